Context: an optimization exercise on an open-source flow, tuned for small area, a short achievable clock period and few clock cycles per item. The choices shown serve that exercise and are no tape-out recipe.
The RTL was checked by simulation tests, not by an equivalence proof against the original design.
The runs stand in the order in which they began. Some may have run side by side, so a run need not build on the results above it, and the first need not be the original design.
Not every run is shown, and edits may drop behaviour that the tests do not exercise.
Power is estimated from default activity; no workload was simulated.

$ cat design/flow/design.v
package epcg_pkg;
  localparam int FRAME_COUNT_WIDTH = 16;
  localparam int SINE_TABLE_DEPTH  = 256;
  localparam int LEVEL_FRAC_BITS   = 16;
  localparam int FRAME_W   = FRAME_COUNT_WIDTH;
  localparam int FRAC_W    = LEVEL_FRAC_BITS;
  localparam int T_W       = FRAC_W + 1;                   
  localparam int IDX_W     = $clog2(SINE_TABLE_DEPTH + 1);
  localparam int DEPTH_LOG = $clog2(SINE_TABLE_DEPTH);
  localparam int DUR_W     = 16;
  localparam int LVL_W     = 17;                           
  localparam int Q16       = 16;
  localparam int GAIN_W    = 8;
  localparam int CFG_IDX_W = 2;
  localparam int DIV_W = (FRAME_W + FRAC_W > FRAME_W + DEPTH_LOG + 2) ?
                         (FRAME_W + FRAC_W) : (FRAME_W + DEPTH_LOG + 2);
  localparam int DVS_W = FRAME_W + 1;
  localparam int DCNT_W = $clog2(DIV_W + 1);
  localparam int MA_W   = 19;
  localparam int MB_W   = (T_W > LVL_W) ? T_W : LVL_W;
  localparam int PROD_W = MA_W + MB_W;
  localparam logic [LVL_W-1:0] MASTER_RESET = LVL_W'(65536);
  localparam logic [LVL_W-1:0] BUS_RESET    = LVL_W'(58982);
  localparam logic [CFG_IDX_W-1:0] CFG_MASTER = CFG_IDX_W'(0);
  localparam logic [CFG_IDX_W-1:0] CFG_BUS    = CFG_IDX_W'(1);
  typedef enum logic [4:0] {
    ST_IDLE, ST_START_RES, ST_IDLE_RES, ST_DIVT, ST_DIVT_WAIT, ST_DIVI,
    ST_DIVI_WAIT, ST_M1, ST_M2, ST_M3, ST_M4, ST_M5, ST_M6, ST_M7, ST_M8,
    ST_M9, ST_M10, ST_FIN
  } state_t;
  typedef enum logic [2:0] {
    MS_NONE, MS_START_ONEMT, MS_END_T, MS_LVL_W, MS_MV_BUS, MS_V_RATE, MS_V_LVL
  } mul_sel_t;
  typedef enum logic [2:0] {
    WB_NONE, WB_ACC, WB_LERP, WB_LVL, WB_V, WB_GAIN
  } wb_sel_t;
  typedef enum logic [1:0] {
    RES_NONE, RES_START, RES_IDLE, RES_TICK
  } res_sel_t;
  typedef struct packed {
    logic     load_fade;
    logic     step_elapsed;
    logic     div_start;
    logic     div_sel_idx;
    logic     cap_t;
    logic     cap_idx;
    mul_sel_t mul_sel;
    wb_sel_t  wb_sel;
    logic     trk;
    res_sel_t res_sel;
  } cmd_t;
  typedef struct packed {
    logic kind;
    logic active;
    logic div_done;
    logic out_full;
  } stat_t;
  typedef struct packed {
    logic             kind;
    logic [DUR_W-1:0] duration_frames;
    logic             has_out_track;
    logic             has_in_track;
    logic [LVL_W-1:0] out_start_level;
    logic [LVL_W-1:0] out_end_level;
    logic [LVL_W-1:0] in_start_level;
    logic [LVL_W-1:0] in_end_level;
    logic [LVL_W-1:0] out_clip_rate;
    logic [LVL_W-1:0] in_clip_rate;
  } in_item_t;
  typedef struct packed {
    logic [GAIN_W-1:0] out_gain;
    logic [GAIN_W-1:0] in_gain;
    logic              out_valid;
    logic              in_valid;
    logic              stop_out;
    logic              fade_done;
    logic              fading;
  } out_item_t;
endpackage
module epcg_sine_rom (
  input  logic [8:0]  idx,
  output logic [16:0] val
);
  always_comb begin
    case (idx)
      9'd0: val = 17'd0;
      9'd1: val = 17'd402;
      9'd2: val = 17'd804;
      9'd3: val = 17'd1206;
      9'd4: val = 17'd1608;
      9'd5: val = 17'd2010;
      9'd6: val = 17'd2412;
      9'd7: val = 17'd2814;
      9'd8: val = 17'd3216;
      9'd9: val = 17'd3617;
      9'd10: val = 17'd4019;
      9'd11: val = 17'd4420;
      9'd12: val = 17'd4821;
      9'd13: val = 17'd5222;
      9'd14: val = 17'd5623;
      9'd15: val = 17'd6023;
      9'd16: val = 17'd6424;
      9'd17: val = 17'd6824;
      9'd18: val = 17'd7224;
      9'd19: val = 17'd7623;
      9'd20: val = 17'd8022;
      9'd21: val = 17'd8421;
      9'd22: val = 17'd8820;
      9'd23: val = 17'd9218;
      9'd24: val = 17'd9616;
      9'd25: val = 17'd10014;
      9'd26: val = 17'd10411;
      9'd27: val = 17'd10808;
      9'd28: val = 17'd11204;
      9'd29: val = 17'd11600;
      9'd30: val = 17'd11996;
      9'd31: val = 17'd12391;
      9'd32: val = 17'd12785;
      9'd33: val = 17'd13180;
      9'd34: val = 17'd13573;
      9'd35: val = 17'd13966;
      9'd36: val = 17'd14359;
      9'd37: val = 17'd14751;
      9'd38: val = 17'd15143;
      9'd39: val = 17'd15534;
      9'd40: val = 17'd15924;
      9'd41: val = 17'd16314;
      9'd42: val = 17'd16703;
      9'd43: val = 17'd17091;
      9'd44: val = 17'd17479;
      9'd45: val = 17'd17867;
      9'd46: val = 17'd18253;
      9'd47: val = 17'd18639;
      9'd48: val = 17'd19024;
      9'd49: val = 17'd19409;
      9'd50: val = 17'd19792;
      9'd51: val = 17'd20175;
      9'd52: val = 17'd20557;
      9'd53: val = 17'd20939;
      9'd54: val = 17'd21320;
      9'd55: val = 17'd21699;
      9'd56: val = 17'd22078;
      9'd57: val = 17'd22457;
      9'd58: val = 17'd22834;
      9'd59: val = 17'd23210;
      9'd60: val = 17'd23586;
      9'd61: val = 17'd23961;
      9'd62: val = 17'd24335;
      9'd63: val = 17'd24708;
      9'd64: val = 17'd25080;
      9'd65: val = 17'd25451;
      9'd66: val = 17'd25821;
      9'd67: val = 17'd26190;
      9'd68: val = 17'd26558;
      9'd69: val = 17'd26925;
      9'd70: val = 17'd27291;
      9'd71: val = 17'd27656;
      9'd72: val = 17'd28020;
      9'd73: val = 17'd28383;
      9'd74: val = 17'd28745;
      9'd75: val = 17'd29106;
      9'd76: val = 17'd29466;
      9'd77: val = 17'd29824;
      9'd78: val = 17'd30182;
      9'd79: val = 17'd30538;
      9'd80: val = 17'd30893;
      9'd81: val = 17'd31248;
      9'd82: val = 17'd31600;
      9'd83: val = 17'd31952;
      9'd84: val = 17'd32303;
      9'd85: val = 17'd32652;
      9'd86: val = 17'd33000;
      9'd87: val = 17'd33347;
      9'd88: val = 17'd33692;
      9'd89: val = 17'd34037;
      9'd90: val = 17'd34380;
      9'd91: val = 17'd34721;
      9'd92: val = 17'd35062;
      9'd93: val = 17'd35401;
      9'd94: val = 17'd35738;
      9'd95: val = 17'd36075;
      9'd96: val = 17'd36410;
      9'd97: val = 17'd36744;
      9'd98: val = 17'd37076;
      9'd99: val = 17'd37407;
      9'd100: val = 17'd37736;
      9'd101: val = 17'd38064;
      9'd102: val = 17'd38391;
      9'd103: val = 17'd38716;
      9'd104: val = 17'd39040;
      9'd105: val = 17'd39362;
      9'd106: val = 17'd39683;
      9'd107: val = 17'd40002;
      9'd108: val = 17'd40320;
      9'd109: val = 17'd40636;
      9'd110: val = 17'd40951;
      9'd111: val = 17'd41264;
      9'd112: val = 17'd41576;
      9'd113: val = 17'd41886;
      9'd114: val = 17'd42194;
      9'd115: val = 17'd42501;
      9'd116: val = 17'd42806;
      9'd117: val = 17'd43110;
      9'd118: val = 17'd43412;
      9'd119: val = 17'd43713;
      9'd120: val = 17'd44011;
      9'd121: val = 17'd44308;
      9'd122: val = 17'd44604;
      9'd123: val = 17'd44898;
      9'd124: val = 17'd45190;
      9'd125: val = 17'd45480;
      9'd126: val = 17'd45769;
      9'd127: val = 17'd46056;
      9'd128: val = 17'd46341;
      9'd129: val = 17'd46624;
      9'd130: val = 17'd46906;
      9'd131: val = 17'd47186;
      9'd132: val = 17'd47464;
      9'd133: val = 17'd47741;
      9'd134: val = 17'd48015;
      9'd135: val = 17'd48288;
      9'd136: val = 17'd48559;
      9'd137: val = 17'd48828;
      9'd138: val = 17'd49095;
      9'd139: val = 17'd49361;
      9'd140: val = 17'd49624;
      9'd141: val = 17'd49886;
      9'd142: val = 17'd50146;
      9'd143: val = 17'd50404;
      9'd144: val = 17'd50660;
      9'd145: val = 17'd50914;
      9'd146: val = 17'd51166;
      9'd147: val = 17'd51417;
      9'd148: val = 17'd51665;
      9'd149: val = 17'd51911;
      9'd150: val = 17'd52156;
      9'd151: val = 17'd52398;
      9'd152: val = 17'd52639;
      9'd153: val = 17'd52878;
      9'd154: val = 17'd53114;
      9'd155: val = 17'd53349;
      9'd156: val = 17'd53581;
      9'd157: val = 17'd53812;
      9'd158: val = 17'd54040;
      9'd159: val = 17'd54267;
      9'd160: val = 17'd54491;
      9'd161: val = 17'd54714;
      9'd162: val = 17'd54934;
      9'd163: val = 17'd55152;
      9'd164: val = 17'd55368;
      9'd165: val = 17'd55582;
      9'd166: val = 17'd55794;
      9'd167: val = 17'd56004;
      9'd168: val = 17'd56212;
      9'd169: val = 17'd56418;
      9'd170: val = 17'd56621;
      9'd171: val = 17'd56823;
      9'd172: val = 17'd57022;
      9'd173: val = 17'd57219;
      9'd174: val = 17'd57414;
      9'd175: val = 17'd57607;
      9'd176: val = 17'd57798;
      9'd177: val = 17'd57986;
      9'd178: val = 17'd58172;
      9'd179: val = 17'd58356;
      9'd180: val = 17'd58538;
      9'd181: val = 17'd58718;
      9'd182: val = 17'd58896;
      9'd183: val = 17'd59071;
      9'd184: val = 17'd59244;
      9'd185: val = 17'd59415;
      9'd186: val = 17'd59583;
      9'd187: val = 17'd59750;
      9'd188: val = 17'd59914;
      9'd189: val = 17'd60075;
      9'd190: val = 17'd60235;
      9'd191: val = 17'd60392;
      9'd192: val = 17'd60547;
      9'd193: val = 17'd60700;
      9'd194: val = 17'd60851;
      9'd195: val = 17'd60999;
      9'd196: val = 17'd61145;
      9'd197: val = 17'd61288;
      9'd198: val = 17'd61429;
      9'd199: val = 17'd61568;
      9'd200: val = 17'd61705;
      9'd201: val = 17'd61839;
      9'd202: val = 17'd61971;
      9'd203: val = 17'd62101;
      9'd204: val = 17'd62228;
      9'd205: val = 17'd62353;
      9'd206: val = 17'd62476;
      9'd207: val = 17'd62596;
      9'd208: val = 17'd62714;
      9'd209: val = 17'd62830;
      9'd210: val = 17'd62943;
      9'd211: val = 17'd63054;
      9'd212: val = 17'd63162;
      9'd213: val = 17'd63268;
      9'd214: val = 17'd63372;
      9'd215: val = 17'd63473;
      9'd216: val = 17'd63572;
      9'd217: val = 17'd63668;
      9'd218: val = 17'd63763;
      9'd219: val = 17'd63854;
      9'd220: val = 17'd63944;
      9'd221: val = 17'd64031;
      9'd222: val = 17'd64115;
      9'd223: val = 17'd64197;
      9'd224: val = 17'd64277;
      9'd225: val = 17'd64354;
      9'd226: val = 17'd64429;
      9'd227: val = 17'd64501;
      9'd228: val = 17'd64571;
      9'd229: val = 17'd64639;
      9'd230: val = 17'd64704;
      9'd231: val = 17'd64766;
      9'd232: val = 17'd64827;
      9'd233: val = 17'd64884;
      9'd234: val = 17'd64940;
      9'd235: val = 17'd64993;
      9'd236: val = 17'd65043;
      9'd237: val = 17'd65091;
      9'd238: val = 17'd65137;
      9'd239: val = 17'd65180;
      9'd240: val = 17'd65220;
      9'd241: val = 17'd65259;
      9'd242: val = 17'd65294;
      9'd243: val = 17'd65328;
      9'd244: val = 17'd65358;
      9'd245: val = 17'd65387;
      9'd246: val = 17'd65413;
      9'd247: val = 17'd65436;
      9'd248: val = 17'd65457;
      9'd249: val = 17'd65476;
      9'd250: val = 17'd65492;
      9'd251: val = 17'd65505;
      9'd252: val = 17'd65516;
      9'd253: val = 17'd65525;
      9'd254: val = 17'd65531;
      9'd255: val = 17'd65535;
      9'd256: val = 17'd65536;
      default: val = 17'd0;
    endcase
  end
endmodule
import epcg_pkg::*;
module epcg_divider (
  input  logic                      clk,
  input  logic                      rst_n,
  input  logic                      start,
  input  logic [epcg_pkg::DIV_W-1:0] dividend,
  input  logic [epcg_pkg::DVS_W-1:0] divisor,
  output logic [epcg_pkg::DIV_W-1:0] quotient,
  output logic                      done
);
  logic              busy_r, busy_nxt;
  logic              done_r, done_nxt;
  logic [DCNT_W-1:0] cnt_r, cnt_nxt;
  logic [DVS_W-1:0]  rem_r, rem_nxt;
  logic [DIV_W-1:0]  quo_r, quo_nxt;
  logic [DVS_W-1:0]  dvs_r, dvs_nxt;
  logic [DVS_W:0]    trial;
  logic [DVS_W:0]    diff;
  assign trial = {rem_r, quo_r[DIV_W-1]};
  assign diff  = trial - {1'b0, dvs_r};
  always_comb begin
    busy_nxt = busy_r;
    done_nxt = done_r;
    cnt_nxt  = cnt_r;
    rem_nxt  = rem_r;
    quo_nxt  = quo_r;
    dvs_nxt  = dvs_r;
    if (start) begin
      busy_nxt = 1'b1;
      done_nxt = 1'b0;
      cnt_nxt  = DCNT_W'(DIV_W);
      rem_nxt  = '0;
      quo_nxt  = dividend;
      dvs_nxt  = divisor;
    end else if (busy_r) begin
      if (trial >= {1'b0, dvs_r}) begin
        rem_nxt = diff[DVS_W-1:0];
        quo_nxt = {quo_r[DIV_W-2:0], 1'b1};
      end else begin
        rem_nxt = trial[DVS_W-1:0];
        quo_nxt = {quo_r[DIV_W-2:0], 1'b0};
      end
      cnt_nxt = cnt_r - 1'b1;
      if (cnt_r == DCNT_W'(1)) begin
        busy_nxt = 1'b0;
        done_nxt = 1'b1;
      end
    end
  end
  always_ff @(posedge clk) begin
    if (!rst_n) begin
      busy_r <= 1'b0;
      done_r <= 1'b0;
      cnt_r  <= '0;
    end else begin
      busy_r <= busy_nxt;
      done_r <= done_nxt;
      cnt_r  <= cnt_nxt;
    end
  end
  always_ff @(posedge clk) begin
    rem_r <= rem_nxt;
    quo_r <= quo_nxt;
    dvs_r <= dvs_nxt;
  end
  assign quotient = quo_r;
  assign done     = done_r;
endmodule
import epcg_pkg::*;
module epcg_controller (
  input  logic            clk,
  input  logic            rst_n,
  input  logic            in_valid,
  output logic            in_ready,
  input  epcg_pkg::stat_t stat,
  output epcg_pkg::cmd_t  cmd
);
  epcg_pkg::state_t state_r;
  epcg_pkg::state_t state_nxt;
  logic   trk_r, trk_nxt;
  always_comb begin
    state_nxt = state_r;
    trk_nxt   = trk_r;
    case (state_r)
      ST_IDLE: begin
        if (in_valid) begin
          if (stat.kind)        state_nxt = ST_START_RES;
          else if (stat.active) state_nxt = ST_DIVT;
          else                  state_nxt = ST_IDLE_RES;
        end
      end
      ST_START_RES: if (!stat.out_full) state_nxt = ST_IDLE;
      ST_IDLE_RES:  if (!stat.out_full) state_nxt = ST_IDLE;
      ST_DIVT:      state_nxt = ST_DIVT_WAIT;
      ST_DIVT_WAIT: if (stat.div_done) state_nxt = ST_DIVI;
      ST_DIVI:      state_nxt = ST_DIVI_WAIT;
      ST_DIVI_WAIT: begin
        if (stat.div_done) begin
          state_nxt = ST_M1;
          trk_nxt   = 1'b0;
        end
      end
      ST_M1:  state_nxt = ST_M2;
      ST_M2:  state_nxt = ST_M3;
      ST_M3:  state_nxt = ST_M4;
      ST_M4:  state_nxt = ST_M5;
      ST_M5:  state_nxt = ST_M6;
      ST_M6:  state_nxt = ST_M7;
      ST_M7:  state_nxt = ST_M8;
      ST_M8:  state_nxt = ST_M9;
      ST_M9:  state_nxt = ST_M10;
      ST_M10: begin
        if (trk_r) begin
          state_nxt = ST_FIN;
        end else begin
          state_nxt = ST_M1;
          trk_nxt   = 1'b1;
        end
      end
      ST_FIN:  if (!stat.out_full) state_nxt = ST_IDLE;
      default: state_nxt = ST_IDLE;
    endcase
  end
  always_comb begin
    cmd      = '0;
    cmd.trk  = trk_r;
    in_ready = 1'b0;
    case (state_r)
      ST_IDLE: begin
        in_ready         = 1'b1;
        cmd.load_fade    = in_valid & stat.kind;
        cmd.step_elapsed = in_valid & ~stat.kind & stat.active;
      end
      ST_START_RES: if (!stat.out_full) cmd.res_sel = RES_START;
      ST_IDLE_RES:  if (!stat.out_full) cmd.res_sel = RES_IDLE;
      ST_DIVT:      cmd.div_start = 1'b1;
      ST_DIVT_WAIT: cmd.cap_t = stat.div_done;
      ST_DIVI: begin
        cmd.div_start   = 1'b1;
        cmd.div_sel_idx = 1'b1;
      end
      ST_DIVI_WAIT: cmd.cap_idx = stat.div_done;
      ST_M1:  cmd.mul_sel = MS_START_ONEMT;
      ST_M2: begin
        cmd.mul_sel = MS_END_T;
        cmd.wb_sel  = WB_ACC;
      end
      ST_M3:  cmd.wb_sel = WB_LERP;
      ST_M4:  cmd.mul_sel = MS_LVL_W;
      ST_M5: begin
        cmd.mul_sel = MS_MV_BUS;
        cmd.wb_sel  = WB_LVL;
      end
      ST_M6:  cmd.wb_sel = WB_V;
      ST_M7:  cmd.mul_sel = MS_V_RATE;
      ST_M8:  cmd.wb_sel = WB_V;
      ST_M9:  cmd.mul_sel = MS_V_LVL;
      ST_M10: cmd.wb_sel = WB_GAIN;
      ST_FIN: if (!stat.out_full) cmd.res_sel = RES_TICK;
      default: cmd = '0;
    endcase
  end
  always_ff @(posedge clk) begin
    if (!rst_n) begin
      state_r <= ST_IDLE;
      trk_r   <= 1'b0;
    end else begin
      state_r <= state_nxt;
      trk_r   <= trk_nxt;
    end
  end
endmodule
import epcg_pkg::*;
module epcg_datapath (
  input  logic                          clk,
  input  logic                          rst_n,
  input  epcg_pkg::cmd_t                cmd,
  output epcg_pkg::stat_t               stat,
  input  epcg_pkg::in_item_t            in_item,
  input  logic                          cfg_wr,
  input  logic [epcg_pkg::CFG_IDX_W-1:0] cfg_index,
  input  logic [epcg_pkg::LVL_W-1:0]    cfg_data,
  input  logic                          out_pop,
  output logic                          out_full,
  output epcg_pkg::out_item_t           out_item
);
  localparam logic [T_W-1:0]   ONE_T   = T_W'(1) << FRAC_W;
  localparam logic [PROD_W:0]  HALF_T  = (PROD_W + 1)'(1) << (FRAC_W - 1);
  localparam logic [PROD_W:0]  HALF_16 = (PROD_W + 1)'(1) << (Q16 - 1);
  localparam logic [LVL_W-1:0] LVL_ONE = LVL_W'(1) << Q16;
  localparam logic [IDX_W-1:0] DEPTH_I = IDX_W'(SINE_TABLE_DEPTH);
  logic [LVL_W-1:0]   mv_r, bus_r;
  logic               active_r;
  logic [FRAME_W-1:0] elapsed_r;
  logic [FRAME_W-1:0] len_r;
  logic [1:0]         present_r;
  logic [LVL_W-1:0]   ep_r [4];
  logic [LVL_W-1:0]   rate_r [2];
  logic [T_W-1:0]     t_r;
  logic [IDX_W-1:0]   idx_r;
  logic [PROD_W-1:0]  prod_r;
  logic [PROD_W:0]    acc_r;
  logic [LVL_W-1:0]   lvl_r;
  logic [MA_W-1:0]    v_r;
  logic [GAIN_W-1:0]  gain_r [2];
  logic               out_full_r;
  epcg_pkg::out_item_t          out_item_r;
  logic [DIV_W-1:0]   div_num;
  logic [DVS_W-1:0]   div_den;
  logic [DIV_W-1:0]   div_q;
  logic               div_done;
  assign div_num = cmd.div_sel_idx ?
                   (DIV_W'(elapsed_r) * DIV_W'(2 * SINE_TABLE_DEPTH) + DIV_W'(len_r)) :
                   (DIV_W'(elapsed_r) << FRAC_W);
  assign div_den = cmd.div_sel_idx ? {len_r, 1'b0} : DVS_W'(len_r);
  epcg_divider u_div (
    .clk      (clk),
    .rst_n    (rst_n),
    .start    (cmd.div_start),
    .dividend (div_num),
    .divisor  (div_den),
    .quotient (div_q),
    .done     (div_done)
  );
  logic [LVL_W-1:0]  trk_start, trk_end, trk_rate;
  logic [T_W-1:0]    trk_w;
  logic [MA_W-1:0]   mul_a;
  logic [MB_W-1:0]   mul_b;
  logic [PROD_W-1:0] prod_nxt;
  assign trk_start = cmd.trk ? ep_r[2] : ep_r[0];
  assign trk_end   = cmd.trk ? ep_r[3] : ep_r[1];
  assign trk_rate  = rate_r[cmd.trk];
  logic [T_W-1:0]    sin_w, cos_w;
  epcg_sine_rom u_sin (.idx(idx_r),           .val(sin_w));
  epcg_sine_rom u_cos (.idx(DEPTH_I - idx_r), .val(cos_w));
  assign trk_w     = cmd.trk ? sin_w : cos_w;
  always_comb begin
    mul_a = '0;
    mul_b = '0;
    case (cmd.mul_sel)
      MS_START_ONEMT: begin mul_a = MA_W'(trk_start); mul_b = MB_W'(ONE_T - t_r); end
      MS_END_T:       begin mul_a = MA_W'(trk_end);   mul_b = MB_W'(t_r);         end
      MS_LVL_W:       begin mul_a = MA_W'(lvl_r);     mul_b = MB_W'(trk_w);       end
      MS_MV_BUS:      begin mul_a = MA_W'(mv_r);      mul_b = MB_W'(bus_r);       end
      MS_V_RATE:      begin mul_a = v_r;              mul_b = MB_W'(trk_rate);    end
      MS_V_LVL:       begin mul_a = v_r;              mul_b = MB_W'(lvl_r);       end
      default:        begin mul_a = '0;               mul_b = '0;                 end
    endcase
  end
  assign prod_nxt = PROD_W'(mul_a) * PROD_W'(mul_b);
  logic [PROD_W:0]   lerp_sum, rnd_t, rnd_16;
  logic [LVL_W-1:0]  v_clamp;
  logic [23:0]       gain_sum;
  logic [GAIN_W-1:0] gain_new;
  assign lerp_sum = acc_r + {1'b0, prod_r} + HALF_T;
  assign rnd_t    = {1'b0, prod_r} + HALF_T;
  assign rnd_16   = {1'b0, prod_r} + HALF_16;
  assign v_clamp  = ((rnd_16 >> Q16) > (PROD_W + 1)'(LVL_ONE)) ? LVL_ONE :
                    LVL_W'(rnd_16 >> Q16);
  assign gain_sum = ({7'd0, v_clamp} << 8) - {7'd0, v_clamp} + 24'd32768;
  assign gain_new = gain_sum[23:16];
  logic [T_W-1:0]   t_clamp;
  logic [IDX_W-1:0] idx_clamp;
  assign t_clamp   = (div_q > DIV_W'(ONE_T)) ? ONE_T : T_W'(div_q);
  assign idx_clamp = (div_q > DIV_W'(SINE_TABLE_DEPTH)) ? DEPTH_I : IDX_W'(div_q);
  logic t_done;
  assign t_done = (t_r >= ONE_T);
  always_ff @(posedge clk) begin
    if (!rst_n) begin
      mv_r      <= MASTER_RESET;
      bus_r     <= BUS_RESET;
      active_r  <= 1'b0;
      elapsed_r <= '0;
      len_r     <= '0;
      present_r <= '0;
      for (int i = 0; i < 4; i++) ep_r[i] <= '0;
      for (int i = 0; i < 2; i++) rate_r[i] <= '0;
    end else begin
      if (cfg_wr) begin
        case (cfg_index)
          CFG_MASTER: mv_r  <= cfg_data;
          CFG_BUS:    bus_r <= cfg_data;
          default:    ;
        endcase
      end
      if (cmd.load_fade) begin
        len_r     <= FRAME_W'(in_item.duration_frames);
        present_r <= {in_item.has_in_track, in_item.has_out_track};
        ep_r[0]   <= in_item.out_start_level;
        ep_r[1]   <= in_item.out_end_level;
        ep_r[2]   <= in_item.in_start_level;
        ep_r[3]   <= in_item.in_end_level;
        rate_r[0] <= in_item.out_clip_rate;
        rate_r[1] <= in_item.in_clip_rate;
        elapsed_r <= '0;
        active_r  <= (FRAME_W'(in_item.duration_frames) != '0);
      end else if (cmd.step_elapsed) begin
        if (elapsed_r < len_r) elapsed_r <= FRAME_W'(elapsed_r + 1'b1);
      end else if (cmd.res_sel == RES_TICK && t_done) begin
        active_r  <= 1'b0;
        elapsed_r <= '0;
        len_r     <= '0;
        present_r <= '0;
        for (int i = 0; i < 4; i++) ep_r[i] <= '0;
        for (int i = 0; i < 2; i++) rate_r[i] <= '0;
      end
    end
  end
  always_ff @(posedge clk) begin
    if (cmd.cap_t)   t_r   <= t_clamp;
    if (cmd.cap_idx) idx_r <= idx_clamp;
    if (cmd.mul_sel != MS_NONE) prod_r <= prod_nxt;
    case (cmd.wb_sel)
      WB_ACC:  acc_r         <= {1'b0, prod_r};
      WB_LERP: lvl_r         <= LVL_W'(lerp_sum >> FRAC_W);
      WB_LVL:  lvl_r         <= LVL_W'(rnd_t >> FRAC_W);
      WB_V:    v_r           <= MA_W'(rnd_16 >> Q16);
      WB_GAIN: gain_r[cmd.trk] <= gain_new;
      default: ;
    endcase
  end
  epcg_pkg::out_item_t res_nxt;
  always_comb begin
    res_nxt = '0;
    case (cmd.res_sel)
      RES_START: res_nxt.fading = active_r;
      RES_TICK: begin
        res_nxt.out_gain  = present_r[0] ? gain_r[0] : '0;
        res_nxt.in_gain   = present_r[1] ? gain_r[1] : '0;
        res_nxt.out_valid = present_r[0];
        res_nxt.in_valid  = present_r[1];
        res_nxt.stop_out  = present_r[0] & t_done;
        res_nxt.fade_done = t_done;
        res_nxt.fading    = ~t_done;
      end
      default: res_nxt = '0;
    endcase
  end
  always_ff @(posedge clk) begin
    if (!rst_n) begin
      out_full_r <= 1'b0;
    end else if (cmd.res_sel != RES_NONE) begin
      out_full_r <= 1'b1;
    end else if (out_pop) begin
      out_full_r <= 1'b0;
    end
  end
  always_ff @(posedge clk) begin
    if (cmd.res_sel != RES_NONE) out_item_r <= res_nxt;
  end
  assign out_full      = out_full_r;
  assign out_item      = out_item_r;
  assign stat.kind     = in_item.kind;
  assign stat.active   = active_r;
  assign stat.div_done = div_done;
  assign stat.out_full = out_full_r;
endmodule
import epcg_pkg::*;
module equal_power_crossfade_gain (
  input  logic        clk,
  input  logic        rst_n,
  input  logic        in_valid,
  output logic        in_ready,
  input  logic        in_kind,
  input  logic [15:0] in_duration_frames,
  input  logic        in_has_out_track,
  input  logic        in_has_in_track,
  input  logic [16:0] in_out_start_level,
  input  logic [16:0] in_out_end_level,
  input  logic [16:0] in_in_start_level,
  input  logic [16:0] in_in_end_level,
  input  logic [16:0] in_out_clip_rate,
  input  logic [16:0] in_in_clip_rate,
  output logic        out_valid,
  input  logic        out_ready,
  output logic [7:0]  out_out_gain,
  output logic [7:0]  out_in_gain,
  output logic        out_out_valid,
  output logic        out_in_valid,
  output logic        out_stop_out,
  output logic        out_fade_done,
  output logic        out_fading,
  input  logic        cfg_valid,
  output logic        cfg_ready,
  input  logic [1:0]  cfg_index,
  input  logic [16:0] cfg_data
);
  epcg_pkg::cmd_t      cmd;
  epcg_pkg::stat_t     stat;
  epcg_pkg::in_item_t  in_item;
  epcg_pkg::out_item_t out_item;
  logic      out_full;
  assign in_item.kind            = in_kind;
  assign in_item.duration_frames = in_duration_frames;
  assign in_item.has_out_track   = in_has_out_track;
  assign in_item.has_in_track    = in_has_in_track;
  assign in_item.out_start_level = in_out_start_level;
  assign in_item.out_end_level   = in_out_end_level;
  assign in_item.in_start_level  = in_in_start_level;
  assign in_item.in_end_level    = in_in_end_level;
  assign in_item.out_clip_rate   = in_out_clip_rate;
  assign in_item.in_clip_rate    = in_in_clip_rate;
  assign cfg_ready = 1'b1;
  epcg_controller u_ctrl (
    .clk      (clk),
    .rst_n    (rst_n),
    .in_valid (in_valid),
    .in_ready (in_ready),
    .stat     (stat),
    .cmd      (cmd)
  );
  epcg_datapath u_dp (
    .clk       (clk),
    .rst_n     (rst_n),
    .cmd       (cmd),
    .stat      (stat),
    .in_item   (in_item),
    .cfg_wr    (cfg_valid),
    .cfg_index (cfg_index),
    .cfg_data  (cfg_data),
    .out_pop   (out_valid & out_ready),
    .out_full  (out_full),
    .out_item  (out_item)
  );
  assign out_valid     = out_full;
  assign out_out_gain  = out_item.out_gain;
  assign out_in_gain   = out_item.in_gain;
  assign out_out_valid = out_item.out_valid;
  assign out_in_valid  = out_item.in_valid;
  assign out_stop_out  = out_item.stop_out;
  assign out_fade_done = out_item.fade_done;
  assign out_fading    = out_item.fading;
endmodule
$ cat design/flow/constraint.sdc
create_clock -name core_clock -period 12.0 [get_ports {clk}]
set_input_delay 2.4000 -clock core_clock [delete_from_list [all_inputs] [get_ports {clk}]]
set_output_delay 2.4000 -clock core_clock [all_outputs]
set_load 0.01 [all_outputs]
$ cat design/flow/config.mk
export PLATFORM = sky130hd
export DESIGN_NAME = equal_power_crossfade_gain
export DESIGN_NICKNAME = equal_power_crossfade_gain
export VERILOG_FILES = /design/flow/design.v
export SDC_FILE = /design/flow/constraint.sdc
export NUM_CORES = 4
export LEC_CHECK = 0
export CAP_MARGIN = 20
export CORE_MARGIN = 2
export CORE_UTILIZATION = 40
export SLEW_MARGIN = 20
export SYNTH_MEMORY_MAX_BITS = 16384
$ cat design/flow/run.sh
#!/bin/bash
# synth_recipe.tcl (not shown) runs the flow's synth.tcl, then flattens the netlist and writes it again
# the make line also repeats each setting of config.mk as NAME=value (left out here)
make -C /OpenROAD-flow-scripts/flow DESIGN_CONFIG=/design/flow/config.mk WORK_HOME=/design/flow/orfs CLKGATE_MAP_FILE= SYNTH_SCRIPT=/design/flow/synth_recipe.tcl finish
==> results of run 1 <==
routing by layer:
| metal | vias to the layer above | wire length [µm] | GRT usage |
|---|---|---|---|
| met5 | - | 69 | 0 |
| met1 | 18399 | 66000 | 0.419 |
| met2 | 2249 | 67800 | 0.457 |
| met4 | 10 | 7090 | 0.119 |
| met3 | 402 | 18300 | 0.0812 |
| li1 | 17118 | - | - |
synth_stat cells, drive strengths merged, types with 9 or more instances:
cell type	count	area, µm²
or3	12	80.1
a211o	9	78.8
or2	16	100
a222oi	16	160
nand2b	36	225
mux2i	42	420
nor3b	11	92.6
a221oi	26	228
o21a	27	203
nand2	638	2400
a2111oi	13	134
o22ai	16	100
o31ai	16	134
clkbuf	213	800
o2111ai	14	123
a22o	124	1090
edfxtp	217	6520
xnor2	65	569
o221ai	24	210
o311ai	30	270
nor2b	23	144
fa	256	5120
a31oi	70	450
a311oi	38	333
a211oi	101	758
nor3	78	390
ha	286	3580
a32oi	10	87.6
nand3	122	611
xor2	69	604
and2	56	350
nor4	25	156
o21ai	292	1500
o211ai	57	428
a22oi	15	113
a21oi	349	1760
nand4	24	150
a21o	41	308
dfxtp	220	4400
and3	46	288
buf	114	613
o21bai	12	90.1
nor2	438	1650
inv	413	1550
cell families (layout without fill, tap and decap cells):
logic type / after synthesis / in the layout
AOI/OAI and AO/OA: 1353 / 1353
xor gates and xnor gates: 134 / 134
adders and majority gates: 542 / 542
buffers and inverters: 744 / 829
DFF: 437 / 437
muxes: 48 / 48
other: 1 / 4
and+or+nand+nor: 1554 / 1554
how the worst max path moves through the flow:
stage	to	slack, ps	depth (start not counted)
CTS	u_dp.prod_r[35]	810	35
global placement	u_dp.prod_r[35]	900	35
floorplan	u_dp.prod_r[34]	1350	39
global route	u_dp.prod_r[35]	260	35
finish	u_dp.prod_r[35]	750	35
detailed placement	u_dp.prod_r[35]	850	35
per-stage QoR:
| step | worst slack (ps) | cells | hold slack [ps] | cell area [µm²] | utilization |
|---|---|---|---|---|---|
| 2_1_floorplan | 1350 | 4813 | 427 | 40200 | - |
| 3_3_place_gp | 905 | 6098 | 440 | 43500 | 0.435 |
| 3_5_place_dp | 847 | 6099 | 442 | 43500 | 0.436 |
| 4_1_cts | 811 | 6195 | 437 | 45200 | 0.453 |
| 5_1_grt | 259 | 6196 | 468 | 45300 | 0.453 |
| 6_report | 746 | 6199 | 438 | 45300 | 0.454 |
cell type report:
class	instances	area, µm²
Antenna cell	3	7.51
Clock buffer	71	1440
Clock inverter	25	290
Fill cell	9853	54600
Inverter	417	1570
Multi-Input combinational cell	3632	26600
Sequential cell	437	10900
Tap cell	1298	1620
Timing Repair Buffer	316	2860
state kept, by name, summed over array words and instances (netlist names), 5 cells and up:
name	cells
u_dp.v_r	19
u_dp.u_div.rem_r	17
u_dp.out_item_r	21
u_ctrl.state_r	5
u_dp.t_r	17
u_dp.u_div.cnt_r	6
u_dp.idx_r	9
u_dp.elapsed_r	16
u_dp.gain_r	16
u_dp.acc_r	33
u_dp.ep_r	68
u_dp.bus_r	17
u_dp.lvl_r	17
u_dp.sin_w	17
u_dp.u_div.quo_r	32
u_dp.u_div.dvs_r	17
u_dp.rate_r	34
u_dp.len_r	16
u_dp.prod_r	36
u_dp.mv_r	17
critical path, delay by kind of cell, from the launching register on:
kind	cells	cell delay [ps]
compound gates	11	3390
fa+ha+maj	7	3490
buf+inv	7	1540
simple gates	9	2020
xor+xnor	1	100
flops	1	410
report_power, final:
group	internal, mW	switching (mW)
sequential	1.79	0.149
combinational	0.428	0.582
clock	0.935	0.685
==> summary.md, run 1 <==
| Metric | Value |
|---|---|
| Outcome | `timing/DRC/antenna clean` |
| Largest family of logic cells by synthesized area | `compound AO/OA/AOI/OAI gates` |
| CTS H-Tree Depth | `2` |
| Total wire length | `159,000 µm` |
| Hold Path Class | `flop to flop` |
| Crit-path most repeated cell | `fa_1` |
| FMAX | `88.9 MHz` |
| Clock latency on the worst-skew pair | `640 ps` |
| RR Endpoint | `u_dp.prod_r[35]` |
| Vias | `38,178` |
| I/O pin cnt | `169` |
| Simple-Gate Fraction of Synth Area | `0.171` |
| PnR Total Power | `4.57 mW` |
| Nature of the critical path endpoint | `flop` |
| # setup viols final | `0` |
| Pwr per Cell Area | `101 mW/mm²` |
| Die ar. | `0.103 mm²` |
| Num rows | `116` |
| Crit-path max FO | `38` |
| Number of synthesized flops with an enable pin | `217` |
| Final critical-path required period | `11,250 ps` |
| Die X | `321 µm` |
| Area of the mapped netlist | `0.0402 mm²` |
| Initial core utilization | `0.403` |
| Setup repair bufs after CTS | `0` |
| Residual DRC | `0` |
| Num CTS Buffers | `51` |
| Yosys Warn Count | `6` |
| Final net count | `5,542` |
| Largest net degree at the start of global routing | `84` |
| Clk sinks | `437` |
| Final ANT Viol Nets | `0` |
| Post-CTS resize count | `0` |
| Tcrit/Tclk final | `0.938` |
| Ys async rst share | `0` |
| Yosys reg bits | `437` |
| Compound-Gate Fraction of Synth Area | `0.225` |
| Yosys cell types | `95` |
| Static Leak | `18.5 nW` |
| Ys flop type | `dfxtp_1` |
| Clk slew on worst S/H paths | `60 ps` |
| Drt initial violations | `5,073` |
| Global route overflow | `0` |
| Worst Reg-to-Reg Cells | `35` |
| Port Buf Inserts | `167` |
| Fin. max-slew vios | `0` |
| Post-synthesis mux area share | `0.0130` |
| Worst r2r src | `u_dp.idx_r[1]` |
| Post-synthesis xor/xnor area fraction | `0.0292` |
| Cts hold-fix bufs | `0` |
| Worst Skew | `35.0 ps` |
| Vias per inst | `6.16` |
| Critical path arrival | `11,630 ps` |
| Antenna violations before repair | `9` |
| First-pass GRT wire length | `239,000 µm` |
| Dpl hpwl | `119,000 µm` |
| Vias in the first global route | `36,807` |
| Peak supply drop | `0.141 mV` |
| RePlAce Congestion | `1.02` |
| Most common cell after layout, fill and taps aside | `nand2_1` |
| Crit start category | `flop` |
| Post-synthesis sequential area ratio | `0.271` |
| Max transition margin | `0.239` |
| CTS tree | `built` |
| Total track usage | `0.306` |
| Fin. Hold Viols | `0` |
| R2r setup slk | `750 ps` |
| Tightest Pin Transition | `1130 ps` |
| Hold path start | `u_dp.prod_r[2]` |
| DIE HEIGHT | `321 µm` |
| DRT Pass-1 Iters | `8` |
| Setup_tns | `0 ps` |
| Synthesized area per cell | `8.36 µm²` |
| CP max stage cell | `o31ai_4` |
| Mapped Nets | `5,500` |
| Clock buffer depth | `3` |
| Max_cap viols | `0` |
| Commonest cells after routing, fill and taps aside | `637 x nand2_1, 430 x nor2_1, 408 x inv_1, 346 x a21oi_1, 285 x ha_1` |
| Share of layout cells above drive strength 1 | `0.0649` |
| Hold Crit Endpoint | `u_dp.acc_r[2]` |
| Adder-Cell Fraction of Synth Area | `0.216` |
| Crit path largest cell delay | `650 ps` |
| Worst Setup Path Type | `flop to flop` |
| Root Driver | `clkbuf_16` |
| RSZ-0062 raised after global routing | `no` |
| Total core area | `0.0999 mm²` |
| Data required time of the critical path | `12,380 ps` |
| WHS Path Cells | `0` |
| Area Growth Syn to Fin | `12.5%` |
| Gate Count Post-Synth | `4,813` |
| Wire per inst | `25.7 µm` |
| CP Launch Point | `u_dp.idx_r[1]` |
Testbench counts, summed over its fixed seeds: cycles 479,200, items 5,760.
## Run 2: large edit since run 1, in outline
design/flow/design.v: 779 -> 4382 lines; modules unchanged: 0
  epcg_sine_rom: edited, 267 -> 530 lines
  epcg_divider: edited, 67 -> 94 lines
  epcg_outbuf: new, 42 lines
  epcg_gain: new, 10 lines
  epcg_m1_tree: new, 1636 lines, not shown
  epcg_m2_tree: new, 1730 lines, shown in part
  equal_power_crossfade_gain: edited, 75 -> 336 lines
  removed: epcg_controller, epcg_datapath
  code outside the modules changed too, not shown
==> module epcg_sine_rom as of run 2 <==
module epcg_sine_rom (
  input  logic [8:0]  idx,
  output logic [16:0] sin_v,
  output logic [16:0] cos_v
);
  always_comb begin
    case (idx)
      9'd0: sin_v = 17'd0;
      9'd1: sin_v = 17'd402;
      9'd2: sin_v = 17'd804;
      9'd3: sin_v = 17'd1206;
      9'd4: sin_v = 17'd1608;
      9'd5: sin_v = 17'd2010;
      9'd6: sin_v = 17'd2412;
      9'd7: sin_v = 17'd2814;
      9'd8: sin_v = 17'd3216;
      9'd9: sin_v = 17'd3617;
      9'd10: sin_v = 17'd4019;
      9'd11: sin_v = 17'd4420;
      9'd12: sin_v = 17'd4821;
      9'd13: sin_v = 17'd5222;
      9'd14: sin_v = 17'd5623;
      9'd15: sin_v = 17'd6023;
      9'd16: sin_v = 17'd6424;
      9'd17: sin_v = 17'd6824;
      9'd18: sin_v = 17'd7224;
      9'd19: sin_v = 17'd7623;
      9'd20: sin_v = 17'd8022;
      9'd21: sin_v = 17'd8421;
      9'd22: sin_v = 17'd8820;
      9'd23: sin_v = 17'd9218;
      9'd24: sin_v = 17'd9616;
      9'd25: sin_v = 17'd10014;
      9'd26: sin_v = 17'd10411;
      9'd27: sin_v = 17'd10808;
      9'd28: sin_v = 17'd11204;
      9'd29: sin_v = 17'd11600;
      9'd30: sin_v = 17'd11996;
      9'd31: sin_v = 17'd12391;
      9'd32: sin_v = 17'd12785;
      9'd33: sin_v = 17'd13180;
      9'd34: sin_v = 17'd13573;
      9'd35: sin_v = 17'd13966;
      9'd36: sin_v = 17'd14359;
      9'd37: sin_v = 17'd14751;
      9'd38: sin_v = 17'd15143;
      9'd39: sin_v = 17'd15534;
      9'd40: sin_v = 17'd15924;
      9'd41: sin_v = 17'd16314;
      9'd42: sin_v = 17'd16703;
      9'd43: sin_v = 17'd17091;
      9'd44: sin_v = 17'd17479;
      9'd45: sin_v = 17'd17867;
      9'd46: sin_v = 17'd18253;
      9'd47: sin_v = 17'd18639;
      9'd48: sin_v = 17'd19024;
      9'd49: sin_v = 17'd19409;
      9'd50: sin_v = 17'd19792;
      9'd51: sin_v = 17'd20175;
      9'd52: sin_v = 17'd20557;
      9'd53: sin_v = 17'd20939;
      9'd54: sin_v = 17'd21320;
      9'd55: sin_v = 17'd21699;
      9'd56: sin_v = 17'd22078;
      9'd57: sin_v = 17'd22457;
      9'd58: sin_v = 17'd22834;
      9'd59: sin_v = 17'd23210;
      9'd60: sin_v = 17'd23586;
      9'd61: sin_v = 17'd23961;
      9'd62: sin_v = 17'd24335;
      9'd63: sin_v = 17'd24708;
      9'd64: sin_v = 17'd25080;
      9'd65: sin_v = 17'd25451;
      9'd66: sin_v = 17'd25821;
      9'd67: sin_v = 17'd26190;
      9'd68: sin_v = 17'd26558;
      9'd69: sin_v = 17'd26925;
      9'd70: sin_v = 17'd27291;
      9'd71: sin_v = 17'd27656;
      9'd72: sin_v = 17'd28020;
      9'd73: sin_v = 17'd28383;
      9'd74: sin_v = 17'd28745;
      9'd75: sin_v = 17'd29106;
      9'd76: sin_v = 17'd29466;
      9'd77: sin_v = 17'd29824;
      9'd78: sin_v = 17'd30182;
      9'd79: sin_v = 17'd30538;
      9'd80: sin_v = 17'd30893;
      9'd81: sin_v = 17'd31248;
      9'd82: sin_v = 17'd31600;
      9'd83: sin_v = 17'd31952;
      9'd84: sin_v = 17'd32303;
      9'd85: sin_v = 17'd32652;
      9'd86: sin_v = 17'd33000;
      9'd87: sin_v = 17'd33347;
      9'd88: sin_v = 17'd33692;
      9'd89: sin_v = 17'd34037;
      9'd90: sin_v = 17'd34380;
      9'd91: sin_v = 17'd34721;
      9'd92: sin_v = 17'd35062;
      9'd93: sin_v = 17'd35401;
      9'd94: sin_v = 17'd35738;
      9'd95: sin_v = 17'd36075;
      9'd96: sin_v = 17'd36410;
      9'd97: sin_v = 17'd36744;
      9'd98: sin_v = 17'd37076;
      9'd99: sin_v = 17'd37407;
      9'd100: sin_v = 17'd37736;
      9'd101: sin_v = 17'd38064;
      9'd102: sin_v = 17'd38391;
      9'd103: sin_v = 17'd38716;
      9'd104: sin_v = 17'd39040;
      9'd105: sin_v = 17'd39362;
      9'd106: sin_v = 17'd39683;
      9'd107: sin_v = 17'd40002;
      9'd108: sin_v = 17'd40320;
      9'd109: sin_v = 17'd40636;
      9'd110: sin_v = 17'd40951;
      9'd111: sin_v = 17'd41264;
      9'd112: sin_v = 17'd41576;
      9'd113: sin_v = 17'd41886;
      9'd114: sin_v = 17'd42194;
      9'd115: sin_v = 17'd42501;
      9'd116: sin_v = 17'd42806;
      9'd117: sin_v = 17'd43110;
      9'd118: sin_v = 17'd43412;
      9'd119: sin_v = 17'd43713;
      9'd120: sin_v = 17'd44011;
      9'd121: sin_v = 17'd44308;
      9'd122: sin_v = 17'd44604;
      9'd123: sin_v = 17'd44898;
      9'd124: sin_v = 17'd45190;
      9'd125: sin_v = 17'd45480;
      9'd126: sin_v = 17'd45769;
      9'd127: sin_v = 17'd46056;
      9'd128: sin_v = 17'd46341;
      9'd129: sin_v = 17'd46624;
      9'd130: sin_v = 17'd46906;
      9'd131: sin_v = 17'd47186;
      9'd132: sin_v = 17'd47464;
      9'd133: sin_v = 17'd47741;
      9'd134: sin_v = 17'd48015;
      9'd135: sin_v = 17'd48288;
      9'd136: sin_v = 17'd48559;
      9'd137: sin_v = 17'd48828;
      9'd138: sin_v = 17'd49095;
      9'd139: sin_v = 17'd49361;
      9'd140: sin_v = 17'd49624;
      9'd141: sin_v = 17'd49886;
      9'd142: sin_v = 17'd50146;
      9'd143: sin_v = 17'd50404;
      9'd144: sin_v = 17'd50660;
      9'd145: sin_v = 17'd50914;
      9'd146: sin_v = 17'd51166;
      9'd147: sin_v = 17'd51417;
      9'd148: sin_v = 17'd51665;
      9'd149: sin_v = 17'd51911;
      9'd150: sin_v = 17'd52156;
      9'd151: sin_v = 17'd52398;
      9'd152: sin_v = 17'd52639;
      9'd153: sin_v = 17'd52878;
      9'd154: sin_v = 17'd53114;
      9'd155: sin_v = 17'd53349;
      9'd156: sin_v = 17'd53581;
      9'd157: sin_v = 17'd53812;
      9'd158: sin_v = 17'd54040;
      9'd159: sin_v = 17'd54267;
      9'd160: sin_v = 17'd54491;
      9'd161: sin_v = 17'd54714;
      9'd162: sin_v = 17'd54934;
      9'd163: sin_v = 17'd55152;
      9'd164: sin_v = 17'd55368;
      9'd165: sin_v = 17'd55582;
      9'd166: sin_v = 17'd55794;
      9'd167: sin_v = 17'd56004;
      9'd168: sin_v = 17'd56212;
      9'd169: sin_v = 17'd56418;
      9'd170: sin_v = 17'd56621;
      9'd171: sin_v = 17'd56823;
      9'd172: sin_v = 17'd57022;
      9'd173: sin_v = 17'd57219;
      9'd174: sin_v = 17'd57414;
      9'd175: sin_v = 17'd57607;
      9'd176: sin_v = 17'd57798;
      9'd177: sin_v = 17'd57986;
      9'd178: sin_v = 17'd58172;
      9'd179: sin_v = 17'd58356;
      9'd180: sin_v = 17'd58538;
      9'd181: sin_v = 17'd58718;
      9'd182: sin_v = 17'd58896;
      9'd183: sin_v = 17'd59071;
      9'd184: sin_v = 17'd59244;
      9'd185: sin_v = 17'd59415;
      9'd186: sin_v = 17'd59583;
      9'd187: sin_v = 17'd59750;
      9'd188: sin_v = 17'd59914;
      9'd189: sin_v = 17'd60075;
      9'd190: sin_v = 17'd60235;
      9'd191: sin_v = 17'd60392;
      9'd192: sin_v = 17'd60547;
      9'd193: sin_v = 17'd60700;
      9'd194: sin_v = 17'd60851;
      9'd195: sin_v = 17'd60999;
      9'd196: sin_v = 17'd61145;
      9'd197: sin_v = 17'd61288;
      9'd198: sin_v = 17'd61429;
      9'd199: sin_v = 17'd61568;
      9'd200: sin_v = 17'd61705;
      9'd201: sin_v = 17'd61839;
      9'd202: sin_v = 17'd61971;
      9'd203: sin_v = 17'd62101;
      9'd204: sin_v = 17'd62228;
      9'd205: sin_v = 17'd62353;
      9'd206: sin_v = 17'd62476;
      9'd207: sin_v = 17'd62596;
      9'd208: sin_v = 17'd62714;
      9'd209: sin_v = 17'd62830;
      9'd210: sin_v = 17'd62943;
      9'd211: sin_v = 17'd63054;
      9'd212: sin_v = 17'd63162;
      9'd213: sin_v = 17'd63268;
      9'd214: sin_v = 17'd63372;
      9'd215: sin_v = 17'd63473;
      9'd216: sin_v = 17'd63572;
      9'd217: sin_v = 17'd63668;
      9'd218: sin_v = 17'd63763;
      9'd219: sin_v = 17'd63854;
      9'd220: sin_v = 17'd63944;
      9'd221: sin_v = 17'd64031;
      9'd222: sin_v = 17'd64115;
      9'd223: sin_v = 17'd64197;
      9'd224: sin_v = 17'd64277;
      9'd225: sin_v = 17'd64354;
      9'd226: sin_v = 17'd64429;
      9'd227: sin_v = 17'd64501;
      9'd228: sin_v = 17'd64571;
      9'd229: sin_v = 17'd64639;
      9'd230: sin_v = 17'd64704;
      9'd231: sin_v = 17'd64766;
      9'd232: sin_v = 17'd64827;
      9'd233: sin_v = 17'd64884;
      9'd234: sin_v = 17'd64940;
      9'd235: sin_v = 17'd64993;
      9'd236: sin_v = 17'd65043;
      9'd237: sin_v = 17'd65091;
      9'd238: sin_v = 17'd65137;
      9'd239: sin_v = 17'd65180;
      9'd240: sin_v = 17'd65220;
      9'd241: sin_v = 17'd65259;
      9'd242: sin_v = 17'd65294;
      9'd243: sin_v = 17'd65328;
      9'd244: sin_v = 17'd65358;
      9'd245: sin_v = 17'd65387;
      9'd246: sin_v = 17'd65413;
      9'd247: sin_v = 17'd65436;
      9'd248: sin_v = 17'd65457;
      9'd249: sin_v = 17'd65476;
      9'd250: sin_v = 17'd65492;
      9'd251: sin_v = 17'd65505;
      9'd252: sin_v = 17'd65516;
      9'd253: sin_v = 17'd65525;
      9'd254: sin_v = 17'd65531;
      9'd255: sin_v = 17'd65535;
      9'd256: sin_v = 17'd65536;
      default: sin_v = 17'd0;
    endcase
  end
  always_comb begin
    case (idx)
      9'd0: cos_v = 17'd65536;
      9'd1: cos_v = 17'd65535;
      9'd2: cos_v = 17'd65531;
      9'd3: cos_v = 17'd65525;
      9'd4: cos_v = 17'd65516;
      9'd5: cos_v = 17'd65505;
      9'd6: cos_v = 17'd65492;
      9'd7: cos_v = 17'd65476;
      9'd8: cos_v = 17'd65457;
      9'd9: cos_v = 17'd65436;
      9'd10: cos_v = 17'd65413;
      9'd11: cos_v = 17'd65387;
      9'd12: cos_v = 17'd65358;
      9'd13: cos_v = 17'd65328;
      9'd14: cos_v = 17'd65294;
      9'd15: cos_v = 17'd65259;
      9'd16: cos_v = 17'd65220;
      9'd17: cos_v = 17'd65180;
      9'd18: cos_v = 17'd65137;
      9'd19: cos_v = 17'd65091;
      9'd20: cos_v = 17'd65043;
      9'd21: cos_v = 17'd64993;
      9'd22: cos_v = 17'd64940;
      9'd23: cos_v = 17'd64884;
      9'd24: cos_v = 17'd64827;
      9'd25: cos_v = 17'd64766;
      9'd26: cos_v = 17'd64704;
      9'd27: cos_v = 17'd64639;
      9'd28: cos_v = 17'd64571;
      9'd29: cos_v = 17'd64501;
      9'd30: cos_v = 17'd64429;
      9'd31: cos_v = 17'd64354;
      9'd32: cos_v = 17'd64277;
      9'd33: cos_v = 17'd64197;
      9'd34: cos_v = 17'd64115;
      9'd35: cos_v = 17'd64031;
      9'd36: cos_v = 17'd63944;
      9'd37: cos_v = 17'd63854;
      9'd38: cos_v = 17'd63763;
      9'd39: cos_v = 17'd63668;
      9'd40: cos_v = 17'd63572;
      9'd41: cos_v = 17'd63473;
      9'd42: cos_v = 17'd63372;
      9'd43: cos_v = 17'd63268;
      9'd44: cos_v = 17'd63162;
      9'd45: cos_v = 17'd63054;
      9'd46: cos_v = 17'd62943;
      9'd47: cos_v = 17'd62830;
      9'd48: cos_v = 17'd62714;
      9'd49: cos_v = 17'd62596;
      9'd50: cos_v = 17'd62476;
      9'd51: cos_v = 17'd62353;
      9'd52: cos_v = 17'd62228;
      9'd53: cos_v = 17'd62101;
      9'd54: cos_v = 17'd61971;
      9'd55: cos_v = 17'd61839;
      9'd56: cos_v = 17'd61705;
      9'd57: cos_v = 17'd61568;
      9'd58: cos_v = 17'd61429;
      9'd59: cos_v = 17'd61288;
      9'd60: cos_v = 17'd61145;
      9'd61: cos_v = 17'd60999;
      9'd62: cos_v = 17'd60851;
      9'd63: cos_v = 17'd60700;
      9'd64: cos_v = 17'd60547;
      9'd65: cos_v = 17'd60392;
      9'd66: cos_v = 17'd60235;
      9'd67: cos_v = 17'd60075;
      9'd68: cos_v = 17'd59914;
      9'd69: cos_v = 17'd59750;
      9'd70: cos_v = 17'd59583;
      9'd71: cos_v = 17'd59415;
      9'd72: cos_v = 17'd59244;
      9'd73: cos_v = 17'd59071;
      9'd74: cos_v = 17'd58896;
      9'd75: cos_v = 17'd58718;
      9'd76: cos_v = 17'd58538;
      9'd77: cos_v = 17'd58356;
      9'd78: cos_v = 17'd58172;
      9'd79: cos_v = 17'd57986;
      9'd80: cos_v = 17'd57798;
      9'd81: cos_v = 17'd57607;
      9'd82: cos_v = 17'd57414;
      9'd83: cos_v = 17'd57219;
      9'd84: cos_v = 17'd57022;
      9'd85: cos_v = 17'd56823;
      9'd86: cos_v = 17'd56621;
      9'd87: cos_v = 17'd56418;
      9'd88: cos_v = 17'd56212;
      9'd89: cos_v = 17'd56004;
      9'd90: cos_v = 17'd55794;
      9'd91: cos_v = 17'd55582;
      9'd92: cos_v = 17'd55368;
      9'd93: cos_v = 17'd55152;
      9'd94: cos_v = 17'd54934;
      9'd95: cos_v = 17'd54714;
      9'd96: cos_v = 17'd54491;
      9'd97: cos_v = 17'd54267;
      9'd98: cos_v = 17'd54040;
      9'd99: cos_v = 17'd53812;
      9'd100: cos_v = 17'd53581;
      9'd101: cos_v = 17'd53349;
      9'd102: cos_v = 17'd53114;
      9'd103: cos_v = 17'd52878;
      9'd104: cos_v = 17'd52639;
      9'd105: cos_v = 17'd52398;
      9'd106: cos_v = 17'd52156;
      9'd107: cos_v = 17'd51911;
      9'd108: cos_v = 17'd51665;
      9'd109: cos_v = 17'd51417;
      9'd110: cos_v = 17'd51166;
      9'd111: cos_v = 17'd50914;
      9'd112: cos_v = 17'd50660;
      9'd113: cos_v = 17'd50404;
      9'd114: cos_v = 17'd50146;
      9'd115: cos_v = 17'd49886;
      9'd116: cos_v = 17'd49624;
      9'd117: cos_v = 17'd49361;
      9'd118: cos_v = 17'd49095;
      9'd119: cos_v = 17'd48828;
      9'd120: cos_v = 17'd48559;
      9'd121: cos_v = 17'd48288;
      9'd122: cos_v = 17'd48015;
      9'd123: cos_v = 17'd47741;
      9'd124: cos_v = 17'd47464;
      9'd125: cos_v = 17'd47186;
      9'd126: cos_v = 17'd46906;
      9'd127: cos_v = 17'd46624;
      9'd128: cos_v = 17'd46341;
      9'd129: cos_v = 17'd46056;
      9'd130: cos_v = 17'd45769;
      9'd131: cos_v = 17'd45480;
      9'd132: cos_v = 17'd45190;
      9'd133: cos_v = 17'd44898;
      9'd134: cos_v = 17'd44604;
      9'd135: cos_v = 17'd44308;
      9'd136: cos_v = 17'd44011;
      9'd137: cos_v = 17'd43713;
      9'd138: cos_v = 17'd43412;
      9'd139: cos_v = 17'd43110;
      9'd140: cos_v = 17'd42806;
      9'd141: cos_v = 17'd42501;
      9'd142: cos_v = 17'd42194;
      9'd143: cos_v = 17'd41886;
      9'd144: cos_v = 17'd41576;
      9'd145: cos_v = 17'd41264;
      9'd146: cos_v = 17'd40951;
      9'd147: cos_v = 17'd40636;
      9'd148: cos_v = 17'd40320;
      9'd149: cos_v = 17'd40002;
      9'd150: cos_v = 17'd39683;
      9'd151: cos_v = 17'd39362;
      9'd152: cos_v = 17'd39040;
      9'd153: cos_v = 17'd38716;
      9'd154: cos_v = 17'd38391;
      9'd155: cos_v = 17'd38064;
      9'd156: cos_v = 17'd37736;
      9'd157: cos_v = 17'd37407;
      9'd158: cos_v = 17'd37076;
      9'd159: cos_v = 17'd36744;
      9'd160: cos_v = 17'd36410;
      9'd161: cos_v = 17'd36075;
      9'd162: cos_v = 17'd35738;
      9'd163: cos_v = 17'd35401;
      9'd164: cos_v = 17'd35062;
      9'd165: cos_v = 17'd34721;
      9'd166: cos_v = 17'd34380;
      9'd167: cos_v = 17'd34037;
      9'd168: cos_v = 17'd33692;
      9'd169: cos_v = 17'd33347;
      9'd170: cos_v = 17'd33000;
      9'd171: cos_v = 17'd32652;
      9'd172: cos_v = 17'd32303;
      9'd173: cos_v = 17'd31952;
      9'd174: cos_v = 17'd31600;
      9'd175: cos_v = 17'd31248;
      9'd176: cos_v = 17'd30893;
      9'd177: cos_v = 17'd30538;
      9'd178: cos_v = 17'd30182;
      9'd179: cos_v = 17'd29824;
      9'd180: cos_v = 17'd29466;
      9'd181: cos_v = 17'd29106;
      9'd182: cos_v = 17'd28745;
      9'd183: cos_v = 17'd28383;
      9'd184: cos_v = 17'd28020;
      9'd185: cos_v = 17'd27656;
      9'd186: cos_v = 17'd27291;
      9'd187: cos_v = 17'd26925;
      9'd188: cos_v = 17'd26558;
      9'd189: cos_v = 17'd26190;
      9'd190: cos_v = 17'd25821;
      9'd191: cos_v = 17'd25451;
      9'd192: cos_v = 17'd25080;
      9'd193: cos_v = 17'd24708;
      9'd194: cos_v = 17'd24335;
      9'd195: cos_v = 17'd23961;
      9'd196: cos_v = 17'd23586;
      9'd197: cos_v = 17'd23210;
      9'd198: cos_v = 17'd22834;
      9'd199: cos_v = 17'd22457;
      9'd200: cos_v = 17'd22078;
      9'd201: cos_v = 17'd21699;
      9'd202: cos_v = 17'd21320;
      9'd203: cos_v = 17'd20939;
      9'd204: cos_v = 17'd20557;
      9'd205: cos_v = 17'd20175;
      9'd206: cos_v = 17'd19792;
      9'd207: cos_v = 17'd19409;
      9'd208: cos_v = 17'd19024;
      9'd209: cos_v = 17'd18639;
      9'd210: cos_v = 17'd18253;
      9'd211: cos_v = 17'd17867;
      9'd212: cos_v = 17'd17479;
      9'd213: cos_v = 17'd17091;
      9'd214: cos_v = 17'd16703;
      9'd215: cos_v = 17'd16314;
      9'd216: cos_v = 17'd15924;
      9'd217: cos_v = 17'd15534;
      9'd218: cos_v = 17'd15143;
      9'd219: cos_v = 17'd14751;
      9'd220: cos_v = 17'd14359;
      9'd221: cos_v = 17'd13966;
      9'd222: cos_v = 17'd13573;
      9'd223: cos_v = 17'd13180;
      9'd224: cos_v = 17'd12785;
      9'd225: cos_v = 17'd12391;
      9'd226: cos_v = 17'd11996;
      9'd227: cos_v = 17'd11600;
      9'd228: cos_v = 17'd11204;
      9'd229: cos_v = 17'd10808;
      9'd230: cos_v = 17'd10411;
      9'd231: cos_v = 17'd10014;
      9'd232: cos_v = 17'd9616;
      9'd233: cos_v = 17'd9218;
      9'd234: cos_v = 17'd8820;
      9'd235: cos_v = 17'd8421;
      9'd236: cos_v = 17'd8022;
      9'd237: cos_v = 17'd7623;
      9'd238: cos_v = 17'd7224;
      9'd239: cos_v = 17'd6824;
      9'd240: cos_v = 17'd6424;
      9'd241: cos_v = 17'd6023;
      9'd242: cos_v = 17'd5623;
      9'd243: cos_v = 17'd5222;
      9'd244: cos_v = 17'd4821;
      9'd245: cos_v = 17'd4420;
      9'd246: cos_v = 17'd4019;
      9'd247: cos_v = 17'd3617;
      9'd248: cos_v = 17'd3216;
      9'd249: cos_v = 17'd2814;
      9'd250: cos_v = 17'd2412;
      9'd251: cos_v = 17'd2010;
      9'd252: cos_v = 17'd1608;
      9'd253: cos_v = 17'd1206;
      9'd254: cos_v = 17'd804;
      9'd255: cos_v = 17'd402;
      9'd256: cos_v = 17'd0;
      default: cos_v = 17'd0;
    endcase
  end
endmodule
==> module epcg_divider as of run 2 <==
module epcg_divider (
  input  logic        clk,
  input  logic        rst_n,
  input  logic        load,
  input  logic [15:0] len,      
  input  logic [17:0] dlo,      
  input  logic [17:0] dli,      
  output logic [15:0] len_q,    
  output logic [17:0] dlo_q,    
  output logic [17:0] dli_q,
  output logic [16:0] q0,
  output logic [15:0] r0,
  output logic [32:0] dqo,
  output logic [32:0] dqi,
  output logic        done
);
  logic [3:0]  cnt;
  logic [15:0] len_r;
  logic [17:0] len3_r;
  logic [17:0] dlo_r, dli_r;
  logic [15:0] rem;
  logic [16:0] quo;
  logic [1:0]  dig_r;
  logic        dig_v;
  logic [32:0] acc_o, acc_i;
  logic [17:0] rem4;
  logic [18:0] s1, s2, s3;
  logic [1:0]  dig;
  logic [15:0] rem_nxt;
  assign rem4 = {rem, 2'b00};
  assign s1 = {1'b0, rem4} - {3'b000, len_r};
  assign s2 = {1'b0, rem4} - {2'b00, len_r, 1'b0};
  assign s3 = {1'b0, rem4} - {1'b0, len3_r};
  always_comb begin
    if (!s3[18]) begin
      dig = 2'd3; rem_nxt = s3[15:0];
    end else if (!s2[18]) begin
      dig = 2'd2; rem_nxt = s2[15:0];
    end else if (!s1[18]) begin
      dig = 2'd1; rem_nxt = s1[15:0];
    end else begin
      dig = 2'd0; rem_nxt = rem4[15:0];
    end
  end
  logic [32:0] xo, xi;
  assign xo = ({33{dig_r[1]}} & {{14{dlo_r[17]}}, dlo_r, 1'b0}) +
              ({33{dig_r[0]}} & {{15{dlo_r[17]}}, dlo_r});
  assign xi = ({33{dig_r[1]}} & {{14{dli_r[17]}}, dli_r, 1'b0}) +
              ({33{dig_r[0]}} & {{15{dli_r[17]}}, dli_r});
  logic one;
  assign one = (len == 16'd1);
  always_ff @(posedge clk) begin
    if (!rst_n) begin
      cnt   <= '0;
      dig_v <= 1'b0;
    end else if (load) begin
      cnt   <= 4'd9;
      dig_v <= 1'b0;
    end else if (cnt != 4'd0) begin
      cnt   <= cnt - 4'd1;
      dig_v <= (cnt >= 4'd2);
    end
  end
  always_ff @(posedge clk) begin
    if (load) begin
      len_r  <= len;
      len3_r <= {2'b00, len} + {1'b0, len, 1'b0};
      dlo_r  <= dlo;
      dli_r  <= dli;
      rem    <= one ? 16'd0 : 16'd1;
      quo    <= {16'd0, one};
      acc_o  <= one ? {{15{dlo[17]}}, dlo} : 33'd0;
      acc_i  <= one ? {{15{dli[17]}}, dli} : 33'd0;
    end else begin
      if (cnt >= 4'd2) begin
        rem   <= rem_nxt;
        quo   <= {quo[14:0], dig};
        dig_r <= dig;
      end
      if (dig_v) begin
        acc_o <= {acc_o[30:0], 2'b00} + xo;
        acc_i <= {acc_i[30:0], 2'b00} + xi;
      end
    end
  end
  assign len_q = len_r;
  assign dlo_q = dlo_r;
  assign dli_q = dli_r;
  assign q0   = quo;
  assign r0   = rem;
  assign dqo  = acc_o;
  assign dqi  = acc_i;
  assign done = (cnt == 4'd0);
endmodule
==> module epcg_outbuf as of run 2 <==
module epcg_outbuf #(
  parameter int W = 21,
  parameter int D = 6
) (
  input  logic         clk,
  input  logic         rst_n,
  input  logic         in_v,
  input  logic [W-1:0] in_d,
  input  logic         out_ready,
  output logic         o_v,
  output logic [W-1:0] o_d,
  output logic         pop
);
  logic [W-1:0] mem [D];
  logic [2:0]   rd, wr;
  logic [2:0]   cnt;
  logic take, from_fifo, push;
  assign pop       = o_v & out_ready;
  assign take      = ~o_v | pop;
  assign from_fifo = take & (cnt != 3'd0);
  assign push      = in_v & ~(take & (cnt == 3'd0));
  function automatic logic [2:0] nxt(input logic [2:0] p);
    nxt = (p == 3'(D - 1)) ? 3'd0 : p + 3'd1;
  endfunction
  always_ff @(posedge clk) begin
    if (!rst_n) begin
      o_v <= 1'b0;
      rd  <= '0;
      wr  <= '0;
      cnt <= '0;
    end else begin
      if (take) o_v <= (cnt != 3'd0) | in_v;
      if (from_fifo) rd <= nxt(rd);
      if (push) wr <= nxt(wr);
      cnt <= cnt + 3'(push) - 3'(from_fifo);
    end
  end
  always_ff @(posedge clk) begin
    if (take) o_d <= (cnt != 3'd0) ? mem[rd] : in_d;
    if (push) mem[wr] <= in_d;
  end
endmodule
==> module epcg_gain as of run 2 <==
module epcg_gain (
  input  logic [35:0] x,
  output logic [7:0]  g
);
  logic [16:0] v;
  logic [24:0] s;
  assign v = (x[35:16] > 20'd65536) ? 17'd65536 : x[32:16];
  assign s = {v, 8'd0} - {8'd0, v} + 25'd32768;
  assign g = s[23:16];
endmodule
==> module epcg_m2_tree as of run 2, first 139 of 1730 lines <==
module epcg_m2_tree (input wire [18:0] a, input wire [16:0] b, output wire [35:0] s, output wire [35:0] c);
  wire n1;
  wire n2;
  wire n3;
  wire n4;
  wire n5;
  wire n6;
  wire n7;
  wire n8;
  wire n9;
  wire n10;
  wire n11;
  wire n12;
  wire n13;
  wire n14;
  wire n15;
  wire n16;
  wire n17;
  wire n18;
  wire n19;
  wire n20;
  wire n21;
  wire n22;
  wire n23;
  wire n24;
  wire n25;
  wire n26;
  wire n27;
  wire n28;
  wire n29;
  wire n30;
  wire n31;
  wire n32;
  wire n33;
  wire n34;
  wire n35;
  wire n36;
  wire n37;
  wire n38;
  wire n39;
  wire n40;
  wire n41;
  wire n42;
  wire n43;
  wire n44;
  wire n45;
  wire n46;
  wire n47;
  wire n48;
  wire n49;
  wire n50;
  wire n51;
  wire n52;
  wire n53;
  wire n54;
  wire n55;
  wire n56;
  wire n57;
  wire n58;
  wire n59;
  wire n60;
  wire n61;
  wire n62;
  wire n63;
  wire n64;
  wire n65;
  wire n66;
  wire n67;
  wire n68;
  wire n69;
  wire n70;
  wire n71;
  wire n72;
  wire n73;
  wire n74;
  wire n75;
  wire n76;
  wire n77;
  wire n78;
  wire n79;
  wire n80;
  wire n81;
  wire n82;
  wire n83;
  wire n84;
  wire n85;
  wire n86;
  wire n87;
  wire n88;
  wire n89;
  wire n90;
  wire n91;
  wire n92;
  wire n93;
  wire n94;
  wire n95;
  wire n96;
  wire n97;
  wire n98;
  wire n99;
  wire n100;
  wire n101;
  wire n102;
  wire n103;
  wire n104;
  wire n105;
  wire n106;
  wire n107;
  wire n108;
  wire n109;
  wire n110;
  wire n111;
  wire n112;
  wire n113;
  wire n114;
  wire n115;
  wire n116;
  wire n117;
  wire n118;
  wire n119;
  wire n120;
  wire n121;
  wire n122;
  wire n123;
  wire n124;
  wire n125;
  wire n126;
  wire n127;
  wire n128;
  wire n129;
  wire n130;
  wire n131;
  wire n132;
  wire n133;
  wire n134;
  wire n135;
  wire n136;
  wire n137;
  wire n138;
==> module equal_power_crossfade_gain as of run 2 <==
module equal_power_crossfade_gain (
  input  logic        clk,
  input  logic        rst_n,
  input  logic        in_valid,
  output logic        in_ready,
  input  logic        in_kind,
  input  logic [15:0] in_duration_frames,
  input  logic        in_has_out_track,
  input  logic        in_has_in_track,
  input  logic [16:0] in_out_start_level,
  input  logic [16:0] in_out_end_level,
  input  logic [16:0] in_in_start_level,
  input  logic [16:0] in_in_end_level,
  input  logic [16:0] in_out_clip_rate,
  input  logic [16:0] in_in_clip_rate,
  output logic        out_valid,
  input  logic        out_ready,
  output logic [7:0]  out_out_gain,
  output logic [7:0]  out_in_gain,
  output logic        out_out_valid,
  output logic        out_in_valid,
  output logic        out_stop_out,
  output logic        out_fade_done,
  output logic        out_fading,
  input  logic        cfg_valid,
  output logic        cfg_ready,
  input  logic [1:0]  cfg_index,
  input  logic [16:0] cfg_data
);
  localparam int QD = 16;    
  localparam int NO = 7;     
  logic [16:0] m_r, b_r;
  logic [17:0] mb_r;         
  logic [2:0]  cw_cnt;       
  logic        cw_hold, cw_kpass;
  assign cfg_ready = 1'b1;
  always_ff @(posedge clk) begin
    if (!rst_n) begin
      m_r    <= 17'd65536;
      b_r    <= 17'd58982;
      cw_cnt <= '0;
    end else begin
      if (cfg_valid) begin
        if (cfg_index == 2'd0) m_r <= cfg_data;
        if (cfg_index == 2'd1) b_r <= cfg_data;
      end
      if (cfg_valid) cw_cnt <= 3'd4;
      else if (cw_cnt != 3'd0) cw_cnt <= cw_cnt - 3'd1;
    end
  end
  assign cw_hold  = (cw_cnt >= 3'd2);
  assign cw_kpass = (cw_cnt == 3'd1);
  logic [QD-1:0] q_kind;
  logic [3:0]    q_rd, q_wr;
  logic [4:0]    q_cnt;
  logic          in_ready_r;
  logic          acc, head_k, issue, iss_start, iss_tick;
  assign in_ready = in_ready_r;
  assign acc      = in_valid & in_ready_r;
  assign head_k   = q_kind[q_rd];
  logic        hold_v;
  logic [15:0] h_len;
  logic        h_ho, h_hi;
  logic [16:0] h_os, h_oe, h_is, h_ie, h_or, h_ir;
  logic        dset_v, dset_load;
  logic        d_ho, d_hi;
  logic [16:0] d_os, d_is, d_or, d_ir;
  logic [15:0] dv_len;
  logic [17:0] dv_dlo, dv_dli;
  logic [16:0] dv_q0;
  logic [15:0] dv_r0;
  logic [32:0] dv_dqo, dv_dqi;
  logic        dv_done;
  always_ff @(posedge clk) begin
    if (acc & in_kind) begin
      h_len <= in_duration_frames;
      h_ho  <= in_has_out_track;
      h_hi  <= in_has_in_track;
      h_os  <= in_out_start_level;
      h_oe  <= in_out_end_level;
      h_is  <= in_in_start_level;
      h_ie  <= in_in_end_level;
      h_or  <= in_out_clip_rate;
      h_ir  <= in_in_clip_rate;
    end
    if (dset_load) begin
      d_ho <= h_ho;
      d_hi <= h_hi;
      d_os <= h_os;
      d_is <= h_is;
      d_or <= h_or;
      d_ir <= h_ir;
    end
  end
  epcg_divider u_div (
    .clk   (clk),
    .rst_n (rst_n),
    .load  (dset_load),
    .len   (h_len),
    .dlo   ({1'b0, h_oe} - {1'b0, h_os}),
    .dli   ({1'b0, h_ie} - {1'b0, h_is}),
    .len_q (dv_len),
    .dlo_q (dv_dlo),
    .dli_q (dv_dli),
    .q0    (dv_q0),
    .r0    (dv_r0),
    .dqo   (dv_dqo),
    .dqi   (dv_dqi),
    .done  (dv_done)
  );
  logic [2:0] ocnt;          
  logic       out_pop;
  assign issue     = (q_cnt != 5'd0) && (ocnt != 3'(NO)) && !cw_hold && (!head_k || (dset_v && dv_done));
  assign iss_start = issue & head_k;
  assign iss_tick  = issue & ~head_k;
  assign dset_load = hold_v & (~dset_v | iss_start);
  logic       hold_v_nxt, dset_v_nxt;
  logic [4:0] q_cnt_nxt;
  assign hold_v_nxt = (acc & in_kind) | (hold_v & ~dset_load);
  assign dset_v_nxt = dset_load | (dset_v & ~iss_start);
  assign q_cnt_nxt  = q_cnt + 5'(acc) - 5'(issue);
  always_ff @(posedge clk) begin
    if (!rst_n) begin
      q_rd       <= '0;
      q_wr       <= '0;
      q_cnt      <= '0;
      hold_v     <= 1'b0;
      dset_v     <= 1'b0;
      ocnt       <= '0;
      in_ready_r <= 1'b1;
    end else begin
      if (acc) q_wr <= q_wr + 4'd1;
      if (issue) q_rd <= q_rd + 4'd1;
      q_cnt      <= q_cnt_nxt;
      hold_v     <= hold_v_nxt;
      dset_v     <= dset_v_nxt;
      ocnt       <= ocnt + 3'(issue) - 3'(out_pop);
      in_ready_r <= (q_cnt_nxt != 5'(QD)) & ~(hold_v_nxt & dset_v_nxt);
    end
  end
  always_ff @(posedge clk) begin
    if (acc) q_kind[q_wr] <= in_kind;
  end
  logic        act_r, fo_r, fi_r;
  logic [15:0] len_r, r0_r, rr_r;
  logic [16:0] q0_r, u_r;           
  logic [32:0] po_r, pi_r;          
  logic [17:0] dlo_r, dli_r;
  logic [32:0] dqo_r, dqi_r;
  logic [16:0] ro_r, ri_r;          
  logic [16:0] rsum;
  logic [17:0] rdif;
  logic        cy, done;
  logic [16:0] u0, u1, u_new;
  logic [32:0] po0, po1, pi0, pi1, po_new, pi_new;
  assign rsum  = {1'b0, rr_r} + {1'b0, r0_r};
  assign rdif  = {1'b0, rsum} - {2'b00, len_r};
  assign cy    = ~rdif[17];
  assign u0    = u_r + q0_r;
  assign u1    = u_r + q0_r + 17'd1;
  assign u_new = cy ? u1 : u0;
  assign done  = u_new[16] & u_new[7];       
  assign po0   = po_r + dqo_r;
  assign po1   = po_r + dqo_r + {{15{dlo_r[17]}}, dlo_r};
  assign pi0   = pi_r + dqi_r;
  assign pi1   = pi_r + dqi_r + {{15{dli_r[17]}}, dli_r};
  assign po_new = cy ? po1 : po0;
  assign pi_new = cy ? pi1 : pi0;
  always_ff @(posedge clk) begin
    if (!rst_n) begin
      act_r <= 1'b0;
    end else if (iss_start) begin
      act_r <= (dv_len != 16'd0);
    end else if (iss_tick & act_r & done) begin
      act_r <= 1'b0;
    end
  end
  always_ff @(posedge clk) begin
    if (iss_start) begin
      len_r <= dv_len;
      q0_r  <= dv_q0;
      r0_r  <= dv_r0;
      rr_r  <= '0;
      u_r   <= 17'd128;
      fo_r  <= d_ho;
      fi_r  <= d_hi;
      po_r  <= {d_os, 16'h8000};
      pi_r  <= {d_is, 16'h8000};
      dlo_r <= dv_dlo;
      dli_r <= dv_dli;
      dqo_r <= dv_dqo;
      dqi_r <= dv_dqi;
      ro_r  <= d_or;
      ri_r  <= d_ir;
    end else if (iss_tick & act_r) begin
      rr_r <= cy ? rdif[15:0] : rsum[15:0];
      u_r  <= u_new;
      po_r <= po_new;
      pi_r <= pi_new;
    end
  end
  logic        b_v, c_v, d_v, e_v, f_v;
  logic        b_k, c_k, d_k;
  logic        c_kw, d_kw;          
  logic [4:0]  b_fl, c_fl, d_fl, e_fl, f_fl;
  logic [8:0]  b_idx;
  logic [16:0] b_lo, b_li;
  logic [17:0] c_ao, c_ai;
  logic [16:0] c_bo, c_bi;
  logic [34:0] d_so1, d_co1, d_si1, d_ci1;
  logic [16:0] e_lo, e_li;
  logic [35:0] f_so, f_co, f_si, f_ci;
  logic [18:0] ko_r, ki_r;
  always_ff @(posedge clk) begin
    if (!rst_n) begin
      b_v <= 1'b0;
      c_v <= 1'b0;
      d_v <= 1'b0;
      e_v <= 1'b0;
      f_v <= 1'b0;
    end else begin
      b_v <= issue;
      c_v <= b_v;
      d_v <= c_v;
      e_v <= d_v;
      f_v <= e_v;
    end
  end
  logic tk_act;
  assign tk_act = iss_tick & act_r;
  always_ff @(posedge clk) begin
    b_k   <= head_k;
    b_idx <= u_new[16:8];
    b_lo  <= iss_start ? d_or : po_new[32:16];
    b_li  <= iss_start ? d_ir : pi_new[32:16];
    b_fl  <= {tk_act & fo_r, tk_act & fi_r, tk_act & done & fo_r, tk_act & done,
              iss_start ? (dv_len != 16'd0) : (tk_act & ~done)};
  end
  logic [16:0] w_sin, w_cos;
  epcg_sine_rom u_rom (.idx(b_idx), .sin_v(w_sin), .cos_v(w_cos));
  always_ff @(posedge clk) begin
    c_k  <= b_k;
    c_kw <= b_v ? b_k : cw_kpass;
    c_fl <= b_fl;
    if (!b_v && cw_kpass) begin
      c_ao <= mb_r;
      c_bo <= ro_r;
    end else if (!b_v) begin
      c_ao <= {1'b0, m_r};
      c_bo <= b_r;
    end else if (b_k) begin
      c_ao <= mb_r;
      c_bo <= b_lo;
    end else begin
      c_ao <= {1'b0, b_lo};
      c_bo <= w_cos;
    end
    if (!b_v) begin
      c_ai <= mb_r;
      c_bi <= ri_r;
    end else if (b_k) begin
      c_ai <= mb_r;
      c_bi <= b_li;
    end else begin
      c_ai <= {1'b0, b_li};
      c_bi <= w_sin;
    end
  end
  logic [34:0] m1o_s, m1o_c, m1i_s, m1i_c;
  epcg_m1_tree u_m1o (.a(c_ao), .b(c_bo), .s(m1o_s), .c(m1o_c));
  epcg_m1_tree u_m1i (.a(c_ai), .b(c_bi), .s(m1i_s), .c(m1i_c));
  always_ff @(posedge clk) begin
    d_k   <= c_k;
    d_kw  <= c_kw;
    d_fl  <= c_fl;
    d_so1 <= m1o_s;
    d_co1 <= m1o_c;
    d_si1 <= m1i_s;
    d_ci1 <= m1i_c;
  end
  logic [34:0] p1o, p1i;
  assign p1o = d_so1 + d_co1;
  assign p1i = d_si1 + d_ci1;
  always_ff @(posedge clk) begin
    if (!rst_n) begin
      mb_r <= 18'd58982;
    end else if (!d_v && !d_kw) begin
      mb_r <= p1o[33:16];
    end
  end
  always_ff @(posedge clk) begin
    if (d_kw) begin
      ko_r <= p1o[34:16];
      ki_r <= p1i[34:16];
    end
    e_fl <= d_fl;
    e_lo <= p1o[32:16];
    e_li <= p1i[32:16];
  end
  logic [35:0] m2o_s, m2o_c, m2i_s, m2i_c;
  epcg_m2_tree u_m2o (.a(ko_r), .b(e_lo), .s(m2o_s), .c(m2o_c));
  epcg_m2_tree u_m2i (.a(ki_r), .b(e_li), .s(m2i_s), .c(m2i_c));
  always_ff @(posedge clk) begin
    f_fl <= e_fl;
    f_so <= m2o_s;
    f_co <= m2o_c;
    f_si <= m2i_s;
    f_ci <= m2i_c;
  end
  logic [35:0] p2o, p2i;
  logic [7:0]  g_o, g_i, go_raw, gi_raw;
  assign p2o = f_so + f_co;
  assign p2i = f_si + f_ci;
  epcg_gain u_go (.x(p2o), .g(go_raw));
  epcg_gain u_gi (.x(p2i), .g(gi_raw));
  assign g_o = f_fl[4] ? go_raw : 8'd0;
  assign g_i = f_fl[3] ? gi_raw : 8'd0;
  logic [20:0] o_d;
  epcg_outbuf #(.W(21), .D(NO - 1)) u_out (
    .clk       (clk),
    .rst_n     (rst_n),
    .in_v      (f_v),
    .in_d      ({g_o, g_i, f_fl}),
    .out_ready (out_ready),
    .o_v       (out_valid),
    .o_d       (o_d),
    .pop       (out_pop)
  );
  assign out_out_gain  = o_d[20:13];
  assign out_in_gain   = o_d[12:5];
  assign out_out_valid = o_d[4];
  assign out_in_valid  = o_d[3];
  assign out_stop_out  = o_d[2];
  assign out_fade_done = o_d[1];
  assign out_fading    = o_d[0];
endmodule
==> summary.md, run 2 <==
| Metric | Value |
|---|---|
| Outcome | `timing/DRC/antenna clean` |
| Reg area | `0.0360 mm² (+230%)` |
| Largest family of logic cells by synthesized area | `adder cells` |
| Post-synthesis sequential area ratio | `0.333 (+0.0615)` |
| Tightest Pin Transition | `1210 ps (+74.5 ps)` |
| Ys flop type | `edfxtp_1` |
| Yosys reg bits | `1,413 (+220%)` |
| Critical path arrival | `9510 ps (-2120 ps)` |
| Post-synthesis mux area share | `0.0167 (+0.00377)` |
| Fin. max-slew vios | `0 (unchanged)` |
| Post-Place Cell Area | `0.114 mm² (+160%)` |
| CTS tree | `built` |
| Residual DRC | `0 (unchanged)` |
| Wire per inst | `23.7 µm (-7.8%)` |
| Synthesized area per cell | `9.68 µm² (+16%)` |
| Final non-filler cell total | `14,845 (+140%)` |
| Final critical-path required period | `8820 ps (-2430 ps)` |
| Post-CTS resize count | `0 (unchanged)` |
| Max transition margin | `0.191 (-0.0476)` |
| FMAX | `113 MHz (+28%)` |
| Largest net degree at the start of global routing | `128 (+52%)` |
| Clock buffer depth | `4 (+1)` |
| Tcrit/Tclk final | `0.735 (-0.203)` |
| Total core area | `0.268 mm² (+170%)` |
| Die ar. | `0.274 mm² (+170%)` |
| Most flop-heavy register | `u_out.mem` |
| Compound-Gate Fraction of Synth Area | `0.128 (-0.0973)` |
| Adder-Cell Fraction of Synth Area | `0.270 (+0.0539)` |
| Worst Reg-to-Reg Cells | `29 (-17%)` |
| Max reg flops | `126 (+85%)` |
| Fin. Hold Viols | `0 (unchanged)` |
| Drt initial violations | `6,418 (+27%)` |
| Worst Skew | `57.4 ps (+22.4 ps)` |
| Crit path largest cell delay | `740 ps (+90 ps)` |
| Vias per inst | `5.49 (-11%)` |
| Setup repair bufs after CTS | `0 (unchanged)` |
| Area share of the largest cell type after synthesis | `0.213 (+0.0510)` |
| Total track usage | `0.255 (-0.0504)` |
| Clk slew on worst S/H paths | `60 ps (about the same)` |
| Number of synthesized flops with an enable pin | `766 (+250%)` |
| Commonest cells after routing, fill and taps aside | `1,547 x inv_1, 1,158 x nand2_1, 1,062 x fa_1, 934 x and2_1, 766 x edfxtp_1` |
| CTS H-Tree Depth | `4 (+2)` |
| Antenna violations before repair | `21 (+12)` |
| Max_cap viols | `0 (unchanged)` |
| Die X | `524 µm (+63%)` |
| Ys async rst share | `0 (unchanged)` |
| Setup_tns | `0 ps (unchanged)` |
| Largest cells by area after synthesis | `edfxtp_1 21%, fa_1 20%, dfxtp_1 12%` |
| R2r setup slk | `3180 ps (+2430 ps)` |
| # setup viols final | `0 (unchanged)` |
| Vias in the first global route | `84,982 (+130%)` |
| Initial core utilization | `0.403 (about the same)` |
| Worst r2r src | `r0_r[0]` |
| Port Buf Inserts | `167 (unchanged)` |
| Nature of the critical path endpoint | `flop` |
| CP max stage cell | `nor2_1` |
| Worst Setup Path Type | `flop to flop` |
| Placed insts | `14,526 (+140%)` |
| Vias | `81,491 (+110%)` |
| Gate Count Post-Synth | `11,155 (+130%)` |
| Area occupied by multi-input gates | `0.0646 mm² (+140%)` |
| DIE HEIGHT | `524 µm (+63%)` |
| RSZ-0062 raised after global routing | `no` |
| Leading area contributor after synthesis | `edfxtp_1` |
| Final net count | `12,983 (+130%)` |
| Total wire length | `352,000 µm (+120%)` |
| Fill cells | `25,561 (+160%)` |
| First-pass GRT wire length | `531,000 µm (+120%)` |
| Global route overflow | `0 (unchanged)` |
| Crit-path most repeated cell | `nor2_1` |
| Top-count cell post-synth | `inv_1` |
| Simple-Gate Fraction of Synth Area | `0.150 (-0.0216)` |
| Root Driver | `clkbuf_16` |
| Share of layout cells above drive strength 1 | `0.0529 (-0.0120)` |
| Final core utilization | `0.445 (-0.00883)` |
| Clock latency on the worst-skew pair | `880 ps (+240 ps)` |
| Hold path start | `d_fl[4]` |
| Crit start category | `flop` |
| Final ANT Viol Nets | `0 (unchanged)` |
| WHS Path Cells | `0 (unchanged)` |
| Hold Path Class | `flop to flop` |
| Post-synthesis xor/xnor area fraction | `0.0309 (+0.00171)` |
| Final std cell area, no fill | `0.119 mm² (+160%)` |
| Clk sinks | `1,413 (+220%)` |
| Cts hold-fix bufs | `0 (unchanged)` |
| RR Endpoint | `w_sin[9]` |
| Most common cell after layout, fill and taps aside | `inv_1` |
| Area Growth Syn to Fin | `10.4%` |
| Yosys Warn Count | `4 (-2)` |
| Data required time of the critical path | `12,680 ps (+300 ps)` |
| Num rows | `190 (+64%)` |
| RePlAce Congestion | `1.00 (-1.5%)` |
| Crit-path max FO | `23 (-39%)` |
| DRT Pass-1 Iters | `6 (-2)` |
| Post-synth top cells | `1,550 x inv_1, 1,163 x nand2_1, 1,062 x fa_1` |
| Num CTS Buffers | `168 (+230%)` |
| Area of the mapped netlist | `0.108 mm² (+170%)` |
| Yosys cell types | `100 (+5.3%)` |
| Dpl hpwl | `258,000 µm (+120%)` |
| Mapped Nets | `12,994 (+140%)` |
| I/O pin cnt | `169 (unchanged)` |
| Hold Crit Endpoint | `e_fl[4]` |
==> run 2: through the flow <==
| step | setup slack (ps) | hold WS (ps) |
|---|---|---|
| 3_3_place_gp | 3320 | 312 |
| 4_1_cts | 3440 | 325 |
| 6_report | 3180 | 324 |
| 3_5_place_dp | 3470 | 312 |
| 2_1_floorplan | 4120 | 310 |
| 5_1_grt | 3010 | 323 |
==> run 2: cell families after synthesis <==
kind of cell / after synthesis
DFF: 1413
and+or+nand+nor: 3285
other: 1
AOI/OAI and AO/OA: 2202
xor gates and xnor gates: 373
buffers and inverters: 2042
muxes: 144
adders and majority gates: 1695
==> run 2: area by class of cell <==
| type | instances | share of cell area |
|---|---|---|
| Clock buffer | 234 | 0.0401 |
| Tap cell | 3552 | 0.0373 |
| Inverter | 1552 | 0.0490 |
| Antenna cell | 9 | 0.000189 |
| Sequential cell | 1413 | 0.302 |
| Clock inverter | 76 | 0.00709 |
| Timing Repair Buffer | 309 | 0.0234 |
| Multi-Input combinational cell | 7700 | 0.541 |
==> run 2: how the worst max path moves through the flow <==
| stage | start | end | slack (ps) | cells after the start |
|---|---|---|---|---|
| after floorplan | cw_cnt[0] | dli_r[0] | 4120 | 8 |
| after global placement | r0_r[0] | w_sin[9] | 3320 | 29 |
| after detailed placement | r0_r[0] | w_sin[9] | 3470 | 29 |
| after CTS | r0_r[0] | w_sin[9] | 3440 | 29 |
| after global routing | r0_r[0] | w_sin[9] | 3010 | 29 |
| final | r0_r[0] | w_sin[9] | 3180 | 29 |
==> run 2: worst max-delay path, delay by kind of cell, from the launching register on <==
family,cells,cell delay (ps)
xor gates and xnor gates,2,270
buffers and inverters,5,1700
DFF,1,370
AOI/OAI and AO/OA,13,3560
and+or+nand+nor,5,1170
adders and majority gates,4,1550
==> run 2: routing by layer <==
| metal | up-vias | routed length (µm) | track usage |
|---|---|---|---|
| li1 | 37161 | - | - |
| met1 | 41076 | 148000 | 0.325 |
| met2 | 2547 | 166000 | 0.428 |
| met3 | 697 | 19800 | 0.0361 |
| met4 | 10 | 18400 | 0.118 |
| met5 | - | 153 | 0.00260 |
Testbench counts for the RTL of run 2, summed over its fixed seeds: cycles 6,835, items 5,760.
Power of run 2 is left out: the tool's default activity adds up to more than one toggle a clock period on the data nets, which glitch-free logic cannot reach.
==> run 3, diff against run 2 <==
--- a/design/flow/design.v
+++ b/design/flow/design.v
@@ -7,530 +7,8 @@
   output logic [16:0] sin_v,
   output logic [16:0] cos_v
 );
-  always_comb begin
-    case (idx)
-      9'd0: sin_v = 17'd0;
-      9'd1: sin_v = 17'd402;
-      9'd2: sin_v = 17'd804;
-      9'd3: sin_v = 17'd1206;
-      9'd4: sin_v = 17'd1608;
-      9'd5: sin_v = 17'd2010;
-      9'd6: sin_v = 17'd2412;
-      9'd7: sin_v = 17'd2814;
-      9'd8: sin_v = 17'd3216;
-      9'd9: sin_v = 17'd3617;
-      9'd10: sin_v = 17'd4019;
-      9'd11: sin_v = 17'd4420;
-      9'd12: sin_v = 17'd4821;
-      9'd13: sin_v = 17'd5222;
-      9'd14: sin_v = 17'd5623;
-      9'd15: sin_v = 17'd6023;
-      9'd16: sin_v = 17'd6424;
-      9'd17: sin_v = 17'd6824;
-      9'd18: sin_v = 17'd7224;
-      9'd19: sin_v = 17'd7623;
-      9'd20: sin_v = 17'd8022;
-      9'd21: sin_v = 17'd8421;
-      9'd22: sin_v = 17'd8820;
-      9'd23: sin_v = 17'd9218;
-      9'd24: sin_v = 17'd9616;
-      9'd25: sin_v = 17'd10014;
-      9'd26: sin_v = 17'd10411;
-      9'd27: sin_v = 17'd10808;
-      9'd28: sin_v = 17'd11204;
-      9'd29: sin_v = 17'd11600;
-      9'd30: sin_v = 17'd11996;
-      9'd31: sin_v = 17'd12391;
-      9'd32: sin_v = 17'd12785;
-      9'd33: sin_v = 17'd13180;
-      9'd34: sin_v = 17'd13573;
-      9'd35: sin_v = 17'd13966;
-      9'd36: sin_v = 17'd14359;
-      9'd37: sin_v = 17'd14751;
-      9'd38: sin_v = 17'd15143;
-      9'd39: sin_v = 17'd15534;
-      9'd40: sin_v = 17'd15924;
-      9'd41: sin_v = 17'd16314;
-      9'd42: sin_v = 17'd16703;
-      9'd43: sin_v = 17'd17091;
-      9'd44: sin_v = 17'd17479;
-      9'd45: sin_v = 17'd17867;
-      9'd46: sin_v = 17'd18253;
-      9'd47: sin_v = 17'd18639;
-      9'd48: sin_v = 17'd19024;
-      9'd49: sin_v = 17'd19409;
-      9'd50: sin_v = 17'd19792;
-      9'd51: sin_v = 17'd20175;
-      9'd52: sin_v = 17'd20557;
-      9'd53: sin_v = 17'd20939;
-      9'd54: sin_v = 17'd21320;
-      9'd55: sin_v = 17'd21699;
-      9'd56: sin_v = 17'd22078;
-      9'd57: sin_v = 17'd22457;
-      9'd58: sin_v = 17'd22834;
-      9'd59: sin_v = 17'd23210;
-      9'd60: sin_v = 17'd23586;
-      9'd61: sin_v = 17'd23961;
-      9'd62: sin_v = 17'd24335;
-      9'd63: sin_v = 17'd24708;
-      9'd64: sin_v = 17'd25080;
-      9'd65: sin_v = 17'd25451;
-      9'd66: sin_v = 17'd25821;
-      9'd67: sin_v = 17'd26190;
-      9'd68: sin_v = 17'd26558;
-      9'd69: sin_v = 17'd26925;
-      9'd70: sin_v = 17'd27291;
-      9'd71: sin_v = 17'd27656;
-      9'd72: sin_v = 17'd28020;
-      9'd73: sin_v = 17'd28383;
-      9'd74: sin_v = 17'd28745;
-      9'd75: sin_v = 17'd29106;
-      9'd76: sin_v = 17'd29466;
-      9'd77: sin_v = 17'd29824;
-      9'd78: sin_v = 17'd30182;
-      9'd79: sin_v = 17'd30538;
-      9'd80: sin_v = 17'd30893;
-      9'd81: sin_v = 17'd31248;
-      9'd82: sin_v = 17'd31600;
-      9'd83: sin_v = 17'd31952;
-      9'd84: sin_v = 17'd32303;
-      9'd85: sin_v = 17'd32652;
-      9'd86: sin_v = 17'd33000;
-      9'd87: sin_v = 17'd33347;
-      9'd88: sin_v = 17'd33692;
-      9'd89: sin_v = 17'd34037;
-      9'd90: sin_v = 17'd34380;
-      9'd91: sin_v = 17'd34721;
-      9'd92: sin_v = 17'd35062;
-      9'd93: sin_v = 17'd35401;
-      9'd94: sin_v = 17'd35738;
-      9'd95: sin_v = 17'd36075;
-      9'd96: sin_v = 17'd36410;
-      9'd97: sin_v = 17'd36744;
-      9'd98: sin_v = 17'd37076;
-      9'd99: sin_v = 17'd37407;
-      9'd100: sin_v = 17'd37736;
-      9'd101: sin_v = 17'd38064;
-      9'd102: sin_v = 17'd38391;
-      9'd103: sin_v = 17'd38716;
-      9'd104: sin_v = 17'd39040;
-      9'd105: sin_v = 17'd39362;
-      9'd106: sin_v = 17'd39683;
-      9'd107: sin_v = 17'd40002;
-      9'd108: sin_v = 17'd40320;
-      9'd109: sin_v = 17'd40636;
-      9'd110: sin_v = 17'd40951;
-      9'd111: sin_v = 17'd41264;
-      9'd112: sin_v = 17'd41576;
-      9'd113: sin_v = 17'd41886;
-      9'd114: sin_v = 17'd42194;
-      9'd115: sin_v = 17'd42501;
-      9'd116: sin_v = 17'd42806;
-      9'd117: sin_v = 17'd43110;
-      9'd118: sin_v = 17'd43412;
-      9'd119: sin_v = 17'd43713;
-      9'd120: sin_v = 17'd44011;
-      9'd121: sin_v = 17'd44308;
-      9'd122: sin_v = 17'd44604;
-      9'd123: sin_v = 17'd44898;
-      9'd124: sin_v = 17'd45190;
-      9'd125: sin_v = 17'd45480;
-      9'd126: sin_v = 17'd45769;
-      9'd127: sin_v = 17'd46056;
-      9'd128: sin_v = 17'd46341;
-      9'd129: sin_v = 17'd46624;
-      9'd130: sin_v = 17'd46906;
-      9'd131: sin_v = 17'd47186;
-      9'd132: sin_v = 17'd47464;
-      9'd133: sin_v = 17'd47741;
-      9'd134: sin_v = 17'd48015;
-      9'd135: sin_v = 17'd48288;
-      9'd136: sin_v = 17'd48559;
-      9'd137: sin_v = 17'd48828;
-      9'd138: sin_v = 17'd49095;
-      9'd139: sin_v = 17'd49361;
-      9'd140: sin_v = 17'd49624;
-      9'd141: sin_v = 17'd49886;
-      9'd142: sin_v = 17'd50146;
-      9'd143: sin_v = 17'd50404;
-      9'd144: sin_v = 17'd50660;
-      9'd145: sin_v = 17'd50914;
-      9'd146: sin_v = 17'd51166;
-      9'd147: sin_v = 17'd51417;
-      9'd148: sin_v = 17'd51665;
-      9'd149: sin_v = 17'd51911;
-      9'd150: sin_v = 17'd52156;
-      9'd151: sin_v = 17'd52398;
-      9'd152: sin_v = 17'd52639;
-      9'd153: sin_v = 17'd52878;
-      9'd154: sin_v = 17'd53114;
-      9'd155: sin_v = 17'd53349;
-      9'd156: sin_v = 17'd53581;
-      9'd157: sin_v = 17'd53812;
-      9'd158: sin_v = 17'd54040;
-      9'd159: sin_v = 17'd54267;
-      9'd160: sin_v = 17'd54491;
-      9'd161: sin_v = 17'd54714;
-      9'd162: sin_v = 17'd54934;
-      9'd163: sin_v = 17'd55152;
-      9'd164: sin_v = 17'd55368;
-      9'd165: sin_v = 17'd55582;
-      9'd166: sin_v = 17'd55794;
-      9'd167: sin_v = 17'd56004;
-      9'd168: sin_v = 17'd56212;
-      9'd169: sin_v = 17'd56418;
-      9'd170: sin_v = 17'd56621;
-      9'd171: sin_v = 17'd56823;
-      9'd172: sin_v = 17'd57022;
-      9'd173: sin_v = 17'd57219;
-      9'd174: sin_v = 17'd57414;
-      9'd175: sin_v = 17'd57607;
-      9'd176: sin_v = 17'd57798;
-      9'd177: sin_v = 17'd57986;
-      9'd178: sin_v = 17'd58172;
-      9'd179: sin_v = 17'd58356;
-      9'd180: sin_v = 17'd58538;
-      9'd181: sin_v = 17'd58718;
-      9'd182: sin_v = 17'd58896;
-      9'd183: sin_v = 17'd59071;
-      9'd184: sin_v = 17'd59244;
-      9'd185: sin_v = 17'd59415;
-      9'd186: sin_v = 17'd59583;
-      9'd187: sin_v = 17'd59750;
-      9'd188: sin_v = 17'd59914;
-      9'd189: sin_v = 17'd60075;
-      9'd190: sin_v = 17'd60235;
-      9'd191: sin_v = 17'd60392;
-      9'd192: sin_v = 17'd60547;
-      9'd193: sin_v = 17'd60700;
-      9'd194: sin_v = 17'd60851;
-      9'd195: sin_v = 17'd60999;
-      9'd196: sin_v = 17'd61145;
-      9'd197: sin_v = 17'd61288;
-      9'd198: sin_v = 17'd61429;
-      9'd199: sin_v = 17'd61568;
-      9'd200: sin_v = 17'd61705;
-      9'd201: sin_v = 17'd61839;
-      9'd202: sin_v = 17'd61971;
-      9'd203: sin_v = 17'd62101;
-      9'd204: sin_v = 17'd62228;
-      9'd205: sin_v = 17'd62353;
-      9'd206: sin_v = 17'd62476;
-      9'd207: sin_v = 17'd62596;
-      9'd208: sin_v = 17'd62714;
-      9'd209: sin_v = 17'd62830;
-      9'd210: sin_v = 17'd62943;
-      9'd211: sin_v = 17'd63054;
-      9'd212: sin_v = 17'd63162;
-      9'd213: sin_v = 17'd63268;
-      9'd214: sin_v = 17'd63372;
-      9'd215: sin_v = 17'd63473;
-      9'd216: sin_v = 17'd63572;
-      9'd217: sin_v = 17'd63668;
-      9'd218: sin_v = 17'd63763;
-      9'd219: sin_v = 17'd63854;
-      9'd220: sin_v = 17'd63944;
-      9'd221: sin_v = 17'd64031;
-      9'd222: sin_v = 17'd64115;
-      9'd223: sin_v = 17'd64197;
-      9'd224: sin_v = 17'd64277;
-      9'd225: sin_v = 17'd64354;
-      9'd226: sin_v = 17'd64429;
-      9'd227: sin_v = 17'd64501;
-      9'd228: sin_v = 17'd64571;
-      9'd229: sin_v = 17'd64639;
-      9'd230: sin_v = 17'd64704;
-      9'd231: sin_v = 17'd64766;
-      9'd232: sin_v = 17'd64827;
-      9'd233: sin_v = 17'd64884;
-      9'd234: sin_v = 17'd64940;
-      9'd235: sin_v = 17'd64993;
-      9'd236: sin_v = 17'd65043;
-      9'd237: sin_v = 17'd65091;
-      9'd238: sin_v = 17'd65137;
-      9'd239: sin_v = 17'd65180;
-      9'd240: sin_v = 17'd65220;
-      9'd241: sin_v = 17'd65259;
-      9'd242: sin_v = 17'd65294;
-      9'd243: sin_v = 17'd65328;
-      9'd244: sin_v = 17'd65358;
-      9'd245: sin_v = 17'd65387;
-      9'd246: sin_v = 17'd65413;
-      9'd247: sin_v = 17'd65436;
-      9'd248: sin_v = 17'd65457;
-      9'd249: sin_v = 17'd65476;
-      9'd250: sin_v = 17'd65492;
-      9'd251: sin_v = 17'd65505;
-      9'd252: sin_v = 17'd65516;
-      9'd253: sin_v = 17'd65525;
-      9'd254: sin_v = 17'd65531;
-      9'd255: sin_v = 17'd65535;
-      9'd256: sin_v = 17'd65536;
-      default: sin_v = 17'd0;
-    endcase
-  end
-  always_comb begin
-    case (idx)
-      9'd0: cos_v = 17'd65536;
-      9'd1: cos_v = 17'd65535;
-      9'd2: cos_v = 17'd65531;
-      9'd3: cos_v = 17'd65525;
-      9'd4: cos_v = 17'd65516;
-      9'd5: cos_v = 17'd65505;
-      9'd6: cos_v = 17'd65492;
-      9'd7: cos_v = 17'd65476;
-      9'd8: cos_v = 17'd65457;
-      9'd9: cos_v = 17'd65436;
-      9'd10: cos_v = 17'd65413;
-      9'd11: cos_v = 17'd65387;
-      9'd12: cos_v = 17'd65358;
-      9'd13: cos_v = 17'd65328;
-      9'd14: cos_v = 17'd65294;
-      9'd15: cos_v = 17'd65259;
-      9'd16: cos_v = 17'd65220;
-      9'd17: cos_v = 17'd65180;
-      9'd18: cos_v = 17'd65137;
-      9'd19: cos_v = 17'd65091;
-      9'd20: cos_v = 17'd65043;
-      9'd21: cos_v = 17'd64993;
-      9'd22: cos_v = 17'd64940;
-      9'd23: cos_v = 17'd64884;
-      9'd24: cos_v = 17'd64827;
-      9'd25: cos_v = 17'd64766;
-      9'd26: cos_v = 17'd64704;
-      9'd27: cos_v = 17'd64639;
-      9'd28: cos_v = 17'd64571;
-      9'd29: cos_v = 17'd64501;
-      9'd30: cos_v = 17'd64429;
-      9'd31: cos_v = 17'd64354;
-      9'd32: cos_v = 17'd64277;
-      9'd33: cos_v = 17'd64197;
-      9'd34: cos_v = 17'd64115;
-      9'd35: cos_v = 17'd64031;
-      9'd36: cos_v = 17'd63944;
-      9'd37: cos_v = 17'd63854;
-      9'd38: cos_v = 17'd63763;
-      9'd39: cos_v = 17'd63668;
-      9'd40: cos_v = 17'd63572;
-      9'd41: cos_v = 17'd63473;
-      9'd42: cos_v = 17'd63372;
-      9'd43: cos_v = 17'd63268;
-      9'd44: cos_v = 17'd63162;
-      9'd45: cos_v = 17'd63054;
-      9'd46: cos_v = 17'd62943;
-      9'd47: cos_v = 17'd62830;
-      9'd48: cos_v = 17'd62714;
-      9'd49: cos_v = 17'd62596;
-      9'd50: cos_v = 17'd62476;
-      9'd51: cos_v = 17'd62353;
-      9'd52: cos_v = 17'd62228;
-      9'd53: cos_v = 17'd62101;
-      9'd54: cos_v = 17'd61971;
-      9'd55: cos_v = 17'd61839;
-      9'd56: cos_v = 17'd61705;
-      9'd57: cos_v = 17'd61568;
-      9'd58: cos_v = 17'd61429;
-      9'd59: cos_v = 17'd61288;
-      9'd60: cos_v = 17'd61145;
-      9'd61: cos_v = 17'd60999;
-      9'd62: cos_v = 17'd60851;
-      9'd63: cos_v = 17'd60700;
-      9'd64: cos_v = 17'd60547;
-      9'd65: cos_v = 17'd60392;
-      9'd66: cos_v = 17'd60235;
-      9'd67: cos_v = 17'd60075;
-      9'd68: cos_v = 17'd59914;
-      9'd69: cos_v = 17'd59750;
-      9'd70: cos_v = 17'd59583;
-      9'd71: cos_v = 17'd59415;
-      9'd72: cos_v = 17'd59244;
-      9'd73: cos_v = 17'd59071;
-      9'd74: cos_v = 17'd58896;
-      9'd75: cos_v = 17'd58718;
-      9'd76: cos_v = 17'd58538;
-      9'd77: cos_v = 17'd58356;
-      9'd78: cos_v = 17'd58172;
-      9'd79: cos_v = 17'd57986;
-      9'd80: cos_v = 17'd57798;
-      9'd81: cos_v = 17'd57607;
-      9'd82: cos_v = 17'd57414;
-      9'd83: cos_v = 17'd57219;
-      9'd84: cos_v = 17'd57022;
-      9'd85: cos_v = 17'd56823;
-      9'd86: cos_v = 17'd56621;
-      9'd87: cos_v = 17'd56418;
-      9'd88: cos_v = 17'd56212;
-      9'd89: cos_v = 17'd56004;
-      9'd90: cos_v = 17'd55794;
-      9'd91: cos_v = 17'd55582;
-      9'd92: cos_v = 17'd55368;
-      9'd93: cos_v = 17'd55152;
-      9'd94: cos_v = 17'd54934;
-      9'd95: cos_v = 17'd54714;
-      9'd96: cos_v = 17'd54491;
-      9'd97: cos_v = 17'd54267;
-      9'd98: cos_v = 17'd54040;
-      9'd99: cos_v = 17'd53812;
-      9'd100: cos_v = 17'd53581;
-      9'd101: cos_v = 17'd53349;
-      9'd102: cos_v = 17'd53114;
-      9'd103: cos_v = 17'd52878;
-      9'd104: cos_v = 17'd52639;
-      9'd105: cos_v = 17'd52398;
-      9'd106: cos_v = 17'd52156;
-      9'd107: cos_v = 17'd51911;
-      9'd108: cos_v = 17'd51665;
-      9'd109: cos_v = 17'd51417;
-      9'd110: cos_v = 17'd51166;
-      9'd111: cos_v = 17'd50914;
-      9'd112: cos_v = 17'd50660;
-      9'd113: cos_v = 17'd50404;
-      9'd114: cos_v = 17'd50146;
-      9'd115: cos_v = 17'd49886;
-      9'd116: cos_v = 17'd49624;
-      9'd117: cos_v = 17'd49361;
-      9'd118: cos_v = 17'd49095;
-      9'd119: cos_v = 17'd48828;
-      9'd120: cos_v = 17'd48559;
-      9'd121: cos_v = 17'd48288;
-      9'd122: cos_v = 17'd48015;
-      9'd123: cos_v = 17'd47741;
-      9'd124: cos_v = 17'd47464;
-      9'd125: cos_v = 17'd47186;
-      9'd126: cos_v = 17'd46906;
-      9'd127: cos_v = 17'd46624;
-      9'd128: cos_v = 17'd46341;
-      9'd129: cos_v = 17'd46056;
-      9'd130: cos_v = 17'd45769;
-      9'd131: cos_v = 17'd45480;
-      9'd132: cos_v = 17'd45190;
-      9'd133: cos_v = 17'd44898;
-      9'd134: cos_v = 17'd44604;
-      9'd135: cos_v = 17'd44308;
-      9'd136: cos_v = 17'd44011;
-      9'd137: cos_v = 17'd43713;
-      9'd138: cos_v = 17'd43412;
-      9'd139: cos_v = 17'd43110;
-      9'd140: cos_v = 17'd42806;
-      9'd141: cos_v = 17'd42501;
-      9'd142: cos_v = 17'd42194;
-      9'd143: cos_v = 17'd41886;
-      9'd144: cos_v = 17'd41576;
-      9'd145: cos_v = 17'd41264;
-      9'd146: cos_v = 17'd40951;
-      9'd147: cos_v = 17'd40636;
-      9'd148: cos_v = 17'd40320;
-      9'd149: cos_v = 17'd40002;
-      9'd150: cos_v = 17'd39683;
-      9'd151: cos_v = 17'd39362;
-      9'd152: cos_v = 17'd39040;
-      9'd153: cos_v = 17'd38716;
-      9'd154: cos_v = 17'd38391;
-      9'd155: cos_v = 17'd38064;
-      9'd156: cos_v = 17'd37736;
-      9'd157: cos_v = 17'd37407;
-      9'd158: cos_v = 17'd37076;
-      9'd159: cos_v = 17'd36744;
-      9'd160: cos_v = 17'd36410;
-      9'd161: cos_v = 17'd36075;
-      9'd162: cos_v = 17'd35738;
-      9'd163: cos_v = 17'd35401;
-      9'd164: cos_v = 17'd35062;
-      9'd165: cos_v = 17'd34721;
-      9'd166: cos_v = 17'd34380;
-      9'd167: cos_v = 17'd34037;
-      9'd168: cos_v = 17'd33692;
-      9'd169: cos_v = 17'd33347;
-      9'd170: cos_v = 17'd33000;
-      9'd171: cos_v = 17'd32652;
-      9'd172: cos_v = 17'd32303;
-      9'd173: cos_v = 17'd31952;
-      9'd174: cos_v = 17'd31600;
-      9'd175: cos_v = 17'd31248;
-      9'd176: cos_v = 17'd30893;
-      9'd177: cos_v = 17'd30538;
-      9'd178: cos_v = 17'd30182;
-      9'd179: cos_v = 17'd29824;
-      9'd180: cos_v = 17'd29466;
-      9'd181: cos_v = 17'd29106;
-      9'd182: cos_v = 17'd28745;
-      9'd183: cos_v = 17'd28383;
-      9'd184: cos_v = 17'd28020;
-      9'd185: cos_v = 17'd27656;
-      9'd186: cos_v = 17'd27291;
-      9'd187: cos_v = 17'd26925;
-      9'd188: cos_v = 17'd26558;
-      9'd189: cos_v = 17'd26190;
-      9'd190: cos_v = 17'd25821;
-      9'd191: cos_v = 17'd25451;
-      9'd192: cos_v = 17'd25080;
-      9'd193: cos_v = 17'd24708;
-      9'd194: cos_v = 17'd24335;
-      9'd195: cos_v = 17'd23961;
-      9'd196: cos_v = 17'd23586;
-      9'd197: cos_v = 17'd23210;
-      9'd198: cos_v = 17'd22834;
-      9'd199: cos_v = 17'd22457;
-      9'd200: cos_v = 17'd22078;
-      9'd201: cos_v = 17'd21699;
-      9'd202: cos_v = 17'd21320;
-      9'd203: cos_v = 17'd20939;
-      9'd204: cos_v = 17'd20557;
-      9'd205: cos_v = 17'd20175;
-      9'd206: cos_v = 17'd19792;
-      9'd207: cos_v = 17'd19409;
-      9'd208: cos_v = 17'd19024;
-      9'd209: cos_v = 17'd18639;
-      9'd210: cos_v = 17'd18253;
-      9'd211: cos_v = 17'd17867;
-      9'd212: cos_v = 17'd17479;
-      9'd213: cos_v = 17'd17091;
-      9'd214: cos_v = 17'd16703;
-      9'd215: cos_v = 17'd16314;
-      9'd216: cos_v = 17'd15924;
-      9'd217: cos_v = 17'd15534;
-      9'd218: cos_v = 17'd15143;
-      9'd219: cos_v = 17'd14751;
-      9'd220: cos_v = 17'd14359;
-      9'd221: cos_v = 17'd13966;
-      9'd222: cos_v = 17'd13573;
-      9'd223: cos_v = 17'd13180;
-      9'd224: cos_v = 17'd12785;
-      9'd225: cos_v = 17'd12391;
-      9'd226: cos_v = 17'd11996;
-      9'd227: cos_v = 17'd11600;
-      9'd228: cos_v = 17'd11204;
-      9'd229: cos_v = 17'd10808;
-      9'd230: cos_v = 17'd10411;
-      9'd231: cos_v = 17'd10014;
-      9'd232: cos_v = 17'd9616;
-      9'd233: cos_v = 17'd9218;
-      9'd234: cos_v = 17'd8820;
-      9'd235: cos_v = 17'd8421;
-      9'd236: cos_v = 17'd8022;
-      9'd237: cos_v = 17'd7623;
-      9'd238: cos_v = 17'd7224;
-      9'd239: cos_v = 17'd6824;
-      9'd240: cos_v = 17'd6424;
-      9'd241: cos_v = 17'd6023;
-      9'd242: cos_v = 17'd5623;
-      9'd243: cos_v = 17'd5222;
-      9'd244: cos_v = 17'd4821;
-      9'd245: cos_v = 17'd4420;
-      9'd246: cos_v = 17'd4019;
-      9'd247: cos_v = 17'd3617;
-      9'd248: cos_v = 17'd3216;
-      9'd249: cos_v = 17'd2814;
-      9'd250: cos_v = 17'd2412;
-      9'd251: cos_v = 17'd2010;
-      9'd252: cos_v = 17'd1608;
-      9'd253: cos_v = 17'd1206;
-      9'd254: cos_v = 17'd804;
-      9'd255: cos_v = 17'd402;
-      9'd256: cos_v = 17'd0;
-      default: cos_v = 17'd0;
-    endcase
-  end
+  assign sin_v = (idx[8] ? (idx[7] ? 17'd0 : (idx[6] ? 17'd0 : (idx[5] ? 17'd0 : (idx[4] ? 17'd0 : (idx[3] ? 17'd0 : (idx[2] ? 17'd0 : (idx[1] ? 17'd0 : (idx[0] ? 17'd0 : 17'd65536)))))))) : (idx[7] ? (idx[6] ? (idx[5] ? (idx[4] ? (idx[3] ? (idx[2] ? (idx[1] ? (idx[0] ? 17'd65535 : 17'd65531) : (idx[0] ? 17'd65525 : 17'd65516)) : (idx[1] ? (idx[0] ? 17'd65505 : 17'd65492) : (idx[0] ? 17'd65476 : 17'd65457))) : (idx[2] ? (idx[1] ? (idx[0] ? 17'd65436 : 17'd65413) : (idx[0] ? 17'd65387 : 17'd65358)) : (idx[1] ? (idx[0] ? 17'd65328 : 17'd65294) : (idx[0] ? 17'd65259 : 17'd65220)))) : (idx[3] ? (idx[2] ? (idx[1] ? (idx[0] ? 17'd65180 : 17'd65137) : (idx[0] ? 17'd65091 : 17'd65043)) : (idx[1] ? (idx[0] ? 17'd64993 : 17'd64940) : (idx[0] ? 17'd64884 : 17'd64827))) : (idx[2] ? (idx[1] ? (idx[0] ? 17'd64766 : 17'd64704) : (idx[0] ? 17'd64639 : 17'd64571)) : (idx[1] ? (idx[0] ? 17'd64501 : 17'd64429) : (idx[0] ? 17'd64354 : 17'd64277))))) : (idx[4] ? (idx[3] ? (idx[2] ? (idx[1] ? (idx[0] ? 17'd64197 : 17'd64115) : (idx[0] ? 17'd64031 : 17'd63944)) : (idx[1] ? (idx[0] ? 17'd63854 : 17'd63763) : (idx[0] ? 17'd63668 : 17'd63572))) : (idx[2] ? (idx[1] ? (idx[0] ? 17'd63473 : 17'd63372) : (idx[0] ? 17'd63268 : 17'd63162)) : (idx[1] ? (idx[0] ? 17'd63054 : 17'd62943) : (idx[0] ? 17'd62830 : 17'd62714)))) : (idx[3] ? (idx[2] ? (idx[1] ? (idx[0] ? 17'd62596 : 17'd62476) : (idx[0] ? 17'd62353 : 17'd62228)) : (idx[1] ? (idx[0] ? 17'd62101 : 17'd61971) : (idx[0] ? 17'd61839 : 17'd61705))) : (idx[2] ? (idx[1] ? (idx[0] ? 17'd61568 : 17'd61429) : (idx[0] ? 17'd61288 : 17'd61145)) : (idx[1] ? (idx[0] ? 17'd60999 : 17'd60851) : (idx[0] ? 17'd60700 : 17'd60547)))))) : (idx[5] ? (idx[4] ? (idx[3] ? (idx[2] ? (idx[1] ? (idx[0] ? 17'd60392 : 17'd60235) : (idx[0] ? 17'd60075 : 17'd59914)) : (idx[1] ? (idx[0] ? 17'd59750 : 17'd59583) : (idx[0] ? 17'd59415 : 17'd59244))) : (idx[2] ? (idx[1] ? (idx[0] ? 17'd59071 : 17'd58896) : (idx[0] ? 17'd58718 : 17'd58538)) : (idx[1] ? (idx[0] ? 17'd58356 : 17'd58172) : (idx[0] ? 17'd57986 : 17'd57798)))) : (idx[3] ? (idx[2] ? (idx[1] ? (idx[0] ? 17'd57607 : 17'd57414) : (idx[0] ? 17'd57219 : 17'd57022)) : (idx[1] ? (idx[0] ? 17'd56823 : 17'd56621) : (idx[0] ? 17'd56418 : 17'd56212))) : (idx[2] ? (idx[1] ? (idx[0] ? 17'd56004 : 17'd55794) : (idx[0] ? 17'd55582 : 17'd55368)) : (idx[1] ? (idx[0] ? 17'd55152 : 17'd54934) : (idx[0] ? 17'd54714 : 17'd54491))))) : (idx[4] ? (idx[3] ? (idx[2] ? (idx[1] ? (idx[0] ? 17'd54267 : 17'd54040) : (idx[0] ? 17'd53812 : 17'd53581)) : (idx[1] ? (idx[0] ? 17'd53349 : 17'd53114) : (idx[0] ? 17'd52878 : 17'd52639))) : (idx[2] ? (idx[1] ? (idx[0] ? 17'd52398 : 17'd52156) : (idx[0] ? 17'd51911 : 17'd51665)) : (idx[1] ? (idx[0] ? 17'd51417 : 17'd51166) : (idx[0] ? 17'd50914 : 17'd50660)))) : (idx[3] ? (idx[2] ? (idx[1] ? (idx[0] ? 17'd50404 : 17'd50146) : (idx[0] ? 17'd49886 : 17'd49624)) : (idx[1] ? (idx[0] ? 17'd49361 : 17'd49095) : (idx[0] ? 17'd48828 : 17'd48559))) : (idx[2] ? (idx[1] ? (idx[0] ? 17'd48288 : 17'd48015) : (idx[0] ? 17'd47741 : 17'd47464)) : (idx[1] ? (idx[0] ? 17'd47186 : 17'd46906) : (idx[0] ? 17'd46624 : 17'd46341))))))) : (idx[6] ? (idx[5] ? (idx[4] ? (idx[3] ? (idx[2] ? (idx[1] ? (idx[0] ? 17'd46056 : 17'd45769) : (idx[0] ? 17'd45480 : 17'd45190)) : (idx[1] ? (idx[0] ? 17'd44898 : 17'd44604) : (idx[0] ? 17'd44308 : 17'd44011))) : (idx[2] ? (idx[1] ? (idx[0] ? 17'd43713 : 17'd43412) : (idx[0] ? 17'd43110 : 17'd42806)) : (idx[1] ? (idx[0] ? 17'd42501 : 17'd42194) : (idx[0] ? 17'd41886 : 17'd41576)))) : (idx[3] ? (idx[2] ? (idx[1] ? (idx[0] ? 17'd41264 : 17'd40951) : (idx[0] ? 17'd40636 : 17'd40320)) : (idx[1] ? (idx[0] ? 17'd40002 : 17'd39683) : (idx[0] ? 17'd39362 : 17'd39040))) : (idx[2] ? (idx[1] ? (idx[0] ? 17'd38716 : 17'd38391) : (idx[0] ? 17'd38064 : 17'd37736)) : (idx[1] ? (idx[0] ? 17'd37407 : 17'd37076) : (idx[0] ? 17'd36744 : 17'd36410))))) : (idx[4] ? (idx[3] ? (idx[2] ? (idx[1] ? (idx[0] ? 17'd36075 : 17'd35738) : (idx[0] ? 17'd35401 : 17'd35062)) : (idx[1] ? (idx[0] ? 17'd34721 : 17'd34380) : (idx[0] ? 17'd34037 : 17'd33692))) : (idx[2] ? (idx[1] ? (idx[0] ? 17'd33347 : 17'd33000) : (idx[0] ? 17'd32652 : 17'd32303)) : (idx[1] ? (idx[0] ? 17'd31952 : 17'd31600) : (idx[0] ? 17'd31248 : 17'd30893)))) : (idx[3] ? (idx[2] ? (idx[1] ? (idx[0] ? 17'd30538 : 17'd30182) : (idx[0] ? 17'd29824 : 17'd29466)) : (idx[1] ? (idx[0] ? 17'd29106 : 17'd28745) : (idx[0] ? 17'd28383 : 17'd28020))) : (idx[2] ? (idx[1] ? (idx[0] ? 17'd27656 : 17'd27291) : (idx[0] ? 17'd26925 : 17'd26558)) : (idx[1] ? (idx[0] ? 17'd26190 : 17'd25821) : (idx[0] ? 17'd25451 : 17'd25080)))))) : (idx[5] ? (idx[4] ? (idx[3] ? (idx[2] ? (idx[1] ? (idx[0] ? 17'd24708 : 17'd24335) : (idx[0] ? 17'd23961 : 17'd23586)) : (idx[1] ? (idx[0] ? 17'd23210 : 17'd22834) : (idx[0] ? 17'd22457 : 17'd22078))) : (idx[2] ? (idx[1] ? (idx[0] ? 17'd21699 : 17'd21320) : (idx[0] ? 17'd20939 : 17'd20557)) : (idx[1] ? (idx[0] ? 17'd20175 : 17'd19792) : (idx[0] ? 17'd19409 : 17'd19024)))) : (idx[3] ? (idx[2] ? (idx[1] ? (idx[0] ? 17'd18639 : 17'd18253) : (idx[0] ? 17'd17867 : 17'd17479)) : (idx[1] ? (idx[0] ? 17'd17091 : 17'd16703) : (idx[0] ? 17'd16314 : 17'd15924))) : (idx[2] ? (idx[1] ? (idx[0] ? 17'd15534 : 17'd15143) : (idx[0] ? 17'd14751 : 17'd14359)) : (idx[1] ? (idx[0] ? 17'd13966 : 17'd13573) : (idx[0] ? 17'd13180 : 17'd12785))))) : (idx[4] ? (idx[3] ? (idx[2] ? (idx[1] ? (idx[0] ? 17'd12391 : 17'd11996) : (idx[0] ? 17'd11600 : 17'd11204)) : (idx[1] ? (idx[0] ? 17'd10808 : 17'd10411) : (idx[0] ? 17'd10014 : 17'd9616))) : (idx[2] ? (idx[1] ? (idx[0] ? 17'd9218 : 17'd8820) : (idx[0] ? 17'd8421 : 17'd8022)) : (idx[1] ? (idx[0] ? 17'd7623 : 17'd7224) : (idx[0] ? 17'd6824 : 17'd6424)))) : (idx[3] ? (idx[2] ? (idx[1] ? (idx[0] ? 17'd6023 : 17'd5623) : (idx[0] ? 17'd5222 : 17'd4821)) : (idx[1] ? (idx[0] ? 17'd4420 : 17'd4019) : (idx[0] ? 17'd3617 : 17'd3216))) : (idx[2] ? (idx[1] ? (idx[0] ? 17'd2814 : 17'd2412) : (idx[0] ? 17'd2010 : 17'd1608)) : (idx[1] ? (idx[0] ? 17'd1206 : 17'd804) : (idx[0] ? 17'd402 : 17'd0)))))))));
+  assign cos_v = (idx[8] ? 17'd0 : (idx[7] ? (idx[6] ? (idx[5] ? (idx[4] ? (idx[3] ? (idx[2] ? (idx[1] ? (idx[0] ? 17'd402 : 17'd804) : (idx[0] ? 17'd1206 : 17'd1608)) : (idx[1] ? (idx[0] ? 17'd2010 : 17'd2412) : (idx[0] ? 17'd2814 : 17'd3216))) : (idx[2] ? (idx[1] ? (idx[0] ? 17'd3617 : 17'd4019) : (idx[0] ? 17'd4420 : 17'd4821)) : (idx[1] ? (idx[0] ? 17'd5222 : 17'd5623) : (idx[0] ? 17'd6023 : 17'd6424)))) : (idx[3] ? (idx[2] ? (idx[1] ? (idx[0] ? 17'd6824 : 17'd7224) : (idx[0] ? 17'd7623 : 17'd8022)) : (idx[1] ? (idx[0] ? 17'd8421 : 17'd8820) : (idx[0] ? 17'd9218 : 17'd9616))) : (idx[2] ? (idx[1] ? (idx[0] ? 17'd10014 : 17'd10411) : (idx[0] ? 17'd10808 : 17'd11204)) : (idx[1] ? (idx[0] ? 17'd11600 : 17'd11996) : (idx[0] ? 17'd12391 : 17'd12785))))) : (idx[4] ? (idx[3] ? (idx[2] ? (idx[1] ? (idx[0] ? 17'd13180 : 17'd13573) : (idx[0] ? 17'd13966 : 17'd14359)) : (idx[1] ? (idx[0] ? 17'd14751 : 17'd15143) : (idx[0] ? 17'd15534 : 17'd15924))) : (idx[2] ? (idx[1] ? (idx[0] ? 17'd16314 : 17'd16703) : (idx[0] ? 17'd17091 : 17'd17479)) : (idx[1] ? (idx[0] ? 17'd17867 : 17'd18253) : (idx[0] ? 17'd18639 : 17'd19024)))) : (idx[3] ? (idx[2] ? (idx[1] ? (idx[0] ? 17'd19409 : 17'd19792) : (idx[0] ? 17'd20175 : 17'd20557)) : (idx[1] ? (idx[0] ? 17'd20939 : 17'd21320) : (idx[0] ? 17'd21699 : 17'd22078))) : (idx[2] ? (idx[1] ? (idx[0] ? 17'd22457 : 17'd22834) : (idx[0] ? 17'd23210 : 17'd23586)) : (idx[1] ? (idx[0] ? 17'd23961 : 17'd24335) : (idx[0] ? 17'd24708 : 17'd25080)))))) : (idx[5] ? (idx[4] ? (idx[3] ? (idx[2] ? (idx[1] ? (idx[0] ? 17'd25451 : 17'd25821) : (idx[0] ? 17'd26190 : 17'd26558)) : (idx[1] ? (idx[0] ? 17'd26925 : 17'd27291) : (idx[0] ? 17'd27656 : 17'd28020))) : (idx[2] ? (idx[1] ? (idx[0] ? 17'd28383 : 17'd28745) : (idx[0] ? 17'd29106 : 17'd29466)) : (idx[1] ? (idx[0] ? 17'd29824 : 17'd30182) : (idx[0] ? 17'd30538 : 17'd30893)))) : (idx[3] ? (idx[2] ? (idx[1] ? (idx[0] ? 17'd31248 : 17'd31600) : (idx[0] ? 17'd31952 : 17'd32303)) : (idx[1] ? (idx[0] ? 17'd32652 : 17'd33000) : (idx[0] ? 17'd33347 : 17'd33692))) : (idx[2] ? (idx[1] ? (idx[0] ? 17'd34037 : 17'd34380) : (idx[0] ? 17'd34721 : 17'd35062)) : (idx[1] ? (idx[0] ? 17'd35401 : 17'd35738) : (idx[0] ? 17'd36075 : 17'd36410))))) : (idx[4] ? (idx[3] ? (idx[2] ? (idx[1] ? (idx[0] ? 17'd36744 : 17'd37076) : (idx[0] ? 17'd37407 : 17'd37736)) : (idx[1] ? (idx[0] ? 17'd38064 : 17'd38391) : (idx[0] ? 17'd38716 : 17'd39040))) : (idx[2] ? (idx[1] ? (idx[0] ? 17'd39362 : 17'd39683) : (idx[0] ? 17'd40002 : 17'd40320)) : (idx[1] ? (idx[0] ? 17'd40636 : 17'd40951) : (idx[0] ? 17'd41264 : 17'd41576)))) : (idx[3] ? (idx[2] ? (idx[1] ? (idx[0] ? 17'd41886 : 17'd42194) : (idx[0] ? 17'd42501 : 17'd42806)) : (idx[1] ? (idx[0] ? 17'd43110 : 17'd43412) : (idx[0] ? 17'd43713 : 17'd44011))) : (idx[2] ? (idx[1] ? (idx[0] ? 17'd44308 : 17'd44604) : (idx[0] ? 17'd44898 : 17'd45190)) : (idx[1] ? (idx[0] ? 17'd45480 : 17'd45769) : (idx[0] ? 17'd46056 : 17'd46341))))))) : (idx[6] ? (idx[5] ? (idx[4] ? (idx[3] ? (idx[2] ? (idx[1] ? (idx[0] ? 17'd46624 : 17'd46906) : (idx[0] ? 17'd47186 : 17'd47464)) : (idx[1] ? (idx[0] ? 17'd47741 : 17'd48015) : (idx[0] ? 17'd48288 : 17'd48559))) : (idx[2] ? (idx[1] ? (idx[0] ? 17'd48828 : 17'd49095) : (idx[0] ? 17'd49361 : 17'd49624)) : (idx[1] ? (idx[0] ? 17'd49886 : 17'd50146) : (idx[0] ? 17'd50404 : 17'd50660)))) : (idx[3] ? (idx[2] ? (idx[1] ? (idx[0] ? 17'd50914 : 17'd51166) : (idx[0] ? 17'd51417 : 17'd51665)) : (idx[1] ? (idx[0] ? 17'd51911 : 17'd52156) : (idx[0] ? 17'd52398 : 17'd52639))) : (idx[2] ? (idx[1] ? (idx[0] ? 17'd52878 : 17'd53114) : (idx[0] ? 17'd53349 : 17'd53581)) : (idx[1] ? (idx[0] ? 17'd53812 : 17'd54040) : (idx[0] ? 17'd54267 : 17'd54491))))) : (idx[4] ? (idx[3] ? (idx[2] ? (idx[1] ? (idx[0] ? 17'd54714 : 17'd54934) : (idx[0] ? 17'd55152 : 17'd55368)) : (idx[1] ? (idx[0] ? 17'd55582 : 17'd55794) : (idx[0] ? 17'd56004 : 17'd56212))) : (idx[2] ? (idx[1] ? (idx[0] ? 17'd56418 : 17'd56621) : (idx[0] ? 17'd56823 : 17'd57022)) : (idx[1] ? (idx[0] ? 17'd57219 : 17'd57414) : (idx[0] ? 17'd57607 : 17'd57798)))) : (idx[3] ? (idx[2] ? (idx[1] ? (idx[0] ? 17'd57986 : 17'd58172) : (idx[0] ? 17'd58356 : 17'd58538)) : (idx[1] ? (idx[0] ? 17'd58718 : 17'd58896) : (idx[0] ? 17'd59071 : 17'd59244))) : (idx[2] ? (idx[1] ? (idx[0] ? 17'd59415 : 17'd59583) : (idx[0] ? 17'd59750 : 17'd59914)) : (idx[1] ? (idx[0] ? 17'd60075 : 17'd60235) : (idx[0] ? 17'd60392 : 17'd60547)))))) : (idx[5] ? (idx[4] ? (idx[3] ? (idx[2] ? (idx[1] ? (idx[0] ? 17'd60700 : 17'd60851) : (idx[0] ? 17'd60999 : 17'd61145)) : (idx[1] ? (idx[0] ? 17'd61288 : 17'd61429) : (idx[0] ? 17'd61568 : 17'd61705))) : (idx[2] ? (idx[1] ? (idx[0] ? 17'd61839 : 17'd61971) : (idx[0] ? 17'd62101 : 17'd62228)) : (idx[1] ? (idx[0] ? 17'd62353 : 17'd62476) : (idx[0] ? 17'd62596 : 17'd62714)))) : (idx[3] ? (idx[2] ? (idx[1] ? (idx[0] ? 17'd62830 : 17'd62943) : (idx[0] ? 17'd63054 : 17'd63162)) : (idx[1] ? (idx[0] ? 17'd63268 : 17'd63372) : (idx[0] ? 17'd63473 : 17'd63572))) : (idx[2] ? (idx[1] ? (idx[0] ? 17'd63668 : 17'd63763) : (idx[0] ? 17'd63854 : 17'd63944)) : (idx[1] ? (idx[0] ? 17'd64031 : 17'd64115) : (idx[0] ? 17'd64197 : 17'd64277))))) : (idx[4] ? (idx[3] ? (idx[2] ? (idx[1] ? (idx[0] ? 17'd64354 : 17'd64429) : (idx[0] ? 17'd64501 : 17'd64571)) : (idx[1] ? (idx[0] ? 17'd64639 : 17'd64704) : (idx[0] ? 17'd64766 : 17'd64827))) : (idx[2] ? (idx[1] ? (idx[0] ? 17'd64884 : 17'd64940) : (idx[0] ? 17'd64993 : 17'd65043)) : (idx[1] ? (idx[0] ? 17'd65091 : 17'd65137) : (idx[0] ? 17'd65180 : 17'd65220)))) : (idx[3] ? (idx[2] ? (idx[1] ? (idx[0] ? 17'd65259 : 17'd65294) : (idx[0] ? 17'd65328 : 17'd65358)) : (idx[1] ? (idx[0] ? 17'd65387 : 17'd65413) : (idx[0] ? 17'd65436 : 17'd65457))) : (idx[2] ? (idx[1] ? (idx[0] ? 17'd65476 : 17'd65492) : (idx[0] ? 17'd65505 : 17'd65516)) : (idx[1] ? (idx[0] ? 17'd65525 : 17'd65531) : (idx[0] ? 17'd65535 : 17'd65536)))))))));
 endmodule
 module epcg_divider (
   input  logic        clk,
==> summary.md, run 3 <==
| Metric | Value |
|---|---|
| CTS tree | `built` |
| Number of synthesized flops with an enable pin | `766 (unchanged)` |
| Ys async rst share | `0 (unchanged)` |
| RePlAce Congestion | `1.04 (+3.3%)` |
| Root Driver | `clkbuf_16` |
| FMAX | `144 MHz (+27%)` |
| Total track usage | `0.251 (-0.00368)` |
| Worst Setup Path Type | `flop to flop` |
| Area share of the largest cell type after synthesis | `0.215 (+0.00203)` |
| DRT Pass-1 Iters | `9 (+3)` |
| Crit-path max FO | `6 (-74%)` |
| Die ar. | `0.272 mm² (-0.94%)` |
| Mapped Nets | `12,923 (-0.55%)` |
| Yosys Warn Count | `3 (-1)` |
| Top-count cell post-synth | `inv_1` |
| Vias | `80,699 (-0.97%)` |
| Crit path largest cell delay | `480 ps (-260 ps)` |
| Initial core utilization | `0.403 (about the same)` |
| Post-synth top cells | `1,570 x inv_1, 1,200 x nand2_1, 1,062 x fa_1` |
| Tightest Pin Transition | `1260 ps (+51.7 ps)` |
| RSZ-0062 raised after global routing | `no` |
| Final ANT Viol Nets | `0 (unchanged)` |
| Die X | `521 µm (-0.47%)` |
| Critical path arrival | `7590 ps (-1920 ps)` |
| Leading area contributor after synthesis | `edfxtp_1` |
| Num CTS Buffers | `165 (-1.8%)` |
| Vias in the first global route | `84,466 (-0.61%)` |
| Final critical-path required period | `6940 ps (-1880 ps)` |
| Fill cells | `25,239 (-1.3%)` |
| Port Buf Inserts | `167 (unchanged)` |
| Max transition margin | `0.157 (-0.0346)` |
| Residual DRC | `0 (unchanged)` |
| Worst path bufs/invs | `0 (-5)` |
| Most flop-heavy register | `u_out.mem` |
| Total wire length | `343,000 µm (-2.4%)` |
| Synthesized area per cell | `9.65 µm² (-0.33%)` |
| Data required time of the critical path | `12,640 ps (-40 ps)` |
| Post-CTS resize count | `0 (unchanged)` |
| Total core area | `0.266 mm² (-0.97%)` |
| Num rows | `189 (-0.53%)` |
| Global route overflow | `0 (unchanged)` |
| Clock buffer depth | `4 (unchanged)` |
| Antenna violations before repair | `19 (-9.5%)` |
| Ys flop type | `edfxtp_1` |
| # setup viols final | `0 (unchanged)` |
| Commonest cells after routing, fill and taps aside | `1,568 x inv_1, 1,199 x nand2_1, 1,062 x fa_1, 921 x and2_1, 766 x edfxtp_1` |
| Setup_tns | `0 ps (unchanged)` |
| Post-synthesis sequential area ratio | `0.331 (-0.00150)` |
| Largest cells by area after synthesis | `edfxtp_1 22%, fa_1 20%, dfxtp_1 12%` |
| Clk slew on worst S/H paths | `70 ps (about the same)` |
| Cts hold-fix bufs | `0 (unchanged)` |
| Vias per inst | `5.48 (-0.25%)` |
| Max_cap viols | `0 (unchanged)` |
| Fin. Hold Viols | `0 (unchanged)` |
| Setup repair bufs after CTS | `0 (unchanged)` |
| Area Growth Syn to Fin | `10.2%` |
| I/O pin cnt | `169 (unchanged)` |
| Outcome | `timing/DRC/antenna clean` |
| Gate Count Post-Synth | `11,086 (-0.62%)` |
| First-pass GRT wire length | `522,000 µm (-1.7%)` |
| CP max stage cell | `a2111oi_0` |
| Clock latency on the worst-skew pair | `860 ps (-20 ps)` |
| Tcrit/Tclk final | `0.579 (-0.157)` |
| Largest net degree at the start of global routing | `126 (-1.6%)` |
| Wire per inst | `23.3 µm (-1.7%)` |
| Final net count | `12,905 (-0.60%)` |
| Yosys cell types | `109 (+9.0%)` |
| Worst Skew | `59.3 ps (+1.95 ps)` |
| Hold Path Class | `flop to flop` |
| DIE HEIGHT | `521 µm (-0.47%)` |
| Crit start category | `flop` |
| Clk sinks | `1,388 (-1.8%)` |
| Yosys reg bits | `1,388 (-1.8%)` |
| Dpl hpwl | `254,000 µm (-1.4%)` |
| Nature of the critical path endpoint | `flop` |
| CTS H-Tree Depth | `4 (unchanged)` |
| CP top delay family | `compound AO/OA/AOI/OAI gates` |
| Most common cell after layout, fill and taps aside | `inv_1` |
| Fin. max-slew vios | `0 (unchanged)` |
| Max reg flops | `126 (unchanged)` |
| Area of the mapped netlist | `0.107 mm² (-0.95%)` |
| Drt initial violations | `6,330 (-1.4%)` |
| Share of layout cells above drive strength 1 | `0.0497 (-0.00325)` |
-- run 3: cell types whose count changed after synthesis, sizes merged, moves of 16 or more --
cell | before | now
inv | 1552 | 1571
nand2 | 1163 | 1200
buf | 99 | 55
a21oi | 629 | 648
clkbuf | 391 | 423
dfxtp | 647 | 622
and2 | 939 | 923
a22oi | 14 | 44
o21ai | 628 | 579
o21a | 68 | 52
mux2i | 85 | 61
-- run 3: per-stage QoR --
stage	hold WS [ps]	instance area (µm²)	std cells	worst slack, ps	util
2_1_floorplan	310	107000	11086	4380	-
3_3_place_gp	313	112000	14434	4950	0.423
3_5_place_dp	312	112000	14434	5020	0.423
4_1_cts	326	118000	14730	4970	0.444
5_1_grt	330	118000	14732	4410	0.444
6_report	325	118000	14738	5060	0.444
-- run 3: per-layer routing --
metal / up-vias / share of wire / GRT usage
met4: 14 / 0.064 / 0.142
met2: 2862 / 0.46 / 0.413
met1: 40163 / 0.41 / 0.317
li1: 36826 / - / -
met3: 834 / 0.061 / 0.0371
met5: - / 0.00043 / 0.00105
-- run 3: worst reg2reg max path, delay by kind of cell, from the launching register on --
kind,cells,cell delay (ps)
adder cells (fa/ha/maj),3,920
XOR/XNOR,1,110
AND/OR/NAND/NOR,9,2030
AO/OA/AOI/OAI,16,3380
flip-flops,1,300
-- run 3: final timing paths --
kind,from,endpoint,slack (ps),cells after the start
worst max register to register,f_si[13],u_out.mem[5][12],5060,29
worst min-delay path,e_fl[1],f_fl[1],320,0
worst max-delay path,f_si[13],u_out.mem[5][12],5060,29
worst min register to register,e_fl[1],f_fl[1],320,0
-- run 3: layout make-up --
cell class	count	area [µm²]	area share
antenna	8	20.0	0.000170
clock buffer	210	4510	0.0382
clock inverter	86	970	0.00822
inverter	1577	5930	0.0503
multi-input combinational	7643	63900	0.542
sequential	1388	35500	0.301
tap	3533	4420	0.0375
timing repair buffer	293	2660	0.0226
-- run 3: cell families after synthesis --
logic type,synth area share
adder cells (fa/ha/maj),0.272
AND/OR/NAND/NOR,0.150
XOR/XNOR,0.0299
AO/OA/AOI/OAI,0.128
buffers and inverters,0.0725
multiplexers,0.0150
other,0.0000351
flip-flops,0.331
Testbench counts for the RTL of run 3, summed over its fixed seeds: cycles 6,835, items 5,760.
Power of run 3 is left out for the same reason.
==> run 4, diff against run 3 <==
--- a/design/flow/design.v
+++ b/design/flow/design.v
@@ -54,11 +54,11 @@
       dig = 2'd0; rem_nxt = rem4[15:0];
     end
   end
-  logic [32:0] xo, xi;
-  assign xo = ({33{dig_r[1]}} & {{14{dlo_r[17]}}, dlo_r, 1'b0}) +
-              ({33{dig_r[0]}} & {{15{dlo_r[17]}}, dlo_r});
-  assign xi = ({33{dig_r[1]}} & {{14{dli_r[17]}}, dli_r, 1'b0}) +
-              ({33{dig_r[0]}} & {{15{dli_r[17]}}, dli_r});
+  logic [32:0] xo1, xo2, xi1, xi2;
+  assign xo2 = {33{dig_r[1]}} & {{14{dlo_r[17]}}, dlo_r, 1'b0};
+  assign xo1 = {33{dig_r[0]}} & {{15{dlo_r[17]}}, dlo_r};
+  assign xi2 = {33{dig_r[1]}} & {{14{dli_r[17]}}, dli_r, 1'b0};
+  assign xi1 = {33{dig_r[0]}} & {{15{dli_r[17]}}, dli_r};
   logic one;
   assign one = (len == 16'd1);
   always_ff @(posedge clk) begin
@@ -90,8 +90,8 @@
         dig_r <= dig;
       end
       if (dig_v) begin
-        acc_o <= {acc_o[30:0], 2'b00} + xo;
-        acc_i <= {acc_i[30:0], 2'b00} + xi;
+        acc_o <= {acc_o[30:0], 2'b00} + xo2 + xo1;
+        acc_i <= {acc_i[30:0], 2'b00} + xi2 + xi1;
       end
     end
   end
@@ -147,12 +147,10 @@
   end
 endmodule
 module epcg_gain (
-  input  logic [35:0] x,
+  input  logic [16:0] v,
   output logic [7:0]  g
 );
-  logic [16:0] v;
   logic [24:0] s;
-  assign v = (x[35:16] > 20'd65536) ? 17'd65536 : x[32:16];
   assign s = {v, 8'd0} - {8'd0, v} + 25'd32768;
   assign g = s[23:16];
 endmodule
@@ -3552,7 +3550,7 @@
   input  logic [16:0] cfg_data
 );
   localparam int QD = 16;    
-  localparam int NO = 7;     
+  localparam int NO = 8;     
   logic [16:0] m_r, b_r;
   logic [17:0] mb_r;         
   logic [2:0]  cw_cnt;       
@@ -3575,13 +3573,12 @@
   assign cw_hold  = (cw_cnt >= 3'd2);
   assign cw_kpass = (cw_cnt == 3'd1);
   logic [QD-1:0] q_kind;
-  logic [3:0]    q_rd, q_wr;
   logic [4:0]    q_cnt;
   logic          in_ready_r;
   logic          acc, head_k, issue, iss_start, iss_tick;
   assign in_ready = in_ready_r;
   assign acc      = in_valid & in_ready_r;
-  assign head_k   = q_kind[q_rd];
+  assign head_k   = q_kind[0];
   logic        hold_v;
   logic [15:0] h_len;
   logic        h_ho, h_hi;
@@ -3632,9 +3629,9 @@
     .dqi   (dv_dqi),
     .done  (dv_done)
   );
-  logic [2:0] ocnt;          
+  logic [3:0] ocnt;          
   logic       out_pop;
-  assign issue     = (q_cnt != 5'd0) && (ocnt != 3'(NO)) && !cw_hold && (!head_k || (dset_v && dv_done));
+  assign issue     = (q_cnt != 5'd0) && (ocnt != 4'(NO)) && !cw_hold && (!head_k || (dset_v && dv_done));
   assign iss_start = issue & head_k;
   assign iss_tick  = issue & ~head_k;
   assign dset_load = hold_v & (~dset_v | iss_start);
@@ -3645,51 +3642,45 @@
   assign q_cnt_nxt  = q_cnt + 5'(acc) - 5'(issue);
   always_ff @(posedge clk) begin
     if (!rst_n) begin
-      q_rd       <= '0;
-      q_wr       <= '0;
       q_cnt      <= '0;
       hold_v     <= 1'b0;
       dset_v     <= 1'b0;
       ocnt       <= '0;
       in_ready_r <= 1'b1;
     end else begin
-      if (acc) q_wr <= q_wr + 4'd1;
-      if (issue) q_rd <= q_rd + 4'd1;
       q_cnt      <= q_cnt_nxt;
       hold_v     <= hold_v_nxt;
       dset_v     <= dset_v_nxt;
-      ocnt       <= ocnt + 3'(issue) - 3'(out_pop);
+      ocnt       <= ocnt + 4'(issue) - 4'(out_pop);
       in_ready_r <= (q_cnt_nxt != 5'(QD)) & ~(hold_v_nxt & dset_v_nxt);
     end
   end
   always_ff @(posedge clk) begin
-    if (acc) q_kind[q_wr] <= in_kind;
+    for (int i = 0; i < QD; i++) begin
+      if (acc && (5'(i) == q_cnt - 5'(issue)))
+        q_kind[i] <= in_kind;
+      else if (issue)
+        q_kind[i] <= (i == QD - 1) ? 1'b0 : q_kind[i + 1];
+    end
   end
   logic        act_r, fo_r, fi_r;
-  logic [15:0] len_r, r0_r, rr_r;
+  logic [15:0] r0_r;
+  logic [16:0] r0ml_r;               
+  logic [16:0] x_r;                  
   logic [16:0] q0_r, u_r;           
   logic [32:0] po_r, pi_r;          
   logic [17:0] dlo_r, dli_r;
   logic [32:0] dqo_r, dqi_r;
   logic [16:0] ro_r, ri_r;          
-  logic [16:0] rsum;
-  logic [17:0] rdif;
   logic        cy, done;
-  logic [16:0] u0, u1, u_new;
-  logic [32:0] po0, po1, pi0, pi1, po_new, pi_new;
-  assign rsum  = {1'b0, rr_r} + {1'b0, r0_r};
-  assign rdif  = {1'b0, rsum} - {2'b00, len_r};
-  assign cy    = ~rdif[17];
-  assign u0    = u_r + q0_r;
-  assign u1    = u_r + q0_r + 17'd1;
-  assign u_new = cy ? u1 : u0;
-  assign done  = u_new[16] & u_new[7];       
-  assign po0   = po_r + dqo_r;
-  assign po1   = po_r + dqo_r + {{15{dlo_r[17]}}, dlo_r};
-  assign pi0   = pi_r + dqi_r;
-  assign pi1   = pi_r + dqi_r + {{15{dli_r[17]}}, dli_r};
-  assign po_new = cy ? po1 : po0;
-  assign pi_new = cy ? pi1 : pi0;
+  logic [16:0] u_new, x_new;
+  logic [32:0] po_new, pi_new;
+  assign cy     = ~x_r[16];
+  assign x_new  = x_r + (cy ? r0ml_r : {1'b0, r0_r});
+  assign u_new  = u_r + q0_r + {16'd0, cy};
+  assign done   = u_new[16] & u_new[7];       
+  assign po_new = po_r + dqo_r + ({33{cy}} & {{15{dlo_r[17]}}, dlo_r});
+  assign pi_new = pi_r + dqi_r + ({33{cy}} & {{15{dli_r[17]}}, dli_r});
   always_ff @(posedge clk) begin
     if (!rst_n) begin
       act_r <= 1'b0;
@@ -3701,23 +3692,23 @@
   end
   always_ff @(posedge clk) begin
     if (iss_start) begin
-      len_r <= dv_len;
-      q0_r  <= dv_q0;
-      r0_r  <= dv_r0;
-      rr_r  <= '0;
-      u_r   <= 17'd128;
-      fo_r  <= d_ho;
-      fi_r  <= d_hi;
-      po_r  <= {d_os, 16'h8000};
-      pi_r  <= {d_is, 16'h8000};
-      dlo_r <= dv_dlo;
-      dli_r <= dv_dli;
-      dqo_r <= dv_dqo;
-      dqi_r <= dv_dqi;
-      ro_r  <= d_or;
-      ri_r  <= d_ir;
+      q0_r   <= dv_q0;
+      r0_r   <= dv_r0;
+      r0ml_r <= {1'b0, dv_r0} - {1'b0, dv_len};
+      x_r    <= {1'b0, dv_r0} - {1'b0, dv_len};
+      u_r    <= 17'd128;
+      fo_r   <= d_ho;
+      fi_r   <= d_hi;
+      po_r   <= {d_os, 16'h8000};
+      pi_r   <= {d_is, 16'h8000};
+      dlo_r  <= dv_dlo;
+      dli_r  <= dv_dli;
+      dqo_r  <= dv_dqo;
+      dqi_r  <= dv_dqi;
+      ro_r   <= d_or;
+      ri_r   <= d_ir;
     end else if (iss_tick & act_r) begin
-      rr_r <= cy ? rdif[15:0] : rsum[15:0];
+      x_r  <= x_new;
       u_r  <= u_new;
       po_r <= po_new;
       pi_r <= pi_new;
@@ -3832,19 +3823,31 @@
     f_ci <= m2i_c;
   end
   logic [35:0] p2o, p2i;
-  logic [7:0]  g_o, g_i, go_raw, gi_raw;
+  logic [16:0] g_vo, g_vi;
+  logic [4:0]  g_fl;
+  logic        g_v;
   assign p2o = f_so + f_co;
   assign p2i = f_si + f_ci;
-  epcg_gain u_go (.x(p2o), .g(go_raw));
-  epcg_gain u_gi (.x(p2i), .g(gi_raw));
-  assign g_o = f_fl[4] ? go_raw : 8'd0;
-  assign g_i = f_fl[3] ? gi_raw : 8'd0;
+  always_ff @(posedge clk) begin
+    if (!rst_n) g_v <= 1'b0;
+    else        g_v <= f_v;
+  end
+  always_ff @(posedge clk) begin
+    g_fl <= f_fl;
+    g_vo <= (p2o[35:16] > 20'd65536) ? 17'd65536 : p2o[32:16];
+    g_vi <= (p2i[35:16] > 20'd65536) ? 17'd65536 : p2i[32:16];
+  end
+  logic [7:0]  g_o, g_i, go_raw, gi_raw;
+  epcg_gain u_go (.v(g_vo), .g(go_raw));
+  epcg_gain u_gi (.v(g_vi), .g(gi_raw));
+  assign g_o = g_fl[4] ? go_raw : 8'd0;
+  assign g_i = g_fl[3] ? gi_raw : 8'd0;
   logic [20:0] o_d;
   epcg_outbuf #(.W(21), .D(NO - 1)) u_out (
     .clk       (clk),
     .rst_n     (rst_n),
-    .in_v      (f_v),
-    .in_d      ({g_o, g_i, f_fl}),
+    .in_v      (g_v),
+    .in_d      ({g_o, g_i, g_fl}),
     .out_ready (out_ready),
     .o_v       (out_valid),
     .o_d       (o_d),
==> summary.md, run 4 <==
| Metric | Value |
|---|---|
| First-pass GRT wire length | `499,000 µm (-4.4%)` |
| Worst Setup Path Type | `flop to flop` |
| Cts hold-fix bufs | `0 (unchanged)` |
| Ys flop type | `edfxtp_1` |
| Gate Count Post-Synth | `10,467 (-5.6%)` |
| Final ANT Viol Nets | `0 (unchanged)` |
| Data required time of the critical path | `12,600 ps (-40 ps)` |
| Max_cap viols | `0 (unchanged)` |
| Port Buf Inserts | `167 (unchanged)` |
| # setup viols final | `0 (unchanged)` |
| Die ar. | `0.268 mm² (-1.5%)` |
| Final net count | `12,281 (-4.8%)` |
| CTS tree | `built` |
| Global route overflow | `0 (unchanged)` |
| Area share of the largest cell type after synthesis | `0.229 (+0.0144)` |
| FMAX | `200 MHz (+39%)` |
| Vias | `77,756 (-3.6%)` |
| Drt initial violations | `7,170 (+13%)` |
| Yosys reg bits | `1,444 (+4.0%)` |
| Synthesized area per cell | `10.1 µm² (+4.3%)` |
| Clock buffer depth | `3 (-1)` |
| Setup_tns | `0 ps (unchanged)` |
| Root Driver | `clkbuf_16` |
| Num rows | `188 (-0.53%)` |
| Largest net degree at the start of global routing | `157 (+25%)` |
| Leading area contributor after synthesis | `edfxtp_1` |
| Initial core utilization | `0.402 (-0.00110)` |
| Post-synthesis sequential area ratio | `0.351 (+0.0194)` |
| Worst Skew | `39.9 ps (-19.4 ps)` |
| Clk sinks | `1,444 (+4.0%)` |
| Nature of the critical path endpoint | `flop` |
| Total wire length | `329,000 µm (-4.2%)` |
| Tcrit/Tclk final | `0.416 (-0.162)` |
| Yosys cell types | `100 (-8.3%)` |
| Share of layout cells above drive strength 1 | `0.0555 (+0.00588)` |
| Post-CTS resize count | `0 (unchanged)` |
| Die X | `517 µm (-0.75%)` |
| Dpl hpwl | `241,000 µm (-5.3%)` |
| RSZ-0062 raised after global routing | `no` |
| Setup repair bufs after CTS | `0 (unchanged)` |
| Most common cell after layout, fill and taps aside | `nand2_1` |
| Most flop-heavy register | `u_out.mem` |
| Residual DRC | `0 (unchanged)` |
| Area of the mapped netlist | `0.105 mm² (-1.5%)` |
| CTS H-Tree Depth | `4 (unchanged)` |
| Wire per inst | `23.3 µm (about the same)` |
| Hold Path Class | `flop to flop` |
| Final critical-path required period | `5000 ps (-1950 ps)` |
| Post-synth top cells | `1,336 x nand2_1, 1,313 x inv_1, 1,125 x fa_1` |
| Yosys Warn Count | `3 (unchanged)` |
| Top-count cell post-synth | `nand2_1` |
| Commonest cells after routing, fill and taps aside | `1,335 x nand2_1, 1,306 x inv_1, 1,125 x fa_1, 805 x edfxtp_1, 691 x and2_1` |
| Largest cells by area after synthesis | `edfxtp_1 23%, fa_1 21%, dfxtp_1 12%` |
| Tightest Pin Transition | `1270 ps (+10.7 ps)` |
| Ys async rst share | `0 (unchanged)` |
| Mapped Nets | `12,300 (-4.8%)` |
| Total core area | `0.262 mm² (-1.2%)` |
| Fin. max-slew vios | `0 (unchanged)` |
| Outcome | `timing/DRC/antenna clean` |
| Crit-path max FO | `25 (+19)` |
| DIE HEIGHT | `517 µm (-0.75%)` |
| Vias in the first global route | `80,023 (-5.3%)` |
| Clk slew on worst S/H paths | `60 ps (about the same)` |
| Num CTS Buffers | `165 (unchanged)` |
| Area Growth Syn to Fin | `10.5%` |
| Crit start category | `flop` |
| Fin. Hold Viols | `0 (unchanged)` |
| Antenna violations before repair | `28 (+9)` |
| I/O pin cnt | `169 (unchanged)` |
| Max reg flops | `147 (+17%)` |
| Clock latency on the worst-skew pair | `820 ps (-40 ps)` |
| Number of synthesized flops with an enable pin | `805 (+5.1%)` |
| DRT Pass-1 Iters | `6 (-3)` |
| Critical path arrival | `5590 ps (-2000 ps)` |
| Max transition margin | `0.150 (-0.00715)` |
| RePlAce Congestion | `1.05 (+1.6%)` |
| Total track usage | `0.246 (-0.00583)` |
| Vias per inst | `5.51 (+0.63%)` |
run 4: cell types whose count changed in the layout (fill, tap and decap cells not counted), moves of 63 or more:
cell / previous run / this run
ha_1: 628 / 563
and2_1: 921 / 691
o21ai_0: 554 / 403
fa_1: 1062 / 1125
a21oi_1: 643 / 528
nand2_1: 1199 / 1335
inv_1: 1568 / 1306
run 4: cell type report:
type | instances | area [µm²]
clock buffer | 221 | 4620
multi-input combinational | 7226 | 61800
sequential | 1444 | 37000
inverter | 1315 | 4950
tap | 3515 | 4400
antenna | 8 | 20.0
timing repair buffer | 296 | 2660
fill | 24459 | 146000
clock inverter | 86 | 1040
run 4: per-stage QoR:
step / instances / utilization / hold slack (ps) / area [µm²] / setup slack (ps)
detailed placement: 13796 / 0.422 / 312 / 111000 / 6580
global placement: 13795 / 0.422 / 310 / 111000 / 6660
finish: 14111 / 0.444 / 299 / 116000 / 7000
floorplan: 10467 / - / 310 / 105000 / 3890
global route: 14109 / 0.444 / 313 / 116000 / 6670
CTS: 14103 / 0.444 / 315 / 116000 / 6990
run 4: routing by layer:
layer,up-vias,routed length [µm],GRT usage
li1,35013,-,-
met1,38855,139000,0.328
met2,3104,146000,0.382
met3,772,23800,0.0430
met4,12,19300,0.127
met5,-,95,0
run 4: worst max-delay path: stages, from the launching register on:
cell	delay, ps
edfxtp_1	320
buf_4	320
buf_4	350
nor2b_1	120
fa_1	450
ha_1	230
fa_1	460
a21o_1	180
a21o_1	190
a21oi_1	190
o21ai_1	160
a211oi_1	400
o31ai_1	200
a2111oi_0	470
nor3_1	180
a21oi_1	200
xnor2_1	110
a22o_1	200
run 4: cells by family (layout without fill, tap and decap cells):
kind of cell / after synthesis / after routing / synth area share
simple gates: 3178 / 3178 / 0.143
compound gates: 1921 / 1921 / 0.118
buf+inv: 1797 / 1918 / 0.0643
fa+ha+maj: 1689 / 1689 / 0.281
flops: 1444 / 1444 / 0.351
xor+xnor: 275 / 275 / 0.0229
mux: 162 / 162 / 0.0196
other cells: 1 / 9 / 0.0000356
run 4: path summary, 6_finish.rpt:
| check | from | to | slack, ps | cells after the start |
|---|---|---|---|---|
| setup / recovery | x_r[16] | pi_r[31] | 7000 | 17 |
| setup reg to reg | x_r[16] | pi_r[31] | 7000 | 17 |
| hold / removal | f_fl[2] | g_fl[2] | 300 | 0 |
| hold reg to reg | f_fl[2] | g_fl[2] | 300 | 0 |
Testbench counts for the RTL of run 4, summed over its fixed seeds: cycles 6,883, items 5,760.
Power of run 4 is left out for the same reason.
==> run 5, diff against run 4 <==
--- a/design/flow/design.v
+++ b/design/flow/design.v
@@ -24,7 +24,8 @@
   output logic [15:0] r0,
   output logic [32:0] dqo,
   output logic [32:0] dqi,
-  output logic        done
+  output logic        done,
+  output logic        done_nxt    
 );
   logic [3:0]  cnt;
   logic [15:0] len_r;
@@ -54,11 +55,14 @@
       dig = 2'd0; rem_nxt = rem4[15:0];
     end
   end
+  logic [17:0] bo, bi;
   logic [32:0] xo1, xo2, xi1, xi2;
-  assign xo2 = {33{dig_r[1]}} & {{14{dlo_r[17]}}, dlo_r, 1'b0};
-  assign xo1 = {33{dig_r[0]}} & {{15{dlo_r[17]}}, dlo_r};
-  assign xi2 = {33{dig_r[1]}} & {{14{dli_r[17]}}, dli_r, 1'b0};
-  assign xi1 = {33{dig_r[0]}} & {{15{dli_r[17]}}, dli_r};
+  assign bo  = {~dlo_r[17], dlo_r[16:0]};
+  assign bi  = {~dli_r[17], dli_r[16:0]};
+  assign xo2 = {13'd0, {19{dig_r[1]}} & {bo, 1'b0}};
+  assign xo1 = {15'd0, {18{dig_r[0]}} & bo};
+  assign xi2 = {13'd0, {19{dig_r[1]}} & {bi, 1'b0}};
+  assign xi1 = {15'd0, {18{dig_r[0]}} & bi};
   logic one;
   assign one = (len == 16'd1);
   always_ff @(posedge clk) begin
@@ -81,8 +85,8 @@
       dli_r  <= dli;
       rem    <= one ? 16'd0 : 16'd1;
       quo    <= {16'd0, one};
-      acc_o  <= one ? {{15{dlo[17]}}, dlo} : 33'd0;
-      acc_i  <= one ? {{15{dli[17]}}, dli} : 33'd0;
+      acc_o  <= one ? {15'd0, ~dlo[17], dlo[16:0]} : 33'd0;
+      acc_i  <= one ? {15'd0, ~dli[17], dli[16:0]} : 33'd0;
     end else begin
       if (cnt >= 4'd2) begin
         rem   <= rem_nxt;
@@ -100,9 +104,10 @@
   assign dli_q = dli_r;
   assign q0   = quo;
   assign r0   = rem;
-  assign dqo  = acc_o;
-  assign dqi  = acc_i;
+  assign dqo  = acc_o - {quo[15:0], 17'd0};
+  assign dqi  = acc_i - {quo[15:0], 17'd0};
   assign done = (cnt == 4'd0);
+  assign done_nxt = ~load & (cnt <= 4'd1);
 endmodule
 module epcg_outbuf #(
   parameter int W = 21,
@@ -3554,14 +3559,16 @@
   logic [16:0] m_r, b_r;
   logic [17:0] mb_r;         
   logic [2:0]  cw_cnt;       
-  logic        cw_hold, cw_kpass;
+  logic        cw_kpass;
   assign cfg_ready = 1'b1;
   always_ff @(posedge clk) begin
     if (!rst_n) begin
       m_r    <= 17'd65536;
       b_r    <= 17'd58982;
       cw_cnt <= '0;
+      cwh_r  <= 1'b0;
     end else begin
+      cwh_r  <= cfg_valid | (cw_cnt >= 3'd3);
       if (cfg_valid) begin
         if (cfg_index == 2'd0) m_r <= cfg_data;
         if (cfg_index == 2'd1) b_r <= cfg_data;
@@ -3570,7 +3577,6 @@
       else if (cw_cnt != 3'd0) cw_cnt <= cw_cnt - 3'd1;
     end
   end
-  assign cw_hold  = (cw_cnt >= 3'd2);
   assign cw_kpass = (cw_cnt == 3'd1);
   logic [QD-1:0] q_kind;
   logic [4:0]    q_cnt;
@@ -3591,7 +3597,7 @@
   logic [16:0] dv_q0;
   logic [15:0] dv_r0;
   logic [32:0] dv_dqo, dv_dqi;
-  logic        dv_done;
+  logic        dv_done, dv_done_nxt;
   always_ff @(posedge clk) begin
     if (acc & in_kind) begin
       h_len <= in_duration_frames;
@@ -3627,31 +3633,41 @@
     .r0    (dv_r0),
     .dqo   (dv_dqo),
     .dqi   (dv_dqi),
-    .done  (dv_done)
+    .done  (dv_done),
+    .done_nxt (dv_done_nxt)
   );
   logic [3:0] ocnt;          
   logic       out_pop;
-  assign issue     = (q_cnt != 5'd0) && (ocnt != 4'(NO)) && !cw_hold && (!head_k || (dset_v && dv_done));
+  logic q_ne_r, cr_r, cwh_r, so_r;
+  assign issue     = q_ne_r & cr_r & ~cwh_r & (~head_k | so_r);
   assign iss_start = issue & head_k;
   assign iss_tick  = issue & ~head_k;
-  assign dset_load = hold_v & (~dset_v | iss_start);
+  assign dset_load = hold_v & ~dset_v;
   logic       hold_v_nxt, dset_v_nxt;
   logic [4:0] q_cnt_nxt;
   assign hold_v_nxt = (acc & in_kind) | (hold_v & ~dset_load);
   assign dset_v_nxt = dset_load | (dset_v & ~iss_start);
   assign q_cnt_nxt  = q_cnt + 5'(acc) - 5'(issue);
+  logic [3:0] ocnt_nxt;
+  assign ocnt_nxt   = ocnt + 4'(issue) - 4'(out_pop);
   always_ff @(posedge clk) begin
     if (!rst_n) begin
       q_cnt      <= '0;
       hold_v     <= 1'b0;
       dset_v     <= 1'b0;
       ocnt       <= '0;
+      q_ne_r     <= 1'b0;
+      cr_r       <= 1'b1;
+      so_r       <= 1'b0;
       in_ready_r <= 1'b1;
     end else begin
       q_cnt      <= q_cnt_nxt;
       hold_v     <= hold_v_nxt;
       dset_v     <= dset_v_nxt;
-      ocnt       <= ocnt + 4'(issue) - 4'(out_pop);
+      ocnt       <= ocnt_nxt;
+      q_ne_r     <= (q_cnt_nxt != 5'd0);
+      cr_r       <= (ocnt_nxt != 4'(NO));
+      so_r       <= dset_v_nxt & dv_done_nxt;
       in_ready_r <= (q_cnt_nxt != 5'(QD)) & ~(hold_v_nxt & dset_v_nxt);
     end
   end
@@ -3664,23 +3680,23 @@
     end
   end
   logic        act_r, fo_r, fi_r;
-  logic [15:0] r0_r;
+  logic [15:0] r0_r, n_r;           
   logic [16:0] r0ml_r;               
   logic [16:0] x_r;                  
   logic [16:0] q0_r, u_r;           
-  logic [32:0] po_r, pi_r;          
+  logic [15:0] plo_r, pli_r;        
   logic [17:0] dlo_r, dli_r;
   logic [32:0] dqo_r, dqi_r;
   logic [16:0] ro_r, ri_r;          
   logic        cy, done;
   logic [16:0] u_new, x_new;
-  logic [32:0] po_new, pi_new;
-  assign cy     = ~x_r[16];
-  assign x_new  = x_r + (cy ? r0ml_r : {1'b0, r0_r});
-  assign u_new  = u_r + q0_r + {16'd0, cy};
-  assign done   = u_new[16] & u_new[7];       
-  assign po_new = po_r + dqo_r + ({33{cy}} & {{15{dlo_r[17]}}, dlo_r});
-  assign pi_new = pi_r + dqi_r + ({33{cy}} & {{15{dli_r[17]}}, dli_r});
+  logic [17:0] plo_new, pli_new;    
+  assign cy      = ~x_r[16];
+  assign x_new   = x_r + (cy ? r0ml_r : {1'b0, r0_r});
+  assign u_new   = u_r + q0_r + {16'd0, cy};
+  assign done    = (n_r == 16'd1);
+  assign plo_new = {2'b00, plo_r} + {2'b00, dqo_r[15:0]} + {2'b00, {16{cy}} & dlo_r[15:0]};
+  assign pli_new = {2'b00, pli_r} + {2'b00, dqi_r[15:0]} + {2'b00, {16{cy}} & dli_r[15:0]};
   always_ff @(posedge clk) begin
     if (!rst_n) begin
       act_r <= 1'b0;
@@ -3697,10 +3713,11 @@
       r0ml_r <= {1'b0, dv_r0} - {1'b0, dv_len};
       x_r    <= {1'b0, dv_r0} - {1'b0, dv_len};
       u_r    <= 17'd128;
+      n_r    <= dv_len;
       fo_r   <= d_ho;
       fi_r   <= d_hi;
-      po_r   <= {d_os, 16'h8000};
-      pi_r   <= {d_is, 16'h8000};
+      plo_r  <= 16'h8000;
+      pli_r  <= 16'h8000;
       dlo_r  <= dv_dlo;
       dli_r  <= dv_dli;
       dqo_r  <= dv_dqo;
@@ -3708,10 +3725,11 @@
       ro_r   <= d_or;
       ri_r   <= d_ir;
     end else if (iss_tick & act_r) begin
-      x_r  <= x_new;
-      u_r  <= u_new;
-      po_r <= po_new;
-      pi_r <= pi_new;
+      x_r   <= x_new;
+      u_r   <= u_new;
+      n_r   <= n_r - 16'd1;
+      plo_r <= plo_new[15:0];
+      pli_r <= pli_new[15:0];
     end
   end
   logic        b_v, c_v, d_v, e_v, f_v;
@@ -3719,7 +3737,8 @@
   logic        c_kw, d_kw;          
   logic [4:0]  b_fl, c_fl, d_fl, e_fl, f_fl;
   logic [8:0]  b_idx;
-  logic [16:0] b_lo, b_li;
+  logic        b_act, b_c;
+  logic [1:0]  b_coo, b_coi;
   logic [17:0] c_ao, c_ai;
   logic [16:0] c_bo, c_bi;
   logic [34:0] d_so1, d_co1, d_si1, d_ci1;
@@ -3746,13 +3765,28 @@
   always_ff @(posedge clk) begin
     b_k   <= head_k;
     b_idx <= u_new[16:8];
-    b_lo  <= iss_start ? d_or : po_new[32:16];
-    b_li  <= iss_start ? d_ir : pi_new[32:16];
+    b_act <= tk_act;
+    b_c   <= cy;
+    b_coo <= plo_new[17:16];
+    b_coi <= pli_new[17:16];
     b_fl  <= {tk_act & fo_r, tk_act & fi_r, tk_act & done & fo_r, tk_act & done,
               iss_start ? (dv_len != 16'd0) : (tk_act & ~done)};
   end
   logic [16:0] w_sin, w_cos;
   epcg_sine_rom u_rom (.idx(b_idx), .sin_v(w_sin), .cos_v(w_cos));
+  logic [16:0] pho_r, phi_r;        
+  logic [16:0] b_lo, b_li;
+  assign b_lo = pho_r + dqo_r[32:16] + ({17{b_c}} & {{15{dlo_r[17]}}, dlo_r[17:16]}) + {15'd0, b_coo};
+  assign b_li = phi_r + dqi_r[32:16] + ({17{b_c}} & {{15{dli_r[17]}}, dli_r[17:16]}) + {15'd0, b_coi};
+  always_ff @(posedge clk) begin
+    if (iss_start) begin
+      pho_r <= d_os;
+      phi_r <= d_is;
+    end else if (b_v & b_act) begin
+      pho_r <= b_lo;
+      phi_r <= b_li;
+    end
+  end
   always_ff @(posedge clk) begin
     c_k  <= b_k;
     c_kw <= b_v ? b_k : cw_kpass;
@@ -3765,7 +3799,7 @@
       c_bo <= b_r;
     end else if (b_k) begin
       c_ao <= mb_r;
-      c_bo <= b_lo;
+      c_bo <= ro_r;
     end else begin
       c_ao <= {1'b0, b_lo};
       c_bo <= w_cos;
@@ -3775,7 +3809,7 @@
       c_bi <= ri_r;
     end else if (b_k) begin
       c_ai <= mb_r;
-      c_bi <= b_li;
+      c_bi <= ri_r;
     end else begin
       c_ai <= {1'b0, b_li};
       c_bi <= w_sin;
==> summary.md, run 5 <==
| Metric | Value |
|---|---|
| Max reg flops | `147 (unchanged)` |
| Ys flop type | `edfxtp_1` |
| Tcrit/Tclk final | `0.429 (+0.0128)` |
| DIE HEIGHT | `515 µm (-0.40%)` |
| Final ANT Viol Nets | `0 (unchanged)` |
| Global route overflow | `0 (unchanged)` |
| Drt initial violations | `5,911 (-18%)` |
| Dpl ws | `6270 ps (-309 ps)` |
| Yosys cell types | `92 (-8.0%)` |
| Setup_tns | `0 ps (unchanged)` |
| Dpl hpwl | `238,000 µm (-1.1%)` |
| Number of synthesized flops with an enable pin | `821 (+2.0%)` |
| Gate Count Post-Synth | `10,467 (unchanged)` |
| CTS tree | `built` |
| Cts hold-fix bufs | `0 (unchanged)` |
| Fin. Hold Viols | `0 (unchanged)` |
| Worst Setup Path Type | `flop to flop` |
| Data required time of the critical path | `12,680 ps (+80 ps)` |
| Crit start category | `flop` |
| Total wire length | `327,000 µm (-0.59%)` |
| Die X | `515 µm (-0.40%)` |
| Critical path arrival | `5830 ps (+240 ps)` |
| Final worst slack | `6850 ps (-154 ps)` |
| Top-count cell post-synth | `nand2_1` |
| Vias in the first global route | `79,649 (-0.47%)` |
| Commonest cells after routing, fill and taps aside | `1,451 x nand2_1, 1,359 x inv_1, 1,103 x fa_1, 821 x edfxtp_1, 699 x and2_1` |
| WHS Path Cells | `0 (unchanged)` |
| Setup repair bufs after CTS | `0 (unchanged)` |
| Tightest Pin Transition | `1190 ps (-82.1 ps)` |
| Yosys reg bits | `1,436 (-0.55%)` |
| Residual DRC | `0 (unchanged)` |
| DRT Pass-1 Iters | `9 (+3)` |
| Clock buffer depth | `3 (unchanged)` |
| Top sig layer | `met5` |
| Area Growth Syn to Fin | `10.6% (about the same)` |
| Crit-path max FO | `36 (+44%)` |
| Port Buf Inserts | `167 (unchanged)` |
| Clk sinks | `1,436 (-0.55%)` |
| Fill cells | `24,604 (+0.59%)` |
| Hold path start | `c_fl[4]` |
| Total core area | `0.260 mm² (-0.98%)` |
| Root Driver | `clkbuf_16` |
| Area of the mapped netlist | `0.105 mm² (-0.80%)` |
| # setup viols final | `0 (unchanged)` |
| Wire per inst | `23.3 µm (about the same)` |
| Nature of the critical path endpoint | `flop` |
| Final net count | `12,317 (+0.29%)` |
| Met3 WL | `21,800 µm (-8.3%)` |
| Vias per inst | `5.47 (-0.79%)` |
| Die ar. | `0.265 mm² (-0.79%)` |
| Worst Reg-to-Reg Cells | `18 (+1)` |
| Most flop-heavy register | `u_out.mem` |
| R2r setup slk | `6850 ps (-150 ps)` |
| Mapped Nets | `12,312 (+0.098%)` |
| Worst r2r src | `u_div.dig_r[0]` |
| Total track usage | `0.246 (about the same)` |
| Hold Path Class | `flop to flop` |
| CTS H-Tree Depth | `4 (unchanged)` |
| Num rows | `187 (-0.53%)` |
| Worst Skew | `74.4 ps (+34.5 ps)` |
| Largest cells by area after synthesis | `edfxtp_1 24%, fa_1 21%, dfxtp_1 12%` |
| First-pass GRT wire length | `493,000 µm (-1.0%)` |
| Leading area contributor after synthesis | `edfxtp_1` |
| Max_cap viols | `0 (unchanged)` |
| RR Endpoint | `u_div.acc_o[32]` |
| Share of layout cells above drive strength 1 | `0.0506 (-0.00494)` |
| WL met2 | `152,000 µm (+3.7%)` |
| Num CTS Buffers | `165 (unchanged)` |
| Max transition margin | `0.199 (+0.0495)` |
| Fin. max-slew vios | `0 (unchanged)` |
| Largest net degree at the start of global routing | `124 (-21%)` |
| RSZ-0062 raised after global routing | `no` |
| Hold Crit Endpoint | `d_fl[4]` |
| Antenna violations before repair | `9 (-68%)` |
| Ys async rst share | `0 (unchanged)` |
| Most common cell after layout, fill and taps aside | `nand2_1` |
| Yosys Warn Count | `3 (unchanged)` |
| Post-synthesis sequential area ratio | `0.354 (+0.00281)` |
| Vias | `76,655 (-1.4%)` |
| Synthesized area per cell | `9.99 µm² (-0.80%)` |
| Post-CTS resize count | `0 (unchanged)` |
| Clock latency on the worst-skew pair | `880 ps (+60 ps)` |
| FMAX | `194 MHz (-3.0%)` |
| Final critical-path required period | `5150 ps (+154 ps)` |
| WL met1 | `134,000 µm (-3.6%)` |
| RePlAce Congestion | `1.08 (+2.4%)` |
| Outcome | `timing/DRC/antenna clean` |
| Post-synth top cells | `1,452 x nand2_1, 1,364 x inv_1, 1,103 x fa_1` |
| I/O pin cnt | `169 (unchanged)` |
| Area share of the largest cell type after synthesis | `0.236 (+0.00644)` |
| Clk slew on worst S/H paths | `60 ps (about the same)` |
| Initial core utilization | `0.402 (+0.000740)` |
## run 5: routing by layer
layer / vias to the layer above / GRT usage
met5: - / 0
met4: 6 / 0.129
met3: 738 / 0.0427
met2: 2745 / 0.401
met1: 38452 / 0.312
li1: 34714 / -
## run 5: layout make-up
type | instances | area [µm²] | share of cell area
well taps | 3402 | 4260 | 0.0368
clock buffers | 226 | 4620 | 0.0400
diodes | 6 | 15.0 | 0.000130
inverters | 1370 | 5160 | 0.0446
repair buffers | 301 | 2710 | 0.0234
multi-input cells | 7198 | 60800 | 0.526
flip-flops and latches | 1436 | 37000 | 0.320
clock inverters | 83 | 1070 | 0.00928
## run 5: cell families after synthesis
family,share of synthesized area
compound gates,0.106
xor+xnor,0.0270
fa+ha+maj,0.283
buf+inv,0.0661
flops,0.354
mux,0.0168
other cells,0.0000359
simple gates,0.147
## run 5: how the worst max path moves through the flow
stage	startpoint	endpoint	slack (ps)
after floorplan	q_kind[0]	dli_r[0]	4650
after global placement	out_ready	u_out.mem[5][18]	6310
after detailed placement	out_ready	u_out.mem[5][18]	6270
after CTS	u_div.dig_r[0]	u_div.acc_o[32]	6910
after global routing	u_div.dig_r[0]	u_div.acc_o[32]	6460
final	u_div.dig_r[0]	u_div.acc_o[32]	6850
## run 5: metrics by stage
stage | hold WS [ps] | cells | area, µm² | utilization
after floorplan | 310 | 10467 | 105000 | -
after global placement | 311 | 13706 | 110000 | 0.423
after detailed placement | 312 | 13707 | 110000 | 0.423
after CTS | 317 | 14016 | 116000 | 0.445
after global routing | 330 | 14018 | 116000 | 0.445
final | 326 | 14022 | 116000 | 0.445
## run 5: critical path, cell delays in order (launching register included)
cell and delay [ps]:
edfxtp_1 320, buf_4 390, nand2_1 140, fa_1 480, inv_1 80, ha_1 160
inv_1 60, fa_1 460, nor2b_1 120, o21ai_0 100, a21boi_0 250, o21ai_0 160
a21boi_0 260, o21ai_0 150, a21boi_0 530, o31a_1 330, o2111ai_1 370, or3_1 470
a21oi_1 140
Testbench counts for the RTL of run 5, summed over its fixed seeds: cycles 6,903, items 5,760.
Power of run 5 is left out for the same reason.
==> run 6, diff against run 5 <==
--- a/design/flow/config.mk
+++ b/design/flow/config.mk
@@ -7,6 +7,6 @@
 export LEC_CHECK = 0
 export CAP_MARGIN = 20
 export CORE_MARGIN = 2
-export CORE_UTILIZATION = 40
+export CORE_UTILIZATION = 60
 export SLEW_MARGIN = 20
 export SYNTH_MEMORY_MAX_BITS = 16384
==> summary.md, run 6 <==
| Metric | Value |
|---|---|
| Outcome | `timing/DRC/antenna clean` |
| Dpl hpwl | `235,000 µm (-1.3%)` |
| Ys flop type | `edfxtp_1` |
| Clk slew on worst S/H paths | `60 ps (about the same)` |
| Synthesized area per cell | `9.99 µm² (unchanged)` |
| Tcrit/Tclk final | `0.443 (+0.0139)` |
| Drt initial violations | `7,614 (+29%)` |
| First-pass GRT wire length | `495,000 µm (+0.23%)` |
| Crit start category | `flop` |
| Crit-path max FO | `27 (-25%)` |
| Area share of the largest cell type after synthesis | `0.236 (unchanged)` |
| R2r setup slk | `6680 ps (-170 ps)` |
| Hold Path Class | `flop to flop` |
| Area occupied by multi-input gates | `0.0608 mm² (about the same)` |
| Leading area contributor after synthesis | `edfxtp_1` |
| Largest net degree at the start of global routing | `166 (+34%)` |
| Top-count cell post-synth | `nand2_1` |
| Gate Count Post-Synth | `10,467 (unchanged)` |
| CTS H-Tree Depth | `4 (unchanged)` |
| Global route overflow | `0 (unchanged)` |
| Dpl ws | `6420 ps (+148 ps)` |
| DRT Pass-1 Iters | `8 (-1)` |
| Die ar. | `0.178 mm² (-33%)` |
| Num CTS Buffers | `154 (-6.7%)` |
| Placed insts | `12,623 (-7.9%)` |
| Critical path arrival | `6090 ps (+260 ps)` |
| Share of layout cells above drive strength 1 | `0.0503 (-0.000334)` |
| I/O pin cnt | `169 (unchanged)` |
| Total track usage | `0.368 (+0.122)` |
| Area Growth Syn to Fin | `8.94%` |
| Vias | `78,305 (+2.2%)` |
| Clock buffer depth | `3 (unchanged)` |
| Max reg flops | `147 (unchanged)` |
| Wire per inst | `25.1 µm (+7.9%)` |
| Worst Skew | `52.4 ps (-22.0 ps)` |
| Yosys Warn Count | `3 (unchanged)` |
| Post-synthesis sequential area ratio | `0.354 (unchanged)` |
| Total core area | `0.173 mm² (-33%)` |
| Data required time of the critical path | `12,770 ps (+90 ps)` |
| Clk sinks | `1,436 (unchanged)` |
| Vias per inst | `6.06 (+11%)` |
| Most flop-heavy register | `u_out.mem` |
| Die X | `421 µm (-18%)` |
| Fin. max-slew vios | `0 (unchanged)` |
| Most common cell after layout, fill and taps aside | `nand2_1` |
| Mapped Nets | `12,312 (unchanged)` |
| Worst Setup Path Type | `flop to flop` |
| Ys async rst share | `0 (unchanged)` |
| Area of the mapped netlist | `0.105 mm² (unchanged)` |
| Vias in the first global route | `81,434 (+2.2%)` |
| Total wire length | `325,000 µm (-0.58%)` |
| Final critical-path required period | `5320 ps (+167 ps)` |
| Commonest cells after routing, fill and taps aside | `1,451 x nand2_1, 1,360 x inv_1, 1,103 x fa_1, 821 x edfxtp_1, 699 x and2_1` |
| Final non-filler cell total | `12,919 (-7.9%)` |
| Residual DRC | `0 (unchanged)` |
| DIE HEIGHT | `421 µm (-18%)` |
| Yosys cell types | `92 (unchanged)` |
| Cts hold-fix bufs | `0 (unchanged)` |
| Fill cells | `13,599 (-45%)` |
| RePlAce Congestion | `1.09 (+0.81%)` |
| Final worst slack | `6680 ps (-167 ps)` |
| Post-synth top cells | `1,452 x nand2_1, 1,364 x inv_1, 1,103 x fa_1` |
| Largest cells by area after synthesis | `edfxtp_1 24%, fa_1 21%, dfxtp_1 12%` |
| Antenna violations before repair | `19 (+10)` |
| Yosys reg bits | `1,436 (unchanged)` |
| Final net count | `12,299 (-0.15%)` |
| Number of synthesized flops with an enable pin | `821 (unchanged)` |
| # setup viols final | `0 (unchanged)` |
| Final core utilization | `0.657 (+0.211)` |
| Setup_tns | `0 ps (unchanged)` |
| Final ANT Viol Nets | `0 (unchanged)` |
| Tightest Pin Transition | `1260 ps (+67.8 ps)` |
| Setup repair bufs after CTS | `0 (unchanged)` |
| Max transition margin | `0.154 (-0.0457)` |
| Initial core utilization | `0.603 (+0.200)` |
| CTS tree | `built` |
| Reg area | `0.0370 mm² (about the same)` |
| Num rows | `153 (-18%)` |
| Fin. Hold Viols | `0 (unchanged)` |
| FMAX | `188 MHz (-3.1%)` |
| Port Buf Inserts | `167 (unchanged)` |
| Max_cap viols | `0 (unchanged)` |
| Post-CTS resize count | `0 (unchanged)` |
| Nature of the critical path endpoint | `flop` |
| RSZ-0062 raised after global routing | `no` |
| Root Driver | `clkbuf_16` |
| Clock latency on the worst-skew pair | `860 ps (-20 ps)` |
## run 6: cell counts after synthesis
No cell type changed its count.
## run 6: final cells by class
| cell class | count | area share |
|---|---|---|
| Antenna cell | 9 | 0.000198 |
| Timing Repair Buffer | 294 | 0.0232 |
| Clock buffer | 193 | 0.0374 |
| Inverter | 1370 | 0.0453 |
| Tap cell | 2325 | 0.0255 |
| Multi-Input combinational cell | 7198 | 0.534 |
| Sequential cell | 1436 | 0.325 |
| Clock inverter | 94 | 0.00971 |
## run 6: cells by family after synthesis
kind of cell	count (synthesis)	share of synthesized area
AOI/OAI and AO/OA	1766	0.106
adders and majority gates	1700	0.283
xor gates and xnor gates	322	0.0270
other	1	0.0000359
DFF	1436	0.354
muxes	139	0.0168
buffers and inverters	1833	0.0661
and+or+nand+nor	3270	0.147
## run 6: layer usage
metal / vias up / global-route usage / part of all wire
li1: 34679 / - / -
met1: 38977 / 0.471 / 0.38
met2: 3755 / 0.585 / 0.46
met3: 886 / 0.0746 / 0.088
met4: 8 / 0.211 / 0.066
met5: - / 0 / 0.00015
## run 6: final timing paths
kind / startpoint / to / depth (start not counted)
setup / recovery: b_idx[0] / c_bo[8] / 11
hold reg to reg: f_fl[4] / g_fl[4] / 0
setup reg to reg: b_idx[0] / c_bo[8] / 11
hold / removal: f_fl[4] / g_fl[4] / 0
## run 6: through the flow
step	hold WS, ps	area [µm²]
floorplan	310	105000
global placement	311	108000
detailed placement	312	108000
CTS	323	114000
global route	328	114000
finish	320	114000
## run 6: worst max-delay path, cell delays in order (launching register included)
cell and delay (ps):
dfxtp_2 310, buf_4 410, inv_1 530, ha_1 920, nor2b_1 820, nor3_1 230, a311oi_1 340, a21oi_1 80
mux4_2 500, o21ai_1 740, a22o_1 240, a22o_1 120
Power of run 6 is left out for the same reason.
==> run 7, diff against run 6 <==
--- a/design/flow/design.v
+++ b/design/flow/design.v
@@ -4,11 +4,9 @@
 endpackage
 module epcg_sine_rom (
   input  logic [8:0]  idx,
-  output logic [16:0] sin_v,
-  output logic [16:0] cos_v
+  output logic [16:0] val
 );
-  assign sin_v = (idx[8] ? (idx[7] ? 17'd0 : (idx[6] ? 17'd0 : (idx[5] ? 17'd0 : (idx[4] ? 17'd0 : (idx[3] ? 17'd0 : (idx[2] ? 17'd0 : (idx[1] ? 17'd0 : (idx[0] ? 17'd0 : 17'd65536)))))))) : (idx[7] ? (idx[6] ? (idx[5] ? (idx[4] ? (idx[3] ? (idx[2] ? (idx[1] ? (idx[0] ? 17'd65535 : 17'd65531) : (idx[0] ? 17'd65525 : 17'd65516)) : (idx[1] ? (idx[0] ? 17'd65505 : 17'd65492) : (idx[0] ? 17'd65476 : 17'd65457))) : (idx[2] ? (idx[1] ? (idx[0] ? 17'd65436 : 17'd65413) : (idx[0] ? 17'd65387 : 17'd65358)) : (idx[1] ? (idx[0] ? 17'd65328 : 17'd65294) : (idx[0] ? 17'd65259 : 17'd65220)))) : (idx[3] ? (idx[2] ? (idx[1] ? (idx[0] ? 17'd65180 : 17'd65137) : (idx[0] ? 17'd65091 : 17'd65043)) : (idx[1] ? (idx[0] ? 17'd64993 : 17'd64940) : (idx[0] ? 17'd64884 : 17'd64827))) : (idx[2] ? (idx[1] ? (idx[0] ? 17'd64766 : 17'd64704) : (idx[0] ? 17'd64639 : 17'd64571)) : (idx[1] ? (idx[0] ? 17'd64501 : 17'd64429) : (idx[0] ? 17'd64354 : 17'd64277))))) : (idx[4] ? (idx[3] ? (idx[2] ? (idx[1] ? (idx[0] ? 17'd64197 : 17'd64115) : (idx[0] ? 17'd64031 : 17'd63944)) : (idx[1] ? (idx[0] ? 17'd63854 : 17'd63763) : (idx[0] ? 17'd63668 : 17'd63572))) : (idx[2] ? (idx[1] ? (idx[0] ? 17'd63473 : 17'd63372) : (idx[0] ? 17'd63268 : 17'd63162)) : (idx[1] ? (idx[0] ? 17'd63054 : 17'd62943) : (idx[0] ? 17'd62830 : 17'd62714)))) : (idx[3] ? (idx[2] ? (idx[1] ? (idx[0] ? 17'd62596 : 17'd62476) : (idx[0] ? 17'd62353 : 17'd62228)) : (idx[1] ? (idx[0] ? 17'd62101 : 17'd61971) : (idx[0] ? 17'd61839 : 17'd61705))) : (idx[2] ? (idx[1] ? (idx[0] ? 17'd61568 : 17'd61429) : (idx[0] ? 17'd61288 : 17'd61145)) : (idx[1] ? (idx[0] ? 17'd60999 : 17'd60851) : (idx[0] ? 17'd60700 : 17'd60547)))))) : (idx[5] ? (idx[4] ? (idx[3] ? (idx[2] ? (idx[1] ? (idx[0] ? 17'd60392 : 17'd60235) : (idx[0] ? 17'd60075 : 17'd59914)) : (idx[1] ? (idx[0] ? 17'd59750 : 17'd59583) : (idx[0] ? 17'd59415 : 17'd59244))) : (idx[2] ? (idx[1] ? (idx[0] ? 17'd59071 : 17'd58896) : (idx[0] ? 17'd58718 : 17'd58538)) : (idx[1] ? (idx[0] ? 17'd58356 : 17'd58172) : (idx[0] ? 17'd57986 : 17'd57798)))) : (idx[3] ? (idx[2] ? (idx[1] ? (idx[0] ? 17'd57607 : 17'd57414) : (idx[0] ? 17'd57219 : 17'd57022)) : (idx[1] ? (idx[0] ? 17'd56823 : 17'd56621) : (idx[0] ? 17'd56418 : 17'd56212))) : (idx[2] ? (idx[1] ? (idx[0] ? 17'd56004 : 17'd55794) : (idx[0] ? 17'd55582 : 17'd55368)) : (idx[1] ? (idx[0] ? 17'd55152 : 17'd54934) : (idx[0] ? 17'd54714 : 17'd54491))))) : (idx[4] ? (idx[3] ? (idx[2] ? (idx[1] ? (idx[0] ? 17'd54267 : 17'd54040) : (idx[0] ? 17'd53812 : 17'd53581)) : (idx[1] ? (idx[0] ? 17'd53349 : 17'd53114) : (idx[0] ? 17'd52878 : 17'd52639))) : (idx[2] ? (idx[1] ? (idx[0] ? 17'd52398 : 17'd52156) : (idx[0] ? 17'd51911 : 17'd51665)) : (idx[1] ? (idx[0] ? 17'd51417 : 17'd51166) : (idx[0] ? 17'd50914 : 17'd50660)))) : (idx[3] ? (idx[2] ? (idx[1] ? (idx[0] ? 17'd50404 : 17'd50146) : (idx[0] ? 17'd49886 : 17'd49624)) : (idx[1] ? (idx[0] ? 17'd49361 : 17'd49095) : (idx[0] ? 17'd48828 : 17'd48559))) : (idx[2] ? (idx[1] ? (idx[0] ? 17'd48288 : 17'd48015) : (idx[0] ? 17'd47741 : 17'd47464)) : (idx[1] ? (idx[0] ? 17'd47186 : 17'd46906) : (idx[0] ? 17'd46624 : 17'd46341))))))) : (idx[6] ? (idx[5] ? (idx[4] ? (idx[3] ? (idx[2] ? (idx[1] ? (idx[0] ? 17'd46056 : 17'd45769) : (idx[0] ? 17'd45480 : 17'd45190)) : (idx[1] ? (idx[0] ? 17'd44898 : 17'd44604) : (idx[0] ? 17'd44308 : 17'd44011))) : (idx[2] ? (idx[1] ? (idx[0] ? 17'd43713 : 17'd43412) : (idx[0] ? 17'd43110 : 17'd42806)) : (idx[1] ? (idx[0] ? 17'd42501 : 17'd42194) : (idx[0] ? 17'd41886 : 17'd41576)))) : (idx[3] ? (idx[2] ? (idx[1] ? (idx[0] ? 17'd41264 : 17'd40951) : (idx[0] ? 17'd40636 : 17'd40320)) : (idx[1] ? (idx[0] ? 17'd40002 : 17'd39683) : (idx[0] ? 17'd39362 : 17'd39040))) : (idx[2] ? (idx[1] ? (idx[0] ? 17'd38716 : 17'd38391) : (idx[0] ? 17'd38064 : 17'd37736)) : (idx[1] ? (idx[0] ? 17'd37407 : 17'd37076) : (idx[0] ? 17'd36744 : 17'd36410))))) : (idx[4] ? (idx[3] ? (idx[2] ? (idx[1] ? (idx[0] ? 17'd36075 : 17'd35738) : (idx[0] ? 17'd35401 : 17'd35062)) : (idx[1] ? (idx[0] ? 17'd34721 : 17'd34380) : (idx[0] ? 17'd34037 : 17'd33692))) : (idx[2] ? (idx[1] ? (idx[0] ? 17'd33347 : 17'd33000) : (idx[0] ? 17'd32652 : 17'd32303)) : (idx[1] ? (idx[0] ? 17'd31952 : 17'd31600) : (idx[0] ? 17'd31248 : 17'd30893)))) : (idx[3] ? (idx[2] ? (idx[1] ? (idx[0] ? 17'd30538 : 17'd30182) : (idx[0] ? 17'd29824 : 17'd29466)) : (idx[1] ? (idx[0] ? 17'd29106 : 17'd28745) : (idx[0] ? 17'd28383 : 17'd28020))) : (idx[2] ? (idx[1] ? (idx[0] ? 17'd27656 : 17'd27291) : (idx[0] ? 17'd26925 : 17'd26558)) : (idx[1] ? (idx[0] ? 17'd26190 : 17'd25821) : (idx[0] ? 17'd25451 : 17'd25080)))))) : (idx[5] ? (idx[4] ? (idx[3] ? (idx[2] ? (idx[1] ? (idx[0] ? 17'd24708 : 17'd24335) : (idx[0] ? 17'd23961 : 17'd23586)) : (idx[1] ? (idx[0] ? 17'd23210 : 17'd22834) : (idx[0] ? 17'd22457 : 17'd22078))) : (idx[2] ? (idx[1] ? (idx[0] ? 17'd21699 : 17'd21320) : (idx[0] ? 17'd20939 : 17'd20557)) : (idx[1] ? (idx[0] ? 17'd20175 : 17'd19792) : (idx[0] ? 17'd19409 : 17'd19024)))) : (idx[3] ? (idx[2] ? (idx[1] ? (idx[0] ? 17'd18639 : 17'd18253) : (idx[0] ? 17'd17867 : 17'd17479)) : (idx[1] ? (idx[0] ? 17'd17091 : 17'd16703) : (idx[0] ? 17'd16314 : 17'd15924))) : (idx[2] ? (idx[1] ? (idx[0] ? 17'd15534 : 17'd15143) : (idx[0] ? 17'd14751 : 17'd14359)) : (idx[1] ? (idx[0] ? 17'd13966 : 17'd13573) : (idx[0] ? 17'd13180 : 17'd12785))))) : (idx[4] ? (idx[3] ? (idx[2] ? (idx[1] ? (idx[0] ? 17'd12391 : 17'd11996) : (idx[0] ? 17'd11600 : 17'd11204)) : (idx[1] ? (idx[0] ? 17'd10808 : 17'd10411) : (idx[0] ? 17'd10014 : 17'd9616))) : (idx[2] ? (idx[1] ? (idx[0] ? 17'd9218 : 17'd8820) : (idx[0] ? 17'd8421 : 17'd8022)) : (idx[1] ? (idx[0] ? 17'd7623 : 17'd7224) : (idx[0] ? 17'd6824 : 17'd6424)))) : (idx[3] ? (idx[2] ? (idx[1] ? (idx[0] ? 17'd6023 : 17'd5623) : (idx[0] ? 17'd5222 : 17'd4821)) : (idx[1] ? (idx[0] ? 17'd4420 : 17'd4019) : (idx[0] ? 17'd3617 : 17'd3216))) : (idx[2] ? (idx[1] ? (idx[0] ? 17'd2814 : 17'd2412) : (idx[0] ? 17'd2010 : 17'd1608)) : (idx[1] ? (idx[0] ? 17'd1206 : 17'd804) : (idx[0] ? 17'd402 : 17'd0)))))))));
-  assign cos_v = (idx[8] ? 17'd0 : (idx[7] ? (idx[6] ? (idx[5] ? (idx[4] ? (idx[3] ? (idx[2] ? (idx[1] ? (idx[0] ? 17'd402 : 17'd804) : (idx[0] ? 17'd1206 : 17'd1608)) : (idx[1] ? (idx[0] ? 17'd2010 : 17'd2412) : (idx[0] ? 17'd2814 : 17'd3216))) : (idx[2] ? (idx[1] ? (idx[0] ? 17'd3617 : 17'd4019) : (idx[0] ? 17'd4420 : 17'd4821)) : (idx[1] ? (idx[0] ? 17'd5222 : 17'd5623) : (idx[0] ? 17'd6023 : 17'd6424)))) : (idx[3] ? (idx[2] ? (idx[1] ? (idx[0] ? 17'd6824 : 17'd7224) : (idx[0] ? 17'd7623 : 17'd8022)) : (idx[1] ? (idx[0] ? 17'd8421 : 17'd8820) : (idx[0] ? 17'd9218 : 17'd9616))) : (idx[2] ? (idx[1] ? (idx[0] ? 17'd10014 : 17'd10411) : (idx[0] ? 17'd10808 : 17'd11204)) : (idx[1] ? (idx[0] ? 17'd11600 : 17'd11996) : (idx[0] ? 17'd12391 : 17'd12785))))) : (idx[4] ? (idx[3] ? (idx[2] ? (idx[1] ? (idx[0] ? 17'd13180 : 17'd13573) : (idx[0] ? 17'd13966 : 17'd14359)) : (idx[1] ? (idx[0] ? 17'd14751 : 17'd15143) : (idx[0] ? 17'd15534 : 17'd15924))) : (idx[2] ? (idx[1] ? (idx[0] ? 17'd16314 : 17'd16703) : (idx[0] ? 17'd17091 : 17'd17479)) : (idx[1] ? (idx[0] ? 17'd17867 : 17'd18253) : (idx[0] ? 17'd18639 : 17'd19024)))) : (idx[3] ? (idx[2] ? (idx[1] ? (idx[0] ? 17'd19409 : 17'd19792) : (idx[0] ? 17'd20175 : 17'd20557)) : (idx[1] ? (idx[0] ? 17'd20939 : 17'd21320) : (idx[0] ? 17'd21699 : 17'd22078))) : (idx[2] ? (idx[1] ? (idx[0] ? 17'd22457 : 17'd22834) : (idx[0] ? 17'd23210 : 17'd23586)) : (idx[1] ? (idx[0] ? 17'd23961 : 17'd24335) : (idx[0] ? 17'd24708 : 17'd25080)))))) : (idx[5] ? (idx[4] ? (idx[3] ? (idx[2] ? (idx[1] ? (idx[0] ? 17'd25451 : 17'd25821) : (idx[0] ? 17'd26190 : 17'd26558)) : (idx[1] ? (idx[0] ? 17'd26925 : 17'd27291) : (idx[0] ? 17'd27656 : 17'd28020))) : (idx[2] ? (idx[1] ? (idx[0] ? 17'd28383 : 17'd28745) : (idx[0] ? 17'd29106 : 17'd29466)) : (idx[1] ? (idx[0] ? 17'd29824 : 17'd30182) : (idx[0] ? 17'd30538 : 17'd30893)))) : (idx[3] ? (idx[2] ? (idx[1] ? (idx[0] ? 17'd31248 : 17'd31600) : (idx[0] ? 17'd31952 : 17'd32303)) : (idx[1] ? (idx[0] ? 17'd32652 : 17'd33000) : (idx[0] ? 17'd33347 : 17'd33692))) : (idx[2] ? (idx[1] ? (idx[0] ? 17'd34037 : 17'd34380) : (idx[0] ? 17'd34721 : 17'd35062)) : (idx[1] ? (idx[0] ? 17'd35401 : 17'd35738) : (idx[0] ? 17'd36075 : 17'd36410))))) : (idx[4] ? (idx[3] ? (idx[2] ? (idx[1] ? (idx[0] ? 17'd36744 : 17'd37076) : (idx[0] ? 17'd37407 : 17'd37736)) : (idx[1] ? (idx[0] ? 17'd38064 : 17'd38391) : (idx[0] ? 17'd38716 : 17'd39040))) : (idx[2] ? (idx[1] ? (idx[0] ? 17'd39362 : 17'd39683) : (idx[0] ? 17'd40002 : 17'd40320)) : (idx[1] ? (idx[0] ? 17'd40636 : 17'd40951) : (idx[0] ? 17'd41264 : 17'd41576)))) : (idx[3] ? (idx[2] ? (idx[1] ? (idx[0] ? 17'd41886 : 17'd42194) : (idx[0] ? 17'd42501 : 17'd42806)) : (idx[1] ? (idx[0] ? 17'd43110 : 17'd43412) : (idx[0] ? 17'd43713 : 17'd44011))) : (idx[2] ? (idx[1] ? (idx[0] ? 17'd44308 : 17'd44604) : (idx[0] ? 17'd44898 : 17'd45190)) : (idx[1] ? (idx[0] ? 17'd45480 : 17'd45769) : (idx[0] ? 17'd46056 : 17'd46341))))))) : (idx[6] ? (idx[5] ? (idx[4] ? (idx[3] ? (idx[2] ? (idx[1] ? (idx[0] ? 17'd46624 : 17'd46906) : (idx[0] ? 17'd47186 : 17'd47464)) : (idx[1] ? (idx[0] ? 17'd47741 : 17'd48015) : (idx[0] ? 17'd48288 : 17'd48559))) : (idx[2] ? (idx[1] ? (idx[0] ? 17'd48828 : 17'd49095) : (idx[0] ? 17'd49361 : 17'd49624)) : (idx[1] ? (idx[0] ? 17'd49886 : 17'd50146) : (idx[0] ? 17'd50404 : 17'd50660)))) : (idx[3] ? (idx[2] ? (idx[1] ? (idx[0] ? 17'd50914 : 17'd51166) : (idx[0] ? 17'd51417 : 17'd51665)) : (idx[1] ? (idx[0] ? 17'd51911 : 17'd52156) : (idx[0] ? 17'd52398 : 17'd52639))) : (idx[2] ? (idx[1] ? (idx[0] ? 17'd52878 : 17'd53114) : (idx[0] ? 17'd53349 : 17'd53581)) : (idx[1] ? (idx[0] ? 17'd53812 : 17'd54040) : (idx[0] ? 17'd54267 : 17'd54491))))) : (idx[4] ? (idx[3] ? (idx[2] ? (idx[1] ? (idx[0] ? 17'd54714 : 17'd54934) : (idx[0] ? 17'd55152 : 17'd55368)) : (idx[1] ? (idx[0] ? 17'd55582 : 17'd55794) : (idx[0] ? 17'd56004 : 17'd56212))) : (idx[2] ? (idx[1] ? (idx[0] ? 17'd56418 : 17'd56621) : (idx[0] ? 17'd56823 : 17'd57022)) : (idx[1] ? (idx[0] ? 17'd57219 : 17'd57414) : (idx[0] ? 17'd57607 : 17'd57798)))) : (idx[3] ? (idx[2] ? (idx[1] ? (idx[0] ? 17'd57986 : 17'd58172) : (idx[0] ? 17'd58356 : 17'd58538)) : (idx[1] ? (idx[0] ? 17'd58718 : 17'd58896) : (idx[0] ? 17'd59071 : 17'd59244))) : (idx[2] ? (idx[1] ? (idx[0] ? 17'd59415 : 17'd59583) : (idx[0] ? 17'd59750 : 17'd59914)) : (idx[1] ? (idx[0] ? 17'd60075 : 17'd60235) : (idx[0] ? 17'd60392 : 17'd60547)))))) : (idx[5] ? (idx[4] ? (idx[3] ? (idx[2] ? (idx[1] ? (idx[0] ? 17'd60700 : 17'd60851) : (idx[0] ? 17'd60999 : 17'd61145)) : (idx[1] ? (idx[0] ? 17'd61288 : 17'd61429) : (idx[0] ? 17'd61568 : 17'd61705))) : (idx[2] ? (idx[1] ? (idx[0] ? 17'd61839 : 17'd61971) : (idx[0] ? 17'd62101 : 17'd62228)) : (idx[1] ? (idx[0] ? 17'd62353 : 17'd62476) : (idx[0] ? 17'd62596 : 17'd62714)))) : (idx[3] ? (idx[2] ? (idx[1] ? (idx[0] ? 17'd62830 : 17'd62943) : (idx[0] ? 17'd63054 : 17'd63162)) : (idx[1] ? (idx[0] ? 17'd63268 : 17'd63372) : (idx[0] ? 17'd63473 : 17'd63572))) : (idx[2] ? (idx[1] ? (idx[0] ? 17'd63668 : 17'd63763) : (idx[0] ? 17'd63854 : 17'd63944)) : (idx[1] ? (idx[0] ? 17'd64031 : 17'd64115) : (idx[0] ? 17'd64197 : 17'd64277))))) : (idx[4] ? (idx[3] ? (idx[2] ? (idx[1] ? (idx[0] ? 17'd64354 : 17'd64429) : (idx[0] ? 17'd64501 : 17'd64571)) : (idx[1] ? (idx[0] ? 17'd64639 : 17'd64704) : (idx[0] ? 17'd64766 : 17'd64827))) : (idx[2] ? (idx[1] ? (idx[0] ? 17'd64884 : 17'd64940) : (idx[0] ? 17'd64993 : 17'd65043)) : (idx[1] ? (idx[0] ? 17'd65091 : 17'd65137) : (idx[0] ? 17'd65180 : 17'd65220)))) : (idx[3] ? (idx[2] ? (idx[1] ? (idx[0] ? 17'd65259 : 17'd65294) : (idx[0] ? 17'd65328 : 17'd65358)) : (idx[1] ? (idx[0] ? 17'd65387 : 17'd65413) : (idx[0] ? 17'd65436 : 17'd65457))) : (idx[2] ? (idx[1] ? (idx[0] ? 17'd65476 : 17'd65492) : (idx[0] ? 17'd65505 : 17'd65516)) : (idx[1] ? (idx[0] ? 17'd65525 : 17'd65531) : (idx[0] ? 17'd65535 : 17'd65536)))))))));
+  assign val = (idx[8] ? (idx[7] ? 17'd0 : (idx[6] ? 17'd0 : (idx[5] ? 17'd0 : (idx[4] ? 17'd0 : (idx[3] ? 17'd0 : (idx[2] ? 17'd0 : (idx[1] ? 17'd0 : (idx[0] ? 17'd0 : 17'd65536)))))))) : (idx[7] ? (idx[6] ? (idx[5] ? (idx[4] ? (idx[3] ? (idx[2] ? (idx[1] ? (idx[0] ? 17'd65535 : 17'd65531) : (idx[0] ? 17'd65525 : 17'd65516)) : (idx[1] ? (idx[0] ? 17'd65505 : 17'd65492) : (idx[0] ? 17'd65476 : 17'd65457))) : (idx[2] ? (idx[1] ? (idx[0] ? 17'd65436 : 17'd65413) : (idx[0] ? 17'd65387 : 17'd65358)) : (idx[1] ? (idx[0] ? 17'd65328 : 17'd65294) : (idx[0] ? 17'd65259 : 17'd65220)))) : (idx[3] ? (idx[2] ? (idx[1] ? (idx[0] ? 17'd65180 : 17'd65137) : (idx[0] ? 17'd65091 : 17'd65043)) : (idx[1] ? (idx[0] ? 17'd64993 : 17'd64940) : (idx[0] ? 17'd64884 : 17'd64827))) : (idx[2] ? (idx[1] ? (idx[0] ? 17'd64766 : 17'd64704) : (idx[0] ? 17'd64639 : 17'd64571)) : (idx[1] ? (idx[0] ? 17'd64501 : 17'd64429) : (idx[0] ? 17'd64354 : 17'd64277))))) : (idx[4] ? (idx[3] ? (idx[2] ? (idx[1] ? (idx[0] ? 17'd64197 : 17'd64115) : (idx[0] ? 17'd64031 : 17'd63944)) : (idx[1] ? (idx[0] ? 17'd63854 : 17'd63763) : (idx[0] ? 17'd63668 : 17'd63572))) : (idx[2] ? (idx[1] ? (idx[0] ? 17'd63473 : 17'd63372) : (idx[0] ? 17'd63268 : 17'd63162)) : (idx[1] ? (idx[0] ? 17'd63054 : 17'd62943) : (idx[0] ? 17'd62830 : 17'd62714)))) : (idx[3] ? (idx[2] ? (idx[1] ? (idx[0] ? 17'd62596 : 17'd62476) : (idx[0] ? 17'd62353 : 17'd62228)) : (idx[1] ? (idx[0] ? 17'd62101 : 17'd61971) : (idx[0] ? 17'd61839 : 17'd61705))) : (idx[2] ? (idx[1] ? (idx[0] ? 17'd61568 : 17'd61429) : (idx[0] ? 17'd61288 : 17'd61145)) : (idx[1] ? (idx[0] ? 17'd60999 : 17'd60851) : (idx[0] ? 17'd60700 : 17'd60547)))))) : (idx[5] ? (idx[4] ? (idx[3] ? (idx[2] ? (idx[1] ? (idx[0] ? 17'd60392 : 17'd60235) : (idx[0] ? 17'd60075 : 17'd59914)) : (idx[1] ? (idx[0] ? 17'd59750 : 17'd59583) : (idx[0] ? 17'd59415 : 17'd59244))) : (idx[2] ? (idx[1] ? (idx[0] ? 17'd59071 : 17'd58896) : (idx[0] ? 17'd58718 : 17'd58538)) : (idx[1] ? (idx[0] ? 17'd58356 : 17'd58172) : (idx[0] ? 17'd57986 : 17'd57798)))) : (idx[3] ? (idx[2] ? (idx[1] ? (idx[0] ? 17'd57607 : 17'd57414) : (idx[0] ? 17'd57219 : 17'd57022)) : (idx[1] ? (idx[0] ? 17'd56823 : 17'd56621) : (idx[0] ? 17'd56418 : 17'd56212))) : (idx[2] ? (idx[1] ? (idx[0] ? 17'd56004 : 17'd55794) : (idx[0] ? 17'd55582 : 17'd55368)) : (idx[1] ? (idx[0] ? 17'd55152 : 17'd54934) : (idx[0] ? 17'd54714 : 17'd54491))))) : (idx[4] ? (idx[3] ? (idx[2] ? (idx[1] ? (idx[0] ? 17'd54267 : 17'd54040) : (idx[0] ? 17'd53812 : 17'd53581)) : (idx[1] ? (idx[0] ? 17'd53349 : 17'd53114) : (idx[0] ? 17'd52878 : 17'd52639))) : (idx[2] ? (idx[1] ? (idx[0] ? 17'd52398 : 17'd52156) : (idx[0] ? 17'd51911 : 17'd51665)) : (idx[1] ? (idx[0] ? 17'd51417 : 17'd51166) : (idx[0] ? 17'd50914 : 17'd50660)))) : (idx[3] ? (idx[2] ? (idx[1] ? (idx[0] ? 17'd50404 : 17'd50146) : (idx[0] ? 17'd49886 : 17'd49624)) : (idx[1] ? (idx[0] ? 17'd49361 : 17'd49095) : (idx[0] ? 17'd48828 : 17'd48559))) : (idx[2] ? (idx[1] ? (idx[0] ? 17'd48288 : 17'd48015) : (idx[0] ? 17'd47741 : 17'd47464)) : (idx[1] ? (idx[0] ? 17'd47186 : 17'd46906) : (idx[0] ? 17'd46624 : 17'd46341))))))) : (idx[6] ? (idx[5] ? (idx[4] ? (idx[3] ? (idx[2] ? (idx[1] ? (idx[0] ? 17'd46056 : 17'd45769) : (idx[0] ? 17'd45480 : 17'd45190)) : (idx[1] ? (idx[0] ? 17'd44898 : 17'd44604) : (idx[0] ? 17'd44308 : 17'd44011))) : (idx[2] ? (idx[1] ? (idx[0] ? 17'd43713 : 17'd43412) : (idx[0] ? 17'd43110 : 17'd42806)) : (idx[1] ? (idx[0] ? 17'd42501 : 17'd42194) : (idx[0] ? 17'd41886 : 17'd41576)))) : (idx[3] ? (idx[2] ? (idx[1] ? (idx[0] ? 17'd41264 : 17'd40951) : (idx[0] ? 17'd40636 : 17'd40320)) : (idx[1] ? (idx[0] ? 17'd40002 : 17'd39683) : (idx[0] ? 17'd39362 : 17'd39040))) : (idx[2] ? (idx[1] ? (idx[0] ? 17'd38716 : 17'd38391) : (idx[0] ? 17'd38064 : 17'd37736)) : (idx[1] ? (idx[0] ? 17'd37407 : 17'd37076) : (idx[0] ? 17'd36744 : 17'd36410))))) : (idx[4] ? (idx[3] ? (idx[2] ? (idx[1] ? (idx[0] ? 17'd36075 : 17'd35738) : (idx[0] ? 17'd35401 : 17'd35062)) : (idx[1] ? (idx[0] ? 17'd34721 : 17'd34380) : (idx[0] ? 17'd34037 : 17'd33692))) : (idx[2] ? (idx[1] ? (idx[0] ? 17'd33347 : 17'd33000) : (idx[0] ? 17'd32652 : 17'd32303)) : (idx[1] ? (idx[0] ? 17'd31952 : 17'd31600) : (idx[0] ? 17'd31248 : 17'd30893)))) : (idx[3] ? (idx[2] ? (idx[1] ? (idx[0] ? 17'd30538 : 17'd30182) : (idx[0] ? 17'd29824 : 17'd29466)) : (idx[1] ? (idx[0] ? 17'd29106 : 17'd28745) : (idx[0] ? 17'd28383 : 17'd28020))) : (idx[2] ? (idx[1] ? (idx[0] ? 17'd27656 : 17'd27291) : (idx[0] ? 17'd26925 : 17'd26558)) : (idx[1] ? (idx[0] ? 17'd26190 : 17'd25821) : (idx[0] ? 17'd25451 : 17'd25080)))))) : (idx[5] ? (idx[4] ? (idx[3] ? (idx[2] ? (idx[1] ? (idx[0] ? 17'd24708 : 17'd24335) : (idx[0] ? 17'd23961 : 17'd23586)) : (idx[1] ? (idx[0] ? 17'd23210 : 17'd22834) : (idx[0] ? 17'd22457 : 17'd22078))) : (idx[2] ? (idx[1] ? (idx[0] ? 17'd21699 : 17'd21320) : (idx[0] ? 17'd20939 : 17'd20557)) : (idx[1] ? (idx[0] ? 17'd20175 : 17'd19792) : (idx[0] ? 17'd19409 : 17'd19024)))) : (idx[3] ? (idx[2] ? (idx[1] ? (idx[0] ? 17'd18639 : 17'd18253) : (idx[0] ? 17'd17867 : 17'd17479)) : (idx[1] ? (idx[0] ? 17'd17091 : 17'd16703) : (idx[0] ? 17'd16314 : 17'd15924))) : (idx[2] ? (idx[1] ? (idx[0] ? 17'd15534 : 17'd15143) : (idx[0] ? 17'd14751 : 17'd14359)) : (idx[1] ? (idx[0] ? 17'd13966 : 17'd13573) : (idx[0] ? 17'd13180 : 17'd12785))))) : (idx[4] ? (idx[3] ? (idx[2] ? (idx[1] ? (idx[0] ? 17'd12391 : 17'd11996) : (idx[0] ? 17'd11600 : 17'd11204)) : (idx[1] ? (idx[0] ? 17'd10808 : 17'd10411) : (idx[0] ? 17'd10014 : 17'd9616))) : (idx[2] ? (idx[1] ? (idx[0] ? 17'd9218 : 17'd8820) : (idx[0] ? 17'd8421 : 17'd8022)) : (idx[1] ? (idx[0] ? 17'd7623 : 17'd7224) : (idx[0] ? 17'd6824 : 17'd6424)))) : (idx[3] ? (idx[2] ? (idx[1] ? (idx[0] ? 17'd6023 : 17'd5623) : (idx[0] ? 17'd5222 : 17'd4821)) : (idx[1] ? (idx[0] ? 17'd4420 : 17'd4019) : (idx[0] ? 17'd3617 : 17'd3216))) : (idx[2] ? (idx[1] ? (idx[0] ? 17'd2814 : 17'd2412) : (idx[0] ? 17'd2010 : 17'd1608)) : (idx[1] ? (idx[0] ? 17'd1206 : 17'd804) : (idx[0] ? 17'd402 : 17'd0)))))))));
 endmodule
 module epcg_divider (
   input  logic        clk,
@@ -22,8 +20,10 @@
   output logic [17:0] dli_q,
   output logic [16:0] q0,
   output logic [15:0] r0,
-  output logic [32:0] dqo,
-  output logic [32:0] dqi,
+  output logic [15:0] dqo_lo,    
+  output logic [16:0] dqo_hi,    
+  output logic [15:0] dqi_lo,
+  output logic [16:0] dqi_hi,
   output logic        done,
   output logic        done_nxt    
 );
@@ -56,13 +56,16 @@
     end
   end
   logic [17:0] bo, bi;
-  logic [32:0] xo1, xo2, xi1, xi2;
-  assign bo  = {~dlo_r[17], dlo_r[16:0]};
-  assign bi  = {~dli_r[17], dli_r[16:0]};
-  assign xo2 = {13'd0, {19{dig_r[1]}} & {bo, 1'b0}};
-  assign xo1 = {15'd0, {18{dig_r[0]}} & bo};
-  assign xi2 = {13'd0, {19{dig_r[1]}} & {bi, 1'b0}};
-  assign xi1 = {15'd0, {18{dig_r[0]}} & bi};
+  logic [20:0] lo_o, lo_i;
+  logic [12:0] up_o, up_i;
+  assign bo   = {~dlo_r[17], dlo_r[16:0]};
+  assign bi   = {~dli_r[17], dli_r[16:0]};
+  assign lo_o = {1'b0, acc_o[17:0], 2'b00} + {2'b00, {19{dig_r[1]}} & {bo, 1'b0}} +
+                {3'b000, {18{dig_r[0]}} & bo};
+  assign lo_i = {1'b0, acc_i[17:0], 2'b00} + {2'b00, {19{dig_r[1]}} & {bi, 1'b0}} +
+                {3'b000, {18{dig_r[0]}} & bi};
+  assign up_o = lo_o[20] ? acc_o[30:18] + 13'd1 : acc_o[30:18];
+  assign up_i = lo_i[20] ? acc_i[30:18] + 13'd1 : acc_i[30:18];
   logic one;
   assign one = (len == 16'd1);
   always_ff @(posedge clk) begin
@@ -94,8 +97,8 @@
         dig_r <= dig;
       end
       if (dig_v) begin
-        acc_o <= {acc_o[30:0], 2'b00} + xo2 + xo1;
-        acc_i <= {acc_i[30:0], 2'b00} + xi2 + xi1;
+        acc_o <= {up_o, lo_o[19:0]};
+        acc_i <= {up_i, lo_i[19:0]};
       end
     end
   end
@@ -104,8 +107,10 @@
   assign dli_q = dli_r;
   assign q0   = quo;
   assign r0   = rem;
-  assign dqo  = acc_o - {quo[15:0], 17'd0};
-  assign dqi  = acc_i - {quo[15:0], 17'd0};
+  assign dqo_lo = acc_o[15:0];
+  assign dqi_lo = acc_i[15:0];
+  assign dqo_hi = acc_o[32:16] - {quo[15:0], 1'b0};
+  assign dqi_hi = acc_i[32:16] - {quo[15:0], 1'b0};
   assign done = (cnt == 4'd0);
   assign done_nxt = ~load & (cnt <= 4'd1);
 endmodule
@@ -3591,15 +3596,17 @@
   logic [16:0] h_os, h_oe, h_is, h_ie, h_or, h_ir;
   logic        dset_v, dset_load;
   logic        d_ho, d_hi;
-  logic [16:0] d_os, d_is, d_or, d_ir;
+  logic [16:0] d_os, d_is;
+  logic [16:0] ro_r, ri_r;          
   logic [15:0] dv_len;
   logic [17:0] dv_dlo, dv_dli;
   logic [16:0] dv_q0;
   logic [15:0] dv_r0;
-  logic [32:0] dv_dqo, dv_dqi;
+  logic [15:0] dv_dqo_lo, dv_dqi_lo;
+  logic [16:0] dv_dqo_hi, dv_dqi_hi;
   logic        dv_done, dv_done_nxt;
   always_ff @(posedge clk) begin
-    if (acc & in_kind) begin
+    if (~hold_v | dset_load) begin
       h_len <= in_duration_frames;
       h_ho  <= in_has_out_track;
       h_hi  <= in_has_in_track;
@@ -3611,12 +3618,12 @@
       h_ir  <= in_in_clip_rate;
     end
     if (dset_load) begin
+      ro_r <= h_or;
+      ri_r <= h_ir;
       d_ho <= h_ho;
       d_hi <= h_hi;
       d_os <= h_os;
       d_is <= h_is;
-      d_or <= h_or;
-      d_ir <= h_ir;
     end
   end
   epcg_divider u_div (
@@ -3631,8 +3638,10 @@
     .dli_q (dv_dli),
     .q0    (dv_q0),
     .r0    (dv_r0),
-    .dqo   (dv_dqo),
-    .dqi   (dv_dqi),
+    .dqo_lo (dv_dqo_lo),
+    .dqo_hi (dv_dqo_hi),
+    .dqi_lo (dv_dqi_lo),
+    .dqi_hi (dv_dqi_hi),
     .done  (dv_done),
     .done_nxt (dv_done_nxt)
   );
@@ -3684,19 +3693,21 @@
   logic [16:0] r0ml_r;               
   logic [16:0] x_r;                  
   logic [16:0] q0_r, u_r;           
+  logic [16:0] uc_r;                
   logic [15:0] plo_r, pli_r;        
-  logic [17:0] dlo_r, dli_r;
-  logic [32:0] dqo_r, dqi_r;
-  logic [16:0] ro_r, ri_r;          
+  logic [15:0] f0o_r, f0i_r;
+  logic [16:0] f1o_r, f1i_r;
+  logic [16:0] e0o_r, e0i_r, e1o_r, e1i_r;
   logic        cy, done;
-  logic [16:0] u_new, x_new;
+  logic [16:0] u_new, uc_new, x_new;
   logic [17:0] plo_new, pli_new;    
   assign cy      = ~x_r[16];
   assign x_new   = x_r + (cy ? r0ml_r : {1'b0, r0_r});
   assign u_new   = u_r + q0_r + {16'd0, cy};
+  assign uc_new  = uc_r - q0_r - {16'd0, cy};
   assign done    = (n_r == 16'd1);
-  assign plo_new = {2'b00, plo_r} + {2'b00, dqo_r[15:0]} + {2'b00, {16{cy}} & dlo_r[15:0]};
-  assign pli_new = {2'b00, pli_r} + {2'b00, dqi_r[15:0]} + {2'b00, {16{cy}} & dli_r[15:0]};
+  assign plo_new = {2'b00, plo_r} + {1'b0, cy ? f1o_r : {1'b0, f0o_r}};
+  assign pli_new = {2'b00, pli_r} + {1'b0, cy ? f1i_r : {1'b0, f0i_r}};
   always_ff @(posedge clk) begin
     if (!rst_n) begin
       act_r <= 1'b0;
@@ -3713,20 +3724,24 @@
       r0ml_r <= {1'b0, dv_r0} - {1'b0, dv_len};
       x_r    <= {1'b0, dv_r0} - {1'b0, dv_len};
       u_r    <= 17'd128;
+      uc_r   <= 17'd65663;
       n_r    <= dv_len;
       fo_r   <= d_ho;
       fi_r   <= d_hi;
       plo_r  <= 16'h8000;
       pli_r  <= 16'h8000;
-      dlo_r  <= dv_dlo;
-      dli_r  <= dv_dli;
-      dqo_r  <= dv_dqo;
-      dqi_r  <= dv_dqi;
-      ro_r   <= d_or;
-      ri_r   <= d_ir;
+      f0o_r  <= dv_dqo_lo;
+      f0i_r  <= dv_dqi_lo;
+      f1o_r  <= {1'b0, dv_dqo_lo} + {1'b0, dv_dlo[15:0]};
+      f1i_r  <= {1'b0, dv_dqi_lo} + {1'b0, dv_dli[15:0]};
+      e0o_r  <= dv_dqo_hi;
+      e0i_r  <= dv_dqi_hi;
+      e1o_r  <= dv_dqo_hi + {{15{dv_dlo[17]}}, dv_dlo[17:16]};
+      e1i_r  <= dv_dqi_hi + {{15{dv_dli[17]}}, dv_dli[17:16]};
     end else if (iss_tick & act_r) begin
       x_r   <= x_new;
       u_r   <= u_new;
+      uc_r  <= uc_new;
       n_r   <= n_r - 16'd1;
       plo_r <= plo_new[15:0];
       pli_r <= pli_new[15:0];
@@ -3736,7 +3751,7 @@
   logic        b_k, c_k, d_k;
   logic        c_kw, d_kw;          
   logic [4:0]  b_fl, c_fl, d_fl, e_fl, f_fl;
-  logic [8:0]  b_idx;
+  logic [8:0]  b_idx, b_cidx;
   logic        b_act, b_c;
   logic [1:0]  b_coo, b_coi;
   logic [17:0] c_ao, c_ai;
@@ -3765,6 +3780,7 @@
   always_ff @(posedge clk) begin
     b_k   <= head_k;
     b_idx <= u_new[16:8];
+    b_cidx <= uc_new[16:8];
     b_act <= tk_act;
     b_c   <= cy;
     b_coo <= plo_new[17:16];
@@ -3773,11 +3789,12 @@
               iss_start ? (dv_len != 16'd0) : (tk_act & ~done)};
   end
   logic [16:0] w_sin, w_cos;
-  epcg_sine_rom u_rom (.idx(b_idx), .sin_v(w_sin), .cos_v(w_cos));
+  epcg_sine_rom u_sin (.idx(b_idx), .val(w_sin));
+  epcg_sine_rom u_cos (.idx(b_cidx), .val(w_cos));
   logic [16:0] pho_r, phi_r;        
   logic [16:0] b_lo, b_li;
-  assign b_lo = pho_r + dqo_r[32:16] + ({17{b_c}} & {{15{dlo_r[17]}}, dlo_r[17:16]}) + {15'd0, b_coo};
-  assign b_li = phi_r + dqi_r[32:16] + ({17{b_c}} & {{15{dli_r[17]}}, dli_r[17:16]}) + {15'd0, b_coi};
+  assign b_lo = pho_r + (b_c ? e1o_r : e0o_r) + {15'd0, b_coo};
+  assign b_li = phi_r + (b_c ? e1i_r : e0i_r) + {15'd0, b_coi};
   always_ff @(posedge clk) begin
     if (iss_start) begin
       pho_r <= d_os;
==> summary.md, run 7 <==
| Metric | Value |
|---|---|
| Initial core utilization | `0.603 (about the same)` |
| Most common cell after layout, fill and taps aside | `nand2_1` |
| Vias in the first global route | `84,099 (+3.3%)` |
| Yosys reg bits | `1,460 (+1.7%)` |
| Leading area contributor after synthesis | `edfxtp_1` |
| Commonest cells after routing, fill and taps aside | `1,453 x nand2_1, 1,362 x inv_1, 1,047 x fa_1, 819 x edfxtp_1, 705 x ha_1` |
| Tcrit/Tclk final | `0.424 (-0.0191)` |
| Post-CTS resize count | `0 (unchanged)` |
| Final ANT Viol Nets | `0 (unchanged)` |
| Cts hold-fix bufs | `0 (unchanged)` |
| Global route overflow | `0 (unchanged)` |
| Setup repair bufs after CTS | `0 (unchanged)` |
| Final core utilization | `0.654 (-0.00283)` |
| # setup viols final | `0 (unchanged)` |
| Crit path largest cell delay | `830 ps (-90 ps)` |
| Post-synthesis sequential area ratio | `0.343 (-0.0104)` |
| Area share of the largest cell type after synthesis | `0.226 (-0.0103)` |
| FMAX | `197 MHz (+4.5%)` |
| Yosys Warn Count | `3 (unchanged)` |
| RePlAce Congestion | `0.957 (-12%)` |
| Num rows | `156 (+2.0%)` |
| Fin. max-slew vios | `0 (unchanged)` |
| Crit start category | `input port` |
| I/O pin cnt | `169 (unchanged)` |
| Max transition margin | `0.177 (+0.0232)` |
| Top-count cell post-synth | `nand2_1` |
| Largest cells by area after synthesis | `edfxtp_1 23%, fa_1 19%, dfxtp_1 12%` |
| Area Growth Syn to Fin | `8.36%` |
| Nature of the critical path endpoint | `flop` |
| Root Driver | `clkbuf_16` |
| Critical path arrival | `5600 ps (-490 ps)` |
| R2r setup slk | `7210 ps (+530 ps)` |
| Crit-path max FO | `22 (-19%)` |
| Tightest Pin Transition | `1200 ps (-52.7 ps)` |
| Final critical-path required period | `5090 ps (-229 ps)` |
| Most flop-heavy register | `u_out.mem` |
| Total track usage | `0.322 (-0.0462)` |
| Share of layout cells above drive strength 1 | `0.0511 (+0.000843)` |
| Mapped Nets | `12,962 (+5.3%)` |
| Setup_tns | `0 ps (unchanged)` |
| Dpl hpwl | `216,000 µm (-8.1%)` |
| Clk slew on worst S/H paths | `60 ps (about the same)` |
| Gate Count Post-Synth | `11,065 (+5.7%)` |
| Largest net degree at the start of global routing | `119 (-28%)` |
| Max_cap viols | `0 (unchanged)` |
| Vias | `81,441 (+4.0%)` |
| Total core area | `0.181 mm² (+4.2%)` |
| Num CTS Buffers | `163 (+5.8%)` |
| Final worst slack | `6910 ps (+229 ps)` |
| Data required time of the critical path | `12,510 ps (-260 ps)` |
| CP top delay family | `simple AND/OR/NAND/NOR gates` |
| Worst Skew | `30.8 ps (-21.6 ps)` |
| DRT Pass-1 Iters | `6 (-2)` |
| Ys async rst share | `0 (unchanged)` |
| Port Buf Inserts | `167 (unchanged)` |
| Hold Path Class | `flop to flop` |
| Final net count | `12,909 (+5.0%)` |
| CTS H-Tree Depth | `4 (unchanged)` |
| Area of the mapped netlist | `0.109 mm² (+4.3%)` |
| Worst Setup Path Type | `input port to flop` |
| Dpl ws | `6100 ps (-312 ps)` |
| Ys flop type | `edfxtp_1` |
| Antenna violations before repair | `12 (-7)` |
| DIE HEIGHT | `430 µm (+2.1%)` |
| Fin. Hold Viols | `0 (unchanged)` |
| Vias per inst | `6.02 (-0.66%)` |
| Number of synthesized flops with an enable pin | `819 (-0.24%)` |
| Worst path bufs/invs | `4 (+2)` |
| Wire per inst | `22.0 µm (-13%)` |
| Synthesized area per cell | `9.85 µm² (-1.3%)` |
| Clk sinks | `1,460 (+1.7%)` |
| First-pass GRT wire length | `466,000 µm (-5.8%)` |
| Die X | `430 µm (+2.1%)` |
| Outcome | `timing/DRC/antenna clean` |
| CP max stage cell | `nor3b_2` |
| Total wire length | `297,000 µm (-8.5%)` |
| Clock latency on the worst-skew pair | `830 ps (-30 ps)` |
| Max reg flops | `147 (unchanged)` |
| Clock buffer depth | `3 (unchanged)` |
| Residual DRC | `0 (unchanged)` |
| Crit-path most repeated cell | `nand2_1` |
| CTS tree | `built` |
| Post-synth top cells | `1,455 x nand2_1, 1,365 x inv_1, 1,047 x fa_1` |
| RSZ-0062 raised after global routing | `no` |
| Die ar. | `0.185 mm² (+4.3%)` |
| Drt initial violations | `6,648 (-13%)` |
| Yosys cell types | `91 (-1.1%)` |
| Cell breakdown of the critical path | `clkdlybuf4s50_1 > inv_1 > nand2_1 > nand2_1 > nand2_1 > inv_1 > nand2_1 > nor3b_2 > buf_4` |
==> run 7: area by class of cell <==
class	instances	area, µm²
multi-input cells	7757	64800
fillers	14461	62600
flip-flops and latches	1460	37500
inverters	1370	5160
clock buffers	207	4460
well taps	2370	2970
repair buffers	260	2370
clock inverters	100	976
diodes	2	5.00
==> run 7: logic make-up after synthesis <==
family / Yosys count / share of synthesized area
AO/OA/AOI/OAI: 1939 / 0.113
XOR/XNOR: 390 / 0.0313
adder cells (fa/ha/maj): 1752 / 0.273
buffers and inverters: 1848 / 0.0637
flip-flops: 1460 / 0.343
multiplexers: 220 / 0.0245
other: 1 / 0.0000344
AND/OR/NAND/NOR: 3455 / 0.151
==> run 7: per-layer routing <==
layer,global-route usage,vias to the layer above,wire (µm),share of wire
met5,0,-,44,0.00015
met4,0.138,6,13000,0.044
met3,0.0606,758,22900,0.077
met2,0.524,3219,139000,0.47
met1,0.423,40412,123000,0.41
li1,-,37046,-,-
==> run 7: path summary, 6_finish.rpt <==
kind,startpoint,cells after the start,end
min reg2reg,e_fl[1],0,f_fl[1]
max reg2reg,u_div.quo[0],19,e1i_r[16]
min,e_fl[1],0,f_fl[1]
max,out_ready,9,u_out.mem[3][5]
==> run 7: per-stage QoR <==
stage	hold WS (ps)	instances	area, µm²
global route	327	13525	118000
finish	324	13526	118000
global placement	310	13216	113000
floorplan	310	11065	109000
detailed placement	312	13217	113000
CTS	326	13524	118000
Testbench counts for the RTL of run 7, summed over its fixed seeds: cycles 6,903, items 5,760.
Power of run 7 is left out for the same reason.
==> run 8, diff against run 7 <==
--- a/design/flow/design.v
+++ b/design/flow/design.v
@@ -4,9 +4,11 @@
 endpackage
 module epcg_sine_rom (
   input  logic [8:0]  idx,
-  output logic [16:0] val
+  output logic [16:0] sin_v,
+  output logic [16:0] cos_v
 );
-  assign val = (idx[8] ? (idx[7] ? 17'd0 : (idx[6] ? 17'd0 : (idx[5] ? 17'd0 : (idx[4] ? 17'd0 : (idx[3] ? 17'd0 : (idx[2] ? 17'd0 : (idx[1] ? 17'd0 : (idx[0] ? 17'd0 : 17'd65536)))))))) : (idx[7] ? (idx[6] ? (idx[5] ? (idx[4] ? (idx[3] ? (idx[2] ? (idx[1] ? (idx[0] ? 17'd65535 : 17'd65531) : (idx[0] ? 17'd65525 : 17'd65516)) : (idx[1] ? (idx[0] ? 17'd65505 : 17'd65492) : (idx[0] ? 17'd65476 : 17'd65457))) : (idx[2] ? (idx[1] ? (idx[0] ? 17'd65436 : 17'd65413) : (idx[0] ? 17'd65387 : 17'd65358)) : (idx[1] ? (idx[0] ? 17'd65328 : 17'd65294) : (idx[0] ? 17'd65259 : 17'd65220)))) : (idx[3] ? (idx[2] ? (idx[1] ? (idx[0] ? 17'd65180 : 17'd65137) : (idx[0] ? 17'd65091 : 17'd65043)) : (idx[1] ? (idx[0] ? 17'd64993 : 17'd64940) : (idx[0] ? 17'd64884 : 17'd64827))) : (idx[2] ? (idx[1] ? (idx[0] ? 17'd64766 : 17'd64704) : (idx[0] ? 17'd64639 : 17'd64571)) : (idx[1] ? (idx[0] ? 17'd64501 : 17'd64429) : (idx[0] ? 17'd64354 : 17'd64277))))) : (idx[4] ? (idx[3] ? (idx[2] ? (idx[1] ? (idx[0] ? 17'd64197 : 17'd64115) : (idx[0] ? 17'd64031 : 17'd63944)) : (idx[1] ? (idx[0] ? 17'd63854 : 17'd63763) : (idx[0] ? 17'd63668 : 17'd63572))) : (idx[2] ? (idx[1] ? (idx[0] ? 17'd63473 : 17'd63372) : (idx[0] ? 17'd63268 : 17'd63162)) : (idx[1] ? (idx[0] ? 17'd63054 : 17'd62943) : (idx[0] ? 17'd62830 : 17'd62714)))) : (idx[3] ? (idx[2] ? (idx[1] ? (idx[0] ? 17'd62596 : 17'd62476) : (idx[0] ? 17'd62353 : 17'd62228)) : (idx[1] ? (idx[0] ? 17'd62101 : 17'd61971) : (idx[0] ? 17'd61839 : 17'd61705))) : (idx[2] ? (idx[1] ? (idx[0] ? 17'd61568 : 17'd61429) : (idx[0] ? 17'd61288 : 17'd61145)) : (idx[1] ? (idx[0] ? 17'd60999 : 17'd60851) : (idx[0] ? 17'd60700 : 17'd60547)))))) : (idx[5] ? (idx[4] ? (idx[3] ? (idx[2] ? (idx[1] ? (idx[0] ? 17'd60392 : 17'd60235) : (idx[0] ? 17'd60075 : 17'd59914)) : (idx[1] ? (idx[0] ? 17'd59750 : 17'd59583) : (idx[0] ? 17'd59415 : 17'd59244))) : (idx[2] ? (idx[1] ? (idx[0] ? 17'd59071 : 17'd58896) : (idx[0] ? 17'd58718 : 17'd58538)) : (idx[1] ? (idx[0] ? 17'd58356 : 17'd58172) : (idx[0] ? 17'd57986 : 17'd57798)))) : (idx[3] ? (idx[2] ? (idx[1] ? (idx[0] ? 17'd57607 : 17'd57414) : (idx[0] ? 17'd57219 : 17'd57022)) : (idx[1] ? (idx[0] ? 17'd56823 : 17'd56621) : (idx[0] ? 17'd56418 : 17'd56212))) : (idx[2] ? (idx[1] ? (idx[0] ? 17'd56004 : 17'd55794) : (idx[0] ? 17'd55582 : 17'd55368)) : (idx[1] ? (idx[0] ? 17'd55152 : 17'd54934) : (idx[0] ? 17'd54714 : 17'd54491))))) : (idx[4] ? (idx[3] ? (idx[2] ? (idx[1] ? (idx[0] ? 17'd54267 : 17'd54040) : (idx[0] ? 17'd53812 : 17'd53581)) : (idx[1] ? (idx[0] ? 17'd53349 : 17'd53114) : (idx[0] ? 17'd52878 : 17'd52639))) : (idx[2] ? (idx[1] ? (idx[0] ? 17'd52398 : 17'd52156) : (idx[0] ? 17'd51911 : 17'd51665)) : (idx[1] ? (idx[0] ? 17'd51417 : 17'd51166) : (idx[0] ? 17'd50914 : 17'd50660)))) : (idx[3] ? (idx[2] ? (idx[1] ? (idx[0] ? 17'd50404 : 17'd50146) : (idx[0] ? 17'd49886 : 17'd49624)) : (idx[1] ? (idx[0] ? 17'd49361 : 17'd49095) : (idx[0] ? 17'd48828 : 17'd48559))) : (idx[2] ? (idx[1] ? (idx[0] ? 17'd48288 : 17'd48015) : (idx[0] ? 17'd47741 : 17'd47464)) : (idx[1] ? (idx[0] ? 17'd47186 : 17'd46906) : (idx[0] ? 17'd46624 : 17'd46341))))))) : (idx[6] ? (idx[5] ? (idx[4] ? (idx[3] ? (idx[2] ? (idx[1] ? (idx[0] ? 17'd46056 : 17'd45769) : (idx[0] ? 17'd45480 : 17'd45190)) : (idx[1] ? (idx[0] ? 17'd44898 : 17'd44604) : (idx[0] ? 17'd44308 : 17'd44011))) : (idx[2] ? (idx[1] ? (idx[0] ? 17'd43713 : 17'd43412) : (idx[0] ? 17'd43110 : 17'd42806)) : (idx[1] ? (idx[0] ? 17'd42501 : 17'd42194) : (idx[0] ? 17'd41886 : 17'd41576)))) : (idx[3] ? (idx[2] ? (idx[1] ? (idx[0] ? 17'd41264 : 17'd40951) : (idx[0] ? 17'd40636 : 17'd40320)) : (idx[1] ? (idx[0] ? 17'd40002 : 17'd39683) : (idx[0] ? 17'd39362 : 17'd39040))) : (idx[2] ? (idx[1] ? (idx[0] ? 17'd38716 : 17'd38391) : (idx[0] ? 17'd38064 : 17'd37736)) : (idx[1] ? (idx[0] ? 17'd37407 : 17'd37076) : (idx[0] ? 17'd36744 : 17'd36410))))) : (idx[4] ? (idx[3] ? (idx[2] ? (idx[1] ? (idx[0] ? 17'd36075 : 17'd35738) : (idx[0] ? 17'd35401 : 17'd35062)) : (idx[1] ? (idx[0] ? 17'd34721 : 17'd34380) : (idx[0] ? 17'd34037 : 17'd33692))) : (idx[2] ? (idx[1] ? (idx[0] ? 17'd33347 : 17'd33000) : (idx[0] ? 17'd32652 : 17'd32303)) : (idx[1] ? (idx[0] ? 17'd31952 : 17'd31600) : (idx[0] ? 17'd31248 : 17'd30893)))) : (idx[3] ? (idx[2] ? (idx[1] ? (idx[0] ? 17'd30538 : 17'd30182) : (idx[0] ? 17'd29824 : 17'd29466)) : (idx[1] ? (idx[0] ? 17'd29106 : 17'd28745) : (idx[0] ? 17'd28383 : 17'd28020))) : (idx[2] ? (idx[1] ? (idx[0] ? 17'd27656 : 17'd27291) : (idx[0] ? 17'd26925 : 17'd26558)) : (idx[1] ? (idx[0] ? 17'd26190 : 17'd25821) : (idx[0] ? 17'd25451 : 17'd25080)))))) : (idx[5] ? (idx[4] ? (idx[3] ? (idx[2] ? (idx[1] ? (idx[0] ? 17'd24708 : 17'd24335) : (idx[0] ? 17'd23961 : 17'd23586)) : (idx[1] ? (idx[0] ? 17'd23210 : 17'd22834) : (idx[0] ? 17'd22457 : 17'd22078))) : (idx[2] ? (idx[1] ? (idx[0] ? 17'd21699 : 17'd21320) : (idx[0] ? 17'd20939 : 17'd20557)) : (idx[1] ? (idx[0] ? 17'd20175 : 17'd19792) : (idx[0] ? 17'd19409 : 17'd19024)))) : (idx[3] ? (idx[2] ? (idx[1] ? (idx[0] ? 17'd18639 : 17'd18253) : (idx[0] ? 17'd17867 : 17'd17479)) : (idx[1] ? (idx[0] ? 17'd17091 : 17'd16703) : (idx[0] ? 17'd16314 : 17'd15924))) : (idx[2] ? (idx[1] ? (idx[0] ? 17'd15534 : 17'd15143) : (idx[0] ? 17'd14751 : 17'd14359)) : (idx[1] ? (idx[0] ? 17'd13966 : 17'd13573) : (idx[0] ? 17'd13180 : 17'd12785))))) : (idx[4] ? (idx[3] ? (idx[2] ? (idx[1] ? (idx[0] ? 17'd12391 : 17'd11996) : (idx[0] ? 17'd11600 : 17'd11204)) : (idx[1] ? (idx[0] ? 17'd10808 : 17'd10411) : (idx[0] ? 17'd10014 : 17'd9616))) : (idx[2] ? (idx[1] ? (idx[0] ? 17'd9218 : 17'd8820) : (idx[0] ? 17'd8421 : 17'd8022)) : (idx[1] ? (idx[0] ? 17'd7623 : 17'd7224) : (idx[0] ? 17'd6824 : 17'd6424)))) : (idx[3] ? (idx[2] ? (idx[1] ? (idx[0] ? 17'd6023 : 17'd5623) : (idx[0] ? 17'd5222 : 17'd4821)) : (idx[1] ? (idx[0] ? 17'd4420 : 17'd4019) : (idx[0] ? 17'd3617 : 17'd3216))) : (idx[2] ? (idx[1] ? (idx[0] ? 17'd2814 : 17'd2412) : (idx[0] ? 17'd2010 : 17'd1608)) : (idx[1] ? (idx[0] ? 17'd1206 : 17'd804) : (idx[0] ? 17'd402 : 17'd0)))))))));
+  assign sin_v = (idx[8] ? (idx[7] ? 17'd0 : (idx[6] ? 17'd0 : (idx[5] ? 17'd0 : (idx[4] ? 17'd0 : (idx[3] ? 17'd0 : (idx[2] ? 17'd0 : (idx[1] ? 17'd0 : (idx[0] ? 17'd0 : 17'd65536)))))))) : (idx[7] ? (idx[6] ? (idx[5] ? (idx[4] ? (idx[3] ? (idx[2] ? (idx[1] ? (idx[0] ? 17'd65535 : 17'd65531) : (idx[0] ? 17'd65525 : 17'd65516)) : (idx[1] ? (idx[0] ? 17'd65505 : 17'd65492) : (idx[0] ? 17'd65476 : 17'd65457))) : (idx[2] ? (idx[1] ? (idx[0] ? 17'd65436 : 17'd65413) : (idx[0] ? 17'd65387 : 17'd65358)) : (idx[1] ? (idx[0] ? 17'd65328 : 17'd65294) : (idx[0] ? 17'd65259 : 17'd65220)))) : (idx[3] ? (idx[2] ? (idx[1] ? (idx[0] ? 17'd65180 : 17'd65137) : (idx[0] ? 17'd65091 : 17'd65043)) : (idx[1] ? (idx[0] ? 17'd64993 : 17'd64940) : (idx[0] ? 17'd64884 : 17'd64827))) : (idx[2] ? (idx[1] ? (idx[0] ? 17'd64766 : 17'd64704) : (idx[0] ? 17'd64639 : 17'd64571)) : (idx[1] ? (idx[0] ? 17'd64501 : 17'd64429) : (idx[0] ? 17'd64354 : 17'd64277))))) : (idx[4] ? (idx[3] ? (idx[2] ? (idx[1] ? (idx[0] ? 17'd64197 : 17'd64115) : (idx[0] ? 17'd64031 : 17'd63944)) : (idx[1] ? (idx[0] ? 17'd63854 : 17'd63763) : (idx[0] ? 17'd63668 : 17'd63572))) : (idx[2] ? (idx[1] ? (idx[0] ? 17'd63473 : 17'd63372) : (idx[0] ? 17'd63268 : 17'd63162)) : (idx[1] ? (idx[0] ? 17'd63054 : 17'd62943) : (idx[0] ? 17'd62830 : 17'd62714)))) : (idx[3] ? (idx[2] ? (idx[1] ? (idx[0] ? 17'd62596 : 17'd62476) : (idx[0] ? 17'd62353 : 17'd62228)) : (idx[1] ? (idx[0] ? 17'd62101 : 17'd61971) : (idx[0] ? 17'd61839 : 17'd61705))) : (idx[2] ? (idx[1] ? (idx[0] ? 17'd61568 : 17'd61429) : (idx[0] ? 17'd61288 : 17'd61145)) : (idx[1] ? (idx[0] ? 17'd60999 : 17'd60851) : (idx[0] ? 17'd60700 : 17'd60547)))))) : (idx[5] ? (idx[4] ? (idx[3] ? (idx[2] ? (idx[1] ? (idx[0] ? 17'd60392 : 17'd60235) : (idx[0] ? 17'd60075 : 17'd59914)) : (idx[1] ? (idx[0] ? 17'd59750 : 17'd59583) : (idx[0] ? 17'd59415 : 17'd59244))) : (idx[2] ? (idx[1] ? (idx[0] ? 17'd59071 : 17'd58896) : (idx[0] ? 17'd58718 : 17'd58538)) : (idx[1] ? (idx[0] ? 17'd58356 : 17'd58172) : (idx[0] ? 17'd57986 : 17'd57798)))) : (idx[3] ? (idx[2] ? (idx[1] ? (idx[0] ? 17'd57607 : 17'd57414) : (idx[0] ? 17'd57219 : 17'd57022)) : (idx[1] ? (idx[0] ? 17'd56823 : 17'd56621) : (idx[0] ? 17'd56418 : 17'd56212))) : (idx[2] ? (idx[1] ? (idx[0] ? 17'd56004 : 17'd55794) : (idx[0] ? 17'd55582 : 17'd55368)) : (idx[1] ? (idx[0] ? 17'd55152 : 17'd54934) : (idx[0] ? 17'd54714 : 17'd54491))))) : (idx[4] ? (idx[3] ? (idx[2] ? (idx[1] ? (idx[0] ? 17'd54267 : 17'd54040) : (idx[0] ? 17'd53812 : 17'd53581)) : (idx[1] ? (idx[0] ? 17'd53349 : 17'd53114) : (idx[0] ? 17'd52878 : 17'd52639))) : (idx[2] ? (idx[1] ? (idx[0] ? 17'd52398 : 17'd52156) : (idx[0] ? 17'd51911 : 17'd51665)) : (idx[1] ? (idx[0] ? 17'd51417 : 17'd51166) : (idx[0] ? 17'd50914 : 17'd50660)))) : (idx[3] ? (idx[2] ? (idx[1] ? (idx[0] ? 17'd50404 : 17'd50146) : (idx[0] ? 17'd49886 : 17'd49624)) : (idx[1] ? (idx[0] ? 17'd49361 : 17'd49095) : (idx[0] ? 17'd48828 : 17'd48559))) : (idx[2] ? (idx[1] ? (idx[0] ? 17'd48288 : 17'd48015) : (idx[0] ? 17'd47741 : 17'd47464)) : (idx[1] ? (idx[0] ? 17'd47186 : 17'd46906) : (idx[0] ? 17'd46624 : 17'd46341))))))) : (idx[6] ? (idx[5] ? (idx[4] ? (idx[3] ? (idx[2] ? (idx[1] ? (idx[0] ? 17'd46056 : 17'd45769) : (idx[0] ? 17'd45480 : 17'd45190)) : (idx[1] ? (idx[0] ? 17'd44898 : 17'd44604) : (idx[0] ? 17'd44308 : 17'd44011))) : (idx[2] ? (idx[1] ? (idx[0] ? 17'd43713 : 17'd43412) : (idx[0] ? 17'd43110 : 17'd42806)) : (idx[1] ? (idx[0] ? 17'd42501 : 17'd42194) : (idx[0] ? 17'd41886 : 17'd41576)))) : (idx[3] ? (idx[2] ? (idx[1] ? (idx[0] ? 17'd41264 : 17'd40951) : (idx[0] ? 17'd40636 : 17'd40320)) : (idx[1] ? (idx[0] ? 17'd40002 : 17'd39683) : (idx[0] ? 17'd39362 : 17'd39040))) : (idx[2] ? (idx[1] ? (idx[0] ? 17'd38716 : 17'd38391) : (idx[0] ? 17'd38064 : 17'd37736)) : (idx[1] ? (idx[0] ? 17'd37407 : 17'd37076) : (idx[0] ? 17'd36744 : 17'd36410))))) : (idx[4] ? (idx[3] ? (idx[2] ? (idx[1] ? (idx[0] ? 17'd36075 : 17'd35738) : (idx[0] ? 17'd35401 : 17'd35062)) : (idx[1] ? (idx[0] ? 17'd34721 : 17'd34380) : (idx[0] ? 17'd34037 : 17'd33692))) : (idx[2] ? (idx[1] ? (idx[0] ? 17'd33347 : 17'd33000) : (idx[0] ? 17'd32652 : 17'd32303)) : (idx[1] ? (idx[0] ? 17'd31952 : 17'd31600) : (idx[0] ? 17'd31248 : 17'd30893)))) : (idx[3] ? (idx[2] ? (idx[1] ? (idx[0] ? 17'd30538 : 17'd30182) : (idx[0] ? 17'd29824 : 17'd29466)) : (idx[1] ? (idx[0] ? 17'd29106 : 17'd28745) : (idx[0] ? 17'd28383 : 17'd28020))) : (idx[2] ? (idx[1] ? (idx[0] ? 17'd27656 : 17'd27291) : (idx[0] ? 17'd26925 : 17'd26558)) : (idx[1] ? (idx[0] ? 17'd26190 : 17'd25821) : (idx[0] ? 17'd25451 : 17'd25080)))))) : (idx[5] ? (idx[4] ? (idx[3] ? (idx[2] ? (idx[1] ? (idx[0] ? 17'd24708 : 17'd24335) : (idx[0] ? 17'd23961 : 17'd23586)) : (idx[1] ? (idx[0] ? 17'd23210 : 17'd22834) : (idx[0] ? 17'd22457 : 17'd22078))) : (idx[2] ? (idx[1] ? (idx[0] ? 17'd21699 : 17'd21320) : (idx[0] ? 17'd20939 : 17'd20557)) : (idx[1] ? (idx[0] ? 17'd20175 : 17'd19792) : (idx[0] ? 17'd19409 : 17'd19024)))) : (idx[3] ? (idx[2] ? (idx[1] ? (idx[0] ? 17'd18639 : 17'd18253) : (idx[0] ? 17'd17867 : 17'd17479)) : (idx[1] ? (idx[0] ? 17'd17091 : 17'd16703) : (idx[0] ? 17'd16314 : 17'd15924))) : (idx[2] ? (idx[1] ? (idx[0] ? 17'd15534 : 17'd15143) : (idx[0] ? 17'd14751 : 17'd14359)) : (idx[1] ? (idx[0] ? 17'd13966 : 17'd13573) : (idx[0] ? 17'd13180 : 17'd12785))))) : (idx[4] ? (idx[3] ? (idx[2] ? (idx[1] ? (idx[0] ? 17'd12391 : 17'd11996) : (idx[0] ? 17'd11600 : 17'd11204)) : (idx[1] ? (idx[0] ? 17'd10808 : 17'd10411) : (idx[0] ? 17'd10014 : 17'd9616))) : (idx[2] ? (idx[1] ? (idx[0] ? 17'd9218 : 17'd8820) : (idx[0] ? 17'd8421 : 17'd8022)) : (idx[1] ? (idx[0] ? 17'd7623 : 17'd7224) : (idx[0] ? 17'd6824 : 17'd6424)))) : (idx[3] ? (idx[2] ? (idx[1] ? (idx[0] ? 17'd6023 : 17'd5623) : (idx[0] ? 17'd5222 : 17'd4821)) : (idx[1] ? (idx[0] ? 17'd4420 : 17'd4019) : (idx[0] ? 17'd3617 : 17'd3216))) : (idx[2] ? (idx[1] ? (idx[0] ? 17'd2814 : 17'd2412) : (idx[0] ? 17'd2010 : 17'd1608)) : (idx[1] ? (idx[0] ? 17'd1206 : 17'd804) : (idx[0] ? 17'd402 : 17'd0)))))))));
+  assign cos_v = (idx[8] ? 17'd0 : (idx[7] ? (idx[6] ? (idx[5] ? (idx[4] ? (idx[3] ? (idx[2] ? (idx[1] ? (idx[0] ? 17'd402 : 17'd804) : (idx[0] ? 17'd1206 : 17'd1608)) : (idx[1] ? (idx[0] ? 17'd2010 : 17'd2412) : (idx[0] ? 17'd2814 : 17'd3216))) : (idx[2] ? (idx[1] ? (idx[0] ? 17'd3617 : 17'd4019) : (idx[0] ? 17'd4420 : 17'd4821)) : (idx[1] ? (idx[0] ? 17'd5222 : 17'd5623) : (idx[0] ? 17'd6023 : 17'd6424)))) : (idx[3] ? (idx[2] ? (idx[1] ? (idx[0] ? 17'd6824 : 17'd7224) : (idx[0] ? 17'd7623 : 17'd8022)) : (idx[1] ? (idx[0] ? 17'd8421 : 17'd8820) : (idx[0] ? 17'd9218 : 17'd9616))) : (idx[2] ? (idx[1] ? (idx[0] ? 17'd10014 : 17'd10411) : (idx[0] ? 17'd10808 : 17'd11204)) : (idx[1] ? (idx[0] ? 17'd11600 : 17'd11996) : (idx[0] ? 17'd12391 : 17'd12785))))) : (idx[4] ? (idx[3] ? (idx[2] ? (idx[1] ? (idx[0] ? 17'd13180 : 17'd13573) : (idx[0] ? 17'd13966 : 17'd14359)) : (idx[1] ? (idx[0] ? 17'd14751 : 17'd15143) : (idx[0] ? 17'd15534 : 17'd15924))) : (idx[2] ? (idx[1] ? (idx[0] ? 17'd16314 : 17'd16703) : (idx[0] ? 17'd17091 : 17'd17479)) : (idx[1] ? (idx[0] ? 17'd17867 : 17'd18253) : (idx[0] ? 17'd18639 : 17'd19024)))) : (idx[3] ? (idx[2] ? (idx[1] ? (idx[0] ? 17'd19409 : 17'd19792) : (idx[0] ? 17'd20175 : 17'd20557)) : (idx[1] ? (idx[0] ? 17'd20939 : 17'd21320) : (idx[0] ? 17'd21699 : 17'd22078))) : (idx[2] ? (idx[1] ? (idx[0] ? 17'd22457 : 17'd22834) : (idx[0] ? 17'd23210 : 17'd23586)) : (idx[1] ? (idx[0] ? 17'd23961 : 17'd24335) : (idx[0] ? 17'd24708 : 17'd25080)))))) : (idx[5] ? (idx[4] ? (idx[3] ? (idx[2] ? (idx[1] ? (idx[0] ? 17'd25451 : 17'd25821) : (idx[0] ? 17'd26190 : 17'd26558)) : (idx[1] ? (idx[0] ? 17'd26925 : 17'd27291) : (idx[0] ? 17'd27656 : 17'd28020))) : (idx[2] ? (idx[1] ? (idx[0] ? 17'd28383 : 17'd28745) : (idx[0] ? 17'd29106 : 17'd29466)) : (idx[1] ? (idx[0] ? 17'd29824 : 17'd30182) : (idx[0] ? 17'd30538 : 17'd30893)))) : (idx[3] ? (idx[2] ? (idx[1] ? (idx[0] ? 17'd31248 : 17'd31600) : (idx[0] ? 17'd31952 : 17'd32303)) : (idx[1] ? (idx[0] ? 17'd32652 : 17'd33000) : (idx[0] ? 17'd33347 : 17'd33692))) : (idx[2] ? (idx[1] ? (idx[0] ? 17'd34037 : 17'd34380) : (idx[0] ? 17'd34721 : 17'd35062)) : (idx[1] ? (idx[0] ? 17'd35401 : 17'd35738) : (idx[0] ? 17'd36075 : 17'd36410))))) : (idx[4] ? (idx[3] ? (idx[2] ? (idx[1] ? (idx[0] ? 17'd36744 : 17'd37076) : (idx[0] ? 17'd37407 : 17'd37736)) : (idx[1] ? (idx[0] ? 17'd38064 : 17'd38391) : (idx[0] ? 17'd38716 : 17'd39040))) : (idx[2] ? (idx[1] ? (idx[0] ? 17'd39362 : 17'd39683) : (idx[0] ? 17'd40002 : 17'd40320)) : (idx[1] ? (idx[0] ? 17'd40636 : 17'd40951) : (idx[0] ? 17'd41264 : 17'd41576)))) : (idx[3] ? (idx[2] ? (idx[1] ? (idx[0] ? 17'd41886 : 17'd42194) : (idx[0] ? 17'd42501 : 17'd42806)) : (idx[1] ? (idx[0] ? 17'd43110 : 17'd43412) : (idx[0] ? 17'd43713 : 17'd44011))) : (idx[2] ? (idx[1] ? (idx[0] ? 17'd44308 : 17'd44604) : (idx[0] ? 17'd44898 : 17'd45190)) : (idx[1] ? (idx[0] ? 17'd45480 : 17'd45769) : (idx[0] ? 17'd46056 : 17'd46341))))))) : (idx[6] ? (idx[5] ? (idx[4] ? (idx[3] ? (idx[2] ? (idx[1] ? (idx[0] ? 17'd46624 : 17'd46906) : (idx[0] ? 17'd47186 : 17'd47464)) : (idx[1] ? (idx[0] ? 17'd47741 : 17'd48015) : (idx[0] ? 17'd48288 : 17'd48559))) : (idx[2] ? (idx[1] ? (idx[0] ? 17'd48828 : 17'd49095) : (idx[0] ? 17'd49361 : 17'd49624)) : (idx[1] ? (idx[0] ? 17'd49886 : 17'd50146) : (idx[0] ? 17'd50404 : 17'd50660)))) : (idx[3] ? (idx[2] ? (idx[1] ? (idx[0] ? 17'd50914 : 17'd51166) : (idx[0] ? 17'd51417 : 17'd51665)) : (idx[1] ? (idx[0] ? 17'd51911 : 17'd52156) : (idx[0] ? 17'd52398 : 17'd52639))) : (idx[2] ? (idx[1] ? (idx[0] ? 17'd52878 : 17'd53114) : (idx[0] ? 17'd53349 : 17'd53581)) : (idx[1] ? (idx[0] ? 17'd53812 : 17'd54040) : (idx[0] ? 17'd54267 : 17'd54491))))) : (idx[4] ? (idx[3] ? (idx[2] ? (idx[1] ? (idx[0] ? 17'd54714 : 17'd54934) : (idx[0] ? 17'd55152 : 17'd55368)) : (idx[1] ? (idx[0] ? 17'd55582 : 17'd55794) : (idx[0] ? 17'd56004 : 17'd56212))) : (idx[2] ? (idx[1] ? (idx[0] ? 17'd56418 : 17'd56621) : (idx[0] ? 17'd56823 : 17'd57022)) : (idx[1] ? (idx[0] ? 17'd57219 : 17'd57414) : (idx[0] ? 17'd57607 : 17'd57798)))) : (idx[3] ? (idx[2] ? (idx[1] ? (idx[0] ? 17'd57986 : 17'd58172) : (idx[0] ? 17'd58356 : 17'd58538)) : (idx[1] ? (idx[0] ? 17'd58718 : 17'd58896) : (idx[0] ? 17'd59071 : 17'd59244))) : (idx[2] ? (idx[1] ? (idx[0] ? 17'd59415 : 17'd59583) : (idx[0] ? 17'd59750 : 17'd59914)) : (idx[1] ? (idx[0] ? 17'd60075 : 17'd60235) : (idx[0] ? 17'd60392 : 17'd60547)))))) : (idx[5] ? (idx[4] ? (idx[3] ? (idx[2] ? (idx[1] ? (idx[0] ? 17'd60700 : 17'd60851) : (idx[0] ? 17'd60999 : 17'd61145)) : (idx[1] ? (idx[0] ? 17'd61288 : 17'd61429) : (idx[0] ? 17'd61568 : 17'd61705))) : (idx[2] ? (idx[1] ? (idx[0] ? 17'd61839 : 17'd61971) : (idx[0] ? 17'd62101 : 17'd62228)) : (idx[1] ? (idx[0] ? 17'd62353 : 17'd62476) : (idx[0] ? 17'd62596 : 17'd62714)))) : (idx[3] ? (idx[2] ? (idx[1] ? (idx[0] ? 17'd62830 : 17'd62943) : (idx[0] ? 17'd63054 : 17'd63162)) : (idx[1] ? (idx[0] ? 17'd63268 : 17'd63372) : (idx[0] ? 17'd63473 : 17'd63572))) : (idx[2] ? (idx[1] ? (idx[0] ? 17'd63668 : 17'd63763) : (idx[0] ? 17'd63854 : 17'd63944)) : (idx[1] ? (idx[0] ? 17'd64031 : 17'd64115) : (idx[0] ? 17'd64197 : 17'd64277))))) : (idx[4] ? (idx[3] ? (idx[2] ? (idx[1] ? (idx[0] ? 17'd64354 : 17'd64429) : (idx[0] ? 17'd64501 : 17'd64571)) : (idx[1] ? (idx[0] ? 17'd64639 : 17'd64704) : (idx[0] ? 17'd64766 : 17'd64827))) : (idx[2] ? (idx[1] ? (idx[0] ? 17'd64884 : 17'd64940) : (idx[0] ? 17'd64993 : 17'd65043)) : (idx[1] ? (idx[0] ? 17'd65091 : 17'd65137) : (idx[0] ? 17'd65180 : 17'd65220)))) : (idx[3] ? (idx[2] ? (idx[1] ? (idx[0] ? 17'd65259 : 17'd65294) : (idx[0] ? 17'd65328 : 17'd65358)) : (idx[1] ? (idx[0] ? 17'd65387 : 17'd65413) : (idx[0] ? 17'd65436 : 17'd65457))) : (idx[2] ? (idx[1] ? (idx[0] ? 17'd65476 : 17'd65492) : (idx[0] ? 17'd65505 : 17'd65516)) : (idx[1] ? (idx[0] ? 17'd65525 : 17'd65531) : (idx[0] ? 17'd65535 : 17'd65536)))))))));
 endmodule
 module epcg_divider (
   input  logic        clk,
@@ -3692,19 +3694,18 @@
   logic [15:0] r0_r, n_r;           
   logic [16:0] r0ml_r;               
   logic [16:0] x_r;                  
-  logic [16:0] q0_r, u_r;           
-  logic [16:0] uc_r;                
+  logic [16:0] q0_r;
+  logic [16:0] ua_r, ub_r;          
   logic [15:0] plo_r, pli_r;        
   logic [15:0] f0o_r, f0i_r;
   logic [16:0] f1o_r, f1i_r;
   logic [16:0] e0o_r, e0i_r, e1o_r, e1i_r;
   logic        cy, done;
-  logic [16:0] u_new, uc_new, x_new;
+  logic [16:0] u_new, x_new;
   logic [17:0] plo_new, pli_new;    
   assign cy      = ~x_r[16];
   assign x_new   = x_r + (cy ? r0ml_r : {1'b0, r0_r});
-  assign u_new   = u_r + q0_r + {16'd0, cy};
-  assign uc_new  = uc_r - q0_r - {16'd0, cy};
+  assign u_new   = cy ? ub_r : ua_r;
   assign done    = (n_r == 16'd1);
   assign plo_new = {2'b00, plo_r} + {1'b0, cy ? f1o_r : {1'b0, f0o_r}};
   assign pli_new = {2'b00, pli_r} + {1'b0, cy ? f1i_r : {1'b0, f0i_r}};
@@ -3723,8 +3724,8 @@
       r0_r   <= dv_r0;
       r0ml_r <= {1'b0, dv_r0} - {1'b0, dv_len};
       x_r    <= {1'b0, dv_r0} - {1'b0, dv_len};
-      u_r    <= 17'd128;
-      uc_r   <= 17'd65663;
+      ua_r   <= dv_q0 + 17'd128;
+      ub_r   <= dv_q0 + 17'd129;
       n_r    <= dv_len;
       fo_r   <= d_ho;
       fi_r   <= d_hi;
@@ -3740,8 +3741,8 @@
       e1i_r  <= dv_dqi_hi + {{15{dv_dli[17]}}, dv_dli[17:16]};
     end else if (iss_tick & act_r) begin
       x_r   <= x_new;
-      u_r   <= u_new;
-      uc_r  <= uc_new;
+      ua_r  <= u_new + q0_r;
+      ub_r  <= u_new + q0_r + 17'd1;
       n_r   <= n_r - 16'd1;
       plo_r <= plo_new[15:0];
       pli_r <= pli_new[15:0];
@@ -3751,7 +3752,7 @@
   logic        b_k, c_k, d_k;
   logic        c_kw, d_kw;          
   logic [4:0]  b_fl, c_fl, d_fl, e_fl, f_fl;
-  logic [8:0]  b_idx, b_cidx;
+  logic [16:0] b_ws, b_wc;
   logic        b_act, b_c;
   logic [1:0]  b_coo, b_coi;
   logic [17:0] c_ao, c_ai;
@@ -3775,12 +3776,14 @@
       f_v <= e_v;
     end
   end
+  logic [16:0] w_sin, w_cos;
+  epcg_sine_rom u_rom (.idx(u_new[16:8]), .sin_v(w_sin), .cos_v(w_cos));
   logic tk_act;
   assign tk_act = iss_tick & act_r;
   always_ff @(posedge clk) begin
     b_k   <= head_k;
-    b_idx <= u_new[16:8];
-    b_cidx <= uc_new[16:8];
+    b_ws  <= w_sin;
+    b_wc  <= w_cos;
     b_act <= tk_act;
     b_c   <= cy;
     b_coo <= plo_new[17:16];
@@ -3788,9 +3791,6 @@
     b_fl  <= {tk_act & fo_r, tk_act & fi_r, tk_act & done & fo_r, tk_act & done,
               iss_start ? (dv_len != 16'd0) : (tk_act & ~done)};
   end
-  logic [16:0] w_sin, w_cos;
-  epcg_sine_rom u_sin (.idx(b_idx), .val(w_sin));
-  epcg_sine_rom u_cos (.idx(b_cidx), .val(w_cos));
   logic [16:0] pho_r, phi_r;        
   logic [16:0] b_lo, b_li;
   assign b_lo = pho_r + (b_c ? e1o_r : e0o_r) + {15'd0, b_coo};
@@ -3819,7 +3819,7 @@
       c_bo <= ro_r;
     end else begin
       c_ao <= {1'b0, b_lo};
-      c_bo <= w_cos;
+      c_bo <= b_wc;
     end
     if (!b_v) begin
       c_ai <= mb_r;
@@ -3829,7 +3829,7 @@
       c_bi <= ri_r;
     end else begin
       c_ai <= {1'b0, b_li};
-      c_bi <= w_sin;
+      c_bi <= b_ws;
     end
   end
   logic [34:0] m1o_s, m1o_c, m1i_s, m1i_c;
==> summary.md, run 8 <==
| Metric | Value |
|---|---|
| Vias per inst | `6.19 (+2.7%)` |
| Residual DRC | `0 (unchanged)` |
| Total track usage | `0.363 (+0.0414)` |
| Most common cell after layout, fill and taps aside | `nand2_1` |
| Setup_tns | `0 ps (unchanged)` |
| Final non-filler cell total | `13,597 (+0.52%)` |
| Die X | `431 µm (+0.20%)` |
| Max transition margin | `0.239 (+0.0622)` |
| Worst Skew | `62.9 ps (+32.1 ps)` |
| FMAX | `174 MHz (-11%)` |
| DIE HEIGHT | `431 µm (+0.20%)` |
| Largest net degree at the start of global routing | `143 (+20%)` |
| Cts hold-fix bufs | `0 (unchanged)` |
| Ys flop type | `edfxtp_1` |
| Post-synthesis sequential area ratio | `0.348 (+0.00468)` |
| # setup viols final | `0 (unchanged)` |
| Post-synth top cells | `1,514 x nand2_1, 1,299 x inv_1, 1,044 x fa_1` |
| CTS tree | `built` |
| Worst Setup Path Type | `flop to flop` |
| Global route overflow | `0 (unchanged)` |
| Number of synthesized flops with an enable pin | `853 (+4.2%)` |
| DRT Pass-1 Iters | `9 (+3)` |
| Area of the mapped netlist | `0.109 mm² (+0.40%)` |
| Wire per inst | `24.8 µm (+13%)` |
| Outcome | `timing/DRC/antenna clean` |
| Yosys Warn Count | `3 (unchanged)` |
| Initial core utilization | `0.605 (+0.00173)` |
| Nature of the critical path endpoint | `flop` |
| Mapped Nets | `12,972 (+0.077%)` |
| Fill cells | `14,138 (-2.2%)` |
| Yosys reg bits | `1,476 (+1.1%)` |
| Dpl hpwl | `241,000 µm (+12%)` |
| I/O pin cnt | `169 (unchanged)` |
| Max_cap viols | `0 (unchanged)` |
| RSZ-0062 raised after global routing | `no` |
| Most flop-heavy register | `u_out.mem` |
| Clock latency on the worst-skew pair | `860 ps (+30 ps)` |
| Final net count | `12,941 (+0.25%)` |
| Root Driver | `clkbuf_16` |
| RePlAce Congestion | `1.05 (+9.3%)` |
| Port Buf Inserts | `167 (unchanged)` |
| Vias | `84,117 (+3.3%)` |
| Crit start category | `flop` |
| Max reg flops | `147 (unchanged)` |
| Top-count cell post-synth | `nand2_1` |
| Final critical-path required period | `5740 ps (+650 ps)` |
| Leading area contributor after synthesis | `edfxtp_1` |
| Share of layout cells above drive strength 1 | `0.0560 (+0.00493)` |
| Hold Path Class | `flop to flop` |
| Crit-path max FO | `123 (+460%)` |
| Total core area | `0.181 mm² (+0.11%)` |
| Final core utilization | `0.658 (+0.00471)` |
| First-pass GRT wire length | `514,000 µm (+10%)` |
| Die ar. | `0.186 mm² (+0.39%)` |
| Largest cells by area after synthesis | `edfxtp_1 23%, fa_1 19%, dfxtp_1 11%` |
| Post-CTS resize count | `0 (unchanged)` |
| Antenna violations before repair | `17 (+5)` |
| Yosys cell types | `103 (+13%)` |
| Tcrit/Tclk final | `0.478 (+0.0542)` |
| Synthesized area per cell | `9.85 µm² (about the same)` |
| Num rows | `156 (unchanged)` |
| Setup repair bufs after CTS | `0 (unchanged)` |
| Fin. Hold Viols | `0 (unchanged)` |
| Tightest Pin Transition | `1140 ps (-66.4 ps)` |
| Ys async rst share | `0 (unchanged)` |
| Clock buffer depth | `3 (unchanged)` |
| Clk sinks | `1,476 (+1.1%)` |
| Total wire length | `337,000 µm (+13%)` |
| Clk slew on worst S/H paths | `60 ps (about the same)` |
| Final ANT Viol Nets | `0 (unchanged)` |
| Vias in the first global route | `87,551 (+4.1%)` |
| Placed insts | `13,284 (+0.51%)` |
| Commonest cells after routing, fill and taps aside | `1,512 x nand2_1, 1,294 x inv_1, 1,044 x fa_1, 853 x edfxtp_1, 704 x and2_1` |
| CTS H-Tree Depth | `4 (unchanged)` |
| Critical path arrival | `6410 ps (+810 ps)` |
| Drt initial violations | `7,842 (+18%)` |
| Area Growth Syn to Fin | `8.83%` |
| Fin. max-slew vios | `0 (unchanged)` |
| Gate Count Post-Synth | `11,113 (+0.43%)` |
| Num CTS Buffers | `165 (+1.2%)` |
| Data required time of the critical path | `12,670 ps (+160 ps)` |
| Area share of the largest cell type after synthesis | `0.234 (+0.00844)` |
-- run 8: cell count changes after synthesis, moves of 31 or more --
cell      change
inv_1        -66
nand2_1      +59
a21oi_1      +52
nor2b_1      -37
ha_1         -35
edfxtp_1     +34
a22o_1       -31
nor3_1       +31
-- run 8: worst max-delay path: stages, from the launching register on --
cell	delay, ps
edfxtp_1	320
buf_4	390
buf_4	670
mux2i_4	140
buf_12	250
inv_4	530
buf_4	680
nand2_1	790
o22ai_1	510
nor2_1	70
nor4_1	810
a211oi_1	120
a21oi_1	170
nor2_1	50
-- run 8: stage by stage --
stage	worst slack, ps	hold WS [ps]	instance area, µm²
2_1_floorplan	4260	310	109000
3_5_place_dp	6470	312	113000
4_1_cts	6450	300	119000
5_1_grt	6060	300	119000
3_3_place_gp	6500	312	113000
6_report	6260	299	119000
-- run 8: cell type report --
class,count,area (µm²),share of cell area
clock buffer,222,4640,0.0390
tap,2370,2970,0.0249
antenna,2,5.00,0.0000420
clock inverter,88,1020,0.00860
timing repair buffer,290,2640,0.0222
multi-input combinational,7847,64900,0.544
inverter,1302,4910,0.0412
sequential,1476,38100,0.320
-- run 8: cells by family (layout without fill, tap and decap cells) --
logic type / Yosys count / count (layout) / share of synthesized area
compound gates: 1974 / 1974 / 0.113
xor+xnor: 417 / 417 / 0.0336
flops: 1476 / 1476 / 0.348
mux: 214 / 214 / 0.0231
other cells: 1 / 3 / 0.0000343
fa+ha+maj: 1714 / 1714 / 0.267
simple gates: 3527 / 3527 / 0.153
buf+inv: 1790 / 1902 / 0.0615
-- run 8: worst paths after layout --
| check | startpoint | to | slack (ps) | depth (start not counted) |
|---|---|---|---|---|
| setup / recovery | x_r[16] | b_wc[4] | 6260 | 13 |
| hold / removal | c_kw | d_kw | 300 | 0 |
| setup reg to reg | x_r[16] | b_wc[4] | 6260 | 13 |
| hold reg to reg | c_kw | d_kw | 300 | 0 |
-- run 8: layer usage --
| metal | track usage | part of all wire | wire length, µm | vias up |
|---|---|---|---|---|
| met4 | 0.201 | 0.063 | 21100 | 16 |
| met3 | 0.0703 | 0.087 | 29300 | 1040 |
| met2 | 0.591 | 0.46 | 156000 | 4073 |
| met5 | 0 | 0.00034 | 115 | - |
| li1 | - | - | - | 37357 |
| met1 | 0.458 | 0.39 | 130000 | 41631 |
Testbench counts for the RTL of run 8, summed over its fixed seeds: cycles 6,903, items 5,760.
Power of run 8 is not shown: the default activity estimate is doubtful for this run.
==> run 9, diff against run 8 <==
--- a/design/flow/design.v
+++ b/design/flow/design.v
@@ -4,11 +4,9 @@
 endpackage
 module epcg_sine_rom (
   input  logic [8:0]  idx,
-  output logic [16:0] sin_v,
-  output logic [16:0] cos_v
+  output logic [16:0] val
 );
-  assign sin_v = (idx[8] ? (idx[7] ? 17'd0 : (idx[6] ? 17'd0 : (idx[5] ? 17'd0 : (idx[4] ? 17'd0 : (idx[3] ? 17'd0 : (idx[2] ? 17'd0 : (idx[1] ? 17'd0 : (idx[0] ? 17'd0 : 17'd65536)))))))) : (idx[7] ? (idx[6] ? (idx[5] ? (idx[4] ? (idx[3] ? (idx[2] ? (idx[1] ? (idx[0] ? 17'd65535 : 17'd65531) : (idx[0] ? 17'd65525 : 17'd65516)) : (idx[1] ? (idx[0] ? 17'd65505 : 17'd65492) : (idx[0] ? 17'd65476 : 17'd65457))) : (idx[2] ? (idx[1] ? (idx[0] ? 17'd65436 : 17'd65413) : (idx[0] ? 17'd65387 : 17'd65358)) : (idx[1] ? (idx[0] ? 17'd65328 : 17'd65294) : (idx[0] ? 17'd65259 : 17'd65220)))) : (idx[3] ? (idx[2] ? (idx[1] ? (idx[0] ? 17'd65180 : 17'd65137) : (idx[0] ? 17'd65091 : 17'd65043)) : (idx[1] ? (idx[0] ? 17'd64993 : 17'd64940) : (idx[0] ? 17'd64884 : 17'd64827))) : (idx[2] ? (idx[1] ? (idx[0] ? 17'd64766 : 17'd64704) : (idx[0] ? 17'd64639 : 17'd64571)) : (idx[1] ? (idx[0] ? 17'd64501 : 17'd64429) : (idx[0] ? 17'd64354 : 17'd64277))))) : (idx[4] ? (idx[3] ? (idx[2] ? (idx[1] ? (idx[0] ? 17'd64197 : 17'd64115) : (idx[0] ? 17'd64031 : 17'd63944)) : (idx[1] ? (idx[0] ? 17'd63854 : 17'd63763) : (idx[0] ? 17'd63668 : 17'd63572))) : (idx[2] ? (idx[1] ? (idx[0] ? 17'd63473 : 17'd63372) : (idx[0] ? 17'd63268 : 17'd63162)) : (idx[1] ? (idx[0] ? 17'd63054 : 17'd62943) : (idx[0] ? 17'd62830 : 17'd62714)))) : (idx[3] ? (idx[2] ? (idx[1] ? (idx[0] ? 17'd62596 : 17'd62476) : (idx[0] ? 17'd62353 : 17'd62228)) : (idx[1] ? (idx[0] ? 17'd62101 : 17'd61971) : (idx[0] ? 17'd61839 : 17'd61705))) : (idx[2] ? (idx[1] ? (idx[0] ? 17'd61568 : 17'd61429) : (idx[0] ? 17'd61288 : 17'd61145)) : (idx[1] ? (idx[0] ? 17'd60999 : 17'd60851) : (idx[0] ? 17'd60700 : 17'd60547)))))) : (idx[5] ? (idx[4] ? (idx[3] ? (idx[2] ? (idx[1] ? (idx[0] ? 17'd60392 : 17'd60235) : (idx[0] ? 17'd60075 : 17'd59914)) : (idx[1] ? (idx[0] ? 17'd59750 : 17'd59583) : (idx[0] ? 17'd59415 : 17'd59244))) : (idx[2] ? (idx[1] ? (idx[0] ? 17'd59071 : 17'd58896) : (idx[0] ? 17'd58718 : 17'd58538)) : (idx[1] ? (idx[0] ? 17'd58356 : 17'd58172) : (idx[0] ? 17'd57986 : 17'd57798)))) : (idx[3] ? (idx[2] ? (idx[1] ? (idx[0] ? 17'd57607 : 17'd57414) : (idx[0] ? 17'd57219 : 17'd57022)) : (idx[1] ? (idx[0] ? 17'd56823 : 17'd56621) : (idx[0] ? 17'd56418 : 17'd56212))) : (idx[2] ? (idx[1] ? (idx[0] ? 17'd56004 : 17'd55794) : (idx[0] ? 17'd55582 : 17'd55368)) : (idx[1] ? (idx[0] ? 17'd55152 : 17'd54934) : (idx[0] ? 17'd54714 : 17'd54491))))) : (idx[4] ? (idx[3] ? (idx[2] ? (idx[1] ? (idx[0] ? 17'd54267 : 17'd54040) : (idx[0] ? 17'd53812 : 17'd53581)) : (idx[1] ? (idx[0] ? 17'd53349 : 17'd53114) : (idx[0] ? 17'd52878 : 17'd52639))) : (idx[2] ? (idx[1] ? (idx[0] ? 17'd52398 : 17'd52156) : (idx[0] ? 17'd51911 : 17'd51665)) : (idx[1] ? (idx[0] ? 17'd51417 : 17'd51166) : (idx[0] ? 17'd50914 : 17'd50660)))) : (idx[3] ? (idx[2] ? (idx[1] ? (idx[0] ? 17'd50404 : 17'd50146) : (idx[0] ? 17'd49886 : 17'd49624)) : (idx[1] ? (idx[0] ? 17'd49361 : 17'd49095) : (idx[0] ? 17'd48828 : 17'd48559))) : (idx[2] ? (idx[1] ? (idx[0] ? 17'd48288 : 17'd48015) : (idx[0] ? 17'd47741 : 17'd47464)) : (idx[1] ? (idx[0] ? 17'd47186 : 17'd46906) : (idx[0] ? 17'd46624 : 17'd46341))))))) : (idx[6] ? (idx[5] ? (idx[4] ? (idx[3] ? (idx[2] ? (idx[1] ? (idx[0] ? 17'd46056 : 17'd45769) : (idx[0] ? 17'd45480 : 17'd45190)) : (idx[1] ? (idx[0] ? 17'd44898 : 17'd44604) : (idx[0] ? 17'd44308 : 17'd44011))) : (idx[2] ? (idx[1] ? (idx[0] ? 17'd43713 : 17'd43412) : (idx[0] ? 17'd43110 : 17'd42806)) : (idx[1] ? (idx[0] ? 17'd42501 : 17'd42194) : (idx[0] ? 17'd41886 : 17'd41576)))) : (idx[3] ? (idx[2] ? (idx[1] ? (idx[0] ? 17'd41264 : 17'd40951) : (idx[0] ? 17'd40636 : 17'd40320)) : (idx[1] ? (idx[0] ? 17'd40002 : 17'd39683) : (idx[0] ? 17'd39362 : 17'd39040))) : (idx[2] ? (idx[1] ? (idx[0] ? 17'd38716 : 17'd38391) : (idx[0] ? 17'd38064 : 17'd37736)) : (idx[1] ? (idx[0] ? 17'd37407 : 17'd37076) : (idx[0] ? 17'd36744 : 17'd36410))))) : (idx[4] ? (idx[3] ? (idx[2] ? (idx[1] ? (idx[0] ? 17'd36075 : 17'd35738) : (idx[0] ? 17'd35401 : 17'd35062)) : (idx[1] ? (idx[0] ? 17'd34721 : 17'd34380) : (idx[0] ? 17'd34037 : 17'd33692))) : (idx[2] ? (idx[1] ? (idx[0] ? 17'd33347 : 17'd33000) : (idx[0] ? 17'd32652 : 17'd32303)) : (idx[1] ? (idx[0] ? 17'd31952 : 17'd31600) : (idx[0] ? 17'd31248 : 17'd30893)))) : (idx[3] ? (idx[2] ? (idx[1] ? (idx[0] ? 17'd30538 : 17'd30182) : (idx[0] ? 17'd29824 : 17'd29466)) : (idx[1] ? (idx[0] ? 17'd29106 : 17'd28745) : (idx[0] ? 17'd28383 : 17'd28020))) : (idx[2] ? (idx[1] ? (idx[0] ? 17'd27656 : 17'd27291) : (idx[0] ? 17'd26925 : 17'd26558)) : (idx[1] ? (idx[0] ? 17'd26190 : 17'd25821) : (idx[0] ? 17'd25451 : 17'd25080)))))) : (idx[5] ? (idx[4] ? (idx[3] ? (idx[2] ? (idx[1] ? (idx[0] ? 17'd24708 : 17'd24335) : (idx[0] ? 17'd23961 : 17'd23586)) : (idx[1] ? (idx[0] ? 17'd23210 : 17'd22834) : (idx[0] ? 17'd22457 : 17'd22078))) : (idx[2] ? (idx[1] ? (idx[0] ? 17'd21699 : 17'd21320) : (idx[0] ? 17'd20939 : 17'd20557)) : (idx[1] ? (idx[0] ? 17'd20175 : 17'd19792) : (idx[0] ? 17'd19409 : 17'd19024)))) : (idx[3] ? (idx[2] ? (idx[1] ? (idx[0] ? 17'd18639 : 17'd18253) : (idx[0] ? 17'd17867 : 17'd17479)) : (idx[1] ? (idx[0] ? 17'd17091 : 17'd16703) : (idx[0] ? 17'd16314 : 17'd15924))) : (idx[2] ? (idx[1] ? (idx[0] ? 17'd15534 : 17'd15143) : (idx[0] ? 17'd14751 : 17'd14359)) : (idx[1] ? (idx[0] ? 17'd13966 : 17'd13573) : (idx[0] ? 17'd13180 : 17'd12785))))) : (idx[4] ? (idx[3] ? (idx[2] ? (idx[1] ? (idx[0] ? 17'd12391 : 17'd11996) : (idx[0] ? 17'd11600 : 17'd11204)) : (idx[1] ? (idx[0] ? 17'd10808 : 17'd10411) : (idx[0] ? 17'd10014 : 17'd9616))) : (idx[2] ? (idx[1] ? (idx[0] ? 17'd9218 : 17'd8820) : (idx[0] ? 17'd8421 : 17'd8022)) : (idx[1] ? (idx[0] ? 17'd7623 : 17'd7224) : (idx[0] ? 17'd6824 : 17'd6424)))) : (idx[3] ? (idx[2] ? (idx[1] ? (idx[0] ? 17'd6023 : 17'd5623) : (idx[0] ? 17'd5222 : 17'd4821)) : (idx[1] ? (idx[0] ? 17'd4420 : 17'd4019) : (idx[0] ? 17'd3617 : 17'd3216))) : (idx[2] ? (idx[1] ? (idx[0] ? 17'd2814 : 17'd2412) : (idx[0] ? 17'd2010 : 17'd1608)) : (idx[1] ? (idx[0] ? 17'd1206 : 17'd804) : (idx[0] ? 17'd402 : 17'd0)))))))));
-  assign cos_v = (idx[8] ? 17'd0 : (idx[7] ? (idx[6] ? (idx[5] ? (idx[4] ? (idx[3] ? (idx[2] ? (idx[1] ? (idx[0] ? 17'd402 : 17'd804) : (idx[0] ? 17'd1206 : 17'd1608)) : (idx[1] ? (idx[0] ? 17'd2010 : 17'd2412) : (idx[0] ? 17'd2814 : 17'd3216))) : (idx[2] ? (idx[1] ? (idx[0] ? 17'd3617 : 17'd4019) : (idx[0] ? 17'd4420 : 17'd4821)) : (idx[1] ? (idx[0] ? 17'd5222 : 17'd5623) : (idx[0] ? 17'd6023 : 17'd6424)))) : (idx[3] ? (idx[2] ? (idx[1] ? (idx[0] ? 17'd6824 : 17'd7224) : (idx[0] ? 17'd7623 : 17'd8022)) : (idx[1] ? (idx[0] ? 17'd8421 : 17'd8820) : (idx[0] ? 17'd9218 : 17'd9616))) : (idx[2] ? (idx[1] ? (idx[0] ? 17'd10014 : 17'd10411) : (idx[0] ? 17'd10808 : 17'd11204)) : (idx[1] ? (idx[0] ? 17'd11600 : 17'd11996) : (idx[0] ? 17'd12391 : 17'd12785))))) : (idx[4] ? (idx[3] ? (idx[2] ? (idx[1] ? (idx[0] ? 17'd13180 : 17'd13573) : (idx[0] ? 17'd13966 : 17'd14359)) : (idx[1] ? (idx[0] ? 17'd14751 : 17'd15143) : (idx[0] ? 17'd15534 : 17'd15924))) : (idx[2] ? (idx[1] ? (idx[0] ? 17'd16314 : 17'd16703) : (idx[0] ? 17'd17091 : 17'd17479)) : (idx[1] ? (idx[0] ? 17'd17867 : 17'd18253) : (idx[0] ? 17'd18639 : 17'd19024)))) : (idx[3] ? (idx[2] ? (idx[1] ? (idx[0] ? 17'd19409 : 17'd19792) : (idx[0] ? 17'd20175 : 17'd20557)) : (idx[1] ? (idx[0] ? 17'd20939 : 17'd21320) : (idx[0] ? 17'd21699 : 17'd22078))) : (idx[2] ? (idx[1] ? (idx[0] ? 17'd22457 : 17'd22834) : (idx[0] ? 17'd23210 : 17'd23586)) : (idx[1] ? (idx[0] ? 17'd23961 : 17'd24335) : (idx[0] ? 17'd24708 : 17'd25080)))))) : (idx[5] ? (idx[4] ? (idx[3] ? (idx[2] ? (idx[1] ? (idx[0] ? 17'd25451 : 17'd25821) : (idx[0] ? 17'd26190 : 17'd26558)) : (idx[1] ? (idx[0] ? 17'd26925 : 17'd27291) : (idx[0] ? 17'd27656 : 17'd28020))) : (idx[2] ? (idx[1] ? (idx[0] ? 17'd28383 : 17'd28745) : (idx[0] ? 17'd29106 : 17'd29466)) : (idx[1] ? (idx[0] ? 17'd29824 : 17'd30182) : (idx[0] ? 17'd30538 : 17'd30893)))) : (idx[3] ? (idx[2] ? (idx[1] ? (idx[0] ? 17'd31248 : 17'd31600) : (idx[0] ? 17'd31952 : 17'd32303)) : (idx[1] ? (idx[0] ? 17'd32652 : 17'd33000) : (idx[0] ? 17'd33347 : 17'd33692))) : (idx[2] ? (idx[1] ? (idx[0] ? 17'd34037 : 17'd34380) : (idx[0] ? 17'd34721 : 17'd35062)) : (idx[1] ? (idx[0] ? 17'd35401 : 17'd35738) : (idx[0] ? 17'd36075 : 17'd36410))))) : (idx[4] ? (idx[3] ? (idx[2] ? (idx[1] ? (idx[0] ? 17'd36744 : 17'd37076) : (idx[0] ? 17'd37407 : 17'd37736)) : (idx[1] ? (idx[0] ? 17'd38064 : 17'd38391) : (idx[0] ? 17'd38716 : 17'd39040))) : (idx[2] ? (idx[1] ? (idx[0] ? 17'd39362 : 17'd39683) : (idx[0] ? 17'd40002 : 17'd40320)) : (idx[1] ? (idx[0] ? 17'd40636 : 17'd40951) : (idx[0] ? 17'd41264 : 17'd41576)))) : (idx[3] ? (idx[2] ? (idx[1] ? (idx[0] ? 17'd41886 : 17'd42194) : (idx[0] ? 17'd42501 : 17'd42806)) : (idx[1] ? (idx[0] ? 17'd43110 : 17'd43412) : (idx[0] ? 17'd43713 : 17'd44011))) : (idx[2] ? (idx[1] ? (idx[0] ? 17'd44308 : 17'd44604) : (idx[0] ? 17'd44898 : 17'd45190)) : (idx[1] ? (idx[0] ? 17'd45480 : 17'd45769) : (idx[0] ? 17'd46056 : 17'd46341))))))) : (idx[6] ? (idx[5] ? (idx[4] ? (idx[3] ? (idx[2] ? (idx[1] ? (idx[0] ? 17'd46624 : 17'd46906) : (idx[0] ? 17'd47186 : 17'd47464)) : (idx[1] ? (idx[0] ? 17'd47741 : 17'd48015) : (idx[0] ? 17'd48288 : 17'd48559))) : (idx[2] ? (idx[1] ? (idx[0] ? 17'd48828 : 17'd49095) : (idx[0] ? 17'd49361 : 17'd49624)) : (idx[1] ? (idx[0] ? 17'd49886 : 17'd50146) : (idx[0] ? 17'd50404 : 17'd50660)))) : (idx[3] ? (idx[2] ? (idx[1] ? (idx[0] ? 17'd50914 : 17'd51166) : (idx[0] ? 17'd51417 : 17'd51665)) : (idx[1] ? (idx[0] ? 17'd51911 : 17'd52156) : (idx[0] ? 17'd52398 : 17'd52639))) : (idx[2] ? (idx[1] ? (idx[0] ? 17'd52878 : 17'd53114) : (idx[0] ? 17'd53349 : 17'd53581)) : (idx[1] ? (idx[0] ? 17'd53812 : 17'd54040) : (idx[0] ? 17'd54267 : 17'd54491))))) : (idx[4] ? (idx[3] ? (idx[2] ? (idx[1] ? (idx[0] ? 17'd54714 : 17'd54934) : (idx[0] ? 17'd55152 : 17'd55368)) : (idx[1] ? (idx[0] ? 17'd55582 : 17'd55794) : (idx[0] ? 17'd56004 : 17'd56212))) : (idx[2] ? (idx[1] ? (idx[0] ? 17'd56418 : 17'd56621) : (idx[0] ? 17'd56823 : 17'd57022)) : (idx[1] ? (idx[0] ? 17'd57219 : 17'd57414) : (idx[0] ? 17'd57607 : 17'd57798)))) : (idx[3] ? (idx[2] ? (idx[1] ? (idx[0] ? 17'd57986 : 17'd58172) : (idx[0] ? 17'd58356 : 17'd58538)) : (idx[1] ? (idx[0] ? 17'd58718 : 17'd58896) : (idx[0] ? 17'd59071 : 17'd59244))) : (idx[2] ? (idx[1] ? (idx[0] ? 17'd59415 : 17'd59583) : (idx[0] ? 17'd59750 : 17'd59914)) : (idx[1] ? (idx[0] ? 17'd60075 : 17'd60235) : (idx[0] ? 17'd60392 : 17'd60547)))))) : (idx[5] ? (idx[4] ? (idx[3] ? (idx[2] ? (idx[1] ? (idx[0] ? 17'd60700 : 17'd60851) : (idx[0] ? 17'd60999 : 17'd61145)) : (idx[1] ? (idx[0] ? 17'd61288 : 17'd61429) : (idx[0] ? 17'd61568 : 17'd61705))) : (idx[2] ? (idx[1] ? (idx[0] ? 17'd61839 : 17'd61971) : (idx[0] ? 17'd62101 : 17'd62228)) : (idx[1] ? (idx[0] ? 17'd62353 : 17'd62476) : (idx[0] ? 17'd62596 : 17'd62714)))) : (idx[3] ? (idx[2] ? (idx[1] ? (idx[0] ? 17'd62830 : 17'd62943) : (idx[0] ? 17'd63054 : 17'd63162)) : (idx[1] ? (idx[0] ? 17'd63268 : 17'd63372) : (idx[0] ? 17'd63473 : 17'd63572))) : (idx[2] ? (idx[1] ? (idx[0] ? 17'd63668 : 17'd63763) : (idx[0] ? 17'd63854 : 17'd63944)) : (idx[1] ? (idx[0] ? 17'd64031 : 17'd64115) : (idx[0] ? 17'd64197 : 17'd64277))))) : (idx[4] ? (idx[3] ? (idx[2] ? (idx[1] ? (idx[0] ? 17'd64354 : 17'd64429) : (idx[0] ? 17'd64501 : 17'd64571)) : (idx[1] ? (idx[0] ? 17'd64639 : 17'd64704) : (idx[0] ? 17'd64766 : 17'd64827))) : (idx[2] ? (idx[1] ? (idx[0] ? 17'd64884 : 17'd64940) : (idx[0] ? 17'd64993 : 17'd65043)) : (idx[1] ? (idx[0] ? 17'd65091 : 17'd65137) : (idx[0] ? 17'd65180 : 17'd65220)))) : (idx[3] ? (idx[2] ? (idx[1] ? (idx[0] ? 17'd65259 : 17'd65294) : (idx[0] ? 17'd65328 : 17'd65358)) : (idx[1] ? (idx[0] ? 17'd65387 : 17'd65413) : (idx[0] ? 17'd65436 : 17'd65457))) : (idx[2] ? (idx[1] ? (idx[0] ? 17'd65476 : 17'd65492) : (idx[0] ? 17'd65505 : 17'd65516)) : (idx[1] ? (idx[0] ? 17'd65525 : 17'd65531) : (idx[0] ? 17'd65535 : 17'd65536)))))))));
+  assign val = (idx[8] ? (idx[7] ? 17'd0 : (idx[6] ? 17'd0 : (idx[5] ? 17'd0 : (idx[4] ? 17'd0 : (idx[3] ? 17'd0 : (idx[2] ? 17'd0 : (idx[1] ? 17'd0 : (idx[0] ? 17'd0 : 17'd65536)))))))) : (idx[7] ? (idx[6] ? (idx[5] ? (idx[4] ? (idx[3] ? (idx[2] ? (idx[1] ? (idx[0] ? 17'd65535 : 17'd65531) : (idx[0] ? 17'd65525 : 17'd65516)) : (idx[1] ? (idx[0] ? 17'd65505 : 17'd65492) : (idx[0] ? 17'd65476 : 17'd65457))) : (idx[2] ? (idx[1] ? (idx[0] ? 17'd65436 : 17'd65413) : (idx[0] ? 17'd65387 : 17'd65358)) : (idx[1] ? (idx[0] ? 17'd65328 : 17'd65294) : (idx[0] ? 17'd65259 : 17'd65220)))) : (idx[3] ? (idx[2] ? (idx[1] ? (idx[0] ? 17'd65180 : 17'd65137) : (idx[0] ? 17'd65091 : 17'd65043)) : (idx[1] ? (idx[0] ? 17'd64993 : 17'd64940) : (idx[0] ? 17'd64884 : 17'd64827))) : (idx[2] ? (idx[1] ? (idx[0] ? 17'd64766 : 17'd64704) : (idx[0] ? 17'd64639 : 17'd64571)) : (idx[1] ? (idx[0] ? 17'd64501 : 17'd64429) : (idx[0] ? 17'd64354 : 17'd64277))))) : (idx[4] ? (idx[3] ? (idx[2] ? (idx[1] ? (idx[0] ? 17'd64197 : 17'd64115) : (idx[0] ? 17'd64031 : 17'd63944)) : (idx[1] ? (idx[0] ? 17'd63854 : 17'd63763) : (idx[0] ? 17'd63668 : 17'd63572))) : (idx[2] ? (idx[1] ? (idx[0] ? 17'd63473 : 17'd63372) : (idx[0] ? 17'd63268 : 17'd63162)) : (idx[1] ? (idx[0] ? 17'd63054 : 17'd62943) : (idx[0] ? 17'd62830 : 17'd62714)))) : (idx[3] ? (idx[2] ? (idx[1] ? (idx[0] ? 17'd62596 : 17'd62476) : (idx[0] ? 17'd62353 : 17'd62228)) : (idx[1] ? (idx[0] ? 17'd62101 : 17'd61971) : (idx[0] ? 17'd61839 : 17'd61705))) : (idx[2] ? (idx[1] ? (idx[0] ? 17'd61568 : 17'd61429) : (idx[0] ? 17'd61288 : 17'd61145)) : (idx[1] ? (idx[0] ? 17'd60999 : 17'd60851) : (idx[0] ? 17'd60700 : 17'd60547)))))) : (idx[5] ? (idx[4] ? (idx[3] ? (idx[2] ? (idx[1] ? (idx[0] ? 17'd60392 : 17'd60235) : (idx[0] ? 17'd60075 : 17'd59914)) : (idx[1] ? (idx[0] ? 17'd59750 : 17'd59583) : (idx[0] ? 17'd59415 : 17'd59244))) : (idx[2] ? (idx[1] ? (idx[0] ? 17'd59071 : 17'd58896) : (idx[0] ? 17'd58718 : 17'd58538)) : (idx[1] ? (idx[0] ? 17'd58356 : 17'd58172) : (idx[0] ? 17'd57986 : 17'd57798)))) : (idx[3] ? (idx[2] ? (idx[1] ? (idx[0] ? 17'd57607 : 17'd57414) : (idx[0] ? 17'd57219 : 17'd57022)) : (idx[1] ? (idx[0] ? 17'd56823 : 17'd56621) : (idx[0] ? 17'd56418 : 17'd56212))) : (idx[2] ? (idx[1] ? (idx[0] ? 17'd56004 : 17'd55794) : (idx[0] ? 17'd55582 : 17'd55368)) : (idx[1] ? (idx[0] ? 17'd55152 : 17'd54934) : (idx[0] ? 17'd54714 : 17'd54491))))) : (idx[4] ? (idx[3] ? (idx[2] ? (idx[1] ? (idx[0] ? 17'd54267 : 17'd54040) : (idx[0] ? 17'd53812 : 17'd53581)) : (idx[1] ? (idx[0] ? 17'd53349 : 17'd53114) : (idx[0] ? 17'd52878 : 17'd52639))) : (idx[2] ? (idx[1] ? (idx[0] ? 17'd52398 : 17'd52156) : (idx[0] ? 17'd51911 : 17'd51665)) : (idx[1] ? (idx[0] ? 17'd51417 : 17'd51166) : (idx[0] ? 17'd50914 : 17'd50660)))) : (idx[3] ? (idx[2] ? (idx[1] ? (idx[0] ? 17'd50404 : 17'd50146) : (idx[0] ? 17'd49886 : 17'd49624)) : (idx[1] ? (idx[0] ? 17'd49361 : 17'd49095) : (idx[0] ? 17'd48828 : 17'd48559))) : (idx[2] ? (idx[1] ? (idx[0] ? 17'd48288 : 17'd48015) : (idx[0] ? 17'd47741 : 17'd47464)) : (idx[1] ? (idx[0] ? 17'd47186 : 17'd46906) : (idx[0] ? 17'd46624 : 17'd46341))))))) : (idx[6] ? (idx[5] ? (idx[4] ? (idx[3] ? (idx[2] ? (idx[1] ? (idx[0] ? 17'd46056 : 17'd45769) : (idx[0] ? 17'd45480 : 17'd45190)) : (idx[1] ? (idx[0] ? 17'd44898 : 17'd44604) : (idx[0] ? 17'd44308 : 17'd44011))) : (idx[2] ? (idx[1] ? (idx[0] ? 17'd43713 : 17'd43412) : (idx[0] ? 17'd43110 : 17'd42806)) : (idx[1] ? (idx[0] ? 17'd42501 : 17'd42194) : (idx[0] ? 17'd41886 : 17'd41576)))) : (idx[3] ? (idx[2] ? (idx[1] ? (idx[0] ? 17'd41264 : 17'd40951) : (idx[0] ? 17'd40636 : 17'd40320)) : (idx[1] ? (idx[0] ? 17'd40002 : 17'd39683) : (idx[0] ? 17'd39362 : 17'd39040))) : (idx[2] ? (idx[1] ? (idx[0] ? 17'd38716 : 17'd38391) : (idx[0] ? 17'd38064 : 17'd37736)) : (idx[1] ? (idx[0] ? 17'd37407 : 17'd37076) : (idx[0] ? 17'd36744 : 17'd36410))))) : (idx[4] ? (idx[3] ? (idx[2] ? (idx[1] ? (idx[0] ? 17'd36075 : 17'd35738) : (idx[0] ? 17'd35401 : 17'd35062)) : (idx[1] ? (idx[0] ? 17'd34721 : 17'd34380) : (idx[0] ? 17'd34037 : 17'd33692))) : (idx[2] ? (idx[1] ? (idx[0] ? 17'd33347 : 17'd33000) : (idx[0] ? 17'd32652 : 17'd32303)) : (idx[1] ? (idx[0] ? 17'd31952 : 17'd31600) : (idx[0] ? 17'd31248 : 17'd30893)))) : (idx[3] ? (idx[2] ? (idx[1] ? (idx[0] ? 17'd30538 : 17'd30182) : (idx[0] ? 17'd29824 : 17'd29466)) : (idx[1] ? (idx[0] ? 17'd29106 : 17'd28745) : (idx[0] ? 17'd28383 : 17'd28020))) : (idx[2] ? (idx[1] ? (idx[0] ? 17'd27656 : 17'd27291) : (idx[0] ? 17'd26925 : 17'd26558)) : (idx[1] ? (idx[0] ? 17'd26190 : 17'd25821) : (idx[0] ? 17'd25451 : 17'd25080)))))) : (idx[5] ? (idx[4] ? (idx[3] ? (idx[2] ? (idx[1] ? (idx[0] ? 17'd24708 : 17'd24335) : (idx[0] ? 17'd23961 : 17'd23586)) : (idx[1] ? (idx[0] ? 17'd23210 : 17'd22834) : (idx[0] ? 17'd22457 : 17'd22078))) : (idx[2] ? (idx[1] ? (idx[0] ? 17'd21699 : 17'd21320) : (idx[0] ? 17'd20939 : 17'd20557)) : (idx[1] ? (idx[0] ? 17'd20175 : 17'd19792) : (idx[0] ? 17'd19409 : 17'd19024)))) : (idx[3] ? (idx[2] ? (idx[1] ? (idx[0] ? 17'd18639 : 17'd18253) : (idx[0] ? 17'd17867 : 17'd17479)) : (idx[1] ? (idx[0] ? 17'd17091 : 17'd16703) : (idx[0] ? 17'd16314 : 17'd15924))) : (idx[2] ? (idx[1] ? (idx[0] ? 17'd15534 : 17'd15143) : (idx[0] ? 17'd14751 : 17'd14359)) : (idx[1] ? (idx[0] ? 17'd13966 : 17'd13573) : (idx[0] ? 17'd13180 : 17'd12785))))) : (idx[4] ? (idx[3] ? (idx[2] ? (idx[1] ? (idx[0] ? 17'd12391 : 17'd11996) : (idx[0] ? 17'd11600 : 17'd11204)) : (idx[1] ? (idx[0] ? 17'd10808 : 17'd10411) : (idx[0] ? 17'd10014 : 17'd9616))) : (idx[2] ? (idx[1] ? (idx[0] ? 17'd9218 : 17'd8820) : (idx[0] ? 17'd8421 : 17'd8022)) : (idx[1] ? (idx[0] ? 17'd7623 : 17'd7224) : (idx[0] ? 17'd6824 : 17'd6424)))) : (idx[3] ? (idx[2] ? (idx[1] ? (idx[0] ? 17'd6023 : 17'd5623) : (idx[0] ? 17'd5222 : 17'd4821)) : (idx[1] ? (idx[0] ? 17'd4420 : 17'd4019) : (idx[0] ? 17'd3617 : 17'd3216))) : (idx[2] ? (idx[1] ? (idx[0] ? 17'd2814 : 17'd2412) : (idx[0] ? 17'd2010 : 17'd1608)) : (idx[1] ? (idx[0] ? 17'd1206 : 17'd804) : (idx[0] ? 17'd402 : 17'd0)))))))));
 endmodule
 module epcg_divider (
   input  logic        clk,
@@ -26,6 +24,8 @@
   output logic [16:0] dqo_hi,    
   output logic [15:0] dqi_lo,
   output logic [16:0] dqi_hi,
+  output logic [16:0] dqo_hid,   
+  output logic [16:0] dqi_hid,
   output logic        done,
   output logic        done_nxt    
 );
@@ -69,14 +69,39 @@
   assign up_o = lo_o[20] ? acc_o[30:18] + 13'd1 : acc_o[30:18];
   assign up_i = lo_i[20] ? acc_i[30:18] + 13'd1 : acc_i[30:18];
   logic one;
+  logic [2:0]  k1;
+  logic [3:0]  d12;
+  logic [1:0]  dig0;
+  logic [15:0] rem0;
   assign one = (len == 16'd1);
+  always_comb begin
+    case (len)
+      16'd1: begin k1 = 3'd4; d12 = 4'd0; dig0 = 2'd0; rem0 = 16'd0; end
+      16'd2: begin k1 = 3'd2; d12 = 4'd8; dig0 = 2'd0; rem0 = 16'd0; end
+      16'd3: begin k1 = 3'd1; d12 = 4'd5; dig0 = 2'd1; rem0 = 16'd1; end
+      16'd4: begin k1 = 3'd1; d12 = 4'd4; dig0 = 2'd0; rem0 = 16'd0; end
+      16'd5: begin k1 = 3'd0; d12 = 4'd3; dig0 = 2'd3; rem0 = 16'd1; end
+      16'd6: begin k1 = 3'd0; d12 = 4'd2; dig0 = 2'd2; rem0 = 16'd4; end
+      16'd7: begin k1 = 3'd0; d12 = 4'd2; dig0 = 2'd2; rem0 = 16'd2; end
+      16'd8: begin k1 = 3'd0; d12 = 4'd2; dig0 = 2'd2; rem0 = 16'd0; end
+      16'd9: begin k1 = 3'd0; d12 = 4'd1; dig0 = 2'd1; rem0 = 16'd7; end
+      16'd10: begin k1 = 3'd0; d12 = 4'd1; dig0 = 2'd1; rem0 = 16'd6; end
+      16'd11: begin k1 = 3'd0; d12 = 4'd1; dig0 = 2'd1; rem0 = 16'd5; end
+      16'd12: begin k1 = 3'd0; d12 = 4'd1; dig0 = 2'd1; rem0 = 16'd4; end
+      16'd13: begin k1 = 3'd0; d12 = 4'd1; dig0 = 2'd1; rem0 = 16'd3; end
+      16'd14: begin k1 = 3'd0; d12 = 4'd1; dig0 = 2'd1; rem0 = 16'd2; end
+      16'd15: begin k1 = 3'd0; d12 = 4'd1; dig0 = 2'd1; rem0 = 16'd1; end
+      16'd16: begin k1 = 3'd0; d12 = 4'd1; dig0 = 2'd1; rem0 = 16'd0; end
+      default: begin k1 = 3'd0; d12 = 4'd0; dig0 = 2'd0; rem0 = 16'd16; end
+    endcase
+  end
   always_ff @(posedge clk) begin
     if (!rst_n) begin
       cnt   <= '0;
       dig_v <= 1'b0;
     end else if (load) begin
-      cnt   <= 4'd9;
-      dig_v <= 1'b0;
+      cnt   <= 4'd7;
+      dig_v <= 1'b1;
     end else if (cnt != 4'd0) begin
       cnt   <= cnt - 4'd1;
       dig_v <= (cnt >= 4'd2);
@@ -88,10 +113,15 @@
       len3_r <= {2'b00, len} + {1'b0, len, 1'b0};
       dlo_r  <= dlo;
       dli_r  <= dli;
-      rem    <= one ? 16'd0 : 16'd1;
-      quo    <= {16'd0, one};
-      acc_o  <= one ? {15'd0, ~dlo[17], dlo[16:0]} : 33'd0;
-      acc_i  <= one ? {15'd0, ~dli[17], dli[16:0]} : 33'd0;
+      rem    <= rem0;
+      quo    <= {12'd0, one, d12};
+      dig_r  <= dig0;
+      acc_o  <= ({33{k1[2]}} & {13'd0, ~dlo[17], dlo[16:0], 2'b00}) |
+                ({33{k1[1]}} & {14'd0, ~dlo[17], dlo[16:0], 1'b0}) |
+                ({33{k1[0]}} & {15'd0, ~dlo[17], dlo[16:0]});
+      acc_i  <= ({33{k1[2]}} & {13'd0, ~dli[17], dli[16:0], 2'b00}) |
+                ({33{k1[1]}} & {14'd0, ~dli[17], dli[16:0], 1'b0}) |
+                ({33{k1[0]}} & {15'd0, ~dli[17], dli[16:0]});
     end else begin
       if (cnt >= 4'd2) begin
         rem   <= rem_nxt;
@@ -113,6 +143,8 @@
   assign dqi_lo = acc_i[15:0];
   assign dqo_hi = acc_o[32:16] - {quo[15:0], 1'b0};
   assign dqi_hi = acc_i[32:16] - {quo[15:0], 1'b0};
+  assign dqo_hid = acc_o[32:16] + {{15{dlo_r[17]}}, dlo_r[17:16]} - {quo[15:0], 1'b0};
+  assign dqi_hid = acc_i[32:16] + {{15{dli_r[17]}}, dli_r[17:16]} - {quo[15:0], 1'b0};
   assign done = (cnt == 4'd0);
   assign done_nxt = ~load & (cnt <= 4'd1);
 endmodule
@@ -131,12 +163,11 @@
 );
   logic [W-1:0] mem [D];
   logic [2:0]   rd, wr;
-  logic [2:0]   cnt;
-  logic take, from_fifo, push;
-  assign pop       = o_v & out_ready;
-  assign take      = ~o_v | pop;
-  assign from_fifo = take & (cnt != 3'd0);
-  assign push      = in_v & ~(take & (cnt == 3'd0));
+  logic [2:0]   cnt;           
+  logic take, fetch;
+  assign pop  = o_v & out_ready;
+  assign take = ~o_v | pop;
+  assign fetch  = take & ((cnt != 3'd0) | in_v);
   function automatic logic [2:0] nxt(input logic [2:0] p);
     nxt = (p == 3'(D - 1)) ? 3'd0 : p + 3'd1;
   endfunction
@@ -148,14 +179,14 @@
       cnt <= '0;
     end else begin
       if (take) o_v <= (cnt != 3'd0) | in_v;
-      if (from_fifo) rd <= nxt(rd);
-      if (push) wr <= nxt(wr);
-      cnt <= cnt + 3'(push) - 3'(from_fifo);
+      if (fetch) rd <= nxt(rd);
+      if (in_v) wr <= nxt(wr);
+      cnt <= cnt + 3'(in_v) - 3'(fetch);
     end
   end
   always_ff @(posedge clk) begin
     if (take) o_d <= (cnt != 3'd0) ? mem[rd] : in_d;
-    if (push) mem[wr] <= in_d;
+    if (in_v) mem[wr] <= in_d;
   end
 endmodule
 module epcg_gain (
@@ -3605,7 +3636,7 @@
   logic [16:0] dv_q0;
   logic [15:0] dv_r0;
   logic [15:0] dv_dqo_lo, dv_dqi_lo;
-  logic [16:0] dv_dqo_hi, dv_dqi_hi;
+  logic [16:0] dv_dqo_hi, dv_dqi_hi, dv_dqo_hid, dv_dqi_hid;
   logic        dv_done, dv_done_nxt;
   always_ff @(posedge clk) begin
     if (~hold_v | dset_load) begin
@@ -3644,6 +3675,8 @@
     .dqo_hi (dv_dqo_hi),
     .dqi_lo (dv_dqi_lo),
     .dqi_hi (dv_dqi_hi),
+    .dqo_hid (dv_dqo_hid),
+    .dqi_hid (dv_dqi_hid),
     .done  (dv_done),
     .done_nxt (dv_done_nxt)
   );
@@ -3660,7 +3693,14 @@
   assign dset_v_nxt = dset_load | (dset_v & ~iss_start);
   assign q_cnt_nxt  = q_cnt + 5'(acc) - 5'(issue);
   logic [3:0] ocnt_nxt;
-  assign ocnt_nxt   = ocnt + 4'(issue) - 4'(out_pop);
+  logic [3:0] ocnt_i;
+  logic [4:0] q_cnt_i;
+  assign ocnt_i     = ocnt + 4'(issue);
+  assign ocnt_nxt   = out_pop ? ocnt_i - 4'd1 : ocnt_i;
+  assign q_cnt_i    = q_cnt - 5'(issue);
+  logic blk_k, blk_0;
+  assign blk_0 = hold_v & ~dset_load & dset_v_nxt;
+  assign blk_k = dset_v_nxt;
   always_ff @(posedge clk) begin
     if (!rst_n) begin
       q_cnt      <= '0;
@@ -3676,10 +3716,11 @@
       hold_v     <= hold_v_nxt;
       dset_v     <= dset_v_nxt;
       ocnt       <= ocnt_nxt;
-      q_ne_r     <= (q_cnt_nxt != 5'd0);
-      cr_r       <= (ocnt_nxt != 4'(NO));
+      q_ne_r     <= acc | (q_cnt_i != 5'd0);
+      cr_r       <= out_pop | (ocnt_i != 4'(NO));
       so_r       <= dset_v_nxt & dv_done_nxt;
-      in_ready_r <= (q_cnt_nxt != 5'(QD)) & ~(hold_v_nxt & dset_v_nxt);
+      in_ready_r <= acc ? ~((q_cnt_i == 5'(QD - 1)) | blk_0 | (blk_k & in_kind))
+                        : ~((q_cnt_i == 5'(QD)) | blk_0);
     end
   end
   always_ff @(posedge clk) begin
@@ -3694,18 +3735,19 @@
   logic [15:0] r0_r, n_r;           
   logic [16:0] r0ml_r;               
   logic [16:0] x_r;                  
-  logic [16:0] q0_r;
-  logic [16:0] ua_r, ub_r;          
+  logic [16:0] q0_r, u_r;           
+  logic [16:0] uc_r;                
   logic [15:0] plo_r, pli_r;        
   logic [15:0] f0o_r, f0i_r;
   logic [16:0] f1o_r, f1i_r;
   logic [16:0] e0o_r, e0i_r, e1o_r, e1i_r;
   logic        cy, done;
-  logic [16:0] u_new, x_new;
+  logic [16:0] u_new, uc_new, x_new;
   logic [17:0] plo_new, pli_new;    
   assign cy      = ~x_r[16];
   assign x_new   = x_r + (cy ? r0ml_r : {1'b0, r0_r});
-  assign u_new   = cy ? ub_r : ua_r;
+  assign u_new   = u_r + q0_r + {16'd0, cy};
+  assign uc_new  = uc_r - q0_r - {16'd0, cy};
   assign done    = (n_r == 16'd1);
   assign plo_new = {2'b00, plo_r} + {1'b0, cy ? f1o_r : {1'b0, f0o_r}};
   assign pli_new = {2'b00, pli_r} + {1'b0, cy ? f1i_r : {1'b0, f0i_r}};
@@ -3724,8 +3766,8 @@
       r0_r   <= dv_r0;
       r0ml_r <= {1'b0, dv_r0} - {1'b0, dv_len};
       x_r    <= {1'b0, dv_r0} - {1'b0, dv_len};
-      ua_r   <= dv_q0 + 17'd128;
-      ub_r   <= dv_q0 + 17'd129;
+      u_r    <= 17'd128;
+      uc_r   <= 17'd65663;
       n_r    <= dv_len;
       fo_r   <= d_ho;
       fi_r   <= d_hi;
@@ -3737,12 +3779,12 @@
       f1i_r  <= {1'b0, dv_dqi_lo} + {1'b0, dv_dli[15:0]};
       e0o_r  <= dv_dqo_hi;
       e0i_r  <= dv_dqi_hi;
-      e1o_r  <= dv_dqo_hi + {{15{dv_dlo[17]}}, dv_dlo[17:16]};
-      e1i_r  <= dv_dqi_hi + {{15{dv_dli[17]}}, dv_dli[17:16]};
+      e1o_r  <= dv_dqo_hid;
+      e1i_r  <= dv_dqi_hid;
     end else if (iss_tick & act_r) begin
       x_r   <= x_new;
-      ua_r  <= u_new + q0_r;
-      ub_r  <= u_new + q0_r + 17'd1;
+      u_r   <= u_new;
+      uc_r  <= uc_new;
       n_r   <= n_r - 16'd1;
       plo_r <= plo_new[15:0];
       pli_r <= pli_new[15:0];
@@ -3752,7 +3794,7 @@
   logic        b_k, c_k, d_k;
   logic        c_kw, d_kw;          
   logic [4:0]  b_fl, c_fl, d_fl, e_fl, f_fl;
-  logic [16:0] b_ws, b_wc;
+  logic [8:0]  b_idx, b_cidx;
   logic        b_act, b_c;
   logic [1:0]  b_coo, b_coi;
   logic [17:0] c_ao, c_ai;
@@ -3776,14 +3818,12 @@
       f_v <= e_v;
     end
   end
-  logic [16:0] w_sin, w_cos;
-  epcg_sine_rom u_rom (.idx(u_new[16:8]), .sin_v(w_sin), .cos_v(w_cos));
   logic tk_act;
   assign tk_act = iss_tick & act_r;
   always_ff @(posedge clk) begin
     b_k   <= head_k;
-    b_ws  <= w_sin;
-    b_wc  <= w_cos;
+    b_idx <= u_new[16:8];
+    b_cidx <= uc_new[16:8];
     b_act <= tk_act;
     b_c   <= cy;
     b_coo <= plo_new[17:16];
@@ -3791,6 +3831,9 @@
     b_fl  <= {tk_act & fo_r, tk_act & fi_r, tk_act & done & fo_r, tk_act & done,
               iss_start ? (dv_len != 16'd0) : (tk_act & ~done)};
   end
+  logic [16:0] w_sin, w_cos;
+  epcg_sine_rom u_sin (.idx(b_idx), .val(w_sin));
+  epcg_sine_rom u_cos (.idx(b_cidx), .val(w_cos));
   logic [16:0] pho_r, phi_r;        
   logic [16:0] b_lo, b_li;
   assign b_lo = pho_r + (b_c ? e1o_r : e0o_r) + {15'd0, b_coo};
@@ -3819,7 +3862,7 @@
       c_bo <= ro_r;
     end else begin
       c_ao <= {1'b0, b_lo};
-      c_bo <= b_wc;
+      c_bo <= w_cos;
     end
     if (!b_v) begin
       c_ai <= mb_r;
@@ -3829,7 +3872,7 @@
       c_bi <= ri_r;
     end else begin
       c_ai <= {1'b0, b_li};
-      c_bi <= b_ws;
+      c_bi <= w_sin;
     end
   end
   logic [34:0] m1o_s, m1o_c, m1i_s, m1i_c;
==> summary.md, run 9 <==
| Metric | Value |
|---|---|
| DIE HEIGHT | `433 µm (+0.44%)` |
| Worst Setup Path Type | `flop to flop` |
| Num rows | `157 (+0.64%)` |
| Mapped Nets | `13,157 (+1.4%)` |
| Area share of the largest cell type after synthesis | `0.223 (-0.0108)` |
| Leading area contributor after synthesis | `edfxtp_1` |
| CP max stage cell | `a211oi_1` |
| Reg area | `0.0376 mm² (-1.3%)` |
| CP top delay family | `compound AO/OA/AOI/OAI gates` |
| Vias in the first global route | `85,194 (-2.7%)` |
| Met2 usage | `0.541 (-0.0500)` |
| RSZ-0062 raised after global routing | `no` |
| Max transition margin | `0.239 (about the same)` |
| Die X | `433 µm (+0.44%)` |
| Setup repair bufs after CTS | `0 (unchanged)` |
| Area occupied by multi-input gates | `0.0657 mm² (+1.3%)` |
| Antenna violations before repair | `6 (-11)` |
| Ys flop type | `edfxtp_1` |
| Cts hold-fix bufs | `0 (unchanged)` |
| Top-count cell post-synth | `inv_1` |
| Share of layout cells above drive strength 1 | `0.0538 (-0.00226)` |
| Commonest cells after routing, fill and taps aside | `1,461 x inv_1, 1,434 x nand2_1, 1,074 x fa_1, 821 x edfxtp_1, 715 x ha_1` |
| Most common cell after layout, fill and taps aside | `inv_1` |
| Hold Path Class | `flop to flop` |
| First-pass GRT wire length | `476,000 µm (-7.4%)` |
| Port Buf Inserts | `167 (unchanged)` |
| Tcrit/Tclk final | `0.460 (-0.0185)` |
| Yosys cell types | `111 (+7.8%)` |
| CTS tree | `built` |
| Final net count | `13,120 (+1.4%)` |
| Worst Skew | `51.5 ps (-11.5 ps)` |
| CTS H-Tree Depth | `4 (unchanged)` |
| Fin. max-slew vios | `0 (unchanged)` |
| Post-synth top cells | `1,466 x inv_1, 1,436 x nand2_1, 1,074 x fa_1` |
| Final critical-path required period | `5520 ps (-222 ps)` |
| Final ANT Viol Nets | `0 (unchanged)` |
| Num CTS Buffers | `161 (-2.4%)` |
| DRT Pass-1 Iters | `8 (-1)` |
| Vias per inst | `5.96 (-3.7%)` |
| GR Layer Usage met3 | `0.0530 (-0.0173)` |
| Total core area | `0.183 mm² (+1.2%)` |
| Fin. Hold Viols | `0 (unchanged)` |
| Yosys Warn Count | `3 (unchanged)` |
| Drt initial violations | `6,675 (-15%)` |
| Clock latency on the worst-skew pair | `830 ps (-30 ps)` |
| Vias | `82,142 (-2.3%)` |
| Setup_tns | `0 ps (unchanged)` |
| # setup viols final | `0 (unchanged)` |
| Crit-path max FO | `39 (-68%)` |
| Met1 Use GR | `0.427 (-0.0304)` |
| Clk sinks | `1,467 (-0.61%)` |
| Area of the mapped netlist | `0.110 mm² (+0.89%)` |
| Critical path arrival | `6060 ps (-350 ps)` |
| Crit start category | `flop` |
| Max_cap viols | `0 (unchanged)` |
| Dpl hpwl | `220,000 µm (-8.5%)` |
| Largest net degree at the start of global routing | `114 (-20%)` |
| Clk slew on worst S/H paths | `60 ps (about the same)` |
| Total wire length | `304,000 µm (-9.6%)` |
| Initial core utilization | `0.603 (-0.00176)` |
| Tightest Pin Transition | `1140 ps (+2.59 ps)` |
| Most flop-heavy register | `u_out.mem` |
| Data required time of the critical path | `12,550 ps (-120 ps)` |
| Area Growth Syn to Fin | `8.46%` |
| Worst path bufs/invs | `3 (-2)` |
| RePlAce Congestion | `0.969 (-7.4%)` |
| FMAX | `181 MHz (+4.0%)` |
| Fill cells | `14,680 (+3.8%)` |
| Crit path largest cell delay | `770 ps (-40 ps)` |
| Cell breakdown of the critical path | `buf_4 > nand2_1 > fa_1 > inv_1 > ha_1 > inv_1 > fa_1 > nor2b_1 > o21ai_0 > a21boi_0 > o31ai_1 > a211oi_1 > o311ai_0 > a211oi_1 > nand4_1 > xnor2_1 > nor2_1` |
| Wire per inst | `22.1 µm (-11%)` |
| Total track usage | `0.327 (-0.0362)` |
| I/O pin cnt | `169 (unchanged)` |
| Clock buffer depth | `3 (unchanged)` |
| Residual DRC | `0 (unchanged)` |
| Global route overflow | `0 (unchanged)` |
| Post-synthesis sequential area ratio | `0.340 (-0.00760)` |
| Gate Count Post-Synth | `11,223 (+0.99%)` |
| Ys async rst share | `0 (unchanged)` |
| Post-CTS resize count | `0 (unchanged)` |
| Root Driver | `clkbuf_16` |
| Yosys reg bits | `1,467 (-0.61%)` |
| Nature of the critical path endpoint | `flop` |
| Number of synthesized flops with an enable pin | `821 (-3.8%)` |
| Outcome | `timing/DRC/antenna clean` |
| Max reg flops | `147 (unchanged)` |
| Die ar. | `0.188 mm² (+0.88%)` |
| Largest cells by area after synthesis | `edfxtp_1 22%, fa_1 19%, dfxtp_1 12%` |
| Synthesized area per cell | `9.84 µm² (about the same)` |
| Busiest grt layer | `met2` |
[run 9: cell types whose count changed after synthesis, moves of 23 or more]
cell	delta
a211oi_1	-25
a21oi_1	-56
a22oi_1	+26
clkbuf_1	-31
dfxtp_1	+23
edfxtp_1	-32
fa_1	+30
ha_1	+45
inv_1	+167
nand2_1	-78
nand3_1	-24
nor2_1	+55
nor3_1	-42
o22ai_1	+24
[run 9: kinds of logic after synthesis]
kind of cell,share of synthesized area
AO/OA/AOI/OAI,0.117
adder cells (fa/ha/maj),0.276
flip-flops,0.340
multiplexers,0.0244
AND/OR/NAND/NOR,0.145
buffers and inverters,0.0660
other,0.0000340
XOR/XNOR,0.0311
[run 9: final timing paths]
kind | startpoint | end | slack (ps) | cells after the start
hold reg to reg | e_fl[3] | f_fl[3] | 320 | 0
setup reg to reg | u_div.dig_r[0] | u_div.acc_o[29] | 6480 | 17
setup / recovery | u_div.dig_r[0] | u_div.acc_o[29] | 6480 | 17
hold / removal | e_fl[3] | f_fl[3] | 320 | 0
[run 9: metal layers]
layer  share of wire  vias to the layer above  routed length, µm
met5        0.000039                        -                 12
met4           0.046                        2              14000
met3           0.072                      786              22000
met2            0.47                     3176             144000
met1            0.41                    40685             124000
li1                -                    37493                  -
[run 9: layout make-up]
type,count,share of cell area
clock buffers,214,0.0363
inverters,1474,0.0463
multi-input cells,7819,0.548
clock inverters,88,0.00901
well taps,2464,0.0257
flip-flops and latches,1467,0.314
diodes,3,0.0000627
repair buffers,263,0.0203
[run 9: through the flow]
stage / instances / setup WS (ps) / utilization / instance area (µm²) / hold WS (ps)
after floorplan: 11223 / 4480 / - / 110000 / 310
final: 13792 / 6480 / 0.654 / 120000 / 322
after global placement: 13485 / 6700 / 0.624 / 114000 / 310
after global routing: 13790 / 6140 / 0.654 / 120000 / 329
after CTS: 13787 / 6620 / 0.654 / 120000 / 323
after detailed placement: 13485 / 6620 / 0.624 / 114000 / 312
[run 9: worst reg2reg max path: cells and delay by family, from the launching register on]
| family | cells | cell delay (ps) |
|---|---|---|
| AO/OA/AOI/OAI | 6 | 2360 |
| XOR/XNOR | 1 | 180 |
| AND/OR/NAND/NOR | 4 | 580 |
| buffers and inverters | 3 | 640 |
| adder cells (fa/ha/maj) | 3 | 1130 |
| flip-flops | 1 | 350 |
Testbench counts for the RTL of run 9, summed over its fixed seeds: cycles 6,714, items 5,760.
Power of run 9 is left out: the tool's default activity adds up to more than one toggle a clock period on the data nets, which glitch-free logic cannot reach.
==> run 10, diff against run 9 <==
--- a/design/flow/config.mk
+++ b/design/flow/config.mk
@@ -7,6 +7,6 @@
 export LEC_CHECK = 0
 export CAP_MARGIN = 20
 export CORE_MARGIN = 2
-export CORE_UTILIZATION = 60
+export CORE_UTILIZATION = 40
 export SLEW_MARGIN = 20
 export SYNTH_MEMORY_MAX_BITS = 16384
==> summary.md, run 10 <==
| Metric | Value |
|---|---|
| Global route overflow | `0 (unchanged)` |
| Number of synthesized flops with an enable pin | `821 (unchanged)` |
| Final net count | `13,127 (+0.053%)` |
| Post-synth top cells | `1,466 x inv_1, 1,436 x nand2_1, 1,074 x fa_1` |
| Post-CTS resize count | `0 (unchanged)` |
| Clk sinks | `1,467 (unchanged)` |
| Max reg flops | `147 (unchanged)` |
| Clk slew on worst S/H paths | `60 ps (about the same)` |
| Yosys reg bits | `1,467 (unchanged)` |
| Commonest cells after routing, fill and taps aside | `1,462 x inv_1, 1,434 x nand2_1, 1,074 x fa_1, 821 x edfxtp_1, 715 x ha_1` |
| Total track usage | `0.216 (-0.111)` |
| Cts hold-fix bufs | `0 (unchanged)` |
| Max transition margin | `0.291 (+0.0515)` |
| Share of layout cells above drive strength 1 | `0.0552 (+0.00144)` |
| FMAX | `186 MHz (+2.8%)` |
| Area occupied by multi-input gates | `0.0657 mm² (about the same)` |
| DIE HEIGHT | `529 µm (+22%)` |
| Largest cells by area after synthesis | `edfxtp_1 22%, fa_1 19%, dfxtp_1 12%` |
| DRT Pass-1 Iters | `5 (-3)` |
| Most common cell after layout, fill and taps aside | `inv_1` |
| Max_cap viols | `0 (unchanged)` |
| Hold Path Class | `flop to flop` |
| Fin. Hold Viols | `0 (unchanged)` |
| CTS H-Tree Depth | `4 (unchanged)` |
| Critical Path Sink | `u_div.acc_o[29]` |
| Drt initial violations | `5,597 (-16%)` |
| Top-count cell post-synth | `inv_1` |
| Clock buffer depth | `4 (+1)` |
| Reg area | `0.0376 mm² (about the same)` |
| Data required time of the critical path | `12,570 ps (+20 ps)` |
| Vias | `81,063 (-1.3%)` |
| Nature of the critical path endpoint | `flop` |
| Crit-path max FO | `40 (+2.6%)` |
| Dpl hpwl | `221,000 µm (+0.32%)` |
| CP Launch Point | `u_div.dig_r[0]` |
| Port Buf Inserts | `167 (unchanged)` |
| Setup_tns | `0 ps (unchanged)` |
| Crit start category | `flop` |
| Total wire length | `304,000 µm (-0.10%)` |
| Outcome | `timing/DRC/antenna clean` |
| Residual DRC | `0 (unchanged)` |
| Final critical-path required period | `5370 ps (-149 ps)` |
| Die X | `529 µm (+22%)` |
| Yosys cell types | `111 (unchanged)` |
| Root Driver | `clkbuf_16` |
| Num rows | `192 (+22%)` |
| Worst r2r src | `u_div.dig_r[0]` |
| Num CTS Buffers | `174 (+8.1%)` |
| Fill cells | `25,898 (+76%)` |
| RePlAce Congestion | `0.932 (-3.8%)` |
| Largest net degree at the start of global routing | `82 (-28%)` |
| Fin. max-slew vios | `0 (unchanged)` |
| Worst Setup Path Type | `flop to flop` |
| Leading area contributor after synthesis | `edfxtp_1` |
| Ys async rst share | `0 (unchanged)` |
| RSZ-0062 raised after global routing | `no` |
| Initial core utilization | `0.403 (-0.200)` |
| R2r setup slk | `6630 ps (+150 ps)` |
| Tcrit/Tclk final | `0.447 (-0.0124)` |
| Clock latency on the worst-skew pair | `870 ps (+40 ps)` |
| Yosys Warn Count | `3 (unchanged)` |
| Worst Skew | `50.2 ps (-1.30 ps)` |
| CTS tree | `built` |
| Critical path arrival | `5940 ps (-120 ps)` |
| Area share of the largest cell type after synthesis | `0.223 (unchanged)` |
| I/O pin cnt | `169 (unchanged)` |
| Area Growth Syn to Fin | `10.1%` |
| Total core area | `0.274 mm² (+50%)` |
| # setup viols final | `0 (unchanged)` |
| Antenna violations before repair | `11 (+5)` |
| Gate Count Post-Synth | `11,223 (unchanged)` |
| Synthesized area per cell | `9.84 µm² (unchanged)` |
| Area of the mapped netlist | `0.110 mm² (unchanged)` |
| Wire per inst | `20.2 µm (-8.3%)` |
| Ys flop type | `edfxtp_1` |
| Most flop-heavy register | `u_out.mem` |
| Vias in the first global route | `84,155 (-1.2%)` |
| Tightest Pin Transition | `1060 ps (-80.4 ps)` |
| Worst Reg-to-Reg Cells | `17 (unchanged)` |
| Setup repair bufs after CTS | `0 (unchanged)` |
| Die ar. | `0.280 mm² (+49%)` |
| Mapped Nets | `13,157 (unchanged)` |
| Vias per inst | `5.39 (-9.4%)` |
| Final ANT Viol Nets | `0 (unchanged)` |
| Post-synthesis sequential area ratio | `0.340 (unchanged)` |
| First-pass GRT wire length | `477,000 µm (+0.28%)` |
| RR Endpoint | `u_div.acc_o[29]` |
-- run 10: changes by cell type in the layout (fill, tap and decap cells not counted), sizes merged --
cell      previous run  this run
clkbuf             214       238
bufinv              10        13
inv               1477      1485
clkinv              65        51
buf                 97        91
clkinvlp            10         8
diode                3         7
-- run 10: worst min-delay path by stage --
stage	from	endpoint	cells past startpoint
after floorplan	b_fl[0]	c_fl[0]	0
after detailed placement	d_fl[1]	e_fl[1]	0
final	b_fl[1]	c_fl[1]	0
after global routing	b_fl[1]	c_fl[1]	0
after CTS	b_fl[1]	c_fl[1]	0
after global placement	d_fl[3]	e_fl[3]	0
-- run 10: cell type report --
type	count	area share
clock buffers	238	0.0400
well taps	3686	0.0379
inverters	1474	0.0456
multi-input cells	7819	0.540
diodes	7	0.000144
flip-flops and latches	1467	0.309
clock inverters	83	0.00736
repair buffers	257	0.0196
-- run 10: worst max-delay path: stages, from the launching register on --
cell and delay (ps):
edfxtp_1 320, buf_4 490, inv_1 430, nor2_1 220
ha_1 170, ha_1 170, inv_1 60, fa_1 460
nor2b_1 120, o21ai_0 130, a21boi_0 260, o31ai_1 170
a211oi_1 450, o311ai_0 410, a211oi_1 790, nand4_1 200
xnor2_1 180, nor2_1 60
-- run 10: routing by layer --
| metal | global-route usage | wire [µm] |
|---|---|---|
| met1 | 0.284 | 130000 |
| met2 | 0.363 | 145000 |
| met3 | 0.0280 | 18600 |
| met4 | 0.0770 | 10900 |
| met5 | 0 | 0 |
-- run 10: stage by stage --
step	area, µm²	hold WS (ps)	util	instances	setup WS (ps)
final	122000	305	0.444	15031	6630
after global routing	122000	317	0.444	15025	6360
after CTS	122000	297	0.443	15020	6690
after detailed placement	116000	312	0.422	14699	6270
after global placement	116000	310	0.422	14699	6300
after floorplan	110000	310	-	11223	4480
-- run 10: cell families (layout without fill, tap and decap cells) --
| group | after synthesis | count (layout) | synth area share |
|---|---|---|---|
| compound gates | 2012 | 2012 | 0.117 |
| buf+inv | 1937 | 2052 | 0.0660 |
| flops | 1467 | 1467 | 0.340 |
| mux | 218 | 218 | 0.0244 |
| xor+xnor | 392 | 392 | 0.0311 |
| simple gates | 3407 | 3407 | 0.145 |
| fa+ha+maj | 1789 | 1789 | 0.276 |
| other cells | 1 | 8 | 0.0000340 |
Power of run 10 is not shown: the default activity estimate is doubtful for this run.
==> run 11, diff against run 10 <==
--- a/design/flow/design.v
+++ b/design/flow/design.v
@@ -59,15 +59,19 @@
   end
   logic [17:0] bo, bi;
   logic [20:0] lo_o, lo_i;
-  logic [12:0] up_o, up_i;
+  logic [12:0] up_o, up_i, hi_o, hi_i;
+  logic        pc_o, pc_i;
+  logic [16:0] dqp_o, dqp_i;     
   assign bo   = {~dlo_r[17], dlo_r[16:0]};
   assign bi   = {~dli_r[17], dli_r[16:0]};
   assign lo_o = {1'b0, acc_o[17:0], 2'b00} + {2'b00, {19{dig_r[1]}} & {bo, 1'b0}} +
                 {3'b000, {18{dig_r[0]}} & bo};
   assign lo_i = {1'b0, acc_i[17:0], 2'b00} + {2'b00, {19{dig_r[1]}} & {bi, 1'b0}} +
                 {3'b000, {18{dig_r[0]}} & bi};
-  assign up_o = lo_o[20] ? acc_o[30:18] + 13'd1 : acc_o[30:18];
-  assign up_i = lo_i[20] ? acc_i[30:18] + 13'd1 : acc_i[30:18];
+  assign hi_o = acc_o[32:20] + {12'd0, pc_o};
+  assign hi_i = acc_i[32:20] + {12'd0, pc_i};
+  assign up_o = {hi_o[10:0], acc_o[19:18]};
+  assign up_i = {hi_i[10:0], acc_i[19:18]};
   logic one;
   logic [2:0]  k1;
   logic [3:0]  d12;
@@ -100,11 +104,11 @@
       cnt   <= '0;
       dig_v <= 1'b0;
     end else if (load) begin
-      cnt   <= 4'd7;
+      cnt   <= 4'd8;
       dig_v <= 1'b1;
     end else if (cnt != 4'd0) begin
       cnt   <= cnt - 4'd1;
-      dig_v <= (cnt >= 4'd2);
+      dig_v <= (cnt >= 4'd3);
     end
   end
   always_ff @(posedge clk) begin
@@ -116,6 +120,8 @@
       rem    <= rem0;
       quo    <= {12'd0, one, d12};
       dig_r  <= dig0;
+      pc_o   <= 1'b0;
+      pc_i   <= 1'b0;
       acc_o  <= ({33{k1[2]}} & {13'd0, ~dlo[17], dlo[16:0], 2'b00}) |
                 ({33{k1[1]}} & {14'd0, ~dlo[17], dlo[16:0], 1'b0}) |
                 ({33{k1[0]}} & {15'd0, ~dlo[17], dlo[16:0]});
@@ -123,7 +129,7 @@
                 ({33{k1[1]}} & {14'd0, ~dli[17], dli[16:0], 1'b0}) |
                 ({33{k1[0]}} & {15'd0, ~dli[17], dli[16:0]});
     end else begin
-      if (cnt >= 4'd2) begin
+      if (cnt >= 4'd3) begin
         rem   <= rem_nxt;
         quo   <= {quo[14:0], dig};
         dig_r <= dig;
@@ -131,6 +137,15 @@
       if (dig_v) begin
         acc_o <= {up_o, lo_o[19:0]};
         acc_i <= {up_i, lo_i[19:0]};
+        pc_o  <= lo_o[20];
+        pc_i  <= lo_i[20];
+      end else if (cnt == 4'd1) begin
+        acc_o[32:20] <= hi_o;
+        acc_i[32:20] <= hi_i;
+        pc_o  <= 1'b0;
+        pc_i  <= 1'b0;
+        dqp_o <= {{15{dlo_r[17]}}, dlo_r[17:16]} - {quo[15:0], 1'b0};
+        dqp_i <= {{15{dli_r[17]}}, dli_r[17:16]} - {quo[15:0], 1'b0};
       end
     end
   end
@@ -143,8 +158,8 @@
   assign dqi_lo = acc_i[15:0];
   assign dqo_hi = acc_o[32:16] - {quo[15:0], 1'b0};
   assign dqi_hi = acc_i[32:16] - {quo[15:0], 1'b0};
-  assign dqo_hid = acc_o[32:16] + {{15{dlo_r[17]}}, dlo_r[17:16]} - {quo[15:0], 1'b0};
-  assign dqi_hid = acc_i[32:16] + {{15{dli_r[17]}}, dli_r[17:16]} - {quo[15:0], 1'b0};
+  assign dqo_hid = acc_o[32:16] + dqp_o;
+  assign dqi_hid = acc_i[32:16] + dqp_i;
   assign done = (cnt == 4'd0);
   assign done_nxt = ~load & (cnt <= 4'd1);
 endmodule
@@ -168,9 +183,9 @@
   assign pop  = o_v & out_ready;
   assign take = ~o_v | pop;
   assign fetch  = take & ((cnt != 3'd0) | in_v);
-  function automatic logic [2:0] nxt(input logic [2:0] p);
-    nxt = (p == 3'(D - 1)) ? 3'd0 : p + 3'd1;
-  endfunction
+  logic [2:0] rd_n, wr_n;
+  assign rd_n = (rd == 3'(D - 1)) ? 3'd0 : rd + 3'd1;
+  assign wr_n = (wr == 3'(D - 1)) ? 3'd0 : wr + 3'd1;
   always_ff @(posedge clk) begin
     if (!rst_n) begin
       o_v <= 1'b0;
@@ -179,9 +194,9 @@
       cnt <= '0;
     end else begin
       if (take) o_v <= (cnt != 3'd0) | in_v;
-      if (fetch) rd <= nxt(rd);
-      if (in_v) wr <= nxt(wr);
-      cnt <= cnt + 3'(in_v) - 3'(fetch);
+      if (fetch) rd <= rd_n;
+      if (in_v) wr <= wr_n;
+      cnt <= fetch ? cnt + 3'(in_v) - 3'd1 : cnt + 3'(in_v);
     end
   end
   always_ff @(posedge clk) begin
--- a/design/flow/config.mk
+++ b/design/flow/config.mk
@@ -7,6 +7,6 @@
 export LEC_CHECK = 0
 export CAP_MARGIN = 20
 export CORE_MARGIN = 2
-export CORE_UTILIZATION = 40
+export CORE_UTILIZATION = 60
 export SLEW_MARGIN = 20
 export SYNTH_MEMORY_MAX_BITS = 16384
==> summary.md, run 11 <==
| Metric | Value |
|---|---|
| Outcome | `timing/DRC/antenna clean` |
| Mapped Nets | `13,302 (+1.1%)` |
| Cts hold-fix bufs | `0 (unchanged)` |
| Post-synth top cells | `1,474 x nand2_1, 1,412 x inv_1, 1,047 x fa_1` |
| Gate Count Post-Synth | `11,361 (+1.2%)` |
| Leading area contributor after synthesis | `edfxtp_1` |
| CTS H-Tree Depth | `4 (unchanged)` |
| Vias | `83,499 (+3.0%)` |
| Area Growth Syn to Fin | `8.36%` |
| Dpl ws | `7250 ps (+985 ps)` |
| Initial core utilization | `0.604 (+0.201)` |
| Simple-Gate Fraction of Synth Area | `0.148 (+0.00299)` |
| Tcrit/Tclk final | `0.387 (-0.0599)` |
| Final std cell area, no fill | `0.121 mm² (-0.37%)` |
| Root Driver | `clkbuf_16` |
| Vias in the first global route | `85,049 (+1.1%)` |
| Num CTS Buffers | `163 (-6.3%)` |
| Port Buf Inserts | `167 (unchanged)` |
| Setup_tns | `0 ps (unchanged)` |
| Final ANT Viol Nets | `0 (unchanged)` |
| Total track usage | `0.331 (+0.115)` |
| FMAX | `215 MHz (+15%)` |
| Drt initial violations | `7,503 (+34%)` |
| Commonest cells after routing, fill and taps aside | `1,472 x nand2_1, 1,407 x inv_1, 1,047 x fa_1, 855 x edfxtp_1, 749 x ha_1` |
| Nature of the critical path endpoint | `flop` |
| Area share of the largest cell type after synthesis | `0.230 (+0.00644)` |
| Largest family of logic cells by synthesized area | `adder cells` |
| Max reg flops | `147 (unchanged)` |
| Max_cap viols | `0 (unchanged)` |
| Crit-path most repeated cell | `inv_2` |
| First-pass GRT wire length | `487,000 µm (+2.0%)` |
| Fin. Hold Viols | `0 (unchanged)` |
| CP max stage cell | `nor2_4` |
| Hold WS | `325 ps (+20.1 ps)` |
| Crit start category | `flop` |
| Post-synthesis sequential area ratio | `0.346 (+0.00538)` |
| Yosys reg bits | `1,503 (+2.5%)` |
| Max transition margin | `0.234 (-0.0566)` |
| Residual DRC | `0 (unchanged)` |
| R2r setup slk | `7350 ps (+720 ps)` |
| I/O pin cnt | `169 (unchanged)` |
| Worst Skew | `59.1 ps (+8.91 ps)` |
| Clock latency on the worst-skew pair | `850 ps (-20 ps)` |
| Top-count cell post-synth | `nand2_1` |
| Global route overflow | `0 (unchanged)` |
| Dpl hpwl | `231,000 µm (+4.3%)` |
| Data required time of the critical path | `12,740 ps (+170 ps)` |
| Yosys Warn Count | `3 (unchanged)` |
| Post-CTS resize count | `0 (unchanged)` |
| Largest net degree at the start of global routing | `105 (+28%)` |
| Crit path largest cell delay | `940 ps (+150 ps)` |
| Cell breakdown of the critical path | `nand2b_1 > nand4b_1 > inv_1 > nand3b_1 > buf_4 > inv_2 > nor2_4 > inv_2 > o22a_1` |
| Total core area | `0.185 mm² (-32%)` |
| Share of layout cells above drive strength 1 | `0.0493 (-0.00589)` |
| Most flop-heavy register | `u_out.mem` |
| Adder-Cell Fraction of Synth Area | `0.271 (-0.00436)` |
| Area of the mapped netlist | `0.112 mm² (+1.2%)` |
| Compound-Gate Fraction of Synth Area | `0.116 (-0.00108)` |
| Post-synthesis mux area share | `0.0240 (-0.000463)` |
| Setup repair bufs after CTS | `0 (unchanged)` |
| Vias per inst | `6.00 (+11%)` |
| Fin. max-slew vios | `0 (unchanged)` |
| Crit-path max FO | `47 (+18%)` |
| Largest cells by area after synthesis | `edfxtp_1 23%, fa_1 19%, dfxtp_1 12%` |
| Clk slew on worst S/H paths | `60 ps (about the same)` |
| Tightest Pin Transition | `1150 ps (+87.9 ps)` |
| Ys flop type | `edfxtp_1` |
| RePlAce Congestion | `0.993 (+6.6%)` |
| Total wire length | `315,000 µm (+3.6%)` |
| Hold Path Class | `flop to flop` |
| Number of synthesized flops with an enable pin | `855 (+4.1%)` |
| Worst Setup Path Type | `flop to flop` |
| Wire per inst | `22.6 µm (+12%)` |
| # setup viols final | `0 (unchanged)` |
| Final net count | `13,240 (+0.86%)` |
| DIE HEIGHT | `436 µm (-18%)` |
| Num rows | `158 (-18%)` |
| Post-synthesis xor/xnor area fraction | `0.0309 (-0.000219)` |
| DRT Pass-1 Iters | `6 (+1)` |
| Final critical-path required period | `4650 ps (-719 ps)` |
| Synthesized area per cell | `9.84 µm² (about the same)` |
| Antenna violations before repair | `14 (+3)` |
| CTS tree | `built` |
| RSZ-0062 raised after global routing | `no` |
| Yosys cell types | `100 (-9.9%)` |
| Most common cell after layout, fill and taps aside | `nand2_1` |
| Die ar. | `0.190 mm² (-32%)` |
| Critical path arrival | `5390 ps (-550 ps)` |
| Ys async rst share | `0 (unchanged)` |
| Clk sinks | `1,503 (+2.5%)` |
| Die X | `436 µm (-18%)` |
| Final worst slack | `7350 ps (+719 ps)` |
| Clock buffer depth | `3 (-1)` |
| Post-Place Cell Area | `0.116 mm² (-0.20%)` |
==> run 11: cell count changes in the layout (fill, tap and decap cells not counted), moves of 18 or more <==
cell,delta
inv_1,-55
edfxtp_1,+34
a311oi_1,-18
o21ai_0,+33
nand2_1,+38
fa_1,-27
o2111ai_1,+23
and3_1,+25
a21boi_0,+25
ha_1,+34
a21o_1,-18
nor3_1,+18
==> run 11: layout make-up <==
class	count	area [µm²]
inverter	1418	5340
tap	2480	3100
fill	14710	64100
sequential	1503	38700
timing repair buffer	251	2310
antenna	13	32.5
clock inverter	93	1080
clock buffer	207	4490
multi-input combinational	7962	66100
==> run 11: logic make-up after synthesis <==
logic type                 count (synthesis)
DFF                                     1503
AOI/OAI and AO/OA                       2051
buffers and inverters                   1896
adders and majority gates               1796
other                                      1
muxes                                    218
and+or+nand+nor                         3502
xor gates and xnor gates                 394
==> run 11: layer usage <==
layer / track usage / up-vias / part of all wire
li1: - / 38033 / -
met4: 0.161 / 4 / 0.053
met1: 0.431 / 41144 / 0.40
met2: 0.543 / 3516 / 0.47
met3: 0.0491 / 802 / 0.075
met5: 0 / - / 0.000095
==> run 11: worst paths after layout <==
kind,startpoint,endpoint,cells after the start
worst max-delay path,q_kind[0],uc_r[16],9
worst max register to register,q_kind[0],uc_r[16],9
worst min register to register,b_fl[2],c_fl[2],0
worst min-delay path,b_fl[2],c_fl[2],0
==> run 11: per-stage QoR <==
step,instances,util
floorplan,11361,-
global placement,13613,0.624
detailed placement,13613,0.624
CTS,13913,0.654
global route,13923,0.654
finish,13927,0.654
==> run 11: worst max-delay path: cells and delay by family, from the launching register on <==
family | cells | cell delay, ps
and+or+nand+nor | 4 | 1700
buffers and inverters | 4 | 1970
AOI/OAI and AO/OA | 1 | 410
DFF | 1 | 420
Testbench counts for the RTL of run 11, summed over its fixed seeds: cycles 6,804, items 5,760.
Power of run 11 is not shown: the default activity estimate is doubtful for this run.
==> run 12, diff against run 11 <==
--- a/design/flow/design.v
+++ b/design/flow/design.v
@@ -104,11 +104,11 @@
       cnt   <= '0;
       dig_v <= 1'b0;
     end else if (load) begin
-      cnt   <= 4'd8;
+      cnt   <= 4'd7;
       dig_v <= 1'b1;
     end else if (cnt != 4'd0) begin
       cnt   <= cnt - 4'd1;
-      dig_v <= (cnt >= 4'd3);
+      dig_v <= (cnt >= 4'd2);
     end
   end
   always_ff @(posedge clk) begin
@@ -129,7 +129,7 @@
                 ({33{k1[1]}} & {14'd0, ~dli[17], dli[16:0], 1'b0}) |
                 ({33{k1[0]}} & {15'd0, ~dli[17], dli[16:0]});
     end else begin
-      if (cnt >= 4'd3) begin
+      if (cnt >= 4'd2) begin
         rem   <= rem_nxt;
         quo   <= {quo[14:0], dig};
         dig_r <= dig;
@@ -139,11 +139,8 @@
         acc_i <= {up_i, lo_i[19:0]};
         pc_o  <= lo_o[20];
         pc_i  <= lo_i[20];
-      end else if (cnt == 4'd1) begin
-        acc_o[32:20] <= hi_o;
-        acc_i[32:20] <= hi_i;
-        pc_o  <= 1'b0;
-        pc_i  <= 1'b0;
+      end
+      if (cnt == 4'd1) begin
         dqp_o <= {{15{dlo_r[17]}}, dlo_r[17:16]} - {quo[15:0], 1'b0};
         dqp_i <= {{15{dli_r[17]}}, dli_r[17:16]} - {quo[15:0], 1'b0};
       end
@@ -156,10 +153,10 @@
   assign r0   = rem;
   assign dqo_lo = acc_o[15:0];
   assign dqi_lo = acc_i[15:0];
-  assign dqo_hi = acc_o[32:16] - {quo[15:0], 1'b0};
-  assign dqi_hi = acc_i[32:16] - {quo[15:0], 1'b0};
-  assign dqo_hid = acc_o[32:16] + dqp_o;
-  assign dqi_hid = acc_i[32:16] + dqp_i;
+  assign dqo_hi = acc_o[32:16] - {quo[15:0], 1'b0} + {12'd0, pc_o, 4'd0};
+  assign dqi_hi = acc_i[32:16] - {quo[15:0], 1'b0} + {12'd0, pc_i, 4'd0};
+  assign dqo_hid = acc_o[32:16] + dqp_o + {12'd0, pc_o, 4'd0};
+  assign dqi_hid = acc_i[32:16] + dqp_i + {12'd0, pc_i, 4'd0};
   assign done = (cnt == 4'd0);
   assign done_nxt = ~load & (cnt <= 4'd1);
 endmodule
==> summary.md, run 12 <==
| Metric | Value |
|---|---|
| First-pass GRT wire length | `482,000 µm (-1.0%)` |
| R2r setup slk | `7120 ps (-230 ps)` |
| Number of synthesized flops with an enable pin | `855 (unchanged)` |
| Yosys Warn Count | `3 (unchanged)` |
| Share of layout cells above drive strength 1 | `0.0510 (+0.00168)` |
| DIE HEIGHT | `437 µm (+0.20%)` |
| Yosys cell types | `106 (+6.0%)` |
| Vias in the first global route | `85,965 (+1.1%)` |
| Gate Count Post-Synth | `11,375 (+0.12%)` |
| Initial core utilization | `0.605 (+0.00114)` |
| Residual DRC | `0 (unchanged)` |
| Leading area contributor after synthesis | `edfxtp_1` |
| RR Endpoint | `pho_r[15]` |
| Num CTS Buffers | `165 (+1.2%)` |
| Clk sinks | `1,503 (unchanged)` |
| Wire per inst | `22.0 µm (-3.0%)` |
| RSZ-0062 raised after global routing | `no` |
| Max transition margin | `0.179 (-0.0549)` |
| Drt initial violations | `6,868 (-8.5%)` |
| Data required time of the critical path | `12,530 ps (-210 ps)` |
| Vias | `83,150 (-0.42%)` |
| Mapped Nets | `13,373 (+0.53%)` |
| Tcrit/Tclk final | `0.406 (+0.0189)` |
| Setup repair bufs after CTS | `0 (unchanged)` |
| Final ANT Viol Nets | `0 (unchanged)` |
| Port Buf Inserts | `167 (unchanged)` |
| Crit path largest cell delay | `930 ps (about the same)` |
| Worst r2r src | `b_c` |
| Hold Path Class | `flop to flop` |
| Synthesized area per cell | `9.87 µm² (+0.28%)` |
| Max_cap viols | `0 (unchanged)` |
| Clk slew on worst S/H paths | `60 ps (about the same)` |
| Fin. Hold Viols | `0 (unchanged)` |
| Die ar. | `0.191 mm² (+0.40%)` |
| Ys async rst share | `0 (unchanged)` |
| Clock latency on the worst-skew pair | `840 ps (about the same)` |
| Outcome | `timing/DRC/antenna clean` |
| Max reg flops | `147 (unchanged)` |
| Most flop-heavy register | `u_out.mem` |
| Most common cell after layout, fill and taps aside | `nand2_1` |
| Critical Path Sink | `pho_r[15]` |
| Clock buffer depth | `3 (unchanged)` |
| Area of the mapped netlist | `0.112 mm² (+0.40%)` |
| Global route overflow | `0 (unchanged)` |
| Die X | `437 µm (+0.20%)` |
| CP max stage cell | `dfxtp_2` |
| Tightest Pin Transition | `1230 ps (+81.3 ps)` |
| CTS tree | `built` |
| Top-count cell post-synth | `nand2_1` |
| I/O pin cnt | `169 (unchanged)` |
| CP Launch Point | `b_c` |
| RePlAce Congestion | `0.990 (-0.27%)` |
| Cts hold-fix bufs | `0 (unchanged)` |
| Dpl hpwl | `221,000 µm (-4.1%)` |
| Ys flop type | `edfxtp_1` |
| Post-synthesis sequential area ratio | `0.344 (-0.00139)` |
| Crit-path max FO | `34 (-28%)` |
| Worst Reg-to-Reg Cells | `16 (+7)` |
| FMAX | `205 MHz (-4.7%)` |
| Vias per inst | `5.96 (-0.64%)` |
| Crit start category | `flop` |
| Largest cells by area after synthesis | `edfxtp_1 23%, fa_1 19%, dfxtp_1 12%` |
| Post-synth top cells | `1,471 x nand2_1, 1,404 x inv_1, 1,051 x fa_1` |
| Hold path start | `b_fl[0]` |
| CP top delay family | `compound AO/OA/AOI/OAI gates` |
| Total track usage | `0.322 (-0.00880)` |
| Root Driver | `clkbuf_16` |
| Total core area | `0.186 mm² (+0.21%)` |
| Commonest cells after routing, fill and taps aside | `1,468 x nand2_1, 1,402 x inv_1, 1,051 x fa_1, 855 x edfxtp_1, 802 x ha_1` |
| DRT Pass-1 Iters | `8 (+2)` |
| # setup viols final | `0 (unchanged)` |
| Critical path arrival | `5410 ps (+20 ps)` |
| Fin. max-slew vios | `0 (unchanged)` |
| Area Growth Syn to Fin | `8.56%` |
| Nature of the critical path endpoint | `flop` |
| Area share of the largest cell type after synthesis | `0.229 (-0.000922)` |
| Worst Setup Path Type | `flop to flop` |
| Fill cells | `14,734 (+0.16%)` |
| Setup_tns | `0 ps (unchanged)` |
| CTS H-Tree Depth | `4 (unchanged)` |
| Largest net degree at the start of global routing | `124 (+18%)` |
| Yosys reg bits | `1,503 (unchanged)` |
| Worst path bufs/invs | `1 (-3)` |
| Antenna violations before repair | `9 (-5)` |
| Critical path depth | `16 (+7)` |
| Num rows | `158 (unchanged)` |
| Final critical-path required period | `4880 ps (+227 ps)` |
| Worst Skew | `28.9 ps (-30.2 ps)` |
| Final net count | `13,327 (+0.66%)` |
| Cell breakdown of the critical path | `mux2_2 > fa_1 > ha_1 > inv_1 > fa_1 > nor2b_1 > o21ai_0 > a21boi_0 > o21ai_0 > nand2b_1 > a21o_1 > a41o_1 > o41ai_1 > o21ai_0 > xnor2_1 > o21ai_0` |
| Post-CTS resize count | `0 (unchanged)` |
| Total wire length | `306,000 µm (-2.8%)` |
| Crit-path most repeated cell | `o21ai_0` |
-- run 12: cell count changes after synthesis, sizes merged, moves of 11 or more --
cell,before,now
xor2,127,151
mux2i,92,73
a21o,87,106
nand3,178,226
mux2,96,80
o2111ai,41,15
o22ai,56,42
a2111oi,24,13
nor2b,82,65
ha,749,802
a21boi,60,37
xnor2,267,280
o211ai,59,73
-- run 12: worst min path at each step --
stage / endpoint / slack (ps) / cells past startpoint
3_5_place_dp: d_fl[1] / 310 / 0
6_report: c_fl[0] / 320 / 0
5_1_grt: c_fl[0] / 330 / 0
2_1_floorplan: c_fl[0] / 310 / 0
3_3_place_gp: f_fl[1] / 310 / 0
4_1_cts: c_fl[0] / 320 / 0
-- run 12: area by class of cell --
type                       count  area, µm²  area share
inverter                    1415       5330      0.0437
timing repair buffer         261       2380      0.0196
sequential                  1503      38700       0.317
clock buffer                 203       4460      0.0366
antenna                        9       22.5    0.000185
multi-input combinational   7983      66600       0.546
tap                         2480       3100      0.0255
clock inverter               104       1300      0.0107
-- run 12: stage by stage --
step	worst slack (ps)	instance area, µm²	utilization	hold WS, ps	std cells
after floorplan	4410	112000	-	310	11375
after global placement	7220	116000	0.625	312	13641
after detailed placement	7200	116000	0.625	314	13641
after CTS	7150	122000	0.656	325	13948
after global routing	6770	122000	0.656	329	13956
final	7120	122000	0.656	319	13958
-- run 12: cell families after synthesis --
group / count (synthesis) / synth area share
buffers and inverters: 1889 / 0.0634
DFF: 1503 / 0.344
other: 1 / 0.0000334
xor gates and xnor gates: 431 / 0.0338
adders and majority gates: 1853 / 0.277
muxes: 185 / 0.0210
and+or+nand+nor: 3483 / 0.146
AOI/OAI and AO/OA: 2030 / 0.114
-- run 12: per-layer routing --
metal / up-vias / global-route usage / wire (µm)
li1: 38114 / - / -
met1: 41032 / 0.429 / 127000
met2: 3277 / 0.528 / 144000
met3: 727 / 0.0524 / 22700
met4: 0 / 0.127 / 12700
met5: - / 0 / 0
Testbench counts for the RTL of run 12, summed over its fixed seeds: cycles 6,714, items 5,760.
Power of run 12 is left out: the tool's default activity adds up to more than one toggle a clock period on the data nets, which glitch-free logic cannot reach.
==> run 13, diff against run 12 <==
--- a/design/flow/design.v
+++ b/design/flow/design.v
@@ -3754,15 +3754,16 @@
   logic [16:0] f1o_r, f1i_r;
   logic [16:0] e0o_r, e0i_r, e1o_r, e1i_r;
   logic        cy, done;
+  logic        cyp_r, cyu_r;         
   logic [16:0] u_new, uc_new, x_new;
   logic [17:0] plo_new, pli_new;    
   assign cy      = ~x_r[16];
   assign x_new   = x_r + (cy ? r0ml_r : {1'b0, r0_r});
-  assign u_new   = u_r + q0_r + {16'd0, cy};
-  assign uc_new  = uc_r - q0_r - {16'd0, cy};
+  assign u_new   = u_r + q0_r + {16'd0, cyu_r};
+  assign uc_new  = uc_r - q0_r - {16'd0, cyu_r};
   assign done    = (n_r == 16'd1);
-  assign plo_new = {2'b00, plo_r} + {1'b0, cy ? f1o_r : {1'b0, f0o_r}};
-  assign pli_new = {2'b00, pli_r} + {1'b0, cy ? f1i_r : {1'b0, f0i_r}};
+  assign plo_new = {2'b00, plo_r} + {1'b0, cyp_r ? f1o_r : {1'b0, f0o_r}};
+  assign pli_new = {2'b00, pli_r} + {1'b0, cyp_r ? f1i_r : {1'b0, f0i_r}};
   always_ff @(posedge clk) begin
     if (!rst_n) begin
       act_r <= 1'b0;
@@ -3778,6 +3779,8 @@
       r0_r   <= dv_r0;
       r0ml_r <= {1'b0, dv_r0} - {1'b0, dv_len};
       x_r    <= {1'b0, dv_r0} - {1'b0, dv_len};
+      cyp_r  <= 1'b0;                   
+      cyu_r  <= 1'b0;
       u_r    <= 17'd128;
       uc_r   <= 17'd65663;
       n_r    <= dv_len;
@@ -3795,6 +3798,8 @@
       e1i_r  <= dv_dqi_hid;
     end else if (iss_tick & act_r) begin
       x_r   <= x_new;
+      cyp_r <= ~x_new[16];
+      cyu_r <= ~x_new[16];
       u_r   <= u_new;
       uc_r  <= uc_new;
       n_r   <= n_r - 16'd1;
@@ -3837,7 +3842,7 @@
     b_idx <= u_new[16:8];
     b_cidx <= uc_new[16:8];
     b_act <= tk_act;
-    b_c   <= cy;
+    b_c   <= cyp_r;
     b_coo <= plo_new[17:16];
     b_coi <= pli_new[17:16];
     b_fl  <= {tk_act & fo_r, tk_act & fi_r, tk_act & done & fo_r, tk_act & done,
==> summary.md, run 13 <==
| Metric | Value |
|---|---|
| Outcome | `timing/DRC/antenna clean` |
| Setup_tns | `0 ps (unchanged)` |
| Post-CTS resize count | `0 (unchanged)` |
| Root Driver | `clkbuf_16` |
| Crit-path max FO | `36 (+5.9%)` |
| Vias | `83,277 (+0.15%)` |
| CP top delay family | `compound AO/OA/AOI/OAI gates` |
| Fin. Hold Viols | `0 (unchanged)` |
| Worst r2r src | `u_div.dig_r[0]` |
| I/O pin cnt | `169 (unchanged)` |
| Ys async rst share | `0 (unchanged)` |
| DIE HEIGHT | `437 µm (+0.20%)` |
| Total track usage | `0.316 (-0.00613)` |
| Largest net degree at the start of global routing | `121 (-2.4%)` |
| Data required time of the critical path | `12,550 ps (+20 ps)` |
| Final ANT Viol Nets | `0 (unchanged)` |
| Top-count cell post-synth | `nand2_1` |
| Dpl hpwl | `219,000 µm (-1.0%)` |
| Commonest cells after routing, fill and taps aside | `1,435 x nand2_1, 1,417 x inv_1, 1,051 x fa_1, 855 x edfxtp_1, 802 x ha_1` |
| Most flop-heavy register | `u_out.mem` |
| Area of the mapped netlist | `0.113 mm² (+0.40%)` |
| Hold Path Class | `flop to flop` |
| Die X | `437 µm (+0.20%)` |
| Gate Count Post-Synth | `11,400 (+0.22%)` |
| Largest cells by area after synthesis | `edfxtp_1 23%, fa_1 19%, dfxtp_1 12%` |
| Wire per inst | `21.6 µm (-1.7%)` |
| Area occupied by multi-input gates | `0.0670 mm² (+0.61%)` |
| Ys flop type | `edfxtp_1` |
| Number of synthesized flops with an enable pin | `855 (unchanged)` |
| Synthesized area per cell | `9.89 µm² (+0.18%)` |
| Dpl ws | `7380 ps (+176 ps)` |
| Most common cell after layout, fill and taps aside | `nand2_1` |
| Cts hold-fix bufs | `0 (unchanged)` |
| RePlAce Congestion | `0.989 (-0.18%)` |
| Vias per inst | `5.95 (-0.13%)` |
| Final critical-path required period | `4570 ps (-307 ps)` |
| Worst Reg-to-Reg Cells | `17 (+1)` |
| Die ar. | `0.191 mm² (+0.40%)` |
| Residual DRC | `0 (unchanged)` |
| Cell breakdown of the critical path | `buf_4 > inv_1 > nor2_1 > ha_1 > ha_1 > inv_1 > fa_1 > nor2b_1 > o21a_1 > o21ai_0 > a21oi_1 > o21a_1 > o41ai_1 > o21ai_0 > a31o_2 > xnor2_1 > o221ai_1` |
| Final core utilization | `0.653 (-0.00319)` |
| Num rows | `159 (+0.63%)` |
| Fin. max-slew vios | `0 (unchanged)` |
| Antenna violations before repair | `15 (+6)` |
| Num CTS Buffers | `167 (+1.2%)` |
| CTS H-Tree Depth | `4 (unchanged)` |
| Nature of the critical path endpoint | `flop` |
| CP max stage cell | `o41ai_1` |
| Area share of the largest cell type after synthesis | `0.228 (-0.000919)` |
| Hold WS | `326 ps (+6.95 ps)` |
| Leading area contributor after synthesis | `edfxtp_1` |
| Max_cap viols | `0 (unchanged)` |
| Clk sinks | `1,504 (+0.067%)` |
| Tightest Pin Transition | `1120 ps (-111 ps)` |
| Final worst slack | `7430 ps (+307 ps)` |
| Worst path bufs/invs | `3 (+2)` |
| Worst Setup Path Type | `flop to flop` |
| Initial core utilization | `0.602 (-0.00266)` |
| Fill cells | `14,925 (+1.3%)` |
| Tcrit/Tclk final | `0.381 (-0.0256)` |
| Port Buf Inserts | `167 (unchanged)` |
| Area Growth Syn to Fin | `8.51% (about the same)` |
| Crit path largest cell delay | `470 ps (-460 ps)` |
| RSZ-0062 raised after global routing | `no` |
| Clock buffer depth | `3 (unchanged)` |
| Worst Skew | `45.1 ps (+16.2 ps)` |
| Final net count | `13,352 (+0.19%)` |
| Clock latency on the worst-skew pair | `840 ps (about the same)` |
| Drt initial violations | `6,564 (-4.4%)` |
| CTS tree | `built` |
| Max reg flops | `147 (unchanged)` |
| R2r setup slk | `7430 ps (+310 ps)` |
| Vias in the first global route | `85,848 (-0.14%)` |
| Setup repair bufs after CTS | `0 (unchanged)` |
| Yosys Warn Count | `3 (unchanged)` |
| RR Endpoint | `u_div.acc_i[18]` |
| Yosys reg bits | `1,504 (+0.067%)` |
| Critical path arrival | `5120 ps (-290 ps)` |
| Yosys cell types | `103 (-2.8%)` |
| First-pass GRT wire length | `475,000 µm (-1.4%)` |
| Crit start category | `flop` |
| Global route overflow | `0 (unchanged)` |
| Hold path start | `f_fl[1]` |
| Reg area | `0.0387 mm² (about the same)` |
| Total wire length | `302,000 µm (-1.4%)` |
| Post-synth top cells | `1,438 x nand2_1, 1,421 x inv_1, 1,051 x fa_1` |
| DRT Pass-1 Iters | `6 (-2)` |
| Hold Crit Endpoint | `g_fl[1]` |
| Clk slew on worst S/H paths | `60 ps (about the same)` |
| Total core area | `0.187 mm² (+0.85%)` |
| Share of layout cells above drive strength 1 | `0.0526 (+0.00162)` |
| Max transition margin | `0.252 (+0.0729)` |
| # setup viols final | `0 (unchanged)` |
| Mapped Nets | `13,398 (+0.19%)` |
| FMAX | `219 MHz (+6.7%)` |
| Post-synthesis sequential area ratio | `0.343 (-0.00121)` |
| WHS Path Cells | `0 (unchanged)` |
==> run 13: changes by cell type in the layout (fill, tap and decap cells not counted), moves of 14 or more <==
cell,change
a21boi_0,+19
a21oi_1,-35
inv_1,+15
nand2_1,-33
nand3_1,-50
nor2_1,+22
nor2b_1,+14
nor3_1,+38
o21ai_0,+36
o21ai_1,-45
or2_2,+15
xnor2_1,-18
==> run 13: stage by stage <==
stage / instances / cell area (µm²)
floorplan: 11400 / 113000
global placement: 13678 / 116000
detailed placement: 13678 / 116000
CTS: 13989 / 122000
global route: 13996 / 122000
finish: 13998 / 122000
==> run 13: cell families after synthesis <==
group	after synthesis	synth area share
AOI/OAI and AO/OA	2038	0.116
xor gates and xnor gates	410	0.0319
adders and majority gates	1853	0.276
buffers and inverters	1898	0.0634
DFF	1504	0.343
muxes	208	0.0233
other	1	0.0000333
and+or+nand+nor	3488	0.147
==> run 13: worst max-delay path by stage <==
stage | start | endpoint | slack (ps) | cells after the start
2_1_floorplan | q_kind[0] | e0i_r[0] | 4560 | 9
3_3_place_gp | in_valid | q_cnt[4] | 7300 | 12
3_5_place_dp | out_ready | flop | 7380 | 6
4_1_cts | u_div.dig_r[0] | u_div.acc_i[18] | 7420 | 17
5_1_grt | u_div.quo[1] | u_div.acc_i[18] | 7160 | 17
6_report | u_div.dig_r[0] | u_div.acc_i[18] | 7430 | 17
==> run 13: metal layers <==
layer | global-route usage | wire [µm]
met3 | 0.0594 | 23700
met5 | 0 | 33
met2 | 0.515 | 141000
met4 | 0.125 | 12300
met1 | 0.418 | 125000
==> run 13: final cells by class <==
| type | instances | share of cell area |
|---|---|---|
| clock inverters | 86 | 0.00789 |
| well taps | 2495 | 0.0255 |
| flip-flops and latches | 1504 | 0.316 |
| inverters | 1426 | 0.0439 |
| multi-input cells | 7998 | 0.548 |
| clock buffers | 225 | 0.0389 |
| diodes | 7 | 0.000143 |
| repair buffers | 257 | 0.0195 |
Testbench counts for the RTL of run 13, summed over its fixed seeds: cycles 6,714, items 5,760.
Power of run 13 is left out for the same reason.
==> run 14, diff against run 13 <==
--- a/design/flow/config.mk
+++ b/design/flow/config.mk
@@ -7,6 +7,6 @@
 export LEC_CHECK = 0
 export CAP_MARGIN = 20
 export CORE_MARGIN = 2
-export CORE_UTILIZATION = 60
+export CORE_UTILIZATION = 40
 export SLEW_MARGIN = 20
 export SYNTH_MEMORY_MAX_BITS = 16384
==> summary.md, run 14 <==
| Metric | Value |
|---|---|
| Outcome | `timing/DRC/antenna clean` |
| Crit start category | `flop` |
| Clock latency on the worst-skew pair | `860 ps (+20 ps)` |
| Adder-Cell Fraction of Synth Area | `0.276 (unchanged)` |
| Compound-Gate Fraction of Synth Area | `0.116 (unchanged)` |
| Mapped Nets | `13,398 (unchanged)` |
| Crit-path most repeated cell | `o21ai_0` |
| Global route overflow | `0 (unchanged)` |
| CTS H-Tree Depth | `4 (unchanged)` |
| Clk sinks | `1,504 (unchanged)` |
| First-pass GRT wire length | `486,000 µm (+2.4%)` |
| Fin. max-slew vios | `0 (unchanged)` |
| Hold Crit Endpoint | `c_fl[0]` |
| Number of synthesized flops with an enable pin | `855 (unchanged)` |
| Data required time of the critical path | `12,540 ps (about the same)` |
| Critical path arrival | `5220 ps (+100 ps)` |
| Share of layout cells above drive strength 1 | `0.0526 (about the same)` |
| Commonest cells after routing, fill and taps aside | `1,435 x nand2_1, 1,417 x inv_1, 1,051 x fa_1, 855 x edfxtp_1, 802 x ha_1` |
| Yosys Warn Count | `3 (unchanged)` |
| Synthesized area per cell | `9.89 µm² (unchanged)` |
| Cell breakdown of the critical path | `mux2_2 > fa_1 > ha_1 > inv_1 > fa_1 > nor2b_1 > o21ai_0 > a21boi_0 > o21ai_0 > a21boi_0 > o2111ai_1 > nand3_1 > a41oi_1 > xor2_1 > o21ai_0` |
| Final std cell area, no fill | `0.124 mm² (+1.2%)` |
| Nature of the critical path endpoint | `flop` |
| Post-synth top cells | `1,438 x nand2_1, 1,421 x inv_1, 1,051 x fa_1` |
| RSZ-0062 raised after global routing | `no` |
| RR Endpoint | `phi_r[15]` |
| Setup_tns | `0 ps (unchanged)` |
| Post-synthesis sequential area ratio | `0.343 (unchanged)` |
| Dpl hpwl | `227,000 µm (+3.6%)` |
| Setup repair bufs after CTS | `0 (unchanged)` |
| Gate Count Post-Synth | `11,400 (unchanged)` |
| Num CTS Buffers | `179 (+7.2%)` |
| Ys async rst share | `0 (unchanged)` |
| Crit-path max FO | `34 (-5.6%)` |
| WHS Path Cells | `0 (unchanged)` |
| Top-count cell post-synth | `nand2_1` |
| Drt initial violations | `5,900 (-10%)` |
| Yosys reg bits | `1,504 (unchanged)` |
| Worst Skew | `60.1 ps (+15.1 ps)` |
| CTS tree | `built` |
| RePlAce Congestion | `0.941 (-4.8%)` |
| Crit path largest cell delay | `1010 ps (+540 ps)` |
| CP max stage cell | `dfxtp_2` |
| Clock buffer depth | `4 (+1)` |
| Yosys cell types | `103 (unchanged)` |
| Worst Reg-to-Reg Cells | `15 (-2)` |
| Antenna violations before repair | `6 (-9)` |
| Simple-Gate Fraction of Synth Area | `0.147 (unchanged)` |
| Max transition margin | `0.275 (+0.0225)` |
| FMAX | `214 MHz (-2.4%)` |
| Final critical-path required period | `4680 ps (+113 ps)` |
| Ys flop type | `edfxtp_1` |
| Max reg flops | `147 (unchanged)` |
| Hold path start | `b_fl[0]` |
| Leading area contributor after synthesis | `edfxtp_1` |
| R2r setup slk | `7320 ps (-110 ps)` |
| Area share of the largest cell type after synthesis | `0.228 (unchanged)` |
| Post-CTS resize count | `0 (unchanged)` |
| Final core utilization | `0.442 (-0.211)` |
| Residual DRC | `0 (unchanged)` |
| Post-synthesis xor/xnor area fraction | `0.0319 (unchanged)` |
| Post-synthesis mux area share | `0.0233 (unchanged)` |
| Die X | `535 µm (+22%)` |
| Vias per inst | `5.40 (-9.3%)` |
| Area of the mapped netlist | `0.113 mm² (unchanged)` |
| Total track usage | `0.214 (-0.102)` |
| Area Growth Syn to Fin | `9.85%` |
| Most common cell after layout, fill and taps aside | `nand2_1` |
| Cts hold-fix bufs | `0 (unchanged)` |
| Tcrit/Tclk final | `0.390 (+0.00945)` |
| Root Driver | `clkbuf_16` |
| Fin. Hold Viols | `0 (unchanged)` |
| Clk slew on worst S/H paths | `60 ps (about the same)` |
| Post-Place Cell Area | `0.118 mm² (+1.3%)` |
| Port Buf Inserts | `167 (unchanged)` |
| DIE HEIGHT | `535 µm (+22%)` |
| Hold Path Class | `flop to flop` |
| Vias | `82,202 (-1.3%)` |
| # setup viols final | `0 (unchanged)` |
| Total wire length | `309,000 µm (+2.3%)` |
| Worst r2r src | `b_c` |
| Final net count | `13,355 (+0.022%)` |
| Initial core utilization | `0.403 (-0.199)` |
| Largest net degree at the start of global routing | `92 (-24%)` |
| DRT Pass-1 Iters | `6 (unchanged)` |
| Vias in the first global route | `85,453 (-0.46%)` |
| Total core area | `0.280 mm² (+50%)` |
| I/O pin cnt | `169 (unchanged)` |
| Most flop-heavy register | `u_out.mem` |
| Largest family of logic cells by synthesized area | `adder cells` |
| Tightest Pin Transition | `1080 ps (-33.6 ps)` |
| Largest cells by area after synthesis | `edfxtp_1 23%, fa_1 19%, dfxtp_1 12%` |
| Num rows | `194 (+22%)` |
| Worst Setup Path Type | `flop to flop` |
| Final ANT Viol Nets | `0 (unchanged)` |
| Max_cap viols | `0 (unchanged)` |
| Die ar. | `0.286 mm² (+49%)` |
| Wire per inst | `20.3 µm (-5.9%)` |
run 14: cell counts after synthesis:
No cell type changed its count.
run 14: logic make-up after synthesis:
group,after synthesis
xor+xnor,410
other cells,1
flops,1504
fa+ha+maj,1853
buf+inv,1898
mux,208
simple gates,3488
compound gates,2038
run 14: through the flow:
| step | hold slack, ps | setup slack (ps) | instances |
|---|---|---|---|
| after floorplan | 310 | 4560 | 11400 |
| after global placement | 311 | 7260 | 14900 |
| after detailed placement | 312 | 7290 | 14900 |
| after CTS | 289 | 7330 | 15223 |
| after global routing | 291 | 6960 | 15224 |
| final | 283 | 7320 | 15227 |
run 14: worst max-delay path by stage:
stage | startpoint | to | slack [ps] | cells after the start
3_3_place_gp | in_valid | q_cnt[4] | 7260 | 12
5_1_grt | b_c | phi_r[15] | 6960 | 15
3_5_place_dp | out_ready | flop | 7290 | 6
4_1_cts | b_c | phi_r[15] | 7330 | 15
2_1_floorplan | q_kind[0] | e0i_r[0] | 4560 | 9
6_report | b_c | phi_r[15] | 7320 | 15
run 14: final cells by class:
class,instances,area (µm²)
fillers,26348,156000
multi-input cells,7998,67000
flip-flops and latches,1504,38700
inverters,1426,5370
clock buffers,235,4970
well taps,3724,4660
repair buffers,248,2270
clock inverters,88,815
diodes,4,10.0
run 14: critical path: cells and delay by family, from the launching register on:
kind | cells | cell delay (ps)
and+or+nand+nor | 2 | 220
AOI/OAI and AO/OA | 7 | 1560
muxes | 1 | 430
adders and majority gates | 3 | 870
xor gates and xnor gates | 1 | 190
DFF | 1 | 1010
buffers and inverters | 1 | 100
run 14: metal layers:
metal  global-route usage  part of all wire
met1                0.283              0.43
met2                0.359              0.47
met3               0.0261             0.055
met4               0.0798             0.038
met5                    0                 0
Power of run 14 is left out for the same reason.

[what the ideal ports hide]
How much do the figures lean on ideal ports? The routed layouts below were timed once more, with nothing changed but the port constraints.
Step 1, drivers: a clkbuf_16 drives clk and a buf_2 each remaining input, both assumed.
Step 2 moves the port delays by t, midway between the first and last clock arrival at a register: inputs arrive t later, outputs are due t later. That takes back most of the time a late clock gives input paths.
Slacks: ideal / step 1 / step 2; pairs: ideal / step 1.
run	t, ns	setup slack, ns	worst setup path at the end	slew at the worst register clock pin (ns)
run 1	0.697	0.746 / 0.746 / 0.746	register to register	0.07 / 0.07
run 2	0.962	3.177 / 3.177 / 3.177	register to register	0.07 / 0.07
run 3	0.936	5.056 / 5.056 / 5.056	register to register	0.07 / 0.07
run 4	0.912	7.004 / 7.004 / 6.594	input to register	0.07 / 0.07
run 5	0.927	6.850 / 6.850 / 6.302	input to register	0.08 / 0.08
run 6	0.931	6.683 / 6.683 / 6.403	input to register	0.08 / 0.08
run 7	0.907	6.913 / 6.980 / 6.073	input to register	0.07 / 0.07
run 8	0.918	6.262 / 6.262 / 6.262	register to register	0.07 / 0.07
run 9	0.907	6.484 / 6.484 / 6.484	register to register	0.07 / 0.07
run 10	0.941	6.633 / 6.633 / 6.258	input to register	0.09 / 0.09
run 11	0.909	7.352 / 7.352 / 7.148	input to register	0.07 / 0.07
run 12	0.911	7.124 / 7.124 / 7.124	register to register	0.07 / 0.07
run 13	0.903	7.431 / 7.431 / 7.376	input to register	0.07 / 0.07
run 14	0.921	7.318 / 7.318 / 7.285	input to register	0.07 / 0.07
After both steps setup and hold are still met in every run listed. For run 7, which loses most, drivers alone change the setup slack by +0.067 ns; drivers and shift together by -0.840 ns.
